This is an optimization exercise on Yosys and OpenROAD, whose aim is small area, a short achievable clock period and few clock cycles per item, not a production implementation.
RTL that was checked went through simulation tests only; none was proved equivalent to the original.
Runs are listed by start time; runs that overlapped did not see each other's results, and the first one shown may already differ from the original design.
The series may have gaps, and a smaller design here may also do less where the tests do not look.
For runs 3 to 7, 14, 25 and 26, only the layout was checked, not whether the RTL still works.
Power figures rest on the tool's default switching activity, not on a simulated workload.

==> flow/design.v <==
package tksg_pkg;
    localparam int STATE_BITS = 288;
    localparam int KEY_BITS   = 80;
    localparam int IV_BASE    = 93;
    localparam int WORD_BITS  = 64;
    localparam int COUNT_W    = 7;
    localparam int IDX_W      = 6;
    localparam int ROUNDS_W   = 12;
    localparam int CFG_IDX_W  = 3;
    localparam logic [ROUNDS_W-1:0] WARMUP_RESET = 12'd576;
    localparam logic OP_RESTART  = 1'b0;
    localparam logic OP_GENERATE = 1'b1;
    localparam logic [CFG_IDX_W-1:0] CFG_KEY_LOW  = 3'd0;
    localparam logic [CFG_IDX_W-1:0] CFG_KEY_HIGH = 3'd1;
    localparam logic [CFG_IDX_W-1:0] CFG_IV_LOW   = 3'd2;
    localparam logic [CFG_IDX_W-1:0] CFG_IV_HIGH  = 3'd3;
    localparam logic [CFG_IDX_W-1:0] CFG_WARMUP   = 3'd4;
    typedef struct packed {
        logic               load;
        logic               step;
        logic               capture;
        logic               clear_word;
        logic               publish;
        logic [IDX_W-1:0]   bit_idx;
        logic [COUNT_W-1:0] pub_count;
    } t_cmd;
    typedef struct packed {
        logic [ROUNDS_W-1:0] warmup_rounds;
    } t_status;
endpackage
module tksg_ctrl #(
    parameter int MAX_BITS_PER_ITEM = 64
) (
    input  logic                             i_clk,
    input  logic                             i_rst_n,
    input  logic                             i_in_valid,
    output logic                             o_in_ready,
    input  logic                             i_opcode,
    input  logic [tksg_pkg::COUNT_W-1:0]     i_bits_wanted,
    output logic                             o_out_valid,
    input  logic                             i_out_ready,
    input  tksg_pkg::t_status                i_status,
    output tksg_pkg::t_cmd                   o_cmd
);
    typedef enum logic [1:0] {
        S_IDLE,
        S_RUN,
        S_DONE
    } t_state;
    localparam logic [tksg_pkg::COUNT_W-1:0] MAX_WANT =
        tksg_pkg::COUNT_W'(MAX_BITS_PER_ITEM);
    t_state                          r_state;
    t_state                          n_state;
    logic [tksg_pkg::ROUNDS_W-1:0]   r_count;
    logic [tksg_pkg::ROUNDS_W-1:0]   n_count;
    logic [tksg_pkg::IDX_W-1:0]      r_idx;
    logic [tksg_pkg::IDX_W-1:0]      n_idx;
    logic                            r_gen;
    logic                            n_gen;
    logic [tksg_pkg::COUNT_W-1:0]    r_nbits;
    logic [tksg_pkg::COUNT_W-1:0]    n_nbits;
    logic                            r_out_valid;
    logic                            n_out_valid;
    logic                            accept;
    logic                            slot_free;
    logic [tksg_pkg::COUNT_W-1:0]    want;
    assign accept    = i_in_valid && (r_state == S_IDLE);
    assign slot_free = !r_out_valid || i_out_ready;
    assign want      = (i_bits_wanted > MAX_WANT) ? MAX_WANT : i_bits_wanted;
    always_comb begin
        n_state     = r_state;
        n_count     = r_count;
        n_idx       = r_idx;
        n_gen       = r_gen;
        n_nbits     = r_nbits;
        n_out_valid = r_out_valid && !i_out_ready;
        o_cmd       = '0;
        o_cmd.bit_idx   = r_idx;
        o_cmd.capture   = r_gen;
        o_cmd.pub_count = r_nbits;
        unique case (r_state)
            S_IDLE: begin
                if (accept) begin
                    o_cmd.clear_word = 1'b1;
                    o_cmd.load       = (i_opcode == tksg_pkg::OP_RESTART);
                    n_idx            = '0;
                    n_gen            = (i_opcode == tksg_pkg::OP_GENERATE);
                    if (i_opcode == tksg_pkg::OP_RESTART) begin
                        n_count = i_status.warmup_rounds;
                        n_nbits = '0;
                    end else begin
                        n_count = tksg_pkg::ROUNDS_W'(want);
                        n_nbits = want;
                    end
                    n_state = S_RUN;
                end
            end
            S_RUN: begin
                if (r_count != '0) begin
                    o_cmd.step = 1'b1;
                    n_count    = r_count - 1'b1;
                    n_idx      = r_idx + 1'b1;
                end else begin
                    n_state = S_DONE;
                end
            end
            S_DONE: begin
                if (slot_free) begin
                    o_cmd.publish = 1'b1;
                    n_out_valid   = 1'b1;
                    n_state       = S_IDLE;
                end
            end
            default: n_state = S_IDLE;
        endcase
    end
    always_ff @(posedge i_clk) begin
        if (!i_rst_n) begin
            r_state     <= S_IDLE;
            r_count     <= '0;
            r_idx       <= '0;
            r_gen       <= 1'b0;
            r_nbits     <= '0;
            r_out_valid <= 1'b0;
        end else begin
            r_state     <= n_state;
            r_count     <= n_count;
            r_idx       <= n_idx;
            r_gen       <= n_gen;
            r_nbits     <= n_nbits;
            r_out_valid <= n_out_valid;
        end
    end
    assign o_in_ready  = (r_state == S_IDLE);
    assign o_out_valid = r_out_valid;
endmodule
module tksg_dp (
    input  logic                                 i_clk,
    input  logic                                 i_rst_n,
    input  logic                                 i_cfg_we,
    input  logic [tksg_pkg::CFG_IDX_W-1:0]       i_cfg_index,
    input  logic [tksg_pkg::WORD_BITS-1:0]       i_cfg_data,
    input  tksg_pkg::t_cmd                       i_cmd,
    output tksg_pkg::t_status                    o_status,
    output logic [tksg_pkg::WORD_BITS-1:0]       o_keystream_word,
    output logic [tksg_pkg::COUNT_W-1:0]         o_bit_count
);
    logic [63:0]                         r_key_low;
    logic [15:0]                         r_key_high;
    logic [63:0]                         r_iv_low;
    logic [15:0]                         r_iv_high;
    logic [tksg_pkg::ROUNDS_W-1:0]       r_warmup;
    logic [tksg_pkg::STATE_BITS-1:0]     r_state;
    logic [tksg_pkg::STATE_BITS-1:0]     n_state;
    logic [tksg_pkg::STATE_BITS-1:0]     load_state;
    logic [tksg_pkg::WORD_BITS-1:0]      r_word;
    logic [tksg_pkg::WORD_BITS-1:0]      r_out_word;
    logic [tksg_pkg::COUNT_W-1:0]        r_out_count;
    logic                                t_a;
    logic                                t_b;
    logic                                t_c;
    logic                                z_bit;
    always_comb begin
        t_a   = r_state[65] ^ r_state[92];
        t_b   = r_state[161] ^ r_state[176];
        t_c   = r_state[242] ^ r_state[287];
        z_bit = t_a ^ t_b ^ t_c;
        n_state      = {r_state[tksg_pkg::STATE_BITS-2:0], 1'b0};
        n_state[0]   = t_c ^ (r_state[285] & r_state[286]) ^ r_state[68];
        n_state[93]  = t_a ^ (r_state[90] & r_state[91]) ^ r_state[170];
        n_state[177] = t_b ^ (r_state[174] & r_state[175]) ^ r_state[263];
    end
    always_comb begin
        load_state = '0;
        load_state[tksg_pkg::KEY_BITS-1:0] = {r_key_high, r_key_low};
        load_state[tksg_pkg::IV_BASE +: tksg_pkg::KEY_BITS] = {r_iv_high, r_iv_low};
        load_state[287:285] = 3'b111;
    end
    always_ff @(posedge i_clk) begin
        if (!i_rst_n) begin
            r_key_low  <= '0;
            r_key_high <= '0;
            r_iv_low   <= '0;
            r_iv_high  <= '0;
            r_warmup   <= tksg_pkg::WARMUP_RESET;
            r_state    <= '0;
        end else begin
            if (i_cfg_we) begin
                unique case (i_cfg_index)
                    tksg_pkg::CFG_KEY_LOW:  r_key_low  <= i_cfg_data;
                    tksg_pkg::CFG_KEY_HIGH: r_key_high <= i_cfg_data[15:0];
                    tksg_pkg::CFG_IV_LOW:   r_iv_low   <= i_cfg_data;
                    tksg_pkg::CFG_IV_HIGH:  r_iv_high  <= i_cfg_data[15:0];
                    tksg_pkg::CFG_WARMUP:   r_warmup   <= i_cfg_data[tksg_pkg::ROUNDS_W-1:0];
                    default: ;
                endcase
            end
            if (i_cmd.load) begin
                r_state <= load_state;
            end else if (i_cmd.step) begin
                r_state <= n_state;
            end
        end
    end
    always_ff @(posedge i_clk) begin
        if (i_cmd.clear_word) begin
            r_word <= '0;
        end else if (i_cmd.step && i_cmd.capture) begin
            r_word[i_cmd.bit_idx] <= z_bit;
        end
        if (i_cmd.publish) begin
            r_out_word  <= r_word;
            r_out_count <= i_cmd.pub_count;
        end
    end
    assign o_status.warmup_rounds = r_warmup;
    assign o_keystream_word       = r_out_word;
    assign o_bit_count            = r_out_count;
endmodule
module trivium_keystream_generator_top #(
    parameter int MAX_BITS_PER_ITEM = 64
) (
    input  logic                               i_clk,
    input  logic                               i_rst_n,
    input  logic                               i_in_valid,
    output logic                               o_in_ready,
    input  logic                               i_opcode,
    input  logic [tksg_pkg::COUNT_W-1:0]       i_bits_wanted,
    output logic                               o_out_valid,
    input  logic                               i_out_ready,
    output logic [tksg_pkg::WORD_BITS-1:0]     o_keystream_word,
    output logic [tksg_pkg::COUNT_W-1:0]       o_bit_count,
    input  logic                               i_cfg_we,
    input  logic [tksg_pkg::CFG_IDX_W-1:0]     i_cfg_index,
    input  logic [tksg_pkg::WORD_BITS-1:0]     i_cfg_data
);
    tksg_pkg::t_cmd    cmd;
    tksg_pkg::t_status status;
    tksg_ctrl #(
        .MAX_BITS_PER_ITEM (MAX_BITS_PER_ITEM)
    ) u_ctrl (
        .i_clk         (i_clk),
        .i_rst_n       (i_rst_n),
        .i_in_valid    (i_in_valid),
        .o_in_ready    (o_in_ready),
        .i_opcode      (i_opcode),
        .i_bits_wanted (i_bits_wanted),
        .o_out_valid   (o_out_valid),
        .i_out_ready   (i_out_ready),
        .i_status      (status),
        .o_cmd         (cmd)
    );
    tksg_dp u_dp (
        .i_clk            (i_clk),
        .i_rst_n          (i_rst_n),
        .i_cfg_we         (i_cfg_we),
        .i_cfg_index      (i_cfg_index),
        .i_cfg_data       (i_cfg_data),
        .i_cmd            (cmd),
        .o_status         (status),
        .o_keystream_word (o_keystream_word),
        .o_bit_count      (o_bit_count)
    );
endmodule
==> flow/run.sh <==
#!/bin/bash
# synth_recipe.tcl (not shown) runs the flow's synth.tcl, then flattens the netlist and writes it again
# the make line also repeats each setting of config.mk as NAME=value (left out here)
make -C /OpenROAD-flow-scripts/flow DESIGN_CONFIG=/design/flow/config.mk WORK_HOME=/design/flow/orfs CLKGATE_MAP_FILE= SYNTH_SCRIPT=/design/flow/synth_recipe.tcl finish
==> flow/config.mk <==
export PLATFORM = sky130hd
export DESIGN_NAME = trivium_keystream_generator_top
export DESIGN_NICKNAME = trivium_keystream_generator_top
export VERILOG_FILES = /design/flow/design.v
export SDC_FILE = /design/flow/constraint.sdc
export NUM_CORES = 4
export LEC_CHECK = 0
export CAP_MARGIN = 20
export CORE_MARGIN = 2
export CORE_UTILIZATION = 40
export SLEW_MARGIN = 20
==> flow/constraint.sdc <==
create_clock -name core_clock -period 5.0 [get_ports {i_clk}]
set_input_delay 1.0000 -clock core_clock [delete_from_list [all_inputs] [get_ports {i_clk}]]
set_output_delay 1.0000 -clock core_clock [all_outputs]
set_load 0.01 [all_outputs]
==> results of run 1 <==
==> routing by layer <==
metal / global-route usage (%) / vias up / part of all wire (%)
met4: 5.43 / 2 / 1.9
li1: - / 9234 / -
met3: 3.75 / 78 / 4.9
met1: 24.0 / 8924 / 45
met2: 31.1 / 364 / 48
met5: 0 / - / 0.028
==> sequential cells by signal, indices dropped and copies added, names as in the netlist <==
signal	flops
u_dp.r_state	288
u_dp.r_iv_low	64
u_dp.r_key_low	64
u_dp.r_out_word	64
u_dp.r_word	64
u_dp.r_iv_high	16
u_dp.r_key_high	16
u_ctrl.r_count	12
u_dp.r_warmup	12
u_ctrl.r_nbits	7
u_dp.r_out_count	7
u_ctrl.r_idx	6
u_ctrl.r_state	2
u_ctrl.r_gen	1
u_ctrl.r_out_valid	1
==> worst max path at each step <==
| stage | endpoint | slack (ns) |
|---|---|---|
| after floorplan | u_dp.r_out_count[0]$_DFFE_PP_ | 0.20 |
| after global placement | u_dp.r_state[194]$_SDFFE_PP0N_ | 1.11 |
| after detailed placement | u_dp.r_state[251]$_SDFFE_PP0N_ | 0.99 |
| after CTS | u_dp.r_state[272]$_SDFFE_PP0N_ | 1.63 |
| after global routing | u_dp.r_state[272]$_SDFFE_PP0N_ | 1.42 |
| final | u_dp.r_state[272]$_SDFFE_PP0N_ | 1.63 |
==> final cells by class <==
class	instances	area [sq um]	share of cell area (%)
inverters	8	37.5	0.137
repair buffers	182	1800	6.57
well taps	765	957	3.50
clock inverters	20	248	0.906
multi-input cells	1829	9060	33.2
flip-flops and latches	624	13200	48.3
clock buffers	102	2030	7.43
==> layout by cell type (no fill, tap or decap), types with 26 or more instances in the layout <==
cell	n
sky130_fd_sc_hd__a22oi_1	163
sky130_fd_sc_hd__edfxtp_1	71
sky130_fd_sc_hd__clkdlybuf4s50_1	152
sky130_fd_sc_hd__dfxtp_1	553
sky130_fd_sc_hd__nor2_1	32
sky130_fd_sc_hd__o22ai_1	43
sky130_fd_sc_hd__buf_4	26
sky130_fd_sc_hd__a21oi_1	479
sky130_fd_sc_hd__nor3_1	37
sky130_fd_sc_hd__nand2_1	856
sky130_fd_sc_hd__clkbuf_16	70
==> kinds of logic (layout without fill, tap and decap cells) <==
kind of cell | Yosys count | in the layout | share of synthesized area [%]
xor gates and xnor gates | 20 | 20 | 0.817
buffers and inverters | 219 | 312 | 3.98
and+or+nand+nor | 1041 | 1041 | 18.4
AOI/OAI and AO/OA | 748 | 748 | 18.8
adders and majority gates | 7 | 7 | 0.379
muxes | 13 | 13 | 0.563
DFF | 624 | 624 | 57.1
==> power breakdown <==
part           internal (W)  total, W  switching (W)
Clock               0.00303   0.00502        0.00200
Sequential          0.00521   0.00531       0.000101
Combinational      0.000481   0.00194        0.00146
Total               0.00871    0.0123        0.00356
==> per-stage QoR <==
| step | setup slack (ns) | instances |
|---|---|---|
| floorplan | 0.204 | 2672 |
| global placement | 1.11 | 3408 |
| detailed placement | 0.995 | 3408 |
| CTS | 1.63 | 3530 |
| global route | 1.42 | 3530 |
| finish | 1.63 | 3530 |
==> worst register-to-register path: stages (launching register included) <==
cell and delay [ns]:
sky130_fd_sc_hd__dfxtp_1 0.33, sky130_fd_sc_hd__inv_1 0.08, sky130_fd_sc_hd__ha_1 0.21, sky130_fd_sc_hd__or3b_2 0.53
sky130_fd_sc_hd__or4_4 0.57, sky130_fd_sc_hd__and2_4 0.39, sky130_fd_sc_hd__buf_12 0.42, sky130_fd_sc_hd__a22oi_1 0.57
sky130_fd_sc_hd__a21oi_1 0.09
==> impl_metrics.tcl, run 1 <==
set metrics [dict create \
    status "no timing/DRC/antenna violations" \
    post_synth_num_cell_types 58 \
    most_numerous_cell_types_in_the_synthesized_netlist "858 x sky130_fd_sc_hd__nand2_1, 553 x sky130_fd_sc_hd__dfxtp_1, 479 x sky130_fd_sc_hd__a21oi_1" \
    timing.critical_path.required_ns 5.45 \
    post-layout-total-power_w 0.0123 \
    wirelength_mm 56.3 \
    cts_repair_resize_count 0 \
    clkTransAtPathRegs_ns 0.06 \
    finalInstanceArea_sq_um 27300 \
    cts.sinks 624 \
    final.period_utilization_pct 67.3 \
    ys_top_cells_by_area "sky130_fd_sc_hd__dfxtp_1 48%, sky130_fd_sc_hd__nand2_1 14%, sky130_fd_sc_hd__a21oi_1 10%" \
    synth.avg_cell_area_sq_um 8.66 \
    min_period_ns 3.37 \
    slew_violations 0 \
    dieHeight_um 244 \
    hold_path_depth 0 \
    antenna_cells 0 \
    setup.worst_path.start_class "input pin" \
    cellPowerDensity_nw_per_um2 449 \
    fmax_ghz 0.297 \
    power.leakage_nw 8.76 \
    via_per_inst 5.27 \
    library_cell_occupying_the_most_area_in_the_post_synthesis_netlist "sky130_fd_sc_hd__dfxtp_1" \
    critical_path.n_buffers_inverters 2 \
    die_area_sq_um 59800 \
    critical_path_class "input pin to register" \
    postCtsHoldBufs 0 \
    crit_path_top_delay_cell "sky130_fd_sc_hd__o21ai_4" \
    worstRegToRegCells 8 \
    timing.hold.worst_endpoint "u_dp.r_out_word[62]$_DFFE_PP_" \
    worst_r2r_endpoint "u_dp.r_state[27]$_SDFFE_PN0P_" \
    postLayoutCoreUtil_pct 47.6 \
    timing.critical_path.slowest_cell_delay_ns 0.90 \
    crit_cells 5 \
    synth_enable_flop_cells 71 \
    worst-slew-pin-transition_ns 1.09 \
    mapped_cells 2672 \
    ioPinCount 153 \
    fp.coreArea_sq_um 57500 \
    place_congestion 0.788 \
    routedWlPerCell_um 15.9 \
    synth.ff_latch_count 624 \
    place_area_sq_um 25100 \
    power.ir.vdd_worst_mv 0.396 \
    areaGrowthSynthToFinish_pct 18.2 \
    hold_path_class "register to register" \
    grt_usage_pct 18.5 \
    cap_violations 0 \
    path_delay_family "buffers and inverters" \
    holdWs_ns 0.423 \
    initial_core_util_pct 40.2 \
    layout.nets 2799 \
    setup-violations-final 0 \
    postSynth.asyncResetShare_pct 0 \
    rsz_0062_raised_after_global_routing "no" \
    final_layout_size_suffix_gt1_share_pct 5.42 \
    fp-row-count 88 \
    synth_top_area_share_pct 47.9 \
    grt_max_degree 234 \
    detailedPlacementHpwl_mm 33.6 \
    globalRouteOverflowTotal 0 \
    detailroute.via_count 18602 \
    postCtsSetupBuffers 0 \
    yosys_warnings 2 \
    crit_path_start "i_in_valid" \
    finalSetupTns_ns 0 \
    critical_path.cell_chain "clkdlybuf4s50_1 -> or3b_2 -> o21ai_4 -> buf_4 -> a21oi_1" \
    ctsRootBufferMaster "sky130_fd_sc_hd__clkbuf_16" \
    tritoncts "done" \
    first_global_vias 17615 \
    drcViolationCount 0 \
    die_w_um 244 \
    crit_fanout 40 \
    cts_buffers 67 \
    crit-reg2reg-launch "u_ctrl.r_count[0]$_SDFFE_PN0P_" \
    antenna_found_initial 1 \
    cts-htree-levels 3 \
    worst_setup_path_end_kind "register" \
    worstHoldStart "u_dp.r_word[62]$_SDFFE_PP0P_" \
    syn_std_cell_area_sq_um 23100 \
    drt_iter0_markers 1356 \
    max_slew_margin_pct 27.5 \
    hold_viol_final 0 \
    port_buffers 152 \
    synth.yosys.seq_area_share_pct 57.1 \
    synth.most_common_cell "sky130_fd_sc_hd__nand2_1" \
    reg2reg_setup_slack_ns 1.68 \
    synth-main-ff-cell "sky130_fd_sc_hd__dfxtp_1" \
    clock_path_buffers 3 \
    worst_skew_pair.late_latency_ns 0.60 \
    grt_first_pass_wirelength_mm 91.3 \
    num-fill-cells 5503 \
    antenna_left 0 \
    worst-endpoint-arrival_ns 3.82 \
    detail_route.first_pass.iterations 6 \
    worst_clock_skew_ns 0.0270 \
]
Testbench counts, summed over its fixed seeds: cycles 87,144, items 65,536.
==> inputs of run 2 (changes only) <==
==> flow/design.v (replaced) <==
package tksg_pkg;
    localparam int STATE_BITS = 288;
    localparam int KEY_BITS   = 80;
    localparam int IV_BASE    = 93;
    localparam int WORD_BITS  = 64;
    localparam int COUNT_W    = 7;
    localparam int ROUNDS_W   = 12;
    localparam int CFG_IDX_W  = 3;
    localparam int UNROLL     = 64;    
    localparam logic [ROUNDS_W-1:0] WARMUP_RESET = 12'd576;
    localparam logic OP_RESTART  = 1'b0;
    localparam logic OP_GENERATE = 1'b1;
    localparam logic [CFG_IDX_W-1:0] CFG_KEY_LOW  = 3'd0;
    localparam logic [CFG_IDX_W-1:0] CFG_KEY_HIGH = 3'd1;
    localparam logic [CFG_IDX_W-1:0] CFG_IV_LOW   = 3'd2;
    localparam logic [CFG_IDX_W-1:0] CFG_IV_HIGH  = 3'd3;
    localparam logic [CFG_IDX_W-1:0] CFG_WARMUP   = 3'd4;
    typedef struct packed {
        logic               load;        
        logic               step64;      
        logic               step1;       
        logic               out_we;      
        logic               zero;        
        logic [COUNT_W-1:0] out_n;       
    } t_cmd;
endpackage
module tksg_ctrl #(
    parameter int MAX_BITS_PER_ITEM = 64
) (
    input  logic                             i_clk,
    input  logic                             i_rst_n,
    input  logic                             i_in_valid,
    output logic                             o_in_ready,
    input  logic                             i_opcode,
    input  logic [tksg_pkg::COUNT_W-1:0]     i_bits_wanted,
    output logic                             o_out_valid,
    input  logic                             i_out_ready,
    input  logic                             i_cfg_we,
    input  logic [tksg_pkg::CFG_IDX_W-1:0]   i_cfg_index,
    input  logic [tksg_pkg::ROUNDS_W-1:0]    i_cfg_warm,
    output tksg_pkg::t_cmd                   o_cmd
);
    localparam int RW = tksg_pkg::ROUNDS_W;
    localparam int CW = tksg_pkg::COUNT_W;
    logic [RW-1:0] r_warm;
    logic [RW-1:0] r_rc;         
    logic          r_ge64;       
    logic          r_nz;         
    logic          r_rdy;
    logic          r_out_valid;
    logic          r_stash_v;
    logic          r_stash_op;
    logic [CW-1:0] r_stash_n;
    logic          r_zero;
    logic          accept;
    logic          slot_free;
    logic [CW-1:0] n_in;
    logic          op;
    logic [CW-1:0] n;
    logic          gexec;
    logic          rpush;
    logic          load;
    logic          n_is64;
    logic          n_nz;
    logic          stash_next;
    logic [RW-1:0] rc_next;
    logic          ge64_next;
    logic          nz_next;
    assign accept    = i_in_valid && r_rdy;
    assign slot_free = !r_out_valid || i_out_ready;
    assign n_in      = i_bits_wanted[CW-1] ? CW'(MAX_BITS_PER_ITEM) : i_bits_wanted;
    assign op        = r_stash_v ? r_stash_op : i_opcode;
    assign n         = r_stash_v ? r_stash_n  : n_in;
    assign n_is64    = n[CW-1];
    assign n_nz      = (n != '0);
    assign gexec = (accept || r_stash_v) && op && slot_free;
    assign rpush = (accept || r_stash_v) && !op && slot_free;
    assign load  = accept && !i_opcode;
    assign stash_next = (accept || r_stash_v) && !slot_free;
    always_comb begin
        rc_next   = r_rc;
        ge64_next = r_ge64;
        nz_next   = r_nz;
        if (load) begin
            rc_next   = r_warm;
            ge64_next = (r_warm[RW-1:6] != '0);
            nz_next   = (r_warm != '0);
        end else if (gexec) begin
            rc_next   = (n_is64 || !n_nz) ? '0 : RW'(n - 1'b1);
            ge64_next = 1'b0;
            nz_next   = !n_is64 && n_nz && (n != CW'(1));
        end else if (r_ge64) begin
            rc_next   = {r_rc[RW-1:6] - 1'b1, r_rc[5:0]};
            ge64_next = (r_rc[RW-1:7] != '0);
            nz_next   = (r_rc != RW'(64));
        end else if (r_nz) begin
            rc_next   = r_rc - 1'b1;
            ge64_next = 1'b0;
            nz_next   = (r_rc != RW'(1));
        end
    end
    always_comb begin
        o_cmd        = '0;
        o_cmd.load   = load;
        o_cmd.step64 = r_ge64 || (gexec && n_is64);
        o_cmd.step1  = (r_nz && !r_ge64) || (gexec && n_nz && !n_is64);
        o_cmd.out_we = gexec || rpush;
        o_cmd.out_n  = gexec ? n : '0;
        o_cmd.zero   = r_zero;
    end
    always_ff @(posedge i_clk) begin
        if (!i_rst_n) begin
            r_warm      <= tksg_pkg::WARMUP_RESET;
            r_rc        <= '0;
            r_ge64      <= 1'b0;
            r_nz        <= 1'b0;
            r_rdy       <= 1'b1;
            r_out_valid <= 1'b0;
            r_stash_v   <= 1'b0;
            r_zero      <= 1'b1;
        end else begin
            if (i_cfg_we && i_cfg_index == tksg_pkg::CFG_WARMUP)
                r_warm <= i_cfg_warm;
            r_rc        <= rc_next;
            r_ge64      <= ge64_next;
            r_nz        <= nz_next;
            r_rdy       <= !stash_next && !nz_next;
            r_out_valid <= gexec || rpush || (r_out_valid && !i_out_ready);
            r_stash_v   <= stash_next;
            if (load)
                r_zero <= 1'b0;
        end
    end
    always_ff @(posedge i_clk) begin
        if (accept) begin
            r_stash_op <= i_opcode;
            r_stash_n  <= n_in;
        end
    end
    assign o_in_ready  = r_rdy;
    assign o_out_valid = r_out_valid;
endmodule
module tksg_dp (
    input  logic                                 i_clk,
    input  logic                                 i_rst_n,
    input  logic                                 i_cfg_we,
    input  logic [tksg_pkg::CFG_IDX_W-1:0]       i_cfg_index,
    input  logic [tksg_pkg::WORD_BITS-1:0]       i_cfg_data,
    input  tksg_pkg::t_cmd                       i_cmd,
    output logic [tksg_pkg::WORD_BITS-1:0]       o_keystream_word,
    output logic [tksg_pkg::COUNT_W-1:0]         o_bit_count
);
    localparam int SB = tksg_pkg::STATE_BITS;
    localparam int WB = tksg_pkg::WORD_BITS;
    localparam int U  = tksg_pkg::UNROLL;
    logic [63:0]   r_key_low;
    logic [15:0]   r_key_high;
    logic [63:0]   r_iv_low;
    logic [15:0]   r_iv_high;
    logic [3:0]    r_cz;             
    logic [SB-1:0] r_state;
    logic [SB-1:0] load_state;
    logic [SB-1:0] st1;
    logic [SB-1:0] st64;
    logic [U-1:0]  z64;
    logic [WB-1:0] mask;
    logic [WB-1:0] r_out_word;
    logic [tksg_pkg::COUNT_W-1:0] r_out_count;
    function automatic logic [SB:0] round(input logic [SB-1:0] s);
        logic t1, t2, t3;
        logic [SB-1:0] n;
        t1 = s[65]  ^ s[92];
        t2 = s[161] ^ s[176];
        t3 = s[242] ^ s[287];
        n      = {s[SB-2:0], 1'b0};
        n[0]   = t3 ^ (s[285] & s[286]) ^ s[68];
        n[93]  = t1 ^ (s[90]  & s[91])  ^ s[170];
        n[177] = t2 ^ (s[174] & s[175]) ^ s[263];
        round = {t1 ^ t2 ^ t3, n};
    endfunction
    always_comb begin : p_round
        logic [SB:0] r;
        logic [SB-1:0] s;
        r   = round(r_state);
        st1 = r[SB-1:0];
        s   = r_state;
        for (int i = 0; i < U; i++) begin
            r      = round(s);
            z64[i] = r[SB];
            s      = r[SB-1:0];
        end
        st64 = s;
    end
    always_comb begin
        load_state = '0;
        load_state[63:0]    = r_key_low  & {64{!r_cz[0]}};
        load_state[79:64]   = r_key_high & {16{!r_cz[1]}};
        load_state[156:93]  = r_iv_low   & {64{!r_cz[2]}};
        load_state[172:157] = r_iv_high  & {16{!r_cz[3]}};
        load_state[287:285] = 3'b111;
    end
    always_ff @(posedge i_clk) begin
        if (!i_rst_n) begin
            r_cz <= '1;
        end else if (i_cfg_we) begin
            unique case (i_cfg_index)
                tksg_pkg::CFG_KEY_LOW:  r_cz[0] <= 1'b0;
                tksg_pkg::CFG_KEY_HIGH: r_cz[1] <= 1'b0;
                tksg_pkg::CFG_IV_LOW:   r_cz[2] <= 1'b0;
                tksg_pkg::CFG_IV_HIGH:  r_cz[3] <= 1'b0;
                default: ;
            endcase
        end
    end
    always_ff @(posedge i_clk) begin
        if (i_rst_n && i_cfg_we) begin
            unique case (i_cfg_index)
                tksg_pkg::CFG_KEY_LOW:  r_key_low  <= i_cfg_data;
                tksg_pkg::CFG_KEY_HIGH: r_key_high <= i_cfg_data[15:0];
                tksg_pkg::CFG_IV_LOW:   r_iv_low   <= i_cfg_data;
                tksg_pkg::CFG_IV_HIGH:  r_iv_high  <= i_cfg_data[15:0];
                default: ;
            endcase
        end
    end
    always_ff @(posedge i_clk) begin
        if (i_cmd.load) begin
            r_state <= load_state;
        end else if (i_cmd.step64) begin
            r_state <= st64;
        end else if (i_cmd.step1) begin
            r_state <= st1;
        end
    end
    always_comb begin
        for (int i = 0; i < WB; i++)
            mask[i] = (i < int'(i_cmd.out_n)) && !i_cmd.zero;
    end
    always_ff @(posedge i_clk) begin
        if (i_cmd.out_we) begin
            r_out_word  <= z64 & mask;
            r_out_count <= i_cmd.out_n;
        end
    end
    assign o_keystream_word = r_out_word;
    assign o_bit_count      = r_out_count;
endmodule
module trivium_keystream_generator_top #(
    parameter int MAX_BITS_PER_ITEM = 64
) (
    input  logic                               i_clk,
    input  logic                               i_rst_n,
    input  logic                               i_in_valid,
    output logic                               o_in_ready,
    input  logic                               i_opcode,
    input  logic [tksg_pkg::COUNT_W-1:0]       i_bits_wanted,
    output logic                               o_out_valid,
    input  logic                               i_out_ready,
    output logic [tksg_pkg::WORD_BITS-1:0]     o_keystream_word,
    output logic [tksg_pkg::COUNT_W-1:0]       o_bit_count,
    input  logic                               i_cfg_we,
    input  logic [tksg_pkg::CFG_IDX_W-1:0]     i_cfg_index,
    input  logic [tksg_pkg::WORD_BITS-1:0]     i_cfg_data
);
    tksg_pkg::t_cmd cmd;
    tksg_ctrl #(
        .MAX_BITS_PER_ITEM (MAX_BITS_PER_ITEM)
    ) u_ctrl (
        .i_clk         (i_clk),
        .i_rst_n       (i_rst_n),
        .i_in_valid    (i_in_valid),
        .o_in_ready    (o_in_ready),
        .i_opcode      (i_opcode),
        .i_bits_wanted (i_bits_wanted),
        .o_out_valid   (o_out_valid),
        .i_out_ready   (i_out_ready),
        .i_cfg_we      (i_cfg_we),
        .i_cfg_index   (i_cfg_index),
        .i_cfg_warm    (i_cfg_data[tksg_pkg::ROUNDS_W-1:0]),
        .o_cmd         (cmd)
    );
    tksg_dp u_dp (
        .i_clk            (i_clk),
        .i_rst_n          (i_rst_n),
        .i_cfg_we         (i_cfg_we),
        .i_cfg_index      (i_cfg_index),
        .i_cfg_data       (i_cfg_data),
        .i_cmd            (cmd),
        .o_keystream_word (o_keystream_word),
        .o_bit_count      (o_bit_count)
    );
endmodule
==> run 2 against run 1 <==
Still clean on timing, DRC and antenna. First-iteration DRC count rose to 2.5 times the previous value. Synthesized cell count grew 18%. Maximum frequency shrank 5.8%. Critical endpoint is now u_dp.r_state[31]$_DFFE_PP_.
==> impl_metrics.tcl, run 2 <==
set metrics [dict create \
    status "no timing/DRC/antenna violations" \
    grt_max_degree 107 \
    postCtsHoldBufs 0 \
    largest_register_ff_count 288 \
    post_synth_xor_area_fraction_pct 19.8 \
    detailroute.via_count 24603 \
    syn_std_cell_area_sq_um 31600 \
    holdWs_ns 0.480 \
    ioPinCount 153 \
    most-common-layout-cells "642 x sky130_fd_sc_hd__xnor2_1, 416 x sky130_fd_sc_hd__nand2_1, 399 x sky130_fd_sc_hd__edfxtp_1, 198 x sky130_fd_sc_hd__nand3_1, 162 x sky130_fd_sc_hd__dfxtp_1" \
    critical_path_class "input pin to register" \
    via_per_inst 5.85 \
    globalRouteOverflowTotal 0 \
    synth_enable_flop_cells 399 \
    detail_route.first_pass.iterations 13 \
    worstRegToRegCells 7 \
    critical_path.n_buffers_inverters 4 \
    clkTransAtPathRegs_ns 0.06 \
    cts.sinks 561 \
    cts_repair_resize_count 0 \
    dieHeight_um 285 \
    setup_ws_ns 1.43 \
    placement.setup.worst_slack_ns 0.791 \
    synth_comb_area_leader "XOR/XNOR gates" \
    worst-endpoint-arrival_ns 3.94 \
    routedWlPerCell_um 28.4 \
    synth.avg_cell_area_sq_um 10.1 \
    path_delay_family "buffers and inverters" \
    setup-violations-final 0 \
    mapped_cells 3141 \
    post_synth_fa_ha_maj_area_fraction_pct 0.277 \
    final_layout_size_suffix_gt1_share_pct 6.25 \
    wirelength_mm 119 \
    area_fraction_in_compound_gates_after_synthesis_pct 11.5 \
    cts-htree-levels 2 \
    timing.critical_path.slowest_cell_delay_ns 0.53 \
    synth_top_area_share_pct 37.9 \
    synth.most_common_cell "sky130_fd_sc_hd__xnor2_1" \
    drcViolationCount 0 \
    ctsRootBufferMaster "sky130_fd_sc_hd__clkbuf_16" \
    cts_buffers 61 \
    postCtsSetupBuffers 0 \
    min_period_ns 3.57 \
    port_buffers 152 \
    post_synthesis_share_of_cell_area_spent_on_and_or_nand_and_nor_gates_pct 12.0 \
    worst-slew-pin-transition_ns 1.00 \
    die_w_um 285 \
    synth-main-ff-cell "sky130_fd_sc_hd__edfxtp_1" \
    drt_iter0_markers 3406 \
    areaGrowthSynthToFinish_pct 14.4 \
    first_global_vias 22974 \
    rsz_0062_raised_after_global_routing "no" \
    setup.worst_path.start_class "input pin" \
    cap_violations 0 \
    die_area_sq_um 81300 \
    antenna_cells 0 \
    hold_path_class "register to register" \
    yosys_warnings 2 \
    hold_path_depth 2 \
    hold_viol_final 0 \
    slew_violations 0 \
    crit_fanout 39 \
    grt_usage_pct 28.7 \
    synth.mux.area_fraction_pct 4.17 \
    initial_core_util_pct 40.2 \
    antenna_left 0 \
    layout.cells.most_common "sky130_fd_sc_hd__xnor2_1" \
    fp-row-count 103 \
    crit_path_frequent_cell "sky130_fd_sc_hd__buf_4" \
    most_numerous_cell_types_in_the_synthesized_netlist "642 x sky130_fd_sc_hd__xnor2_1, 417 x sky130_fd_sc_hd__nand2_1, 399 x sky130_fd_sc_hd__edfxtp_1" \
    postSynth.asyncResetShare_pct 0 \
    fp.coreArea_sq_um 78600 \
    largest_register "u_dp.r_state" \
    library_cell_occupying_the_most_area_in_the_post_synthesis_netlist "sky130_fd_sc_hd__edfxtp_1" \
    worst_clock_skew_ns 0.0333 \
    worst_skew_pair.late_latency_ns 0.66 \
    tritoncts "done" \
    crit_cells 10 \
    max_slew_margin_pct 32.7 \
    synth.yosys.seq_area_share_pct 48.1 \
    timing.critical_path.required_ns 5.37 \
    post_synth_num_cell_types 66 \
    critical_path.cell_chain "clkdlybuf4s50_1 -> buf_4 -> nor2b_1 -> mux2i_1 -> buf_4 -> ha_1 -> o311ai_1 -> o311ai_4 -> nand3_4 -> buf_12" \
    worst_setup_path_end_kind "register" \
    grt_first_pass_wirelength_mm 169 \
    place_congestion 1.05 \
    crit_path_top_delay_cell "sky130_fd_sc_hd__nand3_4" \
    clock_path_buffers 3 \
    antenna_found_initial 0 \
    ys_top_cells_by_area "sky130_fd_sc_hd__edfxtp_1 38%, sky130_fd_sc_hd__xnor2_1 18%, sky130_fd_sc_hd__dfxtp_1 10%" \
    layout.nets 3187 \
    finalSetupTns_ns 0 \
    fmax_ghz 0.280 \
    detailedPlacementHpwl_mm 90.5 \
    final.period_utilization_pct 71.4 \
    synth.ff_latch_count 561 \
]
## run 2: layout make-up
cell class                      instances  area [sq um]
Clock inverter                         50           616
Multi-Input combinational cell       2244         15200
Tap cell                             1050          1310
Clock buffer                           66          1590
Timing Repair Buffer                  216          2230
Sequential cell                       561         15200
Inverter                               16          60.1
Fill cell                            7516         42400
## run 2: kinds of logic after synthesis
family,count (synthesis)
AND/OR/NAND/NOR,854
XOR/XNOR,709
multiplexers,130
adder cells (fa/ha/maj),7
buffers and inverters,336
AO/OA/AOI/OAI,544
flip-flops,561
## run 2: per-layer routing
layer / vias up / track usage, % / wire, um
li1: 10930 / - / -
met2: 1366 / 42.9 / 51400
met4: 0 / 10.4 / 4970
met1: 12091 / 41.3 / 50800
met3: 216 / 5.70 / 12000
met5: - / 0 / 0
## run 2: metrics by stage
step	utilization, %	cells	instance area (sq um)
2_1_floorplan	-	3141	31700
3_3_place_gp	43.2	4087	34000
3_5_place_dp	43.2	4087	34000
4_1_cts	46.0	4203	36200
5_1_grt	46.0	4203	36200
6_report	46.0	4203	36200
## run 2: final timing paths
| path | startpoint | endpoint | slack, ns |
|---|---|---|---|
| worst max-delay path | i_bits_wanted[6] | u_dp.r_state[31]$_DFFE_PP_ | 1.43 |
| worst min-delay path | u_ctrl.r_warm[1]$_SDFFE_PN0P_ | u_ctrl.r_warm[1]$_SDFFE_PN0P_ | 0.48 |
| worst max register to register | u_ctrl.r_stash_v$_SDFF_PN0_ | u_dp.r_out_word[46]$_DFFE_PP_ | 1.67 |
| worst min register to register | u_ctrl.r_warm[1]$_SDFFE_PN0P_ | u_ctrl.r_warm[1]$_SDFFE_PN0P_ | 0.48 |
## run 2: worst register-to-register path: cells and delay by family (launching register included)
kind / cells / cell delay (ns)
compound gates: 2 / 0.28
buf+inv: 2 / 0.52
flops: 1 / 0.54
simple gates: 3 / 1.70
Testbench counts for the RTL of run 2, summed over its fixed seeds: cycles 1,352, items 65,536.
Power of run 2 is not shown: the default activity estimate is doubtful for this run.
==> inputs of run 3 (changes only) <==
--- a/flow/design.v
+++ b/flow/design.v
@@ -87,7 +87,7 @@
             nz_next   = (r_warm != '0);
         end else if (gexec) begin
-            rc_next   = (n_is64 || !n_nz) ? '0 : RW'(n - 1'b1);
+            rc_next   = n_is64 ? '0 : RW'(n);
             ge64_next = 1'b0;
-            nz_next   = !n_is64 && n_nz && (n != CW'(1));
+            nz_next   = !n_is64 && n_nz;
         end else if (r_ge64) begin
             rc_next   = {r_rc[RW-1:6] - 1'b1, r_rc[5:0]};
@@ -104,5 +104,5 @@
         o_cmd.load   = load;
         o_cmd.step64 = r_ge64 || (gexec && n_is64);
-        o_cmd.step1  = (r_nz && !r_ge64) || (gexec && n_nz && !n_is64);
+        o_cmd.step1  = r_nz && !r_ge64;
         o_cmd.out_we = gexec || rpush;
         o_cmd.out_n  = gexec ? n : '0;
--- a/flow/config.mk
+++ b/flow/config.mk
@@ -6,6 +6,8 @@
 export NUM_CORES = 4
 export LEC_CHECK = 0
+export ABC_CLOCK_PERIOD_IN_PS = 2300
 export CAP_MARGIN = 20
 export CORE_MARGIN = 2
-export CORE_UTILIZATION = 40
+export CORE_UTILIZATION = 60
+export SETUP_SLACK_MARGIN = 2.7
 export SLEW_MARGIN = 20
==> run 3 against run 2 <==
Global-route usage rose by 14 points. Critical path depth fell by 5. Still clean. Highest routed layer unchanged. Register-to-register slack improved by 0.90 ns. Die area fell by 35%. Via count rose by 1.3%. Critical path type is now register to register.
==> impl_metrics.tcl, run 3 <==
set metrics [dict create \
    status "no timing/DRC/antenna violations" \
    grt_usage_pct 42.8 \
    synth_top_area_share_pct 38.9 \
    antenna_found_initial 0 \
    cap_violations 0 \
    crit_fanout 7 \
    multiInputGateArea_sq_um 14900 \
    drt_iter0_markers 4457 \
    synth_enable_flop_cells 399 \
    detailedPlacementHpwl_mm 82.6 \
    areaGrowthSynthToFinish_pct 17.6 \
    wirelength_mm 118 \
    worstRegToRegCells 5 \
    die_w_um 230 \
    detail_route.first_pass.iterations 10 \
    final_cells 3695 \
    synth.avg_cell_area_sq_um 10.5 \
    detailroute.via_count 24935 \
    worst_clock_skew_ns 0.0356 \
    antenna_cells 0 \
    largest_register "u_dp.r_state" \
    ioPinCount 153 \
    antenna_left 0 \
    first_global_vias 22864 \
    via_per_inst 6.75 \
    dieHeight_um 230 \
    finalSetupTns_ns 0 \
    port_buffers 152 \
    mapped_cells 2918 \
    initial_core_util_pct 61.1 \
    synth-main-ff-cell "sky130_fd_sc_hd__edfxtp_1" \
    library_cell_occupying_the_most_area_in_the_post_synthesis_netlist "sky130_fd_sc_hd__edfxtp_1" \
    clock_path_buffers 3 \
    synth.most_common_cell "sky130_fd_sc_hd__xnor2_1" \
    place.detailed.instances 3506 \
    reg2reg_setup_slack_ns 2.57 \
    ctsRootBufferMaster "sky130_fd_sc_hd__clkbuf_16" \
    synth.ff_latch_count 561 \
    worst-endpoint-arrival_ns 2.84 \
    worst-slew-pin-transition_ns 1.03 \
    hold_path_class "register to register" \
    final.period_utilization_pct 48.6 \
    clkTransAtPathRegs_ns 0.06 \
    most-common-layout-cells "703 x sky130_fd_sc_hd__xnor2_1, 399 x sky130_fd_sc_hd__edfxtp_1, 303 x sky130_fd_sc_hd__nand2_1, 187 x sky130_fd_sc_hd__mux2i_1, 158 x sky130_fd_sc_hd__dfxtp_1" \
    globalRouteOverflowTotal 0 \
    yosys_warnings 2 \
    drcViolationCount 0 \
    layout.nets 3058 \
    worst_r2r_endpoint "u_dp.r_state[15]$_DFFE_PP_" \
    ys_top_cells_by_area "sky130_fd_sc_hd__edfxtp_1 39%, sky130_fd_sc_hd__xnor2_1 20%, sky130_fd_sc_hd__dfxtp_1 11%" \
    worstHoldStart "u_ctrl.r_warm[2]$_SDFFE_PN0P_" \
    crit_path_start "u_dp.r_state[239]$_SDFFE_PP0P_" \
    hold_path_depth 2 \
    fp-row-count 82 \
    crit-reg2reg-launch "u_dp.r_state[239]$_SDFFE_PP0P_" \
    synth.yosys.seq_area_share_pct 49.5 \
    cts-htree-levels 2 \
    critical_path_class "register to register" \
    hold_viol_final 0 \
    cts.sinks 561 \
    timing.critical_path.required_ns 5.41 \
    postSynth.asyncResetShare_pct 0 \
    num-fill-cells 3667 \
    most_numerous_cell_types_in_the_synthesized_netlist "705 x sky130_fd_sc_hd__xnor2_1, 399 x sky130_fd_sc_hd__edfxtp_1, 310 x sky130_fd_sc_hd__nand2_1" \
    cts_buffers 59 \
    post_synth_num_cell_types 64 \
    rsz_0062_raised_after_global_routing "yes" \
    final_layout_size_suffix_gt1_share_pct 9.89 \
    sequential_cell_area_sq_um 15200 \
    max_slew_margin_pct 31.2 \
    timing.hold.worst_endpoint "u_ctrl.r_warm[2]$_SDFFE_PN0P_" \
    setup-violations-final 0 \
    fp.coreArea_sq_um 50400 \
    largest_register_ff_count 288 \
    postCtsHoldBufs 0 \
    worst_setup_path_end_kind "register" \
    tritoncts "done" \
    slew_violations 0 \
    fmax_ghz 0.412 \
    layout.cells.most_common "sky130_fd_sc_hd__xnor2_1" \
    worst_skew_pair.late_latency_ns 0.67 \
    setup.worst_path.start_class "register" \
    min_period_ns 2.43 \
    syn_std_cell_area_sq_um 30800 \
    grt_max_degree 160 \
    die_area_sq_um 53100 \
    routedWlPerCell_um 31.9 \
    grt_first_pass_wirelength_mm 162 \
    place_congestion 1.11 \
]
[run 3: final cells by class]
type,count,area share [%]
flip-flops and latches,561,42.1
clock buffers,77,4.47
well taps,672,2.32
clock inverters,34,1.38
inverters,14,0.156
repair buffers,269,8.45
multi-input cells,2068,41.1
[run 3: per-stage QoR]
stage	hold slack, ns	utilization (%)	worst slack [ns]	instance area, sq um
after global routing	0.500	71.8	2.65	36200
after floorplan	0.441	-	1.27	31300
after global placement	0.467	65.0	0.864	32800
after CTS	0.480	70.8	2.70	35700
final	0.480	71.8	2.57	36200
after detailed placement	0.472	65.0	0.783	32800
[run 3: kinds of logic after synthesis]
| group | synth area share (%) |
|---|---|
| xor+xnor | 20.1 |
| compound gates | 10.2 |
| buf+inv | 3.97 |
| flops | 49.5 |
| simple gates | 9.60 |
| fa+ha+maj | 0.203 |
| mux | 6.37 |
[run 3: worst max-delay path by stage]
stage	end	slack, ns	cells after the start
after floorplan	u_dp.r_key_low[0]$_DFFE_PP_	1.27	3
after global placement	u_dp.r_state[30]$_DFFE_PP_	0.86	7
after detailed placement	u_dp.r_state[17]$_DFFE_PP_	0.78	7
after CTS	u_dp.r_out_word[54]$_DFFE_PP_	2.70	7
after global routing	u_dp.r_out_word[12]$_DFFE_PP_	2.65	5
final	u_dp.r_state[15]$_DFFE_PP_	2.57	5
[run 3: worst max-delay path, stage by stage (launching register included)]
cell and delay (ns):
sky130_fd_sc_hd__dfxtp_1 0.47, sky130_fd_sc_hd__xnor2_1 0.80, sky130_fd_sc_hd__xnor2_1 0.42, sky130_fd_sc_hd__xnor2_1 0.25, sky130_fd_sc_hd__mux2i_1 0.17, sky130_fd_sc_hd__o21ai_1 0.07
[run 3: routing by layer]
| metal | track usage, % | part of all wire (%) | vias to the layer above |
|---|---|---|---|
| li1 | - | - | 10378 |
| met1 | 57.6 | 36 | 11983 |
| met2 | 60.7 | 41 | 2130 |
| met3 | 15.0 | 16 | 444 |
| met4 | 22.5 | 7.2 | 0 |
| met5 | 0 | 0 | - |
[run 3: repair_timing]
item | 4_1_cts | 5_1_grt
gates cloned | 11 | 7
resized for setup | 154 | 91
setup buffers | 41 | 19
endpoints found under the setup margin | 820 | 515
pin swaps | 11 | 17
Power of run 3 is not shown: the default activity estimate is doubtful for this run.
==> inputs of run 4 (changes only) <==
--- a/flow/config.mk
+++ b/flow/config.mk
@@ -9,5 +9,5 @@
 export CAP_MARGIN = 20
 export CORE_MARGIN = 2
-export CORE_UTILIZATION = 60
+export CORE_UTILIZATION = 40
 export SETUP_SLACK_MARGIN = 2.7
 export SLEW_MARGIN = 20
==> run 4 against run 3 <==
Global-route usage is 11 points lower. Still clean on timing, DRC and antenna. Critical path depth is 6 higher. Synthesized cell count stayed put.
==> impl_metrics.tcl, run 4 <==
set metrics [dict create \
    status "no timing/DRC/antenna violations" \
    final_cells 4098 \
    critical_path.n_buffers_inverters 6 \
    hold_path_class "register to register" \
    clock_path_buffers 3 \
    cts-htree-levels 2 \
    worst_setup_path_end_kind "register" \
    rsz_0062_raised_after_global_routing "yes" \
    critical_path_class "register to register" \
    via_per_inst 5.94 \
    setup-violations-final 0 \
    synth.most_common_cell "sky130_fd_sc_hd__xnor2_1" \
    max_slew_margin_pct 32.8 \
    detailedPlacementHpwl_mm 93.6 \
    library_cell_occupying_the_most_area_in_the_post_synthesis_netlist "sky130_fd_sc_hd__edfxtp_1" \
    synth.ff_latch_count 561 \
    most-common-layout-cells "699 x sky130_fd_sc_hd__xnor2_1, 399 x sky130_fd_sc_hd__edfxtp_1, 279 x sky130_fd_sc_hd__nand2_1, 163 x sky130_fd_sc_hd__mux2i_1, 158 x sky130_fd_sc_hd__dfxtp_1" \
    globalRouteOverflowTotal 0 \
    drt_iter0_markers 3765 \
    crit-reg2reg-launch "u_ctrl.r_stash_v$_SDFF_PN0_" \
    worst-endpoint-arrival_ns 2.78 \
    ioPinCount 153 \
    critical_path.cell_chain "buf_12 -> mux2i_4 -> nor4_4 -> buf_6 -> or2_4 -> buf_12 -> buf_16 -> buf_8 -> buf_6 -> mux2i_1 -> o21ai_1" \
    routedWlPerCell_um 32.0 \
    crit_path_top_delay_cell "sky130_fd_sc_hd__dfxtp_4" \
    fp-row-count 101 \
    layout.cells.most_common "sky130_fd_sc_hd__xnor2_1" \
    drcViolationCount 0 \
    postLayoutCoreUtil_pct 49.9 \
    ctsRootBufferMaster "sky130_fd_sc_hd__clkbuf_16" \
    synth-main-ff-cell "sky130_fd_sc_hd__edfxtp_1" \
    ys_top_cells_by_area "sky130_fd_sc_hd__edfxtp_1 39%, sky130_fd_sc_hd__xnor2_1 20%, sky130_fd_sc_hd__dfxtp_1 11%" \
    worstRegToRegCells 11 \
    synth.avg_cell_area_sq_um 10.5 \
    port_buffers 152 \
    postSynth.asyncResetShare_pct 0 \
    final_layout_size_suffix_gt1_share_pct 14.3 \
    worst_r2r_endpoint "u_dp.r_state[9]$_DFFE_PP_" \
    cap_violations 0 \
    crit_cells 11 \
    cts_buffers 60 \
    grt_max_degree 86 \
    reg2reg_setup_slack_ns 2.59 \
    fmax_ghz 0.415 \
    initial_core_util_pct 40.4 \
    layout.nets 3102 \
    yosys_warnings 2 \
    path_delay_family "buffers and inverters" \
    timing.critical_path.required_ns 5.37 \
    detailroute.via_count 24351 \
    worst_skew_pair.late_latency_ns 0.66 \
    antenna_left 0 \
    worst-slew-pin-transition_ns 1.00 \
    post_synth_num_cell_types 64 \
    min_period_ns 2.41 \
    mapped_cells 2918 \
    hold_viol_final 0 \
    timing.critical_path.slowest_cell_delay_ns 0.35 \
    synth_enable_flop_cells 399 \
    place.detailed.instances 3871 \
    timing.hold.worst_endpoint "u_ctrl.r_warm[2]$_SDFFE_PN0P_" \
    antenna_found_initial 1 \
    final.period_utilization_pct 48.2 \
    largest_register_ff_count 288 \
    cts.sinks 561 \
    num-fill-cells 6813 \
    grt_first_pass_wirelength_mm 177 \
    place_congestion 0.990 \
    wirelength_mm 131 \
    dieHeight_um 281 \
    slew_violations 0 \
    setup.worst_path.start_class "register" \
    synth.yosys.seq_area_share_pct 49.5 \
    synth_top_area_share_pct 38.9 \
    worst_clock_skew_ns 0.0353 \
    largest_register "u_dp.r_state" \
    detail_route.first_pass.iterations 9 \
    worstHoldStart "u_ctrl.r_warm[2]$_SDFFE_PN0P_" \
    die_w_um 281 \
    crit_fanout 7 \
    finalSetupTns_ns 0 \
    clkTransAtPathRegs_ns 0.07 \
    first_global_vias 22701 \
    most_numerous_cell_types_in_the_synthesized_netlist "705 x sky130_fd_sc_hd__xnor2_1, 399 x sky130_fd_sc_hd__edfxtp_1, 310 x sky130_fd_sc_hd__nand2_1" \
    areaGrowthSynthToFinish_pct 23.4 \
    tritoncts "done" \
    die_area_sq_um 79100 \
    syn_std_cell_area_sq_um 30800 \
    hold_path_depth 2 \
    holdWs_ns 0.475 \
    grt_usage_pct 32.0 \
    fp.coreArea_sq_um 76100 \
]
-- run 4: changes by cell type in the layout (fill, tap and decap cells not counted), moves of 11 or more --
cell,delta
sky130_fd_sc_hd__buf_16,+14
sky130_fd_sc_hd__clkbuf_16,+17
sky130_fd_sc_hd__clkbuf_2,+11
sky130_fd_sc_hd__clkdlybuf4s15_1,-12
sky130_fd_sc_hd__dlygate4sd2_1,-18
sky130_fd_sc_hd__mux2i_1,-24
sky130_fd_sc_hd__mux2i_2,+12
sky130_fd_sc_hd__mux2i_4,+12
sky130_fd_sc_hd__nand2_1,-24
sky130_fd_sc_hd__nand2_4,+16
-- run 4: how the worst max path moves through the flow --
| stage | from | to | slack (ns) |
|---|---|---|---|
| 2_1_floorplan | i_rst_n | u_dp.r_key_low[0]$_DFFE_PP_ | 1.27 |
| 3_3_place_gp | i_bits_wanted[6] | u_dp.r_state[119]$_DFFE_PP_ | 1.06 |
| 3_5_place_dp | i_bits_wanted[6] | u_dp.r_state[27]$_DFFE_PP_ | 1.01 |
| 4_1_cts | u_ctrl.r_stash_v$_SDFF_PN0_ | u_dp.r_state[114]$_DFFE_PP_ | 2.62 |
| 5_1_grt | u_ctrl.r_stash_v$_SDFF_PN0_ | u_dp.r_state[9]$_DFFE_PP_ | 2.51 |
| 6_report | u_ctrl.r_stash_v$_SDFF_PN0_ | u_dp.r_state[9]$_DFFE_PP_ | 2.59 |
-- run 4: repair_timing --
action                     4_1_cts  5_1_grt
hold endpoints to repair         0        0
setup endpoints to repair      742      471
setup buffers                   52       17
pin swaps                       18       60
gates resized for setup        286      139
gates cloned                    18       27
hold buffers                     0        0
-- run 4: tightest hold or removal path: cells and delay by family, from the launching register on --
| family | cells | cell delay, ns |
|---|---|---|
| AND/OR/NAND/NOR | 1 | 0.05 |
| flip-flops | 1 | 0.32 |
| AO/OA/AOI/OAI | 1 | 0.05 |
-- run 4: area by class of cell --
type | instances | area, sq um | area share, %
clock buffer | 68 | 1530 | 4.03
sequential | 561 | 15200 | 40.1
inverter | 14 | 56.3 | 0.148
multi-input combinational | 2067 | 15400 | 40.4
timing repair buffer | 313 | 4020 | 10.6
antenna | 1 | 2.50 | 0.00659
clock inverter | 44 | 483 | 1.27
tap | 1030 | 1290 | 3.39
-- run 4: per-stage QoR --
step / worst slack (ns) / area [sq um]
6_report: 2.59 / 38000
5_1_grt: 2.51 / 38000
4_1_cts: 2.62 / 36700
3_5_place_dp: 1.01 / 33200
3_3_place_gp: 1.06 / 33200
2_1_floorplan: 1.27 / 31300
-- run 4: routing by layer --
layer | vias up | wire [um] | track usage (%)
li1 | 10496 | - | -
met1 | 12051 | 53500 | 45.0
met2 | 1543 | 57400 | 48.9
met3 | 259 | 13200 | 5.31
met4 | 2 | 7030 | 13.5
met5 | - | 13 | 0
-- run 4: kinds of logic after synthesis --
group / after synthesis / share of synthesized area (%)
XOR/XNOR: 707 / 20.1
AND/OR/NAND/NOR: 683 / 9.60
flip-flops: 561 / 49.5
AO/OA/AOI/OAI: 475 / 10.2
buffers and inverters: 292 / 3.97
multiplexers: 195 / 6.37
adder cells (fa/ha/maj): 5 / 0.203
Power of run 4 is not shown: the default activity estimate is doubtful for this run.
==> inputs of run 5 (changes only) <==
--- a/flow/design.v
+++ b/flow/design.v
@@ -8,4 +8,5 @@
     localparam int CFG_IDX_W  = 3;
     localparam int UNROLL     = 64;    
+    localparam int OFF_W      = 6;     
     localparam logic [ROUNDS_W-1:0] WARMUP_RESET = 12'd576;
     localparam logic OP_RESTART  = 1'b0;
@@ -19,8 +20,12 @@
         logic               load;        
         logic               step64;      
-        logic               step1;       
         logic               out_we;      
+        logic               out_par;     
+        logic               out_shift;   
+        logic               ins_bit;     
         logic               zero;        
-        logic [COUNT_W-1:0] out_n;       
+        logic [OFF_W-1:0]   off;         
+        logic               cnt_we;      
+        logic [COUNT_W-1:0] cnt;
     } t_cmd;
 endpackage
@@ -43,89 +48,97 @@
     localparam int RW = tksg_pkg::ROUNDS_W;
     localparam int CW = tksg_pkg::COUNT_W;
-    logic [RW-1:0] r_warm;
-    logic [RW-1:0] r_rc;         
-    logic          r_ge64;       
-    logic          r_nz;         
-    logic          r_rdy;
-    logic          r_out_valid;
-    logic          r_stash_v;
-    logic          r_stash_op;
-    logic [CW-1:0] r_stash_n;
-    logic          r_zero;
-    logic          accept;
-    logic          slot_free;
-    logic [CW-1:0] n_in;
-    logic          op;
-    logic [CW-1:0] n;
-    logic          gexec;
-    logic          rpush;
-    logic          load;
-    logic          n_is64;
-    logic          n_nz;
-    logic          stash_next;
-    logic [RW-1:0] rc_next;
-    logic          ge64_next;
-    logic          nz_next;
+    localparam int OW = tksg_pkg::OFF_W;
+    typedef enum logic [1:0] {
+        K_EMPTY = 2'd0,      
+        K_PAR   = 2'd1,      
+        K_SER   = 2'd2       
+    } t_kind;
+    logic [RW-1:0]    r_warm;
+    logic [RW-OW-1:0] r_steps;       
+    logic [OW-1:0]    r_off;
+    logic             r_rdy;
+    logic             r_out_valid;
+    logic             r_pend;
+    t_kind            r_kind;
+    logic [CW-1:0]    r_n;
+    logic [OW-1:0]    r_si;          
+    logic             r_zero;
+    logic             accept;
+    logic             slot_free;
+    logic [CW-1:0]    n_in;
+    t_kind            kind_in;
+    t_kind            kind;
+    logic             go;            
+    logic             par_exec;
+    logic             empty_exec;
+    logic             ser_step;
+    logic             ser_last;
+    logic             ser_bit;
+    logic             load;
+    logic             pend_next;
+    logic             steps_nz;
+    logic [RW-OW-1:0] steps_next;
     assign accept    = i_in_valid && r_rdy;
     assign slot_free = !r_out_valid || i_out_ready;
     assign n_in      = i_bits_wanted[CW-1] ? CW'(MAX_BITS_PER_ITEM) : i_bits_wanted;
-    assign op        = r_stash_v ? r_stash_op : i_opcode;
-    assign n         = r_stash_v ? r_stash_n  : n_in;
-    assign n_is64    = n[CW-1];
-    assign n_nz      = (n != '0);
-    assign gexec = (accept || r_stash_v) && op && slot_free;
-    assign rpush = (accept || r_stash_v) && !op && slot_free;
-    assign load  = accept && !i_opcode;
-    assign stash_next = (accept || r_stash_v) && !slot_free;
+    assign load      = accept && (i_opcode == tksg_pkg::OP_RESTART);
+    assign steps_nz  = (r_steps != '0);
     always_comb begin
-        rc_next   = r_rc;
-        ge64_next = r_ge64;
-        nz_next   = r_nz;
-        if (load) begin
-            rc_next   = r_warm;
-            ge64_next = (r_warm[RW-1:6] != '0);
-            nz_next   = (r_warm != '0);
-        end else if (gexec) begin
-            rc_next   = n_is64 ? '0 : RW'(n);
-            ge64_next = 1'b0;
-            nz_next   = !n_is64 && n_nz;
-        end else if (r_ge64) begin
-            rc_next   = {r_rc[RW-1:6] - 1'b1, r_rc[5:0]};
-            ge64_next = (r_rc[RW-1:7] != '0);
-            nz_next   = (r_rc != RW'(64));
-        end else if (r_nz) begin
-            rc_next   = r_rc - 1'b1;
-            ge64_next = 1'b0;
-            nz_next   = (r_rc != RW'(1));
-        end
-    end
+        if (i_opcode == tksg_pkg::OP_RESTART || n_in == '0)
+            kind_in = K_EMPTY;
+        else if (n_in[CW-1] && r_off == '0)
+            kind_in = K_PAR;
+        else
+            kind_in = K_SER;
+    end
+    assign kind = r_pend ? r_kind : kind_in;
+    assign go   = accept || r_pend;
+    assign empty_exec = go && kind == K_EMPTY && slot_free;
+    assign par_exec   = go && kind == K_PAR && slot_free;
+    assign ser_step   = r_pend && r_kind == K_SER && !r_out_valid;
+    assign ser_last   = ser_step && r_si == '1;
+    assign ser_bit    = ser_step && (CW'(r_si) < r_n);
+    assign pend_next  = (go && !empty_exec && !par_exec && !(ser_last));
     always_comb begin
-        o_cmd        = '0;
-        o_cmd.load   = load;
-        o_cmd.step64 = r_ge64 || (gexec && n_is64);
-        o_cmd.step1  = r_nz && !r_ge64;
-        o_cmd.out_we = gexec || rpush;
-        o_cmd.out_n  = gexec ? n : '0;
-        o_cmd.zero   = r_zero;
+        steps_next = r_steps;
+        if (load)
+            steps_next = r_warm[RW-1:OW];
+        else if (steps_nz)
+            steps_next = r_steps - 1'b1;
+    end
+    always_comb begin
+        o_cmd           = '0;
+        o_cmd.load      = load;
+        o_cmd.step64    = steps_nz || par_exec || (ser_bit && r_off == '1);
+        o_cmd.out_we    = empty_exec || par_exec || ser_step;
+        o_cmd.out_par   = par_exec;
+        o_cmd.out_shift = ser_step;
+        o_cmd.ins_bit   = ser_bit && !r_zero;
+        o_cmd.zero      = r_zero;
+        o_cmd.off       = r_off;
+        o_cmd.cnt_we    = empty_exec || par_exec || ser_last;
+        o_cmd.cnt       = par_exec ? CW'(MAX_BITS_PER_ITEM) : ser_last ? r_n : '0;
     end
     always_ff @(posedge i_clk) begin
         if (!i_rst_n) begin
             r_warm      <= tksg_pkg::WARMUP_RESET;
-            r_rc        <= '0;
-            r_ge64      <= 1'b0;
-            r_nz        <= 1'b0;
+            r_steps     <= '0;
+            r_off       <= '0;
             r_rdy       <= 1'b1;
             r_out_valid <= 1'b0;
-            r_stash_v   <= 1'b0;
+            r_pend      <= 1'b0;
             r_zero      <= 1'b1;
         end else begin
             if (i_cfg_we && i_cfg_index == tksg_pkg::CFG_WARMUP)
                 r_warm <= i_cfg_warm;
-            r_rc        <= rc_next;
-            r_ge64      <= ge64_next;
-            r_nz        <= nz_next;
-            r_rdy       <= !stash_next && !nz_next;
-            r_out_valid <= gexec || rpush || (r_out_valid && !i_out_ready);
-            r_stash_v   <= stash_next;
+            r_steps     <= steps_next;
+            if (load)
+                r_off <= r_warm[OW-1:0];
+            else if (ser_bit)
+                r_off <= r_off + 1'b1;
+            r_rdy       <= !pend_next && (steps_next == '0);
+            r_out_valid <= empty_exec || par_exec || ser_last ||
+                           (r_out_valid && !i_out_ready);
+            r_pend      <= pend_next;
             if (load)
                 r_zero <= 1'b0;
@@ -134,6 +147,9 @@
     always_ff @(posedge i_clk) begin
         if (accept) begin
-            r_stash_op <= i_opcode;
-            r_stash_n  <= n_in;
+            r_kind <= kind_in;
+            r_n    <= n_in;
+            r_si   <= '0;
+        end else if (ser_step) begin
+            r_si   <= r_si + 1'b1;
         end
     end
@@ -161,8 +177,7 @@
     logic [SB-1:0] r_state;
     logic [SB-1:0] load_state;
-    logic [SB-1:0] st1;
     logic [SB-1:0] st64;
     logic [U-1:0]  z64;
-    logic [WB-1:0] mask;
+    logic          zsel;
     logic [WB-1:0] r_out_word;
     logic [tksg_pkg::COUNT_W-1:0] r_out_count;
@@ -182,6 +197,4 @@
         logic [SB:0] r;
         logic [SB-1:0] s;
-        r   = round(r_state);
-        st1 = r[SB-1:0];
         s   = r_state;
         for (int i = 0; i < U; i++) begin
@@ -229,17 +242,18 @@
         end else if (i_cmd.step64) begin
             r_state <= st64;
-        end else if (i_cmd.step1) begin
-            r_state <= st1;
-        end
-    end
-    always_comb begin
-        for (int i = 0; i < WB; i++)
-            mask[i] = (i < int'(i_cmd.out_n)) && !i_cmd.zero;
-    end
+        end
+    end
+    assign zsel = z64[i_cmd.off];
     always_ff @(posedge i_clk) begin
         if (i_cmd.out_we) begin
-            r_out_word  <= z64 & mask;
-            r_out_count <= i_cmd.out_n;
-        end
+            if (i_cmd.out_par)
+                r_out_word <= z64 & {WB{!i_cmd.zero}};
+            else if (i_cmd.out_shift)
+                r_out_word <= {zsel && i_cmd.ins_bit, r_out_word[WB-1:1]};
+            else
+                r_out_word <= '0;
+        end
+        if (i_cmd.cnt_we)
+            r_out_count <= i_cmd.cnt;
     end
     assign o_keystream_word = r_out_word;
==> run 5 against run 4 <==
Setup slack worse by 0.60 ns. Synthesized cell count is 15% lower. Worst hold slack got worse by 0.028 ns. Still clean. Largest cell class is now registers. Non-clock buffer count increased by 201. Design area rose by 4.0%. Via count fell by 6.0%. Register-to-register slack worse by 0.60 ns. Die area shrank 6.8%. Utilization up 5.5 points. Wire length decreased by 5.4%.
==> impl_metrics.tcl, run 5 <==
set metrics [dict create \
    status "no timing/DRC/antenna violations" \
    layout.nets 2959 \
    via_per_inst 5.91 \
    post_synth_num_cell_types 68 \
    routedWlPerCell_um 32.0 \
    final_layout_size_suffix_gt1_share_pct 28.4 \
    worst_skew_pair.late_latency_ns 0.65 \
    setup-violations-final 0 \
    reg2reg_setup_slack_ns 1.99 \
    final.period_utilization_pct 60.1 \
    dieHeight_um 272 \
    hold_path_class "register to register" \
    library_cell_occupying_the_most_area_in_the_post_synthesis_netlist "sky130_fd_sc_hd__edfxtp_1" \
    cts-htree-levels 3 \
    drcViolationCount 0 \
    setup.worst_path.start_class "register" \
    die_area_sq_um 73800 \
    grt_max_degree 126 \
    yosys_warnings 2 \
    detail_route.first_pass.iterations 6 \
    drt_iter0_markers 3157 \
    worst_r2r_endpoint "u_dp.r_state[182]$_SDFFE_PP0P_" \
    worstRegToRegCells 14 \
    timing.critical_path.required_ns 5.54 \
    crit_fanout 6 \
    max_slew_margin_pct 9.56 \
    crit_path_start "u_ctrl.r_off[0]$_SDFFE_PN0P_" \
    tritoncts "done" \
    synth.avg_cell_area_sq_um 11.5 \
    initial_core_util_pct 40.2 \
    slew_violations 0 \
    postSynth.asyncResetShare_pct 0 \
    worstHoldStart "u_dp.r_cz[3]$_SDFFE_PN1P_" \
    synth-main-ff-cell "sky130_fd_sc_hd__edfxtp_1" \
    hold_path_depth 2 \
    synth_top_area_share_pct 41.9 \
    wirelength_mm 124 \
    critical_path.cell_chain "inv_1 -> ha_1 -> nand2_4 -> or2_4 -> a311o_1 -> a21oi_4 -> buf_6 -> a311o_2 -> buf_12 -> buf_16 -> buf_12 -> buf_16 -> nor2_1 -> a211oi_1" \
    num-fill-cells 5730 \
    clkTransAtPathRegs_ns 0.06 \
    largest_register "u_dp.r_state" \
    fp.coreArea_sq_um 71200 \
    grt_first_pass_wirelength_mm 167 \
    most-common-layout-cells "470 x sky130_fd_sc_hd__xnor2_1, 400 x sky130_fd_sc_hd__edfxtp_1, 331 x sky130_fd_sc_hd__nand2_1, 211 x sky130_fd_sc_hd__a22o_1, 160 x sky130_fd_sc_hd__buf_4" \
    timing.hold.worst_endpoint "u_dp.r_cz[3]$_SDFFE_PN1P_" \
    antenna_left 0 \
    largest_register_ff_count 288 \
    crit-reg2reg-launch "u_ctrl.r_off[0]$_SDFFE_PN0P_" \
    detailroute.via_count 22897 \
    postLayoutCoreUtil_pct 55.5 \
    port_buffers 152 \
    postCtsHoldBufs 0 \
    synth.ff_latch_count 566 \
    cap_violations 0 \
    ys_top_cells_by_area "sky130_fd_sc_hd__edfxtp_1 42%, sky130_fd_sc_hd__xnor2_1 16%, sky130_fd_sc_hd__dfxtp_1 12%" \
    areaGrowthSynthToFinish_pct 37.9 \
    worst_clock_skew_ns 0.0351 \
    cts_buffers 66 \
    ctsRootBufferMaster "sky130_fd_sc_hd__clkbuf_16" \
    min_period_ns 3.01 \
    first_global_vias 21823 \
    syn_std_cell_area_sq_um 28600 \
    ioPinCount 153 \
    clock_path_buffers 3 \
    cts.sinks 566 \
    worst-slew-pin-transition_ns 1.35 \
    worst_setup_path_end_kind "register" \
    antenna_cells 0 \
    worst-endpoint-arrival_ns 3.55 \
    holdWs_ns 0.447 \
    die_w_um 272 \
    antenna_found_initial 0 \
    fp-row-count 98 \
    sequential_cell_area_sq_um 15400 \
    grt_usage_pct 32.3 \
    hold_viol_final 0 \
    most_numerous_cell_types_in_the_synthesized_netlist "530 x sky130_fd_sc_hd__xnor2_1, 400 x sky130_fd_sc_hd__edfxtp_1, 390 x sky130_fd_sc_hd__nand2_1" \
    globalRouteOverflowTotal 0 \
    synth.most_common_cell "sky130_fd_sc_hd__xnor2_1" \
    mapped_cells 2487 \
    rsz_0062_raised_after_global_routing "yes" \
    place_congestion 1.01 \
    multiInputGateArea_sq_um 14100 \
    fmax_ghz 0.333 \
    synth_enable_flop_cells 400 \
    detailedPlacementHpwl_mm 80.4 \
    timing.critical_path.slowest_cell_delay_ns 0.34 \
    critical_path_class "register to register" \
    finalSetupTns_ns 0 \
    synth.yosys.seq_area_share_pct 53.5 \
    layout.cells.most_common "sky130_fd_sc_hd__xnor2_1" \
    crit_path_top_delay_cell "sky130_fd_sc_hd__a311o_1" \
]
-- run 5: cell count changes after synthesis, moves of 61 or more --
cell,delta
sky130_fd_sc_hd__o21ai_0,-75
sky130_fd_sc_hd__clkbuf_1,-82
sky130_fd_sc_hd__nand3_1,-134
sky130_fd_sc_hd__a222oi_1,-61
sky130_fd_sc_hd__xor2_1,+127
sky130_fd_sc_hd__nand2_1,+80
sky130_fd_sc_hd__xnor2_1,-175
sky130_fd_sc_hd__a22o_1,+210
sky130_fd_sc_hd__o21ai_1,-69
sky130_fd_sc_hd__nor2_1,-68
sky130_fd_sc_hd__mux2i_1,-186
-- run 5: how the worst max path moves through the flow --
stage,to,slack (ns),cells after the start
after global placement,u_dp.r_out_word[21]$_DFFE_PP_,1.11,9
after CTS,u_dp.r_state[15]$_DFFE_PP_,2.12,13
final,u_dp.r_state[182]$_SDFFE_PP0P_,1.99,14
after global routing,u_dp.r_state[182]$_SDFFE_PP0P_,1.94,13
after detailed placement,u_dp.r_out_word[19]$_DFFE_PP_,1.01,9
after floorplan,u_dp.r_key_low[0]$_DFFE_PP_,1.27,3
-- run 5: cell families after synthesis --
logic type,after synthesis,share of synthesized area (%)
flops,566,53.5
buf+inv,234,3.60
xor+xnor,688,22.4
fa+ha+maj,9,0.393
compound gates,423,11.4
simple gates,553,7.89
mux,14,0.756
-- run 5: metal layers --
layer	up-vias	wire [um]	global-route usage (%)	part of all wire [%]
met5	-	0	0	0
met4	0	10900	22.8	8.8
met3	426	12900	6.48	10
met2	1559	53800	48.5	43
met1	11422	46500	41.9	37
li1	9490	-	-	-
-- run 5: through the flow --
| stage | std cells | instance area, sq um | setup slack [ns] |
|---|---|---|---|
| 2_1_floorplan | 2487 | 29000 | 1.27 |
| 3_3_place_gp | 3428 | 31200 | 1.11 |
| 3_5_place_dp | 3428 | 31200 | 1.01 |
| 4_1_cts | 3790 | 37900 | 2.12 |
| 5_1_grt | 3873 | 39500 | 1.94 |
| 6_report | 3873 | 39500 | 1.99 |
-- run 5: repair_timing --
action	CTS	global route
setup buffers	167	63
pin swaps	107	90
resized for setup	599	159
endpoints found under the setup margin	832	648
gates cloned	74	20
-- run 5: area by class of cell --
class / instances / area share [%]
sequential: 566 / 38.9
multi-input combinational: 1700 / 35.6
timing repair buffer: 514 / 17.0
clock buffer: 84 / 4.43
tap: 950 / 3.01
clock inverter: 37 / 0.868
inverter: 22 / 0.244
-- run 5: worst max-delay path: cells and delay by family (launching register included) --
kind	cells	cell delay, ns
adder cells (fa/ha/maj)	1	0.29
flip-flops	1	0.31
buffers and inverters	6	0.95
AND/OR/NAND/NOR	3	0.38
AO/OA/AOI/OAI	4	0.96
Power of run 5 is left out: the tool's default activity adds up to more than one toggle a clock period on the data nets, which glitch-free logic cannot reach.
==> inputs of run 6 (changes only) <==
--- a/flow/design.v
+++ b/flow/design.v
@@ -64,4 +64,6 @@
     logic [OW-1:0]    r_si;          
     logic             r_zero;
+    logic             r_steps_nz;    
+    logic             r_fast;        
     logic             accept;
     logic             slot_free;
@@ -77,11 +79,13 @@
     logic             load;
     logic             pend_next;
-    logic             steps_nz;
     logic [RW-OW-1:0] steps_next;
+    logic [OW-1:0]    off_next;
+    logic             rdy_next;
+    logic             pend_par;
+    logic             new_par;
     assign accept    = i_in_valid && r_rdy;
     assign slot_free = !r_out_valid || i_out_ready;
     assign n_in      = i_bits_wanted[CW-1] ? CW'(MAX_BITS_PER_ITEM) : i_bits_wanted;
     assign load      = accept && (i_opcode == tksg_pkg::OP_RESTART);
-    assign steps_nz  = (r_steps != '0);
     always_comb begin
         if (i_opcode == tksg_pkg::OP_RESTART || n_in == '0)
@@ -95,5 +99,7 @@
     assign go   = accept || r_pend;
     assign empty_exec = go && kind == K_EMPTY && slot_free;
-    assign par_exec   = go && kind == K_PAR && slot_free;
+    assign pend_par   = r_pend && r_kind == K_PAR;
+    assign new_par    = i_in_valid && r_fast && i_opcode && i_bits_wanted[CW-1];
+    assign par_exec   = (pend_par || new_par) && slot_free;
     assign ser_step   = r_pend && r_kind == K_SER && !r_out_valid;
     assign ser_last   = ser_step && r_si == '1;
@@ -104,11 +110,19 @@
         if (load)
             steps_next = r_warm[RW-1:OW];
-        else if (steps_nz)
+        else if (r_steps_nz)
             steps_next = r_steps - 1'b1;
     end
     always_comb begin
+        off_next = r_off;
+        if (load)
+            off_next = r_warm[OW-1:0];
+        else if (ser_bit)
+            off_next = r_off + 1'b1;
+    end
+    assign rdy_next = !pend_next && (steps_next == '0);
+    always_comb begin
         o_cmd           = '0;
         o_cmd.load      = load;
-        o_cmd.step64    = steps_nz || par_exec || (ser_bit && r_off == '1);
+        o_cmd.step64    = r_steps_nz || par_exec || (ser_bit && r_off == '1);
         o_cmd.out_we    = empty_exec || par_exec || ser_step;
         o_cmd.out_par   = par_exec;
@@ -126,4 +140,6 @@
             r_off       <= '0;
             r_rdy       <= 1'b1;
+            r_fast      <= 1'b1;
+            r_steps_nz  <= 1'b0;
             r_out_valid <= 1'b0;
             r_pend      <= 1'b0;
@@ -133,9 +149,8 @@
                 r_warm <= i_cfg_warm;
             r_steps     <= steps_next;
-            if (load)
-                r_off <= r_warm[OW-1:0];
-            else if (ser_bit)
-                r_off <= r_off + 1'b1;
-            r_rdy       <= !pend_next && (steps_next == '0);
+            r_off       <= off_next;
+            r_rdy       <= rdy_next;
+            r_fast      <= rdy_next && (off_next == '0);
+            r_steps_nz  <= (steps_next != '0);
             r_out_valid <= empty_exec || par_exec || ser_last ||
                            (r_out_valid && !i_out_ready);
==> flow/flow/run.sh (new file) <==
#!/bin/bash
# standard layout with plain buffers on the ports (instead of the delay cells
# buffer_ports picks by default) and sizing free to change cell footprints
set -euo pipefail
bash standard.sh \
  "BUFFER_PORTS_ARGS=-buffer_cell sky130_fd_sc_hd__buf_4" \
  MATCH_CELL_FOOTPRINT=0 \
  finish > flow_standard.log 2>&1
==> flow/standard.sh (new file) <==
#!/bin/bash
# synth_recipe.tcl (not shown) runs the flow's synth.tcl, then flattens the netlist and writes it again
# the make line also repeats each setting of config.mk as NAME=value (left out here)
make -C /OpenROAD-flow-scripts/flow DESIGN_CONFIG=/design/flow/config.mk WORK_HOME=/design/flow/orfs CLKGATE_MAP_FILE= SYNTH_SCRIPT=/design/flow/synth_recipe.tcl "${@:-finish}"
--- a/flow/config.mk
+++ b/flow/config.mk
@@ -6,8 +6,8 @@
 export NUM_CORES = 4
 export LEC_CHECK = 0
-export ABC_CLOCK_PERIOD_IN_PS = 2300
+export ABC_CLOCK_PERIOD_IN_PS = 2200
 export CAP_MARGIN = 20
 export CORE_MARGIN = 2
-export CORE_UTILIZATION = 40
-export SETUP_SLACK_MARGIN = 2.7
+export CORE_UTILIZATION = 60
+export SETUP_SLACK_MARGIN = 2.8
 export SLEW_MARGIN = 20
removed: flow/run.sh
==> run 6 against run 5 <==
Clock skew grew 0.0088 ns. Sequential cell count grew 2. Design area shrank 5.3%. Utilization grew 23 points. Wire length shrank 5.2%. Via count shrank 1.2%. Final cell count shrank 11%. Still clean. Setup slack gained 0.20 ns. Global-route usage grew 12 points. Critical path type unchanged.
==> impl_metrics.tcl, run 6 <==
set metrics [dict create \
    most-common-layout-cells "542 x sky130_fd_sc_hd__xnor2_1, 400 x sky130_fd_sc_hd__edfxtp_1, 287 x sky130_fd_sc_hd__buf_4, 251 x sky130_fd_sc_hd__nand2_1, 221 x sky130_fd_sc_hd__a22o_1" \
    fp-row-count 80 \
    final_layout_size_suffix_gt1_share_pct 25.5 \
    synth.yosys.seq_area_share_pct 53.6 \
    clock_path_buffers 3 \
    synth.most_common_cell "sky130_fd_sc_hd__xnor2_1" \
    ctsRootBufferMaster "sky130_fd_sc_hd__clkbuf_16" \
    die_area_sq_um 49600 \
    hold_viol_final 0 \
    initial_core_util_pct 60.5 \
    antenna_found_initial 1 \
    cts_buffers 58 \
    drcViolationCount 0 \
    cts.sinks 568 \
    synth.ff_latch_count 568 \
    crit_fanout 5 \
    wirelength_mm 118 \
    worst_setup_path_end_kind "register" \
    mapped_cells 2440 \
    timing.critical_path.slowest_cell_delay_ns 0.59 \
    via_per_inst 6.55 \
    synth_top_area_share_pct 41.9 \
    yosys_warnings 2 \
    globalRouteOverflowTotal 0 \
    areaGrowthSynthToFinish_pct 30.3 \
    layout.cells.most_common "sky130_fd_sc_hd__xnor2_1" \
    detail_route.first_pass.iterations 5 \
    max_slew_margin_pct 32.4 \
    path_delay_family "XOR/XNOR gates" \
    num-fill-cells 2708 \
    slew_violations 0 \
    min_period_ns 2.80 \
    setup_ws_ns 2.20 \
    most_numerous_cell_types_in_the_synthesized_netlist "616 x sky130_fd_sc_hd__xnor2_1, 400 x sky130_fd_sc_hd__edfxtp_1, 253 x sky130_fd_sc_hd__nand2_1" \
    worst_skew_pair.late_latency_ns 0.67 \
    worst_clock_skew_ns 0.0439 \
    fmax_ghz 0.357 \
    synth-main-ff-cell "sky130_fd_sc_hd__edfxtp_1" \
    library_cell_occupying_the_most_area_in_the_post_synthesis_netlist "sky130_fd_sc_hd__edfxtp_1" \
    synth.avg_cell_area_sq_um 11.8 \
    final.period_utilization_pct 56.0 \
    hold_path_depth 2 \
    placement.setup.worst_slack_ns 1.48 \
    layout.nets 2877 \
    dieHeight_um 223 \
    drt_iter0_markers 3705 \
    cts-htree-levels 2 \
    ioPinCount 153 \
    critical_path_class "register to register" \
    largest_register_ff_count 288 \
    fp.coreArea_sq_um 47400 \
    finalSetupTns_ns 0 \
    routedWlPerCell_um 34.1 \
    post_synth_num_cell_types 69 \
    timing.critical_path.required_ns 5.39 \
    ys_top_cells_by_area "sky130_fd_sc_hd__edfxtp_1 42%, sky130_fd_sc_hd__xnor2_1 19%, sky130_fd_sc_hd__dfxtp_1 12%" \
    setup-violations-final 0 \
    synth_enable_flop_cells 400 \
    hold_path_class "register to register" \
    detailroute.via_count 22621 \
    postCtsHoldBufs 0 \
    worst-endpoint-arrival_ns 3.19 \
    port_buffers 152 \
    worstRegToRegCells 7 \
    syn_std_cell_area_sq_um 28700 \
    detailedPlacementHpwl_mm 72.8 \
    setup.worst_path.start_class "register" \
    largest_register "u_dp.r_state" \
    die_w_um 223 \
    critical_path.n_buffers_inverters 0 \
    crit_cells 7 \
    grt_first_pass_wirelength_mm 153 \
    antenna_left 0 \
    worst-slew-pin-transition_ns 0.999 \
    tritoncts "done" \
    clkTransAtPathRegs_ns 0.07 \
    rsz_0062_raised_after_global_routing "yes" \
    grt_max_degree 87 \
    status "no timing/DRC/antenna violations" \
    grt_usage_pct 44.2 \
    first_global_vias 21000 \
    crit_path_top_delay_cell "sky130_fd_sc_hd__edfxtp_1" \
    place_congestion 1.05 \
    postSynth.asyncResetShare_pct 0 \
    critical_path.cell_chain "xnor2_2 -> xor2_1 -> xnor2_1 -> mux4_2 -> o22a_1 -> nand4b_1 -> a31oi_1" \
    cap_violations 0 \
]
-- run 6: cell count changes in the layout (fill, tap and decap cells not counted), sizes merged, moves of 35 or more --
| cell | previous run | this run |
|---|---|---|
| xor2 | 129 | 94 |
| mux2i | 7 | 141 |
| a21oi | 86 | 13 |
| xnor2 | 530 | 616 |
| buf | 393 | 431 |
| nand2 | 395 | 263 |
| nor2 | 96 | 170 |
| clkdlybuf4s50 | 75 | 0 |
| a211oi | 75 | 2 |
-- run 6: path summary, 6_finish.rpt --
| path | from | end | slack (ns) |
|---|---|---|---|
| max | u_dp.r_state[54]$_DFFE_PP_ | u_dp.r_out_word[63]$_DFFE_PP_ | 2.20 |
| min | u_dp.r_cz[3]$_SDFFE_PN1P_ | u_dp.r_cz[3]$_SDFFE_PN1P_ | 0.45 |
| max reg2reg | u_dp.r_state[54]$_DFFE_PP_ | u_dp.r_out_word[63]$_DFFE_PP_ | 2.20 |
| min reg2reg | u_dp.r_cz[3]$_SDFFE_PN1P_ | u_dp.r_cz[3]$_SDFFE_PN1P_ | 0.45 |
-- run 6: per-layer routing --
layer,up-vias,track usage [%],routed length (um)
met5,-,0,0
met4,0,24.4,8910
met3,421,15.6,17800
met2,2032,64.6,49800
met1,11013,57.7,41200
li1,9155,-,-
-- run 6: layout make-up --
type                       count  area (sq um)  area share, %
inverter                      16          66.3          0.177
timing repair buffer         470          5320           14.2
tap                          615           769           2.06
multi-input combinational   1674         13800           37.0
sequential                   568         15400           41.1
antenna                        1          2.50        0.00669
clock inverter                36           448           1.20
clock buffer                  73          1580           4.22
-- run 6: cell families (layout without fill, tap and decap cells) --
| kind of cell | Yosys count | in the layout | synth area share, % |
|---|---|---|---|
| buf+inv | 215 | 595 | 2.93 |
| flops | 568 | 568 | 53.6 |
| fa+ha+maj | 9 | 9 | 0.392 |
| xor+xnor | 715 | 715 | 22.1 |
| mux | 144 | 144 | 5.15 |
| simple gates | 501 | 518 | 7.32 |
| compound gates | 288 | 288 | 8.54 |
| other cells | 0 | 1 | 0 |
-- run 6: worst register-to-register path, cell delays in order, from the launching register on --
cell and delay (ns):
sky130_fd_sc_hd__edfxtp_1 0.59, sky130_fd_sc_hd__xnor2_2 0.48, sky130_fd_sc_hd__xor2_1 0.25, sky130_fd_sc_hd__xnor2_1 0.18, sky130_fd_sc_hd__mux4_2 0.51, sky130_fd_sc_hd__o22a_1 0.20, sky130_fd_sc_hd__nand4b_1 0.22, sky130_fd_sc_hd__a31oi_1 0.12
-- run 6: what timing repair did --
item / 4_1_cts / 5_1_grt
resized for setup: 220 / 98
setup endpoints to repair: 688 / 699
setup buffers: 177 / 53
pin swaps: 25 / 18
gates cloned: 55 / 27
-- run 6: stage by stage --
step	utilization (%)	cell area [sq um]	std cells	hold WS, ns
2_1_floorplan	-	29200	2440	0.426
3_3_place_gp	63.7	30200	3030	0.434
3_5_place_dp	63.7	30200	3030	0.441
4_1_cts	75.9	36000	3371	0.451
5_1_grt	78.8	37400	3452	0.481
6_report	78.8	37400	3453	0.455
Power of run 6 is not shown: the default activity estimate is doubtful for this run.
==> inputs of run 7 (changes only) <==
==> flow/run.sh (new file) <==
#!/bin/bash
# synth_recipe.tcl (not shown) runs the flow's synth.tcl, then flattens the netlist and writes it again
# the make line also repeats each setting of config.mk as NAME=value (left out here)
make -C /OpenROAD-flow-scripts/flow DESIGN_CONFIG=/design/flow/config.mk WORK_HOME=/design/flow/orfs CLKGATE_MAP_FILE= SYNTH_SCRIPT=/design/flow/synth_recipe.tcl finish
removed: flow/flow/run.sh
removed: flow/standard.sh
==> run 7 against run 6 <==
Area after synthesis unchanged. Synthesized cell count unchanged. Critical endpoint unchanged. Wire length down 0.32%. Critical path type unchanged. Sequential share of layout area is 0.70 points lower. Sequential cell count is the same. Clock skew grew 0.0046 ns. Highest routed layer is now met5.
==> impl_metrics.tcl, run 7 <==
set metrics [dict create \
    min_period_ns 2.82 \
    max_slew_margin_pct 40.4 \
    syn_std_cell_area_sq_um 28700 \
    finalSetupTns_ns 0 \
    dieHeight_um 223 \
    worst_skew_pair.late_latency_ns 0.66 \
    cap_violations 0 \
    drt_iter0_markers 4131 \
    grt_max_degree 67 \
    worst_setup_path_end_kind "register" \
    critical_path_class "register to register" \
    clkTransAtPathRegs_ns 0.07 \
    cts-htree-levels 2 \
    yosys_warnings 2 \
    final.period_utilization_pct 56.3 \
    die_w_um 223 \
    largest_register "u_dp.r_state" \
    cts.sinks 568 \
    final_layout_size_suffix_gt1_share_pct 24.3 \
    routedWlPerCell_um 33.8 \
    worst-slew-pin-transition_ns 0.895 \
    worst_clock_skew_ns 0.0485 \
    multiInputGateArea_sq_um 14000 \
    place_congestion 1.03 \
    ctsRootBufferMaster "sky130_fd_sc_hd__clkbuf_16" \
    cts_buffers 58 \
    synth_top_area_share_pct 41.9 \
    synth.most_common_cell "sky130_fd_sc_hd__xnor2_1" \
    sequential_cell_area_sq_um 15400 \
    tritoncts "done" \
    drcViolationCount 0 \
    wirelength_mm 117 \
    timing.critical_path.required_ns 5.47 \
    fp-row-count 80 \
    ys_top_cells_by_area "sky130_fd_sc_hd__edfxtp_1 42%, sky130_fd_sc_hd__xnor2_1 19%, sky130_fd_sc_hd__dfxtp_1 12%" \
    mapped_cells 2440 \
    port_buffers 152 \
    detailedPlacementHpwl_mm 71.2 \
    initial_core_util_pct 60.5 \
    via_per_inst 6.58 \
    fmax_ghz 0.355 \
    layout.nets 2901 \
    hold_path_class "register to register" \
    most-common-layout-cells "529 x sky130_fd_sc_hd__xnor2_1, 400 x sky130_fd_sc_hd__edfxtp_1, 250 x sky130_fd_sc_hd__nand2_1, 219 x sky130_fd_sc_hd__a22o_1, 184 x sky130_fd_sc_hd__buf_4" \
    ioPinCount 153 \
    setup-violations-final 0 \
    postCtsHoldBufs 0 \
    synth_enable_flop_cells 400 \
    synth-main-ff-cell "sky130_fd_sc_hd__edfxtp_1" \
    first_global_vias 21417 \
    areaGrowthSynthToFinish_pct 32.7 \
    most_numerous_cell_types_in_the_synthesized_netlist "616 x sky130_fd_sc_hd__xnor2_1, 400 x sky130_fd_sc_hd__edfxtp_1, 253 x sky130_fd_sc_hd__nand2_1" \
    layout.cells.most_common "sky130_fd_sc_hd__xnor2_1" \
    postSynth.asyncResetShare_pct 0 \
    crit_fanout 5 \
    grt_usage_pct 45.3 \
    num-fill-cells 2701 \
    antenna_left 0 \
    largest_register_ff_count 288 \
    post_synth_num_cell_types 69 \
    synth.ff_latch_count 568 \
    hold_viol_final 0 \
    detail_route.first_pass.iterations 6 \
    status "no timing/DRC/antenna violations" \
    library_cell_occupying_the_most_area_in_the_post_synthesis_netlist "sky130_fd_sc_hd__edfxtp_1" \
    rsz_0062_raised_after_global_routing "yes" \
    clock_path_buffers 3 \
    slew_violations 0 \
    grt_first_pass_wirelength_mm 157 \
    die_area_sq_um 49600 \
    globalRouteOverflowTotal 0 \
    synth.avg_cell_area_sq_um 11.8 \
    fp.coreArea_sq_um 47400 \
    synth.yosys.seq_area_share_pct 53.6 \
    setup.worst_path.start_class "register" \
    antenna_cells 0 \
    detailroute.via_count 22853 \
    antenna_found_initial 4 \
    worst-endpoint-arrival_ns 3.29 \
]
run 7: layer usage:
metal / global-route usage, % / part of all wire [%] / up-vias
met5: 0 / 0.058 / -
met3: 13.6 / 15 / 495
met2: 65.5 / 42 / 2107
met1: 59.5 / 35 / 11029
li1: - / - / 9214
met4: 29.1 / 8.1 / 8
run 7: cells by family (layout without fill, tap and decap cells):
| logic type | after synthesis | count (layout) | share of synthesized area, % |
|---|---|---|---|
| and+or+nand+nor | 501 | 515 | 7.32 |
| buffers and inverters | 215 | 620 | 2.93 |
| AOI/OAI and AO/OA | 288 | 288 | 8.54 |
| DFF | 568 | 568 | 53.6 |
| adders and majority gates | 9 | 9 | 0.392 |
| muxes | 144 | 144 | 5.15 |
| xor gates and xnor gates | 715 | 715 | 22.1 |
run 7: area by class of cell:
cell class | count | share of cell area [%]
clock buffer | 84 | 4.24
clock inverter | 23 | 0.907
inverter | 16 | 0.168
multi-input combinational | 1671 | 36.8
sequential | 568 | 40.4
tap | 615 | 2.02
timing repair buffer | 497 | 15.4
run 7: per-stage QoR:
stage	instances	hold WS (ns)	utilization (%)	setup WS [ns]	instance area (sq um)
2_1_floorplan	2440	0.426	-	1.40	29200
3_3_place_gp	3033	0.433	64.6	1.20	30600
3_5_place_dp	3033	0.445	64.6	1.11	30600
4_1_cts	3424	0.454	78.5	2.32	37200
5_1_grt	3474	0.497	80.2	2.09	38100
6_report	3474	0.476	80.2	2.18	38100
run 7: path summary, 6_finish.rpt:
path	startpoint	endpoint	slack (ns)	cells past startpoint
min	u_ctrl.r_warm[11]$_SDFFE_PN0P_	u_ctrl.r_warm[11]$_SDFFE_PN0P_	0.48	2
min reg2reg	u_ctrl.r_warm[11]$_SDFFE_PN0P_	u_ctrl.r_warm[11]$_SDFFE_PN0P_	0.48	2
max	u_dp.r_state[36]$_DFFE_PP_	u_dp.r_out_word[63]$_DFFE_PP_	2.18	8
max reg2reg	u_dp.r_state[36]$_DFFE_PP_	u_dp.r_out_word[63]$_DFFE_PP_	2.18	8
run 7: repair_timing:
item	in CTS	in global routing
resized for setup	592	76
setup endpoints to repair	823	744
cloned	66	7
pin swaps	47	38
setup buffers	218	43
run 7: worst max-delay path: stages (launching register included):
cell	delay (ns)
sky130_fd_sc_hd__edfxtp_1	0.59
sky130_fd_sc_hd__xnor2_1	0.55
sky130_fd_sc_hd__xnor2_2	0.22
sky130_fd_sc_hd__xnor2_1	0.38
sky130_fd_sc_hd__a2111oi_0	0.17
sky130_fd_sc_hd__o211ai_1	0.12
sky130_fd_sc_hd__o41ai_1	0.10
sky130_fd_sc_hd__o41a_1	0.34
sky130_fd_sc_hd__a31oi_1	0.15
Power of run 7 is not shown: the default activity estimate is doubtful for this run.
==> inputs of run 8 (changes only) <==
--- a/flow/design.v
+++ b/flow/design.v
@@ -49,4 +49,5 @@
     localparam int CW = tksg_pkg::COUNT_W;
     localparam int OW = tksg_pkg::OFF_W;
+    localparam int SW = RW - OW;
     typedef enum logic [1:0] {
         K_EMPTY = 2'd0,      
@@ -54,34 +55,38 @@
         K_SER   = 2'd2       
     } t_kind;
-    logic [RW-1:0]    r_warm;
-    logic [RW-OW-1:0] r_steps;       
-    logic [OW-1:0]    r_off;
-    logic             r_rdy;
-    logic             r_out_valid;
-    logic             r_pend;
-    t_kind            r_kind;
-    logic [CW-1:0]    r_n;
-    logic [OW-1:0]    r_si;          
-    logic             r_zero;
-    logic             r_steps_nz;    
-    logic             r_fast;        
-    logic             accept;
-    logic             slot_free;
-    logic [CW-1:0]    n_in;
-    t_kind            kind_in;
-    t_kind            kind;
-    logic             go;            
-    logic             par_exec;
-    logic             empty_exec;
-    logic             ser_step;
-    logic             ser_last;
-    logic             ser_bit;
-    logic             load;
-    logic             pend_next;
-    logic [RW-OW-1:0] steps_next;
-    logic [OW-1:0]    off_next;
-    logic             rdy_next;
-    logic             pend_par;
-    logic             new_par;
+    logic [RW-1:0] r_warm;
+    logic [SW-1:0] r_steps;          
+    logic          r_steps_nz;       
+    logic [OW-1:0] r_off;
+    logic          r_off63;          
+    logic          r_rdy;
+    logic          r_fast;           
+    logic          r_out_valid;
+    logic          r_pend;
+    t_kind         r_kind;
+    logic          r_ser;            
+    logic          r_phase;          
+    logic [CW-1:0] r_n;
+    logic [OW-1:0] r_si;             
+    logic          r_take;           
+    logic          r_zero;
+    logic          accept;
+    logic          slot_free;
+    logic [CW-1:0] n_in;
+    t_kind         kind_in;
+    t_kind         kind;
+    logic          go;               
+    logic          empty_exec;
+    logic          new_par;
+    logic          pend_par;
+    logic          par_exec;
+    logic          ser_shift;
+    logic          ser_last;
+    logic          ser_take;
+    logic          load;
+    logic          pend_next;
+    logic          steps_nz_next;
+    logic [OW-1:0] off_next;
+    logic          rdy_next;
     assign accept    = i_in_valid && r_rdy;
     assign slot_free = !r_out_valid || i_out_ready;
@@ -99,34 +104,29 @@
     assign go   = accept || r_pend;
     assign empty_exec = go && kind == K_EMPTY && slot_free;
-    assign pend_par   = r_pend && r_kind == K_PAR;
     assign new_par    = i_in_valid && r_fast && i_opcode && i_bits_wanted[CW-1];
+    assign pend_par   = r_pend && r_kind == K_PAR;
     assign par_exec   = (pend_par || new_par) && slot_free;
-    assign ser_step   = r_pend && r_kind == K_SER && !r_out_valid;
-    assign ser_last   = ser_step && r_si == '1;
-    assign ser_bit    = ser_step && (CW'(r_si) < r_n);
-    assign pend_next  = (go && !empty_exec && !par_exec && !(ser_last));
-    always_comb begin
-        steps_next = r_steps;
-        if (load)
-            steps_next = r_warm[RW-1:OW];
-        else if (r_steps_nz)
-            steps_next = r_steps - 1'b1;
-    end
+    assign ser_shift  = r_ser && r_phase && !r_out_valid;
+    assign ser_last   = ser_shift && r_si == '1;
+    assign ser_take   = ser_shift && r_take;
+    assign pend_next  = go && !empty_exec && !par_exec && !ser_last;
+    assign steps_nz_next = load ? (r_warm[RW-1:OW] != '0)
+                                : (r_steps_nz && r_steps != SW'(1));
     always_comb begin
         off_next = r_off;
         if (load)
             off_next = r_warm[OW-1:0];
-        else if (ser_bit)
+        else if (ser_take)
             off_next = r_off + 1'b1;
     end
-    assign rdy_next = !pend_next && (steps_next == '0);
+    assign rdy_next = !pend_next && !steps_nz_next;
     always_comb begin
         o_cmd           = '0;
         o_cmd.load      = load;
-        o_cmd.step64    = r_steps_nz || par_exec || (ser_bit && r_off == '1);
-        o_cmd.out_we    = empty_exec || par_exec || ser_step;
+        o_cmd.step64    = r_steps_nz || par_exec || (ser_take && r_off63);
+        o_cmd.out_we    = empty_exec || par_exec || ser_shift;
         o_cmd.out_par   = par_exec;
-        o_cmd.out_shift = ser_step;
-        o_cmd.ins_bit   = ser_bit && !r_zero;
+        o_cmd.out_shift = ser_shift;
+        o_cmd.ins_bit   = r_take && !r_zero;
         o_cmd.zero      = r_zero;
         o_cmd.off       = r_off;
@@ -138,22 +138,31 @@
             r_warm      <= tksg_pkg::WARMUP_RESET;
             r_steps     <= '0;
+            r_steps_nz  <= 1'b0;
             r_off       <= '0;
+            r_off63     <= 1'b0;
             r_rdy       <= 1'b1;
             r_fast      <= 1'b1;
-            r_steps_nz  <= 1'b0;
             r_out_valid <= 1'b0;
             r_pend      <= 1'b0;
+            r_ser       <= 1'b0;
+            r_phase     <= 1'b0;
             r_zero      <= 1'b1;
         end else begin
             if (i_cfg_we && i_cfg_index == tksg_pkg::CFG_WARMUP)
                 r_warm <= i_cfg_warm;
-            r_steps     <= steps_next;
+            if (load)
+                r_steps <= r_warm[RW-1:OW];
+            else if (r_steps_nz)
+                r_steps <= r_steps - 1'b1;
+            r_steps_nz  <= steps_nz_next;
             r_off       <= off_next;
+            r_off63     <= (off_next == '1);
             r_rdy       <= rdy_next;
             r_fast      <= rdy_next && (off_next == '0);
-            r_steps_nz  <= (steps_next != '0);
             r_out_valid <= empty_exec || par_exec || ser_last ||
                            (r_out_valid && !i_out_ready);
             r_pend      <= pend_next;
+            r_ser       <= (r_ser && !ser_last) || (accept && kind_in == K_SER);
+            r_phase     <= r_ser && !r_out_valid && !r_phase;
             if (load)
                 r_zero <= 1'b0;
@@ -165,6 +174,8 @@
             r_n    <= n_in;
             r_si   <= '0;
-        end else if (ser_step) begin
+            r_take <= 1'b1;
+        end else if (ser_shift) begin
             r_si   <= r_si + 1'b1;
+            r_take <= (CW'(r_si) + 1'b1 < r_n);
         end
     end
@@ -195,4 +206,5 @@
     logic [U-1:0]  z64;
     logic          zsel;
+    logic [7:0]    r_zgrp;           
     logic [WB-1:0] r_out_word;
     logic [tksg_pkg::COUNT_W-1:0] r_out_count;
@@ -259,5 +271,9 @@
         end
     end
-    assign zsel = z64[i_cmd.off];
+    always_ff @(posedge i_clk) begin
+        for (int g = 0; g < 8; g++)
+            r_zgrp[g] <= z64[8*g + int'(i_cmd.off[2:0])];
+    end
+    assign zsel = r_zgrp[i_cmd.off[5:3]];
     always_ff @(posedge i_clk) begin
         if (i_cmd.out_we) begin
==> flow/flow/run.sh (new file) <==
#!/bin/bash
# standard layout with plain buffers on the ports (instead of the delay cells
# buffer_ports picks by default) and sizing free to change cell footprints
set -euo pipefail
bash standard.sh \
  "BUFFER_PORTS_ARGS=-buffer_cell sky130_fd_sc_hd__buf_4" \
  MATCH_CELL_FOOTPRINT=0 \
  finish > flow_standard.log 2>&1
==> flow/standard.sh (new file) <==
#!/bin/bash
# synth_recipe.tcl (not shown) runs the flow's synth.tcl, then flattens the netlist and writes it again
# the make line also repeats each setting of config.mk as NAME=value (left out here)
make -C /OpenROAD-flow-scripts/flow DESIGN_CONFIG=/design/flow/config.mk WORK_HOME=/design/flow/orfs CLKGATE_MAP_FILE= SYNTH_SCRIPT=/design/flow/synth_recipe.tcl "${@:-finish}"
--- a/flow/config.mk
+++ b/flow/config.mk
@@ -10,4 +10,4 @@
 export CORE_MARGIN = 2
 export CORE_UTILIZATION = 60
-export SETUP_SLACK_MARGIN = 2.8
+export SETUP_SLACK_MARGIN = 2.9
 export SLEW_MARGIN = 20
removed: flow/run.sh
==> run 8 against run 7 <==
Final cell count is 10% higher. Critical path depth is 7 lower. Clock-buffer cell count is 13 lower. First-iteration DRC count is 15% lower. Area after synthesis is 5.0% higher. Via count is 6.0% higher. Wire length is 2.5% lower. Clock skew is 0.031 ns lower. Design area is 0.50% higher.
==> impl_metrics.tcl, run 8 <==
set metrics [dict create \
    status "no timing/DRC/antenna violations" \
    first_global_vias 21944 \
    cap_violations 0 \
    p_sw_share_pct 42.7 \
    final_layout_size_suffix_gt1_share_pct 29.4 \
    largest_register_ff_count 288 \
    largest_register "u_dp.r_state" \
    antenna_found_initial 5 \
    layout.nets 3196 \
    detail_route.first_pass.iterations 6 \
    power_share_of_the_sequential_group_pct 31.5 \
    worst-endpoint-arrival_ns 1.26 \
    synth.most_common_cell "sky130_fd_sc_hd__xnor2_1" \
    rsz_0062_raised_after_global_routing "yes" \
    sequential_cell_area_sq_um 15600 \
    synth.yosys.seq_area_share_pct 51.8 \
    setup_ws_ns 2.74 \
    detailedPlacementHpwl_mm 75.5 \
    fp.coreArea_sq_um 49900 \
    cts-htree-levels 2 \
    antenna_left 0 \
    dieHeight_um 228 \
    setup-violations-final 0 \
    post-layout-total-power_w 0.0254 \
    timing.critical_path.slowest_cell_delay_ns 0.47 \
    finalSetupTns_ns 0 \
    most_numerous_cell_types_in_the_synthesized_netlist "520 x sky130_fd_sc_hd__xnor2_1, 480 x sky130_fd_sc_hd__nand2_1, 400 x sky130_fd_sc_hd__edfxtp_1" \
    num-fill-cells 3258 \
    worst_setup_path_end_kind "primary output" \
    place_congestion 1.07 \
    initial_core_util_pct 60.4 \
    crit_fanout 2 \
    cts.sinks 580 \
    syn_std_cell_area_sq_um 30100 \
    hold_path_class "register to register" \
    critical_path.cell_chain "buf_6" \
    final.period_utilization_pct 45.2 \
    die_area_sq_um 52000 \
    grt_usage_pct 40.7 \
    setup.worst_path.start_class "register" \
    ioPinCount 153 \
    p_int_w 0.0146 \
    port_buffers 152 \
    timing.critical_path.required_ns 4.00 \
    power.leakage_nw 14.1 \
    power.ir.vdd_worst_mv 0.365 \
    crit_path_top_delay_cell "sky130_fd_sc_hd__edfxtp_1" \
    grt_first_pass_wirelength_mm 152 \
    drcViolationCount 0 \
    ctsRootBufferMaster "sky130_fd_sc_hd__clkbuf_16" \
    grt_max_degree 78 \
    critical_path.n_buffers_inverters 1 \
    worst-slew-pin-transition_ns 0.899 \
    fmax_ghz 0.442 \
    ys_top_cells_by_area "sky130_fd_sc_hd__edfxtp_1 40%, sky130_fd_sc_hd__xnor2_1 15%, sky130_fd_sc_hd__dfxtp_1 12%" \
    place_area_sq_um 32100 \
    cellPowerDensity_nw_per_um2 665 \
    hold_viol_final 0 \
    power_frac_clock_pct 19.0 \
    worst_skew_pair.late_latency_ns 0.64 \
    min_period_ns 2.26 \
    worst_clock_skew_ns 0.0175 \
    library_cell_occupying_the_most_area_in_the_post_synthesis_netlist "sky130_fd_sc_hd__edfxtp_1" \
    post_synth_num_cell_types 63 \
    max_slew_margin_pct 40.0 \
    synth-main-ff-cell "sky130_fd_sc_hd__edfxtp_1" \
    most-common-layout-cells "479 x sky130_fd_sc_hd__nand2_1, 438 x sky130_fd_sc_hd__xnor2_1, 400 x sky130_fd_sc_hd__edfxtp_1, 317 x sky130_fd_sc_hd__buf_4, 164 x sky130_fd_sc_hd__dfxtp_1" \
    fp-row-count 82 \
    mapped_cells 2832 \
    postSynth.asyncResetShare_pct 0 \
    postLayoutCoreUtil_pct 76.7 \
    clock_path_buffers 3 \
    critical_path_class "register to primary output" \
    net_switching_power_w 0.0109 \
    synth_enable_flop_cells 400 \
    yosys_warnings 2 \
    detailroute.via_count 24218 \
    synth.avg_cell_area_sq_um 10.6 \
    clkTransAtPathRegs_ns 0.07 \
    die_w_um 228 \
    wirelength_mm 114 \
    path_delay_family "flip-flops" \
    share_comb_of_total_power_pct 49.5 \
    slew_violations 0 \
    globalRouteOverflowTotal 0 \
    cts_buffers 60 \
    layout.cells.most_common "sky130_fd_sc_hd__nand2_1" \
    drt_iter0_markers 3504 \
    tritoncts "done" \
    placement.setup.worst_slack_ns 1.42 \
    areaGrowthSynthToFinish_pct 27.0 \
    routedWlPerCell_um 29.9 \
    finalInstanceArea_sq_um 38300 \
    multiInputGateArea_sq_um 15200 \
    synth_top_area_share_pct 39.9 \
    synth.ff_latch_count 580 \
    via_per_inst 6.33 \
    postCtsHoldBufs 0 \
]
[run 8: stage by stage]
step / hold slack [ns] / std cells
after floorplan: 0.436 / 2832
after global placement: 0.444 / 3436
after detailed placement: 0.446 / 3438
after CTS: 0.458 / 3708
after global routing: 0.479 / 3827
final: 0.460 / 3828
[run 8: routing by layer]
layer / up-vias / share of wire [%] / global-route usage, %
met4: 2 / 7.2 / 20.1
met5: - / 0.011 / 0
met2: 1814 / 42 / 60.2
met1: 11740 / 37 / 55.9
met3: 418 / 13 / 10.4
li1: 10244 / - / -
[run 8: logic make-up after synthesis]
family	Yosys count	synth area share, %
XOR/XNOR	717	21.7
AND/OR/NAND/NOR	916	13.2
AO/OA/AOI/OAI	325	7.52
adder cells (fa/ha/maj)	11	0.457
buffers and inverters	265	4.12
multiplexers	18	1.14
flip-flops	580	51.8
[run 8: path summary, 6_finish.rpt]
kind / slack [ns] / endpoint / depth (start not counted) / start
worst max-delay path: 2.74 / o_keystream_word[15] / 1 / u_dp.r_out_word[15]$_DFFE_PP_
worst min-delay path: 0.46 / u_dp.r_state[241]$_SDFFE_PP0P_ / 2 / u_dp.r_state[177]$_SDFFE_PP0P_
worst max register to register: 2.75 / u_dp.r_zgrp[5]$_DFF_P_ / 4 / u_dp.r_state[18]$_DFFE_PP_
worst min register to register: 0.46 / u_dp.r_state[241]$_SDFFE_PP0P_ / 2 / u_dp.r_state[177]$_SDFFE_PP0P_
[run 8: power by group through the flow]
stage,clock [W],sequential (W),combinational [W]
2_1_floorplan,0,0.00696,0.00767
3_3_place_gp,0,0.00817,0.00987
3_5_place_dp,0,0.00818,0.00994
4_1_cts,0.00482,0.00793,0.0110
5_1_grt,0.00503,0.00799,0.0129
6_report,0.00484,0.00802,0.0126
[run 8: timing repair]
item	in CTS	in global routing
gates resized for setup	137	139
cloned	8	23
setup buffers	150	95
pin swaps	12	24
endpoints found under the setup margin	661	543
[run 8: cell type report]
cell class	instances	share of cell area, %
Timing Repair Buffer	450	11.5
Sequential cell	580	40.9
Multi-Input combinational cell	1995	39.7
Antenna cell	1	0.00654
Clock inverter	41	1.38
Tap cell	672	2.20
Inverter	18	0.203
Clock buffer	71	4.14
Testbench counts for the RTL of run 8, summed over its fixed seeds: cycles 1,352, items 65,536.
==> inputs of run 9 (changes only) <==
--- a/flow/config.mk
+++ b/flow/config.mk
@@ -10,4 +10,4 @@
 export CORE_MARGIN = 2
 export CORE_UTILIZATION = 60
-export SETUP_SLACK_MARGIN = 2.9
+export SETUP_SLACK_MARGIN = 2.0
 export SLEW_MARGIN = 20
==> run 9 against run 8 <==
Sequential power is 2% higher. Die area did not move. Clock power is 5.8% lower. Non-clock buffer count down 262. Clock-buffer cell count rose by 5. Total power shrank 10%. Worst hold slack worse by 0.00081 ns. Utilization decreased by 9.6 points. Via count down 9.1%.
==> impl_metrics.tcl, run 9 <==
set metrics [dict create \
    layout.nets 2926 \
    max_slew_margin_pct 34.0 \
    status "no timing/DRC/antenna violations" \
    ys_top_cells_by_area "sky130_fd_sc_hd__edfxtp_1 40%, sky130_fd_sc_hd__xnor2_1 15%, sky130_fd_sc_hd__dfxtp_1 12%" \
    worst-endpoint-arrival_ns 3.15 \
    wirelength_mm 102 \
    synth_top_area_share_pct 39.9 \
    setup-violations-final 0 \
    antenna_found_initial 2 \
    cts_buffers 60 \
    hold_path_class "register to register" \
    cap_violations 0 \
    final.period_utilization_pct 56.8 \
    synth-main-ff-cell "sky130_fd_sc_hd__edfxtp_1" \
    dieHeight_um 228 \
    grt_max_degree 148 \
    cellPowerDensity_nw_per_um2 684 \
    detailedPlacementHpwl_mm 76.8 \
    slew_violations 0 \
    crit_fanout 72 \
    grt_usage_pct 38.9 \
    setup_ws_ns 2.16 \
    placement.setup.worst_slack_ns 1.44 \
    areaGrowthSynthToFinish_pct 11.1 \
    mapped_cells 2832 \
    power.ir.vdd_worst_mv 0.361 \
    yosys_warnings 2 \
    ctsRootBufferMaster "sky130_fd_sc_hd__clkbuf_16" \
    initial_core_util_pct 60.4 \
    drt_iter0_markers 3171 \
    fp.coreArea_sq_um 49900 \
    power.leakage_nw 11.8 \
    timing.critical_path.required_ns 5.31 \
    most_numerous_cell_types_in_the_synthesized_netlist "520 x sky130_fd_sc_hd__xnor2_1, 480 x sky130_fd_sc_hd__nand2_1, 400 x sky130_fd_sc_hd__edfxtp_1" \
    first_global_vias 20753 \
    postSynth.asyncResetShare_pct 0 \
    worst-slew-pin-transition_ns 0.983 \
    place_congestion 1.05 \
    tritoncts "done" \
    worst_setup_path_end_kind "register" \
    grt_first_pass_wirelength_mm 146 \
    routedWlPerCell_um 28.6 \
    synth_enable_flop_cells 400 \
    multiInputGateArea_sq_um 13400 \
    synth.avg_cell_area_sq_um 10.6 \
    die_area_sq_um 52000 \
    detail_route.first_pass.iterations 6 \
    most-common-layout-cells "520 x sky130_fd_sc_hd__xnor2_1, 479 x sky130_fd_sc_hd__nand2_1, 400 x sky130_fd_sc_hd__edfxtp_1, 225 x sky130_fd_sc_hd__nand3_1, 180 x sky130_fd_sc_hd__dfxtp_1" \
    post-layout-total-power_w 0.0229 \
    syn_std_cell_area_sq_um 30100 \
    num-fill-cells 3910 \
    post_synth_num_cell_types 63 \
    synth.most_common_cell "sky130_fd_sc_hd__xnor2_1" \
    cts-htree-levels 2 \
    sequential_cell_area_sq_um 15600 \
    worst_clock_skew_ns 0.0315 \
    fp-row-count 82 \
    library_cell_occupying_the_most_area_in_the_post_synthesis_netlist "sky130_fd_sc_hd__edfxtp_1" \
    synth.yosys.seq_area_share_pct 51.8 \
    layout.cells.most_common "sky130_fd_sc_hd__xnor2_1" \
    antenna_left 0 \
    hold_viol_final 0 \
    final_layout_size_suffix_gt1_share_pct 13.9 \
    port_buffers 152 \
    synth.ff_latch_count 580 \
    cts.sinks 580 \
    via_per_inst 6.18 \
    clock_path_buffers 3 \
    ioPinCount 153 \
    postCtsHoldBufs 0 \
    globalRouteOverflowTotal 0 \
    clkTransAtPathRegs_ns 0.06 \
    largest_register "u_dp.r_state" \
    fmax_ghz 0.352 \
    postLayoutCoreUtil_pct 67.1 \
    min_period_ns 2.84 \
    die_w_um 228 \
    postCtsSetupBuffers 0 \
    rsz_0062_raised_after_global_routing "no" \
    detailroute.via_count 22004 \
    drcViolationCount 0 \
    antenna_cells 0 \
    holdWs_ns 0.459 \
    setup.worst_path.start_class "input pin" \
    largest_register_ff_count 288 \
    worst_skew_pair.late_latency_ns 0.64 \
    critical_path_class "input pin to register" \
]
-- run 9: layout make-up --
cell class / instances / area share, %
clock buffer: 76 / 4.85
inverter: 18 / 0.202
sequential: 580 / 46.6
multi-input combinational: 1987 / 40.0
timing repair buffer: 188 / 4.66
tap: 672 / 2.51
clock inverter: 37 / 1.11
-- run 9: worst max-delay path: stages --
cell	delay (ns)
sky130_fd_sc_hd__buf_4	0.12
sky130_fd_sc_hd__nand3b_1	0.63
sky130_fd_sc_hd__buf_4	0.45
sky130_fd_sc_hd__nand2_8	0.47
sky130_fd_sc_hd__buf_12	0.35
-- run 9: cell families (layout without fill, tap and decap cells) --
group,count (synthesis),in the layout,share of synthesized area (%)
AND/OR/NAND/NOR,916,916,13.2
XOR/XNOR,717,717,21.7
flip-flops,580,580,51.8
AO/OA/AOI/OAI,325,325,7.52
buffers and inverters,265,319,4.12
multiplexers,18,18,1.14
adder cells (fa/ha/maj),11,11,0.457
-- run 9: final timing paths --
kind              slack [ns]                       endpoint                           from  cells after the start
hold reg to reg         0.46  u_ctrl.r_warm[3]$_SDFFE_PN0P_  u_ctrl.r_warm[3]$_SDFFE_PN0P_                      2
hold / removal          0.46  u_ctrl.r_warm[3]$_SDFFE_PN0P_  u_ctrl.r_warm[3]$_SDFFE_PN0P_                      2
setup / recovery        2.16    u_dp.r_state[153]$_DFFE_PP_                       i_opcode                      5
setup reg to reg        2.23     u_dp.r_state[12]$_DFFE_PP_  u_ctrl.r_out_valid$_SDFF_PN0_                      6
-- run 9: repair_timing --
action | in CTS | in global routing
endpoints found under the hold margin | 0 | 0
resized for setup | 0 | 1
endpoints found under the setup margin | 0 | 110
-- run 9: layer usage --
metal / part of all wire, % / GRT usage [%]
met5: 0.030 / 0
met4: 4.8 / 16.1
met3: 12 / 9.04
met2: 42 / 56.0
met1: 41 / 56.6
-- run 9: metrics by stage --
stage / area, sq um / TNS [ns] / std cells
2_1_floorplan: 30200 / -5.48 / 2832
3_3_place_gp: 31400 / 0 / 3443
3_5_place_dp: 31500 / 0 / 3445
4_1_cts: 33500 / 0 / 3558
5_1_grt: 33500 / 0 / 3558
6_report: 33500 / 0 / 3558
-- run 9: power breakdown --
part	switching (W)	leakage, nW	internal (W)
logic	0.00600	5.48	0.00416
registers	0.00192	5.32	0.00626
clock network	0.00195	0.969	0.00261
total	0.00987	11.8	0.0130
==> inputs of run 10 (changes only) <==
--- a/flow/config.mk
+++ b/flow/config.mk
@@ -10,4 +10,4 @@
 export CORE_MARGIN = 2
 export CORE_UTILIZATION = 60
-export SETUP_SLACK_MARGIN = 2.0
+export SETUP_SLACK_MARGIN = 2.5
 export SLEW_MARGIN = 20
==> run 10 against run 9 <==
Still clean on timing, DRC and antenna. Total power increased by 0.19%. Sequential power about the same. Setup slack improved by 0.33 ns. Via count increased by 0.81%. Final cell count decreased by 0.14%. Area after synthesis unchanged. Worst hold slack got worse by 0.0033 ns. Non-clock buffer count decreased by 8. Critical path type is now register to register. Largest power group unchanged. Highest routed layer is now met4.
==> impl_metrics.tcl, run 10 <==
set metrics [dict create \
    status "no timing/DRC/antenna violations" \
    die_area_sq_um 52000 \
    crit_path_top_delay_cell "sky130_fd_sc_hd__xnor2_1" \
    via_per_inst 6.24 \
    fp-row-count 82 \
    timing.hold.worst_endpoint "u_ctrl.r_warm[5]$_SDFFE_PN0P_" \
    power.ir.vdd_worst_mv 0.420 \
    num-fill-cells 3908 \
    layout.cells.most_common "sky130_fd_sc_hd__xnor2_1" \
    worst_r2r_endpoint "u_dp.r_zgrp[1]$_DFF_P_" \
    cts-htree-levels 2 \
    grt_first_pass_wirelength_mm 145 \
    final.period_utilization_pct 50.2 \
    crit_path_frequent_cell "sky130_fd_sc_hd__xnor2_1" \
    finalInstanceArea_sq_um 33500 \
    synth.yosys.seq_area_share_pct 51.8 \
    port_buffers 152 \
    post-layout-total-power_w 0.0229 \
    most_numerous_cell_types_in_the_synthesized_netlist "520 x sky130_fd_sc_hd__xnor2_1, 480 x sky130_fd_sc_hd__nand2_1, 400 x sky130_fd_sc_hd__edfxtp_1" \
    worstRegToRegCells 4 \
    detail_route.first_pass.iterations 7 \
    worstHoldStart "u_ctrl.r_warm[5]$_SDFFE_PN0P_" \
    synth-main-ff-cell "sky130_fd_sc_hd__edfxtp_1" \
    cap_violations 0 \
    initial_core_util_pct 60.4 \
    crit-reg2reg-launch "u_dp.r_state[52]$_DFFE_PP_" \
    mapped_cells 2832 \
    synth.ff_latch_count 580 \
    min_period_ns 2.51 \
    worst-slew-pin-transition_ns 0.985 \
    antenna_cells 0 \
    tritoncts "done" \
    post_synth_num_cell_types 63 \
    setup-violations-final 0 \
    syn_std_cell_area_sq_um 30100 \
    antenna_found_initial 0 \
    timing.critical_path.slowest_cell_delay_ns 0.69 \
    hold_path_class "register to register" \
    cts_buffers 61 \
    cellPowerDensity_nw_per_um2 684 \
    dieHeight_um 228 \
    slew_violations 0 \
    timing.critical_path.required_ns 5.51 \
    place_congestion 1.02 \
    placement.setup.worst_slack_ns 1.81 \
    detailedPlacementHpwl_mm 76.2 \
    grt_usage_pct 38.7 \
    routedWlPerCell_um 28.7 \
    fp.coreArea_sq_um 49900 \
    crit_fanout 5 \
    antenna_left 0 \
    wirelength_mm 102 \
    worst_clock_skew_ns 0.0162 \
    synth_enable_flop_cells 400 \
    cts.sinks 580 \
    critical_path_class "register to register" \
    ioPinCount 153 \
    layout.nets 2920 \
    largest_register_ff_count 288 \
    worst-endpoint-arrival_ns 3.01 \
    detailroute.via_count 22183 \
    sequential_cell_area_sq_um 15600 \
    ctsRootBufferMaster "sky130_fd_sc_hd__clkbuf_16" \
    synth.avg_cell_area_sq_um 10.6 \
    largest_register "u_dp.r_state" \
    ys_top_cells_by_area "sky130_fd_sc_hd__edfxtp_1 40%, sky130_fd_sc_hd__xnor2_1 15%, sky130_fd_sc_hd__dfxtp_1 12%" \
    critical_path.cell_chain "xnor2_1 -> xnor2_1 -> mux4_2 -> mux2_2" \
    fmax_ghz 0.399 \
    worst_setup_path_end_kind "register" \
    hold_path_depth 2 \
    power.leakage_nw 11.8 \
    final_layout_size_suffix_gt1_share_pct 13.7 \
    hold_viol_final 0 \
    place_area_sq_um 31400 \
    clkTransAtPathRegs_ns 0.06 \
    max_slew_margin_pct 33.4 \
    rsz_0062_raised_after_global_routing "no" \
    globalRouteOverflowTotal 0 \
    multiInputGateArea_sq_um 13400 \
    first_global_vias 20564 \
    die_w_um 228 \
    reg2reg_setup_slack_ns 2.49 \
    synth_top_area_share_pct 39.9 \
    drt_iter0_markers 3399 \
    synth.most_common_cell "sky130_fd_sc_hd__xnor2_1" \
    library_cell_occupying_the_most_area_in_the_post_synthesis_netlist "sky130_fd_sc_hd__edfxtp_1" \
    most-common-layout-cells "518 x sky130_fd_sc_hd__xnor2_1, 479 x sky130_fd_sc_hd__nand2_1, 400 x sky130_fd_sc_hd__edfxtp_1, 225 x sky130_fd_sc_hd__nand3_1, 180 x sky130_fd_sc_hd__dfxtp_1" \
    areaGrowthSynthToFinish_pct 11.3 \
    grt_max_degree 122 \
    postSynth.asyncResetShare_pct 0 \
    clock_path_buffers 3 \
    drcViolationCount 0 \
    setup_ws_ns 2.49 \
    worst_skew_pair.late_latency_ns 0.63 \
    setup.worst_path.start_class "register" \
    yosys_warnings 2 \
]
==> run 10: layout make-up <==
class	count	area share [%]
clock inverter	33	1.14
sequential	580	46.6
clock buffer	82	5.05
tap	672	2.51
inverter	18	0.202
multi-input combinational	1988	40.0
timing repair buffer	180	4.52
==> run 10: worst max path at each step <==
| stage | from | end | slack [ns] | cells past startpoint |
|---|---|---|---|---|
| finish | u_dp.r_state[52]$_DFFE_PP_ | u_dp.r_zgrp[1]$_DFF_P_ | 2.49 | 4 |
| global route | i_bits_wanted[6] | u_dp.r_state[45]$_DFFE_PP_ | 2.52 | 8 |
| CTS | u_dp.r_state[55]$_DFFE_PP_ | u_dp.r_zgrp[1]$_DFF_P_ | 2.51 | 5 |
| detailed placement | i_bits_wanted[6] | u_dp.r_state[44]$_DFFE_PP_ | 1.81 | 8 |
| global placement | i_bits_wanted[6] | u_dp.r_out_word[3]$_DFFE_PP_ | 1.79 | 6 |
| floorplan | i_in_valid | u_dp.r_out_word[0]$_DFFE_PP_ | -0.09 | 3 |
==> run 10: critical path, delay by kind of cell (launching register included) <==
| kind | cells | cell delay, ns |
|---|---|---|
| xor gates and xnor gates | 2 | 1.02 |
| muxes | 2 | 0.81 |
| DFF | 1 | 0.54 |
==> run 10: kinds of logic after synthesis <==
family / after synthesis / synth area share (%)
compound gates: 325 / 7.52
xor+xnor: 717 / 21.7
fa+ha+maj: 11 / 0.457
buf+inv: 265 / 4.12
flops: 580 / 51.8
mux: 18 / 1.14
simple gates: 916 / 13.2
==> run 10: report_power, final <==
| group | leakage (nW) | switching (W) | internal, W |
|---|---|---|---|
| sequential | 5.32 | 0.00190 | 0.00626 |
| combinational | 5.46 | 0.00591 | 0.00416 |
| clock | 1.02 | 0.00193 | 0.00278 |
| total | 11.8 | 0.00974 | 0.0132 |
==> run 10: repair_timing <==
item / in CTS / in global routing
pin swaps: 2 / 0
setup endpoints to repair: 28 / 9
setup buffers: 2 / 0
gates resized for setup: 1 / 3
hold endpoints to repair: 0 / 0
hold buffers: 0 / 0
gates cloned: 2 / 0
==> run 10: stage by stage <==
step / util, % / TNS, ns / hold slack [ns] / std cells
after floorplan: - / -5.48 / 0.436 / 2832
after global routing: 67.2 / 0 / 0.470 / 3553
after CTS: 67.2 / 0 / 0.458 / 3553
final: 67.2 / 0 / 0.456 / 3553
after global placement: 62.8 / 0 / 0.448 / 3432
after detailed placement: 62.9 / 0 / 0.449 / 3434
==> run 10: metal layers <==
layer,part of all wire [%],up-vias,global-route usage [%]
li1,-,9686,-
met1,41,10858,57.4
met2,42,1430,55.3
met3,12,209,7.27
met4,5.0,0,17.5
met5,0,-,0
==> inputs of run 11 (changes only) <==
--- a/flow/config.mk
+++ b/flow/config.mk
@@ -10,4 +10,4 @@
 export CORE_MARGIN = 2
 export CORE_UTILIZATION = 60
-export SETUP_SLACK_MARGIN = 2.5
+export SETUP_SLACK_MARGIN = 2.7
 export SLEW_MARGIN = 20
==> run 11 against run 10 <==
Sequential cell count stayed put. Clock skew increased by 0.0049 ns. Clock power decreased by 2%. Final cell count is 1.2% higher. First-iteration DRC count grew 7.6%. Die area stayed put. Maximum frequency rose by 7.9%. Total power grew 1.6%. Area after synthesis did not move. Utilization increased by 1.5 points. Via count rose by 1.9%. Combinational power is 5% higher. Critical path type unchanged. Largest cell class unchanged.
==> impl_metrics.tcl, run 11 <==
set metrics [dict create \
    status "no timing/DRC/antenna violations" \
    synth.yosys.seq_area_share_pct 51.8 \
    setup_ws_ns 2.68 \
    post_synth_xor_area_fraction_pct 21.7 \
    final.period_utilization_pct 46.5 \
    grt_usage_pct 40.1 \
    cts.sinks 580 \
    routedWlPerCell_um 29.5 \
    setup-violations-final 0 \
    hold_path_class "register to register" \
    areaGrowthSynthToFinish_pct 13.7 \
    tritoncts "done" \
    worstRegToRegCells 5 \
    final_layout_size_suffix_gt1_share_pct 16.0 \
    detail_route.first_pass.iterations 6 \
    fmax_ghz 0.430 \
    dieHeight_um 228 \
    path_delay_family "XOR/XNOR gates" \
    worst_setup_path_end_kind "register" \
    worst_r2r_endpoint "u_dp.r_zgrp[5]$_DFF_P_" \
    min_period_ns 2.32 \
    antenna_cells 0 \
    setup.worst_path.start_class "register" \
    grt_first_pass_wirelength_mm 150 \
    worstHoldStart "u_ctrl.r_warm[3]$_SDFFE_PN0P_" \
    clkTransAtPathRegs_ns 0.06 \
    initial_core_util_pct 60.4 \
    clock_path_buffers 3 \
    synth.avg_cell_area_sq_um 10.6 \
    syn_std_cell_area_sq_um 30100 \
    worst_skew_pair.late_latency_ns 0.65 \
    crit-reg2reg-launch "u_dp.r_state[46]$_DFFE_PP_" \
    fp-row-count 82 \
    globalRouteOverflowTotal 0 \
    critical_path.cell_chain "xnor2_1 -> xnor2_1 -> xnor2_1 -> mux4_2 -> mux2_2" \
    detailroute.via_count 22609 \
    hold_path_depth 2 \
    power.leakage_nw 12.2 \
    post_synthesis_share_of_cell_area_spent_on_and_or_nand_and_nor_gates_pct 13.2 \
    synth.ff_latch_count 580 \
    postCtsHoldBufs 0 \
    power.ir.vdd_worst_mv 0.378 \
    post_synth_fa_ha_maj_area_fraction_pct 0.457 \
    finalSetupTns_ns 0 \
    cts-htree-levels 2 \
    detailedPlacementHpwl_mm 76.9 \
    wirelength_mm 106 \
    postLayoutCoreUtil_pct 68.7 \
    crit_fanout 5 \
    port_buffers 152 \
    critical_path_class "register to register" \
    synth.mux.area_fraction_pct 1.14 \
    antenna_found_initial 1 \
    fp.coreArea_sq_um 49900 \
    synth_enable_flop_cells 400 \
    first_global_vias 20704 \
    cts_buffers 60 \
    max_slew_margin_pct 35.0 \
    synth_top_area_share_pct 39.9 \
    rsz_0062_raised_after_global_routing "yes" \
    ys_top_cells_by_area "sky130_fd_sc_hd__edfxtp_1 40%, sky130_fd_sc_hd__xnor2_1 15%, sky130_fd_sc_hd__dfxtp_1 12%" \
    hold_viol_final 0 \
    crit_path_frequent_cell "sky130_fd_sc_hd__xnor2_1" \
    place_area_sq_um 31400 \
    worst-endpoint-arrival_ns 2.85 \
    via_per_inst 6.29 \
    synth-main-ff-cell "sky130_fd_sc_hd__edfxtp_1" \
    post_synth_num_cell_types 63 \
    ioPinCount 153 \
    timing.critical_path.required_ns 5.53 \
    ctsRootBufferMaster "sky130_fd_sc_hd__clkbuf_16" \
    grt_max_degree 122 \
    critical_path.n_buffers_inverters 0 \
    die_area_sq_um 52000 \
    layout.cells.most_common "sky130_fd_sc_hd__xnor2_1" \
    largest_register "u_dp.r_state" \
    synth_comb_area_leader "XOR/XNOR gates" \
    yosys_warnings 2 \
    most_numerous_cell_types_in_the_synthesized_netlist "520 x sky130_fd_sc_hd__xnor2_1, 480 x sky130_fd_sc_hd__nand2_1, 400 x sky130_fd_sc_hd__edfxtp_1" \
    cap_violations 0 \
    placement.setup.worst_slack_ns 1.57 \
    layout.nets 2964 \
    antenna_left 0 \
    largest_register_ff_count 288 \
    place_congestion 1.03 \
    reg2reg_setup_slack_ns 2.68 \
    drcViolationCount 0 \
    library_cell_occupying_the_most_area_in_the_post_synthesis_netlist "sky130_fd_sc_hd__edfxtp_1" \
    postSynth.asyncResetShare_pct 0 \
    crit_path_top_delay_cell "sky130_fd_sc_hd__edfxtp_1" \
    cellPowerDensity_nw_per_um2 681 \
    timing.hold.worst_endpoint "u_ctrl.r_warm[3]$_SDFFE_PN0P_" \
    worst-slew-pin-transition_ns 0.961 \
    area_fraction_in_compound_gates_after_synthesis_pct 7.52 \
    drt_iter0_markers 3658 \
    synth.most_common_cell "sky130_fd_sc_hd__xnor2_1" \
    die_w_um 228 \
    most-common-layout-cells "498 x sky130_fd_sc_hd__xnor2_1, 479 x sky130_fd_sc_hd__nand2_1, 400 x sky130_fd_sc_hd__edfxtp_1, 225 x sky130_fd_sc_hd__nand3_1, 192 x sky130_fd_sc_hd__buf_4" \
    finalInstanceArea_sq_um 34200 \
    worst_clock_skew_ns 0.0211 \
    slew_violations 0 \
    timing.critical_path.slowest_cell_delay_ns 0.58 \
    mapped_cells 2832 \
]
-- run 11: cell counts after synthesis --
No cell type changed its count.
-- run 11: cell families (layout without fill, tap and decap cells) --
family,Yosys count,count (layout)
flops,580,580
mux,18,18
simple gates,916,919
fa+ha+maj,11,11
xor+xnor,717,717
buf+inv,265,352
compound gates,325,327
-- run 11: timing repair --
item                       CTS  global route
setup endpoints to repair  415           339
setup buffers               17            20
pin swaps                    4             1
gates resized for setup     23            28
cloned                       7             2
-- run 11: through the flow --
| step | instances | hold WS (ns) | total power [W] |
|---|---|---|---|
| 2_1_floorplan | 2832 | 0.436 | 0.0142 |
| 3_3_place_gp | 3435 | 0.446 | 0.0178 |
| 3_5_place_dp | 3437 | 0.458 | 0.0178 |
| 4_1_cts | 3574 | 0.464 | 0.0227 |
| 5_1_grt | 3596 | 0.490 | 0.0239 |
| 6_report | 3596 | 0.469 | 0.0233 |
-- run 11: area by class of cell --
| type | instances | area [sq um] |
|---|---|---|
| sequential | 580 | 15600 |
| multi-input combinational | 1992 | 13700 |
| inverter | 18 | 71.3 |
| clock buffer | 85 | 1710 |
| tap | 672 | 841 |
| fill | 3767 | 15600 |
| timing repair buffer | 221 | 2000 |
| clock inverter | 28 | 330 |
-- run 11: worst max path at each step --
stage | start | end | slack (ns) | cells after the start
after floorplan | i_in_valid | u_dp.r_out_word[0]$_DFFE_PP_ | -0.09 | 3
after global placement | i_in_valid | u_dp.r_state[72]$_DFFE_PP_ | 1.66 | 6
after detailed placement | i_in_valid | u_dp.r_state[162]$_DFFE_PP_ | 1.57 | 6
after CTS | u_ctrl.r_ser$_SDFF_PN0_ | u_dp.r_state[103]$_DFFE_PP_ | 2.65 | 5
after global routing | i_bits_wanted[3] | u_ctrl.r_fast$_SDFF_PN1_ | 2.58 | 6
final | u_dp.r_state[46]$_DFFE_PP_ | u_dp.r_zgrp[5]$_DFF_P_ | 2.68 | 5
-- run 11: tightest hold or removal path, stage by stage (launching register included) --
cell                      delay, ns
sky130_fd_sc_hd__dfxtp_1       0.31
sky130_fd_sc_hd__nand2_1       0.06
sky130_fd_sc_hd__a21oi_1       0.05
-- run 11: power by group --
part | internal (W) | switching [W]
clock | 0.00266 | 0.00195
combinational | 0.00437 | 0.00619
sequential | 0.00626 | 0.00189
-- run 11: per-layer routing --
| layer | GRT usage, % | wire length, um |
|---|---|---|
| met1 | 58.3 | 41500 |
| met3 | 9.86 | 14400 |
| met5 | 0 | 0 |
| met4 | 19.2 | 5910 |
| met2 | 56.3 | 44300 |
==> inputs of run 12 (changes only) <==
==> flow/flow/run.sh (replaced) <==
#!/bin/bash
# standard layout with plain buffers on the ports (instead of the delay cells
# buffer_ports picks by default), sizing free to change cell footprints, and
# clock tree sinks clustered by 20 without dummy loads
set -euo pipefail
bash standard.sh \
  "BUFFER_PORTS_ARGS=-buffer_cell sky130_fd_sc_hd__buf_4" \
  MATCH_CELL_FOOTPRINT=0 \
  "CTS_ARGS=-sink_clustering_enable -repair_clock_nets -dont_use_dummy_load -sink_clustering_size 20 -sink_clustering_max_diameter 100" \
  finish > flow_standard.log 2>&1
--- a/flow/config.mk
+++ b/flow/config.mk
@@ -10,4 +10,4 @@
 export CORE_MARGIN = 2
 export CORE_UTILIZATION = 60
-export SETUP_SLACK_MARGIN = 2.7
+export SETUP_SLACK_MARGIN = 2.5
 export SLEW_MARGIN = 20
==> run 12 against run 11 <==
Still clean on timing, DRC and antenna. Clock-buffer cell count fell by 50. Design area fell by 5.6%. Wire length fell by 4.7%. Combinational power fell by 5%. Clock skew rose by 0.018 ns. Worst hold slack got worse by 0.011 ns. Critical endpoint is now u_dp.r_zgrp[1]$_DFF_P_. Largest cell class unchanged. Largest power group unchanged.
==> impl_metrics.tcl, run 12 <==
set metrics [dict create \
    status "no timing/DRC/antenna violations" \
    postSynth.asyncResetShare_pct 0 \
    crit_path_frequent_cell "sky130_fd_sc_hd__xnor2_1" \
    worst-endpoint-arrival_ns 2.99 \
    cts_buffers 35 \
    worst_skew_pair.late_latency_ns 0.59 \
    worst_setup_path_end_kind "register" \
    num-fill-cells 4033 \
    drcViolationCount 0 \
    cellPowerDensity_nw_per_um2 651 \
    antenna_found_initial 0 \
    syn_std_cell_area_sq_um 30100 \
    cap_violations 0 \
    detailedPlacementHpwl_mm 76.2 \
    die_w_um 228 \
    place_congestion 1.02 \
    hold_path_class "register to register" \
    largest_register_ff_count 288 \
    routedWlPerCell_um 29.1 \
    synth_top_area_share_pct 39.9 \
    synth.avg_cell_area_sq_um 10.6 \
    layout.nets 2894 \
    grt_usage_pct 38.5 \
    fp-row-count 82 \
    synth.most_common_cell "sky130_fd_sc_hd__xnor2_1" \
    initial_core_util_pct 60.4 \
    die_area_sq_um 52000 \
    finalInstanceArea_sq_um 32300 \
    rsz_0062_raised_after_global_routing "yes" \
    grt_max_degree 122 \
    path_delay_family "XOR/XNOR gates" \
    crit_fanout 3 \
    most-common-layout-cells "518 x sky130_fd_sc_hd__xnor2_1, 479 x sky130_fd_sc_hd__nand2_1, 400 x sky130_fd_sc_hd__edfxtp_1, 225 x sky130_fd_sc_hd__nand3_1, 180 x sky130_fd_sc_hd__dfxtp_1" \
    cts.sinks 580 \
    dieHeight_um 228 \
    detail_route.first_pass.iterations 5 \
    antenna_left 0 \
    mapped_cells 2832 \
    detailroute.via_count 21858 \
    cts-htree-levels 2 \
    clock_path_buffers 3 \
    min_period_ns 2.52 \
    layout.cells.most_common "sky130_fd_sc_hd__xnor2_1" \
    critical_path.n_buffers_inverters 0 \
    most_numerous_cell_types_in_the_synthesized_netlist "520 x sky130_fd_sc_hd__xnor2_1, 480 x sky130_fd_sc_hd__nand2_1, 400 x sky130_fd_sc_hd__edfxtp_1" \
    fmax_ghz 0.396 \
    max_slew_margin_pct 34.6 \
    drt_iter0_markers 3324 \
    clkTransAtPathRegs_ns 0.08 \
    library_cell_occupying_the_most_area_in_the_post_synthesis_netlist "sky130_fd_sc_hd__edfxtp_1" \
    globalRouteOverflowTotal 0 \
    first_global_vias 20243 \
    worst-slew-pin-transition_ns 0.967 \
    yosys_warnings 2 \
    crit_path_top_delay_cell "sky130_fd_sc_hd__xnor2_1" \
    largest_register "u_dp.r_state" \
    multiInputGateArea_sq_um 13400 \
    ys_top_cells_by_area "sky130_fd_sc_hd__edfxtp_1 40%, sky130_fd_sc_hd__xnor2_1 15%, sky130_fd_sc_hd__dfxtp_1 12%" \
    hold_viol_final 0 \
    power.leakage_nw 11.2 \
    synth.yosys.seq_area_share_pct 51.8 \
    final_layout_size_suffix_gt1_share_pct 12.0 \
    synth.ff_latch_count 580 \
    post-layout-total-power_w 0.0210 \
    timing.critical_path.required_ns 5.46 \
    final.period_utilization_pct 50.5 \
    synth_enable_flop_cells 400 \
    setup.worst_path.start_class "register" \
    slew_violations 0 \
    areaGrowthSynthToFinish_pct 7.27 \
    post_synth_num_cell_types 63 \
    worst_clock_skew_ns 0.0390 \
    tritoncts "done" \
    power.ir.vdd_worst_mv 0.389 \
    ctsRootBufferMaster "sky130_fd_sc_hd__clkbuf_16" \
    place_area_sq_um 31400 \
    synth-main-ff-cell "sky130_fd_sc_hd__edfxtp_1" \
    ioPinCount 153 \
    sequential_cell_area_sq_um 15600 \
    timing.critical_path.slowest_cell_delay_ns 0.69 \
    grt_first_pass_wirelength_mm 144 \
    port_buffers 152 \
    fp.coreArea_sq_um 49900 \
    via_per_inst 6.29 \
    wirelength_mm 101 \
    antenna_cells 0 \
    setup-violations-final 0 \
    critical_path_class "register to register" \
    critical_path.cell_chain "xnor2_1 -> xnor2_1 -> mux4_2 -> mux2_2" \
]
run 12: cell counts after synthesis:
No cell type changed its count.
run 12: layer usage:
metal	vias up	global-route usage, %	wire length (um)
met5	-	0	0
met4	0	16.4	5010
met3	196	8.74	12100
met2	1404	55.4	42600
met1	10694	56.1	41400
li1	9564	-	-
run 12: path summary, 6_finish.rpt:
check / startpoint / endpoint / slack [ns] / cells past startpoint
hold / removal: u_ctrl.r_warm[5]$_SDFFE_PN0P_ / u_ctrl.r_warm[5]$_SDFFE_PN0P_ / 0.46 / 2
hold reg to reg: u_ctrl.r_warm[5]$_SDFFE_PN0P_ / u_ctrl.r_warm[5]$_SDFFE_PN0P_ / 0.46 / 2
setup reg to reg: u_dp.r_state[79]$_DFFE_PP_ / u_dp.r_zgrp[1]$_DFF_P_ / 2.48 / 4
setup / recovery: u_dp.r_state[79]$_DFFE_PP_ / u_dp.r_zgrp[1]$_DFF_P_ / 2.48 / 4
run 12: what timing repair did:
item	in CTS	in global routing
endpoints found under the setup margin	33	100
gates cloned	2	0
hold buffers	0	0
pin swaps	2	0
resized for setup	1	6
setup buffers	2	0
run 12: layout make-up:
class | count | area share (%)
Tap cell | 672 | 2.60
Sequential cell | 580 | 48.3
Timing Repair Buffer | 180 | 4.67
Multi-Input combinational cell | 1988 | 41.5
Clock buffer | 35 | 2.71
Inverter | 18 | 0.209
run 12: logic make-up after synthesis:
family / after synthesis / synth area share, %
xor gates and xnor gates: 717 / 21.7
adders and majority gates: 11 / 0.457
AOI/OAI and AO/OA: 325 / 7.52
muxes: 18 / 1.14
DFF: 580 / 51.8
and+or+nand+nor: 916 / 13.2
buffers and inverters: 265 / 4.12
run 12: power breakdown:
| part | internal (W) | switching, W | total [W] |
|---|---|---|---|
| combinational | 0.00416 | 0.00592 | 0.0101 |
| clock | 0.00125 | 0.00157 | 0.00282 |
| sequential | 0.00625 | 0.00190 | 0.00814 |
run 12: per-stage QoR:
stage | TNS (ns) | utilization, % | hold slack [ns] | instances | setup WS, ns
CTS | 0 | 64.8 | 0.461 | 3473 | 2.50
global placement | 0 | 62.8 | 0.448 | 3432 | 1.79
detailed placement | 0 | 62.9 | 0.449 | 3434 | 1.81
global route | 0 | 64.8 | 0.474 | 3473 | 2.49
floorplan | -5.48 | - | 0.436 | 2832 | -0.0856
finish | 0 | 64.8 | 0.458 | 3473 | 2.48
run 12: worst min-delay path, stage by stage (launching register included):
cell and delay [ns]:
sky130_fd_sc_hd__dfxtp_1 0.32, sky130_fd_sc_hd__nand2_1 0.05, sky130_fd_sc_hd__a21oi_1 0.05
==> inputs of run 13 (changes only) <==
--- a/flow/config.mk
+++ b/flow/config.mk
@@ -9,5 +9,5 @@
 export CAP_MARGIN = 20
 export CORE_MARGIN = 2
-export CORE_UTILIZATION = 60
-export SETUP_SLACK_MARGIN = 2.5
+export CORE_UTILIZATION = 70
+export SETUP_SLACK_MARGIN = 2.8
 export SLEW_MARGIN = 20
==> run 13 against run 12 <==
Still clean on timing, DRC and antenna. Clock skew increased by 0.020 ns. Design area grew 8.8%. Worst hold slack worse by 0.011 ns. Sequential power about the same. Highest routed layer unchanged.
==> impl_metrics.tcl, run 13 <==
set metrics [dict create \
    status "no timing/DRC/antenna violations" \
    cap_violations 0 \
    ys_top_cells_by_area "sky130_fd_sc_hd__edfxtp_1 40%, sky130_fd_sc_hd__xnor2_1 15%, sky130_fd_sc_hd__dfxtp_1 12%" \
    routedWlPerCell_um 33.6 \
    worst_setup_path_end_kind "register" \
    synth_top_area_share_pct 39.9 \
    worst_skew_pair.late_latency_ns 0.61 \
    largest_register_ff_count 288 \
    worst_clock_skew_ns 0.0591 \
    rsz_0062_raised_after_global_routing "yes" \
    final_cells 3530 \
    layout.cells.most_common "sky130_fd_sc_hd__nand2_1" \
    place.detailed.instances 3312 \
    detailroute.via_count 25264 \
    cts_buffers 35 \
    grt_first_pass_wirelength_mm 157 \
    hold_path_class "register to register" \
    power.leakage_nw 12.8 \
    fp.coreArea_sq_um 42800 \
    worst-endpoint-arrival_ns 2.85 \
    syn_std_cell_area_sq_um 30100 \
    areaGrowthSynthToFinish_pct 16.8 \
    final.period_utilization_pct 47.8 \
    largest_register "u_dp.r_state" \
    cellPowerDensity_nw_per_um2 654 \
    cts.sinks 580 \
    fmax_ghz 0.418 \
    antenna_cells 0 \
    postSynth.asyncResetShare_pct 0 \
    synth.ff_latch_count 580 \
    ctsRootBufferMaster "sky130_fd_sc_hd__clkbuf_16" \
    setup-violations-final 0 \
    synth.yosys.seq_area_share_pct 51.8 \
    final_layout_size_suffix_gt1_share_pct 22.1 \
    timing.critical_path.required_ns 5.45 \
    min_period_ns 2.39 \
    layout.nets 3077 \
    ioPinCount 153 \
    detail_route.first_pass.iterations 6 \
    antenna_found_initial 0 \
    power.ir.vdd_worst_mv 0.432 \
    synth-main-ff-cell "sky130_fd_sc_hd__edfxtp_1" \
    clock_path_buffers 3 \
    port_buffers 152 \
    most_numerous_cell_types_in_the_synthesized_netlist "520 x sky130_fd_sc_hd__xnor2_1, 480 x sky130_fd_sc_hd__nand2_1, 400 x sky130_fd_sc_hd__edfxtp_1" \
    finalSetupTns_ns 0 \
    drt_iter0_markers 4967 \
    slew_violations 0 \
    synth_enable_flop_cells 400 \
    library_cell_occupying_the_most_area_in_the_post_synthesis_netlist "sky130_fd_sc_hd__edfxtp_1" \
    die_w_um 211 \
    cts-htree-levels 2 \
    detailedPlacementHpwl_mm 77.2 \
    max_slew_margin_pct 32.4 \
    clkTransAtPathRegs_ns 0.09 \
    globalRouteOverflowTotal 0 \
    worst-slew-pin-transition_ns 1.01 \
    mapped_cells 2832 \
    setup_ws_ns 2.61 \
    grt_max_degree 75 \
    worstRegToRegCells 5 \
    synth.avg_cell_area_sq_um 10.6 \
    first_global_vias 22463 \
    hold_path_depth 2 \
    wirelength_mm 119 \
    place_congestion 1.05 \
    tritoncts "done" \
    critical_path_class "register to register" \
    fp-row-count 76 \
    postCtsHoldBufs 0 \
    postLayoutCoreUtil_pct 82.2 \
    antenna_left 0 \
    grt_usage_pct 50.2 \
    via_per_inst 7.16 \
    crit_fanout 4 \
    setup.worst_path.start_class "register" \
    post_synth_num_cell_types 63 \
    drcViolationCount 0 \
    dieHeight_um 211 \
    most-common-layout-cells "479 x sky130_fd_sc_hd__nand2_1, 454 x sky130_fd_sc_hd__xnor2_1, 400 x sky130_fd_sc_hd__edfxtp_1, 291 x sky130_fd_sc_hd__buf_4, 217 x sky130_fd_sc_hd__nand3_1" \
    synth.most_common_cell "sky130_fd_sc_hd__xnor2_1" \
    placement.setup.worst_slack_ns 1.43 \
    initial_core_util_pct 70.4 \
    yosys_warnings 2 \
    hold_viol_final 0 \
    die_area_sq_um 44700 \
]
run 13: layout make-up:
type                    count  area (sq um)
repair buffers            353          3320
well taps                 546           683
inverters                  18          77.6
flip-flops and latches    580         15600
clock buffers              35           876
multi-input cells        1998         14600
fillers                  2377          7610
run 13: metrics by stage:
step           total power (W)  instance area, sq um  hold WS [ns]
2_1_floorplan           0.0144                 30600         0.436
6_report                0.0230                 35200         0.448
5_1_grt                 0.0232                 35200         0.485
3_3_place_gp            0.0177                 31400         0.450
3_5_place_dp            0.0179                 31400         0.462
4_1_cts                 0.0212                 33700         0.456
run 13: worst paths after layout:
kind / startpoint / endpoint / slack, ns
max reg2reg: u_dp.r_state[169]$_DFFE_PP_ / u_dp.r_zgrp[0]$_DFF_P_ / 2.61
min reg2reg: u_dp.r_state[178]$_SDFFE_PP0P_ / u_dp.r_state[242]$_SDFFE_PP0P_ / 0.45
min: u_dp.r_state[178]$_SDFFE_PP0P_ / u_dp.r_state[242]$_SDFFE_PP0P_ / 0.45
max: u_dp.r_state[169]$_DFFE_PP_ / u_dp.r_zgrp[0]$_DFF_P_ / 2.61
run 13: cells by family (layout without fill, tap and decap cells):
family,Yosys count,after routing,share of synthesized area (%)
AOI/OAI and AO/OA,325,328,7.52
xor gates and xnor gates,717,717,21.7
adders and majority gates,11,11,0.457
buffers and inverters,265,406,4.12
DFF,580,580,51.8
muxes,18,18,1.14
and+or+nand+nor,916,924,13.2
run 13: per-layer routing:
metal | up-vias | part of all wire (%) | routed length [um] | track usage (%)
met2 | 2673 | 41 | 48300 | 71.9
met4 | 0 | 9.1 | 10800 | 31.8
met1 | 11957 | 33 | 39700 | 67.1
met5 | - | 0 | 0 | 0
met3 | 686 | 17 | 19800 | 14.6
li1 | 9948 | - | - | -
run 13: power by group:
group	total (W)	internal, W	switching, W
clock	0.00283	0.00125	0.00158
sequential	0.00816	0.00625	0.00191
combinational	0.0120	0.00498	0.00705
run 13: worst max-delay path: stages, from the launching register on:
cell and delay, ns:
sky130_fd_sc_hd__edfxtp_1 0.70, sky130_fd_sc_hd__xnor2_1 0.45, sky130_fd_sc_hd__xnor2_1 0.14, sky130_fd_sc_hd__xnor2_1 0.21, sky130_fd_sc_hd__mux4_2 0.49, sky130_fd_sc_hd__mux2_2 0.27
run 13: timing repair:
item | 4_1_cts | 5_1_grt
gates resized for setup | 73 | 106
gates cloned | 18 | 15
setup buffers | 77 | 73
pin swaps | 12 | 21
endpoints found under the setup margin | 585 | 573
==> inputs of run 14 (changes only) <==
--- a/flow/design.v
+++ b/flow/design.v
@@ -206,5 +206,5 @@
     logic [U-1:0]  z64;
     logic          zsel;
-    logic [7:0]    r_zgrp;           
+    logic [15:0]   r_zgrp;           
     logic [WB-1:0] r_out_word;
     logic [tksg_pkg::COUNT_W-1:0] r_out_count;
@@ -272,8 +272,8 @@
     end
     always_ff @(posedge i_clk) begin
-        for (int g = 0; g < 8; g++)
-            r_zgrp[g] <= z64[8*g + int'(i_cmd.off[2:0])];
+        for (int g = 0; g < 16; g++)
+            r_zgrp[g] <= z64[4*g + int'(i_cmd.off[1:0])];
     end
-    assign zsel = r_zgrp[i_cmd.off[5:3]];
+    assign zsel = r_zgrp[i_cmd.off[5:2]];
     always_ff @(posedge i_clk) begin
         if (i_cmd.out_we) begin
--- a/flow/config.mk
+++ b/flow/config.mk
@@ -9,5 +9,5 @@
 export CAP_MARGIN = 20
 export CORE_MARGIN = 2
-export CORE_UTILIZATION = 70
-export SETUP_SLACK_MARGIN = 2.8
+export CORE_UTILIZATION = 60
+export SETUP_SLACK_MARGIN = 2.7
 export SLEW_MARGIN = 20
==> run 14 against run 13 <==
Still clean. Utilization is 14 points lower. Sequential share of layout area is 2.7 points higher. Final cell count down 3.5%. Maximum frequency grew 1.1%. Critical path depth down 1. Clock power about the same. Clock skew decreased by 0.0089 ns. Die area up 15%. Critical path type unchanged.
==> impl_metrics.tcl, run 14 <==
set metrics [dict create \
    antenna_found_initial 3 \
    power.leakage_nw 11.3 \
    worst-slew-pin-transition_ns 1.15 \
    rsz_0062_raised_after_global_routing "yes" \
    ctsRootBufferMaster "sky130_fd_sc_hd__clkbuf_16" \
    clock_path_buffers 3 \
    worst-endpoint-arrival_ns 2.88 \
    yosys_warnings 2 \
    postSynth.asyncResetShare_pct 0 \
    critical_path_class "register to register" \
    final_layout_size_suffix_gt1_share_pct 18.1 \
    timing.critical_path.required_ns 5.52 \
    synth.avg_cell_area_sq_um 10.9 \
    timing.critical_path.slowest_cell_delay_ns 0.71 \
    slew_violations 0 \
    area_fraction_in_compound_gates_after_synthesis_pct 10.2 \
    worst_setup_path_end_kind "register" \
    fp.coreArea_sq_um 49100 \
    critical_path.n_buffers_inverters 0 \
    synth.mux.area_fraction_pct 1.58 \
    place_congestion 1.04 \
    synth.yosys.seq_area_share_pct 52.9 \
    post-layout-total-power_w 0.0218 \
    cts-htree-levels 2 \
    routedWlPerCell_um 31.3 \
    globalRouteOverflowTotal 0 \
    grt_first_pass_wirelength_mm 147 \
    largest_register_ff_count 288 \
    synth_enable_flop_cells 400 \
    crit_fanout 5 \
    layout.cells.most_common "sky130_fd_sc_hd__xnor2_1" \
    grt_max_degree 75 \
    setup-violations-final 0 \
    wirelength_mm 106 \
    fp-row-count 81 \
    postLayoutCoreUtil_pct 68.2 \
    synth_comb_area_leader "XOR/XNOR gates" \
    die_area_sq_um 51500 \
    dieHeight_um 227 \
    most_numerous_cell_types_in_the_synthesized_netlist "521 x sky130_fd_sc_hd__xnor2_1, 400 x sky130_fd_sc_hd__edfxtp_1, 394 x sky130_fd_sc_hd__nand2_1" \
    worst_skew_pair.late_latency_ns 0.59 \
    largest_register "u_dp.r_state" \
    first_global_vias 20485 \
    fmax_ghz 0.423 \
    synth.ff_latch_count 588 \
    finalSetupTns_ns 0 \
    cellPowerDensity_nw_per_um2 651 \
    postCtsHoldBufs 0 \
    layout.nets 2835 \
    antenna_cells 0 \
    clkTransAtPathRegs_ns 0.08 \
    synth_top_area_share_pct 40.2 \
    syn_std_cell_area_sq_um 29800 \
    post_synth_fa_ha_maj_area_fraction_pct 0.461 \
    mapped_cells 2731 \
    areaGrowthSynthToFinish_pct 12.1 \
    drcViolationCount 0 \
    cts_buffers 35 \
    crit_path_top_delay_cell "sky130_fd_sc_hd__edfxtp_1" \
    worst_clock_skew_ns 0.0502 \
    antenna_left 0 \
    initial_core_util_pct 60.8 \
    detail_route.first_pass.iterations 6 \
    max_slew_margin_pct 23.4 \
    synth.most_common_cell "sky130_fd_sc_hd__xnor2_1" \
    library_cell_occupying_the_most_area_in_the_post_synthesis_netlist "sky130_fd_sc_hd__edfxtp_1" \
    ioPinCount 153 \
    status "no timing/DRC/antenna violations" \
    port_buffers 152 \
    critical_path.cell_chain "xnor2_1 -> xnor2_1 -> xnor2_1 -> mux4_2" \
    die_w_um 227 \
    post_synth_num_cell_types 54 \
    drt_iter0_markers 3151 \
    ys_top_cells_by_area "sky130_fd_sc_hd__edfxtp_1 40%, sky130_fd_sc_hd__xnor2_1 15%, sky130_fd_sc_hd__dfxtp_1 13%" \
    path_delay_family "XOR/XNOR gates" \
    crit_path_frequent_cell "sky130_fd_sc_hd__xnor2_1" \
    detailroute.via_count 22158 \
    holdWs_ns 0.470 \
    cap_violations 0 \
    min_period_ns 2.36 \
    power.ir.vdd_worst_mv 0.343 \
    place.detailed.instances 3329 \
    grt_usage_pct 40.6 \
    setup.worst_path.start_class "register" \
    hold_path_class "register to register" \
    post_synthesis_share_of_cell_area_spent_on_and_or_nand_and_nor_gates_pct 10.3 \
    post_synth_xor_area_fraction_pct 21.0 \
    hold_viol_final 0 \
    detailedPlacementHpwl_mm 75.7 \
    tritoncts "done" \
    cts.sinks 588 \
    final_cells 3406 \
    final.period_utilization_pct 47.3 \
    synth-main-ff-cell "sky130_fd_sc_hd__edfxtp_1" \
    most-common-layout-cells "517 x sky130_fd_sc_hd__xnor2_1, 400 x sky130_fd_sc_hd__edfxtp_1, 390 x sky130_fd_sc_hd__nand2_1, 195 x sky130_fd_sc_hd__xor2_1, 189 x sky130_fd_sc_hd__buf_4" \
    via_per_inst 6.51 \
]
[run 14: cell count changes after synthesis, sizes merged, moves of 34 or more]
cell    before  now
a31o        42  129
buf        120   49
clkbuf     127  201
nand2      480  394
nand3      226   46
nor3        66  135
xnor2      556  521
xor2       161  195
[run 14: path summary, 6_finish.rpt]
kind / start / end / slack, ns / depth (start not counted)
worst max-delay path: u_dp.r_state[160]$_DFFE_PP_ / u_dp.r_zgrp[0]$_DFF_P_ / 2.64 / 4
worst min-delay path: u_ctrl.r_warm[7]$_SDFFE_PN0P_ / u_ctrl.r_warm[7]$_SDFFE_PN0P_ / 0.47 / 2
worst max register to register: u_dp.r_state[160]$_DFFE_PP_ / u_dp.r_zgrp[0]$_DFF_P_ / 2.64 / 4
worst min register to register: u_ctrl.r_warm[7]$_SDFFE_PN0P_ / u_ctrl.r_warm[7]$_SDFFE_PN0P_ / 0.47 / 2
[run 14: tightest hold or removal path, cell delays in order, from the launching register on]
cell	delay, ns
sky130_fd_sc_hd__dfxtp_1	0.32
sky130_fd_sc_hd__nand2_1	0.05
sky130_fd_sc_hd__a21oi_1	0.05
[run 14: routing by layer]
layer  vias to the layer above  global-route usage (%)  share of wire [%]
met3                       239                    9.58                 13
met4                         0                    18.7                5.4
met1                     10956                    57.4                 39
met5                         -                       0                  0
li1                       9438                       -                  -
met2                      1525                    59.5                 43
[run 14: metrics by stage]
| stage | setup WS (ns) | cell area (sq um) |
|---|---|---|
| final | 2.64 | 33500 |
| after global routing | 2.69 | 33500 |
| after CTS | 2.66 | 33200 |
| after detailed placement | 1.47 | 32000 |
| after global placement | 1.52 | 32000 |
| after floorplan | 1.30 | 30800 |
[run 14: cell families after synthesis]
kind of cell,Yosys count
adder cells (fa/ha/maj),11
multiplexers,21
AND/OR/NAND/NOR,712
flip-flops,588
buffers and inverters,269
XOR/XNOR,716
AO/OA/AOI/OAI,414
[run 14: timing repair]
action | in CTS | in global routing
gates cloned | 11 | 6
endpoints found under the setup margin | 537 | 310
gates resized for setup | 19 | 12
setup buffers | 10 | 15
pin swaps | 4 | 5
[run 14: layout make-up]
cell class	count	area, sq um
well taps	664	831
inverters	19	75.1
flip-flops and latches	588	15800
repair buffers	216	1960
fillers	3802	15600
clock buffers	35	876
multi-input cells	1884	13900
[run 14: where the power goes]
part / internal (W) / total [W] / switching, W / leakage, nW
sequential: 0.00635 / 0.00831 / 0.00197 / 5.38
clock: 0.00125 / 0.00283 / 0.00158 / 0.431
combinational: 0.00437 / 0.0106 / 0.00627 / 5.50
==> inputs of run 15 (changes only) <==
--- a/flow/design.v
+++ b/flow/design.v
@@ -206,5 +206,5 @@
     logic [U-1:0]  z64;
     logic          zsel;
-    logic [15:0]   r_zgrp;           
+    logic [7:0]    r_zgrp;           
     logic [WB-1:0] r_out_word;
     logic [tksg_pkg::COUNT_W-1:0] r_out_count;
@@ -272,8 +272,8 @@
     end
     always_ff @(posedge i_clk) begin
-        for (int g = 0; g < 16; g++)
-            r_zgrp[g] <= z64[4*g + int'(i_cmd.off[1:0])];
+        for (int g = 0; g < 8; g++)
+            r_zgrp[g] <= z64[8*g + int'(i_cmd.off[2:0])];
     end
-    assign zsel = r_zgrp[i_cmd.off[5:2]];
+    assign zsel = r_zgrp[i_cmd.off[5:3]];
     always_ff @(posedge i_clk) begin
         if (i_cmd.out_we) begin
==> run 15 against run 14 <==
Critical path depth stayed put. Still clean on timing, DRC and antenna. Total power is 0.98% lower. First-iteration DRC count is 7.2% higher. Sequential share of layout area is 0.099 points lower. Die area is 0.94% higher. Largest cell class unchanged. Non-clock buffer count is 11 higher. Final cell count is 3.5% higher. Global-route usage is 0.82 points lower.
==> impl_metrics.tcl, run 15 <==
set metrics [dict create \
    status "no timing/DRC/antenna violations" \
    synth_enable_flop_cells 400 \
    grt_max_degree 122 \
    fmax_ghz 0.421 \
    hold_viol_final 0 \
    post_synth_num_cell_types 63 \
    initial_core_util_pct 60.4 \
    ioPinCount 153 \
    first_global_vias 20438 \
    ctsRootBufferMaster "sky130_fd_sc_hd__clkbuf_16" \
    yosys_warnings 2 \
    crit_fanout 5 \
    power.leakage_nw 11.7 \
    postCtsHoldBufs 0 \
    routedWlPerCell_um 30.0 \
    fp-row-count 82 \
    crit_path_start "u_dp.r_state[56]$_DFFE_PP_" \
    final_layout_size_suffix_gt1_share_pct 14.6 \
    port_buffers 152 \
    worst-endpoint-arrival_ns 2.83 \
    worst_r2r_endpoint "u_dp.r_zgrp[4]$_DFF_P_" \
    antenna_left 0 \
    crit-reg2reg-launch "u_dp.r_state[56]$_DFFE_PP_" \
    critical_path_class "register to register" \
    cap_violations 0 \
    cts-htree-levels 2 \
    place_congestion 1.03 \
    clkTransAtPathRegs_ns 0.08 \
    final.period_utilization_pct 47.5 \
    hold_path_class "register to register" \
    cp-endpoint "u_dp.r_zgrp[4]$_DFF_P_" \
    largest_register "u_dp.r_state" \
    crit_path_frequent_cell "sky130_fd_sc_hd__xnor2_1" \
    power.ir.vdd_worst_mv 0.332 \
    detailroute.via_count 22288 \
    syn_std_cell_area_sq_um 30100 \
    die_w_um 228 \
    setup_ws_ns 2.63 \
    reg2reg_setup_slack_ns 2.63 \
    detailedPlacementHpwl_mm 76.9 \
    slew_violations 0 \
    most_numerous_cell_types_in_the_synthesized_netlist "520 x sky130_fd_sc_hd__xnor2_1, 480 x sky130_fd_sc_hd__nand2_1, 400 x sky130_fd_sc_hd__edfxtp_1" \
    setup-violations-final 0 \
    worst-slew-pin-transition_ns 0.967 \
    finalInstanceArea_sq_um 33200 \
    largest_register_ff_count 288 \
    worstHoldStart "u_ctrl.r_warm[3]$_SDFFE_PN0P_" \
    critical_path.n_buffers_inverters 0 \
    worst_clock_skew_ns 0.0614 \
    synth.most_common_cell "sky130_fd_sc_hd__xnor2_1" \
    postSynth.asyncResetShare_pct 0 \
    setup.worst_path.start_class "register" \
    timing.critical_path.slowest_cell_delay_ns 0.60 \
    grt_usage_pct 39.8 \
    crit_path_top_delay_cell "sky130_fd_sc_hd__edfxtp_1" \
    worstRegToRegCells 4 \
    via_per_inst 6.32 \
    grt_first_pass_wirelength_mm 148 \
    clock_path_buffers 3 \
    rsz_0062_raised_after_global_routing "yes" \
    timing.critical_path.required_ns 5.46 \
    areaGrowthSynthToFinish_pct 10.2 \
    library_cell_occupying_the_most_area_in_the_post_synthesis_netlist "sky130_fd_sc_hd__edfxtp_1" \
    drt_iter0_markers 3378 \
    layout.nets 2947 \
    most-common-layout-cells "499 x sky130_fd_sc_hd__xnor2_1, 479 x sky130_fd_sc_hd__nand2_1, 400 x sky130_fd_sc_hd__edfxtp_1, 225 x sky130_fd_sc_hd__nand3_1, 194 x sky130_fd_sc_hd__buf_4" \
    critical_path.cell_chain "xnor2_1 -> xnor2_1 -> mux4_2 -> mux2_4" \
    crit_cells 4 \
    antenna_found_initial 0 \
    ys_top_cells_by_area "sky130_fd_sc_hd__edfxtp_1 40%, sky130_fd_sc_hd__xnor2_1 15%, sky130_fd_sc_hd__dfxtp_1 12%" \
    placement.setup.worst_slack_ns 1.57 \
    max_slew_margin_pct 34.6 \
    cts.sinks 580 \
    tritoncts "done" \
    synth_top_area_share_pct 39.9 \
    synth-main-ff-cell "sky130_fd_sc_hd__edfxtp_1" \
    drcViolationCount 0 \
    min_period_ns 2.37 \
    detail_route.first_pass.iterations 6 \
    dieHeight_um 228 \
    place_area_sq_um 31400 \
    wirelength_mm 106 \
    worst_skew_pair.late_latency_ns 0.61 \
    synth.avg_cell_area_sq_um 10.6 \
    synth.yosys.seq_area_share_pct 51.8 \
    mapped_cells 2832 \
    die_area_sq_um 52000 \
    synth.ff_latch_count 580 \
    worst_setup_path_end_kind "register" \
    cts_buffers 36 \
    cellPowerDensity_nw_per_um2 650 \
    antenna_cells 0 \
    globalRouteOverflowTotal 0 \
    layout.cells.most_common "sky130_fd_sc_hd__xnor2_1" \
    path_delay_family "XOR/XNOR gates" \
    fp.coreArea_sq_um 49900 \
    postLayoutCoreUtil_pct 66.6 \
]
## run 15: per-layer routing
layer  track usage [%]  share of wire (%)
met1              56.8                 40
met2              56.4                 42
met3              10.8                 13
met4              18.5                5.6
met5                 0                  0
## run 15: report_power, final
part	leakage, nW	switching (W)	total, W	internal, W
Clock	0.444	0.00157	0.00286	0.00129
Combinational	5.89	0.00621	0.0106	0.00438
Sequential	5.32	0.00188	0.00812	0.00625
Total	11.7	0.00966	0.0216	0.0119
## run 15: per-stage QoR
step / setup TNS, ns / hold WS [ns] / std cells / power (W)
after floorplan: -5.48 / 0.436 / 2832 / 0.0142
after global placement: 0 / 0.446 / 3435 / 0.0178
after detailed placement: 0 / 0.458 / 3437 / 0.0178
after CTS: 0 / 0.471 / 3499 / 0.0209
after global routing: 0 / 0.489 / 3526 / 0.0221
final: 0 / 0.471 / 3526 / 0.0216
## run 15: timing repair
item,4_1_cts,5_1_grt
setup endpoints to repair,439,369
pin swaps,4,6
setup buffers,18,22
gates resized for setup,27,34
gates cloned,8,5
## run 15: layout make-up
cell class	instances	area, sq um
fillers	3899	16700
repair buffers	227	2080
multi-input cells	1993	13700
flip-flops and latches	580	15600
inverters	18	77.6
well taps	672	841
clock buffers	36	901
## run 15: worst min path at each step
stage	end	slack, ns	depth (start not counted)
floorplan	u_ctrl.r_zero$_SDFFE_PN1P_	0.44	2
global placement	u_dp.r_state[241]$_SDFFE_PP0P_	0.45	2
detailed placement	u_dp.r_state[241]$_SDFFE_PP0P_	0.46	2
CTS	u_ctrl.r_warm[3]$_SDFFE_PN0P_	0.47	2
global route	u_dp.r_state[242]$_SDFFE_PP0P_	0.49	2
finish	u_ctrl.r_warm[3]$_SDFFE_PN0P_	0.47	2
## run 15: cells by family (layout without fill, tap and decap cells)
logic type,after synthesis,count (layout),synth area share [%]
compound gates,325,327,7.52
fa+ha+maj,11,11,0.457
xor+xnor,717,717,21.7
flops,580,580,51.8
simple gates,916,920,13.2
mux,18,18,1.14
buf+inv,265,281,4.12
## run 15: worst reg2reg max path: cells and delay by family, from the launching register on
kind      cells  cell delay [ns]
mux           2             0.77
xor+xnor      2             0.88
flops         1             0.60
Testbench counts for the RTL of run 15, summed over its fixed seeds: cycles 1,352, items 65,536.
==> inputs of run 16 (changes only) <==
--- a/flow/design.v
+++ b/flow/design.v
@@ -24,5 +24,4 @@
         logic               out_shift;   
         logic               ins_bit;     
-        logic               zero;        
         logic [OFF_W-1:0]   off;         
         logic               cnt_we;      
@@ -74,4 +73,5 @@
     logic          slot_free;
     logic [CW-1:0] n_in;
+    logic [CW-1:0] n_acc;
     t_kind         kind_in;
     t_kind         kind;
@@ -93,6 +93,7 @@
     assign n_in      = i_bits_wanted[CW-1] ? CW'(MAX_BITS_PER_ITEM) : i_bits_wanted;
     assign load      = accept && (i_opcode == tksg_pkg::OP_RESTART);
+    assign n_acc     = (i_opcode == tksg_pkg::OP_RESTART) ? '0 : n_in;
     always_comb begin
-        if (i_opcode == tksg_pkg::OP_RESTART || n_in == '0)
+        if (i_opcode == tksg_pkg::OP_RESTART || n_in == '0 || r_zero)
             kind_in = K_EMPTY;
         else if (n_in[CW-1] && r_off == '0)
@@ -128,9 +129,8 @@
         o_cmd.out_par   = par_exec;
         o_cmd.out_shift = ser_shift;
-        o_cmd.ins_bit   = r_take && !r_zero;
-        o_cmd.zero      = r_zero;
+        o_cmd.ins_bit   = r_take;
         o_cmd.off       = r_off;
         o_cmd.cnt_we    = empty_exec || par_exec || ser_last;
-        o_cmd.cnt       = par_exec ? CW'(MAX_BITS_PER_ITEM) : ser_last ? r_n : '0;
+        o_cmd.cnt       = par_exec ? CW'(MAX_BITS_PER_ITEM) : (r_pend ? r_n : n_acc);
     end
     always_ff @(posedge i_clk) begin
@@ -142,5 +142,5 @@
             r_off63     <= 1'b0;
             r_rdy       <= 1'b1;
-            r_fast      <= 1'b1;
+            r_fast      <= 1'b0;
             r_out_valid <= 1'b0;
             r_pend      <= 1'b0;
@@ -159,5 +159,5 @@
             r_off63     <= (off_next == '1);
             r_rdy       <= rdy_next;
-            r_fast      <= rdy_next && (off_next == '0);
+            r_fast      <= rdy_next && (off_next == '0) && !(r_zero && !load);
             r_out_valid <= empty_exec || par_exec || ser_last ||
                            (r_out_valid && !i_out_ready);
@@ -172,5 +172,5 @@
         if (accept) begin
             r_kind <= kind_in;
-            r_n    <= n_in;
+            r_n    <= n_acc;
             r_si   <= '0;
             r_take <= 1'b1;
@@ -206,5 +206,5 @@
     logic [U-1:0]  z64;
     logic          zsel;
-    logic [7:0]    r_zgrp;           
+    logic [15:0]   r_zgrp;           
     logic [WB-1:0] r_out_word;
     logic [tksg_pkg::COUNT_W-1:0] r_out_count;
@@ -272,12 +272,12 @@
     end
     always_ff @(posedge i_clk) begin
-        for (int g = 0; g < 8; g++)
-            r_zgrp[g] <= z64[8*g + int'(i_cmd.off[2:0])];
+        for (int g = 0; g < 16; g++)
+            r_zgrp[g] <= z64[4*g + int'(i_cmd.off[1:0])];
     end
-    assign zsel = r_zgrp[i_cmd.off[5:3]];
+    assign zsel = r_zgrp[i_cmd.off[5:2]];
     always_ff @(posedge i_clk) begin
         if (i_cmd.out_we) begin
             if (i_cmd.out_par)
-                r_out_word <= z64 & {WB{!i_cmd.zero}};
+                r_out_word <= z64;
             else if (i_cmd.out_shift)
                 r_out_word <= {zsel && i_cmd.ins_bit, r_out_word[WB-1:1]};
--- a/flow/config.mk
+++ b/flow/config.mk
@@ -10,4 +10,4 @@
 export CORE_MARGIN = 2
 export CORE_UTILIZATION = 60
-export SETUP_SLACK_MARGIN = 2.7
+export SETUP_SLACK_MARGIN = 2.9
 export SLEW_MARGIN = 20
==> run 16 against run 15 <==
Setup slack gained 0.11 ns. Non-clock buffer count grew 89. Area after synthesis about the same. Wire length grew 9.9%. Critical path depth rose by 2. Register-to-register slack better by 0.15 ns. Design area is 7.1% higher. Clock power about the same. Combinational power decreased by about 20%. Global-route usage is 2.6 points higher. Total power is 12% lower.
==> impl_metrics.tcl, run 16 <==
set metrics [dict create \
    status "no timing/DRC/antenna violations" \
    worstHoldStart "u_ctrl.r_zero$_SDFFE_PN1P_" \
    syn_std_cell_area_sq_um 30200 \
    cellPowerDensity_nw_per_um2 532 \
    num-fill-cells 3581 \
    finalSetupTns_ns 0 \
    max_slew_margin_pct 47.5 \
    path_delay_family "simple AND/OR/NAND/NOR gates" \
    antenna_left 0 \
    post-layout-total-power_w 0.0189 \
    initial_core_util_pct 60.5 \
    synth_top_area_share_pct 39.8 \
    routedWlPerCell_um 31.4 \
    most-common-layout-cells "525 x sky130_fd_sc_hd__xnor2_1, 520 x sky130_fd_sc_hd__nand2_1, 400 x sky130_fd_sc_hd__edfxtp_1, 189 x sky130_fd_sc_hd__buf_4, 182 x sky130_fd_sc_hd__dfxtp_1" \
    drt_iter0_markers 3739 \
    slew_violations 0 \
    areaGrowthSynthToFinish_pct 17.9 \
    ctsRootBufferMaster "sky130_fd_sc_hd__clkbuf_16" \
    detailedPlacementHpwl_mm 76.6 \
    crit-reg2reg-launch "u_dp.r_state[119]$_DFFE_PP_" \
    cts-htree-levels 2 \
    timing.critical_path.slowest_cell_delay_ns 0.54 \
    fp-row-count 82 \
    tritoncts "done" \
    clkTransAtPathRegs_ns 0.09 \
    worst-endpoint-arrival_ns 2.52 \
    grt_max_degree 116 \
    globalRouteOverflowTotal 0 \
    power.ir.vdd_worst_mv 0.287 \
    postSynth.asyncResetShare_pct 0 \
    placement.setup.worst_slack_ns 1.22 \
    clock_path_buffers 3 \
    synth.avg_cell_area_sq_um 10.3 \
    synth.ff_latch_count 588 \
    final.period_utilization_pct 45.2 \
    synth.yosys.seq_area_share_pct 52.3 \
    largest_register_ff_count 288 \
    port_buffers 152 \
    critical_path.cell_chain "buf_6 -> or4_4 -> o41ai_4 -> o221ai_4 -> buf_12 -> nand3_4" \
    final_layout_size_suffix_gt1_share_pct 21.3 \
    antenna_cells 0 \
    layout.cells.most_common "sky130_fd_sc_hd__xnor2_1" \
    min_period_ns 2.26 \
    drcViolationCount 0 \
    crit_fanout 16 \
    fmax_ghz 0.442 \
    first_global_vias 21675 \
    place_congestion 1.04 \
    crit_path_top_delay_cell "sky130_fd_sc_hd__or4_4" \
    worst_setup_path_end_kind "register" \
    detailroute.via_count 23978 \
    wirelength_mm 116 \
    library_cell_occupying_the_most_area_in_the_post_synthesis_netlist "sky130_fd_sc_hd__edfxtp_1" \
    hold_viol_final 0 \
    synth_enable_flop_cells 400 \
    postLayoutCoreUtil_pct 71.3 \
    setup.worst_path.start_class "input pin" \
    timing.critical_path.required_ns 5.26 \
    most_numerous_cell_types_in_the_synthesized_netlist "570 x sky130_fd_sc_hd__xnor2_1, 523 x sky130_fd_sc_hd__nand2_1, 400 x sky130_fd_sc_hd__edfxtp_1" \
    yosys_warnings 2 \
    via_per_inst 6.48 \
    cts_buffers 35 \
    setup-violations-final 0 \
    reg2reg_setup_slack_ns 2.78 \
    critical_path_class "input pin to register" \
    ioPinCount 153 \
    worstRegToRegCells 4 \
    rsz_0062_raised_after_global_routing "yes" \
    grt_usage_pct 42.4 \
    synth-main-ff-cell "sky130_fd_sc_hd__edfxtp_1" \
    setup_ws_ns 2.74 \
    largest_register "u_dp.r_state" \
    die_area_sq_um 52100 \
    hold_path_class "register to register" \
    post_synth_num_cell_types 67 \
    ys_top_cells_by_area "sky130_fd_sc_hd__edfxtp_1 40%, sky130_fd_sc_hd__xnor2_1 17%, sky130_fd_sc_hd__dfxtp_1 12%" \
    hold_path_depth 2 \
    fp.coreArea_sq_um 49900 \
    dieHeight_um 228 \
    worst_skew_pair.late_latency_ns 0.61 \
    power.leakage_nw 12.5 \
    cts.sinks 588 \
    synth.most_common_cell "sky130_fd_sc_hd__xnor2_1" \
    postCtsHoldBufs 0 \
    die_w_um 228 \
    worst-slew-pin-transition_ns 0.782 \
    antenna_found_initial 1 \
    worst_clock_skew_ns 0.0506 \
    worst_r2r_endpoint "u_dp.r_out_word[57]$_DFFE_PP_" \
    critical_path.n_buffers_inverters 2 \
    detail_route.first_pass.iterations 6 \
    holdWs_ns 0.461 \
    grt_first_pass_wirelength_mm 157 \
    mapped_cells 2925 \
    cap_violations 0 \
    layout.nets 3121 \
    timing.hold.worst_endpoint "u_ctrl.r_zero$_SDFFE_PN1P_" \
]
==> run 16: per-stage QoR <==
step                      instance area (sq um)  std cells
after floorplan                           31100       2925
after global placement                    32100       3515
after detailed placement                  32100       3515
after CTS                                 34500       3638
after global routing                      35600       3700
final                                     35600       3700
==> run 16: per-layer routing <==
metal | up-vias | track usage, % | wire, um | part of all wire [%]
met2 | 1891 | 60.5 | 48400 | 42
met5 | - | 0 | 10 | 0.0086
met4 | 2 | 22.0 | 7910 | 6.8
met3 | 362 | 12.1 | 15800 | 14
li1 | 10130 | - | - | -
met1 | 11593 | 58.9 | 44000 | 38
==> run 16: area by class of cell <==
| type | instances | area [sq um] | share of cell area, % |
|---|---|---|---|
| Inverter | 18 | 72.6 | 0.204 |
| Timing Repair Buffer | 316 | 3390 | 9.54 |
| Clock buffer | 35 | 876 | 2.46 |
| Sequential cell | 588 | 15800 | 44.4 |
| Tap cell | 672 | 841 | 2.36 |
| Multi-Input combinational cell | 2071 | 14600 | 41.0 |
==> run 16: worst max path at each step <==
stage / cells after the start / endpoint / slack [ns] / start
2_1_floorplan: 3 / u_dp.r_key_low[0]$_DFFE_PP_ / 1.36 / i_rst_n
3_3_place_gp: 5 / u_dp.r_out_word[30]$_DFFE_PP_ / 1.27 / i_opcode
3_5_place_dp: 5 / u_dp.r_out_word[30]$_DFFE_PP_ / 1.22 / i_opcode
4_1_cts: 8 / u_ctrl.r_fast$_SDFF_PN0_ / 2.67 / i_bits_wanted[3]
5_1_grt: 8 / u_ctrl.r_fast$_SDFF_PN0_ / 2.70 / i_bits_wanted[3]
6_report: 6 / u_dp.r_out_word[10]$_DFFE_PP_ / 2.74 / i_bits_wanted[3]
==> run 16: cell families after synthesis <==
| kind of cell | Yosys count | share of synthesized area, % |
|---|---|---|
| multiplexers | 6 | 0.407 |
| AND/OR/NAND/NOR | 973 | 14.2 |
| AO/OA/AOI/OAI | 352 | 7.87 |
| adder cells (fa/ha/maj) | 11 | 0.456 |
| XOR/XNOR | 717 | 20.8 |
| flip-flops | 588 | 52.3 |
| buffers and inverters | 278 | 3.95 |
==> run 16: timing repair <==
item / in CTS / in global routing
cloned: 26 / 9
pin swaps: 10 / 6
endpoints found under the setup margin: 816 / 541
gates resized for setup: 111 / 74
setup buffers: 62 / 53
==> run 16: worst reg2reg max path: stages, from the launching register on <==
cell and delay (ns):
sky130_fd_sc_hd__edfxtp_1 0.66, sky130_fd_sc_hd__xnor2_1 0.37, sky130_fd_sc_hd__xnor2_1 0.13, sky130_fd_sc_hd__xnor2_1 0.57, sky130_fd_sc_hd__o21ai_0 0.21
==> run 16: where the power goes <==
group | internal (W) | switching [W]
clock | 0.00125 | 0.00159
combinational | 0.00349 | 0.00498
sequential | 0.00610 | 0.00148
total | 0.0108 | 0.00806
Testbench counts for the RTL of run 16, summed over its fixed seeds: cycles 1,352, items 65,536.
==> inputs of run 17 (changes only) <==
--- a/flow/config.mk
+++ b/flow/config.mk
@@ -9,5 +9,5 @@
 export CAP_MARGIN = 20
 export CORE_MARGIN = 2
-export CORE_UTILIZATION = 60
-export SETUP_SLACK_MARGIN = 2.9
+export CORE_UTILIZATION = 65
+export SETUP_SLACK_MARGIN = 2.8
 export SLEW_MARGIN = 20
==> run 17 against run 16 <==
Area after synthesis did not move. Clock skew rose by 0.00067 ns. Wire length fell by 2.3%. Critical path depth rose by 1. Sequential share of layout area rose by 1.9 points. Maximum frequency fell by 8.0%. Critical path type unchanged.
==> impl_metrics.tcl, run 17 <==
set metrics [dict create \
    reg2reg_setup_slack_ns 2.72 \
    grt_first_pass_wirelength_mm 155 \
    post-layout-total-power_w 0.0184 \
    slew_violations 0 \
    worst_r2r_endpoint "u_dp.r_out_word[58]$_DFFE_PP_" \
    detailedPlacementHpwl_mm 77.4 \
    cellPowerDensity_nw_per_um2 540 \
    largest_register_ff_count 288 \
    cp-endpoint "u_dp.r_out_word[29]$_DFFE_PP_" \
    library_cell_occupying_the_most_area_in_the_post_synthesis_netlist "sky130_fd_sc_hd__edfxtp_1" \
    final_layout_size_suffix_gt1_share_pct 17.8 \
    layout.nets 3030 \
    layout.cells.most_common "sky130_fd_sc_hd__xnor2_1" \
    rsz_0062_raised_after_global_routing "yes" \
    clkTransAtPathRegs_ns 0.09 \
    post_synth_num_cell_types 67 \
    critical_path_class "input pin to register" \
    dieHeight_um 219 \
    globalRouteOverflowTotal 0 \
    first_global_vias 21899 \
    synth.yosys.seq_area_share_pct 52.3 \
    largest_register "u_dp.r_state" \
    power.leakage_nw 11.8 \
    num-fill-cells 3010 \
    worst-slew-pin-transition_ns 1.02 \
    drt_iter0_markers 4111 \
    crit-reg2reg-launch "u_dp.r_state[118]$_DFFE_PP_" \
    worst_clock_skew_ns 0.0512 \
    drcViolationCount 0 \
    via_per_inst 6.87 \
    crit_fanout 8 \
    cts-htree-levels 2 \
    synth.avg_cell_area_sq_um 10.3 \
    ctsRootBufferMaster "sky130_fd_sc_hd__clkbuf_16" \
    hold_path_class "register to register" \
    mapped_cells 2925 \
    setup.worst_path.start_class "input pin" \
    initial_core_util_pct 66.2 \
    detailroute.via_count 24293 \
    syn_std_cell_area_sq_um 30200 \
    die_area_sq_um 48100 \
    worst_skew_pair.late_latency_ns 0.60 \
    clock_path_buffers 3 \
    status "no timing/DRC/antenna violations" \
    grt_max_degree 117 \
    timing.critical_path.required_ns 5.28 \
    port_buffers 152 \
    synth_enable_flop_cells 400 \
    max_slew_margin_pct 31.9 \
    die_w_um 219 \
    crit_path_start "i_bits_wanted[3]" \
    fp-row-count 78 \
    wirelength_mm 114 \
    final_cells 3538 \
    cts_buffers 35 \
    final.period_utilization_pct 49.2 \
    routedWlPerCell_um 32.1 \
    ioPinCount 153 \
    most_numerous_cell_types_in_the_synthesized_netlist "570 x sky130_fd_sc_hd__xnor2_1, 523 x sky130_fd_sc_hd__nand2_1, 400 x sky130_fd_sc_hd__edfxtp_1" \
    fmax_ghz 0.407 \
    worst-endpoint-arrival_ns 2.74 \
    antenna_left 0 \
    min_period_ns 2.46 \
    synth_top_area_share_pct 39.8 \
    synth.most_common_cell "sky130_fd_sc_hd__xnor2_1" \
    place.detailed.instances 3440 \
    setup-violations-final 0 \
    power.ir.vdd_worst_mv 0.362 \
    cts.sinks 588 \
    synth.ff_latch_count 588 \
    worstRegToRegCells 4 \
    setup_ws_ns 2.54 \
    worst_setup_path_end_kind "register" \
    most-common-layout-cells "543 x sky130_fd_sc_hd__xnor2_1, 520 x sky130_fd_sc_hd__nand2_1, 400 x sky130_fd_sc_hd__edfxtp_1, 184 x sky130_fd_sc_hd__dfxtp_1, 180 x sky130_fd_sc_hd__nand3_1" \
    hold_viol_final 0 \
    synth-main-ff-cell "sky130_fd_sc_hd__edfxtp_1" \
    ys_top_cells_by_area "sky130_fd_sc_hd__edfxtp_1 40%, sky130_fd_sc_hd__xnor2_1 17%, sky130_fd_sc_hd__dfxtp_1 12%" \
    place_congestion 1.06 \
    finalSetupTns_ns 0 \
    areaGrowthSynthToFinish_pct 13.1 \
    placement.setup.worst_slack_ns 1.17 \
    postSynth.asyncResetShare_pct 0 \
    cap_violations 0 \
    fp.coreArea_sq_um 45600 \
    detail_route.first_pass.iterations 6 \
    antenna_found_initial 1 \
    grt_usage_pct 45.8 \
    yosys_warnings 2 \
    tritoncts "done" \
]
## run 17: cell counts after synthesis
Identical to the previous run, type by type.
## run 17: metrics by stage
step / instance area [sq um] / utilization, % / hold WS [ns]
after floorplan: 31100 / - / 0.432
after global placement: 31900 / 70.1 / 0.442
after detailed placement: 31900 / 70.1 / 0.454
after CTS: 33500 / 73.6 / 0.465
after global routing: 34100 / 74.8 / 0.476
final: 34100 / 74.8 / 0.466
## run 17: critical path, stage by stage
cell and delay (ns):
sky130_fd_sc_hd__buf_6 0.09, sky130_fd_sc_hd__or4_4 0.54, sky130_fd_sc_hd__o41ai_4 0.36, sky130_fd_sc_hd__o221ai_4 0.22
sky130_fd_sc_hd__buf_12 0.18, sky130_fd_sc_hd__nand3_4 0.16, sky130_fd_sc_hd__clkbuf_16 0.19
## run 17: worst min-delay path by stage
stage,start,to,slack (ns),cells past startpoint
after floorplan,u_ctrl.r_zero$_SDFFE_PN1P_,u_ctrl.r_zero$_SDFFE_PN1P_,0.43,2
after global placement,u_dp.r_state[177]$_SDFFE_PP0P_,u_dp.r_state[241]$_SDFFE_PP0P_,0.44,2
after detailed placement,u_ctrl.r_zero$_SDFFE_PN1P_,u_ctrl.r_zero$_SDFFE_PN1P_,0.45,2
after CTS,u_dp.r_state[187]$_SDFFE_PP0P_,u_dp.r_state[251]$_SDFFE_PP0P_,0.46,2
after global routing,u_dp.r_state[187]$_SDFFE_PP0P_,u_dp.r_state[251]$_SDFFE_PP0P_,0.48,2
final,u_dp.r_state[187]$_SDFFE_PP0P_,u_dp.r_state[251]$_SDFFE_PP0P_,0.47,2
## run 17: power by group
part           total (W)  internal, W  leakage [nW]  switching (W)
registers        0.00758      0.00610          5.37        0.00148
clock network    0.00284      0.00125         0.431        0.00158
logic            0.00800      0.00316          6.01        0.00483
total             0.0184       0.0105          11.8        0.00789
## run 17: cells by family (layout without fill, tap and decap cells)
kind of cell             count (synthesis)  count (layout)  share of synthesized area (%)
buffers and inverters                  278             275                           3.95
AO/OA/AOI/OAI                          352             352                           7.87
AND/OR/NAND/NOR                        973             988                           14.2
adder cells (fa/ha/maj)                 11              11                          0.456
multiplexers                             6               6                          0.407
XOR/XNOR                               717             717                           20.8
flip-flops                             588             588                           52.3
other                                    0               1                              0
## run 17: metal layers
metal	track usage, %	vias up	part of all wire (%)
li1	-	9950	-
met1	62.9	11741	36
met2	65.3	2196	41
met3	13.7	406	15
met4	24.2	0	7.5
met5	0	-	0
## run 17: final cells by class
class                      instances  area [sq um]  area share (%)
antenna                            1          2.50         0.00734
clock buffer                      35           876            2.57
inverter                          18          72.6           0.213
multi-input combinational       2074         14400            42.3
sequential                       588         15800            46.3
tap                              600           751            2.20
timing repair buffer             222          2200            6.45
## run 17: repair_timing
action,4_1_cts,5_1_grt
endpoints found under the setup margin,622,600
gates cloned,21,9
setup buffers,17,14
pin swaps,9,7
resized for setup,44,43
hold buffers,0,0
==> inputs of run 18 (changes only) <==
--- a/flow/config.mk
+++ b/flow/config.mk
@@ -9,5 +9,5 @@
 export CAP_MARGIN = 20
 export CORE_MARGIN = 2
-export CORE_UTILIZATION = 65
-export SETUP_SLACK_MARGIN = 2.8
+export CORE_UTILIZATION = 60
+export SETUP_SLACK_MARGIN = 2.7
 export SLEW_MARGIN = 20
==> run 18 against run 17 <==
Global-route usage shrank 6.8 points. Non-clock buffer count shrank 26. Utilization shrank 9.2 points. Sequential share of layout area grew 1.9 points. Critical path type is now register to register. Largest cell class unchanged. Highest routed layer unchanged.
==> impl_metrics.tcl, run 18 <==
set metrics [dict create \
    cts.sinks 588 \
    drcViolationCount 0 \
    routedWlPerCell_um 29.1 \
    setup-violations-final 0 \
    syn_std_cell_area_sq_um 30200 \
    synth_top_area_share_pct 39.8 \
    post_synth_fa_ha_maj_area_fraction_pct 0.456 \
    slew_violations 0 \
    final.period_utilization_pct 47.7 \
    clkTransAtPathRegs_ns 0.08 \
    worstHoldStart "u_dp.r_state[177]$_SDFFE_PP0P_" \
    areaGrowthSynthToFinish_pct 8.55 \
    antenna_left 0 \
    grt_first_pass_wirelength_mm 146 \
    fmax_ghz 0.420 \
    antenna_found_initial 2 \
    critical_path.n_buffers_inverters 0 \
    crit_path_top_delay_cell "sky130_fd_sc_hd__edfxtp_1" \
    rsz_0062_raised_after_global_routing "yes" \
    via_per_inst 6.35 \
    synth.most_common_cell "sky130_fd_sc_hd__xnor2_1" \
    critical_path_class "register to register" \
    post_synth_xor_area_fraction_pct 20.8 \
    port_buffers 152 \
    die_area_sq_um 52100 \
    clock_path_buffers 3 \
    cts-htree-levels 2 \
    cts_buffers 35 \
    status "no timing/DRC/antenna violations" \
    hold_path_class "register to register" \
    detail_route.first_pass.iterations 6 \
    synth.ff_latch_count 588 \
    detailedPlacementHpwl_mm 74.8 \
    most_numerous_cell_types_in_the_synthesized_netlist "570 x sky130_fd_sc_hd__xnor2_1, 523 x sky130_fd_sc_hd__nand2_1, 400 x sky130_fd_sc_hd__edfxtp_1" \
    max_slew_margin_pct 27.6 \
    final_layout_size_suffix_gt1_share_pct 11.4 \
    critical_path.cell_chain "xnor2_1 -> xor2_1 -> xnor2_1 -> o22ai_1 -> a221oi_1" \
    worst_clock_skew_ns 0.0437 \
    synth-main-ff-cell "sky130_fd_sc_hd__edfxtp_1" \
    synth_enable_flop_cells 400 \
    library_cell_occupying_the_most_area_in_the_post_synthesis_netlist "sky130_fd_sc_hd__edfxtp_1" \
    detailroute.via_count 22694 \
    fp.coreArea_sq_um 49900 \
    drt_iter0_markers 3401 \
    timing.critical_path.required_ns 5.45 \
    worst_setup_path_end_kind "register" \
    ys_top_cells_by_area "sky130_fd_sc_hd__edfxtp_1 40%, sky130_fd_sc_hd__xnor2_1 17%, sky130_fd_sc_hd__dfxtp_1 12%" \
    synth_comb_area_leader "XOR/XNOR gates" \
    postSynth.asyncResetShare_pct 0 \
    holdWs_ns 0.463 \
    synth.avg_cell_area_sq_um 10.3 \
    worst-slew-pin-transition_ns 1.09 \
    worst-endpoint-arrival_ns 2.83 \
    first_global_vias 20680 \
    largest_register_ff_count 288 \
    worstRegToRegCells 5 \
    finalSetupTns_ns 0 \
    synth.mux.area_fraction_pct 0.407 \
    place_congestion 1.04 \
    initial_core_util_pct 60.5 \
    reg2reg_setup_slack_ns 2.62 \
    post_synth_num_cell_types 67 \
    largest_register "u_dp.r_state" \
    min_period_ns 2.38 \
    ctsRootBufferMaster "sky130_fd_sc_hd__clkbuf_16" \
    yosys_warnings 2 \
    dieHeight_um 228 \
    grt_usage_pct 38.9 \
    timing.hold.worst_endpoint "u_dp.r_state[241]$_SDFFE_PP0P_" \
    globalRouteOverflowTotal 0 \
    mapped_cells 2925 \
    fp-row-count 82 \
    power.leakage_nw 11.2 \
    grt_max_degree 116 \
    timing.critical_path.slowest_cell_delay_ns 0.65 \
    die_w_um 228 \
    setup.worst_path.start_class "register" \
    hold_path_depth 2 \
    path_delay_family "XOR/XNOR gates" \
    tritoncts "done" \
    crit-reg2reg-launch "u_dp.r_state[41]$_DFFE_PP_" \
    most-common-layout-cells "567 x sky130_fd_sc_hd__xnor2_1, 520 x sky130_fd_sc_hd__nand2_1, 400 x sky130_fd_sc_hd__edfxtp_1, 250 x sky130_fd_sc_hd__nand3_1, 185 x sky130_fd_sc_hd__dfxtp_1" \
    layout.nets 2993 \
    num-fill-cells 4044 \
    ioPinCount 153 \
    crit_path_frequent_cell "sky130_fd_sc_hd__xnor2_1" \
    cap_violations 0 \
    synth.yosys.seq_area_share_pct 52.3 \
    crit_fanout 5 \
    area_fraction_in_compound_gates_after_synthesis_pct 7.87 \
    power.ir.vdd_worst_mv 0.312 \
    worst_skew_pair.late_latency_ns 0.59 \
    post_synthesis_share_of_cell_area_spent_on_and_or_nand_and_nor_gates_pct 14.2 \
    wirelength_mm 104 \
    hold_viol_final 0 \
    cellPowerDensity_nw_per_um2 542 \
    worst_r2r_endpoint "u_dp.r_zgrp[12]$_DFF_P_" \
    layout.cells.most_common "sky130_fd_sc_hd__xnor2_1" \
]
==> run 18: cell count changes in the layout (fill, tap and decap cells not counted), moves of 4 or more <==
cell,before,now
sky130_fd_sc_hd__nand3_4,7,1
sky130_fd_sc_hd__nand3_2,70,0
sky130_fd_sc_hd__o21ai_0,75,80
sky130_fd_sc_hd__o21ai_1,7,2
sky130_fd_sc_hd__buf_4,178,173
sky130_fd_sc_hd__nor3_2,57,0
sky130_fd_sc_hd__nand3_1,180,250
sky130_fd_sc_hd__buf_6,13,4
sky130_fd_sc_hd__nor3_1,2,59
sky130_fd_sc_hd__xnor2_1,543,567
sky130_fd_sc_hd__buf_16,7,3
sky130_fd_sc_hd__xnor2_2,27,3
sky130_fd_sc_hd__clkbuf_16,47,40
==> run 18: cells by family (layout without fill, tap and decap cells) <==
family,count (synthesis),count (layout)
compound gates,352,352
xor+xnor,717,717
fa+ha+maj,11,11
buf+inv,278,249
flops,588,588
mux,6,6
other cells,0,1
simple gates,973,977
==> run 18: final cells by class <==
type | instances | area, sq um | area share [%]
Tap cell | 672 | 841 | 2.57
Inverter | 18 | 70.1 | 0.214
Timing Repair Buffer | 196 | 1760 | 5.38
Clock buffer | 35 | 876 | 2.68
Multi-Input combinational cell | 2063 | 13400 | 41.0
Sequential cell | 588 | 15800 | 48.2
Antenna cell | 1 | 2.50 | 0.00764
==> run 18: through the flow <==
| step | utilization [%] | setup slack (ns) | total power (W) | cells | instance area (sq um) |
|---|---|---|---|---|---|
| after floorplan | - | 1.36 | 0.0118 | 2925 | 30300 |
| after global placement | 63.0 | 1.69 | 0.0144 | 3514 | 31400 |
| after detailed placement | 63.0 | 1.61 | 0.0145 | 3514 | 31400 |
| after CTS | 65.2 | 2.62 | 0.0173 | 3560 | 32500 |
| after global routing | 65.6 | 2.60 | 0.0182 | 3572 | 32700 |
| final | 65.7 | 2.62 | 0.0178 | 3573 | 32700 |
==> run 18: per-layer routing <==
layer  share of wire, %  up-vias  global-route usage, %
met2                 41     1618                   55.1
met1                 39    10967                   55.1
li1                   -     9851                      -
met4                5.9        0                   18.9
met3                 14      258                   10.9
met5                  0        -                      0
==> run 18: what timing repair did <==
action                     CTS  global route
setup buffers                4             7
hold buffers                 0             0
cloned                       7             4
resized for setup           17             9
setup endpoints to repair  542           375
pin swaps                    2             4
==> run 18: worst max-delay path by stage <==
stage	from	endpoint	slack [ns]	depth (start not counted)
3_5_place_dp	i_opcode	u_dp.r_state[33]$_DFFE_PP_	1.61	4
3_3_place_gp	i_opcode	u_dp.r_state[126]$_DFFE_PP_	1.69	4
4_1_cts	i_opcode	u_dp.r_state[128]$_DFFE_PP_	2.62	7
5_1_grt	i_bits_wanted[3]	u_dp.r_out_word[34]$_DFFE_PP_	2.60	6
6_report	u_dp.r_state[41]$_DFFE_PP_	u_dp.r_zgrp[12]$_DFF_P_	2.62	5
2_1_floorplan	i_rst_n	u_dp.r_key_low[0]$_DFFE_PP_	1.36	3
==> run 18: power by group <==
| group | internal (W) | switching (W) | leakage (nW) |
|---|---|---|---|
| Clock | 0.00125 | 0.00156 | 0.431 |
| Combinational | 0.00299 | 0.00437 | 5.36 |
| Sequential | 0.00610 | 0.00148 | 5.37 |
==> run 18: tightest hold or removal path: stages (launching register included) <==
cell	delay, ns
sky130_fd_sc_hd__dfxtp_1	0.32
sky130_fd_sc_hd__nand2_1	0.05
sky130_fd_sc_hd__a21oi_1	0.05
==> inputs of run 19 (changes only) <==
--- a/flow/config.mk
+++ b/flow/config.mk
@@ -12,2 +12,3 @@
 export SETUP_SLACK_MARGIN = 2.7
 export SLEW_MARGIN = 20
+export TNS_END_PERCENT = 20
==> run 19 against run 18 <==
Final cell count is 0.28% higher. Sequential power hardly changed. Clock skew is 0.0057 ns higher. Clock power hardly changed. Total power is 1.2% higher. Largest cell class unchanged. Utilization is 0.070 points higher. Combinational power is 3.0% higher. Design area is 0.11% higher. Non-clock buffer count is 7 higher.
==> impl_metrics.tcl, run 19 <==
set metrics [dict create \
    setup-violations-final 0 \
    synth.avg_cell_area_sq_um 10.3 \
    hold_path_class "register to register" \
    cellPowerDensity_nw_per_um2 548 \
    cts-htree-levels 2 \
    wirelength_mm 110 \
    fp-row-count 82 \
    first_global_vias 21023 \
    die_w_um 228 \
    rsz_0062_raised_after_global_routing "yes" \
    via_per_inst 6.40 \
    p_int_w 0.0104 \
    largest_register "u_dp.r_state" \
    grt_first_pass_wirelength_mm 153 \
    grt_max_degree 107 \
    routedWlPerCell_um 30.6 \
    clkTransAtPathRegs_ns 0.08 \
    setup.worst_path.start_class "register" \
    place_congestion 1.06 \
    route.met2.wl_mm 45.7 \
    worst_clock_skew_ns 0.0494 \
    areaGrowthSynthToFinish_pct 8.66 \
    worst_r2r_endpoint "u_dp.r_zgrp[13]$_DFF_P_" \
    syn_std_cell_area_sq_um 30200 \
    layout.nets 3004 \
    crit-reg2reg-launch "u_dp.r_state[122]$_DFFE_PP_" \
    synth.most_common_cell "sky130_fd_sc_hd__xnor2_1" \
    antenna_cells 0 \
    cts_buffers 35 \
    reg2reg_setup_slack_ns 2.56 \
    timing.critical_path.required_ns 5.48 \
    fmax_ghz 0.410 \
    clock_path_buffers 3 \
    num-fill-cells 4045 \
    synth_enable_flop_cells 400 \
    ioPinCount 153 \
    globalRouteOverflowTotal 0 \
    final_layout_size_suffix_gt1_share_pct 11.6 \
    yosys_warnings 2 \
    detail_route.first_pass.iterations 7 \
    met1Wirelength_mm 43.6 \
    postCtsHoldBufs 0 \
    fp.coreArea_sq_um 49900 \
    postLayoutCoreUtil_pct 65.7 \
    setup_ws_ns 2.56 \
    critical_path_class "register to register" \
    min_period_ns 2.44 \
    route.top_layer_used "met5" \
    detailroute.via_count 22923 \
    crit_path_start "u_dp.r_state[122]$_DFFE_PP_" \
    most-common-layout-cells "569 x sky130_fd_sc_hd__xnor2_1, 520 x sky130_fd_sc_hd__nand2_1, 400 x sky130_fd_sc_hd__edfxtp_1, 250 x sky130_fd_sc_hd__nand3_1, 186 x sky130_fd_sc_hd__dfxtp_1" \
    final.period_utilization_pct 48.8 \
    finalSetupTns_ns 0 \
    dieHeight_um 228 \
    worst-endpoint-arrival_ns 2.92 \
    die_area_sq_um 52100 \
    cap_violations 0 \
    synth.yosys.seq_area_share_pct 52.3 \
    hold_viol_final 0 \
    power_frac_clock_pct 15.8 \
    antenna_left 0 \
    mapped_cells 2925 \
    grt_usage_pct 41.4 \
    synth.ff_latch_count 588 \
    synth-main-ff-cell "sky130_fd_sc_hd__edfxtp_1" \
    drcViolationCount 0 \
    cp-endpoint "u_dp.r_zgrp[13]$_DFF_P_" \
    ys_top_cells_by_area "sky130_fd_sc_hd__edfxtp_1 40%, sky130_fd_sc_hd__xnor2_1 17%, sky130_fd_sc_hd__dfxtp_1 12%" \
    cts.sinks 588 \
    worstRegToRegCells 5 \
    tritoncts "done" \
    slew_violations 0 \
    postSynth.asyncResetShare_pct 0 \
    port_buffers 152 \
    worst_skew_pair.late_latency_ns 0.60 \
    share_comb_of_total_power_pct 42.2 \
    crit_fanout 5 \
    p_sw_share_pct 42.4 \
    most_numerous_cell_types_in_the_synthesized_netlist "570 x sky130_fd_sc_hd__xnor2_1, 523 x sky130_fd_sc_hd__nand2_1, 400 x sky130_fd_sc_hd__edfxtp_1" \
    status "no timing/DRC/antenna violations" \
    antenna_found_initial 5 \
    worst-slew-pin-transition_ns 1.16 \
    largest_register_ff_count 288 \
    ctsRootBufferMaster "sky130_fd_sc_hd__clkbuf_16" \
    power.ir.vdd_worst_mv 0.381 \
    power.leakage_nw 11.2 \
    initial_core_util_pct 60.5 \
    drt_iter0_markers 3788 \
    layout.cells.most_common "sky130_fd_sc_hd__xnor2_1" \
    library_cell_occupying_the_most_area_in_the_post_synthesis_netlist "sky130_fd_sc_hd__edfxtp_1" \
    max_slew_margin_pct 22.5 \
    post_synth_num_cell_types 67 \
    placement.setup.worst_slack_ns 1.37 \
    power_share_of_the_sequential_group_pct 42.0 \
    worst_setup_path_end_kind "register" \
    detailedPlacementHpwl_mm 78.0 \
    route.met3.wl_mm 13.8 \
    synth_top_area_share_pct 39.8 \
    net_switching_power_w 0.00761 \
]
-- run 19: timing repair --
action                     in CTS  in global routing
setup buffers                  17                  1
gates resized for setup        26                 11
setup endpoints to repair     584                562
cloned                         10                  1
pin swaps                      10                  5
-- run 19: power by group through the flow --
| stage | logic, W | clock network (W) | registers [W] |
|---|---|---|---|
| final | 0.00758 | 0.00283 | 0.00755 |
| after global routing | 0.00783 | 0.00299 | 0.00753 |
| after CTS | 0.00724 | 0.00283 | 0.00745 |
| after detailed placement | 0.00707 | 0 | 0.00756 |
| after global placement | 0.00704 | 0 | 0.00754 |
| after floorplan | 0.00512 | 0 | 0.00669 |
-- run 19: metal layers --
| metal | vias to the layer above | track usage, % |
|---|---|---|
| met1 | 11165 | 59.3 |
| met5 | - | 0 |
| li1 | 9881 | - |
| met2 | 1613 | 59.2 |
| met3 | 262 | 9.86 |
| met4 | 2 | 20.4 |
-- run 19: worst min path at each step --
stage,startpoint,end,depth (start not counted)
global route,u_dp.r_state[176]$_SDFFE_PP0P_,u_dp.r_state[176]$_SDFFE_PP0P_,2
finish,u_ctrl.r_zero$_SDFFE_PN1P_,u_ctrl.r_zero$_SDFFE_PN1P_,2
CTS,u_dp.r_state[178]$_SDFFE_PP0P_,u_dp.r_state[242]$_SDFFE_PP0P_,2
detailed placement,u_ctrl.r_zero$_SDFFE_PN1P_,u_ctrl.r_zero$_SDFFE_PN1P_,2
global placement,u_dp.r_state[178]$_SDFFE_PP0P_,u_dp.r_state[242]$_SDFFE_PP0P_,2
floorplan,u_ctrl.r_zero$_SDFFE_PN1P_,u_ctrl.r_zero$_SDFFE_PN1P_,2
-- run 19: kinds of logic after synthesis --
family | Yosys count | synth area share, %
AND/OR/NAND/NOR | 973 | 14.2
flip-flops | 588 | 52.3
multiplexers | 6 | 0.407
buffers and inverters | 278 | 3.95
AO/OA/AOI/OAI | 352 | 7.87
XOR/XNOR | 717 | 20.8
adder cells (fa/ha/maj) | 11 | 0.456
-- run 19: worst max-delay path, cell delays in order (launching register included) --
cell and delay, ns:
sky130_fd_sc_hd__edfxtp_1 0.69, sky130_fd_sc_hd__xnor2_1 0.49, sky130_fd_sc_hd__xor2_1 0.14, sky130_fd_sc_hd__xnor2_1 0.59, sky130_fd_sc_hd__o22ai_1 0.18, sky130_fd_sc_hd__a221oi_1 0.23
-- run 19: cell type report --
cell class                 count  area, sq um  area share [%]
inverter                      18         71.3           0.218
clock buffer                  35          876            2.67
sequential                   588        15800            48.1
tap                          672          841            2.57
multi-input combinational   2067        13400            41.0
timing repair buffer         203         1770            5.41
-- run 19: per-stage QoR --
| step | std cells | hold slack, ns | cell area, sq um | total power (W) |
|---|---|---|---|---|
| floorplan | 2925 | 0.432 | 30200 | 0.0118 |
| global placement | 3519 | 0.441 | 31400 | 0.0146 |
| detailed placement | 3519 | 0.456 | 31400 | 0.0146 |
| CTS | 3581 | 0.468 | 32700 | 0.0175 |
| global route | 3583 | 0.483 | 32800 | 0.0183 |
| finish | 3583 | 0.463 | 32800 | 0.0180 |
==> inputs of run 20 (changes only) <==
--- a/flow/flow/run.sh
+++ b/flow/flow/run.sh
@@ -7,4 +7,4 @@
   "BUFFER_PORTS_ARGS=-buffer_cell sky130_fd_sc_hd__buf_4" \
   MATCH_CELL_FOOTPRINT=0 \
-  "CTS_ARGS=-sink_clustering_enable -repair_clock_nets -dont_use_dummy_load -sink_clustering_size 20 -sink_clustering_max_diameter 100" \
+  "CTS_ARGS=-sink_clustering_enable -repair_clock_nets -dont_use_dummy_load -sink_clustering_size 28 -sink_clustering_max_diameter 100" \
   finish > flow_standard.log 2>&1
--- a/flow/config.mk
+++ b/flow/config.mk
@@ -12,3 +12,2 @@
 export SETUP_SLACK_MARGIN = 2.7
 export SLEW_MARGIN = 20
-export TNS_END_PERCENT = 20
==> run 20 against run 19 <==
Wire length fell by 6.4%. Design area fell by 0.86%. Largest power group is now sequential cells. Via count fell by 2.3%. Largest cell class unchanged. Setup slack improved by 0.067 ns.
==> impl_metrics.tcl, run 20 <==
set metrics [dict create \
    power_share_of_the_sequential_group_pct 43.6 \
    global_route.usage.met1_pct 54.8 \
    post_synth_num_cell_types 67 \
    most-common-layout-cells "563 x sky130_fd_sc_hd__xnor2_1, 520 x sky130_fd_sc_hd__nand2_1, 400 x sky130_fd_sc_hd__edfxtp_1, 250 x sky130_fd_sc_hd__nand3_1, 185 x sky130_fd_sc_hd__dfxtp_1" \
    fp.coreArea_sq_um 49900 \
    worst_clock_skew_ns 0.0764 \
    p_int_w 0.0100 \
    drt_iter0_markers 3233 \
    mapped_cells 2925 \
    min_period_ns 2.37 \
    port_buffers 152 \
    grt.busiest_layer "met1" \
    net_switching_power_w 0.00731 \
    place_congestion 1.04 \
    worst_setup_path_end_kind "register" \
    syn_std_cell_area_sq_um 30200 \
    ys_top_cells_by_area "sky130_fd_sc_hd__edfxtp_1 40%, sky130_fd_sc_hd__xnor2_1 17%, sky130_fd_sc_hd__dfxtp_1 12%" \
    status "no timing/DRC/antenna violations" \
    largest_register_ff_count 288 \
    yosys_warnings 2 \
    synth_top_area_share_pct 39.8 \
    die_w_um 228 \
    hold_viol_final 0 \
    setup_ws_ns 2.63 \
    worst-endpoint-arrival_ns 2.66 \
    grt_first_pass_wirelength_mm 145 \
    grt_max_degree 116 \
    final_layout_size_suffix_gt1_share_pct 11.2 \
    detail_route.first_pass.iterations 7 \
    dieHeight_um 228 \
    worstHoldStart "u_dp.r_state[177]$_SDFFE_PP0P_" \
    crit_path_start "i_bits_wanted[3]" \
    antenna_found_initial 1 \
    routedWlPerCell_um 28.8 \
    worst_skew_pair.late_latency_ns 0.64 \
    initial_core_util_pct 60.5 \
    first_global_vias 20505 \
    ioPinCount 153 \
    cts_buffers 26 \
    tritoncts "done" \
    gr-usage-met2_pct 54.8 \
    areaGrowthSynthToFinish_pct 7.73 \
    power_frac_clock_pct 13.9 \
    clock_path_buffers 3 \
    synth.most_common_cell "sky130_fd_sc_hd__xnor2_1" \
    crit_fanout 32 \
    finalSetupTns_ns 0 \
    fp-row-count 82 \
    largest_register "u_dp.r_state" \
    cts.sinks 588 \
    die_area_sq_um 52100 \
    worst-slew-pin-transition_ns 1.11 \
    detailroute.via_count 22389 \
    layout.nets 2977 \
    placement.setup.worst_slack_ns 1.61 \
    rsz_0062_raised_after_global_routing "yes" \
    wirelength_mm 103 \
    ctsRootBufferMaster "sky130_fd_sc_hd__clkbuf_16" \
    power.ir.vdd_worst_mv 0.281 \
    crit-reg2reg-launch "u_dp.r_state[41]$_DFFE_PP_" \
    drcViolationCount 0 \
    most_numerous_cell_types_in_the_synthesized_netlist "570 x sky130_fd_sc_hd__xnor2_1, 523 x sky130_fd_sc_hd__nand2_1, 400 x sky130_fd_sc_hd__edfxtp_1" \
    slew_violations 0 \
    globalRouteOverflowTotal 0 \
    synth.yosys.seq_area_share_pct 52.3 \
    max_slew_margin_pct 25.9 \
    setup-violations-final 0 \
    clkTransAtPathRegs_ns 0.10 \
    detailedPlacementHpwl_mm 74.8 \
    grt_use_met3_pct 10.7 \
    grt_usage_pct 38.4 \
    final.period_utilization_pct 47.5 \
    cellPowerDensity_nw_per_um2 534 \
    synth.avg_cell_area_sq_um 10.3 \
    p_sw_share_pct 42.2 \
    share_comb_of_total_power_pct 42.4 \
    critical_path_class "input pin to register" \
    synth.ff_latch_count 588 \
    via_per_inst 6.29 \
    cts-htree-levels 1 \
    postCtsHoldBufs 0 \
    synth-main-ff-cell "sky130_fd_sc_hd__edfxtp_1" \
    setup.worst_path.start_class "input pin" \
    hold_path_class "register to register" \
    fmax_ghz 0.421 \
    cap_violations 0 \
    timing.critical_path.required_ns 5.29 \
    layout.cells.most_common "sky130_fd_sc_hd__xnor2_1" \
    library_cell_occupying_the_most_area_in_the_post_synthesis_netlist "sky130_fd_sc_hd__edfxtp_1" \
    synth_enable_flop_cells 400 \
    antenna_left 0 \
    power.leakage_nw 11.0 \
    postSynth.asyncResetShare_pct 0 \
]
==> run 20: cell counts after synthesis <==
Identical to the previous run, type by type.
==> run 20: logic make-up after synthesis <==
family          Yosys count  share of synthesized area, %
compound gates          352                          7.87
xor+xnor                717                          20.8
fa+ha+maj                11                         0.456
buf+inv                 278                          3.95
flops                   588                          52.3
mux                       6                         0.407
simple gates            973                          14.2
==> run 20: repair_timing <==
| action | CTS | global route |
|---|---|---|
| gates resized for setup | 15 | 18 |
| endpoints found under the setup margin | 478 | 235 |
| endpoints found under the hold margin | 0 | 0 |
| setup buffers | 3 | 4 |
| cloned | 5 | 4 |
| pin swaps | 1 | 3 |
==> run 20: final cells by class <==
class,count,area [sq um]
sequential,588,15800
inverter,18,70.1
antenna,1,2.50
fill,4085,17400
timing repair buffer,191,1720
tap,672,841
multi-input combinational,2061,13400
clock buffer,26,651
==> run 20: critical path, stage by stage <==
cell and delay [ns]:
sky130_fd_sc_hd__buf_6 0.09, sky130_fd_sc_hd__or4_4 0.54, sky130_fd_sc_hd__o41ai_4 0.28, sky130_fd_sc_hd__o221ai_2 0.23
sky130_fd_sc_hd__nand3_4 0.23, sky130_fd_sc_hd__clkbuf_16 0.28
==> run 20: per-stage QoR <==
stage,hold WS (ns),utilization (%),cell area (sq um),power (W),cells
floorplan,0.432,-,30300,0.0118,2925
global placement,0.443,63.0,31400,0.0144,3514
detailed placement,0.445,63.0,31400,0.0145,3514
CTS,0.464,64.7,32200,0.0169,3548
global route,0.486,65.2,32500,0.0178,3557
finish,0.467,65.2,32500,0.0173,3557
==> run 20: path summary, 6_finish.rpt <==
| check | end | slack (ns) | depth (start not counted) |
|---|---|---|---|
| max | u_dp.r_out_word[60]$_DFFE_PP_ | 2.63 | 6 |
| min | u_dp.r_state[241]$_SDFFE_PP0P_ | 0.47 | 2 |
| max reg2reg | u_dp.r_zgrp[12]$_DFF_P_ | 2.64 | 5 |
| min reg2reg | u_dp.r_state[241]$_SDFFE_PP0P_ | 0.47 | 2 |
==> run 20: power groups by stage <==
stage | sequential [W] | clock [W] | combinational (W)
6_report | 0.00757 | 0.00242 | 0.00736
5_1_grt | 0.00755 | 0.00259 | 0.00767
4_1_cts | 0.00748 | 0.00242 | 0.00701
3_5_place_dp | 0.00758 | 0 | 0.00689
3_3_place_gp | 0.00757 | 0 | 0.00687
2_1_floorplan | 0.00668 | 0 | 0.00513
==> run 20: per-layer routing <==
layer  vias to the layer above  routed length, um
met4                         0               6290
li1                       9827                  -
met5                         -                  0
met2                      1461              42300
met1                     10850              40600
met3                       251              13300
==> inputs of run 21 (changes only) <==
--- a/flow/flow/run.sh
+++ b/flow/flow/run.sh
@@ -7,4 +7,4 @@
   "BUFFER_PORTS_ARGS=-buffer_cell sky130_fd_sc_hd__buf_4" \
   MATCH_CELL_FOOTPRINT=0 \
-  "CTS_ARGS=-sink_clustering_enable -repair_clock_nets -dont_use_dummy_load -sink_clustering_size 28 -sink_clustering_max_diameter 100" \
+  "CTS_ARGS=-sink_clustering_enable -repair_clock_nets -dont_use_dummy_load -sink_clustering_size 24 -sink_clustering_max_diameter 100" \
   finish > flow_standard.log 2>&1
--- a/flow/config.mk
+++ b/flow/config.mk
@@ -10,4 +10,4 @@
 export CORE_MARGIN = 2
 export CORE_UTILIZATION = 60
-export SETUP_SLACK_MARGIN = 2.7
+export SETUP_SLACK_MARGIN = 2.8
 export SLEW_MARGIN = 20
==> run 21 against run 20 <==
Register-to-register slack improved by 0.07 ns. Wire length is 6.7% higher. Clock skew decreased by 0.026 ns. Non-clock buffer count grew 57. Critical path type is now register to register. Largest cell class unchanged.
==> impl_metrics.tcl, run 21 <==
set metrics [dict create \
    status "no timing/DRC/antenna violations" \
    grt_first_pass_wirelength_mm 152 \
    share_comb_of_total_power_pct 44.2 \
    drcViolationCount 0 \
    net_switching_power_w 0.00775 \
    setup-violations-final 0 \
    yosys_warnings 2 \
    antenna_found_initial 2 \
    routedWlPerCell_um 30.1 \
    synth-main-ff-cell "sky130_fd_sc_hd__edfxtp_1" \
    areaGrowthSynthToFinish_pct 13.5 \
    fp.coreArea_sq_um 49900 \
    min_period_ns 2.29 \
    mapped_cells 2925 \
    dieHeight_um 228 \
    cts-htree-levels 1 \
    hold_viol_final 0 \
    drt_iter0_markers 3456 \
    detail_route.first_pass.iterations 7 \
    final_layout_size_suffix_gt1_share_pct 18.4 \
    detailroute.via_count 23259 \
    post_synth_num_cell_types 67 \
    ioPinCount 153 \
    p_int_w 0.0104 \
    layout.cells.most_common "sky130_fd_sc_hd__xnor2_1" \
    first_global_vias 21442 \
    timing.critical_path.required_ns 5.37 \
    max_slew_margin_pct 43.2 \
    power.ir.vdd_worst_mv 0.368 \
    final.period_utilization_pct 45.9 \
    power_frac_clock_pct 14.1 \
    setup.worst_path.start_class "register" \
    globalRouteOverflowTotal 0 \
    slew_violations 0 \
    syn_std_cell_area_sq_um 30200 \
    clock_path_buffers 3 \
    fp-row-count 82 \
    largest_register_ff_count 288 \
    antenna_cells 0 \
    crit_fanout 5 \
    postCtsHoldBufs 0 \
    hold_path_class "register to register" \
    p_sw_share_pct 42.8 \
    via_per_inst 6.41 \
    fmax_ghz 0.436 \
    tritoncts "done" \
    ctsRootBufferMaster "sky130_fd_sc_hd__clkbuf_16" \
    power_share_of_the_sequential_group_pct 41.7 \
    synth.most_common_cell "sky130_fd_sc_hd__xnor2_1" \
    synth.yosys.seq_area_share_pct 52.3 \
    setup_ws_ns 2.71 \
    synth.avg_cell_area_sq_um 10.3 \
    port_buffers 152 \
    largest_register "u_dp.r_state" \
    initial_core_util_pct 60.5 \
    synth.ff_latch_count 588 \
    critical_path_class "register to register" \
    grt_max_degree 118 \
    cts_buffers 29 \
    postSynth.asyncResetShare_pct 0 \
    worst_clock_skew_ns 0.0502 \
    most_numerous_cell_types_in_the_synthesized_netlist "570 x sky130_fd_sc_hd__xnor2_1, 523 x sky130_fd_sc_hd__nand2_1, 400 x sky130_fd_sc_hd__edfxtp_1" \
    cap_violations 0 \
    placement.setup.worst_slack_ns 1.18 \
    power.leakage_nw 11.9 \
    die_w_um 228 \
    worst_setup_path_end_kind "register" \
    clkTransAtPathRegs_ns 0.10 \
    worst-slew-pin-transition_ns 0.845 \
    layout.nets 3049 \
    place_congestion 1.05 \
    detailedPlacementHpwl_mm 77.0 \
    most-common-layout-cells "543 x sky130_fd_sc_hd__xnor2_1, 520 x sky130_fd_sc_hd__nand2_1, 400 x sky130_fd_sc_hd__edfxtp_1, 183 x sky130_fd_sc_hd__dfxtp_1" \
    worst_skew_pair.late_latency_ns 0.61 \
    cellPowerDensity_nw_per_um2 529 \
    finalSetupTns_ns 0 \
    cts.sinks 588 \
    antenna_left 0 \
    grt_usage_pct 40.5 \
    holdWs_ns 0.468 \
    library_cell_occupying_the_most_area_in_the_post_synthesis_netlist "sky130_fd_sc_hd__edfxtp_1" \
    synth_top_area_share_pct 39.8 \
    worst-endpoint-arrival_ns 2.67 \
    wirelength_mm 109 \
    rsz_0062_raised_after_global_routing "yes" \
    die_area_sq_um 52100 \
    ys_top_cells_by_area "sky130_fd_sc_hd__edfxtp_1 40%, sky130_fd_sc_hd__xnor2_1 17%, sky130_fd_sc_hd__dfxtp_1 12%" \
    synth_enable_flop_cells 400 \
]
[run 21: cell counts after synthesis]
Identical to the previous run, type by type.
[run 21: final timing paths]
kind / endpoint / from / depth (start not counted) / slack, ns
max: u_dp.r_state[121]$_DFFE_PP_ / u_dp.r_state[30]$_DFFE_PP_ / 5 / 2.71
min: u_dp.r_state[241]$_SDFFE_PP0P_ / u_dp.r_state[177]$_SDFFE_PP0P_ / 2 / 0.47
max reg2reg: u_dp.r_state[121]$_DFFE_PP_ / u_dp.r_state[30]$_DFFE_PP_ / 5 / 2.71
min reg2reg: u_dp.r_state[241]$_SDFFE_PP0P_ / u_dp.r_state[177]$_SDFFE_PP0P_ / 2 / 0.47
[run 21: what timing repair did]
item,CTS,global route
setup buffers,27,31
cloned,19,7
setup endpoints to repair,668,471
gates resized for setup,46,64
pin swaps,10,3
[run 21: area by class of cell]
class                   count  area, sq um
inverters                  18         70.1
clock buffers              29          726
flip-flops and latches    588        15800
repair buffers            248         2410
multi-input cells        2073        14400
well taps                 672          841
fillers                  3780        15600
[run 21: stage by stage]
step                      instance area, sq um  utilization, %  total power [W]  instances
final                                    34200            68.6           0.0181       3628
after global routing                     34200            68.6           0.0186       3628
after CTS                                33500            67.3           0.0175       3590
after detailed placement                 32100            64.3           0.0148       3515
after global placement                   32100            64.3           0.0147       3514
after floorplan                          31100               -           0.0121       2925
[run 21: kinds of logic after synthesis]
family                     synth area share [%]
adders and majority gates                 0.456
AOI/OAI and AO/OA                          7.87
xor gates and xnor gates                   20.8
and+or+nand+nor                            14.2
muxes                                     0.407
DFF                                        52.3
buffers and inverters                      3.95
[run 21: power by group through the flow]
stage / clock network (W) / registers, W / logic, W
global placement: 0 / 0.00753 / 0.00721
floorplan: 0 / 0.00668 / 0.00538
finish: 0.00255 / 0.00756 / 0.00801
detailed placement: 0 / 0.00755 / 0.00725
global route: 0.00271 / 0.00754 / 0.00833
CTS: 0.00256 / 0.00744 / 0.00750
[run 21: critical path, stage by stage (launching register included)]
cell	delay, ns
sky130_fd_sc_hd__edfxtp_1	0.60
sky130_fd_sc_hd__xnor2_1	0.75
sky130_fd_sc_hd__xor2_1	0.26
sky130_fd_sc_hd__xnor2_1	0.17
sky130_fd_sc_hd__nor3_2	0.06
sky130_fd_sc_hd__a31o_2	0.22
[run 21: routing by layer]
layer,vias to the layer above,track usage (%),wire length (um)
met2,1555,58.7,46400
met3,259,8.83,13500
li1,9973,-,-
met4,2,17.7,6390
met5,-,0,18
met1,11470,58.7,43000
==> inputs of run 22 (changes only) <==
--- a/flow/config.mk
+++ b/flow/config.mk
@@ -10,4 +10,4 @@
 export CORE_MARGIN = 2
 export CORE_UTILIZATION = 60
-export SETUP_SLACK_MARGIN = 2.8
+export SETUP_SLACK_MARGIN = 2.7
 export SLEW_MARGIN = 20
==> run 22 against run 21 <==
Still clean on timing, DRC and antenna. Die area is the same. Wire length shrank 6.1%. Critical path depth shrank 4. Non-clock buffer count shrank 57. Sequential share of layout area grew 2.5 points. Via count shrank 3.4%. Register-to-register slack lost 0.04 ns. Critical path type is now register to primary output. Critical endpoint is now o_in_ready. Largest power group is now sequential cells. Highest routed layer is now met4.
==> impl_metrics.tcl, run 22 <==
set metrics [dict create \
    crit_fanout 6 \
    worst_clock_skew_ns 0.0293 \
    grt_max_degree 116 \
    port_buffers 152 \
    grt_usage_pct 38.3 \
    cts_buffers 28 \
    routedWlPerCell_um 28.9 \
    cap_violations 0 \
    mapped_cells 2925 \
    fp-row-count 82 \
    setup-violations-final 0 \
    power.leakage_nw 11.0 \
    rsz_0062_raised_after_global_routing "yes" \
    critical_path.cell_chain "buf_4" \
    finalSetupTns_ns 0 \
    hold_viol_final 0 \
    post_synth_num_cell_types 67 \
    crit_path_start "u_ctrl.r_rdy$_SDFF_PN1_" \
    min_period_ns 2.41 \
    power.ir.vdd_worst_mv 0.391 \
    final_cells 3560 \
    globalRouteOverflowTotal 0 \
    antenna_found_initial 1 \
    drt_iter0_markers 3523 \
    synth_enable_flop_cells 400 \
    fmax_ghz 0.415 \
    worstRegToRegCells 5 \
    timing.critical_path.required_ns 4.00 \
    largest_register_ff_count 288 \
    timing.critical_path.slowest_cell_delay_ns 0.58 \
    finalInstanceArea_sq_um 32500 \
    wirelength_mm 103 \
    worst_skew_pair.late_latency_ns 0.63 \
    crit_path_top_delay_cell "sky130_fd_sc_hd__dfxtp_1" \
    clkTransAtPathRegs_ns 0.10 \
    synth.ff_latch_count 588 \
    antenna_left 0 \
    synth.mux.area_fraction_pct 0.407 \
    setup.worst_path.start_class "register" \
    worst_setup_path_end_kind "primary output" \
    hold_path_class "register to register" \
    synth.avg_cell_area_sq_um 10.3 \
    tritoncts "done" \
    detailroute.via_count 22475 \
    post_synth_fa_ha_maj_area_fraction_pct 0.456 \
    largest_register "u_dp.r_state" \
    place.detailed.instances 3514 \
    synth.yosys.seq_area_share_pct 52.3 \
    grt_first_pass_wirelength_mm 144 \
    place_congestion 1.04 \
    fp.coreArea_sq_um 49900 \
    synth_comb_area_leader "XOR/XNOR gates" \
    library_cell_occupying_the_most_area_in_the_post_synthesis_netlist "sky130_fd_sc_hd__edfxtp_1" \
    cts-htree-levels 1 \
    most-common-layout-cells "567 x sky130_fd_sc_hd__xnor2_1, 520 x sky130_fd_sc_hd__nand2_1, 400 x sky130_fd_sc_hd__edfxtp_1, 250 x sky130_fd_sc_hd__nand3_1, 186 x sky130_fd_sc_hd__dfxtp_1" \
    post_synthesis_share_of_cell_area_spent_on_and_or_nand_and_nor_gates_pct 14.2 \
    final.period_utilization_pct 48.2 \
    final_layout_size_suffix_gt1_share_pct 11.0 \
    post_synth_xor_area_fraction_pct 20.8 \
    die_w_um 228 \
    initial_core_util_pct 60.5 \
    die_area_sq_um 52100 \
    yosys_warnings 2 \
    first_global_vias 20355 \
    timing.hold.worst_endpoint "u_dp.r_state[242]$_SDFFE_PP0P_" \
    drcViolationCount 0 \
    path_delay_family "flip-flops" \
    ctsRootBufferMaster "sky130_fd_sc_hd__clkbuf_16" \
    place_area_sq_um 31400 \
    critical_path_class "register to primary output" \
    worstHoldStart "u_dp.r_state[178]$_SDFFE_PP0P_" \
    status "no timing/DRC/antenna violations" \
    synth.most_common_cell "sky130_fd_sc_hd__xnor2_1" \
    area_fraction_in_compound_gates_after_synthesis_pct 7.87 \
    worst-endpoint-arrival_ns 1.41 \
    cellPowerDensity_nw_per_um2 535 \
    ioPinCount 153 \
    syn_std_cell_area_sq_um 30200 \
    detailedPlacementHpwl_mm 74.8 \
    layout.cells.most_common "sky130_fd_sc_hd__xnor2_1" \
    hold_path_depth 2 \
    cts.sinks 588 \
    max_slew_margin_pct 29.2 \
    dieHeight_um 228 \
    worst-slew-pin-transition_ns 1.06 \
    slew_violations 0 \
    reg2reg_setup_slack_ns 2.67 \
    postSynth.asyncResetShare_pct 0 \
    crit-reg2reg-launch "u_dp.r_state[41]$_DFFE_PP_" \
    most_numerous_cell_types_in_the_synthesized_netlist "570 x sky130_fd_sc_hd__xnor2_1, 523 x sky130_fd_sc_hd__nand2_1, 400 x sky130_fd_sc_hd__edfxtp_1" \
    critical_path.n_buffers_inverters 1 \
    synth-main-ff-cell "sky130_fd_sc_hd__edfxtp_1" \
    via_per_inst 6.31 \
    detail_route.first_pass.iterations 6 \
    areaGrowthSynthToFinish_pct 7.70 \
    ys_top_cells_by_area "sky130_fd_sc_hd__edfxtp_1 40%, sky130_fd_sc_hd__xnor2_1 17%, sky130_fd_sc_hd__dfxtp_1 12%" \
    clock_path_buffers 3 \
    synth_top_area_share_pct 39.8 \
    layout.nets 2980 \
    worst_r2r_endpoint "u_dp.r_zgrp[12]$_DFF_P_" \
]
## run 22: worst max path at each step
stage                                              to  depth (start not counted)
after global routing                       o_in_ready                          1
after floorplan           u_dp.r_key_low[0]$_DFFE_PP_                          3
after detailed placement   u_dp.r_state[33]$_DFFE_PP_                          4
final                                      o_in_ready                          1
after CTS                  u_dp.r_state[29]$_DFFE_PP_                          5
after global placement    u_dp.r_state[126]$_DFFE_PP_                          4
## run 22: worst reg2reg max path: cells and delay by family, from the launching register on
kind / cells / cell delay [ns]
XOR/XNOR: 3 / 1.15
flip-flops: 1 / 0.64
AO/OA/AOI/OAI: 2 / 0.45
## run 22: timing repair
item	in CTS	in global routing
setup endpoints to repair	506	380
setup buffers	3	5
hold buffers	0	0
gates cloned	4	4
gates resized for setup	15	9
pin swaps	2	4
## run 22: final cells by class
type | instances | area, sq um
Clock buffer | 28 | 701
Fill cell | 4077 | 17400
Sequential cell | 588 | 15800
Multi-Input combinational cell | 2062 | 13400
Timing Repair Buffer | 191 | 1690
Tap cell | 672 | 841
Antenna cell | 1 | 2.50
Inverter | 18 | 70.1
## run 22: layer usage
metal	track usage [%]	routed length [um]	vias up
met2	54.8	42900	1473
met3	9.31	13300	235
met5	0	0	-
li1	-	-	9820
met1	55.5	40800	10947
met4	16.3	5810	0
## run 22: where the power goes
group | total (W) | switching, W | internal [W]
sequential | 0.00757 | 0.00147 | 0.00610
clock | 0.00250 | 0.00151 | 0.000998
combinational | 0.00731 | 0.00433 | 0.00298
## run 22: logic make-up (layout without fill, tap and decap cells)
group                    after synthesis  after routing
adder cells (fa/ha/maj)               11             11
flip-flops                           588            588
AO/OA/AOI/OAI                        352            352
AND/OR/NAND/NOR                      973            976
multiplexers                           6              6
buffers and inverters                278            237
other                                  0              1
XOR/XNOR                             717            717
## run 22: through the flow
stage / total power (W) / util [%] / setup slack (ns) / hold WS, ns
finish: 0.0174 / 65.1 / 2.59 / 0.461
global route: 0.0179 / 65.1 / 2.54 / 0.487
CTS: 0.0170 / 64.7 / 2.63 / 0.462
detailed placement: 0.0145 / 63.0 / 1.61 / 0.445
global placement: 0.0144 / 63.0 / 1.69 / 0.443
floorplan: 0.0118 / - / 1.36 / 0.432
==> inputs of run 23 (changes only) <==
--- a/flow/config.mk
+++ b/flow/config.mk
@@ -10,4 +10,4 @@
 export CORE_MARGIN = 2
 export CORE_UTILIZATION = 60
-export SETUP_SLACK_MARGIN = 2.7
+export SETUP_SLACK_MARGIN = 2.6
 export SLEW_MARGIN = 20
==> run 23 against run 22 <==
Setup slack worse by 0.046 ns. Sequential share of layout area up 0.11 points. Critical path type is now register to register. Non-clock buffer count shrank 5. Critical endpoint is now u_dp.r_out_word[53]$_DFFE_PP_. Via count up 0.44%. Still clean.
==> impl_metrics.tcl, run 23 <==
set metrics [dict create \
    status "no timing/DRC/antenna violations" \
    detail_route.first_pass.iterations 6 \
    power.ir.vdd_worst_mv 0.326 \
    worstRegToRegCells 4 \
    worst-endpoint-arrival_ns 2.82 \
    crit_path_top_delay_cell "sky130_fd_sc_hd__xnor2_1" \
    synth.yosys.seq_area_share_pct 52.3 \
    power.leakage_nw 11.0 \
    final_layout_size_suffix_gt1_share_pct 10.9 \
    most-common-layout-cells "566 x sky130_fd_sc_hd__xnor2_1, 520 x sky130_fd_sc_hd__nand2_1, 400 x sky130_fd_sc_hd__edfxtp_1, 250 x sky130_fd_sc_hd__nand3_1, 187 x sky130_fd_sc_hd__dfxtp_1" \
    postSynth.asyncResetShare_pct 0 \
    final_cells 3554 \
    p_int_w 0.0101 \
    critical_path.n_buffers_inverters 0 \
    postCtsHoldBufs 0 \
    antenna_left 0 \
    clock_path_buffers 3 \
    p_sw_share_pct 42.3 \
    tritoncts "done" \
    worst_skew_pair.late_latency_ns 0.64 \
    worstHoldStart "u_ctrl.r_zero$_SDFFE_PN1P_" \
    rsz_0062_raised_after_global_routing "no" \
    worst-slew-pin-transition_ns 1.10 \
    synth_top_area_share_pct 39.8 \
    final.period_utilization_pct 49.1 \
    max_slew_margin_pct 26.4 \
    layout.cells.most_common "sky130_fd_sc_hd__xnor2_1" \
    hold_path_depth 2 \
    path_delay_family "XOR/XNOR gates" \
    reg2reg_setup_slack_ns 2.55 \
    antenna_found_initial 1 \
    initial_core_util_pct 60.5 \
    worst_clock_skew_ns 0.0769 \
    critical_path.cell_chain "xnor2_1 -> xnor2_1 -> xnor2_1 -> o21ai_0" \
    share_comb_of_total_power_pct 41.8 \
    post_synth_num_cell_types 67 \
    slew_violations 0 \
    net_switching_power_w 0.00741 \
    crit_fanout 6 \
    fp.coreArea_sq_um 49900 \
    worst_r2r_endpoint "u_dp.r_out_word[53]$_DFFE_PP_" \
    cts.sinks 588 \
    via_per_inst 6.35 \
    grt_first_pass_wirelength_mm 151 \
    cap_violations 0 \
    most_numerous_cell_types_in_the_synthesized_netlist "570 x sky130_fd_sc_hd__xnor2_1, 523 x sky130_fd_sc_hd__nand2_1, 400 x sky130_fd_sc_hd__edfxtp_1" \
    synth.avg_cell_area_sq_um 10.3 \
    setup.worst_path.start_class "register" \
    num-fill-cells 4019 \
    port_buffers 152 \
    ctsRootBufferMaster "sky130_fd_sc_hd__clkbuf_16" \
    hold_viol_final 0 \
    power_frac_clock_pct 14.6 \
    grt_usage_pct 40.3 \
    areaGrowthSynthToFinish_pct 7.46 \
    min_period_ns 2.45 \
    clkTransAtPathRegs_ns 0.10 \
    detailedPlacementHpwl_mm 77.9 \
    crit-reg2reg-launch "u_dp.r_state[234]$_SDFFE_PP0P_" \
    dieHeight_um 228 \
    syn_std_cell_area_sq_um 30200 \
    synth.ff_latch_count 588 \
    synth-main-ff-cell "sky130_fd_sc_hd__edfxtp_1" \
    setup-violations-final 0 \
    largest_register "u_dp.r_state" \
    wirelength_mm 106 \
    detailroute.via_count 22575 \
    fmax_ghz 0.408 \
    worst_setup_path_end_kind "register" \
    power_share_of_the_sequential_group_pct 43.5 \
    yosys_warnings 2 \
    mapped_cells 2925 \
    synth_enable_flop_cells 400 \
    largest_register_ff_count 288 \
    routedWlPerCell_um 29.9 \
    antenna_cells 0 \
    timing.hold.worst_endpoint "u_ctrl.r_zero$_SDFFE_PN1P_" \
    ioPinCount 153 \
    die_area_sq_um 52100 \
    die_w_um 228 \
    fp-row-count 82 \
    place_congestion 1.05 \
    first_global_vias 21308 \
    ys_top_cells_by_area "sky130_fd_sc_hd__edfxtp_1 40%, sky130_fd_sc_hd__xnor2_1 17%, sky130_fd_sc_hd__dfxtp_1 12%" \
    library_cell_occupying_the_most_area_in_the_post_synthesis_netlist "sky130_fd_sc_hd__edfxtp_1" \
    placement.setup.worst_slack_ns 1.62 \
    timing.critical_path.slowest_cell_delay_ns 0.76 \
    grt_max_degree 131 \
    cts_buffers 29 \
    drcViolationCount 0 \
    crit_cells 4 \
    place.detailed.instances 3512 \
    crit_path_frequent_cell "sky130_fd_sc_hd__xnor2_1" \
    cellPowerDensity_nw_per_um2 541 \
    drt_iter0_markers 3120 \
    critical_path_class "register to register" \
    finalSetupTns_ns 0 \
    hold_path_class "register to register" \
    timing.critical_path.required_ns 5.37 \
    globalRouteOverflowTotal 0 \
    synth.most_common_cell "sky130_fd_sc_hd__xnor2_1" \
    setup_ws_ns 2.55 \
    layout.nets 2975 \
    cts-htree-levels 1 \
]
-- run 23: power by group through the flow --
stage	clock, W	sequential, W	combinational [W]
2_1_floorplan	0	0.00668	0.00513
3_3_place_gp	0	0.00762	0.00688
3_5_place_dp	0	0.00763	0.00694
4_1_cts	0.00256	0.00752	0.00705
5_1_grt	0.00271	0.00760	0.00771
6_report	0.00257	0.00763	0.00733
-- run 23: worst reg2reg max path, stage by stage (launching register included) --
cell and delay (ns):
sky130_fd_sc_hd__dfxtp_1 0.51, sky130_fd_sc_hd__xnor2_1 0.76, sky130_fd_sc_hd__xnor2_1 0.19, sky130_fd_sc_hd__xnor2_1 0.56, sky130_fd_sc_hd__o21ai_0 0.18
-- run 23: cells by family after synthesis --
kind of cell | count (synthesis) | synth area share (%)
multiplexers | 6 | 0.407
adder cells (fa/ha/maj) | 11 | 0.456
AO/OA/AOI/OAI | 352 | 7.87
flip-flops | 588 | 52.3
buffers and inverters | 278 | 3.95
AND/OR/NAND/NOR | 973 | 14.2
XOR/XNOR | 717 | 20.8
-- run 23: layer usage --
metal  routed length [um]  track usage (%)  up-vias  part of all wire (%)
met2                43900             57.7     1538                    41
met3                13700             9.40      248                    13
li1                     -                -     9804                     -
met4                 6550             19.8        0                   6.2
met1                42100             57.6    10985                    40
met5                    0                0        -                     0
-- run 23: through the flow --
step	total power (W)	utilization [%]	instance area [sq um]	hold WS, ns
after global placement	0.0145	63.0	31400	0.443
after CTS	0.0171	64.8	32300	0.465
final	0.0175	65.0	32400	0.471
after global routing	0.0180	65.0	32400	0.485
after detailed placement	0.0146	63.0	31400	0.448
after floorplan	0.0118	-	30300	0.432
-- run 23: worst max path at each step --
stage,from,to,slack (ns)
finish,u_dp.r_state[234]$_SDFFE_PP0P_,u_dp.r_out_word[53]$_DFFE_PP_,2.55
global placement,i_opcode,u_dp.r_state[93]$_DFFE_PP_,1.71
floorplan,i_rst_n,u_dp.r_key_low[0]$_DFFE_PP_,1.36
CTS,i_bits_wanted[3],u_dp.r_out_word[18]$_DFFE_PP_,2.63
global route,u_ctrl.r_pend$_SDFF_PN0_,u_dp.r_state[233]$_SDFFE_PP0P_,2.60
detailed placement,i_opcode,u_dp.r_state[1]$_DFFE_PP_,1.62
-- run 23: final cells by class --
cell class              count  area (sq um)  area share (%)
flip-flops and latches    588         15800            48.7
clock buffers              29           726            2.24
repair buffers            186          1610            4.97
well taps                 672           841            2.59
multi-input cells        2061         13400            41.3
inverters                  18          70.1           0.216
-- run 23: timing repair --
item / in CTS / in global routing
pin swaps: 4 / 0
gates resized for setup: 11 / 9
gates cloned: 3 / 1
hold endpoints to repair: 0 / 0
endpoints found under the setup margin: 407 / 134
setup buffers: 7 / 2
==> inputs of run 24 (changes only) <==
--- a/flow/flow/run.sh
+++ b/flow/flow/run.sh
@@ -5,5 +5,5 @@
 set -euo pipefail
 bash standard.sh \
-  "BUFFER_PORTS_ARGS=-buffer_cell sky130_fd_sc_hd__buf_4" \
+  "BUFFER_PORTS_ARGS=-buffer_cell sky130_fd_sc_hd__buf_2" \
   MATCH_CELL_FOOTPRINT=0 \
   "CTS_ARGS=-sink_clustering_enable -repair_clock_nets -dont_use_dummy_load -sink_clustering_size 24 -sink_clustering_max_diameter 100" \
--- a/flow/config.mk
+++ b/flow/config.mk
@@ -10,4 +10,4 @@
 export CORE_MARGIN = 2
 export CORE_UTILIZATION = 60
-export SETUP_SLACK_MARGIN = 2.6
+export SETUP_SLACK_MARGIN = 2.7
 export SLEW_MARGIN = 20
==> run 24 against run 23 <==
Worst hold slack worse by 0.0072 ns. Maximum frequency is 2.7% higher. Via count is 1.3% higher. First-iteration DRC count is 0.13% lower. Area after synthesis stayed put. Wire length hardly changed. Critical path depth is 1 higher. Combinational power is 3.3% higher. Still clean. Sequential cell count stayed put. Sequential power is 1% lower. Clock skew is 0.012 ns higher.
==> impl_metrics.tcl, run 24 <==
set metrics [dict create \
    yosys_warnings 2 \
    synth_enable_flop_cells 400 \
    syn_std_cell_area_sq_um 30200 \
    postSynth.asyncResetShare_pct 0 \
    layout.nets 2989 \
    detailroute.via_count 22874 \
    gr-usage-met2_pct 57.7 \
    drcViolationCount 0 \
    die_area_sq_um 52100 \
    grt_first_pass_wirelength_mm 149 \
    routedWlPerCell_um 29.8 \
    die_w_um 228 \
    setup-violations-final 0 \
    areaGrowthSynthToFinish_pct 7.22 \
    synth.most_common_cell "sky130_fd_sc_hd__xnor2_1" \
    power_share_of_the_sequential_group_pct 42.7 \
    setup.worst_path.start_class "register" \
    power_frac_clock_pct 14.5 \
    critical_path_class "register to register" \
    p_sw_share_pct 42.9 \
    slew_violations 0 \
    cts_buffers 29 \
    critical_path.cell_chain "xnor2_1 -> xnor2_1 -> xnor2_1 -> a22o_1 -> a221oi_1" \
    holdWs_ns 0.464 \
    post_synth_num_cell_types 67 \
    ioPinCount 153 \
    wirelength_mm 106 \
    share_comb_of_total_power_pct 42.8 \
    finalInstanceArea_sq_um 32300 \
    clkTransAtPathRegs_ns 0.09 \
    initial_core_util_pct 60.5 \
    antenna_left 0 \
    fp.coreArea_sq_um 49900 \
    clock_path_buffers 3 \
    cap_violations 0 \
    fp-row-count 82 \
    synth.ff_latch_count 588 \
    postLayoutCoreUtil_pct 64.8 \
    ys_top_cells_by_area "sky130_fd_sc_hd__edfxtp_1 40%, sky130_fd_sc_hd__xnor2_1 17%, sky130_fd_sc_hd__dfxtp_1 12%" \
    power.ir.vdd_worst_mv 0.319 \
    grt_max_degree 111 \
    antenna_cells 0 \
    max_slew_margin_pct 26.6 \
    post-layout-total-power_w 0.0177 \
    synth-main-ff-cell "sky130_fd_sc_hd__edfxtp_1" \
    final.period_utilization_pct 47.8 \
    crit_fanout 6 \
    path_delay_family "XOR/XNOR gates" \
    synth.avg_cell_area_sq_um 10.3 \
    postCtsHoldBufs 0 \
    timing.critical_path.required_ns 5.44 \
    grt.busiest_layer "met2" \
    rsz_0062_raised_after_global_routing "yes" \
    globalRouteOverflowTotal 0 \
    worst-endpoint-arrival_ns 2.83 \
    detail_route.first_pass.iterations 8 \
    most-common-layout-cells "557 x sky130_fd_sc_hd__xnor2_1, 520 x sky130_fd_sc_hd__nand2_1, 400 x sky130_fd_sc_hd__edfxtp_1, 250 x sky130_fd_sc_hd__nand3_1, 186 x sky130_fd_sc_hd__dfxtp_1" \
    largest_register "u_dp.r_state" \
    net_switching_power_w 0.00759 \
    global_route.usage.met1_pct 56.6 \
    library_cell_occupying_the_most_area_in_the_post_synthesis_netlist "sky130_fd_sc_hd__edfxtp_1" \
    crit_path_top_delay_cell "sky130_fd_sc_hd__dfxtp_1" \
    worst_clock_skew_ns 0.0888 \
    p_int_w 0.0101 \
    hold_viol_final 0 \
    tritoncts "done" \
    final_layout_size_suffix_gt1_share_pct 11.7 \
    worst_setup_path_end_kind "register" \
    cts-htree-levels 1 \
    synth_top_area_share_pct 39.8 \
    dieHeight_um 228 \
    grt_usage_pct 39.8 \
    largest_register_ff_count 288 \
    fmax_ghz 0.419 \
    detailedPlacementHpwl_mm 78.0 \
    worst-slew-pin-transition_ns 1.10 \
    antenna_found_initial 0 \
    layout.cells.most_common "sky130_fd_sc_hd__xnor2_1" \
    status "no timing/DRC/antenna violations" \
    finalSetupTns_ns 0 \
    synth.yosys.seq_area_share_pct 52.3 \
    crit_path_frequent_cell "sky130_fd_sc_hd__xnor2_1" \
    ctsRootBufferMaster "sky130_fd_sc_hd__clkbuf_16" \
    first_global_vias 20852 \
    drt_iter0_markers 3116 \
    cts.sinks 588 \
    place_area_sq_um 31000 \
    port_buffers 152 \
    hold_path_class "register to register" \
    mapped_cells 2925 \
    cellPowerDensity_nw_per_um2 547 \
    critical_path.n_buffers_inverters 0 \
    most_numerous_cell_types_in_the_synthesized_netlist "570 x sky130_fd_sc_hd__xnor2_1, 523 x sky130_fd_sc_hd__nand2_1, 400 x sky130_fd_sc_hd__edfxtp_1" \
    power.leakage_nw 11.0 \
    place_congestion 1.07 \
    timing.critical_path.slowest_cell_delay_ns 0.70 \
    worst_skew_pair.late_latency_ns 0.66 \
    grt_use_met3_pct 10.9 \
    min_period_ns 2.39 \
    via_per_inst 6.41 \
]
run 24: layout make-up:
class | instances | area, sq um
sequential | 588 | 15800
clock buffer | 29 | 726
tap | 672 | 841
timing repair buffer | 194 | 1350
multi-input combinational | 2067 | 13600
fill | 3965 | 17500
inverter | 18 | 72.6
run 24: cell families (layout without fill, tap and decap cells):
kind of cell / after synthesis / after routing / share of synthesized area (%)
flip-flops: 588 / 588 / 52.3
buffers and inverters: 278 / 241 / 3.95
AND/OR/NAND/NOR: 973 / 981 / 14.2
XOR/XNOR: 717 / 717 / 20.8
AO/OA/AOI/OAI: 352 / 352 / 7.87
adder cells (fa/ha/maj): 11 / 11 / 0.456
multiplexers: 6 / 6 / 0.407
run 24: metrics by stage:
| step | instances | worst slack (ns) |
|---|---|---|
| floorplan | 2925 | 1.36 |
| global route | 3568 | 2.67 |
| finish | 3568 | 2.61 |
| global placement | 3510 | 1.70 |
| CTS | 3553 | 2.71 |
| detailed placement | 3510 | 1.64 |
run 24: metal layers:
metal / routed length (um) / up-vias
met2: 44700 / 1615
met5: 0 / -
met1: 41300 / 11125
met4: 5980 / 0
met3: 14300 / 270
li1: - / 9864
run 24: timing repair:
item                                    CTS  global route
cloned                                    6             5
resized for setup                        19            25
pin swaps                                 5             3
setup buffers                             8            10
endpoints found under the setup margin  537           261
run 24: power by group through the flow:
stage	Sequential [W]	Combinational (W)	Clock, W
2_1_floorplan	0.00668	0.00513	0
3_3_place_gp	0.00756	0.00699	0
3_5_place_dp	0.00758	0.00701	0
4_1_cts	0.00747	0.00714	0.00257
5_1_grt	0.00754	0.00785	0.00272
6_report	0.00755	0.00757	0.00256
run 24: worst paths after layout:
check / startpoint / end / slack (ns) / cells after the start
worst min register to register: u_dp.r_cz[2]$_SDFFE_PN1P_ / u_dp.r_cz[2]$_SDFFE_PN1P_ / 0.46 / 2
worst max register to register: u_dp.r_state[230]$_SDFFE_PP0P_ / u_dp.r_zgrp[3]$_DFF_P_ / 2.61 / 5
worst min-delay path: u_dp.r_cz[2]$_SDFFE_PN1P_ / u_dp.r_cz[2]$_SDFFE_PN1P_ / 0.46 / 2
worst max-delay path: u_dp.r_state[230]$_SDFFE_PP0P_ / u_dp.r_zgrp[3]$_DFF_P_ / 2.61 / 5
run 24: worst min-delay path: cells and delay by family, from the launching register on:
family	cells	cell delay, ns
DFF	1	0.32
AOI/OAI and AO/OA	1	0.06
buffers and inverters	1	0.05
==> inputs of run 25 (changes only) <==
--- a/flow/design.v
+++ b/flow/design.v
@@ -126,11 +126,12 @@
         o_cmd.load      = load;
         o_cmd.step64    = r_steps_nz || par_exec || (ser_take && r_off63);
-        o_cmd.out_we    = empty_exec || par_exec || ser_shift;
-        o_cmd.out_par   = par_exec;
+        o_cmd.out_we    = (slot_free && !r_ser) || ser_shift;
+        o_cmd.out_par   = pend_par || new_par;
         o_cmd.out_shift = ser_shift;
         o_cmd.ins_bit   = r_take;
         o_cmd.off       = r_off;
-        o_cmd.cnt_we    = empty_exec || par_exec || ser_last;
-        o_cmd.cnt       = par_exec ? CW'(MAX_BITS_PER_ITEM) : (r_pend ? r_n : n_acc);
+        o_cmd.cnt_we    = (slot_free && !r_ser) || ser_last;
+        o_cmd.cnt       = (pend_par || new_par) ? CW'(MAX_BITS_PER_ITEM) :
+                          (r_pend ? r_n : n_acc);
     end
     always_ff @(posedge i_clk) begin
--- a/flow/flow/run.sh
+++ b/flow/flow/run.sh
@@ -5,5 +5,5 @@
 set -euo pipefail
 bash standard.sh \
-  "BUFFER_PORTS_ARGS=-buffer_cell sky130_fd_sc_hd__buf_2" \
+  "BUFFER_PORTS_ARGS=-buffer_cell sky130_fd_sc_hd__buf_4" \
   MATCH_CELL_FOOTPRINT=0 \
   "CTS_ARGS=-sink_clustering_enable -repair_clock_nets -dont_use_dummy_load -sink_clustering_size 24 -sink_clustering_max_diameter 100" \
==> run 25 against run 24 <==
Largest cell class unchanged. Still clean on timing, DRC and antenna. Register-to-register slack better by 0.07 ns. Final cell count is 1.5% lower. Worst hold slack lost 0.0076 ns. Design area up 3.6%. Sequential cell count is the same. Combinational power is 18% lower.
==> impl_metrics.tcl, run 25 <==
set metrics [dict create \
    min_period_ns 2.32 \
    initial_core_util_pct 60.6 \
    yosys_warnings 2 \
    detailroute.via_count 22113 \
    postCtsHoldBufs 0 \
    synth-main-ff-cell "sky130_fd_sc_hd__edfxtp_1" \
    post-layout-total-power_w 0.0158 \
    synth.yosys.seq_area_share_pct 52.1 \
    detailedPlacementHpwl_mm 74.0 \
    synth.avg_cell_area_sq_um 10.5 \
    die_area_sq_um 52200 \
    globalRouteOverflowTotal 0 \
    final.period_utilization_pct 46.4 \
    worst-slew-pin-transition_ns 1.14 \
    library_cell_occupying_the_most_area_in_the_post_synthesis_netlist "sky130_fd_sc_hd__edfxtp_1" \
    crit_fanout 5 \
    clkTransAtPathRegs_ns 0.11 \
    die_w_um 229 \
    cap_violations 0 \
    critical_path.cell_chain "xnor2_1 -> xor2_1 -> xnor2_1 -> nor3_2 -> a31o_1" \
    drcViolationCount 0 \
    ys_top_cells_by_area "sky130_fd_sc_hd__edfxtp_1 40%, sky130_fd_sc_hd__xnor2_1 14%, sky130_fd_sc_hd__dfxtp_1 12%" \
    place.detailed.instances 3462 \
    most-common-layout-cells "471 x sky130_fd_sc_hd__xnor2_1, 400 x sky130_fd_sc_hd__edfxtp_1, 399 x sky130_fd_sc_hd__nand2_1, 242 x sky130_fd_sc_hd__xor2_1, 184 x sky130_fd_sc_hd__dfxtp_1" \
    setup.worst_path.start_class "register" \
    placement.setup.worst_slack_ns 1.78 \
    grt_first_pass_wirelength_mm 146 \
    holdWs_ns 0.457 \
    timing.critical_path.slowest_cell_delay_ns 0.71 \
    final_layout_size_suffix_gt1_share_pct 16.5 \
    grt_usage_pct 38.7 \
    power_share_of_the_sequential_group_pct 44.8 \
    critical_path_class "register to register" \
    antenna_left 0 \
    crit_path_top_delay_cell "sky130_fd_sc_hd__edfxtp_1" \
    worst_clock_skew_ns 0.0201 \
    synth_top_area_share_pct 39.7 \
    setup-violations-final 0 \
    detail_route.first_pass.iterations 5 \
    crit_path_frequent_cell "sky130_fd_sc_hd__xnor2_1" \
    post_synth_num_cell_types 57 \
    power.ir.vdd_worst_mv 0.362 \
    fp-row-count 82 \
    synth_enable_flop_cells 400 \
    share_comb_of_total_power_pct 39.2 \
    place_congestion 1.03 \
    layout.cells.most_common "sky130_fd_sc_hd__xnor2_1" \
    via_per_inst 6.29 \
    worst-endpoint-arrival_ns 2.70 \
    ioPinCount 153 \
    mapped_cells 2869 \
    most_numerous_cell_types_in_the_synthesized_netlist "475 x sky130_fd_sc_hd__xnor2_1, 402 x sky130_fd_sc_hd__nand2_1, 400 x sky130_fd_sc_hd__edfxtp_1" \
    cts_buffers 28 \
    cts.sinks 588 \
    final_cells 3515 \
    p_sw_share_pct 40.4 \
    p_int_w 0.00942 \
    tritoncts "done" \
    finalSetupTns_ns 0 \
    timing.critical_path.required_ns 5.38 \
    hold_viol_final 0 \
    postSynth.asyncResetShare_pct 0 \
    first_global_vias 20664 \
    net_switching_power_w 0.00639 \
    antenna_found_initial 1 \
    power_frac_clock_pct 15.9 \
    areaGrowthSynthToFinish_pct 10.7 \
    wirelength_mm 103 \
    synth.most_common_cell "sky130_fd_sc_hd__xnor2_1" \
    routedWlPerCell_um 29.2 \
    grt_max_degree 88 \
    worst_setup_path_end_kind "register" \
    status "no timing/DRC/antenna violations" \
    ctsRootBufferMaster "sky130_fd_sc_hd__clkbuf_16" \
    slew_violations 0 \
    power.leakage_nw 11.4 \
    fp.coreArea_sq_um 50000 \
    dieHeight_um 229 \
    cellPowerDensity_nw_per_um2 472 \
    layout.nets 2935 \
    max_slew_margin_pct 24.1 \
    hold_path_class "register to register" \
    rsz_0062_raised_after_global_routing "yes" \
    largest_register "u_dp.r_state" \
    synth.ff_latch_count 588 \
    worst_skew_pair.late_latency_ns 0.62 \
    setup_ws_ns 2.68 \
    drt_iter0_markers 2773 \
    cts-htree-levels 1 \
    fmax_ghz 0.431 \
    clock_path_buffers 3 \
    largest_register_ff_count 288 \
    syn_std_cell_area_sq_um 30300 \
    port_buffers 152 \
]
run 25: changes by cell type in the layout (fill, tap and decap cells not counted), sizes merged, moves of 12 or more:
cell,change
a21oi,+88
a221oi,-16
a31o,+73
mux4,+12
nand2,-120
nand3,-208
nor2,+102
nor3,+70
o21ai,-42
xnor2,-95
xor2,+98
run 25: layout make-up:
class	instances	area, sq um
fill	3857	16500
tap	672	841
timing repair buffer	200	1870
multi-input combinational	2005	14200
sequential	588	15800
timing repair inverter	1	5.00
inverter	20	82.6
clock buffer	28	701
antenna	1	2.50
run 25: worst paths after layout:
kind	end	slack (ns)	cells past startpoint	from
worst max-delay path	u_dp.r_state[138]$_DFFE_PP_	2.68	5	u_dp.r_state[47]$_DFFE_PP_
worst max register to register	u_dp.r_state[138]$_DFFE_PP_	2.68	5	u_dp.r_state[47]$_DFFE_PP_
worst min register to register	u_dp.r_state[241]$_SDFFE_PP0P_	0.46	2	u_dp.r_state[177]$_SDFFE_PP0P_
worst min-delay path	u_dp.r_state[241]$_SDFFE_PP0P_	0.46	2	u_dp.r_state[177]$_SDFFE_PP0P_
run 25: cells by family (layout without fill, tap and decap cells):
kind of cell / Yosys count / in the layout / share of synthesized area [%]
compound gates: 427 / 428 / 9.51
xor+xnor: 720 / 720 / 20.8
fa+ha+maj: 11 / 11 / 0.455
buf+inv: 280 / 249 / 3.91
flops: 588 / 588 / 52.1
mux: 31 / 31 / 1.74
other cells: 0 / 1 / 0
simple gates: 812 / 815 / 11.4
run 25: per-layer routing:
layer | share of wire (%) | up-vias | global-route usage [%]
met2 | 43 | 1347 | 57.7
met3 | 12 | 244 | 8.76
met1 | 39 | 10822 | 53.0
met5 | 0 | - | 0
met4 | 6.3 | 0 | 20.7
li1 | - | 9700 | -
run 25: worst max-delay path: cells and delay by family (launching register included):
kind / cells / cell delay (ns)
flops: 1 / 0.71
compound gates: 1 / 0.19
xor+xnor: 3 / 1.11
simple gates: 1 / 0.07
run 25: metrics by stage:
stage / utilization, % / cell area, sq um
after detailed placement: 64.6 / 32300
after global routing: 67.0 / 33500
after floorplan: - / 31200
after CTS: 66.9 / 33400
after global placement: 64.6 / 32300
final: 67.0 / 33500
run 25: power groups by stage:
| stage | combinational (W) | sequential (W) | clock [W] |
|---|---|---|---|
| 2_1_floorplan | 0.00437 | 0.00639 | 0 |
| 3_3_place_gp | 0.00580 | 0.00712 | 0 |
| 3_5_place_dp | 0.00584 | 0.00713 | 0 |
| 4_1_cts | 0.00600 | 0.00701 | 0.00252 |
| 5_1_grt | 0.00649 | 0.00707 | 0.00267 |
| 6_report | 0.00620 | 0.00709 | 0.00251 |
run 25: what timing repair did:
action / 4_1_cts / 5_1_grt
setup endpoints to repair: 429 / 222
gates cloned: 14 / 1
pin swaps: 2 / 0
setup buffers: 7 / 0
gates resized for setup: 25 / 10
==> inputs of run 26 (changes only) <==
==> flow/flow/run.sh (replaced) <==
#!/bin/bash
# standard layout with plain buffers on the ports (instead of the delay cells
# buffer_ports picks by default), sizing free to change cell footprints, and
# clock tree sinks clustered by 24 without dummy loads; the buffers abc
# adds are removed (timing is repaired after placement)
set -euo pipefail
bash standard.sh \
  "BUFFER_PORTS_ARGS=-buffer_cell sky130_fd_sc_hd__buf_4" \
  MATCH_CELL_FOOTPRINT=0 REMOVE_ABC_BUFFERS=1 \
  "CTS_ARGS=-sink_clustering_enable -repair_clock_nets -dont_use_dummy_load -sink_clustering_size 24 -sink_clustering_max_diameter 100" \
  finish > flow_standard.log 2>&1
==> run 26 against run 25 <==
Final cell count fell by 0.11%. Sequential power is 1% lower. Sequential cell count unchanged. Design area down 2.3%. Combinational power down 2%.
==> impl_metrics.tcl, run 26 <==
set metrics [dict create \
    status "no timing/DRC/antenna violations" \
    grt_use_met3_pct 8.94 \
    timing.critical_path.slowest_cell_delay_ns 0.76 \
    grt.busiest_layer "met2" \
    slew_violations 0 \
    final_layout_size_suffix_gt1_share_pct 11.9 \
    detail_route.first_pass.iterations 5 \
    grt_usage_pct 38.4 \
    worstHoldStart "u_ctrl.r_warm[4]$_SDFFE_PN0P_" \
    post-layout-total-power_w 0.0156 \
    place_congestion 1.02 \
    ys_top_cells_by_area "sky130_fd_sc_hd__edfxtp_1 40%, sky130_fd_sc_hd__xnor2_1 14%, sky130_fd_sc_hd__dfxtp_1 12%" \
    detailedPlacementHpwl_mm 73.7 \
    library_cell_occupying_the_most_area_in_the_post_synthesis_netlist "sky130_fd_sc_hd__edfxtp_1" \
    antenna_cells 0 \
    areaGrowthSynthToFinish_pct 8.15 \
    fp.coreArea_sq_um 50000 \
    tritoncts "done" \
    synth_top_area_share_pct 39.7 \
    setup.worst_path.start_class "register" \
    cts.sinks 588 \
    most_numerous_cell_types_in_the_synthesized_netlist "475 x sky130_fd_sc_hd__xnor2_1, 402 x sky130_fd_sc_hd__nand2_1, 400 x sky130_fd_sc_hd__edfxtp_1" \
    layout.nets 2932 \
    crit_fanout 5 \
    critical_path.n_buffers_inverters 0 \
    synth.ff_latch_count 588 \
    first_global_vias 20449 \
    crit_path_frequent_cell "sky130_fd_sc_hd__xnor2_1" \
    largest_register_ff_count 288 \
    min_period_ns 2.36 \
    fp-row-count 82 \
    worst-endpoint-arrival_ns 2.85 \
    clkTransAtPathRegs_ns 0.09 \
    power.ir.vdd_worst_mv 0.352 \
    grt_max_degree 122 \
    path_delay_family "XOR/XNOR gates" \
    synth.yosys.seq_area_share_pct 52.1 \
    postCtsHoldBufs 0 \
    die_w_um 229 \
    wirelength_mm 103 \
    critical_path.cell_chain "xnor2_1 -> xnor2_1 -> xnor2_1 -> mux2i_1 -> mux2_2" \
    synth.avg_cell_area_sq_um 10.5 \
    detailroute.via_count 22124 \
    worst-slew-pin-transition_ns 0.958 \
    mapped_cells 2869 \
    ctsRootBufferMaster "sky130_fd_sc_hd__clkbuf_16" \
    worstRegToRegCells 5 \
    setup-violations-final 0 \
    routedWlPerCell_um 29.3 \
    hold_path_depth 2 \
    crit_path_start "u_dp.r_state[39]$_DFFE_PP_" \
    initial_core_util_pct 60.6 \
    final.period_utilization_pct 47.2 \
    finalInstanceArea_sq_um 32700 \
    post_synth_num_cell_types 57 \
    drt_iter0_markers 3147 \
    hold_path_class "register to register" \
    max_slew_margin_pct 36.1 \
    power.leakage_nw 11.1 \
    synth-main-ff-cell "sky130_fd_sc_hd__edfxtp_1" \
    worst_setup_path_end_kind "register" \
    ioPinCount 153 \
    crit_cells 5 \
    cts-htree-levels 1 \
    gr-usage-met2_pct 56.0 \
    cts_buffers 28 \
    postSynth.asyncResetShare_pct 0 \
    worst_r2r_endpoint "u_dp.r_zgrp[6]$_DFF_P_" \
    port_buffers 152 \
    final_cells 3511 \
    global_route.usage.met1_pct 55.7 \
    die_area_sq_um 52200 \
    reg2reg_setup_slack_ns 2.64 \
    via_per_inst 6.30 \
    crit_path_top_delay_cell "sky130_fd_sc_hd__xnor2_1" \
    yosys_warnings 2 \
    drcViolationCount 0 \
    grt_first_pass_wirelength_mm 145 \
    layout.cells.most_common "sky130_fd_sc_hd__xnor2_1" \
    critical_path_class "register to register" \
    largest_register "u_dp.r_state" \
    antenna_left 0 \
    worst_clock_skew_ns 0.0558 \
    place.detailed.instances 3461 \
    postLayoutCoreUtil_pct 65.5 \
    fmax_ghz 0.423 \
    hold_viol_final 0 \
    crit-reg2reg-launch "u_dp.r_state[39]$_DFFE_PP_" \
    cellPowerDensity_nw_per_um2 476 \
    clock_path_buffers 3 \
    place_area_sq_um 31500 \
    syn_std_cell_area_sq_um 30300 \
    globalRouteOverflowTotal 0 \
    worst_skew_pair.late_latency_ns 0.64 \
    rsz_0062_raised_after_global_routing "yes" \
    cap_violations 0 \
    synth.most_common_cell "sky130_fd_sc_hd__xnor2_1" \
    synth_enable_flop_cells 400 \
    finalSetupTns_ns 0 \
    cp-endpoint "u_dp.r_zgrp[6]$_DFF_P_" \
    most-common-layout-cells "465 x sky130_fd_sc_hd__xnor2_1, 401 x sky130_fd_sc_hd__nand2_1, 400 x sky130_fd_sc_hd__edfxtp_1, 245 x sky130_fd_sc_hd__xor2_1, 185 x sky130_fd_sc_hd__dfxtp_1" \
    antenna_found_initial 1 \
    dieHeight_um 229 \
    timing.critical_path.required_ns 5.48 \
]
-- run 26: worst min path at each step --
stage and endpoint:
4_1_cts u_ctrl.r_warm[3]$_SDFFE_PN0P_, 6_report u_ctrl.r_warm[4]$_SDFFE_PN0P_, 5_1_grt u_ctrl.r_warm[4]$_SDFFE_PN0P_, 2_1_floorplan u_ctrl.r_zero$_SDFFE_PN1P_
3_5_place_dp u_ctrl.r_warm[3]$_SDFFE_PN0P_, 3_3_place_gp u_dp.r_state[242]$_SDFFE_PP0P_
-- run 26: layout make-up --
| type | instances | area [sq um] |
|---|---|---|
| Fill cell | 3995 | 17200 |
| Sequential cell | 588 | 15800 |
| Multi-Input combinational cell | 2006 | 13500 |
| Timing Repair Buffer | 197 | 1790 |
| Tap cell | 672 | 841 |
| Clock buffer | 28 | 701 |
| Inverter | 20 | 75.1 |
-- run 26: per-layer routing --
metal | wire (um) | part of all wire, % | up-vias
li1 | - | - | 9703
met1 | 40900 | 40 | 10761
met2 | 43700 | 43 | 1464
met3 | 13000 | 13 | 196
met4 | 5120 | 5.0 | 0
met5 | 0 | 0 | -
-- run 26: timing repair --
item	4_1_cts	5_1_grt
resized for setup	28	10
setup buffers	8	1
gates cloned	10	3
pin swaps	3	1
endpoints found under the setup margin	450	158
-- run 26: power breakdown --
group / internal [W] / switching, W
clock: 0.000998 / 0.00149
sequential: 0.00591 / 0.00111
combinational: 0.00245 / 0.00363
total: 0.00936 / 0.00623
-- run 26: tightest hold or removal path: cells and delay by family, from the launching register on --
| kind | cells | cell delay, ns |
|---|---|---|
| AO/OA/AOI/OAI | 1 | 0.05 |
| flip-flops | 1 | 0.33 |
| AND/OR/NAND/NOR | 1 | 0.05 |
-- run 26: logic make-up (layout without fill, tap and decap cells) --
group,Yosys count,after routing,share of synthesized area [%]
adders and majority gates,11,11,0.455
DFF,588,588,52.1
muxes,31,31,1.74
AOI/OAI and AO/OA,427,428,9.51
xor gates and xnor gates,720,720,20.8
and+or+nand+nor,812,816,11.4
buffers and inverters,280,245,3.91
-- run 26: through the flow --
step,worst slack [ns],hold WS [ns]
2_1_floorplan,-13.23,0.435
3_3_place_gp,1.61,0.445
3_5_place_dp,1.57,0.454
4_1_cts,2.70,0.469
5_1_grt,2.64,0.490
6_report,2.64,0.469
==> inputs of run 27 (changes only) <==
--- a/flow/design.v
+++ b/flow/design.v
@@ -126,12 +126,11 @@
         o_cmd.load      = load;
         o_cmd.step64    = r_steps_nz || par_exec || (ser_take && r_off63);
-        o_cmd.out_we    = (slot_free && !r_ser) || ser_shift;
-        o_cmd.out_par   = pend_par || new_par;
+        o_cmd.out_we    = empty_exec || par_exec || ser_shift;
+        o_cmd.out_par   = par_exec;
         o_cmd.out_shift = ser_shift;
         o_cmd.ins_bit   = r_take;
         o_cmd.off       = r_off;
-        o_cmd.cnt_we    = (slot_free && !r_ser) || ser_last;
-        o_cmd.cnt       = (pend_par || new_par) ? CW'(MAX_BITS_PER_ITEM) :
-                          (r_pend ? r_n : n_acc);
+        o_cmd.cnt_we    = empty_exec || par_exec || ser_last;
+        o_cmd.cnt       = par_exec ? CW'(MAX_BITS_PER_ITEM) : (r_pend ? r_n : n_acc);
     end
     always_ff @(posedge i_clk) begin
==> run 27 against run 26 <==
Still clean on timing, DRC and antenna. Wire length down 1.9%. Worst hold slack worse by 0.0028 ns. Area after synthesis down 0.34%. Critical endpoint is now u_dp.r_state[64]$_DFFE_PP_.
==> impl_metrics.tcl, run 27 <==
set metrics [dict create \
    status "no timing/DRC/antenna violations" \
    holdWs_ns 0.466 \
    routedWlPerCell_um 28.2 \
    place.detailed.instances 3518 \
    syn_std_cell_area_sq_um 30200 \
    grt_first_pass_wirelength_mm 144 \
    fp.coreArea_sq_um 49900 \
    most_numerous_cell_types_in_the_synthesized_netlist "570 x sky130_fd_sc_hd__xnor2_1, 523 x sky130_fd_sc_hd__nand2_1, 400 x sky130_fd_sc_hd__edfxtp_1" \
    worstHoldStart "u_ctrl.r_zero$_SDFFE_PN1P_" \
    power.leakage_nw 11.1 \
    final.period_utilization_pct 47.3 \
    largest_register "u_dp.r_state" \
    yosys_warnings 2 \
    hold_path_depth 2 \
    via_per_inst 6.28 \
    share_comb_of_total_power_pct 42.7 \
    final_cells 3574 \
    crit_fanout 13 \
    cts-htree-levels 1 \
    critical_path.cell_chain "buf_4 -> and4_1 -> o21ai_4 -> buf_12 -> and2_4 -> buf_4 -> o21ai_0" \
    drcViolationCount 0 \
    setup-violations-final 0 \
    crit-reg2reg-launch "u_ctrl.r_pend$_SDFF_PN0_" \
    critical_path.n_buffers_inverters 3 \
    layout.cells.most_common "sky130_fd_sc_hd__xnor2_1" \
    timing.critical_path.required_ns 5.32 \
    layout.nets 2995 \
    library_cell_occupying_the_most_area_in_the_post_synthesis_netlist "sky130_fd_sc_hd__edfxtp_1" \
    wirelength_mm 101 \
    synth-main-ff-cell "sky130_fd_sc_hd__edfxtp_1" \
    num-fill-cells 4103 \
    worst_setup_path_end_kind "register" \
    globalRouteOverflowTotal 0 \
    hold_viol_final 0 \
    worstRegToRegCells 6 \
    power.ir.vdd_worst_mv 0.336 \
    cellPowerDensity_nw_per_um2 533 \
    detailroute.via_count 22457 \
    detail_route.first_pass.iterations 8 \
    setup.worst_path.start_class "input pin" \
    worst-slew-pin-transition_ns 0.838 \
    clock_path_buffers 3 \
    p_sw_share_pct 41.8 \
    dieHeight_um 228 \
    critical_path_class "input pin to register" \
    first_global_vias 20902 \
    max_slew_margin_pct 44.0 \
    antenna_found_initial 0 \
    path_delay_family "compound AO/OA/AOI/OAI gates" \
    place_congestion 1.03 \
    rsz_0062_raised_after_global_routing "yes" \
    crit_path_top_delay_cell "sky130_fd_sc_hd__o21ai_0" \
    antenna_cells 0 \
    hold_path_class "register to register" \
    largest_register_ff_count 288 \
    grt_max_degree 131 \
    power_share_of_the_sequential_group_pct 42.6 \
    areaGrowthSynthToFinish_pct 8.26 \
    synth_top_area_share_pct 39.8 \
    most-common-layout-cells "566 x sky130_fd_sc_hd__xnor2_1, 521 x sky130_fd_sc_hd__nand2_1, 400 x sky130_fd_sc_hd__edfxtp_1, 250 x sky130_fd_sc_hd__nand3_1, 185 x sky130_fd_sc_hd__dfxtp_1" \
    p_int_w 0.0101 \
    reg2reg_setup_slack_ns 2.65 \
    worst_clock_skew_ns 0.0521 \
    mapped_cells 2925 \
    ioPinCount 153 \
    synth_enable_flop_cells 400 \
    cap_violations 0 \
    grt_usage_pct 37.7 \
    ctsRootBufferMaster "sky130_fd_sc_hd__clkbuf_16" \
    postSynth.asyncResetShare_pct 0 \
    synth.ff_latch_count 588 \
    worst_r2r_endpoint "u_dp.r_state[64]$_DFFE_PP_" \
    die_w_um 228 \
    ys_top_cells_by_area "sky130_fd_sc_hd__edfxtp_1 40%, sky130_fd_sc_hd__xnor2_1 17%, sky130_fd_sc_hd__dfxtp_1 12%" \
    synth.avg_cell_area_sq_um 10.3 \
    post_synth_num_cell_types 67 \
    timing.hold.worst_endpoint "u_ctrl.r_zero$_SDFFE_PN1P_" \
    min_period_ns 2.37 \
    worst-endpoint-arrival_ns 2.68 \
    final_layout_size_suffix_gt1_share_pct 11.5 \
    initial_core_util_pct 60.5 \
    port_buffers 152 \
    synth.yosys.seq_area_share_pct 52.3 \
    slew_violations 0 \
    timing.critical_path.slowest_cell_delay_ns 0.64 \
    drt_iter0_markers 3481 \
    fp-row-count 82 \
    cts_buffers 29 \
    synth.most_common_cell "sky130_fd_sc_hd__xnor2_1" \
    fmax_ghz 0.423 \
    net_switching_power_w 0.00728 \
    power_frac_clock_pct 14.7 \
    detailedPlacementHpwl_mm 71.9 \
    antenna_left 0 \
    postCtsHoldBufs 0 \
    tritoncts "done" \
    die_area_sq_um 52100 \
    crit_path_frequent_cell "sky130_fd_sc_hd__buf_4" \
    cts.sinks 588 \
    worst_skew_pair.late_latency_ns 0.62 \
    clkTransAtPathRegs_ns 0.10 \
]
## run 27: changes by cell type after synthesis, moves of 88 or more
cell / previous run / this run
sky130_fd_sc_hd__nor2_1: 181 / 79
sky130_fd_sc_hd__a21oi_1: 166 / 78
sky130_fd_sc_hd__nand3_1: 48 / 251
sky130_fd_sc_hd__xnor2_1: 475 / 570
sky130_fd_sc_hd__nand2_1: 402 / 523
sky130_fd_sc_hd__xor2_1: 245 / 147
## run 27: tightest hold or removal path, delay by kind of cell, from the launching register on
family / cells / cell delay, ns
simple gates: 2 / 0.09
flops: 1 / 0.33
## run 27: kinds of logic (layout without fill, tap and decap cells)
kind of cell             after synthesis  in the layout  share of synthesized area, %
AND/OR/NAND/NOR                      973            983                          14.2
XOR/XNOR                             717            717                          20.8
adder cells (fa/ha/maj)               11             11                         0.456
AO/OA/AOI/OAI                        352            352                          7.87
multiplexers                           6              6                         0.407
flip-flops                           588            588                          52.3
buffers and inverters                278            245                          3.95
## run 27: layout make-up
type / instances / area, sq um / area share (%)
Clock buffer: 29 / 726 / 2.22
Inverter: 18 / 71.3 / 0.218
Multi-Input combinational cell: 2069 / 13500 / 41.3
Sequential cell: 588 / 15800 / 48.3
Tap cell: 672 / 841 / 2.58
Timing Repair Buffer: 198 / 1750 / 5.37
## run 27: per-stage QoR
| stage | setup TNS, ns | area [sq um] | power [W] | util [%] | setup WS [ns] |
|---|---|---|---|---|---|
| final | 0 | 32600 | 0.0174 | 65.5 | 2.63 |
| after global routing | 0 | 32600 | 0.0179 | 65.5 | 2.62 |
| after CTS | 0 | 32500 | 0.0170 | 65.2 | 2.67 |
| after detailed placement | 0 | 31400 | 0.0144 | 62.9 | 1.16 |
| after global placement | 0 | 31400 | 0.0144 | 62.9 | 1.21 |
| after floorplan | -2365.40 | 29000 | 0.0117 | - | -6.11 |
## run 27: routing by layer
layer	up-vias	part of all wire [%]	GRT usage, %
li1	9875	-	-
met1	10869	40	55.0
met2	1491	42	54.8
met3	222	13	7.95
met4	0	5.2	15.5
met5	-	0	0
## run 27: worst max path at each step
stage | from | end | cells past startpoint
6_report | i_opcode | u_dp.r_state[64]$_DFFE_PP_ | 7
5_1_grt | u_ctrl.r_ser$_SDFF_PN0_ | u_dp.r_state[129]$_DFFE_PP_ | 7
4_1_cts | i_bits_wanted[2] | u_dp.r_out_word[50]$_DFFE_PP_ | 6
3_5_place_dp | i_bits_wanted[6] | u_dp.r_out_word[27]$_DFFE_PP_ | 5
3_3_place_gp | i_bits_wanted[6] | u_dp.r_out_word[25]$_DFFE_PP_ | 5
2_1_floorplan | i_bits_wanted[6] | u_dp.r_state[0]$_DFFE_PP_ | 4
## run 27: repair_timing
| item | in CTS | in global routing |
|---|---|---|
| endpoints found under the hold margin | 0 | 0 |
| gates cloned | 10 | 5 |
| pin swaps | 8 | 1 |
| setup buffers | 12 | 0 |
| gates resized for setup | 27 | 13 |
| endpoints found under the setup margin | 465 | 269 |
## run 27: power groups by stage
stage | Clock [W] | Sequential (W) | Combinational [W]
3_5_place_dp | 0 | 0.00745 | 0.00697
6_report | 0.00256 | 0.00741 | 0.00744
3_3_place_gp | 0 | 0.00744 | 0.00695
4_1_cts | 0.00256 | 0.00734 | 0.00713
2_1_floorplan | 0 | 0.00696 | 0.00478
5_1_grt | 0.00270 | 0.00743 | 0.00778
Testbench counts for the RTL of run 27, summed over its fixed seeds: cycles 1,352, items 65,536.
==> inputs of run 28 (changes only) <==
==> flow/flow/run.sh (replaced) <==
#!/bin/bash
# standard layout with plain buffers on the ports (instead of the delay cells
# buffer_ports picks by default), sizing free to change cell footprints, and
# clock tree sinks clustered by 20 without dummy loads
set -euo pipefail
bash standard.sh \
  "BUFFER_PORTS_ARGS=-buffer_cell sky130_fd_sc_hd__buf_4" \
  MATCH_CELL_FOOTPRINT=0 \
  "CTS_ARGS=-sink_clustering_enable -repair_clock_nets -dont_use_dummy_load -sink_clustering_size 24 -sink_clustering_max_diameter 100" \
  finish > flow_standard.log 2>&1
--- a/flow/config.mk
+++ b/flow/config.mk
@@ -10,4 +10,5 @@
 export CORE_MARGIN = 2
 export CORE_UTILIZATION = 60
+export PLACE_DENSITY = 0.85
 export SETUP_SLACK_MARGIN = 2.7
 export SLEW_MARGIN = 20
==> run 28 against run 27 <==
Largest power group unchanged. Area after synthesis unchanged. Highest routed layer unchanged. Non-clock buffer count up 10. Still clean. Synthesized cell count unchanged.
==> impl_metrics.tcl, run 28 <==
set metrics [dict create \
    status "no timing/DRC/antenna violations" \
    antenna_found_initial 2 \
    power.leakage_nw 11.3 \
    share_comb_of_total_power_pct 43.5 \
    p_int_w 0.0102 \
    die_area_sq_um 52100 \
    drt_iter0_markers 3700 \
    ioPinCount 153 \
    final_cells 3590 \
    globalRouteOverflowTotal 0 \
    fmax_ghz 0.414 \
    power_share_of_the_sequential_group_pct 42.4 \
    cellPowerDensity_nw_per_um2 541 \
    synth.ff_latch_count 588 \
    clock_path_buffers 3 \
    detailedPlacementHpwl_mm 79.8 \
    initial_core_util_pct 60.5 \
    net_switching_power_w 0.00764 \
    yosys_warnings 2 \
    post_synth_num_cell_types 67 \
    slew_violations 0 \
    largest_register "u_dp.r_state" \
    largest_register_ff_count 288 \
    post-layout-total-power_w 0.0178 \
    layout.cells.most_common "sky130_fd_sc_hd__xnor2_1" \
    detail_route.first_pass.iterations 6 \
    drcViolationCount 0 \
    worst-slew-pin-transition_ns 1.13 \
    synth_top_area_share_pct 39.8 \
    layout.nets 3008 \
    cts-htree-levels 1 \
    most-common-layout-cells "555 x sky130_fd_sc_hd__xnor2_1, 520 x sky130_fd_sc_hd__nand2_1, 400 x sky130_fd_sc_hd__edfxtp_1, 250 x sky130_fd_sc_hd__nand3_1, 186 x sky130_fd_sc_hd__dfxtp_1" \
    library_cell_occupying_the_most_area_in_the_post_synthesis_netlist "sky130_fd_sc_hd__edfxtp_1" \
    grt_usage_pct 41.0 \
    grt_first_pass_wirelength_mm 153 \
    place_congestion 1.04 \
    syn_std_cell_area_sq_um 30200 \
    grt_max_degree 122 \
    first_global_vias 21214 \
    setup.worst_path.start_class "register" \
    max_slew_margin_pct 24.4 \
    tritoncts "done" \
    critical_path_class "register to register" \
    hold_viol_final 0 \
    port_buffers 152 \
    detailroute.via_count 23214 \
    num-fill-cells 3867 \
    fp-row-count 82 \
    via_per_inst 6.47 \
    dieHeight_um 228 \
    ctsRootBufferMaster "sky130_fd_sc_hd__clkbuf_16" \
    synth_enable_flop_cells 400 \
    crit_fanout 5 \
    antenna_left 0 \
    areaGrowthSynthToFinish_pct 9.20 \
    worst_skew_pair.late_latency_ns 0.64 \
    ys_top_cells_by_area "sky130_fd_sc_hd__edfxtp_1 40%, sky130_fd_sc_hd__xnor2_1 17%, sky130_fd_sc_hd__dfxtp_1 12%" \
    wirelength_mm 111 \
    worst-endpoint-arrival_ns 2.93 \
    finalSetupTns_ns 0 \
    die_w_um 228 \
    cts_buffers 28 \
    holdWs_ns 0.468 \
    synth.yosys.seq_area_share_pct 52.3 \
    setup-violations-final 0 \
    mapped_cells 2925 \
    worst_clock_skew_ns 0.0459 \
    timing.critical_path.required_ns 5.52 \
    power_frac_clock_pct 14.1 \
    hold_path_class "register to register" \
    worst_setup_path_end_kind "register" \
    postSynth.asyncResetShare_pct 0 \
    clkTransAtPathRegs_ns 0.09 \
    fp.coreArea_sq_um 49900 \
    most_numerous_cell_types_in_the_synthesized_netlist "570 x sky130_fd_sc_hd__xnor2_1, 523 x sky130_fd_sc_hd__nand2_1, 400 x sky130_fd_sc_hd__edfxtp_1" \
    synth.most_common_cell "sky130_fd_sc_hd__xnor2_1" \
    final_layout_size_suffix_gt1_share_pct 12.5 \
    power.ir.vdd_worst_mv 0.394 \
    place.detailed.instances 3513 \
    cap_violations 0 \
    routedWlPerCell_um 31.0 \
    final.period_utilization_pct 48.4 \
    cts.sinks 588 \
    synth.avg_cell_area_sq_um 10.3 \
    min_period_ns 2.42 \
    synth-main-ff-cell "sky130_fd_sc_hd__edfxtp_1" \
    p_sw_share_pct 42.9 \
    rsz_0062_raised_after_global_routing "yes" \
]
[run 28: cell count changes in the layout (fill, tap and decap cells not counted), sizes merged]
cell | before | now
and2 | 14 | 15
diode | 0 | 3
nand2 | 524 | 528
nand3 | 257 | 256
buf | 194 | 205
clkinvlp | 1 | 0
clkbuf | 33 | 31
inv | 15 | 16
[run 28: final cells by class]
type	instances	area, sq um	area share (%)
multi-input combinational	2073	13700	41.5
inverter	18	72.6	0.220
clock buffer	28	701	2.13
tap	672	841	2.55
timing repair buffer	208	1860	5.63
antenna	3	7.51	0.0228
sequential	588	15800	47.9
[run 28: logic make-up (layout without fill, tap and decap cells)]
logic type	count (synthesis)	in the layout	share of synthesized area, %
other cells	0	3	0
buf+inv	278	254	3.95
flops	588	588	52.3
fa+ha+maj	11	11	0.456
xor+xnor	717	717	20.8
simple gates	973	987	14.2
mux	6	6	0.407
compound gates	352	352	7.87
[run 28: worst max-delay path, stage by stage, from the launching register on]
cell	delay, ns
sky130_fd_sc_hd__edfxtp_1	0.65
sky130_fd_sc_hd__xnor2_1	0.49
sky130_fd_sc_hd__xor2_1	0.17
sky130_fd_sc_hd__xnor2_1	0.63
sky130_fd_sc_hd__o22ai_1	0.13
sky130_fd_sc_hd__a221oi_1	0.23
[run 28: power by group through the flow]
stage          sequential [W]  clock (W)  combinational, W
2_1_floorplan         0.00668          0           0.00513
5_1_grt               0.00755    0.00266           0.00801
4_1_cts               0.00745    0.00250           0.00730
6_report              0.00756    0.00251           0.00776
3_5_place_dp          0.00755          0           0.00713
3_3_place_gp          0.00754          0           0.00709
[run 28: final timing paths]
kind,startpoint,end,slack [ns],cells after the start
min,u_ctrl.r_zero$_SDFFE_PN1P_,u_ctrl.r_zero$_SDFFE_PN1P_,0.47,2
max,u_dp.r_state[121]$_DFFE_PP_,u_dp.r_zgrp[13]$_DFF_P_,2.58,5
min reg2reg,u_ctrl.r_zero$_SDFFE_PN1P_,u_ctrl.r_zero$_SDFFE_PN1P_,0.47,2
max reg2reg,u_dp.r_state[121]$_DFFE_PP_,u_dp.r_zgrp[13]$_DFF_P_,2.58,5
[run 28: timing repair]
| action | 4_1_cts | 5_1_grt |
|---|---|---|
| gates resized for setup | 27 | 29 |
| setup buffers | 17 | 11 |
| hold buffers | 0 | 0 |
| setup endpoints to repair | 536 | 400 |
| pin swaps | 9 | 6 |
| gates cloned | 10 | 8 |
[run 28: metrics by stage]
stage / area [sq um] / worst slack (ns) / utilization, %
floorplan: 30300 / 1.36 / -
global placement: 31400 / 1.32 / 63.0
detailed placement: 31400 / 1.24 / 63.0
CTS: 32500 / 2.55 / 65.3
global route: 32900 / 2.59 / 66.0
finish: 32900 / 2.58 / 66.0
[run 28: layer usage]
metal  up-vias  GRT usage (%)  share of wire [%]
met5         -              0                  0
met1     11367           58.1                 39
li1       9913              -                  -
met4         0           16.0                5.5
met3       268           8.71                 12
met2      1666           61.9                 43
==> inputs of run 29 (changes only) <==
--- a/flow/config.mk
+++ b/flow/config.mk
@@ -10,5 +10,5 @@
 export CORE_MARGIN = 2
 export CORE_UTILIZATION = 60
-export PLACE_DENSITY = 0.85
+export PLACE_DENSITY = 0.75
 export SETUP_SLACK_MARGIN = 2.7
 export SLEW_MARGIN = 20
==> run 29 against run 28 <==
Clock skew up 0.022 ns. Wire length down 0.16%. Combinational power down 1%. Global-route usage up 0.97 points. Via count down 0.64%. Highest routed layer unchanged. First-iteration DRC count down 8.4%. Clock power about the same. Sequential cell count unchanged. Design area down 0.34%. Critical path depth unchanged. Largest power group unchanged. Register-to-register slack about the same.
==> impl_metrics.tcl, run 29 <==
set metrics [dict create \
    synth.yosys.seq_area_share_pct 52.3 \
    fmax_ghz 0.413 \
    crit_path_top_delay_cell "sky130_fd_sc_hd__edfxtp_1" \
    p_int_w 0.0101 \
    layout.nets 3005 \
    postCtsHoldBufs 0 \
    synth.ff_latch_count 588 \
    detail_route.first_pass.iterations 5 \
    die_w_um 228 \
    largest_register_ff_count 288 \
    largest_register "u_dp.r_state" \
    synth_enable_flop_cells 400 \
    fp-row-count 82 \
    hold_viol_final 0 \
    first_global_vias 21324 \
    final_layout_size_suffix_gt1_share_pct 12.1 \
    drt_iter0_markers 3388 \
    synth.avg_cell_area_sq_um 10.3 \
    finalSetupTns_ns 0 \
    routedWlPerCell_um 31.0 \
    share_comb_of_total_power_pct 43.2 \
    mapped_cells 2925 \
    critical_path_class "register to register" \
    antenna_left 0 \
    cts-htree-levels 1 \
    yosys_warnings 2 \
    areaGrowthSynthToFinish_pct 8.83 \
    post_synth_num_cell_types 67 \
    antenna_found_initial 2 \
    syn_std_cell_area_sq_um 30200 \
    setup_ws_ns 2.58 \
    status "no timing/DRC/antenna violations" \
    min_period_ns 2.42 \
    grt_max_degree 110 \
    crit_path_frequent_cell "sky130_fd_sc_hd__xnor2_1" \
    place_congestion 1.04 \
    library_cell_occupying_the_most_area_in_the_post_synthesis_netlist "sky130_fd_sc_hd__edfxtp_1" \
    worst-endpoint-arrival_ns 2.92 \
    die_area_sq_um 52100 \
    most-common-layout-cells "564 x sky130_fd_sc_hd__xnor2_1, 520 x sky130_fd_sc_hd__nand2_1, 400 x sky130_fd_sc_hd__edfxtp_1, 250 x sky130_fd_sc_hd__nand3_1, 187 x sky130_fd_sc_hd__buf_4" \
    setup.worst_path.start_class "register" \
    critical_path.cell_chain "xnor2_1 -> xor2_1 -> xnor2_1 -> o22ai_1 -> a221oi_1" \
    layout.cells.most_common "sky130_fd_sc_hd__xnor2_1" \
    via_per_inst 6.43 \
    max_slew_margin_pct 32.3 \
    worst_clock_skew_ns 0.0677 \
    final.period_utilization_pct 48.4 \
    cap_violations 0 \
    p_sw_share_pct 42.9 \
    grt_usage_pct 42.0 \
    hold_path_class "register to register" \
    clkTransAtPathRegs_ns 0.10 \
    clock_path_buffers 3 \
    globalRouteOverflowTotal 0 \
    cts_buffers 28 \
    worst_skew_pair.late_latency_ns 0.66 \
    rsz_0062_raised_after_global_routing "yes" \
    power_share_of_the_sequential_group_pct 42.6 \
    net_switching_power_w 0.00761 \
    timing.critical_path.required_ns 5.50 \
    crit_fanout 5 \
    port_buffers 152 \
    slew_violations 0 \
    ys_top_cells_by_area "sky130_fd_sc_hd__edfxtp_1 40%, sky130_fd_sc_hd__xnor2_1 17%, sky130_fd_sc_hd__dfxtp_1 12%" \
    power_frac_clock_pct 14.2 \
    detailedPlacementHpwl_mm 81.4 \
    cellPowerDensity_nw_per_um2 541 \
    critical_path.n_buffers_inverters 0 \
    synth-main-ff-cell "sky130_fd_sc_hd__edfxtp_1" \
    tritoncts "done" \
    synth.most_common_cell "sky130_fd_sc_hd__xnor2_1" \
    drcViolationCount 0 \
    path_delay_family "XOR/XNOR gates" \
    ioPinCount 153 \
    timing.critical_path.slowest_cell_delay_ns 0.75 \
    dieHeight_um 228 \
    most_numerous_cell_types_in_the_synthesized_netlist "570 x sky130_fd_sc_hd__xnor2_1, 523 x sky130_fd_sc_hd__nand2_1, 400 x sky130_fd_sc_hd__edfxtp_1" \
    worst-slew-pin-transition_ns 1.01 \
    worst_setup_path_end_kind "register" \
    power.ir.vdd_worst_mv 0.317 \
    postSynth.asyncResetShare_pct 0 \
    wirelength_mm 111 \
    detailroute.via_count 23066 \
    ctsRootBufferMaster "sky130_fd_sc_hd__clkbuf_16" \
    cts.sinks 588 \
    grt_first_pass_wirelength_mm 156 \
    placement.setup.worst_slack_ns 1.64 \
    initial_core_util_pct 60.5 \
    power.leakage_nw 11.3 \
    fp.coreArea_sq_um 49900 \
    setup-violations-final 0 \
    synth_top_area_share_pct 39.8 \
]
[run 29: cell types whose count changed in the layout (fill, tap and decap cells not counted), moves of 2 or more]
cell,previous run,this run
sky130_fd_sc_hd__buf_6,11,6
sky130_fd_sc_hd__nand2_4,5,2
sky130_fd_sc_hd__buf_12,9,12
sky130_fd_sc_hd__buf_4,180,187
sky130_fd_sc_hd__xnor2_1,555,564
sky130_fd_sc_hd__xnor2_2,15,6
sky130_fd_sc_hd__and2_4,3,1
[run 29: metrics by stage]
| stage | util, % | std cells | power [W] | area, sq um | hold slack (ns) |
|---|---|---|---|---|---|
| 2_1_floorplan | - | 2925 | 0.0118 | 30300 | 0.432 |
| 3_3_place_gp | 63.2 | 3527 | 0.0147 | 31500 | 0.446 |
| 3_5_place_dp | 63.2 | 3528 | 0.0147 | 31500 | 0.454 |
| 4_1_cts | 65.4 | 3577 | 0.0173 | 32600 | 0.462 |
| 5_1_grt | 65.8 | 3585 | 0.0182 | 32800 | 0.488 |
| 6_report | 65.8 | 3586 | 0.0177 | 32800 | 0.457 |
[run 29: cell type report]
type / instances / area (sq um)
fill: 3939 / 17000
tap: 672 / 841
multi-input combinational: 2066 / 13500
sequential: 588 / 15800
clock buffer: 28 / 701
timing repair buffer: 212 / 1880
antenna: 2 / 5.00
inverter: 18 / 72.6
[run 29: worst paths after layout]
kind	from	endpoint	slack, ns	cells past startpoint
worst max register to register	u_dp.r_state[126]$_DFFE_PP_	u_dp.r_zgrp[12]$_DFF_P_	2.58	5
worst max-delay path	u_dp.r_state[126]$_DFFE_PP_	u_dp.r_zgrp[12]$_DFF_P_	2.58	5
worst min-delay path	u_dp.r_state[177]$_SDFFE_PP0P_	u_dp.r_state[241]$_SDFFE_PP0P_	0.46	2
worst min register to register	u_dp.r_state[177]$_SDFFE_PP0P_	u_dp.r_state[241]$_SDFFE_PP0P_	0.46	2
[run 29: kinds of logic (layout without fill, tap and decap cells)]
logic type / count (synthesis) / after routing / synth area share (%)
AND/OR/NAND/NOR: 973 / 980 / 14.2
XOR/XNOR: 717 / 717 / 20.8
flip-flops: 588 / 588 / 52.3
AO/OA/AOI/OAI: 352 / 352 / 7.87
buffers and inverters: 278 / 258 / 3.95
adder cells (fa/ha/maj): 11 / 11 / 0.456
multiplexers: 6 / 6 / 0.407
other: 0 / 2 / 0
[run 29: metal layers]
layer,share of wire [%],GRT usage [%],vias to the layer above,wire length [um]
li1,-,-,9878,-
met1,39,59.2,11283,43200
met3,13,10.2,263,14200
met5,0,0,-,0
met2,43,61.4,1642,47700
met4,5.5,19.3,0,6100
[run 29: what timing repair did]
item,CTS,global route
hold endpoints to repair,0,0
endpoints found under the setup margin,559,371
gates cloned,8,3
pin swaps,9,3
setup buffers,13,4
resized for setup,25,20
[run 29: power by group through the flow]
stage | logic (W) | registers, W | clock network (W)
floorplan | 0.00513 | 0.00668 | 0
global placement | 0.00710 | 0.00756 | 0
detailed placement | 0.00714 | 0.00758 | 0
CTS | 0.00731 | 0.00747 | 0.00252
global route | 0.00794 | 0.00755 | 0.00267
finish | 0.00766 | 0.00756 | 0.00252
[run 29: worst reg2reg max path: stages (launching register included)]
cell	delay [ns]
sky130_fd_sc_hd__edfxtp_1	0.75
sky130_fd_sc_hd__xnor2_1	0.65
sky130_fd_sc_hd__xor2_1	0.24
sky130_fd_sc_hd__xnor2_1	0.16
sky130_fd_sc_hd__o22ai_1	0.11
sky130_fd_sc_hd__a221oi_1	0.41
==> inputs of run 30 (changes only) <==
--- a/flow/config.mk
+++ b/flow/config.mk
@@ -9,6 +9,5 @@
 export CAP_MARGIN = 20
 export CORE_MARGIN = 2
-export CORE_UTILIZATION = 60
-export PLACE_DENSITY = 0.75
+export CORE_UTILIZATION = 55
 export SETUP_SLACK_MARGIN = 2.7
 export SLEW_MARGIN = 20
==> run 30 against run 29 <==
Setup slack better by 0.077 ns. Largest power group is now sequential cells. Sequential power is 0.8% higher. Synthesized cell count stayed put. Design area is 0.24% higher. Critical path depth is 1 lower.
==> impl_metrics.tcl, run 30 <==
set metrics [dict create \
    status "no timing/DRC/antenna violations" \
    finalSetupTns_ns 0 \
    via_per_inst 6.26 \
    critical_path_class "register to register" \
    grt_max_degree 110 \
    postSynth.asyncResetShare_pct 0 \
    timing.critical_path.required_ns 5.34 \
    crit_path_start "u_dp.r_state[51]$_DFFE_PP_" \
    synth.most_common_cell "sky130_fd_sc_hd__xnor2_1" \
    cts_buffers 29 \
    cp-endpoint "u_dp.r_out_word[14]$_DFFE_PP_" \
    tritoncts "done" \
    ioPinCount 153 \
    cellPowerDensity_nw_per_um2 540 \
    place_congestion 1.02 \
    postLayoutCoreUtil_pct 60.9 \
    routedWlPerCell_um 30.6 \
    layout.nets 3000 \
    most_numerous_cell_types_in_the_synthesized_netlist "570 x sky130_fd_sc_hd__xnor2_1, 523 x sky130_fd_sc_hd__nand2_1, 400 x sky130_fd_sc_hd__edfxtp_1" \
    clock_path_buffers 3 \
    max_slew_margin_pct 24.1 \
    detailedPlacementHpwl_mm 79.4 \
    ys_top_cells_by_area "sky130_fd_sc_hd__edfxtp_1 40%, sky130_fd_sc_hd__xnor2_1 17%, sky130_fd_sc_hd__dfxtp_1 12%" \
    finalInstanceArea_sq_um 32900 \
    min_period_ns 2.34 \
    worst_skew_pair.late_latency_ns 0.65 \
    cts-htree-levels 1 \
    rsz_0062_raised_after_global_routing "yes" \
    synth_top_area_share_pct 39.8 \
    power.ir.vdd_worst_mv 0.362 \
    largest_register "u_dp.r_state" \
    antenna_cells 0 \
    worst_setup_path_end_kind "register" \
    die_area_sq_um 56700 \
    placement.setup.worst_slack_ns 1.61 \
    clkTransAtPathRegs_ns 0.10 \
    yosys_warnings 2 \
    syn_std_cell_area_sq_um 30200 \
    largest_register_ff_count 288 \
    grt_usage_pct 38.3 \
    crit-reg2reg-launch "u_dp.r_state[51]$_DFFE_PP_" \
    power.leakage_nw 11.3 \
    synth_enable_flop_cells 400 \
    die_w_um 238 \
    hold_path_class "register to register" \
    initial_core_util_pct 55.8 \
    setup-violations-final 0 \
    first_global_vias 20697 \
    synth.yosys.seq_area_share_pct 52.3 \
    worst_clock_skew_ns 0.0591 \
    fmax_ghz 0.427 \
    postCtsHoldBufs 0 \
    synth-main-ff-cell "sky130_fd_sc_hd__edfxtp_1" \
    crit_fanout 5 \
    dieHeight_um 238 \
    fp.coreArea_sq_um 54000 \
    cts.sinks 588 \
    drt_iter0_markers 3414 \
    final_layout_size_suffix_gt1_share_pct 12.2 \
    library_cell_occupying_the_most_area_in_the_post_synthesis_netlist "sky130_fd_sc_hd__edfxtp_1" \
    areaGrowthSynthToFinish_pct 9.09 \
    cap_violations 0 \
    antenna_found_initial 1 \
    synth.avg_cell_area_sq_um 10.3 \
    holdWs_ns 0.469 \
    worst-endpoint-arrival_ns 2.68 \
    most-common-layout-cells "552 x sky130_fd_sc_hd__xnor2_1, 520 x sky130_fd_sc_hd__nand2_1, 400 x sky130_fd_sc_hd__edfxtp_1, 250 x sky130_fd_sc_hd__nand3_1, 184 x sky130_fd_sc_hd__dfxtp_1" \
    slew_violations 0 \
    wirelength_mm 110 \
    worstRegToRegCells 4 \
    final.period_utilization_pct 46.8 \
    globalRouteOverflowTotal 0 \
    detail_route.first_pass.iterations 8 \
    mapped_cells 2925 \
    setup.worst_path.start_class "register" \
    ctsRootBufferMaster "sky130_fd_sc_hd__clkbuf_16" \
    synth.ff_latch_count 588 \
    hold_viol_final 0 \
    layout.cells.most_common "sky130_fd_sc_hd__xnor2_1" \
    worst-slew-pin-transition_ns 1.14 \
    reg2reg_setup_slack_ns 2.66 \
    drcViolationCount 0 \
    fp-row-count 85 \
    grt_first_pass_wirelength_mm 153 \
    place_area_sq_um 31500 \
    worst_r2r_endpoint "u_dp.r_out_word[14]$_DFFE_PP_" \
    setup_ws_ns 2.66 \
    post_synth_num_cell_types 67 \
    port_buffers 152 \
    detailroute.via_count 22569 \
    antenna_left 0 \
]
run 30: cell counts after synthesis:
Identical to the previous run, type by type.
run 30: layout make-up:
class,count,area (sq um)
Fill cell,4491,21100
Sequential cell,588,15800
Tap cell,696,871
Multi-Input combinational cell,2069,13600
Inverter,18,72.6
Clock buffer,29,726
Timing Repair Buffer,203,1810
run 30: metal layers:
layer / up-vias / track usage (%) / wire (um)
met5: - / 0 / 11
met4: 2 / 15.2 / 5590
met3: 227 / 8.01 / 12300
met2: 1372 / 55.8 / 46400
met1: 11084 / 55.9 / 45800
li1: 9884 / - / -
run 30: worst min path at each step:
stage | startpoint | end | slack, ns | cells past startpoint
2_1_floorplan | u_ctrl.r_zero$_SDFFE_PN1P_ | u_ctrl.r_zero$_SDFFE_PN1P_ | 0.43 | 2
3_3_place_gp | u_dp.r_state[177]$_SDFFE_PP0P_ | u_dp.r_state[241]$_SDFFE_PP0P_ | 0.45 | 2
3_5_place_dp | u_dp.r_state[177]$_SDFFE_PP0P_ | u_dp.r_state[241]$_SDFFE_PP0P_ | 0.45 | 2
4_1_cts | u_dp.r_state[177]$_SDFFE_PP0P_ | u_dp.r_state[241]$_SDFFE_PP0P_ | 0.47 | 2
5_1_grt | u_dp.r_state[92]$_SDFFE_PP0P_ | u_dp.r_state[92]$_SDFFE_PP0P_ | 0.49 | 2
6_report | u_dp.r_state[177]$_SDFFE_PP0P_ | u_dp.r_state[241]$_SDFFE_PP0P_ | 0.47 | 2
run 30: timing repair:
item,4_1_cts,5_1_grt
endpoints found under the setup margin,545,377
setup buffers,11,6
resized for setup,28,27
cloned,12,1
pin swaps,9,6
run 30: cell families (layout without fill, tap and decap cells):
logic type                 count (synthesis)  count (layout)  synth area share [%]
AOI/OAI and AO/OA                        352             352                  7.87
xor gates and xnor gates                 717             717                  20.8
adders and majority gates                 11              11                 0.456
buffers and inverters                    278             250                  3.95
DFF                                      588             588                  52.3
muxes                                      6               6                 0.407
and+or+nand+nor                          973             983                  14.2
run 30: critical path, stage by stage (launching register included):
cell and delay, ns:
sky130_fd_sc_hd__edfxtp_1 0.59, sky130_fd_sc_hd__xnor2_1 0.46, sky130_fd_sc_hd__xnor2_1 0.21, sky130_fd_sc_hd__xnor2_1 0.62, sky130_fd_sc_hd__o21ai_0 0.17
run 30: per-stage QoR:
stage,cells,power (W)
floorplan,2925,0.0118
global placement,3544,0.0146
detailed placement,3544,0.0146
CTS,3596,0.0173
global route,3603,0.0182
finish,3603,0.0178
run 30: power breakdown:
group          internal, W  switching, W
Sequential         0.00610       0.00152
Combinational      0.00306       0.00449
Clock              0.00103       0.00155
Total               0.0102       0.00756
==> inputs of run 31 (changes only) <==
--- a/flow/config.mk
+++ b/flow/config.mk
@@ -9,5 +9,5 @@
 export CAP_MARGIN = 20
 export CORE_MARGIN = 2
-export CORE_UTILIZATION = 55
-export SETUP_SLACK_MARGIN = 2.7
+export CORE_UTILIZATION = 60
+export SETUP_SLACK_MARGIN = 2.75
 export SLEW_MARGIN = 20
==> run 31 against run 30 <==
Critical path depth grew 1. Register-to-register slack better by 0.02 ns. Area after synthesis unchanged. Total power about the same. Global-route usage up 1.5 points. Sequential cell count unchanged. Die area decreased by 8.2%. Wire length down 3.5%. First-iteration DRC count rose by 5.9%. Highest routed layer unchanged.
==> impl_metrics.tcl, run 31 <==
set metrics [dict create \
    cts_buffers 28 \
    globalRouteOverflowTotal 0 \
    critical_path.cell_chain "xnor2_1 -> xor2_1 -> xnor2_1 -> nor3_2 -> a31o_2" \
    yosys_warnings 2 \
    p_sw_share_pct 42.9 \
    synth.most_common_cell "sky130_fd_sc_hd__xnor2_1" \
    post_synth_num_cell_types 67 \
    via_per_inst 6.38 \
    clock_path_buffers 3 \
    finalInstanceArea_sq_um 33100 \
    synth.mux.area_fraction_pct 0.407 \
    port_buffers 152 \
    worst_setup_path_end_kind "register" \
    power.leakage_nw 11.4 \
    ctsRootBufferMaster "sky130_fd_sc_hd__clkbuf_16" \
    detailedPlacementHpwl_mm 77.6 \
    synth-main-ff-cell "sky130_fd_sc_hd__edfxtp_1" \
    mapped_cells 2925 \
    antenna_cells 0 \
    synth.ff_latch_count 588 \
    synth.yosys.seq_area_share_pct 52.3 \
    cts.sinks 588 \
    cellPowerDensity_nw_per_um2 536 \
    synth_comb_area_leader "XOR/XNOR gates" \
    net_switching_power_w 0.00762 \
    library_cell_occupying_the_most_area_in_the_post_synthesis_netlist "sky130_fd_sc_hd__edfxtp_1" \
    timing.critical_path.slowest_cell_delay_ns 0.63 \
    crit_path_top_delay_cell "sky130_fd_sc_hd__xor2_1" \
    routedWlPerCell_um 29.7 \
    first_global_vias 20902 \
    layout.cells.most_common "sky130_fd_sc_hd__xnor2_1" \
    crit_path_frequent_cell "sky130_fd_sc_hd__xnor2_1" \
    largest_register "u_dp.r_state" \
    cap_violations 0 \
    grt_usage_pct 39.8 \
    tritoncts "done" \
    status "no timing/DRC/antenna violations" \
    wirelength_mm 106 \
    most-common-layout-cells "553 x sky130_fd_sc_hd__xnor2_1, 520 x sky130_fd_sc_hd__nand2_1, 400 x sky130_fd_sc_hd__edfxtp_1, 250 x sky130_fd_sc_hd__nand3_1, 184 x sky130_fd_sc_hd__dfxtp_1" \
    die_w_um 228 \
    ys_top_cells_by_area "sky130_fd_sc_hd__edfxtp_1 40%, sky130_fd_sc_hd__xnor2_1 17%, sky130_fd_sc_hd__dfxtp_1 12%" \
    grt_first_pass_wirelength_mm 149 \
    post_synth_fa_ha_maj_area_fraction_pct 0.456 \
    syn_std_cell_area_sq_um 30200 \
    finalSetupTns_ns 0 \
    rsz_0062_raised_after_global_routing "yes" \
    final_cells 3579 \
    synth_enable_flop_cells 400 \
    clkTransAtPathRegs_ns 0.10 \
    critical_path_class "register to register" \
    ioPinCount 153 \
    worst-endpoint-arrival_ns 2.73 \
    power.ir.vdd_worst_mv 0.409 \
    place.detailed.instances 3513 \
    min_period_ns 2.32 \
    worst-slew-pin-transition_ns 0.901 \
    worst_skew_pair.late_latency_ns 0.66 \
    power_share_of_the_sequential_group_pct 42.3 \
    grt_max_degree 82 \
    synth.avg_cell_area_sq_um 10.3 \
    antenna_left 0 \
    postSynth.asyncResetShare_pct 0 \
    cts-htree-levels 1 \
    synth_top_area_share_pct 39.8 \
    post_synth_xor_area_fraction_pct 20.8 \
    postLayoutCoreUtil_pct 66.4 \
    postCtsHoldBufs 0 \
    dieHeight_um 228 \
    place_area_sq_um 31700 \
    setup-violations-final 0 \
    die_area_sq_um 52100 \
    hold_viol_final 0 \
    post_synthesis_share_of_cell_area_spent_on_and_or_nand_and_nor_gates_pct 14.2 \
    areaGrowthSynthToFinish_pct 9.84 \
    share_comb_of_total_power_pct 43.6 \
    largest_register_ff_count 288 \
    p_int_w 0.0101 \
    max_slew_margin_pct 39.9 \
    area_fraction_in_compound_gates_after_synthesis_pct 7.87 \
    place_congestion 1.08 \
    antenna_found_initial 2 \
    fmax_ghz 0.431 \
    most_numerous_cell_types_in_the_synthesized_netlist "570 x sky130_fd_sc_hd__xnor2_1, 523 x sky130_fd_sc_hd__nand2_1, 400 x sky130_fd_sc_hd__edfxtp_1" \
    placement.setup.worst_slack_ns 1.27 \
    drcViolationCount 0 \
    final.period_utilization_pct 46.5 \
    fp-row-count 82 \
    num-fill-cells 3940 \
    setup.worst_path.start_class "register" \
    final_layout_size_suffix_gt1_share_pct 14.2 \
    detail_route.first_pass.iterations 6 \
    timing.critical_path.required_ns 5.41 \
    hold_path_class "register to register" \
    power_frac_clock_pct 14.1 \
    layout.nets 3000 \
    crit_fanout 6 \
    fp.coreArea_sq_um 49900 \
    detailroute.via_count 22823 \
    initial_core_util_pct 60.5 \
    setup_ws_ns 2.68 \
    drt_iter0_markers 3617 \
    worst_clock_skew_ns 0.0590 \
    slew_violations 0 \
]
==> run 31: power by group through the flow <==
stage / logic [W] / clock network (W) / registers, W
2_1_floorplan: 0.00525 / 0 / 0.00668
3_3_place_gp: 0.00717 / 0 / 0.00752
3_5_place_dp: 0.00722 / 0 / 0.00753
4_1_cts: 0.00738 / 0.00250 / 0.00742
5_1_grt: 0.00802 / 0.00266 / 0.00751
6_report: 0.00775 / 0.00251 / 0.00751
==> run 31: layout make-up <==
type | count | area [sq um] | area share [%]
well taps | 672 | 841 | 2.54
inverters | 18 | 70.1 | 0.212
repair buffers | 203 | 1790 | 5.42
flip-flops and latches | 588 | 15800 | 47.6
multi-input cells | 2070 | 13900 | 42.1
clock buffers | 28 | 701 | 2.12
==> run 31: logic make-up after synthesis <==
kind of cell    count (synthesis)
simple gates                  973
xor+xnor                      717
flops                         588
compound gates                352
buf+inv                       278
fa+ha+maj                      11
mux                             6
==> run 31: metal layers <==
metal	part of all wire (%)	global-route usage, %	wire length [um]	vias to the layer above
met5	0.012	0	13	-
met4	5.9	18.1	6240	2
met3	12	9.04	12400	255
met2	43	58.4	45500	1501
met1	40	56.4	42100	11193
li1	-	-	-	9872
==> run 31: repair_timing <==
action | CTS | global route
hold endpoints to repair | 0 | 0
cloned | 14 | 2
pin swaps | 9 | 5
gates resized for setup | 29 | 27
setup endpoints to repair | 638 | 296
setup buffers | 15 | 6
==> run 31: worst max-delay path, delay by kind of cell (launching register included) <==
kind,cells,cell delay [ns]
simple gates,1,0.08
xor+xnor,3,1.38
compound gates,1,0.22
flops,1,0.44
==> run 31: through the flow <==
step           power (W)  hold slack, ns
5_1_grt           0.0182           0.493
3_5_place_dp      0.0148           0.453
6_report          0.0178           0.466
2_1_floorplan     0.0119           0.432
4_1_cts           0.0173           0.468
3_3_place_gp      0.0147           0.447
==> run 31: final timing paths <==
| kind | startpoint | to | slack, ns | depth (start not counted) |
|---|---|---|---|---|
| max | u_dp.r_state[235]$_SDFFE_PP0P_ | u_dp.r_state[11]$_DFFE_PP_ | 2.68 | 5 |
| min | u_ctrl.r_zero$_SDFFE_PN1P_ | u_ctrl.r_zero$_SDFFE_PN1P_ | 0.47 | 2 |
| max reg2reg | u_dp.r_state[235]$_SDFFE_PP0P_ | u_dp.r_state[11]$_DFFE_PP_ | 2.68 | 5 |
| min reg2reg | u_ctrl.r_zero$_SDFFE_PN1P_ | u_ctrl.r_zero$_SDFFE_PN1P_ | 0.47 | 2 |

static timing again, ports no longer ideal:
No port has a modelled driver above. Below, the same layouts with a new extraction and two added sets of constraints. Step 1 (the two cells are an assumption about what drives the block):
set clk [get_ports {i_clk}]
set_driving_cell -lib_cell sky130_fd_sc_hd__clkbuf_16 $clk
set_driving_cell -lib_cell sky130_fd_sc_hd__buf_2 [delete_from_list [all_inputs] $clk]
Step 2 moves the port delays by t, midway between the first and last clock arrival at a register: inputs arrive t later, outputs are due t later. That takes back most of the time a late clock gives input paths. Three values: no drivers, after step 1, after step 2; two values: the first two.
run | t (ns) | setup WS [ns] | latest minus earliest clock arrival (ns) | cell pins on the clock port's net
run 1 | 0.647 | 1.634 / 1.672 / 1.025 | 0.029 / 0.029 | 1
run 2 | 0.704 | 1.429 / 1.468 / 0.764 | 0.039 / 0.040 | 1
run 3 | 0.714 | 2.570 / 2.570 / 2.005 | 0.037 / 0.037 | 1
run 4 | 0.707 | 2.589 / 2.589 / 1.934 | 0.038 / 0.039 | 1
run 5 | 0.706 | 1.994 / 1.994 / 1.324 | 0.039 / 0.039 | 1
run 6 | 0.714 | 2.198 / 2.198 / 1.754 | 0.047 / 0.047 | 1
run 7 | 0.699 | 2.183 / 2.183 / 1.679 | 0.049 / 0.049 | 1
run 8 | 0.696 | 2.738 / 2.673 / 2.196 | 0.019 / 0.019 | 1
run 9 | 0.690 | 2.161 / 2.200 / 1.510 | 0.032 / 0.032 | 1
run 10 | 0.690 | 2.492 / 2.492 / 1.976 | 0.018 / 0.018 | 1
run 11 | 0.702 | 2.677 / 2.677 / 2.050 | 0.023 / 0.023 | 1
run 12 | 0.637 | 2.476 / 2.476 / 1.999 | 0.041 / 0.040 | 1
run 13 | 0.642 | 2.609 / 2.609 / 2.103 | 0.060 / 0.060 | 1
run 14 | 0.627 | 2.635 / 2.635 / 2.116 | 0.050 / 0.051 | 1
run 15 | 0.640 | 2.625 / 2.625 / 2.097 | 0.068 / 0.068 | 1
run 16 | 0.634 | 2.739 / 2.744 / 2.136 | 0.076 / 0.076 | 1
run 17 | 0.636 | 2.542 / 2.575 / 1.939 | 0.053 / 0.052 | 1
run 18 | 0.633 | 2.617 / 2.617 / 2.078 | 0.045 / 0.044 | 1
run 19 | 0.643 | 2.560 / 2.560 / 1.990 | 0.050 / 0.050 | 1
run 20 | 0.666 | 2.627 / 2.639 / 1.992 | 0.078 / 0.077 | 1
run 21 | 0.653 | 2.706 / 2.696 / 2.181 | 0.063 / 0.063 | 1
run 22 | 0.673 | 2.592 / 2.532 / 2.075 | 0.036 / 0.036 | 1
run 23 | 0.666 | 2.547 / 2.547 / 2.065 | 0.078 / 0.079 | 1
run 24 | 0.678 | 2.612 / 2.612 / 2.058 | 0.089 / 0.089 | 1
run 25 | 0.670 | 2.681 / 2.681 / 2.163 | 0.022 / 0.022 | 1
run 26 | 0.674 | 2.638 / 2.637 / 2.125 | 0.058 / 0.057 | 1
run 27 | 0.663 | 2.634 / 2.653 / 2.007 | 0.064 / 0.064 | 1
run 28 | 0.682 | 2.582 / 2.582 / 2.006 | 0.049 / 0.050 | 1
run 29 | 0.685 | 2.580 / 2.580 / 1.998 | 0.068 / 0.068 | 1
run 30 | 0.680 | 2.658 / 2.658 / 2.114 | 0.059 / 0.060 | 1
run 31 | 0.690 | 2.677 / 2.677 / 2.077 | 0.060 / 0.060 | 1
After both steps setup and hold are still met in every run listed. For run 5, which loses most, drivers alone change the setup slack by 0.000 ns; drivers and shift together by -0.670 ns.
